From an optimization exercise on the open Yosys and OpenROAD flow, aimed at small area, a short achievable clock period and few clock cycles per item; shortcuts taken in it are not production practice.
At most, simulation tests tie the RTL to the original design; equivalence was not proved.
Runs are listed by start time; runs that overlapped did not see each other's results, and the first one shown may already differ from the original design.
Not every run is shown, and edits may drop behaviour that the tests do not exercise.
Only the layout flow was run in run 7; the RTL was not checked for function there.
No activity file was given, so power comes from the tool's default toggle rates.

`run.sh`:
```
#!/bin/bash
# synth_recipe.tcl (not shown) runs the flow's synth.tcl, then flattens the netlist and writes it again
# the make line also repeats each setting of config.mk as NAME=value (left out here)
make -C /OpenROAD-flow-scripts/flow DESIGN_CONFIG=/design/flow/config.mk WORK_HOME=/design/flow/orfs CLKGATE_MAP_FILE= SYNTH_SCRIPT=/design/flow/synth_recipe.tcl finish
```
`config.mk`:
```
export PLATFORM = sky130hd
export DESIGN_NAME = wheel_pulse_rate_remapper
export DESIGN_NICKNAME = wheel_pulse_rate_remapper
export VERILOG_FILES = /design/flow/design.v
export SDC_FILE = /design/flow/constraint.sdc
export NUM_CORES = 4
export LEC_CHECK = 0
export CAP_MARGIN = 20
export CORE_MARGIN = 2
export CORE_UTILIZATION = 40
export SLEW_MARGIN = 20
```
`constraint.sdc`:
```
create_clock -name core_clock -period 8.0 [get_ports {clk_i}]
set_input_delay 1.6000 -clock core_clock [delete_from_list [all_inputs] [get_ports {clk_i}]]
set_output_delay 1.6000 -clock core_clock [all_outputs]
set_load 0.01 [all_outputs]
```
`design.v`:
```
module wprr_remap (
  input  logic               clk_i,
  input  logic               rst_ni,
  input  logic               start_i,
  input  logic [11:0] wheel_mm_i,
  input  logic [31:0]  interval_i,
  output logic               done_o,
  output logic [9:0]  quotient_o
);
  localparam int unsigned TIME_BITS = 32;
  localparam int unsigned MEAS_W    = 32;
  localparam int unsigned NEXT_W    = 32;
  localparam int unsigned WHEEL_W    = 12;
  localparam int unsigned SLOW_W     = 16;
  localparam int unsigned DEBOUNCE_W = 10;
  localparam int unsigned IDLE_W     = 16;
  localparam int unsigned PULSE_W    = 8;
  localparam int unsigned HOLD_W     = 22;
  localparam int unsigned CFG_IDX_W  = 3;
  localparam int unsigned CFG_DATA_W = 32;
  localparam logic [WHEEL_W-1:0]    WHEEL_RST    = WHEEL_W'(2360);
  localparam logic [SLOW_W-1:0]     SLOW_RST     = SLOW_W'(383);
  localparam logic [DEBOUNCE_W-1:0] DEBOUNCE_RST = DEBOUNCE_W'(100);
  localparam logic [IDLE_W-1:0]     IDLE_RST     = IDLE_W'(4000);
  localparam logic [PULSE_W-1:0]    PULSE_RST    = PULSE_W'(2);
  localparam logic [HOLD_W-1:0]     HOLD_RST     = HOLD_W'(900000);
  localparam logic [NEXT_W-1:0]     NEXT_RST     = NEXT_W'(999999);
  localparam int unsigned Q_BITS  = 10;
  localparam int unsigned MCAND_W = 21;                    
  localparam int unsigned DEN_W   = 43;                    
  localparam int unsigned REM_W   = MCAND_W + 1 + MEAS_W;  
  localparam int unsigned CNT_W   = $clog2(MEAS_W);
  localparam int unsigned WHEEL_SCALE = 360;
  localparam int unsigned DEN_W_SCALE = 36;
  localparam int unsigned DEN_I_SCALE = 2000;
  localparam int unsigned IN_TDATA_W  = 8;
  localparam int unsigned OUT_FIELD_W = 1 + 2 + MEAS_W;
  localparam int unsigned OUT_TDATA_W = ((OUT_FIELD_W + 7) / 8) * 8;
  typedef enum logic [CFG_IDX_W-1:0] {
    CFG_WHEEL_MM    = 3'd0,
    CFG_SLOW_MS     = 3'd1,
    CFG_DEBOUNCE_MS = 3'd2,
    CFG_IDLE_MS     = 3'd3,
    CFG_PULSE_MS    = 3'd4,
    CFG_HOLD_OFF_MS = 3'd5
  } cfg_index_e;
  typedef enum logic [1:0] {
    LAMP_GREEN = 2'd0,
    LAMP_BLUE  = 2'd1,
    LAMP_RED   = 2'd2
  } lamp_e;
  typedef enum logic [1:0] {
    S_IDLE,
    S_DECIDE,
    S_WAIT,
    S_DUE
  } tick_state_e;
  typedef enum logic [1:0] {
    R_IDLE,
    R_MUL,
    R_DIV,
    R_DONE
  } remap_state_e;
  remap_state_e         state_q, state_d;
  logic [CNT_W-1:0]     cnt_q, cnt_d;
  logic [MCAND_W-1:0]   mcand_q, mcand_d;
  logic [MCAND_W:0]     acc_q, acc_d;
  logic [MEAS_W-1:0]    mplr_q, mplr_d;
  logic [DEN_W-1:0]     den_q, den_d;
  logic [REM_W-1:0]     rem_q, rem_d;
  logic [REM_W-1:0]     dsh_q, dsh_d;
  logic [Q_BITS-1:0]    quo_q, quo_d;
  logic [MCAND_W:0]     sum;
  logic                 ge;
  always_ff @(posedge clk_i or negedge rst_ni) begin
    if (!rst_ni) begin
      state_q <= R_IDLE;
      cnt_q   <= '0;
    end else begin
      state_q <= state_d;
      cnt_q   <= cnt_d;
    end
  end
  always_ff @(posedge clk_i) begin
    mcand_q <= mcand_d;
    acc_q   <= acc_d;
    mplr_q  <= mplr_d;
    den_q   <= den_d;
    rem_q   <= rem_d;
    dsh_q   <= dsh_d;
    quo_q   <= quo_d;
  end
  assign sum = acc_q + (mplr_q[0] ? {1'b0, mcand_q} : '0);
  assign ge  = (rem_q >= dsh_q);
  always_comb begin
    state_d = state_q;
    cnt_d   = cnt_q;
    mcand_d = mcand_q;
    acc_d   = acc_q;
    mplr_d  = mplr_q;
    den_d   = den_q;
    rem_d   = rem_q;
    dsh_d   = dsh_q;
    quo_d   = quo_q;
    unique case (state_q)
      R_IDLE: begin
        if (start_i) begin
          mcand_d = MCAND_W'(MCAND_W'(wheel_mm_i) * MCAND_W'(WHEEL_SCALE));
          den_d   = DEN_W'(wheel_mm_i) * DEN_W'(DEN_W_SCALE)
                  + DEN_W'(interval_i) * DEN_W'(DEN_I_SCALE);
          acc_d   = '0;
          mplr_d  = interval_i;
          cnt_d   = CNT_W'(MEAS_W - 1);
          state_d = R_MUL;
        end
      end
      R_MUL: begin
        acc_d  = {1'b0, sum[MCAND_W:1]};
        mplr_d = {sum[0], mplr_q[MEAS_W-1:1]};
        cnt_d  = cnt_q - 1'b1;
        if (cnt_q == '0) begin
          rem_d   = {1'b0, sum[MCAND_W:1], sum[0], mplr_q[MEAS_W-1:1]};
          dsh_d   = REM_W'(den_q) << (Q_BITS - 1);
          quo_d   = '0;
          cnt_d   = CNT_W'(Q_BITS - 1);
          state_d = R_DIV;
        end
      end
      R_DIV: begin
        rem_d = ge ? rem_q - dsh_q : rem_q;
        quo_d = {quo_q[Q_BITS-2:0], ge};
        dsh_d = dsh_q >> 1;
        cnt_d = cnt_q - 1'b1;
        if (cnt_q == '0) begin
          state_d = R_DONE;
        end
      end
      R_DONE: begin
        state_d = R_IDLE;
      end
      default: begin
        state_d = R_IDLE;
      end
    endcase
  end
  assign done_o     = (state_q == R_DONE);
  assign quotient_o = (den_q == '0) ? '0 : quo_q;
endmodule
module wheel_pulse_rate_remapper (
  input  logic                   clk_i,
  input  logic                   rst_ni,
  input  logic                   s_axis_tvalid,
  output logic                   s_axis_tready,
  input  logic [7:0]  s_axis_tdata,
  output logic                   m_axis_tvalid,
  input  logic                   m_axis_tready,
  output logic [39:0] m_axis_tdata,
  input  logic                   cfg_valid_i,
  output logic                   cfg_ready_o,
  input  logic [2:0]   cfg_index_i,
  input  logic [31:0]  cfg_data_i
);
  localparam int unsigned TIME_BITS = 32;
  localparam int unsigned MEAS_W    = 32;
  localparam int unsigned NEXT_W    = 32;
  localparam int unsigned WHEEL_W    = 12;
  localparam int unsigned SLOW_W     = 16;
  localparam int unsigned DEBOUNCE_W = 10;
  localparam int unsigned IDLE_W     = 16;
  localparam int unsigned PULSE_W    = 8;
  localparam int unsigned HOLD_W     = 22;
  localparam int unsigned CFG_IDX_W  = 3;
  localparam int unsigned CFG_DATA_W = 32;
  localparam logic [WHEEL_W-1:0]    WHEEL_RST    = WHEEL_W'(2360);
  localparam logic [SLOW_W-1:0]     SLOW_RST     = SLOW_W'(383);
  localparam logic [DEBOUNCE_W-1:0] DEBOUNCE_RST = DEBOUNCE_W'(100);
  localparam logic [IDLE_W-1:0]     IDLE_RST     = IDLE_W'(4000);
  localparam logic [PULSE_W-1:0]    PULSE_RST    = PULSE_W'(2);
  localparam logic [HOLD_W-1:0]     HOLD_RST     = HOLD_W'(900000);
  localparam logic [NEXT_W-1:0]     NEXT_RST     = NEXT_W'(999999);
  localparam int unsigned Q_BITS  = 10;
  localparam int unsigned MCAND_W = 21;                    
  localparam int unsigned DEN_W   = 43;                    
  localparam int unsigned REM_W   = MCAND_W + 1 + MEAS_W;  
  localparam int unsigned CNT_W   = $clog2(MEAS_W);
  localparam int unsigned WHEEL_SCALE = 360;
  localparam int unsigned DEN_W_SCALE = 36;
  localparam int unsigned DEN_I_SCALE = 2000;
  localparam int unsigned IN_TDATA_W  = 8;
  localparam int unsigned OUT_FIELD_W = 1 + 2 + MEAS_W;
  localparam int unsigned OUT_TDATA_W = ((OUT_FIELD_W + 7) / 8) * 8;
  typedef enum logic [CFG_IDX_W-1:0] {
    CFG_WHEEL_MM    = 3'd0,
    CFG_SLOW_MS     = 3'd1,
    CFG_DEBOUNCE_MS = 3'd2,
    CFG_IDLE_MS     = 3'd3,
    CFG_PULSE_MS    = 3'd4,
    CFG_HOLD_OFF_MS = 3'd5
  } cfg_index_e;
  typedef enum logic [1:0] {
    LAMP_GREEN = 2'd0,
    LAMP_BLUE  = 2'd1,
    LAMP_RED   = 2'd2
  } lamp_e;
  typedef enum logic [1:0] {
    S_IDLE,
    S_DECIDE,
    S_WAIT,
    S_DUE
  } tick_state_e;
  typedef enum logic [1:0] {
    R_IDLE,
    R_MUL,
    R_DIV,
    R_DONE
  } remap_state_e;
  logic [WHEEL_W-1:0]    wheel_q;
  logic [SLOW_W-1:0]     slow_q;
  logic [DEBOUNCE_W-1:0] debounce_q;
  logic [IDLE_W-1:0]     idle_q;
  logic [PULSE_W-1:0]    pulse_q;
  logic [HOLD_W-1:0]     hold_q;
  tick_state_e           state_q, state_d;
  logic [TIME_BITS-1:0]  now_q, now_d;
  logic [TIME_BITS-1:0]  last_read_q, last_read_d;
  logic [TIME_BITS-1:0]  last_write_q, last_write_d;
  logic [MEAS_W-1:0]     meas_q, meas_d;
  logic [NEXT_W-1:0]     next_q, next_d;
  logic                  pending_q, pending_d;
  logic [PULSE_W-1:0]    pulse_left_q, pulse_left_d;
  lamp_e                 lamp_q, lamp_d;
  logic                  out_valid_q, out_valid_d;
  logic [OUT_TDATA_W-1:0] out_data_q, out_data_d;
  logic                  in_fire;
  logic                  out_free;
  logic [TIME_BITS-1:0]  since_read;
  logic [TIME_BITS-1:0]  since_write;
  logic [TIME_BITS-1:0]  due;
  logic [PULSE_W-1:0]    pulse_now;
  logic                  level;
  logic                  remap_start;
  logic                  remap_done;
  logic [Q_BITS-1:0]     remap_q;
  assign cfg_ready_o   = 1'b1;
  assign s_axis_tready = (state_q == S_IDLE);
  assign in_fire       = s_axis_tvalid && s_axis_tready;
  assign out_free      = !out_valid_q || m_axis_tready;
  assign m_axis_tvalid = out_valid_q;
  assign m_axis_tdata  = out_data_q;
  always_ff @(posedge clk_i or negedge rst_ni) begin
    if (!rst_ni) begin
      wheel_q    <= WHEEL_RST;
      slow_q     <= SLOW_RST;
      debounce_q <= DEBOUNCE_RST;
      idle_q     <= IDLE_RST;
      pulse_q    <= PULSE_RST;
      hold_q     <= HOLD_RST;
    end else if (cfg_valid_i && cfg_ready_o) begin
      unique case (cfg_index_i)
        CFG_WHEEL_MM:    wheel_q    <= cfg_data_i[WHEEL_W-1:0];
        CFG_SLOW_MS:     slow_q     <= cfg_data_i[SLOW_W-1:0];
        CFG_DEBOUNCE_MS: debounce_q <= cfg_data_i[DEBOUNCE_W-1:0];
        CFG_IDLE_MS:     idle_q     <= cfg_data_i[IDLE_W-1:0];
        CFG_PULSE_MS:    pulse_q    <= cfg_data_i[PULSE_W-1:0];
        CFG_HOLD_OFF_MS: hold_q     <= cfg_data_i[HOLD_W-1:0];
        default: ;
      endcase
    end
  end
  always_ff @(posedge clk_i or negedge rst_ni) begin
    if (!rst_ni) begin
      state_q      <= S_IDLE;
      now_q        <= '0;
      last_read_q  <= '0;
      last_write_q <= '0;
      meas_q       <= '0;
      next_q       <= NEXT_RST;
      pending_q    <= 1'b1;
      pulse_left_q <= '0;
      lamp_q       <= LAMP_GREEN;
      out_valid_q  <= 1'b0;
    end else begin
      state_q      <= state_d;
      now_q        <= now_d;
      last_read_q  <= last_read_d;
      last_write_q <= last_write_d;
      meas_q       <= meas_d;
      next_q       <= next_d;
      pending_q    <= pending_d;
      pulse_left_q <= pulse_left_d;
      lamp_q       <= lamp_d;
      out_valid_q  <= out_valid_d;
    end
  end
  always_ff @(posedge clk_i) begin
    out_data_q <= out_data_d;
  end
  assign since_read  = now_q - last_read_q;
  assign since_write = now_q - last_write_q;
  assign due         = last_write_q + TIME_BITS'(next_q);
  assign pulse_now   = (due <= now_q) ? pulse_q : pulse_left_q;
  assign level       = (pulse_now != '0);
  always_comb begin
    state_d      = state_q;
    now_d        = now_q;
    last_read_d  = last_read_q;
    last_write_d = last_write_q;
    meas_d       = meas_q;
    next_d       = next_q;
    pending_d    = pending_q;
    pulse_left_d = pulse_left_q;
    lamp_d       = lamp_q;
    out_valid_d  = out_valid_q && !m_axis_tready;
    out_data_d   = out_data_q;
    remap_start  = 1'b0;
    unique case (state_q)
      S_IDLE: begin
        if (in_fire) begin
          if (s_axis_tdata[0] && (since_read > TIME_BITS'(debounce_q))) begin
            meas_d      = MEAS_W'(since_read);
            last_read_d = now_q;
            pending_d   = 1'b1;
          end
          state_d = S_DECIDE;
        end
      end
      S_DECIDE: begin
        if (pending_q) begin
          pending_d = 1'b0;
          if ((meas_q > MEAS_W'(slow_q)) && (since_write >= TIME_BITS'(slow_q))) begin
            next_d  = '0;
            lamp_d  = LAMP_BLUE;
            state_d = S_DUE;
          end else begin
            remap_start = 1'b1;
            state_d     = S_WAIT;
          end
        end else begin
          if (since_write > TIME_BITS'(idle_q)) begin
            lamp_d = LAMP_GREEN;
          end
          state_d = S_DUE;
        end
      end
      S_WAIT: begin
        if (remap_done) begin
          next_d  = NEXT_W'(remap_q);
          lamp_d  = LAMP_RED;
          state_d = S_DUE;
        end
      end
      S_DUE: begin
        if (out_free) begin
          if (due <= now_q) begin
            last_write_d = now_q;
            next_d       = NEXT_W'(hold_q);
          end
          pulse_left_d = level ? pulse_now - 1'b1 : '0;
          out_data_d   = OUT_TDATA_W'({meas_q, lamp_q, level});
          out_valid_d  = 1'b1;
          now_d        = now_q + 1'b1;
          state_d      = S_IDLE;
        end
      end
      default: begin
        state_d = S_IDLE;
      end
    endcase
  end
  wprr_remap u_remap (
    .clk_i      (clk_i),
    .rst_ni     (rst_ni),
    .start_i    (remap_start),
    .wheel_mm_i (wheel_q),
    .interval_i (meas_q),
    .done_o     (remap_done),
    .quotient_o (remap_q)
  );
endmodule
```
==> summary.txt, run 1 <==
- The highest fanout seen on the critical path is 9.
- The number of design rule violations left after detail routing is 0.
- The maximum number of pins on one net before global-route repair is 137.
- Clock latency on the worst-skew pair, taken at its later pin, is 0.65 ns.
- The total wirelength of the detailed-routed design is 98900 um.
- The hold-fix buffer count after cts is 0.
- The CTS tree is done.
- Summed over its instances, the top area cell type makes up 20.0% of the synthesized netlist area.
- The global placement routability congestion is 0.875.
- The detailed-placement wirelength estimate is 78400 um.
- Among all flip-flop cells after synthesis, the most frequent one is sky130_fd_sc_hd__edfxtp_1.
- The worst setup path is of the reg2reg kind.
- The share of flip-flops with an asynchronous set or reset after synthesis is 49.4%.
- The most frequent cell after synthesis is sky130_fd_sc_hd__inv_1.
- The clock tree synthesis step divided the H-tree into 2 levels.
- Cells with a size suffix above 1 make up 8.80% of the layout.
- The cell taking the most area after synthesis is sky130_fd_sc_hd__edfxtp_1.
- The core region is 96900 um^2.
- The number of hold violations in the final report is 0.
- At the worst endpoint, the required time is 8.38 ns.
- The number of fill cells in the layout is 9179.
- The pre-antenna-repair detailed-routing pass consisted of 5 iterations.
- In this run the worst hold path is classified as reg2reg.
- The routed design could run at a clock period as short as 7.18 ns.
- The slew at the pin closest to its max-slew limit is 1.05 ns.
- The worst setup path is launched from a flop.
- The XOR/XNOR share of the synthesized area is 5.70%.
- Global routing finished with a remaining overflow of 0.
- The cell at the root of the clock tree is sky130_fd_sc_hd__clkbuf_16.
- After clock tree synthesis, the setup repair step added 0 buffers.
- The depth of the most critical reg-to-reg path is 22.
- The row count is 114.
- In the global route stage, overall resource usage came out at 20.0%.
- Of the post-synthesis cell area, the part taken by muxes is 6.62%.
- Clock tree synthesis found a total of 516 sinks.
- The initial antenna violation count was 1.
- The mapped cell area is 39100 um^2.
- The count of buffers added on input and output ports is 67.
- Of the synthesized area, sequential elements account for 36.5%.
- The routed via count is 27900.
- For this run, the number of Yosys warnings is 2.
- The number of buffers inserted during clock tree synthesis is 60.
- The starting utilization of the core area is 40.4%.
- Derived from the worst setup path, the maximum achievable clock frequency is 139 MHz.
- The number of max-capacitance violations reported is 0.
- The number of global-route vias before repair was 28200.
- The number of nets in the final layout is 4526.
- Gates resized during post-CTS repair numbered 0.
- The summed negative setup slack over all endpoints is 0 ns.
- The simple-gate share of the synthesized area is 10.6%.
- The die is 317 um tall.
- The clock input transition at the sequential cells of the worst setup and hold paths is 0.06 ns.
- Counting instances in the post-synthesis netlist gives the leading cell types as 497 x sky130_fd_sc_hd__inv_1, 416 x sky130_fd_sc_hd__ha_1, 262 x sky130_fd_sc_hd__nand2_1.
- Dividing the detail-routed via count by the number of cells gives 5.31.
- After synthesis, the largest family of logic cells by area is adder cells.
- Setup slack closes at 0.825 ns.
- The area overhead of the layout relative to synthesis is 10.6%.
- The synthesized netlist devotes 20.6% of its cell area to adder and majority cells.
- The area occupied by registers is 14300 um^2.
- During I/O placement, the number of pins put on the boundary was 91.
- Counting along the longest clock path gives a buffer depth of 3.
- The worst setup slack after placement is 0.814 ns.
- The register bit count reported by yosys is 516.
- The detailed router finished its first iteration with 1606 violations.
- The count of cell types in the netlist is 93.
- The synthesized netlist devotes 14.2% of its cell area to compound gates.
- The final cell utilization of the core is 44.7%.
- Setup violations remaining at the end of the flow were counted as 0.
- Summing all multi-input logic gate instances after layout gives 22600 um^2.
- The final routed wire length divided by cell count is 18.9 um.
- The run finished with no timing, DRC or antenna violations.
- Setup repair after global routing left no endpoint under its margin.
- The cell count of the worst hold path is 0.
- The floorplan step defined a die boundary enclosing 100000 um^2.
- The number of antenna diodes is 0.
- The mean instance size in the synthesized netlist is 10.1 um^2.
- STA classifies the critical path endpoint as a flop.
- Yosys mapped a number of flops with a built-in enable equal to 261.
- The max-slew violation total from the final report is 0.
- The worst slew slack as a fraction of its limit is 30.1%.
- Data arrives at the worst endpoint at 7.56 ns.
- The fraction of the cycle the final worst path needs is 89.7%.
- In the synthesized netlist, the number of instances is 3861.
- After synthesis, the cell types taking the most area are sky130_fd_sc_hd__edfxtp_1 20%, sky130_fd_sc_hd__dfrtp_1 13%, sky130_fd_sc_hd__ha_1 13%.
- The first global-routing pass estimated 157000 um of wire.
- The width of the die is 317 um.
- The largest clock skew in the final design is 0.0449 ns.
- The antenna violation net count after detailed routing is 0.
## worst max-delay path: stages (launching register included)
cell	delay (ns)
sky130_fd_sc_hd__dfrtp_1	0.63
sky130_fd_sc_hd__inv_1	0.18
sky130_fd_sc_hd__fa_1	0.60
sky130_fd_sc_hd__fa_1	0.46
sky130_fd_sc_hd__fa_1	0.51
sky130_fd_sc_hd__fa_1	0.51
sky130_fd_sc_hd__inv_1	0.04
sky130_fd_sc_hd__ha_1	0.33
sky130_fd_sc_hd__o21a_1	0.13
sky130_fd_sc_hd__o31a_1	0.12
sky130_fd_sc_hd__o31ai_1	0.72
sky130_fd_sc_hd__nand2_1	0.11
sky130_fd_sc_hd__a21oi_1	0.20
sky130_fd_sc_hd__xnor2_1	0.14
sky130_fd_sc_hd__ha_1	0.23
sky130_fd_sc_hd__or3_1	0.12
sky130_fd_sc_hd__o21ai_0	0.06
sky130_fd_sc_hd__a21oi_1	0.22
sky130_fd_sc_hd__nor4b_1	0.66
sky130_fd_sc_hd__and3b_1	0.33
sky130_fd_sc_hd__nor2b_1	0.33
sky130_fd_sc_hd__nand3_1	0.14
sky130_fd_sc_hd__xnor2_1	0.14
## routing by layer
layer | part of all wire (%) | vias to the layer above | track usage, %
met3 | 3.0 | 126 | 1.85
met1 | 47 | 13600 | 27.0
met5 | 0 | - | 0
met4 | 2.4 | 0 | 5.34
met2 | 48 | 447 | 34.6
li1 | - | 13700 | -
## cell usage in the layout (no fill, tap or decap), drive strengths merged, types with 11 or more instances in the layout
| master | Yosys | final |
|---|---|---|
| a22o | 13 | 13 |
| a221o | 11 | 11 |
| nor4 | 32 | 32 |
| a21oi | 231 | 231 |
| and3 | 31 | 31 |
| clkdlybuf4s50 | 0 | 66 |
| buf | 28 | 23 |
| o211ai | 16 | 16 |
| a21o | 121 | 121 |
| nor2 | 173 | 173 |
| mux2i | 56 | 56 |
| ha | 416 | 416 |
| xor2 | 76 | 76 |
| and2 | 57 | 57 |
| inv | 498 | 501 |
| and4 | 12 | 12 |
| nand2b | 33 | 33 |
| o31ai | 13 | 13 |
| nand2 | 263 | 263 |
| o21a | 35 | 35 |
| nand4 | 48 | 48 |
| edfxtp | 261 | 261 |
| dfstp | 47 | 47 |
| clkbuf | 69 | 76 |
| clkinv | 0 | 21 |
| nor2b | 34 | 34 |
| xnor2 | 176 | 176 |
| mux2 | 177 | 177 |
| a211oi | 22 | 22 |
| o21ai | 223 | 223 |
| o21bai | 28 | 28 |
| dfrtp | 208 | 208 |
| a31oi | 25 | 25 |
| or3 | 17 | 17 |
| fa | 143 | 143 |
| nor3 | 55 | 55 |
| nand3 | 58 | 58 |
## final timing paths
kind / startpoint / end / slack, ns
setup / recovery: meas_q[1] / u_remap.den_q[37] / 0.82
hold / removal: lamp_q[0] / out_data_q[1] / 0.46
setup reg to reg: meas_q[1] / u_remap.den_q[37] / 0.82
hold reg to reg: lamp_q[0] / out_data_q[1] / 0.46
max in group asynchronous: rst_ni / wheel_q[10] / 5.73
min in group asynchronous: rst_ni / last_write_q[31] / 0.94
## cell type report
type / instances / share of cell area (%)
multi-input cells: 2754 / 52.3
well taps: 1276 / 3.69
inverters: 498 / 4.32
clock buffers: 76 / 3.72
flip-flops and latches: 516 / 33.0
repair buffers: 89 / 2.00
clock inverters: 35 / 0.940
## per-stage QoR
stage	instance area [um^2]	cells	hold WS (ns)
after floorplan	39100	3865	0.418
after global placement	41300	5133	0.436
after detailed placement	41300	5133	0.448
after CTS	43300	5244	0.463
after global routing	43300	5244	0.480
final	43300	5244	0.463
## state kept, by name (all words and copies together), names as in the netlist, 21 cells and up
signal          count
u_remap.den_q      41
out_data_q         35
meas_q             32
now_q              32
last_write_q       32
u_remap.acc_q      21
last_read_q        32
next_q             22
u_remap.dsh_q      52
hold_q             22
u_remap.rem_q      54
u_remap.mplr_q     32
## cell families after synthesis
logic type,count (synthesis)
simple gates,843
flops,516
compound gates,860
buf+inv,595
mux,233
fa+ha+maj,559
other cells,2
xor+xnor,253
Testbench counts, summed over its fixed seeds: cycles 41,778, items 8,000.
Power of run 1 is left out: the tool's default activity adds up to more than one toggle a clock period on the data nets, which glitch-free logic cannot reach.
==> run 2: changes to the inputs <==
==> design.v (replaced) <==
module wprr_remap (
  input  logic        clk_i,
  input  logic        rst_ni,
  input  logic        start_i,
  input  logic [11:0] wheel_mm_i,
  input  logic [31:0] interval_i,
  output logic        done_o,
  output logic [9:0]  quotient_o,
  output logic [31:0] interval_o
);
  typedef enum logic [1:0] {
    R_DONE,
    R_MUL,
    R_DIV
  } remap_state_e;
  remap_state_e state_q;
  logic [3:0]   cnt_q;
  logic [40:0]  acc_q;
  logic [31:0]  ival_q;
  logic [18:0]  mcand;       
  logic [20:0]  mcand3;      
  logic [30:0]  den;         
  logic [21:0]  ic_in, ic_q;
  function automatic logic [21:0] clamp22(input logic [31:0] v);
    clamp22 = (v[31:22] != '0) ? 22'h3fffff : v[21:0];
  endfunction
  function automatic logic [3:0] top_pair(input logic [21:0] v);
    top_pair = 4'd0;
    for (int j = 1; j < 11; j++) begin
      if (v[2*j +: 2] != 2'b00) top_pair = 4'(j);
    end
  endfunction
  function automatic logic [20:0] digit_mul(input logic [1:0] d, input logic [18:0] m,
                                            input logic [20:0] m3);
    unique case (d)
      2'd0: digit_mul = '0;
      2'd1: digit_mul = {2'b00, m};
      2'd2: digit_mul = {1'b0, m, 1'b0};
      default: digit_mul = m3;
    endcase
  endfunction
  assign mcand  = 19'(wheel_mm_i) * 19'd90;
  assign mcand3 = 21'(mcand) * 21'd3;
  assign ic_in  = clamp22(interval_i);
  assign ic_q   = clamp22(ival_q);
  assign den    = 31'(wheel_mm_i) * 31'd9 + 31'(ic_q) * 31'd500;
  logic [40:0] div1, div2;
  function automatic logic [40:0] div_step(input logic [40:0] a, input logic [30:0] d);
    logic [31:0] p2;
    logic        ge;
    p2 = {a[40:10], a[9]};
    ge = (p2 >= {1'b0, d});
    div_step = {ge ? 31'(p2 - {1'b0, d}) : p2[30:0], a[8:0], ge};
  endfunction
  assign div1 = div_step(acc_q, den);
  assign div2 = div_step(div1, den);
  logic [3:0]  tp_in;
  logic [1:0]  dig;
  assign tp_in = top_pair(ic_in);
  assign dig   = ic_q[2*(cnt_q - 4'd1) +: 2];
  always_ff @(posedge clk_i or negedge rst_ni) begin
    if (!rst_ni) begin
      state_q <= R_DONE;
      cnt_q   <= '0;
    end else if (start_i) begin
      if (tp_in == '0) begin
        state_q <= R_DIV;
        cnt_q   <= 4'd5;
      end else begin
        state_q <= R_MUL;
        cnt_q   <= tp_in;
      end
    end else begin
      unique case (state_q)
        R_MUL: begin
          if (cnt_q == 4'd1) begin
            state_q <= R_DIV;
            cnt_q   <= 4'd5;
          end else begin
            cnt_q <= cnt_q - 4'd1;
          end
        end
        R_DIV: begin
          if (cnt_q == 4'd1) state_q <= R_DONE;
          cnt_q <= cnt_q - 4'd1;
        end
        default: ;
      endcase
    end
  end
  always_ff @(posedge clk_i) begin
    if (start_i) begin
      ival_q <= interval_i;
      acc_q  <= 41'(digit_mul(ic_in[2*tp_in +: 2], mcand, mcand3));
    end else if (state_q == R_MUL) begin
      acc_q  <= {acc_q[38:0], 2'b00} + 41'(digit_mul(dig, mcand, mcand3));
    end else if (state_q == R_DIV) begin
      acc_q  <= div2;
    end
  end
  assign done_o     = (state_q == R_DONE);
  assign quotient_o = acc_q[9:0];
  assign interval_o = ival_q;
endmodule
module wheel_pulse_rate_remapper (
  input  logic        clk_i,
  input  logic        rst_ni,
  input  logic        s_axis_tvalid,
  output logic        s_axis_tready,
  input  logic [7:0]  s_axis_tdata,
  output logic        m_axis_tvalid,
  input  logic        m_axis_tready,
  output logic [39:0] m_axis_tdata,
  input  logic        cfg_valid_i,
  output logic        cfg_ready_o,
  input  logic [2:0]  cfg_index_i,
  input  logic [31:0] cfg_data_i
);
  localparam int QCNT_W = 4;
  localparam logic [QCNT_W-1:0] QCNT_LIM = QCNT_W'(13);
  logic [11:0] wheel_q;
  logic [15:0] slow_q;
  logic [9:0]  debounce_q;
  logic [15:0] idle_q;
  logic [7:0]  pulse_q;
  logic [21:0] hold_q;
  assign cfg_ready_o = 1'b1;
  always_ff @(posedge clk_i or negedge rst_ni) begin
    if (!rst_ni) begin
      wheel_q    <= 12'd2360;
      slow_q     <= 16'd383;
      debounce_q <= 10'd100;
      idle_q     <= 16'd4000;
      pulse_q    <= 8'd2;
      hold_q     <= 22'd900000;
    end else if (cfg_valid_i) begin
      case (cfg_index_i)
        3'd0: wheel_q    <= cfg_data_i[11:0];
        3'd1: slow_q     <= cfg_data_i[15:0];
        3'd2: debounce_q <= cfg_data_i[9:0];
        3'd3: idle_q     <= cfg_data_i[15:0];
        3'd4: pulse_q    <= cfg_data_i[7:0];
        3'd5: hold_q     <= cfg_data_i[21:0];
        default: ;
      endcase
    end
  end
  logic        h_valid, h_m;
  logic [31:0] sr_q;           
  logic        e_q;            
  logic [QCNT_W-1:0] k_q;      
  logic [QCNT_W-1:0] k2_q;     
  logic        h_edge, a_go, q_full;
  assign h_edge = h_m && (sr_q > {22'd0, debounce_q});
  assign q_full = e_q ? (k2_q >= QCNT_LIM) : (k_q >= QCNT_LIM);
  assign a_go   = h_valid && !(h_edge && e_q) && !q_full;
  assign s_axis_tready = !h_valid || a_go;
  always_ff @(posedge clk_i or negedge rst_ni) begin
    if (!rst_ni) begin
      h_valid <= 1'b0;
      h_m     <= 1'b0;
    end else if (s_axis_tready) begin
      h_valid <= s_axis_tvalid;
      h_m     <= s_axis_tdata[0];
    end
  end
  always_ff @(posedge clk_i or negedge rst_ni) begin
    if (!rst_ni) begin
      sr_q <= '0;
    end else if (a_go) begin
      sr_q <= h_edge ? 32'd1 : sr_q + 32'd1;
    end
  end
  logic        q_done;
  logic [9:0]  q_val;
  logic [31:0] q_meas;
  logic        q_gt_slow;
  logic        b_go, b_edge;
  wprr_remap u_remap (
    .clk_i      (clk_i),
    .rst_ni     (rst_ni),
    .start_i    (a_go && h_edge),
    .wheel_mm_i (wheel_q),
    .interval_i (sr_q),
    .done_o     (q_done),
    .quotient_o (q_val),
    .interval_o (q_meas)
  );
  assign q_gt_slow = (q_meas > {16'd0, slow_q});
  logic out_free;
  logic out_valid_q;
  assign out_free = !out_valid_q || m_axis_tready;
  assign b_edge   = (k_q == '0) && e_q;
  assign b_go     = out_free && ((k_q != '0) || (e_q && q_done));
  always_ff @(posedge clk_i or negedge rst_ni) begin
    if (!rst_ni) begin
      e_q  <= 1'b0;
      k_q  <= '0;
      k2_q <= '0;
    end else begin
      if (b_go && b_edge) begin
        e_q  <= 1'b0;
        k_q  <= k2_q + QCNT_W'(a_go);
        k2_q <= '0;
      end else begin
        if (a_go && h_edge) e_q <= 1'b1;
        if (e_q) begin
          k_q  <= k_q - QCNT_W'(b_go);
          k2_q <= k2_q + QCNT_W'(a_go);
        end else begin
          k_q  <= k_q - QCNT_W'(b_go) + QCNT_W'(a_go && !h_edge);
        end
      end
    end
  end
  logic [31:0] now_q, sw_q, meas_q;
  logic [21:0] next_q;
  logic [7:0]  pl_q;
  logic [1:0]  lamp_q;
  logic        level_q, first_q;
  logic        pend, blue, ge_slow, gt_idle;
  logic [21:0] xnext;
  logic        fire_x, fire_0, fire;
  logic        lvl_f, lvl_n, level;
  logic [7:0]  pl_f, pl_n;
  assign ge_slow = (sw_q >= {16'd0, slow_q});
  assign gt_idle = (sw_q > {16'd0, idle_q});
  assign pend    = b_edge || first_q;
  assign blue    = b_edge && q_gt_slow && ge_slow;
  assign xnext   = b_edge ? {12'd0, q_val} : (first_q ? 22'd0 : next_q);
  assign fire_x  = ((sw_q - {10'd0, xnext}) <= now_q);
  assign fire_0  = (sw_q <= now_q);
  assign fire    = blue ? fire_0 : fire_x;
  assign lvl_f   = (pulse_q != '0);
  assign pl_f    = lvl_f ? pulse_q - 8'd1 : 8'd0;
  assign lvl_n   = (pl_q != '0);
  assign pl_n    = lvl_n ? pl_q - 8'd1 : 8'd0;
  assign level   = fire ? lvl_f : lvl_n;
  always_ff @(posedge clk_i or negedge rst_ni) begin
    if (!rst_ni) begin
      now_q       <= '0;
      sw_q        <= '0;
      meas_q      <= '0;
      next_q      <= 22'd999999;
      pl_q        <= '0;
      lamp_q      <= 2'd0;
      level_q     <= 1'b0;
      first_q     <= 1'b1;
      out_valid_q <= 1'b0;
    end else begin
      if (out_free) out_valid_q <= b_go;
      if (b_go) begin
        first_q <= 1'b0;
        now_q   <= now_q + 32'd1;
        sw_q    <= fire ? 32'd1 : sw_q + 32'd1;
        if (b_edge) meas_q <= q_meas;
        next_q  <= fire ? hold_q : (blue ? 22'd0 : xnext);
        pl_q    <= fire ? pl_f : pl_n;
        level_q <= level;
        if (pend)         lamp_q <= blue ? 2'd1 : 2'd2;
        else if (gt_idle) lamp_q <= 2'd0;
      end
    end
  end
  assign m_axis_tvalid = out_valid_q;
  assign m_axis_tdata  = {5'd0, meas_q, lamp_q, level_q};
endmodule
==> run 2 against run 1 <==
Register-to-register slack worse by 5.2 ns; area after synthesis is 16% lower; critical path depth is 39 higher; first-iteration DRC count is 23% higher; clock-buffer cell count is 18 lower; non-clock buffer count is 644 higher; the layout now fails its checks (setup timing); flip-flop and latch count is 179 lower; final area is 4.1% lower; global-route usage is 2.6 points higher; via count is 6.0% higher; utilization is 6.2 points higher.
==> summary.txt, run 2 <==
- The flip-flop count of the largest register, all copies and words added is 41 (-24%).
- The largest clock skew in the final design is 0.0354 ns (-0.00950 ns).
- The number of hold violations in the final report is 0 (unchanged).
- The detailed-placement wirelength estimate was 75100 um (-4.2%).
- The mapped cell area was 32800 um^2 (-16%).
- The width of the die is 290 um (-8.3%).
- The startpoint identified for the worst hold timing path is now_q[9].
- The latest clock arrival within the worst-skew pair came to 0.60 ns (-0.05 ns).
- The initial antenna violation count is 0 (-1).
- The critical path class is reg2reg.
- The buffers plus inverters on the worst setup path is 9 (+7).
- For hold timing, the worst endpoint is now_q[9].
- The number of search-and-repair iterations in the first detailed-routing pass is 5 (unchanged).
- The number of buffers inserted during clock tree synthesis was 40 (-33%).
- The count of placed standard cells including taps is 5424 (+5.7%).
- From synthesis to final layout, the design area changed by 26.5%.
- The biggest area contributor in the post-synthesis netlist is sky130_fd_sc_hd__dfrtp_1.
- The number of warnings printed during yosys synthesis is 2 (unchanged).
- The worst setup slack after placement is -4.72 ns (-5.53 ns).
- The count of flip-flops with a built-in enable after synthesis is 53 (-80%).
- The slowest stage of the critical path belongs to the cell sky130_fd_sc_hd__fa_1.
- The final cell utilization of the core is 50.9% (+6.2 points).
- The overall die height is 290 um (-8.3%).
- CTS placed an instance of sky130_fd_sc_hd__clkbuf_16 at the clock tree root.
- The delay of the slowest critical-path stage is 0.58 ns (-0.14 ns).
- The hold-fix buffer count after cts is 0 (unchanged).
- The routed via count was 29500 (+6.0%).
- The cell count of the worst hold path is 1 (+1).
- The total wirelength of the detailed-routed design came to 95900 um (-3.0%).
- The share of flip-flops with an asynchronous set or reset after synthesis is 78.3% (+29 points).
- The startpoint type of the worst setup path is a flop.
- sky130_fd_sc_hd__ha_1 is the most common cell in the netlist.
- The H-tree depth is 2 (unchanged).
- The time the worst path needs with I/O delays and setup is 12.39 ns (+5.22 ns).
- In the layout the commonest cells are 643 x sky130_fd_sc_hd__buf_4, 367 x sky130_fd_sc_hd__ha_1, 364 x sky130_fd_sc_hd__nand2_1.
- The commonest non-fill, non-tap cell in the layout is sky130_fd_sc_hd__buf_4.
- The instance count of the mapped netlist came to 3781 (-2.1%).
- The number of nets in the final layout is 4954 (+9.5%).
- The simple-gate share of the synthesized area came to 17.0% (+6.5 points).
- The antenna violation net count after detailed routing is 0 (unchanged).
- Grouping stages by cell kind, the critical path spends the most delay in compound AO/OA/AOI/OAI gates.
- The XOR/XNOR share of the synthesized area is 8.29% (+2.6 points).
- The clock input transition at the sequential cells of the worst setup and hold paths is 0.06 ns (about the same).
- In this run the layout check failures are setup timing.
- Setup repair after global routing could not meet its margin everywhere.
- The share of the synthesized area in the top cell type is 16.6% (-3.5 points).
- The share of synthesized area occupied by flip-flops and latches is 26.4% (-10 points).
- Among all flip-flop cells after synthesis, the most frequent one is sky130_fd_sc_hd__dfrtp_1.
- The compound-cell area share of the yosys netlist was 18.3% (+4.1 points).
- The data required time at the worst endpoint is 8.30 ns (-0.08 ns).
- The dominant combinational cell family by area after synthesis is adder cells.
- The proportion of layout cells with a drive suffix above 1 is 23.4% (+15 points).
- The maximum buffer depth of the clock tree is 3 (unchanged).
- The number of clock sinks came to 337 (-35%).
- The total routing usage reported by global routing came to 22.6% (+2.6 points).
- The register bit count reported by yosys is 337 (-35%).
- The count of boundary I/O pins is 91 (unchanged).
- The number of design rule violations left after detail routing is 0 (unchanged).
- The depth of the most critical reg-to-reg path is 61 (+180%).
- The starting utilization of the core area was 40.2% (-0.18 points).
- The area of the die is 84300 um^2 (-16%).
- The worst setup path is captured at a flop.
- The count of cell types in the netlist is 123 (+32%).
- The mean instance size in the synthesized netlist is 8.68 um^2 (-14%).
- The total congestion overflow after global routing is 0 (unchanged).
- The worst-case register-to-register setup slack is -4.39 ns (-5.22 ns).
- The multiplexer share of the synthesized area was 4.18% (-2.4 points).
- The core area was 81600 um^2 (-16%).
- The number of global-route vias before repair is 29300 (+3.8%).
- The arrival time reported for the critical path endpoint is 12.70 ns (+5.14 ns).
- The global placement routability congestion is 0.917 (+4.8%).
- The worst slew slack as a fraction of its limit was 36.6% (+6.5 points).
- The flow ran to the end, but the layout failed its checks.
- The starting DRC count in detailed routing was 1981 (+23%).
- The fraction of the cycle the final worst path needs is 155% (+65 points).
- The post-detailed-route via-to-cell ratio came to 5.33 (+0.29%).
- The summed negative setup slack over all endpoints was -138.46 ns (-138.46 ns).
- The maximum number of pins on one net before global-route repair is 176 (+28%).
- More flip-flops sit in one register than any other, and that register is u_remap.acc_q.
- The number of input and output port buffers inserted was 67 (unchanged).
- The CTS tree is done.
- The highest fanout seen on the critical path came to 8 (-1).
- The final routed wire length divided by cell count is 17.3 um (-8.2%).
- The upper clock frequency limit is 80.7 MHz (-42%).
- Sorting the synthesized cells by area gives the leading types as sky130_fd_sc_hd__dfrtp_1 17%, sky130_fd_sc_hd__ha_1 14%, sky130_fd_sc_hd__fa_1 5.6%.
- The smallest setup slack after layout is -4.39 ns (-5.22 ns).
- Ranked by instance count, the synthesized netlist is headed by 374 x sky130_fd_sc_hd__ha_1, 370 x sky130_fd_sc_hd__nand2_1, 351 x sky130_fd_sc_hd__inv_1.
- The number of max-capacitance violations reported is 0 (unchanged).
- The arithmetic-cell share of the synthesized area counting full adders, half adders and majority gates is 20.0% (-0.59 points).
- The global-route wire length before repair is 156000 um (-0.95%).
- The worst reg2reg path startpoint is u_remap.ival_q[31].
- The slew at the pin closest to its max-slew limit came to 0.942 ns (-0.107 ns).
- The classification of the worst-slack hold path is reg2reg.
- The final count of negative-setup-slack endpoints came to 33 (+33).
- The post-route non-filler standard cell count is 5543 (+5.7%).
- The max-slew violation total from the final report is 0 (unchanged).
- The end of the worst register-to-register path is u_remap.acc_q[20].
- The row count was 105 (-7.9%).
-- run 2: how the worst max path moves through the flow --
stage | endpoint | from | cells after the start | slack, ns
4_1_cts | u_remap.acc_q[11] | u_remap.ival_q[29] | 56 | -4.27
5_1_grt | u_remap.acc_q[20] | u_remap.ival_q[31] | 59 | -5.10
3_5_place_dp | u_remap.acc_q[39] | u_remap.ival_q[31] | 59 | -4.72
3_3_place_gp | u_remap.acc_q[11] | u_remap.ival_q[31] | 58 | -4.52
2_1_floorplan | u_remap.acc_q[11] | u_remap.ival_q[31] | 61 | -4.46
6_report | u_remap.acc_q[20] | u_remap.ival_q[31] | 61 | -4.39
-- run 2: per-stage QoR --
stage	hold WS (ns)	cell area [um^2]
floorplan	0.441	33100
global placement	0.458	39300
detailed placement	0.464	39300
CTS	0.476	41000
global route	0.495	41500
finish	0.472	41500
-- run 2: what timing repair did --
action                     4_1_cts  5_1_grt
setup endpoints to repair       34       96
gates resized for setup         51       80
setup buffers                   17       24
pin swaps                       35       78
gates cloned                     2        0
-- run 2: per-layer routing --
metal / vias to the layer above / share of wire (%) / wire (um) / GRT usage (%)
li1: 14700 / - / - / -
met1: 14200 / 49 / 46900 / 33.1
met2: 615 / 45 / 42800 / 35.9
met3: 103 / 4.7 / 4550 / 2.62
met4: 0 / 1.8 / 1770 / 4.78
met5: - / 0 / 0 / 0
-- run 2: layout make-up --
type	instances	area (um^2)
fillers	7608	40100
well taps	1070	1340
clock buffers	58	1100
repair buffers	733	5830
flip-flops and latches	337	8660
diodes	1	2.50
inverters	354	1330
clock inverters	16	208
multi-input cells	2974	23000
-- run 2: logic make-up (layout without fill, tap and decap cells) --
logic type | Yosys count | after routing
AND/OR/NAND/NOR | 1177 | 1177
AO/OA/AOI/OAI | 891 | 892
multiplexers | 122 | 122
flip-flops | 337 | 337
other | 2 | 7
XOR/XNOR | 306 | 306
buffers and inverters | 475 | 1161
adder cells (fa/ha/maj) | 471 | 471
Testbench counts for the RTL of run 2, summed over its fixed seeds: cycles 8,751, items 8,000.
Power of run 2 is left out for the same reason.
==> run 3: changes to the inputs <==
--- a/design.v
+++ b/design.v
@@ -43,7 +43,8 @@
   assign mcand3 = 21'(mcand) * 21'd3;
   assign ic_in  = clamp22(interval_i);
   assign ic_q   = clamp22(ival_q);
-  assign den    = 31'(wheel_mm_i) * 31'd9 + 31'(ic_q) * 31'd500;
+  logic [30:0]  den_q;
+  assign den    = den_q;
   logic [40:0] div1, div2;
   function automatic logic [40:0] div_step(input logic [40:0] a, input logic [30:0] d);
     logic [31:0] p2;
@@ -91,6 +92,7 @@
   always_ff @(posedge clk_i) begin
     if (start_i) begin
       ival_q <= interval_i;
+      den_q  <= 31'(wheel_mm_i) * 31'd9 + 31'(ic_in) * 31'd500;
       acc_q  <= 41'(digit_mul(ic_in[2*tp_in +: 2], mcand, mcand3));
     end else if (state_q == R_MUL) begin
       acc_q  <= {acc_q[38:0], 2'b00} + 41'(digit_mul(dig, mcand, mcand3));
==> run 3 against run 2 <==
The run now finishes clean; worst hold slack worse by 0.0031 ns; area after synthesis is 2.2% higher; fmax is 65% higher; final area is 11% lower; non-clock buffer count is 619 lower; first-iteration DRC count is 22% lower; flip-flop and latch count is 31 higher; wire length is 10% lower; global-route usage is 2.5 points lower; via count is 8.8% lower; highest routed layer unchanged.
==> summary.txt, run 3 <==
- The flow ran to the end and the layout has no timing, DRC or antenna violations.
- Ranked by flip-flop count, first place goes to u_remap.acc_q.
- The share of flip-flops with an asynchronous set or reset after synthesis came to 71.7% (-6.6 points).
- The maximum number of pins on one net before global-route repair is 158 (-10%).
- The initial antenna violation count is 1 (+1).
- The H-tree depth was 2 (unchanged).
- Among all flip-flop cells after synthesis, the most frequent one is sky130_fd_sc_hd__dfrtp_1.
- The post-detailed-route via-to-cell ratio is 5.44 (+2.0%).
- The buffers plus inverters on the worst setup path is 4 (-5).
- The total congestion overflow after global routing is 0 (unchanged).
- Among cell families on the critical path, the largest total delay comes from adder cells.
- STA classifies the critical path endpoint as a flop.
- The width of the die is 293 um (+1.1%).
- The count of flip-flops with a built-in enable after synthesis is 84 (+58%).
- TritonCTS built the clock tree.
- The upper clock frequency limit was 133 MHz (+65%).
- The instance count of the mapped netlist is 3794 (+0.34%).
- On the critical path, the stage with the largest delay is an instance of sky130_fd_sc_hd__dfstp_2.
- The number of nets in the final layout is 4390 (-11%).
- The flip-flop count of the largest register, all copies and words added is 41 (unchanged).
- The arrival time reported for the critical path endpoint came to 8.03 ns (-4.67 ns).
- The worst setup path is of the reg2reg kind.
- The count of cell types in the netlist came to 91 (-26%).
- The area of the die is 86100 um^2 (+2.1%).
- STA classifies the critical path startpoint as a flop.
- The number of max-capacitance violations reported came to 0 (unchanged).
- The core area came to 83300 um^2 (+2.1%).
- The time the worst path needs with I/O delays and setup was 7.52 ns (-4.87 ns).
- The commonest non-fill, non-tap cell in the layout is sky130_fd_sc_hd__ha_1.
- The register bit count reported by yosys is 368 (+9.2%).
- The proportion of layout cells with a drive suffix above 1 is 8.10% (-15 points).
- The share of synthesized area occupied by flip-flops and latches is 28.6% (+2.2 points).
- The antenna violation net count after detailed routing is 0 (unchanged).
- Counting instances in the post-synthesis netlist gives the leading cell types as 397 x sky130_fd_sc_hd__ha_1, 387 x sky130_fd_sc_hd__inv_1, 366 x sky130_fd_sc_hd__nand2_1.
- The detailed-placement wirelength estimate is 66000 um (-12%).
- After synthesis, the cell types taking the most area are sky130_fd_sc_hd__dfrtp_1 16%, sky130_fd_sc_hd__ha_1 15%, sky130_fd_sc_hd__edfxtp_1 7.5%.
- The global-route wire length before repair was 142000 um (-9.1%).
- The summed negative setup slack over all endpoints is 0 ns (+138.46 ns).
- The final count of negative-setup-slack endpoints is 0 (-100%).
- The number of hold violations in the final report is 0 (unchanged).
- The cell taking the most area after synthesis is sky130_fd_sc_hd__dfrtp_1.
- The clock input transition at the sequential cells of the worst setup and hold paths came to 0.06 ns (about the same).
- The mapped cell area was 33500 um^2 (+2.2%).
- Setup repair after global routing left no endpoint under its margin.
- The multi-input gate area in the final layout is 22200 um^2 (-3.8%).
- The total routing usage reported by global routing is 20.1% (-2.5 points).
- The number of clock sinks was 368 (+9.2%).
- The total wirelength of the detailed-routed design is 86300 um (-10%).
- The global placement routability congestion came to 0.890 (-2.9%).
- The routed via count was 26900 (-8.8%).
- The maximum buffer depth of the clock tree came to 3 (unchanged).
- The highest fanout seen on the critical path came to 6 (-2).
- The number of design rule violations left after detail routing was 0 (unchanged).
- The number of fill cells in the layout is 8155 (+7.2%).
- The slew at the pin closest to its max-slew limit is 1.12 ns (+0.180 ns).
- The number of global-route vias before repair is 26700 (-8.9%).
- The number of input and output port buffers inserted was 67 (unchanged).
- The share of the synthesized area in the top cell type was 16.2% (-0.35 points).
- The starting DRC count in detailed routing is 1543 (-22%).
- The area overhead of the layout relative to synthesis is 10.7%.
- The fraction of the cycle the final worst path needs is 94.0% (-61 points).
- The cell at the root of the clock tree is sky130_fd_sc_hd__clkbuf_16.
- The worst slew slack as a fraction of its limit is 24.5% (-12 points).
- Leaving out fill and tap cells, the most frequent cells in the layout are 393 x sky130_fd_sc_hd__ha_1, 385 x sky130_fd_sc_hd__inv_1, 366 x sky130_fd_sc_hd__nand2_1.
- The latest clock arrival within the worst-skew pair is 0.60 ns (about the same).
- The final routed wire length divided by cell count is 17.4 um (+0.54%).
- The row count came to 106 (+0.95%).
- The area occupied by registers is 9590 um^2 (+11%).
- The delay of the slowest critical-path stage is 0.59 ns (about the same).
- The min-delay analysis places its worst path in the category reg2reg.
- The overall die height is 293 um (+1.1%).
- The starting utilization of the core area was 40.2% (about the same).
- The number of buffers inserted during clock tree synthesis was 43 (+7.5%).
- The number of warnings printed during yosys synthesis is 2 (unchanged).
- The data required time at the worst endpoint was 8.51 ns (+0.21 ns).
- The count of boundary I/O pins was 91 (unchanged).
- The most frequent cell after synthesis is sky130_fd_sc_hd__ha_1.
- The max-slew violation total from the final report is 0 (unchanged).
- The largest clock skew in the final design is 0.0347 ns (-0.000658 ns).
- The number of search-and-repair iterations in the first detailed-routing pass was 5 (unchanged).
- The mean instance size in the synthesized netlist came to 8.84 um^2 (+1.8%).
-- run 3: cell count changes in the layout (fill, tap and decap cells not counted), moves of 31 or more --
cell,previous run,this run
sky130_fd_sc_hd__edfxtp_1,53,84
sky130_fd_sc_hd__a21oi_1,204,241
sky130_fd_sc_hd__buf_4,643,46
sky130_fd_sc_hd__inv_1,347,385
sky130_fd_sc_hd__xnor2_1,191,159
sky130_fd_sc_hd__o21ai_0,185,224
-- run 3: path summary, 6_finish.rpt --
| check | from | to | slack [ns] | depth (start not counted) |
|---|---|---|---|---|
| max | wheel_q[3] | u_remap.acc_q[37] | 0.48 | 32 |
| min | now_q[25] | now_q[25] | 0.47 | 1 |
| max reg2reg | wheel_q[3] | u_remap.acc_q[37] | 0.48 | 32 |
| min reg2reg | now_q[25] | now_q[25] | 0.47 | 1 |
| max in group asynchronous | rst_ni | sr_q[10] | 5.57 | 2 |
| min in group asynchronous | rst_ni | now_q[19] | 1.05 | 1 |
-- run 3: repair_timing --
action                     4_1_cts  5_1_grt
hold buffers                     0        0
resized for setup                0       25
setup buffers                    0        1
setup endpoints to repair        0       85
-- run 3: through the flow --
step           instances  area, um^2  hold slack [ns]  worst slack (ns)  util (%)
3_3_place_gp        4875       35500            0.452             0.273      42.6
6_report            4957       37100            0.469             0.478      44.5
3_5_place_dp        4875       35500            0.461             0.209      42.6
4_1_cts             4955       36900            0.474             0.176      44.3
2_1_floorplan       3798       33500            0.423             0.791         -
5_1_grt             4956       37100            0.486           0.00663      44.5
-- run 3: metal layers --
metal | vias to the layer above | routed length [um] | global-route usage [%] | share of wire [%]
met4 | 0 | 1250 | 3.86 | 1.4
met1 | 13000 | 41300 | 28.2 | 48
met5 | - | 0 | 0 | 0
met3 | 84 | 3530 | 2.36 | 4.1
met2 | 457 | 40200 | 33.7 | 47
li1 | 13400 | - | - | -
-- run 3: final cells by class --
class | instances | share of cell area [%]
repair buffers | 114 | 2.81
clock inverters | 22 | 0.668
well taps | 1080 | 3.64
diodes | 1 | 0.00675
flip-flops and latches | 368 | 25.8
inverters | 388 | 3.93
clock buffers | 58 | 3.30
multi-input cells | 2926 | 59.8
-- run 3: cells by family after synthesis --
logic type | share of synthesized area (%)
DFF | 28.6
other | 0.0224
xor gates and xnor gates | 7.64
buffers and inverters | 5.82
and+or+nand+nor | 15.8
muxes | 4.22
adders and majority gates | 21.1
AOI/OAI and AO/OA | 16.9
Testbench counts for the RTL of run 3, summed over its fixed seeds: cycles 8,751, items 8,000.
Power of run 3 is left out for the same reason.
==> run 4: changes to the inputs <==
==> design.v (replaced) <==
module wprr_remap (
  input  logic        clk_i,
  input  logic        rst_ni,
  input  logic        start_i,        
  input  logic        cfg_i,          
  input  logic [11:0] wheel_i,
  input  logic [31:0] interval_i,
  output logic        busy_o,         
  output logic        done_o,
  output logic [9:0]  quotient_o,
  output logic [31:0] interval_o
);
  typedef enum logic [1:0] {
    R_DONE,
    R_MUL,
    R_DIV
  } remap_state_e;
  remap_state_e state_q;
  logic         cfg_q;           
  logic [3:0]   cnt_q;
  logic [1:0]   dig_q;
  logic [40:0]  acc_q;           
  logic         neg_q;           
  logic [30:0]  den_q;           
  logic [31:0]  ival_q;
  logic [18:0]  mcand_q;         
  logic [15:0]  wden_q;          
  function automatic logic [21:0] clamp22(input logic [31:0] v);
    clamp22 = (v[31:22] != '0) ? 22'h3fffff : v[21:0];
  endfunction
  function automatic logic [3:0] top_pair(input logic [21:0] v);
    top_pair = 4'd0;
    for (int j = 1; j < 11; j++) begin
      if (v[2*j +: 2] != 2'b00) top_pair = 4'(j);
    end
  endfunction
  logic [21:0] ic_in, ic_q;
  logic [3:0]  tp_in, cnt_m1;
  assign ic_in  = clamp22(interval_i);
  assign ic_q   = clamp22(ival_q);
  assign tp_in  = top_pair(ic_in);
  assign cnt_m1 = cnt_q - 4'd1;
  logic [18:0] mul_m;
  logic [10:0] den_t;
  logic [21:0] lo_sum;
  logic [40:0] acc_mul;
  logic [30:0] den_mul;
  logic        last_add;
  assign mul_m   = cfg_q ? 19'd90 : mcand_q;
  assign lo_sum  = {1'b0, acc_q[18:0], 2'b00} + (dig_q[1] ? {2'b00, mul_m, 1'b0} : 22'd0)
                                              + (dig_q[0] ? {3'b000, mul_m} : 22'd0);
  assign acc_mul = {acc_q[38:19] + 20'(lo_sum[21]), lo_sum[20:0]};
  always_comb begin
    unique case (dig_q)
      2'd0: den_t = 11'd0;
      2'd1: den_t = cfg_q ? 11'd9  : 11'd500;
      2'd2: den_t = cfg_q ? 11'd18 : 11'd1000;
      default: den_t = cfg_q ? 11'd27 : 11'd1500;
    endcase
  end
  assign last_add = !cfg_q && (cnt_q == 4'd0);
  assign den_mul  = {den_q[28:0], 2'b00} + 31'(den_t) + (last_add ? 31'(wden_q) : 31'd0);
  logic [32:0] p2, rem_n;
  assign p2    = {neg_q, acc_q[40:10], acc_q[9]};
  assign rem_n = neg_q ? p2 + {2'b00, den_q} : p2 - {2'b00, den_q};
  always_ff @(posedge clk_i or negedge rst_ni) begin
    if (!rst_ni) begin
      state_q <= R_DONE;
      cfg_q   <= 1'b0;
      cnt_q   <= '0;
      mcand_q <= 19'd212400;      
      wden_q  <= 16'd21240;       
    end else if (cfg_i) begin
      state_q <= R_MUL;
      cfg_q   <= 1'b1;
      cnt_q   <= 4'd5;
    end else if (start_i) begin
      state_q <= R_MUL;
      cfg_q   <= 1'b0;
      cnt_q   <= tp_in;
    end else begin
      unique case (state_q)
        R_MUL: begin
          if (cnt_q == 4'd0) begin
            if (cfg_q) begin
              state_q <= R_DONE;
              cfg_q   <= 1'b0;
              mcand_q <= acc_mul[18:0];
              wden_q  <= den_mul[15:0];
            end else begin
              state_q <= R_DIV;
              cnt_q   <= 4'd9;
            end
          end else begin
            cnt_q <= cnt_m1;
          end
        end
        R_DIV: begin
          if (cnt_q == 4'd0) state_q <= R_DONE;
          cnt_q <= cnt_m1;
        end
        default: ;
      endcase
    end
  end
  always_ff @(posedge clk_i) begin
    if (cfg_i) begin
      ival_q <= {20'd0, wheel_i};
      dig_q  <= wheel_i[11:10];
      acc_q  <= '0;
      den_q  <= '0;
    end else if (start_i) begin
      ival_q <= interval_i;
      dig_q  <= ic_in[2*tp_in +: 2];
      acc_q  <= '0;
      den_q  <= '0;
      neg_q  <= 1'b0;
    end else if (state_q == R_MUL) begin
      acc_q  <= acc_mul;
      den_q  <= den_mul;
      dig_q  <= cfg_q ? ival_q[2*cnt_m1 +: 2] : ic_q[2*cnt_m1 +: 2];
    end else if (state_q == R_DIV) begin
      acc_q  <= {rem_n[30:0], acc_q[8:0], !rem_n[32]};
      neg_q  <= rem_n[32];
    end
  end
  assign busy_o     = cfg_q;
  assign done_o     = (state_q == R_DONE);
  assign quotient_o = acc_q[9:0];
  assign interval_o = ival_q;
endmodule
module wheel_pulse_rate_remapper (
  input  logic        clk_i,
  input  logic        rst_ni,
  input  logic        s_axis_tvalid,
  output logic        s_axis_tready,
  input  logic [7:0]  s_axis_tdata,
  output logic        m_axis_tvalid,
  input  logic        m_axis_tready,
  output logic [39:0] m_axis_tdata,
  input  logic        cfg_valid_i,
  output logic        cfg_ready_o,
  input  logic [2:0]  cfg_index_i,
  input  logic [31:0] cfg_data_i
);
  localparam int QCNT_W = 5;
  localparam logic [QCNT_W-1:0] QCNT_LIM = QCNT_W'(28);
  logic [15:0] slow_q;
  logic [9:0]  debounce_q;
  logic [15:0] idle_q;
  logic [7:0]  pulse_q;
  logic [21:0] hold_q;
  assign cfg_ready_o = 1'b1;
  always_ff @(posedge clk_i or negedge rst_ni) begin
    if (!rst_ni) begin
      slow_q     <= 16'd383;
      debounce_q <= 10'd100;
      idle_q     <= 16'd4000;
      pulse_q    <= 8'd2;
      hold_q     <= 22'd900000;
    end else if (cfg_valid_i) begin
      case (cfg_index_i)
        3'd1: slow_q     <= cfg_data_i[15:0];
        3'd2: debounce_q <= cfg_data_i[9:0];
        3'd3: idle_q     <= cfg_data_i[15:0];
        3'd4: pulse_q    <= cfg_data_i[7:0];
        3'd5: hold_q     <= cfg_data_i[21:0];
        default: ;
      endcase
    end
  end
  logic        q_busy;
  logic [1:0]  occ_q;                  
  logic        ent0_q, ent1_q;         
  logic        tready_q;
  logic [31:0] sr_q;                   
  logic        e_q;                    
  logic [QCNT_W-1:0] k_q;              
  logic [QCNT_W-1:0] k2_q;             
  logic        in_fire, h_edge, a_go, q_full;
  logic [1:0]  occ_d;
  assign s_axis_tready = tready_q;
  assign in_fire = tready_q && s_axis_tvalid;
  assign h_edge  = ent0_q && (sr_q > {22'd0, debounce_q});
  assign q_full  = e_q ? (k2_q >= QCNT_LIM) : (k_q >= QCNT_LIM);
  assign a_go    = (occ_q != 2'd0) && !(h_edge && (e_q || q_busy)) && !q_full;
  assign occ_d   = occ_q + 2'(in_fire) - 2'(a_go);
  always_ff @(posedge clk_i or negedge rst_ni) begin
    if (!rst_ni) begin
      occ_q    <= '0;
      ent0_q   <= 1'b0;
      ent1_q   <= 1'b0;
      tready_q <= 1'b1;
    end else begin
      occ_q    <= occ_d;
      tready_q <= (occ_d != 2'd2);
      if (a_go) begin
        ent0_q <= (occ_q == 2'd2) ? ent1_q : s_axis_tdata[0];
        if (in_fire) ent1_q <= s_axis_tdata[0];
      end else if (in_fire) begin
        if (occ_q == 2'd0) ent0_q <= s_axis_tdata[0];
        else               ent1_q <= s_axis_tdata[0];
      end
    end
  end
  always_ff @(posedge clk_i or negedge rst_ni) begin
    if (!rst_ni) begin
      sr_q <= '0;
    end else if (a_go) begin
      sr_q <= h_edge ? 32'd1 : sr_q + 32'd1;
    end
  end
  logic        q_done;
  logic [9:0]  q_val;
  logic [31:0] q_meas;
  wprr_remap u_remap (
    .clk_i      (clk_i),
    .rst_ni     (rst_ni),
    .start_i    (a_go && h_edge),
    .cfg_i      (cfg_valid_i && (cfg_index_i == 3'd0)),
    .wheel_i    (cfg_data_i[11:0]),
    .interval_i (sr_q),
    .busy_o     (q_busy),
    .done_o     (q_done),
    .quotient_o (q_val),
    .interval_o (q_meas)
  );
  logic out_valid_q, out_free;
  logic b_go, b_edge;
  assign out_free = !out_valid_q || m_axis_tready;
  assign b_edge   = (k_q == '0) && e_q;
  assign b_go     = out_free && ((k_q != '0) || (e_q && q_done));
  always_ff @(posedge clk_i or negedge rst_ni) begin
    if (!rst_ni) begin
      e_q  <= 1'b0;
      k_q  <= '0;
      k2_q <= '0;
    end else begin
      if (b_go && b_edge) begin
        e_q  <= 1'b0;
        k_q  <= k2_q + QCNT_W'(a_go);
        k2_q <= '0;
      end else begin
        if (a_go && h_edge) e_q <= 1'b1;
        if (e_q) begin
          k_q  <= k_q - QCNT_W'(b_go);
          k2_q <= k2_q + QCNT_W'(a_go);
        end else begin
          k_q  <= k_q - QCNT_W'(b_go) + QCNT_W'(a_go && !h_edge);
        end
      end
    end
  end
  logic [31:0] now_q, sw_q, meas_q;
  logic [21:0] next_q;
  logic [7:0]  pl_q;
  logic [1:0]  lamp_q;
  logic        level_q, first_q;
  logic        fnp_q;    
  logic        f0_q;     
  logic [9:0]  lwlo_q;   
  logic        lwhi_q;   
  logic        pend, blue, use_q, fire;
  logic        now_max, sw_max;
  logic [31:0] sw_inc;
  logic        eq_next, eq_q;
  logic        fq, q_le_sw, q_wrap;
  logic        hold_carry;
  logic        fnp_fired, f0_fired;
  logic        fnp_kept, f0_kept;
  logic        lvl_f, lvl_n, level;
  logic [7:0]  pl_f, pl_n;
  assign q_le_sw = (sw_q[31:10] != '0) || (sw_q[9:0] >= q_val);
  assign q_wrap  = lwhi_q && (({1'b0, lwlo_q} + {1'b0, q_val}) >= 11'h400);
  assign fq      = f0_q ? (q_wrap || q_le_sw) : (q_wrap && q_le_sw);
  assign pend    = b_edge || first_q;
  assign blue    = b_edge && (q_meas > {16'd0, slow_q}) && (sw_q >= {16'd0, slow_q});
  assign use_q   = b_edge && !blue;
  assign fire    = !pend ? fnp_q : (use_q ? fq : f0_q);
  assign now_max = &now_q;
  assign sw_max  = &sw_q;
  assign sw_inc  = sw_q + 32'd1;
  assign eq_next = (sw_inc == {10'd0, next_q});
  assign eq_q    = (sw_inc == {22'd0, q_val});
  assign hold_carry = ({1'b0, now_q[21:0]} + {1'b0, hold_q}) >= 23'h400000 && (&now_q[31:22]);
  assign fnp_fired  = (hold_q == 22'd1) || (!now_max && ((hold_q == 22'd0) || hold_carry));
  assign f0_fired   = !now_max;
  assign fnp_kept = !pend ? (eq_next || (!now_max && fnp_q)) : (use_q ? eq_q : sw_max);
  assign f0_kept  = sw_max || (!now_max && f0_q);
  assign lvl_f = (pulse_q != '0);
  assign pl_f  = lvl_f ? pulse_q - 8'd1 : 8'd0;
  assign lvl_n = (pl_q != '0);
  assign pl_n  = lvl_n ? pl_q - 8'd1 : 8'd0;
  assign level = fire ? lvl_f : lvl_n;
  always_ff @(posedge clk_i or negedge rst_ni) begin
    if (!rst_ni) begin
      now_q       <= '0;
      sw_q        <= '0;
      meas_q      <= '0;
      next_q      <= 22'd999999;
      pl_q        <= '0;
      lamp_q      <= 2'd0;
      level_q     <= 1'b0;
      first_q     <= 1'b1;
      out_valid_q <= 1'b0;
      fnp_q       <= 1'b0;
      f0_q        <= 1'b1;
      lwlo_q      <= '0;
      lwhi_q      <= 1'b0;
    end else begin
      if (out_free) out_valid_q <= b_go;
      if (b_go) begin
        first_q <= 1'b0;
        now_q   <= now_q + 32'd1;
        sw_q    <= fire ? 32'd1 : sw_inc;
        if (b_edge) meas_q <= q_meas;
        next_q  <= fire ? hold_q : (!pend ? next_q : (use_q ? {12'd0, q_val} : 22'd0));
        pl_q    <= fire ? pl_f : pl_n;
        level_q <= level;
        if (pend)                            lamp_q <= blue ? 2'd1 : 2'd2;
        else if (sw_q > {16'd0, idle_q})     lamp_q <= 2'd0;
        fnp_q   <= fire ? fnp_fired : fnp_kept;
        f0_q    <= fire ? f0_fired : f0_kept;
        if (fire) begin
          lwlo_q <= now_q[9:0];
          lwhi_q <= &now_q[31:10];
        end
      end
    end
  end
  assign m_axis_tvalid = out_valid_q;
  assign m_axis_tdata  = {5'd0, meas_q, lamp_q, level_q};
endmodule
==> run 4 against run 3 <==
Still clean on timing, DRC and antenna; global-route usage grew 1.0 points; register-to-register slack gained 1.7 ns; final area shrank 17%; flip-flop and latch count grew 45; non-clock buffer count shrank 18; clock skew shrank 0.0013 ns; synthesized cell count shrank 19%; worst hold slack gained 0.0084 ns; utilization grew 0.39 points; first-iteration DRC count shrank 4.5%; largest cell class unchanged; highest routed layer unchanged.
==> summary.txt, run 4 <==
- The number of clock sinks came to 413 (+12%).
- The H-tree depth came to 2 (unchanged).
- The final cell utilization of the core was 44.9% (+0.39 points).
- The maximum number of pins on one net before global-route repair is 126 (-20%).
- The worst setup path is launched from a flop.
- The flow ran to the end and the layout has no timing, DRC or antenna violations.
- In the post-synthesis netlist, the cell with the most instances is sky130_fd_sc_hd__nand2_1.
- The count of flip-flops with a built-in enable after synthesis is 15 (-82%).
- The synthesized design spends more area on one cell type than any other, namely sky130_fd_sc_hd__dfrtp_1.
- The worst setup slack after placement was 2.25 ns (+2.04 ns).
- The flip-flop count of the largest register, all copies and words added came to 41 (unchanged).
- The total congestion overflow after global routing came to 0 (unchanged).
- The detailed-placement wirelength estimate was 52800 um (-20%).
- The starting utilization of the core area came to 40.4% (+0.13 points).
- The count of placed standard cells including taps is 3905 (-20%).
- The share of the synthesized area in the top cell type was 22.1% (+5.9 points).
- The number of max-capacitance violations reported is 0 (unchanged).
- The slew at the pin closest to its max-slew limit is 1.05 ns (-0.0724 ns).
- The area of the die is 71200 um^2 (-17%).
- The share of flip-flops with an asynchronous set or reset after synthesis is 74.1% (+2.4 points).
- Net switching is 43.7% of the power.
- The max-slew violation total from the final report was 0 (unchanged).
- The summed negative setup slack over all endpoints is 0 ns (unchanged).
- In this run, the clock network consumes 19.2% of the power.
- The data required time at the worst endpoint is 8.55 ns (+0.04 ns).
- The maximum buffer depth of the clock tree is 3 (unchanged).
- The register with the most flip-flops is u_remap.acc_q.
- The total wirelength of the detailed-routed design is 75300 um (-13%).
- The worst setup path is captured at a flop.
- The count of cell types in the netlist is 85 (-6.6%).
- The total leakage power is 13.3 nW.
- The arrival time reported for the critical path endpoint was 6.37 ns (-1.66 ns).
- The number of warnings printed during yosys synthesis is 2 (unchanged).
- The routed via count is 22400 (-17%).
- The number of instances resized during post-cts repair is 0 (unchanged).
- Leaving out fill and tap cells, the most frequent cell in the layout is sky130_fd_sc_hd__nand2_1.
- The global-route wire length before repair is 121000 um (-15%).
- The number of design rule violations left after detail routing is 0 (unchanged).
- The proportion of layout cells with a drive suffix above 1 is 10.6% (+2.5 points).
- The core area came to 68500 um^2 (-18%).
- The starting DRC count in detailed routing was 1473 (-4.5%).
- The number of antenna diodes is 0 (-1).
- The mean instance size in the synthesized netlist came to 9.00 um^2 (+1.9%).
- The final routed wire length divided by cell count is 18.8 um (+8.2%).
- The number of search-and-repair iterations in the first detailed-routing pass is 5 (unchanged).
- The latest clock arrival within the worst-skew pair is 0.62 ns (+0.02 ns).
- The instance count of the mapped netlist is 3071 (-19%).
- The most used flip-flop cell after synthesis is sky130_fd_sc_hd__dfrtp_1.
- The count of boundary I/O pins came to 91 (unchanged).
- The upper clock frequency limit is 172 MHz (+29%).
- The hold-fix buffer count after cts was 0 (unchanged).
- The share of synthesized area occupied by flip-flops and latches is 36.3% (+7.7 points).
- The cell at the root of the clock tree is sky130_fd_sc_hd__clkbuf_16.
- The buffer count from post-CTS setup fixing is 0 (unchanged).
- After synthesis, the cell types taking the most area are sky130_fd_sc_hd__dfrtp_1 22%, sky130_fd_sc_hd__ha_1 8.8%, sky130_fd_sc_hd__dfxtp_1 6.7%.
- The register bit count reported by yosys was 413 (+12%).
- The number of input and output port buffers inserted is 67 (unchanged).
- The number of global-route vias before repair is 21700 (-19%).
- The overall die height is 267 um (-9.1%).
- The smallest setup slack after layout is 2.18 ns (+1.70 ns).
- The commonest cells after synthesis are 288 x sky130_fd_sc_hd__nand2_1, 244 x sky130_fd_sc_hd__dfrtp_1, 233 x sky130_fd_sc_hd__nor2_1.
- The time the worst path needs with I/O delays and setup was 5.82 ns (-1.70 ns).
- The initial antenna violation count is 0 (-1).
- The number of buffers inserted during clock tree synthesis is 49 (+14%).
- The final count of negative-setup-slack endpoints is 0 (unchanged).
- The highest fanout seen on the critical path is 8 (+2).
- TritonCTS built the clock tree.
- The width of the die is 267 um (-9.1%).
- Combinational logic is responsible for 51.8% of the overall power.
- The global placement routability congestion is 0.875 (-1.8%).
- The antenna violation net count after detailed routing was 0 (unchanged).
- The number of nets in the final layout came to 3348 (-24%).
- The part of the total power dissipated in sequential elements is 29.0%.
- The ratio of total power to cell area is 395 nW/um^2.
- Summed over all nets, the switching power comes to 0.00531 W.
- The critical path class is reg2reg.
- The number of fill cells in the layout is 6712 (-18%).
- The post-detailed-route via-to-cell ratio is 5.60 (+3.1%).
- The worst slew slack as a fraction of its limit is 29.8% (+5.3 points).
- In the layout the commonest cells are 288 x sky130_fd_sc_hd__nand2_1, 244 x sky130_fd_sc_hd__dfrtp_1, 231 x sky130_fd_sc_hd__nor2_1.
- The multi-input gate area in the final layout is 16300 um^2 (-26%).
- The worst hold path belongs to the class reg2reg.
- Setup repair after global routing left no endpoint under its margin.
- The post-route non-filler standard cell count is 3997 (-19%).
- The largest clock skew in the final design is 0.0334 ns (-0.00129 ns).
- The internal power contribution is 0.00685 W.
- The worst-case IR drop observed on VDD is 0.270 mV.
- The fraction of the cycle the final worst path needs came to 72.7% (-21 points).
- The total routing usage reported by global routing was 21.2% (+1.0 points).
- Compared with the post-synthesis result, the final layout area differs by 11.3%.
- The area occupied by registers is 10000 um^2 (+4.6%).
- The row count is 96 (-9.4%).
- The number of hold violations in the final report is 0 (unchanged).
- The clock input transition at the sequential cells of the worst setup and hold paths is 0.06 ns (about the same).
- The mapped cell area was 27600 um^2 (-18%).
## run 4: worst max-delay path, stage by stage, from the launching register on
cell                       delay (ns)
sky130_fd_sc_hd__edfxtp_1        0.61
sky130_fd_sc_hd__nor2b_1         0.67
sky130_fd_sc_hd__nand2_1         0.17
sky130_fd_sc_hd__fa_1            0.46
sky130_fd_sc_hd__inv_1           0.08
sky130_fd_sc_hd__ha_1            0.23
sky130_fd_sc_hd__a211oi_1        0.34
sky130_fd_sc_hd__o21a_1          0.22
sky130_fd_sc_hd__nor3_1          0.07
sky130_fd_sc_hd__a211oi_1        0.29
sky130_fd_sc_hd__a21oi_1         0.19
sky130_fd_sc_hd__a311oi_1        0.51
sky130_fd_sc_hd__o21bai_1        0.18
sky130_fd_sc_hd__a21boi_0        0.21
sky130_fd_sc_hd__o21bai_1        0.11
sky130_fd_sc_hd__ha_1            0.21
sky130_fd_sc_hd__ha_1            0.22
sky130_fd_sc_hd__and2_1          0.22
sky130_fd_sc_hd__nand4_1         0.19
sky130_fd_sc_hd__nor2_1          0.07
sky130_fd_sc_hd__xnor2_1         0.13
sky130_fd_sc_hd__a21oi_1         0.16
sky130_fd_sc_hd__nor2_1          0.05
sky130_fd_sc_hd__a21oi_1         0.14
## run 4: power groups by stage
stage	Clock (W)	Sequential [W]	Combinational [W]
finish	0.00234	0.00352	0.00630
global route	0.00248	0.00361	0.00713
CTS	0.00240	0.00352	0.00630
detailed placement	0	0.00355	0.00625
global placement	0	0.00354	0.00620
floorplan	0	0.00322	0.00500
## run 4: layout make-up
| class | instances | share of cell area [%] |
|---|---|---|
| clock buffer | 70 | 4.41 |
| tap | 882 | 3.59 |
| multi-input combinational | 2321 | 53.1 |
| clock inverter | 22 | 0.964 |
| inverter | 193 | 2.36 |
| timing repair buffer | 96 | 2.94 |
| sequential | 413 | 32.6 |
## run 4: routing by layer
| layer | vias up | part of all wire [%] | track usage, % |
|---|---|---|---|
| met2 | 514 | 45 | 33.5 |
| met4 | 0 | 2.2 | 5.45 |
| met1 | 10800 | 48 | 30.1 |
| met3 | 97 | 5.5 | 3.32 |
| met5 | - | 0 | 0 |
| li1 | 11000 | - | - |
## run 4: per-stage QoR
step | hold WS (ns) | power (W) | instance area, um^2
3_3_place_gp | 0.459 | 0.00974 | 29100
6_report | 0.477 | 0.0122 | 30800
4_1_cts | 0.482 | 0.0122 | 30800
5_1_grt | 0.504 | 0.0132 | 30800
2_1_floorplan | 0.439 | 0.00822 | 27700
3_5_place_dp | 0.469 | 0.00980 | 29100
## run 4: cell families after synthesis
kind of cell | after synthesis | synth area share [%]
mux | 167 | 6.87
simple gates | 1013 | 18.0
xor+xnor | 219 | 7.04
flops | 413 | 36.3
fa+ha+maj | 226 | 11.1
buf+inv | 341 | 4.85
compound gates | 690 | 15.8
other cells | 2 | 0.0272
## run 4: path summary, 6_finish.rpt
kind	to	slack (ns)	cells after the start	start
setup / recovery	u_remap.acc_q[39]	2.18	23	u_remap.dig_q[0]
hold / removal	u_remap.wden_q[3]	0.48	2	u_remap.wden_q[3]
setup reg to reg	u_remap.acc_q[39]	2.18	23	u_remap.dig_q[0]
hold reg to reg	u_remap.wden_q[3]	0.48	2	u_remap.wden_q[3]
max in group asynchronous	meas_q[0]	5.42	2	rst_ni
min in group asynchronous	sw_q[24]	0.99	1	rst_ni
Testbench counts for the RTL of run 4, summed over its fixed seeds: cycles 9,637, items 8,000.
==> run 5: changes to the inputs <==
--- a/config.mk
+++ b/config.mk
@@ -8,4 +8,5 @@
 export CAP_MARGIN = 20
 export CORE_MARGIN = 2
 export CORE_UTILIZATION = 40
+export SETUP_SLACK_MARGIN = 4
 export SLEW_MARGIN = 20
==> run 5 against run 4 <==
Still clean; worst hold slack improved by 0.0061 ns; cell count increased by 1.9%; sequential share of layout area shrank 1.7 points; fmax is 28% higher; sequential power about the same; clock skew is 0.015 ns higher; largest cell class unchanged.
==> summary.txt, run 5 <==
- The ratio of total power to cell area is 407 nW/um^2 (+3.0%).
- The max-slew violation total from the final report is 0 (unchanged).
- The worst reg2reg path startpoint is u_remap.cfg_q.
- The routed via count is 22800 (+1.6%).
- The highest fanout seen on the critical path is 11 (+3).
- The share of synthesized area occupied by flip-flops and latches came to 36.3% (unchanged).
- By area, the combinational part of the netlist is dominated by simple AND/OR/NAND/NOR gates.
- The instance count of the mapped netlist is 3071 (unchanged).
- The row count is 96 (unchanged).
- The global placement routability congestion is 0.864 (-1.2%).
- The summed negative setup slack over all endpoints is 0 ns (unchanged).
- The clock input transition at the sequential cells of the worst setup and hold paths is 0.06 ns (about the same).
- The count of cell types in the netlist was 85 (unchanged).
- The total leakage power was 13.9 nW (+5.1%).
- The width of the die is 267 um (unchanged).
- The final routed wire length divided by cell count came to 18.7 um (-0.72%).
- The number of search-and-repair iterations in the first detailed-routing pass was 5 (unchanged).
- The most used flip-flop cell after synthesis is sky130_fd_sc_hd__dfrtp_1.
- The data required time at the worst endpoint is 8.52 ns (-0.03 ns).
- The number of global-route vias before repair is 22400 (+2.9%).
- The number of warnings printed during yosys synthesis came to 2 (unchanged).
- The starting DRC count in detailed routing was 1536 (+4.3%).
- The worst setup path is captured at a flop.
- The time the worst path needs with I/O delays and setup is 4.53 ns (-1.28 ns).
- The critical path is of the reg2reg type.
- The proportion of layout cells with a drive suffix above 1 came to 16.9% (+6.3 points).
- The share of the synthesized area in the top cell type is 22.1% (unchanged).
- The compound-cell area share of the yosys netlist came to 15.8% (unchanged).
- The flip-flop count of the largest register, all copies and words added came to 41 (unchanged).
- The number of antenna diodes is 0 (unchanged).
- The total power is 0.0132 W (+8.8%).
- The maximum number of pins on one net before global-route repair came to 166 (+32%).
- The most critical setup path has its startpoint at u_remap.cfg_q.
- The critical path endpoint is u_remap.acc_q[40].
- The area overhead of the layout relative to synthesis is 17.5%.
- The multiplexer share of the synthesized area is 6.87% (unchanged).
- The area of the die is 71200 um^2 (unchanged).
- The starting utilization of the core area came to 40.4% (unchanged).
- By area the synthesized netlist is led by sky130_fd_sc_hd__dfrtp_1 22%, sky130_fd_sc_hd__ha_1 8.8%, sky130_fd_sc_hd__dfxtp_1 6.7%.
- Setup repair after global routing could not meet its margin everywhere.
- The mapped cell area came to 27600 um^2 (unchanged).
- The count of boundary I/O pins is 91 (unchanged).
- The register with the most flip-flops is u_remap.acc_q.
- The worst slew slack as a fraction of its limit came to 26.3% (-3.4 points).
- The arrival time reported for the critical path endpoint is 5.06 ns (-1.31 ns).
- The detailed-placement wirelength estimate is 52600 um (-0.23%).
- The total routing usage reported by global routing is 21.5% (+0.33 points).
- The number of buffers inserted during clock tree synthesis came to 50 (+2.0%).
- The number of design rule violations left after detail routing came to 0 (unchanged).
- The number of nets in the final layout is 3423 (+2.2%).
- The number of hold violations in the final report is 0 (unchanged).
- Clock tree synthesis selected as its root buffer the cell sky130_fd_sc_hd__clkbuf_16.
- The core area is 68500 um^2 (unchanged).
- The path class of the tightest hold or removal check is reg2reg.
- The XOR/XNOR share of the synthesized area is 7.04% (unchanged).
- The final count of negative-setup-slack endpoints came to 0 (unchanged).
- The count of flip-flops with a built-in enable after synthesis is 15 (unchanged).
- Ranked by instance count, the synthesized netlist is headed by 288 x sky130_fd_sc_hd__nand2_1, 244 x sky130_fd_sc_hd__dfrtp_1, 233 x sky130_fd_sc_hd__nor2_1.
- The initial antenna violation count was 0 (unchanged).
- The number of clock sinks is 413 (unchanged).
- The worst setup path is launched from a flop.
- The upper clock frequency limit is 221 MHz (+28%).
- The overall die height was 267 um (unchanged).
- The slew at the pin closest to its max-slew limit is 1.10 ns (+0.0552 ns).
- The total congestion overflow after global routing is 0 (unchanged).
- The total wirelength of the detailed-routed design is 76100 um (+1.2%).
- In the layout the commonest cells are 281 x sky130_fd_sc_hd__nand2_1, 243 x sky130_fd_sc_hd__dfrtp_1, 223 x sky130_fd_sc_hd__nor2_1.
- The maximum buffer depth of the clock tree was 3 (unchanged).
- The H-tree depth was 2 (unchanged).
- The number of input and output port buffers inserted is 67 (unchanged).
- The antenna violation net count after detailed routing was 0 (unchanged).
- The number of max-capacitance violations reported is 0 (unchanged).
- The fraction of the cycle the final worst path needs is 56.7% (-16 points).
- The depth of the most critical reg-to-reg path is 23 (unchanged).
- The arithmetic-cell share of the synthesized area counting full adders, half adders and majority gates is 11.1% (unchanged).
- The worst-case register-to-register setup slack is 3.47 ns (+1.28 ns).
- The register bit count reported by yosys is 413 (unchanged).
- TritonCTS built the clock tree.
- The worst ir drop on vdd is 0.208 mV (-23%).
- The post-detailed-route via-to-cell ratio is 5.59 (-0.28%).
- The latest clock arrival within the worst-skew pair is 0.63 ns (about the same).
- The library cell used most frequently in the layout, excluding fill and tap cells, is sky130_fd_sc_hd__nand2_1.
- The simple-gate share of the synthesized area was 18.0% (unchanged).
- The endpoint identified for the worst register-to-register timing path is u_remap.acc_q[40].
- The global-route wire length before repair is 123000 um (+2.2%).
- The most frequent cell after synthesis is sky130_fd_sc_hd__nand2_1.
- The cell taking the most area after synthesis is sky130_fd_sc_hd__dfrtp_1.
- The run finished with no timing, DRC or antenna violations.
- The share of flip-flops with an asynchronous set or reset after synthesis is 74.1% (unchanged).
- The largest clock skew in the final design was 0.0483 ns (+0.0149 ns).
- The mean instance size in the synthesized netlist is 9.00 um^2 (unchanged).
## run 5: cell counts after synthesis
No cell type changed its count.
## run 5: how the worst min path moves through the flow
stage	slack [ns]	to	from	cells after the start
after CTS	0.48	u_remap.wden_q[3]	u_remap.wden_q[3]	2
after global placement	0.46	u_remap.wden_q[13]	u_remap.wden_q[13]	2
final	0.48	u_remap.wden_q[8]	u_remap.wden_q[8]	2
after global routing	0.51	now_q[25]	now_q[25]	1
after detailed placement	0.47	u_remap.wden_q[3]	u_remap.wden_q[3]	2
after floorplan	0.44	now_q[31]	now_q[31]	1
## run 5: repair_timing
action	4_1_cts	5_1_grt
setup buffers	54	23
cloned	1	0
hold buffers	0	0
gates resized for setup	88	76
pin swaps	65	47
hold endpoints to repair	0	0
setup endpoints to repair	80	116
## run 5: area by class of cell
| cell class | instances | area, um^2 |
|---|---|---|
| timing repair buffer | 170 | 1600 |
| clock buffer | 64 | 1400 |
| fill | 6594 | 36000 |
| multi-input combinational | 2321 | 17200 |
| clock inverter | 30 | 465 |
| sequential | 413 | 10000 |
| tap | 882 | 1100 |
| inverter | 193 | 729 |
## run 5: through the flow
step | area, um^2 | std cells | hold slack (ns) | setup WS [ns] | utilization (%)
after floorplan | 27800 | 3075 | 0.439 | 3.40 | -
after global placement | 29200 | 3900 | 0.459 | 2.36 | 42.6
after detailed placement | 29200 | 3900 | 0.474 | 2.36 | 42.6
final | 32500 | 4073 | 0.483 | 3.47 | 47.5
after CTS | 31900 | 4049 | 0.483 | 3.42 | 46.6
after global routing | 32500 | 4073 | 0.506 | 3.22 | 47.5
## run 5: report_power, final
part	leakage [nW]	switching [W]	internal, W
logic	8.32	0.00393	0.00322
clock network	0.899	0.00102	0.00154
registers	4.73	0.000740	0.00278
## run 5: logic make-up after synthesis
kind of cell | Yosys count
flip-flops | 413
XOR/XNOR | 219
multiplexers | 167
other | 2
AO/OA/AOI/OAI | 690
AND/OR/NAND/NOR | 1013
buffers and inverters | 341
adder cells (fa/ha/maj) | 226
## run 5: layer usage
layer	part of all wire, %	GRT usage, %	up-vias
met2	44	33.7	458
met5	0	0	-
met4	2.7	6.38	0
li1	-	-	11100
met1	48	30.4	11100
met3	4.8	3.47	112
## run 5: critical path: stages, from the launching register on
cell	delay, ns
sky130_fd_sc_hd__dfrtp_1	0.40
sky130_fd_sc_hd__buf_12	0.15
sky130_fd_sc_hd__nor2b_4	0.16
sky130_fd_sc_hd__buf_12	0.13
sky130_fd_sc_hd__buf_4	0.19
sky130_fd_sc_hd__nand2_1	0.09
sky130_fd_sc_hd__fa_1	0.50
sky130_fd_sc_hd__inv_1	0.04
sky130_fd_sc_hd__ha_1	0.35
sky130_fd_sc_hd__a21o_1	0.22
sky130_fd_sc_hd__a21oi_1	0.14
sky130_fd_sc_hd__nor2b_1	0.06
sky130_fd_sc_hd__a311oi_2	0.34
sky130_fd_sc_hd__o21bai_2	0.12
sky130_fd_sc_hd__a21boi_1	0.17
sky130_fd_sc_hd__o21bai_1	0.09
sky130_fd_sc_hd__ha_2	0.21
sky130_fd_sc_hd__and3_4	0.20
sky130_fd_sc_hd__nand4_1	0.16
sky130_fd_sc_hd__nor3_2	0.07
sky130_fd_sc_hd__xnor2_1	0.14
sky130_fd_sc_hd__nand2_1	0.06
sky130_fd_sc_hd__nor4b_2	0.18
sky130_fd_sc_hd__a31o_2	0.22
==> run 6: changes to the inputs <==
--- a/design.v
+++ b/design.v
@@ -6,7 +6,7 @@
   input  logic [11:0] wheel_i,
   input  logic [31:0] interval_i,
   output logic        busy_o,         
-  output logic        done_o,
+  output logic        done_o,         
   output logic [9:0]  quotient_o,
   output logic [31:0] interval_o
 );
@@ -22,6 +22,7 @@
   logic [40:0]  acc_q;           
   logic         neg_q;           
   logic [30:0]  den_q;           
+  logic [9:0]   quo_q;           
   logic [31:0]  ival_q;
   logic [18:0]  mcand_q;         
   logic [15:0]  wden_q;          
@@ -46,7 +47,7 @@
   logic [40:0] acc_mul;
   logic [30:0] den_mul;
   logic        last_add;
-  assign mul_m   = cfg_q ? 19'd90 : mcand_q;
+  assign mul_m   = mcand_q;        
   assign lo_sum  = {1'b0, acc_q[18:0], 2'b00} + (dig_q[1] ? {2'b00, mul_m, 1'b0} : 22'd0)
                                               + (dig_q[0] ? {3'b000, mul_m} : 22'd0);
   assign acc_mul = {acc_q[38:19] + 20'(lo_sum[21]), lo_sum[20:0]};
@@ -74,6 +75,7 @@
       state_q <= R_MUL;
       cfg_q   <= 1'b1;
       cnt_q   <= 4'd5;
+      mcand_q <= 19'd90;
     end else if (start_i) begin
       state_q <= R_MUL;
       cfg_q   <= 1'b0;
@@ -115,6 +117,7 @@
       acc_q  <= '0;
       den_q  <= '0;
       neg_q  <= 1'b0;
+      quo_q  <= '0;
     end else if (state_q == R_MUL) begin
       acc_q  <= acc_mul;
       den_q  <= den_mul;
@@ -122,11 +125,12 @@
     end else if (state_q == R_DIV) begin
       acc_q  <= {rem_n[30:0], acc_q[8:0], !rem_n[32]};
       neg_q  <= rem_n[32];
+      if (!rem_n[32]) quo_q[cnt_q] <= 1'b1;
     end
   end
   assign busy_o     = cfg_q;
   assign done_o     = (state_q == R_DONE);
-  assign quotient_o = acc_q[9:0];
+  assign quotient_o = quo_q;
   assign interval_o = ival_q;
 endmodule
 module wheel_pulse_rate_remapper (
@@ -169,7 +173,7 @@
       endcase
     end
   end
-  logic        q_busy;
+  logic        q_busy;    
   logic [1:0]  occ_q;                  
   logic        ent0_q, ent1_q;         
   logic        tready_q;
@@ -183,7 +187,7 @@
   assign in_fire = tready_q && s_axis_tvalid;
   assign h_edge  = ent0_q && (sr_q > {22'd0, debounce_q});
   assign q_full  = e_q ? (k2_q >= QCNT_LIM) : (k_q >= QCNT_LIM);
-  assign a_go    = (occ_q != 2'd0) && !(h_edge && (e_q || q_busy)) && !q_full;
+  assign a_go    = (occ_q != 2'd0) && !(h_edge && (e_q || !q_done)) && !q_full;
   assign occ_d   = occ_q + 2'(in_fire) - 2'(a_go);
   always_ff @(posedge clk_i or negedge rst_ni) begin
     if (!rst_ni) begin
@@ -226,10 +230,10 @@
     .interval_o (q_meas)
   );
   logic out_valid_q, out_free;
-  logic b_go, b_edge;
+  logic b_go, b_edge, b_known;
   assign out_free = !out_valid_q || m_axis_tready;
   assign b_edge   = (k_q == '0) && e_q;
-  assign b_go     = out_free && ((k_q != '0) || (e_q && q_done));
+  assign b_go     = out_free && (k_q != '0 || e_q) && b_known;
   always_ff @(posedge clk_i or negedge rst_ni) begin
     if (!rst_ni) begin
       e_q  <= 1'b0;
@@ -258,13 +262,15 @@
   logic        level_q, first_q;
   logic        fnp_q;    
   logic        f0_q;     
+  logic        qnext_q;  
   logic [9:0]  lwlo_q;   
   logic        lwhi_q;   
   logic        pend, blue, use_q, fire;
   logic        now_max, sw_max;
   logic [31:0] sw_inc;
   logic        eq_next, eq_q;
-  logic        fq, q_le_sw, q_wrap;
+  logic        fq, q_le_sw, q_wrap, fq_known;
+  logic        fnp_cur, eq_cur;
   logic        hold_carry;
   logic        fnp_fired, f0_fired;
   logic        fnp_kept, f0_kept;
@@ -273,10 +279,14 @@
   assign q_le_sw = (sw_q[31:10] != '0) || (sw_q[9:0] >= q_val);
   assign q_wrap  = lwhi_q && (({1'b0, lwlo_q} + {1'b0, q_val}) >= 11'h400);
   assign fq      = f0_q ? (q_wrap || q_le_sw) : (q_wrap && q_le_sw);
+  assign fq_known = q_done || (f0_q && !lwhi_q && !q_le_sw);
   assign pend    = b_edge || first_q;
   assign blue    = b_edge && (q_meas > {16'd0, slow_q}) && (sw_q >= {16'd0, slow_q});
   assign use_q   = b_edge && !blue;
-  assign fire    = !pend ? fnp_q : (use_q ? fq : f0_q);
+  assign fnp_cur = qnext_q ? fq : fnp_q;
+  assign eq_cur  = qnext_q ? eq_q : eq_next;
+  assign fire    = !pend ? fnp_cur : (use_q ? fq : f0_q);
+  assign b_known = (use_q || (!pend && qnext_q)) ? fq_known : 1'b1;
   assign now_max = &now_q;
   assign sw_max  = &sw_q;
   assign sw_inc  = sw_q + 32'd1;
@@ -285,7 +295,7 @@
   assign hold_carry = ({1'b0, now_q[21:0]} + {1'b0, hold_q}) >= 23'h400000 && (&now_q[31:22]);
   assign fnp_fired  = (hold_q == 22'd1) || (!now_max && ((hold_q == 22'd0) || hold_carry));
   assign f0_fired   = !now_max;
-  assign fnp_kept = !pend ? (eq_next || (!now_max && fnp_q)) : (use_q ? eq_q : sw_max);
+  assign fnp_kept = !pend ? (eq_cur || (!now_max && fnp_cur)) : (use_q ? eq_q : sw_max);
   assign f0_kept  = sw_max || (!now_max && f0_q);
   assign lvl_f = (pulse_q != '0);
   assign pl_f  = lvl_f ? pulse_q - 8'd1 : 8'd0;
@@ -307,6 +317,7 @@
       f0_q        <= 1'b1;
       lwlo_q      <= '0;
       lwhi_q      <= 1'b0;
+      qnext_q     <= 1'b0;
     end else begin
       if (out_free) out_valid_q <= b_go;
       if (b_go) begin
@@ -314,7 +325,9 @@
         now_q   <= now_q + 32'd1;
         sw_q    <= fire ? 32'd1 : sw_inc;
         if (b_edge) meas_q <= q_meas;
-        next_q  <= fire ? hold_q : (!pend ? next_q : (use_q ? {12'd0, q_val} : 22'd0));
+        next_q  <= fire ? hold_q : ((use_q || (!pend && qnext_q)) ? {12'd0, q_val} :
+                                    (!pend ? next_q : 22'd0));
+        qnext_q <= !fire && (use_q || (!pend && qnext_q)) && !q_done;
         pl_q    <= fire ? pl_f : pl_n;
         level_q <= level;
         if (pend)                            lamp_q <= blue ? 2'd1 : 2'd2;
@@ -325,6 +338,10 @@
           lwlo_q <= now_q[9:0];
           lwhi_q <= &now_q[31:10];
         end
+      end else if (qnext_q && q_done) begin
+        next_q  <= {12'd0, q_val};
+        fnp_q   <= fq;
+        qnext_q <= 1'b0;
       end
     end
   end
--- a/config.mk
+++ b/config.mk
@@ -8,5 +8,5 @@
 export CAP_MARGIN = 20
 export CORE_MARGIN = 2
 export CORE_UTILIZATION = 40
-export SETUP_SLACK_MARGIN = 4
+export SETUP_SLACK_MARGIN = 5
 export SLEW_MARGIN = 20
==> run 6 against run 5 <==
Sequential power up 6.0%; register-to-register slack gained 0.35 ns; via count is 13% higher; flip-flop and latch count is 11 higher; power grew 18%; combinational power is about 30% higher; cell count rose by 9.6%; global-route usage up 3.2 points; highest routed layer is now met5; sequential share of layout area fell by 3.4 points; fmax grew 8.4%; still clean on timing, DRC and antenna; wire length increased by 23%; first-iteration DRC count is 48% higher.
==> summary.txt, run 6 <==
- The highest-delay cell along the critical path is sky130_fd_sc_hd__fa_1.
- The worst reg2reg path startpoint is u_remap.dig_q[1].
- The number of buffers inserted during clock tree synthesis is 51 (+2.0%).
- The simple-gate share of the synthesized area is 18.8% (+0.74 points).
- The proportion of layout cells with a drive suffix above 1 came to 29.2% (+12 points).
- The antenna violation net count after detailed routing is 0 (unchanged).
- The summed negative setup slack over all endpoints is 0 ns (unchanged).
- The upper clock frequency limit came to 239 MHz (+8.4%).
- The core area is 70000 um^2 (+2.3%).
- The global placement routability congestion is 0.895 (+3.6%).
- The number of hold violations in the final report is 0 (unchanged).
- The row count is 97 (+1.0%).
- The cell taking the most area after synthesis is sky130_fd_sc_hd__dfrtp_1.
- The final count of negative-setup-slack endpoints is 0 (unchanged).
- The maximum number of pins on one net before global-route repair was 110 (-34%).
- The critical path class is reg2reg.
- The internal power contribution is 0.00879 W (+17%).
- The maximum buffer depth of the clock tree came to 3 (unchanged).
- The post-detailed-route via-to-cell ratio came to 5.77 (+3.2%).
- The launch point of the worst path is u_remap.dig_q[1].
- The number of fill cells in the layout was 6104 (-7.4%).
- The global-route wire length before repair is 145000 um (+18%).
- The startpoint type of the worst setup path is a flop.
- The area growth from synthesis to layout is 34.3%.
- TritonCTS built the clock tree.
- The fraction of the cycle the final worst path needs was 52.3% (-4.4 points).
- The post-route standard cell area excluding fillers is 38000 um^2 (+17%).
- The arithmetic-cell share of the synthesized area counting full adders, half adders and majority gates came to 11.0% (-0.12 points).
- Walking the worst path, the cells encountered are buf_4, bufbuf_16, nand2_1, fa_1, inv_1, ha_2, a31o_2, a41oi_2, a21oi_2, a31oi_4, a21oi_2, a21oi_2, o21ai_1, ha_2, ha_4, and2_4, nand4_1, xor2_1, a21oi_1, nand4_1, o21ai_1.
- The count of flip-flops with a built-in enable after synthesis is 25 (+10).
- The total wirelength of the detailed-routed design is 93900 um (+23%).
- The final routed wire length divided by cell count is 21.0 um (+12%).
- The cell at the root of the clock tree is sky130_fd_sc_hd__clkbuf_16.
- The number of nets in the final layout is 3757 (+9.8%).
- The instance count of the mapped netlist is 3203 (+4.3%).
- Setup repair after global routing could not meet its margin everywhere.
- The relative contribution of the clock network to total power came to 16.4% (-2.9 points).
- The most frequent cell after synthesis is sky130_fd_sc_hd__nand2_1.
- The total placed instance area is 30400 um^2 (+4.3%).
- The total congestion overflow after global routing was 0 (unchanged).
- The compound-cell area share of the yosys netlist is 16.5% (+0.61 points).
- The multiplexer share of the synthesized area came to 5.08% (-1.8 points).
- The most common flop cell mapped by yosys is sky130_fd_sc_hd__dfrtp_1.
- The width of the die is 270 um (+1.1%).
- The flip-flop count of the largest register, all copies and words added is 41 (unchanged).
- The number of clock sinks is 424 (+2.7%).
- The worst slew slack as a fraction of its limit is 25.7% (-0.62 points).
- The hold path startpoint is now_q[24].
- The number of global-route vias before repair is 25000 (+12%).
- The dominant combinational cell family by area after synthesis is simple AND/OR/NAND/NOR gates.
- The max-slew violation total from the final report came to 0 (unchanged).
- The overall die height is 270 um (+1.1%).
- The mapped cell area is 28300 um^2 (+2.3%).
- The H-tree depth is 2 (unchanged).
- The share of synthesized area occupied by flip-flops and latches is 36.6% (+0.33 points).
- The net switching power figure was 0.00676 W (+19%).
- The largest clock skew in the final design was 0.0357 ns (-0.0127 ns).
- The area of the die is 72900 um^2 (+2.3%).
- The latest clock arrival within the worst-skew pair is 0.63 ns (about the same).
- The hold-fix buffer count after cts came to 0 (unchanged).
- The number of design rule violations left after detail routing is 0 (unchanged).
- The arrival time reported for the critical path endpoint is 4.73 ns (-0.33 ns).
- The share of the synthesized area in the top cell type was 21.7% (-0.41 points).
- The share of flip-flops with an asynchronous set or reset after synthesis was 72.4% (-1.7 points).
- The delay of the slowest critical-path stage is 0.50 ns (about the same).
- The commonest non-fill, non-tap cell in the layout is sky130_fd_sc_hd__nand2_1.
- The starting utilization of the core area is 40.4% (about the same).
- The classification of the worst-slack hold path is reg2reg.
- The XOR/XNOR share of the synthesized area came to 6.97% (-0.066 points).
- The worst ir drop on vdd came to 0.315 mV (+51%).
- The count of cell types in the netlist is 102 (+20%).
- The data required time at the worst endpoint came to 8.55 ns (+0.03 ns).
- The detailed-placement wirelength estimate is 55300 um (+5.1%).
- The clock input transition at the sequential cells of the worst setup and hold paths is 0.06 ns (about the same).
- u_remap.acc_q holds more flip-flops than any other register.
- The library cell appearing most often on the critical path is sky130_fd_sc_hd__a21oi_2.
- Sorting the synthesized cells by how often they occur yields 414 x sky130_fd_sc_hd__nand2_1, 245 x sky130_fd_sc_hd__dfrtp_1, 236 x sky130_fd_sc_hd__nor2_1.
- The total leakage power is 16.6 nW (+19%).
- The register bit count reported by yosys is 424 (+2.7%).
- The switching share of power is 43.5% (+0.51 points).
- The initial antenna violation count was 1 (+1).
- The starting DRC count in detailed routing was 2279 (+48%).
- The number of antenna diodes is 0 (unchanged).
- Ranked by total cell area, the synthesized netlist is headed by sky130_fd_sc_hd__dfrtp_1 22%, sky130_fd_sc_hd__ha_1 8.8%, sky130_fd_sc_hd__dfxtp_1 6.5%.
- The number of warnings printed during yosys synthesis is 2 (unchanged).
- The routed via count was 25700 (+13%).
- The number of search-and-repair iterations in the first detailed-routing pass is 6 (+1).
- The number of input and output port buffers inserted is 67 (unchanged).
- The relative contribution of combinational cells to total power is 59.7% (+5.7 points).
- The total routing usage reported by global routing came to 24.7% (+3.2 points).
- The mean instance size in the synthesized netlist is 8.83 um^2 (-1.9%).
- The part of the total power dissipated in sequential elements is 24.0% (-2.6 points).
- The number of max-capacitance violations reported is 0 (unchanged).
- Leaving out fill and tap cells, the most frequent cells in the layout are 333 x sky130_fd_sc_hd__nand2_1, 216 x sky130_fd_sc_hd__dfrtp_1, 212 x sky130_fd_sc_hd__nor2_1.
- The slew at the pin closest to its max-slew limit came to 1.10 ns (-0.000887 ns).
- The count of boundary I/O pins came to 91 (unchanged).
- The time the worst path needs with I/O delays and setup came to 4.18 ns (-0.352 ns).
- The critical path capture point type is a flop.
- The highest fanout seen on the critical path was 6 (-5).
- The flow ran to the end and the layout has no timing, DRC or antenna violations.
- The ratio of total power to cell area was 410 nW/um^2 (+0.65%).
-- run 6: changes by cell type in the layout (fill, tap and decap cells not counted), moves of 40 or more --
cell                              previous run  this run
sky130_fd_sc_hd__o21ai_0                   173        94
sky130_fd_sc_hd__buf_6                       7        57
sky130_fd_sc_hd__nand2_2                     5        45
sky130_fd_sc_hd__mux2_2                    123        65
sky130_fd_sc_hd__nand2_1                   281       333
sky130_fd_sc_hd__buf_4                      87       171
sky130_fd_sc_hd__clkdlybuf4s50_1            66        25
sky130_fd_sc_hd__dlygate4sd2_1               0        40
-- run 6: path summary, 6_finish.rpt --
check	endpoint	slack [ns]	cells after the start
max	u_remap.acc_q[39]	3.82	21
min	now_q[24]	0.47	1
max reg2reg	u_remap.acc_q[39]	3.82	21
min reg2reg	now_q[24]	0.47	1
max in group asynchronous	u_remap.cfg_q	5.60	2
min in group asynchronous	pulse_q[5]	0.93	1
-- run 6: critical path, delay by kind of cell (launching register included) --
| family | cells | cell delay [ns] |
|---|---|---|
| adders and majority gates | 4 | 1.24 |
| AOI/OAI and AO/OA | 9 | 1.33 |
| and+or+nand+nor | 4 | 0.52 |
| DFF | 1 | 0.39 |
| xor gates and xnor gates | 1 | 0.17 |
| buffers and inverters | 3 | 0.46 |
-- run 6: final cells by class --
cell class                 instances  area (um^2)  area share, %
tap                              940         1180           3.10
clock inverter                    24          369          0.972
inverter                         202          788           2.08
timing repair buffer             373         4320           11.4
clock buffer                      72         1440           3.78
timing repair inverter             2         32.5         0.0857
sequential                       424        10400           27.4
multi-input combinational       2426        19400           51.2
-- run 6: per-layer routing --
metal / part of all wire (%) / track usage, % / up-vias
met5: 0.014 / 0 / -
met4: 3.8 / 8.93 / 2
met3: 7.4 / 4.32 / 221
met2: 45 / 38.9 / 960
met1: 43 / 34.1 / 12600
li1: - / - / 12000
-- run 6: cell families (layout without fill, tap and decap cells) --
kind of cell | count (synthesis) | in the layout
adder cells (fa/ha/maj) | 229 | 229
XOR/XNOR | 222 | 222
flip-flops | 424 | 424
buffers and inverters | 364 | 673
AND/OR/NAND/NOR | 1122 | 1127
other | 2 | 6
multiplexers | 127 | 127
AO/OA/AOI/OAI | 713 | 715
-- run 6: power by group through the flow --
| stage | clock [W] | combinational [W] | sequential (W) |
|---|---|---|---|
| after floorplan | 0 | 0.00551 | 0.00339 |
| after global placement | 0 | 0.00684 | 0.00367 |
| after detailed placement | 0 | 0.00693 | 0.00368 |
| after CTS | 0.00258 | 0.00823 | 0.00366 |
| after global routing | 0.00267 | 0.0101 | 0.00381 |
| final | 0.00255 | 0.00928 | 0.00373 |
-- run 6: through the flow --
step / setup slack (ns) / utilization, % / std cells / hold slack (ns) / power (W)
2_1_floorplan: 3.98 / - / 3207 / 0.429 / 0.00890
3_3_place_gp: 3.26 / 43.4 / 4075 / 0.456 / 0.0105
3_5_place_dp: 3.22 / 43.4 / 4076 / 0.454 / 0.0106
4_1_cts: 3.86 / 51.4 / 4379 / 0.464 / 0.0145
5_1_grt: 3.59 / 54.2 / 4463 / 0.491 / 0.0166
6_report: 3.82 / 54.2 / 4463 / 0.469 / 0.0156
-- run 6: timing repair --
item | CTS | global route
setup buffers | 171 | 79
gates resized for setup | 433 | 283
setup endpoints to repair | 426 | 323
gates cloned | 36 | 5
pin swaps | 139 | 143
Testbench counts for the RTL of run 6, summed over its fixed seeds: cycles 9,308, items 8,000.
==> run 7: changes to the inputs <==
--- a/design.v
+++ b/design.v
@@ -5,7 +5,6 @@
   input  logic        cfg_i,          
   input  logic [11:0] wheel_i,
   input  logic [31:0] interval_i,
-  output logic        busy_o,         
   output logic        done_o,         
   output logic [9:0]  quotient_o,
   output logic [31:0] interval_o
@@ -26,6 +25,9 @@
   logic [31:0]  ival_q;
   logic [18:0]  mcand_q;         
   logic [15:0]  wden_q;          
+  logic [1:0]   skip_q;          
+  logic [1:0]   skip_in;         
+  assign skip_in = (wheel_i <= 12'd1422) ? 2'd2 : (wheel_i <= 12'd2844) ? 2'd1 : 2'd0;
   function automatic logic [21:0] clamp22(input logic [31:0] v);
     clamp22 = (v[31:22] != '0) ? 22'h3fffff : v[21:0];
   endfunction
@@ -44,13 +46,15 @@
   logic [18:0] mul_m;
   logic [10:0] den_t;
   logic [21:0] lo_sum;
+  logic [19:0] hi_inc;
   logic [40:0] acc_mul;
   logic [30:0] den_mul;
   logic        last_add;
   assign mul_m   = mcand_q;        
   assign lo_sum  = {1'b0, acc_q[18:0], 2'b00} + (dig_q[1] ? {2'b00, mul_m, 1'b0} : 22'd0)
                                               + (dig_q[0] ? {3'b000, mul_m} : 22'd0);
-  assign acc_mul = {acc_q[38:19] + 20'(lo_sum[21]), lo_sum[20:0]};
+  assign hi_inc  = acc_q[38:19] + 20'd1;
+  assign acc_mul = {lo_sum[21] ? hi_inc : acc_q[38:19], lo_sum[20:0]};
   always_comb begin
     unique case (dig_q)
       2'd0: den_t = 11'd0;
@@ -69,13 +73,15 @@
       state_q <= R_DONE;
       cfg_q   <= 1'b0;
       cnt_q   <= '0;
-      mcand_q <= 19'd212400;      
+      mcand_q <= 19'd424800;      
       wden_q  <= 16'd21240;       
+      skip_q  <= 2'd1;
     end else if (cfg_i) begin
       state_q <= R_MUL;
       cfg_q   <= 1'b1;
       cnt_q   <= 4'd5;
-      mcand_q <= 19'd90;
+      mcand_q <= 19'd90 << skip_in;
+      skip_q  <= skip_in;
     end else if (start_i) begin
       state_q <= R_MUL;
       cfg_q   <= 1'b0;
@@ -91,7 +97,7 @@
               wden_q  <= den_mul[15:0];
             end else begin
               state_q <= R_DIV;
-              cnt_q   <= 4'd9;
+              cnt_q   <= 4'd9 - 4'(skip_q);
             end
           end else begin
             cnt_q <= cnt_m1;
@@ -128,7 +134,6 @@
       if (!rem_n[32]) quo_q[cnt_q] <= 1'b1;
     end
   end
-  assign busy_o     = cfg_q;
   assign done_o     = (state_q == R_DONE);
   assign quotient_o = quo_q;
   assign interval_o = ival_q;
@@ -173,7 +178,6 @@
       endcase
     end
   end
-  logic        q_busy;    
   logic [1:0]  occ_q;                  
   logic        ent0_q, ent1_q;         
   logic        tready_q;
@@ -224,7 +228,6 @@
     .cfg_i      (cfg_valid_i && (cfg_index_i == 3'd0)),
     .wheel_i    (cfg_data_i[11:0]),
     .interval_i (sr_q),
-    .busy_o     (q_busy),
     .done_o     (q_done),
     .quotient_o (q_val),
     .interval_o (q_meas)
--- a/config.mk
+++ b/config.mk
@@ -7,6 +7,6 @@
 export LEC_CHECK = 0
 export CAP_MARGIN = 20
 export CORE_MARGIN = 2
-export CORE_UTILIZATION = 40
-export SETUP_SLACK_MARGIN = 5
+export CORE_UTILIZATION = 55
+export SETUP_SLACK_MARGIN = 4.2
 export SLEW_MARGIN = 20
==> run 7 against run 6 <==
Combinational power fell by 9.9%; worst hold slack got worse by 0.0048 ns; worst setup slack improved by 0.12 ns; area after synthesis fell by 0.38%; first-iteration DRC count fell by 3.5%; non-clock buffer count fell by 171; register-to-register slack improved by 0.12 ns; flip-flop and latch count rose by 2; clock power fell by 13%; via count fell by 5.5%; utilization rose by 12 points; sequential power fell by 2%.
==> summary.txt, run 7 <==
- The area of the die came to 53100 um^2 (-27%).
- The overall die height is 230 um (-15%).
- The run finished with no timing, DRC or antenna violations.
- The number of nets in the final layout came to 3582 (-4.7%).
- By count the netlist is led by 432 x sky130_fd_sc_hd__nand2_1, 246 x sky130_fd_sc_hd__dfrtp_1, 235 x sky130_fd_sc_hd__nor2_1.
- The number of warnings printed during yosys synthesis is 2 (unchanged).
- The total routing usage reported by global routing is 30.1% (+5.3 points).
- In the post-synthesis netlist, the biggest area contributors are sky130_fd_sc_hd__dfrtp_1 22%, sky130_fd_sc_hd__ha_1 8.7%, sky130_fd_sc_hd__dfxtp_1 6.5%.
- The global-route wire length before repair is 128000 um (-12%).
- The count of cell types in the netlist is 92 (-9.8%).
- The total leakage power is 14.5 nW (-13%).
- The number of design rule violations left after detail routing is 0 (unchanged).
- The instance count of the mapped netlist came to 3209 (+0.19%).
- The final count of negative-setup-slack endpoints is 0 (unchanged).
- The detailed-placement wirelength estimate came to 54000 um (-2.4%).
- STA classifies the critical path startpoint as a flop.
- The starting utilization of the core area was 55.9% (+16 points).
- The number of max-capacitance violations reported is 0 (unchanged).
- The cell at the root of the clock tree is sky130_fd_sc_hd__clkbuf_16.
- The number of clock sinks is 426 (+0.47%).
- The max-slew violation total from the final report is 0 (unchanged).
- The post-detailed-route via-to-cell ratio is 6.05 (+4.9%).
- The number of search-and-repair iterations in the first detailed-routing pass came to 5 (-1).
- The library cell used most frequently in the layout, excluding fill and tap cells, is sky130_fd_sc_hd__nand2_1.
- The share of flip-flops with an asynchronous set or reset after synthesis is 72.5% (+0.13 points).
- The classification of the worst-slack hold path is reg2reg.
- The slew at the pin closest to its max-slew limit came to 0.891 ns (-0.213 ns).
- The maximum buffer depth of the clock tree is 3 (unchanged).
- The simple-gate share of the synthesized area is 18.8% (+0.028 points).
- The register with the most flip-flops is u_remap.acc_q.
- Broken down by cell family, the worst path's largest delay share belongs to compound AO/OA/AOI/OAI gates.
- The proportion of layout cells with a drive suffix above 1 came to 17.9% (-11 points).
- The worst slew slack as a fraction of its limit is 40.0% (+14 points).
- The clock input transition at the sequential cells of the worst setup and hold paths is 0.06 ns (about the same).
- The multiplexer share of the synthesized area is 5.08% (about the same).
- In the layout the commonest cells are 412 x sky130_fd_sc_hd__nand2_1, 235 x sky130_fd_sc_hd__dfrtp_1, 222 x sky130_fd_sc_hd__nor2_1.
- Yosys instantiated no cell more often than sky130_fd_sc_hd__nand2_1.
- Compared with the post-synthesis result, the final layout area differs by 18.1%.
- The row count is 82 (-15%).
- The number of input and output port buffers inserted is 67 (unchanged).
- The flip-flop count of the largest register, all copies and words added is 41 (unchanged).
- The final cell utilization of the core was 66.1% (+12 points).
- The number of buffers inserted during clock tree synthesis is 49 (-3.9%).
- The delay of the slowest critical-path stage is 0.40 ns (-0.10 ns).
- The share of synthesized area occupied by flip-flops and latches is 36.9% (+0.32 points).
- The most used flip-flop cell after synthesis is sky130_fd_sc_hd__dfrtp_1.
- The mapped cell area is 28200 um^2 (-0.38%).
- The synthesized design spends more area on one cell type than any other, namely sky130_fd_sc_hd__dfrtp_1.
- The summed negative setup slack over all endpoints is 0 ns (unchanged).
- The arrival time reported for the critical path endpoint is 4.38 ns (-0.35 ns).
- The number of fill cells in the layout is 4115 (-33%).
- The hold-fix buffer count after cts was 0 (unchanged).
- The buffers plus inverters on the worst setup path is 2 (-1).
- The routed via count is 24300 (-5.5%).
- The antenna violation net count after detailed routing is 0 (unchanged).
- The core area is 50400 um^2 (-28%).
- Setup repair after global routing could not meet its margin everywhere.
- The width of the die was 230 um (-15%).
- The maximum number of pins on one net before global-route repair came to 137 (+25%).
- The share of the synthesized area in the top cell type is 21.8% (+0.17 points).
- The critical path goes through nor4_4, nand2b_1, buf_4, nor3_4, and2_4, buf_4, a21oi_1, xnor2_1, ha_1, a21oi_1, nor2b_1, o21a_1, o32ai_4, xnor2_4, o21a_4.
- TritonCTS built the clock tree.
- The upper clock frequency limit is 246 MHz (+2.9%).
- The XOR/XNOR share of the synthesized area is 6.93% (-0.040 points).
- The register bit count reported by yosys came to 426 (+0.47%).
- The latest clock arrival within the worst-skew pair came to 0.60 ns (-0.03 ns).
- The number of global-route vias before repair is 23600 (-5.9%).
- The total wirelength of the detailed-routed design is 82000 um (-13%).
- The count of flip-flops with a built-in enable after synthesis is 25 (unchanged).
- The mean instance size in the synthesized netlist is 8.78 um^2 (-0.57%).
- The dominant combinational cell family by area after synthesis is simple AND/OR/NAND/NOR gates.
- The worst setup path is of the reg2reg kind.
- The highest-delay cell along the critical path is sky130_fd_sc_hd__o32ai_4.
- The highest fanout seen on the critical path is 6 (unchanged).
- The H-tree depth was 2 (unchanged).
- The fraction of the cycle the final worst path needs is 50.8% (-1.5 points).
- The time the worst path needs with I/O delays and setup came to 4.07 ns (-0.117 ns).
- The compound-cell area share of the yosys netlist is 16.2% (-0.22 points).
- The total congestion overflow after global routing is 0 (unchanged).
- The largest clock skew in the final design is 0.0137 ns (-0.0219 ns).
- The data required time at the worst endpoint is 8.31 ns (-0.24 ns).
- The final routed wire length divided by cell count came to 20.4 um (-3.0%).
- The number of hold violations in the final report is 0 (unchanged).
- The global placement routability congestion is 0.915 (+2.2%).
- The worst ir drop on vdd is 0.361 mV (+15%).
- The ratio of total power to cell area came to 428 nW/um^2 (+4.5%).
- The starting DRC count in detailed routing came to 2199 (-3.5%).
- The critical path capture point type is a flop.
- The number of antenna diodes was 0 (unchanged).
- The count of boundary I/O pins was 91 (unchanged).
- The initial antenna violation count was 0 (-1).
- The arithmetic-cell share of the synthesized area counting full adders, half adders and majority gates is 11.0% (+0.038 points).
## run 7: routing by layer
| metal | GRT usage [%] | part of all wire (%) | routed length [um] | vias up |
|---|---|---|---|---|
| met4 | 8.69 | 2.4 | 1960 | 0 |
| met2 | 47.7 | 46 | 37300 | 756 |
| li1 | - | - | - | 11500 |
| met5 | 0 | 0 | 0 | - |
| met3 | 4.26 | 6.3 | 5130 | 114 |
| met1 | 42.9 | 46 | 37600 | 11900 |
## run 7: power by group
group	total (W)	leakage, nW	internal (W)	switching, W
Sequential	0.00365	4.82	0.00294	0.000719
Combinational	0.00836	8.89	0.00372	0.00465
Clock	0.00223	0.780	0.00128	0.000947
Total	0.0142	14.5	0.00793	0.00631
## run 7: cell type report
type                    count  area (um^2)  area share [%]
flip-flops and latches    426        10400            31.4
well taps                 672          841            2.53
repair inverters            1         6.26          0.0188
clock buffers              75         1450            4.35
clock inverters            17          119           0.357
repair buffers            202         1950            5.86
inverters                 192          742            2.23
multi-input cells        2434        17700            53.3
## run 7: kinds of logic after synthesis
group	after synthesis
muxes	125
DFF	426
adders and majority gates	229
buffers and inverters	357
and+or+nand+nor	1122
xor gates and xnor gates	223
other	2
AOI/OAI and AO/OA	725
## run 7: path summary, 6_finish.rpt
path	end	cells past startpoint	slack (ns)	start
worst max-delay path	u_remap.quo_q[4]	15	3.93	u_remap.den_q[7]
worst min-delay path	now_q[27]	1	0.46	now_q[27]
worst max register to register	u_remap.quo_q[4]	15	3.93	u_remap.den_q[7]
worst min register to register	now_q[27]	1	0.46	now_q[27]
max in group asynchronous	u_remap.cfg_q	2	5.61	rst_ni
min in group asynchronous	pl_q[0]	1	1.00	rst_ni
## run 7: metrics by stage
stage               total power [W]  setup WS (ns)  instance area, um^2  instances  hold WS (ns)
floorplan                   0.00867           4.21                28300       3213         0.430
global placement             0.0103           2.98                29300       3809         0.458
detailed placement           0.0105           2.99                29300       3809         0.456
CTS                          0.0133           3.85                31900       3959         0.466
global route                 0.0153           3.73                33300       4019         0.488
finish                       0.0142           3.93                33300       4019         0.464
## run 7: worst reg2reg max path, stage by stage, from the launching register on
cell and delay (ns):
sky130_fd_sc_hd__dfxtp_4 0.35, sky130_fd_sc_hd__nor4_4 0.30, sky130_fd_sc_hd__nand2b_1 0.18, sky130_fd_sc_hd__buf_4 0.18, sky130_fd_sc_hd__nor3_4 0.26, sky130_fd_sc_hd__and2_4 0.22
sky130_fd_sc_hd__buf_4 0.11, sky130_fd_sc_hd__a21oi_1 0.07, sky130_fd_sc_hd__xnor2_1 0.26, sky130_fd_sc_hd__ha_1 0.34, sky130_fd_sc_hd__a21oi_1 0.34, sky130_fd_sc_hd__nor2b_1 0.11
sky130_fd_sc_hd__o21a_1 0.24, sky130_fd_sc_hd__o32ai_4 0.40, sky130_fd_sc_hd__xnor2_4 0.20, sky130_fd_sc_hd__o21a_4 0.20
## run 7: timing repair
action / CTS / global route
gates cloned: 3 / 7
setup endpoints to repair: 257 / 157
pin swaps: 56 / 117
resized for setup: 134 / 178
hold endpoints to repair: 0 / 0
setup buffers: 55 / 53
==> run 8: changes to the inputs <==
--- a/design.v
+++ b/design.v
@@ -3,9 +3,11 @@
   input  logic        rst_ni,
   input  logic        start_i,        
   input  logic        cfg_i,          
+  input  logic        keep_i,         
   input  logic [11:0] wheel_i,
   input  logic [31:0] interval_i,
-  output logic        done_o,         
+  output logic        idle_o,         
+  output logic        final_o,        
   output logic [9:0]  quotient_o,
   output logic [31:0] interval_o
 );
@@ -27,7 +29,14 @@
   logic [15:0]  wden_q;          
   logic [1:0]   skip_q;          
   logic [1:0]   skip_in;         
-  assign skip_in = (wheel_i <= 12'd1422) ? 2'd2 : (wheel_i <= 12'd2844) ? 2'd1 : 2'd0;
+  logic         cfgp_q;          
+  logic         final_q;         
+  logic         protect, cfg_go;
+  logic [11:0]  w_src;
+  assign protect = keep_i && !cfg_q && (state_q != R_DONE);
+  assign cfg_go  = (cfg_i || cfgp_q) && !protect;
+  assign w_src   = cfg_i ? wheel_i : ival_q[11:0];
+  assign skip_in = (w_src <= 12'd1422) ? 2'd2 : (w_src <= 12'd2844) ? 2'd1 : 2'd0;
   function automatic logic [21:0] clamp22(input logic [31:0] v);
     clamp22 = (v[31:22] != '0) ? 22'h3fffff : v[21:0];
   endfunction
@@ -76,7 +85,10 @@
       mcand_q <= 19'd424800;      
       wden_q  <= 16'd21240;       
       skip_q  <= 2'd1;
-    end else if (cfg_i) begin
+      cfgp_q  <= 1'b0;
+      final_q <= 1'b0;
+    end else if (cfg_go) begin
+      cfgp_q  <= 1'b0;
       state_q <= R_MUL;
       cfg_q   <= 1'b1;
       cnt_q   <= 4'd5;
@@ -85,6 +97,7 @@
     end else if (start_i) begin
       state_q <= R_MUL;
       cfg_q   <= 1'b0;
+      final_q <= 1'b0;
       cnt_q   <= tp_in;
     end else begin
       unique case (state_q)
@@ -104,17 +117,21 @@
           end
         end
         R_DIV: begin
-          if (cnt_q == 4'd0) state_q <= R_DONE;
+          if (cnt_q == 4'd0) begin
+            state_q <= R_DONE;
+            final_q <= 1'b1;
+          end
           cnt_q <= cnt_m1;
         end
         default: ;
       endcase
+      if (cfg_i) cfgp_q <= 1'b1;
     end
   end
   always_ff @(posedge clk_i) begin
-    if (cfg_i) begin
-      ival_q <= {20'd0, wheel_i};
-      dig_q  <= wheel_i[11:10];
+    if (cfg_go) begin
+      ival_q <= {20'd0, w_src};
+      dig_q  <= w_src[11:10];
       acc_q  <= '0;
       den_q  <= '0;
     end else if (start_i) begin
@@ -129,12 +146,14 @@
       den_q  <= den_mul;
       dig_q  <= cfg_q ? ival_q[2*cnt_m1 +: 2] : ic_q[2*cnt_m1 +: 2];
     end else if (state_q == R_DIV) begin
-      acc_q  <= {rem_n[30:0], acc_q[8:0], !rem_n[32]};
+      if (cfg_i) ival_q <= {20'd0, wheel_i};
+      acc_q  <= {rem_n[30:0], acc_q[8:0], 1'b0};
       neg_q  <= rem_n[32];
       if (!rem_n[32]) quo_q[cnt_q] <= 1'b1;
     end
   end
-  assign done_o     = (state_q == R_DONE);
+  assign idle_o     = (state_q == R_DONE) && !cfgp_q;
+  assign final_o    = final_q;
   assign quotient_o = quo_q;
   assign interval_o = ival_q;
 endmodule
@@ -178,6 +197,9 @@
       endcase
     end
   end
+  logic        q_done;       
+  logic        q_final;      
+  logic        qnext_q;      
   logic [1:0]  occ_q;                  
   logic        ent0_q, ent1_q;         
   logic        tready_q;
@@ -218,7 +240,6 @@
       sr_q <= h_edge ? 32'd1 : sr_q + 32'd1;
     end
   end
-  logic        q_done;
   logic [9:0]  q_val;
   logic [31:0] q_meas;
   wprr_remap u_remap (
@@ -226,17 +247,26 @@
     .rst_ni     (rst_ni),
     .start_i    (a_go && h_edge),
     .cfg_i      (cfg_valid_i && (cfg_index_i == 3'd0)),
+    .keep_i     (qnext_q),
     .wheel_i    (cfg_data_i[11:0]),
     .interval_i (sr_q),
-    .done_o     (q_done),
+    .idle_o     (q_done),
+    .final_o    (q_final),
     .quotient_o (q_val),
     .interval_o (q_meas)
   );
   logic out_valid_q, out_free;
   logic b_go, b_edge, b_known;
+  logic e_old_q;
   assign out_free = !out_valid_q || m_axis_tready;
   assign b_edge   = (k_q == '0) && e_q;
-  assign b_go     = out_free && (k_q != '0 || e_q) && b_known;
+  assign b_go     = out_free && (k_q != '0 || (e_q && e_old_q)) && b_known;
+  logic [QCNT_W-1:0] k_inc, k_dec, k2_inc;
+  logic              a_plain;
+  assign k_inc   = k_q + 1'b1;
+  assign k_dec   = k_q - 1'b1;
+  assign k2_inc  = k2_q + 1'b1;
+  assign a_plain = a_go && !h_edge;
   always_ff @(posedge clk_i or negedge rst_ni) begin
     if (!rst_ni) begin
       e_q  <= 1'b0;
@@ -245,15 +275,15 @@
     end else begin
       if (b_go && b_edge) begin
         e_q  <= 1'b0;
-        k_q  <= k2_q + QCNT_W'(a_go);
+        k_q  <= a_go ? k2_inc : k2_q;
         k2_q <= '0;
       end else begin
         if (a_go && h_edge) e_q <= 1'b1;
         if (e_q) begin
-          k_q  <= k_q - QCNT_W'(b_go);
-          k2_q <= k2_q + QCNT_W'(a_go);
+          k_q  <= b_go ? k_dec : k_q;
+          k2_q <= a_go ? k2_inc : k2_q;
         end else begin
-          k_q  <= k_q - QCNT_W'(b_go) + QCNT_W'(a_go && !h_edge);
+          k_q  <= (b_go == a_plain) ? k_q : (b_go ? k_dec : k_inc);
         end
       end
     end
@@ -265,10 +295,12 @@
   logic        level_q, first_q;
   logic        fnp_q;    
   logic        f0_q;     
-  logic        qnext_q;  
   logic [9:0]  lwlo_q;   
   logic        lwhi_q;   
   logic        pend, blue, use_q, fire;
+  logic        mgt_slow_q;    
+  logic        ge_slow_q;     
+  logic        ge_slow_now, ge_slow_inc;
   logic        now_max, sw_max;
   logic [31:0] sw_inc;
   logic        eq_next, eq_q;
@@ -282,9 +314,11 @@
   assign q_le_sw = (sw_q[31:10] != '0) || (sw_q[9:0] >= q_val);
   assign q_wrap  = lwhi_q && (({1'b0, lwlo_q} + {1'b0, q_val}) >= 11'h400);
   assign fq      = f0_q ? (q_wrap || q_le_sw) : (q_wrap && q_le_sw);
-  assign fq_known = q_done || (f0_q && !lwhi_q && !q_le_sw);
+  assign fq_known = q_final || (f0_q && !lwhi_q && !q_le_sw);
   assign pend    = b_edge || first_q;
-  assign blue    = b_edge && (q_meas > {16'd0, slow_q}) && (sw_q >= {16'd0, slow_q});
+  assign blue    = b_edge && mgt_slow_q && ge_slow_q;
+  assign ge_slow_now = (sw_q >= {16'd0, slow_q});
+  assign ge_slow_inc = sw_max ? (slow_q == '0) : (ge_slow_now || (sw_inc == {16'd0, slow_q}));
   assign use_q   = b_edge && !blue;
   assign fnp_cur = qnext_q ? fq : fnp_q;
   assign eq_cur  = qnext_q ? eq_q : eq_next;
@@ -321,7 +355,13 @@
       lwlo_q      <= '0;
       lwhi_q      <= 1'b0;
       qnext_q     <= 1'b0;
+      mgt_slow_q  <= 1'b0;
+      e_old_q     <= 1'b0;
+      ge_slow_q   <= 1'b0;
     end else begin
+      mgt_slow_q <= (q_meas > {16'd0, slow_q});
+      e_old_q    <= e_q && !(b_go && b_edge);
+      ge_slow_q  <= !b_go ? ge_slow_now : (fire ? (slow_q <= 16'd1) : ge_slow_inc);
       if (out_free) out_valid_q <= b_go;
       if (b_go) begin
         first_q <= 1'b0;
@@ -330,7 +370,7 @@
         if (b_edge) meas_q <= q_meas;
         next_q  <= fire ? hold_q : ((use_q || (!pend && qnext_q)) ? {12'd0, q_val} :
                                     (!pend ? next_q : 22'd0));
-        qnext_q <= !fire && (use_q || (!pend && qnext_q)) && !q_done;
+        qnext_q <= !fire && (use_q || (!pend && qnext_q)) && !q_final;
         pl_q    <= fire ? pl_f : pl_n;
         level_q <= level;
         if (pend)                            lamp_q <= blue ? 2'd1 : 2'd2;
@@ -341,7 +381,7 @@
           lwlo_q <= now_q[9:0];
           lwhi_q <= &now_q[31:10];
         end
-      end else if (qnext_q && q_done) begin
+      end else if (qnext_q && q_final) begin
         next_q  <= {12'd0, q_val};
         fnp_q   <= fq;
         qnext_q <= 1'b0;
--- a/config.mk
+++ b/config.mk
@@ -7,6 +7,6 @@
 export LEC_CHECK = 0
 export CAP_MARGIN = 20
 export CORE_MARGIN = 2
-export CORE_UTILIZATION = 55
-export SETUP_SLACK_MARGIN = 4.2
+export CORE_UTILIZATION = 40
+export SETUP_SLACK_MARGIN = 4.5
 export SLEW_MARGIN = 20
==> run 8 against run 7 <==
Still clean; clock-buffer cell count shrank 1; critical path depth up 3; register-to-register slack gained 0.25 ns; global-route usage shrank 7.1 points; via count is 1.7% higher; sequential share of layout area decreased by 1.3 points; combinational power hardly changed; first-iteration DRC count is 11% lower; power is 2.4% higher; flip-flop and latch count is 5 higher; non-clock buffer count up 33; utilization down 17 points.
==> summary.txt, run 8 <==
- The library cell used most frequently in the layout, excluding fill and tap cells, is sky130_fd_sc_hd__nand2_1.
- The overall die height was 273 um (+18%).
- The relative contribution of combinational cells to total power is 57.5% (-1.2 points).
- The summed negative setup slack over all endpoints is 0 ns (unchanged).
- The number of global-route vias before repair was 23700 (+0.70%).
- The share of synthesized area occupied by flip-flops and latches is 36.5% (-0.47 points).
- STA classifies the critical path startpoint as a flop.
- The total congestion overflow after global routing came to 0 (unchanged).
- The hold-fix buffer count after cts is 0 (unchanged).
- The relative contribution of the clock network to total power was 17.1% (+1.5 points).
- The top cell types in the final layout, fill and taps aside, are 333 x sky130_fd_sc_hd__nand2_1, 287 x sky130_fd_sc_hd__nor2_1, 239 x sky130_fd_sc_hd__dfrtp_1.
- The count of flip-flops with a built-in enable after synthesis is 25 (unchanged).
- The mapped cell area is 28900 um^2 (+2.5%).
- The number of buffers inserted during clock tree synthesis was 53 (+8.2%).
- The net switching power figure is 0.00643 W (+1.8%).
- The instance count of the mapped netlist is 3245 (+1.1%).
- The worst setup slack after placement is 3.11 ns (+0.123 ns).
- The number of clock sinks was 431 (+1.2%).
- Setup repair after global routing could not meet its margin everywhere.
- For this run, the leading register cell type out of synthesis is sky130_fd_sc_hd__dfrtp_1.
- The number of search-and-repair iterations in the first detailed-routing pass is 6 (+1).
- The fraction of the cycle the final worst path needs came to 47.7% (-3.2 points).
- The global placement routability congestion was 0.926 (+1.2%).
- The initial antenna violation count was 1 (+1).
- The area overhead of the layout relative to synthesis is 21.4%.
- Of all cell types, the one taking the most synthesized area is sky130_fd_sc_hd__dfrtp_1.
- The worst slew slack as a fraction of its limit came to 36.2% (-3.8 points).
- The global-route wire length before repair is 136000 um (+6.5%).
- The smallest setup slack after layout was 4.19 ns (+0.253 ns).
- The mean instance size in the synthesized netlist is 8.90 um^2 (+1.4%).
- The cell at the root of the clock tree is sky130_fd_sc_hd__clkbuf_16.
- The post-route non-filler standard cell count is 4389 (+9.2%).
- TritonCTS built the clock tree.
- The maximum buffer depth of the clock tree is 3 (unchanged).
- The core area was 71500 um^2 (+42%).
- The total routing usage reported by global routing is 23.0% (-7.1 points).
- The final count of negative-setup-slack endpoints was 0 (unchanged).
- The run finished with no timing, DRC or antenna violations.
- The number of max-capacitance violations reported is 0 (unchanged).
- The max-slew violation total from the final report is 0 (unchanged).
- The post-detailed-route via-to-cell ratio was 5.64 (-6.9%).
- The antenna violation net count after detailed routing is 0 (unchanged).
- The total wirelength of the detailed-routed design is 87200 um (+6.4%).
- The maximum number of pins on one net before global-route repair is 78 (-43%).
- The ratio of total power to cell area is 416 nW/um^2 (-2.9%).
- The largest clock skew in the final design was 0.0400 ns (+0.0263 ns).
- The multi-input gate area in the final layout is 18500 um^2 (+4.3%).
- The upper clock frequency limit was 262 MHz (+6.6%).
- The proportion of layout cells with a drive suffix above 1 is 20.8% (+2.9 points).
- The number of design rule violations left after detail routing is 0 (unchanged).
- The count of boundary I/O pins was 91 (unchanged).
- The total leakage power came to 15.2 nW (+4.8%).
- The arrival time reported for the critical path endpoint came to 4.33 ns (-0.05 ns).
- The part of the total power dissipated in sequential elements is 25.4% (-0.3 points).
- The critical path capture point type is a flop.
- The starting DRC count in detailed routing is 1952 (-11%).
- The critical path class is reg2reg.
- The register bit count reported by yosys is 431 (+1.2%).
- The worst ir drop on vdd came to 0.281 mV (-22%).
- More flip-flops sit in one register than any other, and that register is u_remap.acc_q.
- The number of hold violations in the final report is 0 (unchanged).
- The number of nets in the final layout is 3669 (+2.4%).
- The routed via count came to 24800 (+1.7%).
- The number of input and output port buffers inserted is 67 (unchanged).
- The highest fanout seen on the critical path is 6 (unchanged).
- The final routed wire length divided by cell count is 19.9 um (-2.6%).
- The switching share of power was 44.1% (-0.24 points).
- The classification of the worst-slack hold path is reg2reg.
- The internal power contribution came to 0.00815 W (+2.8%).
- The most frequent cell after synthesis is sky130_fd_sc_hd__nand2_1.
- The data required time at the worst endpoint came to 8.52 ns (+0.21 ns).
- The flip-flop count of the largest register, all copies and words added is 41 (unchanged).
- The row count was 98 (+20%).
- The latest clock arrival within the worst-skew pair is 0.64 ns (+0.04 ns).
- The area occupied by registers came to 10600 um^2 (+1.1%).
- The number of warnings printed during yosys synthesis was 2 (unchanged).
- The clock input transition at the sequential cells of the worst setup and hold paths came to 0.07 ns (about the same).
- The width of the die is 273 um (+18%).
- The share of the synthesized area in the top cell type is 21.8% (-0.099 points).
- The H-tree depth is 2 (unchanged).
- In the post-synthesis netlist, the biggest area contributors are sky130_fd_sc_hd__dfrtp_1 22%, sky130_fd_sc_hd__ha_1 8.5%, sky130_fd_sc_hd__dfxtp_1 6.4%.
- The share of flip-flops with an asynchronous set or reset after synthesis is 72.9% (+0.32 points).
- The time the worst path needs with I/O delays and setup came to 3.81 ns (-0.253 ns).
- Ranked by instance count, the synthesized netlist is headed by 350 x sky130_fd_sc_hd__nand2_1, 307 x sky130_fd_sc_hd__nor2_1, 251 x sky130_fd_sc_hd__dfrtp_1.
- The starting utilization of the core area is 40.4% (-16 points).
- The count of placed standard cells including taps is 4146 (+8.8%).
- The number of fill cells in the layout was 6682 (+62%).
- The detailed-placement wirelength estimate was 57500 um (+6.4%).
- The number of antenna diodes came to 0 (unchanged).
- The slew at the pin closest to its max-slew limit is 0.952 ns (+0.0611 ns).
- The count of cell types in the netlist was 104 (+13%).
- The area of the die is 74400 um^2 (+40%).
[run 8: cell count changes in the layout (fill, tap and decap cells not counted), sizes merged, moves of 21 or more]
cell and change:
nor2 +78, buf +32, a211oi -21, a21oi -24, nand2 -82, mux2 +31
[run 8: final cells by class]
class | instances | share of cell area [%]
Tap cell | 950 | 3.39
Inverter | 197 | 2.16
Clock inverter | 26 | 0.667
Sequential cell | 431 | 30.1
Multi-Input combinational cell | 2476 | 52.7
Clock buffer | 74 | 4.45
Timing Repair Buffer | 235 | 6.52
[run 8: kinds of logic after synthesis]
| family | Yosys count | share of synthesized area, % |
|---|---|---|
| AO/OA/AOI/OAI | 729 | 16.2 |
| flip-flops | 431 | 36.5 |
| multiplexers | 148 | 5.94 |
| AND/OR/NAND/NOR | 1112 | 18.3 |
| other | 2 | 0.0260 |
| XOR/XNOR | 248 | 7.59 |
| adder cells (fa/ha/maj) | 227 | 10.6 |
| buffers and inverters | 348 | 4.85 |
[run 8: per-stage QoR]
stage | area, um^2 | total power (W) | hold slack (ns) | utilization, %
floorplan | 29200 | 0.00887 | 0.434 | -
global placement | 30600 | 0.0104 | 0.451 | 42.8
detailed placement | 30600 | 0.0105 | 0.456 | 42.8
CTS | 33900 | 0.0138 | 0.464 | 47.4
global route | 35100 | 0.0157 | 0.475 | 49.1
finish | 35100 | 0.0146 | 0.460 | 49.1
[run 8: worst paths after layout]
kind                                        from                 to  slack (ns)  cells after the start
worst max-delay path            u_remap.cnt_q[0]  u_remap.den_q[28]        4.19                     18
worst min-delay path                   now_q[30]          now_q[30]        0.46                      1
worst max register to register  u_remap.cnt_q[0]  u_remap.den_q[28]        4.19                     18
worst min register to register         now_q[30]          now_q[30]        0.46                      1
max in group asynchronous                 rst_ni            sw_q[5]        5.64                      2
min in group asynchronous                 rst_ni           sw_q[31]        0.93                      1
[run 8: worst max-delay path, stage by stage, from the launching register on]
cell and delay (ns):
sky130_fd_sc_hd__dfrtp_4 0.51, sky130_fd_sc_hd__clkinv_4 0.07, sky130_fd_sc_hd__ha_4 0.16, sky130_fd_sc_hd__nand2_8 0.07
sky130_fd_sc_hd__nor2_4 0.17, sky130_fd_sc_hd__buf_12 0.13, sky130_fd_sc_hd__nand2_2 0.06, sky130_fd_sc_hd__fa_1 0.50
sky130_fd_sc_hd__inv_1 0.07, sky130_fd_sc_hd__ha_4 0.19, sky130_fd_sc_hd__nor4_4 0.29, sky130_fd_sc_hd__a21oi_2 0.06
sky130_fd_sc_hd__a41o_1 0.31, sky130_fd_sc_hd__a311o_1 0.37, sky130_fd_sc_hd__a21oi_4 0.19, sky130_fd_sc_hd__buf_12 0.14
sky130_fd_sc_hd__nor3_4 0.04, sky130_fd_sc_hd__xnor2_1 0.12, sky130_fd_sc_hd__a211oi_1 0.23
[run 8: metal layers]
| layer | GRT usage [%] | routed length [um] | vias up |
|---|---|---|---|
| met3 | 3.92 | 5510 | 182 |
| met2 | 35.7 | 38600 | 745 |
| met1 | 32.2 | 40100 | 12000 |
| li1 | - | - | 11800 |
| met4 | 7.91 | 3060 | 0 |
| met5 | 0 | 0 | - |
[run 8: power groups by stage]
stage          clock (W)  combinational (W)  sequential, W
5_1_grt          0.00263            0.00927        0.00379
6_report         0.00249            0.00839        0.00370
4_1_cts          0.00253            0.00759        0.00367
3_5_place_dp           0            0.00676        0.00374
2_1_floorplan          0            0.00550        0.00337
3_3_place_gp           0            0.00668        0.00373
[run 8: what timing repair did]
| action | in CTS | in global routing |
|---|---|---|
| setup buffers | 71 | 61 |
| setup endpoints to repair | 230 | 208 |
| gates resized for setup | 158 | 140 |
| gates cloned | 9 | 2 |
| pin swaps | 75 | 118 |
Testbench counts for the RTL of run 8, summed over its fixed seeds: cycles 9,152, items 8,000.
==> run 9: changes to the inputs <==
--- a/design.v
+++ b/design.v
@@ -34,8 +34,8 @@
   logic         protect, cfg_go;
   logic [11:0]  w_src;
   assign protect = keep_i && !cfg_q && (state_q != R_DONE);
-  assign cfg_go  = (cfg_i || cfgp_q) && !protect;
-  assign w_src   = cfg_i ? wheel_i : ival_q[11:0];
+  assign cfg_go  = cfgp_q && !protect;
+  assign w_src   = ival_q[11:0];
   assign skip_in = (w_src <= 12'd1422) ? 2'd2 : (w_src <= 12'd2844) ? 2'd1 : 2'd0;
   function automatic logic [21:0] clamp22(input logic [31:0] v);
     clamp22 = (v[31:22] != '0) ? 22'h3fffff : v[21:0];
@@ -87,7 +87,8 @@
       skip_q  <= 2'd1;
       cfgp_q  <= 1'b0;
       final_q <= 1'b0;
-    end else if (cfg_go) begin
+    end else begin
+    if (cfg_go) begin
       cfgp_q  <= 1'b0;
       state_q <= R_MUL;
       cfg_q   <= 1'b1;
@@ -125,17 +126,18 @@
         end
         default: ;
       endcase
-      if (cfg_i) cfgp_q <= 1'b1;
+    end
+    if (cfg_i) cfgp_q <= 1'b1;
     end
   end
   always_ff @(posedge clk_i) begin
+    if (cfg_i) ival_q <= {20'd0, wheel_i};
     if (cfg_go) begin
-      ival_q <= {20'd0, w_src};
       dig_q  <= w_src[11:10];
       acc_q  <= '0;
       den_q  <= '0;
     end else if (start_i) begin
-      ival_q <= interval_i;
+      if (!cfg_i) ival_q <= interval_i;
       dig_q  <= ic_in[2*tp_in +: 2];
       acc_q  <= '0;
       den_q  <= '0;
@@ -146,7 +148,6 @@
       den_q  <= den_mul;
       dig_q  <= cfg_q ? ival_q[2*cnt_m1 +: 2] : ic_q[2*cnt_m1 +: 2];
     end else if (state_q == R_DIV) begin
-      if (cfg_i) ival_q <= {20'd0, wheel_i};
       acc_q  <= {rem_n[30:0], acc_q[8:0], 1'b0};
       neg_q  <= rem_n[32];
       if (!rem_n[32]) quo_q[cnt_q] <= 1'b1;
--- a/config.mk
+++ b/config.mk
@@ -7,6 +7,6 @@
 export LEC_CHECK = 0
 export CAP_MARGIN = 20
 export CORE_MARGIN = 2
-export CORE_UTILIZATION = 40
-export SETUP_SLACK_MARGIN = 4.5
+export CORE_UTILIZATION = 55
+export SETUP_SLACK_MARGIN = 4.3
 export SLEW_MARGIN = 20
==> run 9 against run 8 <==
First-iteration DRC count decreased by 4.3%; register-to-register slack got worse by 0.91 ns; clock-buffer cell count decreased by 3; largest power group unchanged; clock skew decreased by 0.014 ns; final area decreased by 4.5%; flip-flop and latch count unchanged; highest routed layer unchanged; clock power increased by 3%; via count increased by 1.2%; non-clock buffer count decreased by 69.
==> summary.txt, run 9 <==
- The H-tree depth came to 2 (unchanged).
- The count of cell types in the netlist is 100 (-3.8%).
- The family of cells with the greatest summed delay on the critical path is compound AO/OA/AOI/OAI gates.
- The worst setup path is launched from a flop.
- The register bit count reported by yosys was 431 (unchanged).
- The summed negative setup slack over all endpoints came to 0 ns (unchanged).
- The fraction of the cycle the final worst path needs is 59.1% (+11 points).
- The buffers plus inverters on the worst setup path is 5 (+1).
- The total leakage power is 14.9 nW (-2.2%).
- The maximum buffer depth of the clock tree is 3 (unchanged).
- The number of global-route vias before repair is 24400 (+2.8%).
- The share of the synthesized area in the top cell type is 21.7% (about the same).
- The count of boundary I/O pins is 91 (unchanged).
- The number of nets in the final layout is 3623 (-1.3%).
- The total congestion overflow after global routing came to 0 (unchanged).
- The post-route non-filler standard cell count is 4078 (-7.1%).
- The number of clock sinks is 431 (unchanged).
- The share of synthesized area occupied by flip-flops and latches was 36.0% (-0.44 points).
- The minimum hold slack is 0.460 ns (-0.000207 ns).
- The worst ir drop on vdd is 0.276 mV (-1.5%).
- The mean instance size in the synthesized netlist is 8.79 um^2 (-1.2%).
- The number of buffers inserted during clock tree synthesis was 51 (-3.8%).
- The arrival time reported for the critical path endpoint was 5.04 ns (+0.71 ns).
- The proportion of layout cells with a drive suffix above 1 is 15.5% (-5.3 points).
- The instance count of the mapped netlist is 3286 (+1.3%).
- The area of the die came to 54400 um^2 (-27%).
- The number of hold violations in the final report is 0 (unchanged).
- The share of flip-flops with an asynchronous set or reset after synthesis is 72.9% (unchanged).
- The number of antenna diodes came to 0 (unchanged).
- The global-route wire length before repair is 135000 um (-0.87%).
- The count of flip-flops with a built-in enable after synthesis is 13 (-48%).
- The initial antenna violation count came to 1 (unchanged).
- In the post-synthesis netlist, the biggest area contributors are sky130_fd_sc_hd__dfrtp_1 22%, sky130_fd_sc_hd__ha_1 8.5%, sky130_fd_sc_hd__dfxtp_1 7.2%.
- The core area is 52200 um^2 (-27%).
- The number of input and output port buffers inserted came to 67 (unchanged).
- The global placement routability congestion is 0.912 (-1.4%).
- The ratio of total power to cell area is 420 nW/um^2 (+1.0%).
- The cell that appears most often on the critical path is sky130_fd_sc_hd__buf_6.
- The delay of the slowest critical-path stage was 0.55 ns (+0.04 ns).
- The final count of negative-setup-slack endpoints was 0 (unchanged).
- The most frequent cell after synthesis is sky130_fd_sc_hd__nand2_1.
- Walking the worst path, the cells encountered are or4_4, nor4_4, nand2_2, nor3_4, buf_4, buf_6, buf_6, a31oi_4, xor2_1, ha_2, a21o_1, a21o_1, a221oi_4, a2bb2oi_2, a211oi_2, o41ai_2, xor2_2, buf_6, o21ai_4, buf_12.
- The row count is 84 (-14%).
- The slew at the pin closest to its max-slew limit came to 1.03 ns (+0.0741 ns).
- The upper clock frequency limit is 212 MHz (-19%).
- The run finished with no timing, DRC or antenna violations.
- The top cell types in the final layout, fill and taps aside, are 416 x sky130_fd_sc_hd__nand2_1, 249 x sky130_fd_sc_hd__dfrtp_1, 228 x sky130_fd_sc_hd__nor2_1.
- The detailed-placement wirelength estimate is 59700 um (+3.8%).
- The met2 routing resource usage after global routing came to 49.4% (+14 points).
- The clock input transition at the sequential cells of the worst setup and hold paths is 0.07 ns (about the same).
- The data required time at the worst endpoint was 8.32 ns (-0.20 ns).
- The cell at the root of the clock tree is sky130_fd_sc_hd__clkbuf_16.
- The number of warnings printed during yosys synthesis was 2 (unchanged).
- The number of search-and-repair iterations in the first detailed-routing pass is 6 (unchanged).
- The final cell utilization of the core came to 64.1% (+15 points).
- The library cell used most frequently in the layout, excluding fill and tap cells, is sky130_fd_sc_hd__nand2_1.
- The mapped cell area is 28900 um^2 (about the same).
- The register with the most flip-flops is u_remap.acc_q.
- The time the worst path needs with I/O delays and setup is 4.72 ns (+0.912 ns).
- The starting utilization of the core area was 55.3% (+15 points).
- The highest fanout seen on the critical path is 10 (+4).
- The post-detailed-route via-to-cell ratio was 6.14 (+8.9%).
- Among all flip-flop cells after synthesis, the most frequent one is sky130_fd_sc_hd__dfrtp_1.
- TritonCTS built the clock tree.
- The total wirelength of the detailed-routed design is 86700 um (-0.64%).
- The commonest cells after synthesis are 426 x sky130_fd_sc_hd__nand2_1, 251 x sky130_fd_sc_hd__dfrtp_1, 239 x sky130_fd_sc_hd__nor2_1.
- In this run the most used layer during global routing was met2.
- The count of placed standard cells including taps is 3909 (-5.7%).
- The starting DRC count in detailed routing came to 1868 (-4.3%).
- Setup repair after global routing could not meet its margin everywhere.
- The worst setup path is captured at a flop.
- The number of design rule violations left after detail routing came to 0 (unchanged).
- The total routing usage reported by global routing is 31.5% (+8.5 points).
- The worst slew slack as a fraction of its limit is 31.4% (-4.9 points).
- The cell taking the most area after synthesis is sky130_fd_sc_hd__dfrtp_1.
- The overall die height was 233 um (-14%).
- The width of the die came to 233 um (-14%).
- The largest clock skew in the final design came to 0.0256 ns (-0.0144 ns).
- The flip-flop count of the largest register, all copies and words added is 41 (unchanged).
- From synthesis to final layout, the design area changed by 15.9%.
- The met3 usage came to 4.13% (+0.21 points).
- The routed via count is 25000 (+1.2%).
- The maximum number of pins on one net before global-route repair came to 138 (+77%).
- Among all stages on the critical path, the largest delay is contributed by sky130_fd_sc_hd__or4_4.
- The critical path class is reg2reg.
- The number of max-capacitance violations reported is 0 (unchanged).
- The max-slew violation total from the final report is 0 (unchanged).
- The met1 track demand over resource is 45.8% (+14 points).
- The antenna violation net count after detailed routing was 0 (unchanged).
- The latest clock arrival within the worst-skew pair is 0.61 ns (-0.03 ns).
- The classification of the worst-slack hold path is reg2reg.
- The final routed wire length divided by cell count is 21.3 um (+6.9%).
==> run 9: changes by cell type in the layout (fill, tap and decap cells not counted), moves of 13 or more <==
cell,delta
sky130_fd_sc_hd__o2111ai_1,+14
sky130_fd_sc_hd__dfxtp_1,+15
sky130_fd_sc_hd__mux2i_1,+23
sky130_fd_sc_hd__nor2_1,-59
sky130_fd_sc_hd__a21o_1,+27
sky130_fd_sc_hd__a21oi_1,+34
sky130_fd_sc_hd__buf_4,-49
sky130_fd_sc_hd__nand2_1,+83
sky130_fd_sc_hd__a21oi_2,-20
sky130_fd_sc_hd__mux2_2,-27
sky130_fd_sc_hd__ha_4,-13
sky130_fd_sc_hd__nor4_1,+26
==> run 9: cell type report <==
cell class / instances / area, um^2
Tap cell: 688 / 861
Inverter: 192 / 729
Clock buffer: 71 / 1460
Fill cell: 4435 / 18700
Timing Repair Buffer: 166 / 1580
Sequential cell: 431 / 10400
Clock inverter: 24 / 383
Multi-Input combinational cell: 2506 / 18100
==> run 9: power by group <==
part / switching, W / internal (W)
clock: 0.000998 / 0.00157
sequential: 0.000823 / 0.00294
combinational: 0.00435 / 0.00339
==> run 9: path summary, 6_finish.rpt <==
kind	start	depth (start not counted)	to	slack (ns)
worst min register to register	now_q[29]	1	now_q[29]	0.46
max in group asynchronous	rst_ni	2	u_remap.mcand_q[0]	5.37
worst max register to register	u_remap.den_q[3]	20	u_remap.quo_q[8]	3.28
worst min-delay path	now_q[29]	1	now_q[29]	0.46
min in group asynchronous	rst_ni	1	hold_q[21]	1.08
worst max-delay path	u_remap.den_q[3]	20	u_remap.quo_q[8]	3.28
==> run 9: timing repair <==
action | CTS | global route
endpoints found under the hold margin | 0 | 0
pin swaps | 30 | 31
endpoints found under the setup margin | 235 | 143
gates resized for setup | 86 | 94
hold buffers | 0 | 0
setup buffers | 56 | 14
gates cloned | 2 | 2
==> run 9: per-stage QoR <==
stage                     setup slack [ns]  power [W]  area [um^2]
after floorplan                       3.87    0.00871        29200
after global placement                2.47     0.0103        30200
after detailed placement              2.44     0.0106        30200
after CTS                             3.28     0.0136        32900
after global routing                  3.05     0.0150        33500
final                                 3.28     0.0141        33500
==> run 9: logic make-up after synthesis <==
group,Yosys count,share of synthesized area (%)
XOR/XNOR,241,7.30
multiplexers,142,5.52
AND/OR/NAND/NOR,1129,18.6
flip-flops,431,36.0
adder cells (fa/ha/maj),228,10.7
other,2,0.0260
AO/OA/AOI/OAI,758,16.9
buffers and inverters,355,5.00
==> run 9: worst reg2reg max path, delay by kind of cell, from the launching register on <==
family | cells | cell delay (ns)
flops | 1 | 0.32
simple gates | 4 | 1.12
compound gates | 8 | 1.70
buf+inv | 5 | 0.63
xor+xnor | 2 | 0.32
fa+ha+maj | 1 | 0.34
==> run 9: layer usage <==
metal | vias to the layer above | routed length, um | part of all wire [%]
met5 | - | 0 | 0
met4 | 0 | 1920 | 2.2
met3 | 134 | 5290 | 6.1
met2 | 792 | 39100 | 45
met1 | 12400 | 40400 | 47
li1 | 11800 | - | -
Testbench counts for the RTL of run 9, summed over its fixed seeds: cycles 9,152, items 8,000.
==> run 10: changes to the inputs <==
--- a/config.mk
+++ b/config.mk
@@ -8,5 +8,5 @@
 export CAP_MARGIN = 20
 export CORE_MARGIN = 2
 export CORE_UTILIZATION = 55
-export SETUP_SLACK_MARGIN = 4.3
+export SETUP_SLACK_MARGIN = 4.6
 export SLEW_MARGIN = 20
==> run 10 against run 9 <==
Non-clock buffer count up 71; wire length increased by 3.1%; sequential share of layout area shrank 1.2 points; worst hold slack gained 0.0074 ns; area after synthesis is the same; sequential power is essentially flat; die area is the same; fmax rose by 1.7%; flip-flop and latch count unchanged; critical path type unchanged; still clean on timing, DRC and antenna; worst setup slack improved by 0.079 ns.
==> summary.txt, run 10 <==
- The flow ran to the end and the layout has no timing, DRC or antenna violations.
- The cell taking the most area after synthesis is sky130_fd_sc_hd__dfrtp_1.
- The highest fanout seen on the critical path is 10 (unchanged).
- The mean instance size in the synthesized netlist is 8.79 um^2 (unchanged).
- The count of boundary I/O pins is 91 (unchanged).
- The worst slew slack as a fraction of its limit is 29.0% (-2.3 points).
- TritonCTS built the clock tree.
- The total routed wire length on the met1 layer is 40500 um (+0.32%).
- The data required time at the worst endpoint is 8.31 ns (about the same).
- The tree is rooted in a sky130_fd_sc_hd__clkbuf_16.
- The number of input and output port buffers inserted is 67 (unchanged).
- The starting DRC count in detailed routing is 2388 (+28%).
- The area of the die is 54400 um^2 (unchanged).
- The starting utilization of the core area is 55.3% (unchanged).
- The largest clock skew in the final design is 0.0175 ns (-0.00809 ns).
- The number of hold violations in the final report came to 0 (unchanged).
- The mapped cell area came to 28900 um^2 (unchanged).
- Compared with the post-synthesis result, the final layout area differs by 20.8%.
- The flip-flop count of the largest register, all copies and words added is 41 (unchanged).
- The core area came to 52200 um^2 (unchanged).
- The total wirelength of the detailed-routed design is 89400 um (+3.1%).
- The number of fill cells in the layout is 4159 (-6.2%).
- The number of global-route vias before repair is 24600 (+0.93%).
- Traced cell by cell, the critical path runs through or4_4, nor4_4, nand2_2, nor3_4, and3_4, and2b_2, a21oi_1, xor2_1, ha_1, nand2_1, o21ai_1, a41o_1, a2bb2oi_2, a211oi_2, o41ai_2, xor2_2, buf_6, o21ai_4, buf_12.
- The final cell utilization of the core is 66.8% (+2.7 points).
- On the critical path, the stage with the largest delay is an instance of sky130_fd_sc_hd__or4_4.
- The critical path class is reg2reg.
- The number of warnings printed during yosys synthesis is 2 (unchanged).
- The most used flip-flop cell after synthesis is sky130_fd_sc_hd__dfrtp_1.
- The maximum buffer depth of the clock tree was 3 (unchanged).
- The clock input transition at the sequential cells of the worst setup and hold paths came to 0.06 ns (about the same).
- The minimum hold slack is 0.467 ns (+0.00737 ns).
- The post-detailed-route via-to-cell ratio was 6.19 (+0.82%).
- The global placement routability congestion is 0.950 (+4.1%).
- The met2 wire length came to 40700 um (+4.3%).
- Ranked by instance count, the synthesized netlist is headed by 426 x sky130_fd_sc_hd__nand2_1, 251 x sky130_fd_sc_hd__dfrtp_1, 239 x sky130_fd_sc_hd__nor2_1.
- The relative contribution of the clock network to total power is 16.1% (-2.1 points).
- The uppermost metal layer occupied by signal nets is met4.
- The post-route standard cell area excluding fillers came to 34900 um^2 (+4.2%).
- The proportion of layout cells with a drive suffix above 1 was 20.4% (+4.8 points).
- Yosys instantiated no cell more often than sky130_fd_sc_hd__nand2_1.
- The H-tree depth is 2 (unchanged).
- The final routed wire length divided by cell count came to 21.5 um (+1.3%).
- The final count of negative-setup-slack endpoints is 0 (unchanged).
- The hold-fix buffer count after cts is 0 (unchanged).
- The summed negative setup slack over all endpoints is 0 ns (unchanged).
- The time the worst path needs with I/O delays and setup is 4.65 ns (-0.0787 ns).
- The overall die height is 233 um (unchanged).
- The antenna violation net count after detailed routing was 0 (unchanged).
- The count of cell types in the netlist is 100 (unchanged).
- The fraction of the cycle the final worst path needs is 58.1% (-0.98 points).
- The total routing usage reported by global routing is 32.1% (+0.65 points).
- The part of the total power dissipated in sequential elements was 25.4% (-1.4 points).
- The total placed instance area is 30200 um^2 (+0.14%).
- Ranked by total cell area, the synthesized netlist is headed by sky130_fd_sc_hd__dfrtp_1 22%, sky130_fd_sc_hd__ha_1 8.5%, sky130_fd_sc_hd__dfxtp_1 7.2%.
- The maximum number of pins on one net before global-route repair is 157 (+14%).
- The routed wire length on met3 was 5820 um (+10%).
- The count of flip-flops with a built-in enable after synthesis is 13 (unchanged).
- The relative contribution of combinational cells to total power is 58.5% (+3.5 points).
- The latest clock arrival within the worst-skew pair is 0.61 ns (about the same).
- The number of nets in the final layout is 3693 (+1.9%).
- The number of clock sinks is 431 (unchanged).
- The initial antenna violation count is 3 (+2).
- The max-slew violation total from the final report is 0 (unchanged).
- The routed via count is 25700 (+2.6%).
- The worst setup path is launched from a flop.
- The slew at the pin closest to its max-slew limit came to 1.06 ns (+0.0308 ns).
- The total congestion overflow after global routing was 0 (unchanged).
- The worst ir drop on vdd is 0.241 mV (-13%).
- The critical path capture point type is a flop.
- The classification of the worst-slack hold path is reg2reg.
- The share of synthesized area occupied by flip-flops and latches is 36.0% (unchanged).
- Setup repair after global routing could not meet its margin everywhere.
- The internal power contribution is 0.00831 W (+5.2%).
- The register with the most flip-flops in the final layout is u_remap.acc_q.
- The arrival time reported for the critical path endpoint is 4.96 ns (-0.08 ns).
- The number of design rule violations left after detail routing is 0 (unchanged).
- Leaving out fill and tap cells, the most frequent cells in the layout are 406 x sky130_fd_sc_hd__nand2_1, 242 x sky130_fd_sc_hd__dfrtp_1, 226 x sky130_fd_sc_hd__nor2_1.
- The library cell used most frequently in the layout, excluding fill and tap cells, is sky130_fd_sc_hd__nand2_1.
- The global-route wire length before repair came to 138000 um (+1.7%).
- The ratio of total power to cell area is 426 nW/um^2 (+1.3%).
- The share of the synthesized area in the top cell type was 21.7% (unchanged).
- The number of buffers inserted during clock tree synthesis is 51 (unchanged).
- The delay of the slowest critical-path stage is 0.53 ns (-0.02 ns).
- The row count was 84 (unchanged).
- The width of the die is 233 um (unchanged).
- The register bit count reported by yosys is 431 (unchanged).
- The number of search-and-repair iterations in the first detailed-routing pass was 6 (unchanged).
- The share of flip-flops with an asynchronous set or reset after synthesis is 72.9% (unchanged).
- The switching share of power is 44.1% (+0.22 points).
- The net switching power figure was 0.00655 W (+6.1%).
- The upper clock frequency limit was 215 MHz (+1.7%).
- The detailed-placement wirelength estimate is 59100 um (-0.91%).
- The total leakage power came to 15.3 nW (+3.2%).
- The instance count of the mapped netlist came to 3286 (unchanged).
- The number of max-capacitance violations reported is 0 (unchanged).
==> run 10: cell counts after synthesis <==
Identical to the previous run, type by type.
==> run 10: logic make-up after synthesis <==
family                   Yosys count  share of synthesized area, %
flip-flops                       431                          36.0
other                              2                        0.0260
multiplexers                     142                          5.52
AO/OA/AOI/OAI                    758                          16.9
buffers and inverters            355                          5.00
AND/OR/NAND/NOR                 1129                          18.6
XOR/XNOR                         241                          7.30
adder cells (fa/ha/maj)          228                          10.7
==> run 10: final cells by class <==
type                       instances  area [um^2]  share of cell area, %
sequential                       431        10400                   29.9
inverter                         192          726                   2.08
clock inverter                    27          270                  0.774
clock buffer                      68         1430                   4.10
timing repair buffer             237         2420                   6.93
antenna                            2         5.00                 0.0143
tap                              688          861                   2.47
multi-input combinational       2505        18800                   53.8
==> run 10: power by group through the flow <==
| stage | clock, W | combinational (W) | sequential, W |
|---|---|---|---|
| 4_1_cts | 0.00243 | 0.00763 | 0.00372 |
| 6_report | 0.00239 | 0.00870 | 0.00377 |
| 5_1_grt | 0.00252 | 0.00946 | 0.00385 |
| 2_1_floorplan | 0 | 0.00529 | 0.00345 |
| 3_3_place_gp | 0 | 0.00657 | 0.00378 |
| 3_5_place_dp | 0 | 0.00675 | 0.00380 |
==> run 10: per-stage QoR <==
step | setup slack, ns | instances | total power (W)
3_5_place_dp | 2.78 | 3909 | 0.0106
2_1_floorplan | 3.87 | 3290 | 0.00874
3_3_place_gp | 2.86 | 3909 | 0.0103
6_report | 3.35 | 4150 | 0.0149
5_1_grt | 3.23 | 4148 | 0.0158
4_1_cts | 3.38 | 4099 | 0.0138
==> run 10: worst paths after layout <==
check	startpoint	end	slack, ns	cells after the start
worst min-delay path	u_remap.ival_q[27]	meas_q[27]	0.47	2
min in group asynchronous	rst_ni	now_q[19]	0.96	1
worst max-delay path	u_remap.den_q[4]	u_remap.quo_q[9]	3.35	19
worst min register to register	u_remap.ival_q[27]	meas_q[27]	0.47	2
max in group asynchronous	rst_ni	sr_q[7]	5.57	2
worst max register to register	u_remap.den_q[4]	u_remap.quo_q[9]	3.35	19
==> run 10: timing repair <==
| item | in CTS | in global routing |
|---|---|---|
| pin swaps | 79 | 80 |
| endpoints found under the hold margin | 0 | 0 |
| gates resized for setup | 185 | 174 |
| cloned | 6 | 2 |
| setup buffers | 89 | 47 |
| endpoints found under the setup margin | 317 | 237 |
==> run 10: worst max-delay path, delay by kind of cell (launching register included) <==
kind                       cells  cell delay (ns)
DFF                            1             0.33
AOI/OAI and AO/OA              7             1.25
buffers and inverters          2             0.30
adders and majority gates      1             0.36
and+or+nand+nor                7             1.62
xor gates and xnor gates       2             0.46
==> run 10: routing by layer <==
metal / track usage (%) / vias to the layer above
li1: - / 11900
met1: 45.9 / 12700
met2: 50.5 / 908
met5: 0 / -
met4: 9.06 / 0
met3: 5.02 / 195
==> run 11: changes to the inputs <==
--- a/design.v
+++ b/design.v
@@ -4,6 +4,7 @@
   input  logic        start_i,        
   input  logic        cfg_i,          
   input  logic        keep_i,         
+  input  logic        drop_i,         
   input  logic [11:0] wheel_i,
   input  logic [31:0] interval_i,
   output logic        idle_o,         
@@ -14,7 +15,8 @@
   typedef enum logic [1:0] {
     R_DONE,
     R_MUL,
-    R_DIV
+    R_DIV,
+    R_KEEP
   } remap_state_e;
   remap_state_e state_q;
   logic         cfg_q;           
@@ -105,10 +107,7 @@
         R_MUL: begin
           if (cnt_q == 4'd0) begin
             if (cfg_q) begin
-              state_q <= R_DONE;
-              cfg_q   <= 1'b0;
-              mcand_q <= acc_mul[18:0];
-              wden_q  <= den_mul[15:0];
+              state_q <= R_KEEP;
             end else begin
               state_q <= R_DIV;
               cnt_q   <= 4'd9 - 4'(skip_q);
@@ -124,8 +123,15 @@
           end
           cnt_q <= cnt_m1;
         end
+        R_KEEP: begin
+          state_q <= R_DONE;
+          cfg_q   <= 1'b0;
+          mcand_q <= acc_q[18:0];
+          wden_q  <= den_q[15:0];
+        end
         default: ;
       endcase
+      if (drop_i && !cfg_q) state_q <= R_DONE;
     end
     if (cfg_i) cfgp_q <= 1'b1;
     end
@@ -201,6 +207,7 @@
   logic        q_done;       
   logic        q_final;      
   logic        qnext_q;      
+  logic        b_go, b_edge, blue;
   logic [1:0]  occ_q;                  
   logic        ent0_q, ent1_q;         
   logic        tready_q;
@@ -249,6 +256,7 @@
     .start_i    (a_go && h_edge),
     .cfg_i      (cfg_valid_i && (cfg_index_i == 3'd0)),
     .keep_i     (qnext_q),
+    .drop_i     (b_go && b_edge && blue),
     .wheel_i    (cfg_data_i[11:0]),
     .interval_i (sr_q),
     .idle_o     (q_done),
@@ -257,7 +265,7 @@
     .interval_o (q_meas)
   );
   logic out_valid_q, out_free;
-  logic b_go, b_edge, b_known;
+  logic b_known;
   logic e_old_q;
   assign out_free = !out_valid_q || m_axis_tready;
   assign b_edge   = (k_q == '0) && e_q;
@@ -298,7 +306,7 @@
   logic        f0_q;     
   logic [9:0]  lwlo_q;   
   logic        lwhi_q;   
-  logic        pend, blue, use_q, fire;
+  logic        pend, use_q, fire;
   logic        mgt_slow_q;    
   logic        ge_slow_q;     
   logic        ge_slow_now, ge_slow_inc;
--- a/config.mk
+++ b/config.mk
@@ -7,6 +7,6 @@
 export LEC_CHECK = 0
 export CAP_MARGIN = 20
 export CORE_MARGIN = 2
-export CORE_UTILIZATION = 55
-export SETUP_SLACK_MARGIN = 4.6
+export CORE_UTILIZATION = 40
+export SETUP_SLACK_MARGIN = 4.5
 export SLEW_MARGIN = 20
==> run 11 against run 10 <==
Register-to-register slack better by 0.48 ns; largest power group unchanged; via count is 3.6% lower; global-route usage is 9.7 points lower; area after synthesis is 0.17% lower; final area is 1.3% lower; clock skew is 0.031 ns higher; largest cell class unchanged; critical endpoint is now u_remap.quo_q[4]; flip-flop and latch count stayed put; synthesized cell count stayed put; cell count is 6.3% higher.
==> summary.txt, run 11 <==
- The initial antenna violation count came to 0 (-3).
- The summed negative setup slack over all endpoints is 0 ns (unchanged).
- The detailed-placement wirelength estimate was 57000 um (-3.7%).
- The time the worst path needs with I/O delays and setup was 4.17 ns (-0.475 ns).
- The fraction of the cycle the final worst path needs came to 52.1% (-5.9 points).
- The number of clock sinks is 431 (unchanged).
- The largest clock skew in the final design came to 0.0487 ns (+0.0312 ns).
- The number of antenna diodes is 0 (-2).
- The latest clock arrival within the worst-skew pair is 0.63 ns (+0.02 ns).
- In the layout the commonest cells are 411 x sky130_fd_sc_hd__nand2_1, 235 x sky130_fd_sc_hd__dfrtp_1, 223 x sky130_fd_sc_hd__nor2_1.
- The dominant combinational cell family by area after synthesis is simple AND/OR/NAND/NOR gates.
- The number of buffers inserted during clock tree synthesis is 50 (-2.0%).
- The upper clock frequency limit is 240 MHz (+11%).
- The count of cell types in the netlist is 100 (unchanged).
- The ratio of total power to cell area is 430 nW/um^2 (+0.96%).
- The min-delay analysis places its worst path in the category reg2reg.
- The simple-gate share of the synthesized area is 19.2% (+0.60 points).
- The starting DRC count in detailed routing is 1686 (-29%).
- The final routed wire length divided by cell count is 19.4 um (-10%).
- The count of flip-flops with a built-in enable after synthesis is 13 (unchanged).
- The mapped cell area is 28800 um^2 (-0.17%).
- The total congestion overflow after global routing came to 0 (unchanged).
- The data required time at the worst endpoint is 8.32 ns (about the same).
- The total placed instance area is 30500 um^2 (+1.0%).
- The overall die height is 273 um (+17%).
- The number of warnings printed during yosys synthesis was 2 (unchanged).
- The maximum number of pins on one net before global-route repair was 155 (-1.3%).
- The area of the die is 74300 um^2 (+37%).
- The global-route wire length before repair is 134000 um (-2.3%).
- The hold-fix buffer count after cts is 0 (unchanged).
- The cell at the root of the clock tree is sky130_fd_sc_hd__clkbuf_16.
- The core area is 71500 um^2 (+37%).
- STA classifies the critical path endpoint as a flop.
- The total routing usage reported by global routing is 22.5% (-9.7 points).
- The share of flip-flops with an asynchronous set or reset after synthesis came to 72.9% (unchanged).
- The arrival time reported for the critical path endpoint is 4.49 ns (-0.47 ns).
- The highest fanout seen on the critical path is 10 (unchanged).
- The post-detailed-route via-to-cell ratio is 5.62 (-9.2%).
- The number of global-route vias before repair is 23700 (-3.7%).
- The register bit count reported by yosys is 431 (unchanged).
- The compound-cell area share of the yosys netlist is 16.9% (about the same).
- The maximum buffer depth of the clock tree is 3 (unchanged).
- The post-route standard cell area excluding fillers is 34500 um^2 (-1.3%).
- The XOR/XNOR share of the synthesized area is 7.56% (+0.25 points).
- The multiplexer share of the synthesized area is 4.78% (-0.74 points).
- The proportion of layout cells with a drive suffix above 1 is 17.6% (-2.8 points).
- The clock input transition at the sequential cells of the worst setup and hold paths is 0.06 ns (about the same).
- The final cell utilization of the core is 48.2% (-19 points).
- The H-tree depth is 2 (unchanged).
- The number of hold violations in the final report is 0 (unchanged).
- The global placement routability congestion is 0.874 (-8.0%).
- The synthesized design spends more area on one cell type than any other, namely sky130_fd_sc_hd__dfrtp_1.
- The routed via count is 24800 (-3.6%).
- The final count of negative-setup-slack endpoints was 0 (unchanged).
- The antenna violation net count after detailed routing came to 0 (unchanged).
- The mean instance size in the synthesized netlist is 8.78 um^2 (-0.17%).
- The worst slew slack as a fraction of its limit is 33.5% (+4.5 points).
- The share of synthesized area occupied by flip-flops and latches is 36.1% (+0.062 points).
- The share of the synthesized area in the top cell type was 21.8% (+0.038 points).
- The worst setup path is launched from a flop.
- The number of input and output port buffers inserted is 67 (unchanged).
- The critical path class is reg2reg.
- The number of search-and-repair iterations in the first detailed-routing pass is 5 (-1).
- The number of max-capacitance violations reported came to 0 (unchanged).
- The area overhead of the layout relative to synthesis is 19.5%.
- TritonCTS built the clock tree.
- Setup repair after global routing could not meet its margin everywhere.
- The flip-flop count of the largest register, all copies and words added was 41 (unchanged).
- The number of nets in the final layout is 3694 (+0.027%).
- The row count came to 98 (+17%).
- The number of design rule violations left after detail routing came to 0 (unchanged).
- The starting utilization of the core area came to 40.4% (-15 points).
- The instance count of the mapped netlist is 3286 (unchanged).
- The run finished with no timing, DRC or antenna violations.
- The count of boundary I/O pins is 91 (unchanged).
- The slew at the pin closest to its max-slew limit came to 0.990 ns (-0.0665 ns).
- Sorting the synthesized cells by area gives the leading types as sky130_fd_sc_hd__dfrtp_1 22%, sky130_fd_sc_hd__ha_1 8.5%, sky130_fd_sc_hd__dfxtp_1 7.2%.
- The most used flip-flop cell after synthesis is sky130_fd_sc_hd__dfrtp_1.
- The total wirelength of the detailed-routed design is 85400 um (-4.5%).
- The total leakage power is 14.8 nW (-3.2%).
- Counting flops per register, the top entry is u_remap.acc_q.
- The commonest non-fill, non-tap cell in the layout is sky130_fd_sc_hd__nand2_1.
- The worst ir drop on vdd is 0.195 mV (-19%).
- Among all cell types in the netlist, the one instantiated most often is sky130_fd_sc_hd__nand2_1.
- The width of the die was 273 um (+17%).
- The arithmetic-cell share of the synthesized area counting full adders, half adders and majority gates came to 10.7% (+0.027 points).
- By count the netlist is led by 421 x sky130_fd_sc_hd__nand2_1, 251 x sky130_fd_sc_hd__dfrtp_1, 241 x sky130_fd_sc_hd__nor2_1.
- The max-slew violation total from the final report is 0 (unchanged).
run 11: cell count changes after synthesis, moves of 8 or more:
| cell | previous run | this run |
|---|---|---|
| sky130_fd_sc_hd__nor4_1 | 52 | 43 |
| sky130_fd_sc_hd__a31oi_1 | 36 | 24 |
| sky130_fd_sc_hd__mux2_2 | 78 | 61 |
| sky130_fd_sc_hd__nor2b_1 | 25 | 33 |
| sky130_fd_sc_hd__xor2_1 | 89 | 78 |
| sky130_fd_sc_hd__nor3_1 | 82 | 92 |
| sky130_fd_sc_hd__and2_1 | 15 | 29 |
| sky130_fd_sc_hd__o211ai_1 | 15 | 24 |
| sky130_fd_sc_hd__a21oi_1 | 208 | 194 |
| sky130_fd_sc_hd__xnor2_1 | 152 | 169 |
| sky130_fd_sc_hd__o2111ai_1 | 18 | 10 |
| sky130_fd_sc_hd__o21ai_0 | 182 | 197 |
| sky130_fd_sc_hd__o31ai_1 | 30 | 18 |
run 11: kinds of logic (layout without fill, tap and decap cells):
group           Yosys count  after routing
compound gates          753            754
xor+xnor                248            248
buf+inv                 347            512
fa+ha+maj               228            228
other cells               2              6
simple gates           1157           1161
flops                   431            431
mux                     120            120
run 11: layout make-up:
cell class / count / area (um^2)
Sequential cell: 431 / 10400
Inverter: 192 / 732
Clock buffer: 70 / 1430
Tap cell: 950 / 1190
Clock inverter: 24 / 352
Timing Repair Buffer: 226 / 2090
Fill cell: 6707 / 37000
Multi-Input combinational cell: 2517 / 18200
run 11: layer usage:
metal | vias up | share of wire [%] | global-route usage (%)
met4 | 0 | 2.2 | 5.65
li1 | 11900 | - | -
met3 | 120 | 5.3 | 2.86
met2 | 611 | 46 | 36.5
met1 | 12100 | 46 | 31.7
met5 | - | 0 | 0
run 11: final timing paths:
kind | slack (ns) | start | cells after the start | endpoint
setup / recovery | 3.83 | u_remap.den_q[11] | 16 | u_remap.quo_q[4]
hold / removal | 0.46 | u_remap.wden_q[12] | 2 | u_remap.wden_q[12]
setup reg to reg | 3.83 | u_remap.den_q[11] | 16 | u_remap.quo_q[4]
hold reg to reg | 0.46 | u_remap.wden_q[12] | 2 | u_remap.wden_q[12]
max in group asynchronous | 5.58 | rst_ni | 2 | sw_q[12]
min in group asynchronous | 0.97 | rst_ni | 1 | sr_q[15]
run 11: what timing repair did:
item / 4_1_cts / 5_1_grt
setup buffers: 78 / 55
pin swaps: 79 / 80
endpoints found under the setup margin: 232 / 135
gates resized for setup: 127 / 109
gates cloned: 2 / 3
run 11: metrics by stage:
step	hold slack [ns]	power [W]	setup slack, ns	instances
after floorplan	0.430	0.00915	4.02	3290
after global placement	0.446	0.0109	2.84	4178
after detailed placement	0.448	0.0110	2.85	4178
after CTS	0.457	0.0142	3.67	4352
after global routing	0.472	0.0160	3.68	4410
final	0.456	0.0148	3.83	4410
run 11: where the power goes:
group          internal (W)  leakage, nW  switching (W)  total, W
sequential          0.00298         4.87       0.000832   0.00382
clock               0.00148        0.874        0.00100   0.00248
combinational       0.00388         9.10        0.00463   0.00851
run 11: worst max-delay path, stage by stage (launching register included):
cell,delay [ns]
sky130_fd_sc_hd__dfxtp_4,0.35
sky130_fd_sc_hd__or4_4,0.56
sky130_fd_sc_hd__nor4_4,0.36
sky130_fd_sc_hd__and4b_2,0.34
sky130_fd_sc_hd__a21oi_2,0.07
sky130_fd_sc_hd__xor2_1,0.17
sky130_fd_sc_hd__ha_2,0.33
sky130_fd_sc_hd__nand2_1,0.12
sky130_fd_sc_hd__o21ai_2,0.07
sky130_fd_sc_hd__nor4_2,0.29
sky130_fd_sc_hd__o41ai_2,0.11
sky130_fd_sc_hd__a31oi_2,0.21
sky130_fd_sc_hd__a21oi_2,0.11
sky130_fd_sc_hd__o41ai_4,0.27
sky130_fd_sc_hd__xnor2_2,0.20
sky130_fd_sc_hd__o21ai_4,0.18
sky130_fd_sc_hd__buf_12,0.15
Testbench counts for the RTL of run 11, summed over its fixed seeds: cycles 9,054, items 8,000.
==> run 12: changes to the inputs <==
--- a/design.v
+++ b/design.v
@@ -33,6 +33,7 @@
   logic [1:0]   skip_in;         
   logic         cfgp_q;          
   logic         final_q;         
+  logic         last_q;          
   logic         protect, cfg_go;
   logic [11:0]  w_src;
   assign protect = keep_i && !cfg_q && (state_q != R_DONE);
@@ -74,11 +75,15 @@
       default: den_t = cfg_q ? 11'd27 : 11'd1500;
     endcase
   end
-  assign last_add = !cfg_q && (cnt_q == 4'd0);
+  assign last_add = last_q;
   assign den_mul  = {den_q[28:0], 2'b00} + 31'(den_t) + (last_add ? 31'(wden_q) : 31'd0);
   logic [32:0] p2, rem_n;
   assign p2    = {neg_q, acc_q[40:10], acc_q[9]};
-  assign rem_n = neg_q ? p2 + {2'b00, den_q} : p2 - {2'b00, den_q};
+  logic [32:0] dx;
+  logic [33:0] rsum;
+  assign dx    = {2'b00, den_q} ^ {33{!neg_q}};
+  assign rsum  = {p2, 1'b1} + {dx, !neg_q};
+  assign rem_n = rsum[33:1];
   always_ff @(posedge clk_i or negedge rst_ni) begin
     if (!rst_ni) begin
       state_q <= R_DONE;
@@ -89,7 +94,9 @@
       skip_q  <= 2'd1;
       cfgp_q  <= 1'b0;
       final_q <= 1'b0;
+      last_q  <= 1'b0;
     end else begin
+    last_q <= 1'b0;
     if (cfg_go) begin
       cfgp_q  <= 1'b0;
       state_q <= R_MUL;
@@ -102,6 +109,7 @@
       cfg_q   <= 1'b0;
       final_q <= 1'b0;
       cnt_q   <= tp_in;
+      last_q  <= (tp_in == 4'd0);
     end else begin
       unique case (state_q)
         R_MUL: begin
@@ -113,7 +121,8 @@
               cnt_q   <= 4'd9 - 4'(skip_q);
             end
           end else begin
-            cnt_q <= cnt_m1;
+            cnt_q  <= cnt_m1;
+            last_q <= !cfg_q && (cnt_q == 4'd1);
           end
         end
         R_DIV: begin
==> run 12 against run 11 <==
Critical path depth is 1 higher; clock power about the same; flip-flop and latch count up 1; worst setup slack improved by 0.32 ns; power is 0.73% lower; sequential share of layout area increased by 0.089 points; register-to-register slack better by 0.32 ns; critical path type unchanged; critical endpoint is now u_remap.den_q[24]; highest routed layer is now met5.
==> summary.txt, run 12 <==
- The final routed wire length divided by cell count is 20.1 um (+4.1%).
- The count of flip-flops with a built-in enable after synthesis is 13 (unchanged).
- Counting stages on the worst path, the most repeated cell is sky130_fd_sc_hd__buf_6.
- Ranked by instance count, the synthesized netlist is headed by 453 x sky130_fd_sc_hd__nand2_1, 252 x sky130_fd_sc_hd__dfrtp_1, 229 x sky130_fd_sc_hd__nor2_1.
- The H-tree depth is 2 (unchanged).
- The data required time at the worst endpoint is 8.47 ns (+0.15 ns).
- The routed via count is 24900 (+0.48%).
- The cell count of the worst hold path is 2 (unchanged).
- The starting DRC count in detailed routing came to 2019 (+20%).
- The number of fill cells in the layout is 6709 (+0.030%).
- The summed negative setup slack over all endpoints is 0 ns (unchanged).
- The buffers plus inverters on the worst setup path was 4 (+3).
- The area occupied by registers was 10400 um^2 (about the same).
- The most common flop cell mapped by yosys is sky130_fd_sc_hd__dfrtp_1.
- The count of boundary I/O pins was 91 (unchanged).
- The width of the die came to 272 um (-0.34%).
- The arrival time reported for the critical path endpoint was 4.32 ns (-0.17 ns).
- The upper clock frequency limit is 259 MHz (+8.2%).
- The worst ir drop on vdd is 0.292 mV (+50%).
- The ratio of total power to cell area came to 428 nW/um^2 (-0.41%).
- The kind of cell with the highest combined delay along the critical path is compound AO/OA/AOI/OAI gates.
- The area of the die is 73800 um^2 (-0.67%).
- Setup repair after global routing could not meet its margin everywhere.
- For hold timing, the worst endpoint is u_remap.wden_q[14].
- The starting utilization of the core area is 40.2% (-0.14 points).
- The final cell utilization of the core is 48.2% (about the same).
- The hold-fix buffer count after cts is 0 (unchanged).
- The initial antenna violation count is 2 (+2).
- The number of hold violations in the final report is 0 (unchanged).
- The core area is 71200 um^2 (-0.34%).
- The maximum buffer depth of the clock tree is 3 (unchanged).
- The final count of negative-setup-slack endpoints is 0 (unchanged).
- The highest fanout seen on the critical path is 7 (-3).
- The number of search-and-repair iterations in the first detailed-routing pass is 6 (+1).
- The number of nets in the final layout was 3666 (-0.76%).
- The worst register-to-register path begins at u_remap.dig_q[0].
- The detailed-placement wirelength estimate is 58000 um (+1.8%).
- The flip-flop count of the largest register, all copies and words added is 41 (unchanged).
- The antenna violation net count after detailed routing is 0 (unchanged).
- The worst slew slack as a fraction of its limit was 25.2% (-8.3 points).
- The end of the worst register-to-register path is u_remap.den_q[24].
- The multi-input gate area in the final layout was 18100 um^2 (-0.71%).
- Of all cell types, the one taking the most synthesized area is sky130_fd_sc_hd__dfrtp_1.
- The CTS tree is done.
- The global placement routability congestion is 0.882 (+1.0%).
- The commonest non-fill, non-tap cell in the layout is sky130_fd_sc_hd__nand2_1.
- The mapped cell area is 28700 um^2 (-0.68%).
- The maximum number of pins on one net before global-route repair is 85 (-45%).
- The total routing usage reported by global routing came to 23.1% (+0.63 points).
- The worst-case register-to-register setup slack came to 4.15 ns (+0.32 ns).
- The row count is 98 (unchanged).
- The delay of the slowest critical-path stage is 0.54 ns (-0.02 ns).
- The proportion of layout cells with a drive suffix above 1 came to 16.3% (-1.3 points).
- The clock input transition at the sequential cells of the worst setup and hold paths is 0.06 ns (about the same).
- The most frequent cell after synthesis is sky130_fd_sc_hd__nand2_1.
- The overall die height came to 272 um (-0.34%).
- The total congestion overflow after global routing is 0 (unchanged).
- The number of max-capacitance violations reported is 0 (unchanged).
- The register bit count reported by yosys was 432 (+0.23%).
- The number of warnings printed during yosys synthesis is 2 (unchanged).
- The latest clock arrival within the worst-skew pair is 0.63 ns (about the same).
- The count of cell types in the netlist is 86 (-14%).
- More flip-flops sit in one register than any other, and that register is u_remap.acc_q.
- The slowest stage of the critical path belongs to the cell sky130_fd_sc_hd__fa_1.
- The total wirelength of the detailed-routed design was 88300 um (+3.5%).
- Walking the worst path, the cells encountered are buf_6, buf_12, and2_4, nand2b_4, fa_1, ha_4, o21a_4, a2111oi_4, o31ai_2, buf_4, o31ai_4, o2111a_2, nor3_4, buf_6, nand2_2, xor2_1, a211oi_1.
- The share of the synthesized area in the top cell type is 22.0% (+0.24 points).
- The run finished with no timing, DRC or antenna violations.
- The fraction of the cycle the final worst path needs is 48.2% (-3.9 points).
- The tightest min-delay check is of the reg2reg type.
- The mean instance size in the synthesized netlist is 8.70 um^2 (-0.89%).
- STA classifies the critical path endpoint as a flop.
- The area overhead of the layout relative to synthesis is 19.9%.
- The slew at the pin closest to its max-slew limit is 1.11 ns (+0.124 ns).
- The time the worst path needs with I/O delays and setup came to 3.85 ns (-0.316 ns).
- The top cell types in the final layout, fill and taps aside, are 443 x sky130_fd_sc_hd__nand2_1, 243 x sky130_fd_sc_hd__dfrtp_1, 216 x sky130_fd_sc_hd__nor2_1.
- CTS placed an instance of sky130_fd_sc_hd__clkbuf_16 at the clock tree root.
- The number of buffers inserted during clock tree synthesis is 51 (+2.0%).
- The total leakage power is 14.8 nW (-0.21%).
- The global-route wire length before repair is 136000 um (+1.4%).
- The number of design rule violations left after detail routing is 0 (unchanged).
- The number of clock sinks is 432 (+0.23%).
- The number of global-route vias before repair came to 23700 (+0.26%).
- The critical path class is reg2reg.
- Sorting the synthesized cells by area gives the leading types as sky130_fd_sc_hd__dfrtp_1 22%, sky130_fd_sc_hd__ha_1 8.6%, sky130_fd_sc_hd__dfxtp_1 7.3%.
- The instance count on the critical path was 17 (+1).
- The max-slew violation total from the final report is 0 (unchanged).
- The startpoint type of the worst setup path is a flop.
- The share of synthesized area occupied by flip-flops and latches is 36.4% (+0.33 points).
- The largest clock skew in the final design is 0.0260 ns (-0.0227 ns).
- The share of flip-flops with an asynchronous set or reset after synthesis is 72.9% (about the same).
- The number of input and output port buffers inserted is 67 (unchanged).
- The instance count of the mapped netlist is 3293 (+0.21%).
- The depth of the most critical reg-to-reg path is 17 (+1).
- The hold path startpoint is u_remap.wden_q[14].
- The post-detailed-route via-to-cell ratio is 5.68 (+1.0%).
## run 12: changes by cell type in the layout (fill, tap and decap cells not counted), sizes merged, moves of 9 or more
cell / delta
nand2: +32
o31ai: +9
a21oi: -35
a211o: +14
nand3: +16
nor2: -11
a21o: -18
xor2: -9
a22o: -15
buf: -26
## run 12: layout make-up
class / count / share of cell area [%]
sequential: 432 / 30.4
clock inverter: 23 / 0.776
antenna: 2 / 0.0146
inverter: 183 / 2.00
tap: 950 / 3.46
timing repair buffer: 208 / 6.36
multi-input combinational: 2516 / 52.7
clock buffer: 72 / 4.30
## run 12: worst reg2reg max path: cells and delay by family, from the launching register on
family	cells	cell delay, ns
adder cells (fa/ha/maj)	2	0.77
XOR/XNOR	1	0.17
buffers and inverters	4	0.59
AND/OR/NAND/NOR	4	0.39
flip-flops	1	0.40
AO/OA/AOI/OAI	6	1.38
## run 12: layer usage
metal,GRT usage (%),vias to the layer above,share of wire (%)
li1,-,11900,-
met1,32.2,12200,46
met2,37.1,658,46
met3,3.13,170,5.3
met4,7.49,2,3.2
met5,0,-,0.012
## run 12: kinds of logic after synthesis
family | share of synthesized area (%)
other | 0.0262
AND/OR/NAND/NOR | 19.6
AO/OA/AOI/OAI | 16.5
flip-flops | 36.4
adder cells (fa/ha/maj) | 10.7
buffers and inverters | 4.79
multiplexers | 4.61
XOR/XNOR | 7.40
## run 12: power breakdown
group | switching [W] | leakage, nW | internal [W] | total (W)
Clock | 0.00102 | 0.851 | 0.00142 | 0.00245
Sequential | 0.000851 | 4.90 | 0.00298 | 0.00383
Combinational | 0.00452 | 9.07 | 0.00390 | 0.00842
Total | 0.00639 | 14.8 | 0.00831 | 0.0147
## run 12: repair_timing
item,4_1_cts,5_1_grt
endpoints found under the hold margin,0,0
cloned,9,5
setup buffers,55,49
gates resized for setup,87,179
pin swaps,33,103
endpoints found under the setup margin,244,165
## run 12: worst max-delay path by stage
stage	start	to
floorplan	u_remap.dig_q[1]	u_remap.acc_q[33]
global placement	m_axis_tready	k2_q[1]
detailed placement	m_axis_tready	k2_q[1]
CTS	u_remap.dig_q[0]	u_remap.acc_q[33]
global route	u_remap.dig_q[0]	u_remap.den_q[24]
finish	u_remap.dig_q[0]	u_remap.den_q[24]
## run 12: through the flow
| step | cells | setup slack [ns] | power (W) | cell area (um^2) | hold WS, ns |
|---|---|---|---|---|---|
| 3_5_place_dp | 4171 | 2.46 | 0.0109 | 30300 | 0.446 |
| 5_1_grt | 4384 | 4.05 | 0.0158 | 34400 | 0.475 |
| 3_3_place_gp | 4170 | 2.49 | 0.0109 | 30300 | 0.443 |
| 6_report | 4386 | 4.15 | 0.0147 | 34400 | 0.454 |
| 4_1_cts | 4330 | 4.11 | 0.0138 | 33100 | 0.456 |
| 2_1_floorplan | 3297 | 4.47 | 0.00911 | 28800 | 0.420 |
Testbench counts for the RTL of run 12, summed over its fixed seeds: cycles 9,054, items 8,000.
==> run 13: changes to the inputs <==
--- a/design.v
+++ b/design.v
@@ -161,7 +161,7 @@
     end else if (state_q == R_MUL) begin
       acc_q  <= acc_mul;
       den_q  <= den_mul;
-      dig_q  <= cfg_q ? ival_q[2*cnt_m1 +: 2] : ic_q[2*cnt_m1 +: 2];
+      dig_q  <= ic_q[2*cnt_m1 +: 2];    
     end else if (state_q == R_DIV) begin
       acc_q  <= {rem_n[30:0], acc_q[8:0], 1'b0};
       neg_q  <= rem_n[32];
==> run 13 against run 12 <==
Synthesized cell count down 2.3%; utilization up 0.96 points; critical path depth down 1; critical endpoint is now u_remap.den_q[29]; cell count down 1.6%; still clean.
==> summary.txt, run 13 <==
- The number of buffers inserted during clock tree synthesis is 51 (unchanged).
- The mean instance size in the synthesized netlist is 8.88 um^2 (+2.0%).
- The number of hold violations in the final report is 0 (unchanged).
- The share of synthesized area occupied by flip-flops and latches is 36.5% (+0.11 points).
- The largest clock skew in the final design came to 0.0768 ns (+0.0508 ns).
- The flip-flop count of the largest register, all copies and words added is 41 (unchanged).
- The global-route wire length before repair came to 130000 um (-5.0%).
- The multi-input gate area in the final layout was 18100 um^2 (+0.24%).
- After synthesis, the cell types taking the most area are sky130_fd_sc_hd__dfrtp_1 22%, sky130_fd_sc_hd__ha_1 8.6%, sky130_fd_sc_hd__dfxtp_1 7.3%.
- The mapped cell area is 28600 um^2 (-0.29%).
- The time the worst path needs with I/O delays and setup came to 3.70 ns (-0.153 ns).
- The area occupied by registers was 10400 um^2 (about the same).
- The number of clock sinks is 432 (unchanged).
- The slew at the pin closest to its max-slew limit was 1.18 ns (+0.0665 ns).
- The routed via count is 24100 (-3.3%).
- The overall die height is 271 um (-0.15%).
- The share of the synthesized area in the top cell type is 22.1% (+0.065 points).
- The starting DRC count in detailed routing is 1727 (-14%).
- The worst ir drop on vdd is 0.206 mV (-29%).
- The total leakage power is 15.1 nW (+1.9%).
- By instance count, the leading cell after synthesis is sky130_fd_sc_hd__nand2_1.
- The net switching power figure is 0.00656 W (+2.6%).
- The worst setup path is launched from a flop.
- The hold-fix buffer count after cts is 0 (unchanged).
- The register bit count reported by yosys is 432 (unchanged).
- The antenna violation net count after detailed routing was 0 (unchanged).
- The total wirelength of the detailed-routed design is 83500 um (-5.5%).
- The run finished with no timing, DRC or antenna violations.
- The number of search-and-repair iterations in the first detailed-routing pass is 6 (unchanged).
- Counting flops per register, the top entry is u_remap.acc_q.
- The ratio of total power to cell area was 438 nW/um^2 (+2.4%).
- The global placement routability congestion is 0.884 (+0.17%).
- The final routed wire length divided by cell count was 19.3 um (-4.0%).
- The total routing usage reported by global routing is 21.6% (-1.5 points).
- The post-detailed-route via-to-cell ratio is 5.58 (-1.8%).
- The latest clock arrival within the worst-skew pair is 0.63 ns (about the same).
- The initial antenna violation count is 0 (-2).
- The area overhead of the layout relative to synthesis is 21.2%.
- The path class of the tightest hold or removal check is reg2reg.
- The relative contribution of combinational cells to total power is 58.2% (+0.9 points).
- The maximum buffer depth of the clock tree is 3 (unchanged).
- The worst setup slack after placement came to 3.11 ns (+0.649 ns).
- The row count is 97 (-1.0%).
- The number of nets in the final layout is 3608 (-1.6%).
- The proportion of layout cells with a drive suffix above 1 is 18.9% (+2.6 points).
- In the layout the commonest cells are 387 x sky130_fd_sc_hd__nand2_1, 243 x sky130_fd_sc_hd__dfrtp_1, 215 x sky130_fd_sc_hd__nor2_1.
- The max-slew violation total from the final report came to 0 (unchanged).
- The number of fill cells in the layout is 6622 (-1.3%).
- The number of global-route vias before repair is 23000 (-3.1%).
- The H-tree depth is 2 (unchanged).
- The switching share of power was 43.3% (-0.23 points).
- The smallest setup slack after layout is 4.30 ns (+0.153 ns).
- TritonCTS built the clock tree.
- The width of the die came to 271 um (-0.15%).
- The count of flip-flops with a built-in enable after synthesis is 13 (unchanged).
- The count of cell types in the netlist came to 104 (+21%).
- The internal power contribution is 0.00861 W (+3.6%).
- The worst slew slack as a fraction of its limit came to 21.0% (-4.2 points).
- The relative contribution of the clock network to total power is 16.9% (+0.2 points).
- The number of design rule violations left after detail routing is 0 (unchanged).
- The total power came to 0.0152 W (+3.2%).
- The detailed-placement wirelength estimate was 54200 um (-6.5%).
- The count of boundary I/O pins is 91 (unchanged).
- The upper clock frequency limit is 270 MHz (+4.1%).
- The starting utilization of the core area was 40.6% (+0.37 points).
- The data required time at the worst endpoint is 8.43 ns (-0.04 ns).
- Setup repair after global routing could not meet its margin everywhere.
- The library cell used most frequently in the layout, excluding fill and tap cells, is sky130_fd_sc_hd__nand2_1.
- The area of the die is 73600 um^2 (-0.29%).
- The share of flip-flops with an asynchronous set or reset after synthesis is 72.9% (unchanged).
- The part of the total power dissipated in sequential elements is 24.9% (-1.2 points).
- The final count of negative-setup-slack endpoints is 0 (unchanged).
- The instance count of the mapped netlist is 3218 (-2.3%).
- The clock input transition at the sequential cells of the worst setup and hold paths is 0.06 ns (about the same).
- The arrival time reported for the critical path endpoint was 4.13 ns (-0.19 ns).
- The maximum number of pins on one net before global-route repair is 141 (+66%).
- The fraction of the cycle the final worst path needs came to 46.3% (-1.9 points).
- The total congestion overflow after global routing is 0 (unchanged).
- The summed negative setup slack over all endpoints is 0 ns (unchanged).
- The most used flip-flop cell after synthesis is sky130_fd_sc_hd__dfrtp_1.
- The number of warnings printed during yosys synthesis is 2 (unchanged).
- The core area is 70400 um^2 (-1.2%).
- The biggest area contributor in the post-synthesis netlist is sky130_fd_sc_hd__dfrtp_1.
- The number of input and output port buffers inserted is 67 (unchanged).
- The commonest cells after synthesis are 406 x sky130_fd_sc_hd__nand2_1, 252 x sky130_fd_sc_hd__dfrtp_1, 223 x sky130_fd_sc_hd__nor2_1.
- The number of max-capacitance violations reported was 0 (unchanged).
- The worst setup path is captured at a flop.
- The critical path class is reg2reg.
- The highest fanout seen on the critical path is 7 (unchanged).
- CTS placed an instance of sky130_fd_sc_hd__clkbuf_16 at the clock tree root.
[run 13: changes by cell type after synthesis, moves of 14 or more]
cell / previous run / this run
sky130_fd_sc_hd__nand2_1: 453 / 406
sky130_fd_sc_hd__nand4_1: 60 / 46
sky130_fd_sc_hd__a211o_1: 16 / 1
sky130_fd_sc_hd__clkbuf_1: 137 / 109
sky130_fd_sc_hd__nor4_1: 42 / 28
sky130_fd_sc_hd__a21oi_1: 161 / 184
sky130_fd_sc_hd__nor3_1: 86 / 53
sky130_fd_sc_hd__mux2_2: 60 / 76
sky130_fd_sc_hd__buf_2: 5 / 34
[run 13: timing repair]
| item | 4_1_cts | 5_1_grt |
|---|---|---|
| gates cloned | 7 | 9 |
| setup endpoints to repair | 272 | 194 |
| pin swaps | 65 | 134 |
| gates resized for setup | 141 | 219 |
| setup buffers | 71 | 46 |
[run 13: routing by layer]
layer  global-route usage [%]  up-vias  routed length (um)
li1                         -    11600                   -
met4                     6.61        0                2320
met2                     34.1      623               37500
met5                        0        -                   0
met3                     3.18      129                4600
met1                     30.7    11800               39100
[run 13: final cells by class]
type                       instances  area share [%]
multi-input combinational       2449            52.4
antenna                            2          0.0145
sequential                       432            30.2
clock inverter                    22            1.12
clock buffer                      73            4.18
inverter                         181            1.97
tap                              940            3.40
timing repair buffer             218            6.72
[run 13: cell families after synthesis]
group / share of synthesized area, %
and+or+nand+nor: 18.5
other: 0.0263
DFF: 36.5
xor gates and xnor gates: 7.85
buffers and inverters: 4.91
AOI/OAI and AO/OA: 16.4
adders and majority gates: 10.8
muxes: 5.00
[run 13: power by group through the flow]
| stage | logic [W] | clock network, W | registers [W] |
|---|---|---|---|
| CTS | 0.00798 | 0.00262 | 0.00373 |
| finish | 0.00884 | 0.00256 | 0.00377 |
| floorplan | 0.00564 | 0 | 0.00349 |
| detailed placement | 0.00713 | 0 | 0.00380 |
| global route | 0.00974 | 0.00270 | 0.00387 |
| global placement | 0.00707 | 0 | 0.00380 |
[run 13: worst paths after layout]
path                                    from           endpoint  slack, ns  cells after the start
max                         u_remap.dig_q[1]  u_remap.den_q[29]       4.30                     16
min                        u_remap.den_q[29]  u_remap.den_q[29]       0.46                      2
max reg2reg                 u_remap.dig_q[1]  u_remap.den_q[29]       4.30                     16
min reg2reg                u_remap.den_q[29]  u_remap.den_q[29]       0.46                      2
max in group asynchronous             rst_ni     u_remap.last_q       5.83                      2
min in group asynchronous             rst_ni           sw_q[29]       0.87                      1
[run 13: stage by stage]
stage          utilization (%)  hold slack [ns]  cells  area (um^2)
2_1_floorplan                -            0.426   3222        28600
4_1_cts                   47.1            0.462   4260        33200
3_5_place_dp              42.6            0.452   4087        30000
5_1_grt                   49.2            0.475   4315        34600
6_report                  49.2            0.458   4317        34600
3_3_place_gp              42.6            0.452   4087        30000
[run 13: critical path, cell delays in order, from the launching register on]
cell	delay, ns
sky130_fd_sc_hd__edfxtp_1	0.44
sky130_fd_sc_hd__buf_6	0.17
sky130_fd_sc_hd__nand2_1	0.09
sky130_fd_sc_hd__inv_2	0.05
sky130_fd_sc_hd__ha_4	0.22
sky130_fd_sc_hd__ha_4	0.17
sky130_fd_sc_hd__fa_2	0.39
sky130_fd_sc_hd__a21o_1	0.20
sky130_fd_sc_hd__a21oi_2	0.17
sky130_fd_sc_hd__o21bai_2	0.10
sky130_fd_sc_hd__a2111o_1	0.41
sky130_fd_sc_hd__a2111o_1	0.50
sky130_fd_sc_hd__a41oi_4	0.19
sky130_fd_sc_hd__buf_12	0.16
sky130_fd_sc_hd__nor2_1	0.05
sky130_fd_sc_hd__xnor2_1	0.13
sky130_fd_sc_hd__o21ai_1	0.06
Testbench counts for the RTL of run 13, summed over its fixed seeds: cycles 9,054, items 8,000.
==> run 14: changes to the inputs <==
--- a/config.mk
+++ b/config.mk
@@ -7,6 +7,6 @@
 export LEC_CHECK = 0
 export CAP_MARGIN = 20
 export CORE_MARGIN = 2
-export CORE_UTILIZATION = 40
-export SETUP_SLACK_MARGIN = 4.5
+export CORE_UTILIZATION = 50
+export SETUP_SLACK_MARGIN = 4.7
 export SLEW_MARGIN = 20
==> run 14 against run 13 <==
Still clean; flip-flop and latch count is the same; register-to-register slack got worse by 0.04 ns; sequential share of layout area about the same; first-iteration DRC count up 12%; via count grew 3.1%; critical path depth is 2 lower; synthesized cell count unchanged.
==> summary.txt, run 14 <==
- The total routing usage reported by global routing came to 28.5% (+6.9 points).
- The width of the die is 243 um (-10%).
- The classification of the worst-slack hold path is reg2reg.
- The startpoint type of the worst setup path is a flop.
- The proportion of layout cells with a drive suffix above 1 was 20.2% (+1.3 points).
- The overall die height is 243 um (-10%).
- The met2 wire length is 39200 um (+4.5%).
- TritonCTS built the clock tree.
- The row count is 87 (-10%).
- The global placement routability congestion is 0.911 (+3.1%).
- The maximum number of pins on one net before global-route repair is 114 (-19%).
- Ranked by instance count, the synthesized netlist is headed by 406 x sky130_fd_sc_hd__nand2_1, 252 x sky130_fd_sc_hd__dfrtp_1, 223 x sky130_fd_sc_hd__nor2_1.
- The number of design rule violations left after detail routing came to 0 (unchanged).
- The summed negative setup slack over all endpoints is 0 ns (unchanged).
- The cell at the root of the clock tree is sky130_fd_sc_hd__clkbuf_16.
- The share of flip-flops with an asynchronous set or reset after synthesis came to 72.9% (unchanged).
- The register bit count reported by yosys was 432 (unchanged).
- The total congestion overflow after global routing was 0 (unchanged).
- The count of cell types in the netlist is 104 (unchanged).
- The count of flip-flops with a built-in enable after synthesis was 13 (unchanged).
- The starting DRC count in detailed routing is 1930 (+12%).
- The highest layer touched by signal routing is met4.
- From synthesis to final layout, the design area changed by 21.5%.
- The number of search-and-repair iterations in the first detailed-routing pass is 6 (unchanged).
- The upper clock frequency limit is 267 MHz (-1.1%).
- The core area came to 56400 um^2 (-20%).
- The largest clock skew in the final design is 0.0200 ns (-0.0568 ns).
- The maximum buffer depth of the clock tree was 3 (unchanged).
- Leaving out fill and tap cells, the most frequent cells in the layout are 390 x sky130_fd_sc_hd__nand2_1, 236 x sky130_fd_sc_hd__dfrtp_1, 216 x sky130_fd_sc_hd__nor2_1.
- The detailed-placement wirelength estimate is 56900 um (+5.0%).
- The H-tree depth was 2 (unchanged).
- The ratio of total power to cell area was 453 nW/um^2 (+3.4%).
- The arrival time reported for the critical path endpoint is 4.26 ns (+0.13 ns).
- The number of buffers inserted during clock tree synthesis is 51 (unchanged).
- The hold-fix buffer count after cts came to 0 (unchanged).
- The number of max-capacitance violations reported is 0 (unchanged).
- The mean instance size in the synthesized netlist is 8.88 um^2 (unchanged).
- The final routed wire length divided by cell count was 21.0 um (+8.8%).
- The number of hold violations in the final report was 0 (unchanged).
- The routed via count is 24800 (+3.1%).
- The clock input transition at the sequential cells of the worst setup and hold paths was 0.06 ns (about the same).
- The antenna violation net count after detailed routing is 0 (unchanged).
- The number of input and output port buffers inserted is 67 (unchanged).
- The final cell utilization of the core is 61.5% (+12 points).
- The number of clock sinks is 432 (unchanged).
- The latest clock arrival within the worst-skew pair was 0.61 ns (-0.02 ns).
- The final count of negative-setup-slack endpoints is 0 (unchanged).
- Setup repair after global routing could not meet its margin everywhere.
- The flip-flop count of the largest register, all copies and words added is 41 (unchanged).
- The highest fanout seen on the critical path is 7 (unchanged).
- The number of warnings printed during yosys synthesis came to 2 (unchanged).
- The starting utilization of the core area came to 50.7% (+10 points).
- The most common flop cell mapped by yosys is sky130_fd_sc_hd__dfrtp_1.
- The mapped cell area is 28600 um^2 (unchanged).
- The initial antenna violation count is 2 (+2).
- The time the worst path needs with I/O delays and setup is 3.74 ns (+0.0422 ns).
- The critical path capture point type is a flop.
- The count of boundary I/O pins is 91 (unchanged).
- The data required time at the worst endpoint is 8.52 ns (+0.09 ns).
- The worst ir drop on vdd is 0.315 mV (+53%).
- The cell taking the most area after synthesis is sky130_fd_sc_hd__dfrtp_1.
- The instance count of the mapped netlist is 3218 (unchanged).
- The share of synthesized area occupied by flip-flops and latches is 36.5% (unchanged).
- The max-slew violation total from the final report is 0 (unchanged).
- The most frequent cell after synthesis is sky130_fd_sc_hd__nand2_1.
- The routed wire length on met3 is 5940 um (+29%).
- Counting flops per register, the top entry is u_remap.acc_q.
- The slew at the pin closest to its max-slew limit came to 1.02 ns (-0.164 ns).
- The commonest non-fill, non-tap cell in the layout is sky130_fd_sc_hd__nand2_1.
- The total power is 0.0157 W (+3.6%).
- In the post-synthesis netlist, the biggest area contributors are sky130_fd_sc_hd__dfrtp_1 22%, sky130_fd_sc_hd__ha_1 8.6%, sky130_fd_sc_hd__dfxtp_1 7.3%.
- The fraction of the cycle the final worst path needs is 46.8% (+0.53 points).
- The number of global-route vias before repair came to 24100 (+4.8%).
- The area of the die came to 59100 um^2 (-20%).
- The run finished with no timing, DRC or antenna violations.
- The critical path class is reg2reg.
- The post-detailed-route via-to-cell ratio was 5.99 (+7.5%).
- The total routed wire length on the met1 layer was 39400 um (+0.77%).
- The number of fill cells in the layout is 4829 (-27%).
- The global-route wire length before repair is 136000 um (+4.7%).
- The number of nets in the final layout is 3616 (+0.22%).
- The total leakage power was 15.2 nW (+0.67%).
- The total wirelength of the detailed-routed design is 87100 um (+4.4%).
- The worst slew slack as a fraction of its limit is 31.9% (+11 points).
- The share of the synthesized area in the top cell type was 22.1% (unchanged).
-- run 14: cell counts after synthesis --
Identical to the previous run, type by type.
-- run 14: metal layers --
layer | up-vias | global-route usage [%]
li1 | 11600 | -
met1 | 12300 | 40.7
met2 | 750 | 45.0
met3 | 150 | 4.37
met4 | 0 | 7.81
met5 | - | 0
-- run 14: through the flow --
step | hold WS (ns) | cells | setup slack, ns | cell area [um^2]
6_report | 0.450 | 4140 | 4.26 | 34700
5_1_grt | 0.475 | 4139 | 4.12 | 34700
4_1_cts | 0.455 | 4081 | 4.24 | 33100
3_5_place_dp | 0.446 | 3905 | 3.67 | 29800
3_3_place_gp | 0.449 | 3905 | 3.72 | 29800
2_1_floorplan | 0.426 | 3222 | 4.57 | 28700
-- run 14: area by class of cell --
cell class	count	area, um^2	share of cell area [%]
diodes	1	2.50	0.00721
clock buffers	83	1580	4.55
clock inverters	12	190	0.548
inverters	181	679	1.96
multi-input cells	2446	18300	52.8
flip-flops and latches	432	10500	30.1
well taps	756	946	2.73
repair buffers	229	2510	7.24
-- run 14: kinds of logic after synthesis --
family / synth area share, %
and+or+nand+nor: 18.5
buffers and inverters: 4.91
DFF: 36.5
other: 0.0263
adders and majority gates: 10.8
AOI/OAI and AO/OA: 16.4
xor gates and xnor gates: 7.85
muxes: 5.00
-- run 14: where the power goes --
part           total [W]  internal, W  switching (W)  leakage [nW]
logic            0.00941      0.00439        0.00502          9.47
clock network    0.00248      0.00150       0.000973         0.862
registers        0.00383      0.00297       0.000851          4.86
-- run 14: worst paths after layout --
path / start / end / slack (ns) / depth (start not counted)
min: u_remap.ival_q[31] / meas_q[31] / 0.45 / 2
max in group asynchronous: rst_ni / sw_q[2] / 5.53 / 2
min reg2reg: u_remap.ival_q[31] / meas_q[31] / 0.45 / 2
max: u_remap.dig_q[0] / u_remap.den_q[19] / 4.26 / 14
max reg2reg: u_remap.dig_q[0] / u_remap.den_q[19] / 4.26 / 14
min in group asynchronous: rst_ni / hold_q[17] / 1.10 / 1
-- run 14: what timing repair did --
item                                    CTS  global route
gates resized for setup                 177           217
pin swaps                                72           135
setup buffers                            71            51
endpoints found under the setup margin  326           200
cloned                                   10             6
-- run 14: worst max-delay path, stage by stage (launching register included) --
cell	delay (ns)
sky130_fd_sc_hd__edfxtp_1	0.43
sky130_fd_sc_hd__buf_12	0.17
sky130_fd_sc_hd__and2_4	0.14
sky130_fd_sc_hd__nand2b_4	0.13
sky130_fd_sc_hd__fa_1	0.52
sky130_fd_sc_hd__ha_4	0.21
sky130_fd_sc_hd__a21o_1	0.19
sky130_fd_sc_hd__a21oi_2	0.16
sky130_fd_sc_hd__o21bai_1	0.10
sky130_fd_sc_hd__a2111o_1	0.42
sky130_fd_sc_hd__a2111o_1	0.50
sky130_fd_sc_hd__a41oi_4	0.29
sky130_fd_sc_hd__nor2_1	0.10
sky130_fd_sc_hd__xnor2_1	0.14
sky130_fd_sc_hd__o21ai_0	0.16
==> run 15: changes to the inputs <==
--- a/design.v
+++ b/design.v
@@ -9,6 +9,7 @@
   input  logic [31:0] interval_i,
   output logic        idle_o,         
   output logic        final_o,        
+  output logic        busy_o,         
   output logic [9:0]  quotient_o,
   output logic [31:0] interval_o
 );
@@ -170,6 +171,7 @@
   end
   assign idle_o     = (state_q == R_DONE) && !cfgp_q;
   assign final_o    = final_q;
+  assign busy_o     = (state_q != R_DONE) && !cfg_q && !cfgp_q;
   assign quotient_o = quo_q;
   assign interval_o = ival_q;
 endmodule
@@ -216,6 +218,8 @@
   logic        q_done;       
   logic        q_final;      
   logic        qnext_q;      
+  logic        orph_q;       
+  logic        q_busy, q_drop_ok;
   logic        b_go, b_edge, blue;
   logic [1:0]  occ_q;                  
   logic        ent0_q, ent1_q;         
@@ -230,7 +234,15 @@
   assign in_fire = tready_q && s_axis_tvalid;
   assign h_edge  = ent0_q && (sr_q > {22'd0, debounce_q});
   assign q_full  = e_q ? (k2_q >= QCNT_LIM) : (k_q >= QCNT_LIM);
-  assign a_go    = (occ_q != 2'd0) && !(h_edge && (e_q || !q_done)) && !q_full;
+  logic q_drop_ok_q;
+  always_ff @(posedge clk_i or negedge rst_ni) begin
+    if (!rst_ni) q_drop_ok_q <= 1'b0;
+    else q_drop_ok_q <= q_busy && qnext_q && !e_q && f0_q && !lwhi_q && (sw_q[31:10] == '0) &&
+                        (now_q[31:5] != '1) &&
+                        (({1'b0, sw_q[9:0]} + {6'd0, k_q} + 11'd1) < {1'b0, q_val});
+  end
+  assign q_drop_ok = q_drop_ok_q && qnext_q && q_busy;
+  assign a_go    = (occ_q != 2'd0) && !(h_edge && (e_q || (!q_done && !q_drop_ok))) && !q_full;
   assign occ_d   = occ_q + 2'(in_fire) - 2'(a_go);
   always_ff @(posedge clk_i or negedge rst_ni) begin
     if (!rst_ni) begin
@@ -270,6 +282,7 @@
     .interval_i (sr_q),
     .idle_o     (q_done),
     .final_o    (q_final),
+    .busy_o     (q_busy),
     .quotient_o (q_val),
     .interval_o (q_meas)
   );
@@ -338,7 +351,7 @@
   assign ge_slow_now = (sw_q >= {16'd0, slow_q});
   assign ge_slow_inc = sw_max ? (slow_q == '0) : (ge_slow_now || (sw_inc == {16'd0, slow_q}));
   assign use_q   = b_edge && !blue;
-  assign fnp_cur = qnext_q ? fq : fnp_q;
+  assign fnp_cur = orph_q ? 1'b0 : (qnext_q ? fq : fnp_q);
   assign eq_cur  = qnext_q ? eq_q : eq_next;
   assign fire    = !pend ? fnp_cur : (use_q ? fq : f0_q);
   assign b_known = (use_q || (!pend && qnext_q)) ? fq_known : 1'b1;
@@ -373,6 +386,7 @@
       lwlo_q      <= '0;
       lwhi_q      <= 1'b0;
       qnext_q     <= 1'b0;
+      orph_q      <= 1'b0;
       mgt_slow_q  <= 1'b0;
       e_old_q     <= 1'b0;
       ge_slow_q   <= 1'b0;
@@ -399,11 +413,16 @@
           lwlo_q <= now_q[9:0];
           lwhi_q <= &now_q[31:10];
         end
+        if (pend) orph_q <= 1'b0;
       end else if (qnext_q && q_final) begin
         next_q  <= {12'd0, q_val};
         fnp_q   <= fq;
         qnext_q <= 1'b0;
       end
+      if (a_go && h_edge && !q_done) begin
+        qnext_q <= 1'b0;
+        orph_q  <= 1'b1;
+      end
     end
   end
   assign m_axis_tvalid = out_valid_q;
--- a/config.mk
+++ b/config.mk
@@ -7,6 +7,6 @@
 export LEC_CHECK = 0
 export CAP_MARGIN = 20
 export CORE_MARGIN = 2
-export CORE_UTILIZATION = 50
-export SETUP_SLACK_MARGIN = 4.7
+export CORE_UTILIZATION = 40
+export SETUP_SLACK_MARGIN = 4.5
 export SLEW_MARGIN = 20
==> run 15 against run 14 <==
Synthesized cell count is 0.25% lower; critical path depth is 4 higher; sequential share of layout area is 0.83 points higher; non-clock buffer count is 44 lower; clock skew is 0.020 ns higher; largest power group unchanged; global-route usage is 6.0 points lower; critical path type unchanged; sequential power is 2% lower; final area is 2.2% lower.
==> summary.txt, run 15 <==
- The core area is 70300 um^2 (+25%).
- The worst-case register-to-register setup slack came to 4.26 ns (about the same).
- The most common flop cell mapped by yosys is sky130_fd_sc_hd__dfrtp_1.
- The clock input transition at the sequential cells of the worst setup and hold paths is 0.06 ns (about the same).
- The starting DRC count in detailed routing is 1472 (-24%).
- The number of design rule violations left after detail routing is 0 (unchanged).
- The switching share of power is 43.4% (-0.18 points).
- The mean instance size in the synthesized netlist came to 8.87 um^2 (about the same).
- The register bit count reported by yosys is 434 (+0.46%).
- The net switching power figure is 0.00609 W (-11%).
- The time the worst path needs with I/O delays and setup was 3.74 ns (-0.00744 ns).
- The number of buffers inserted during clock tree synthesis was 53 (+3.9%).
- The share of the synthesized area in the top cell type is 22.3% (+0.24 points).
- The number of clock sinks is 434 (+0.46%).
- The overall die height is 271 um (+11%).
- The number of search-and-repair iterations in the first detailed-routing pass is 7 (+1).
- The width of the die is 271 um (+11%).
- The area overhead of the layout relative to synthesis is 19.1%.
- The number of fill cells in the layout is 6578 (+36%).
- The count of placed standard cells including taps was 4094 (+4.8%).
- The upper clock frequency limit is 268 MHz (+0.20%).
- The arrival time reported for the critical path endpoint is 4.24 ns (-0.02 ns).
- The commonest non-fill, non-tap cell in the layout is sky130_fd_sc_hd__nand2_1.
- The area occupied by registers came to 10500 um^2 (+0.49%).
- The highest fanout seen on the critical path is 6 (-1).
- The post-route non-filler standard cell count was 4290 (+3.6%).
- The depth of the most critical reg-to-reg path is 18 (+4).
- The max-slew violation total from the final report is 0 (unchanged).
- TritonCTS built the clock tree.
- The H-tree depth is 2 (unchanged).
- The proportion of layout cells with a drive suffix above 1 was 16.8% (-3.4 points).
- The flip-flop count of the largest register, all copies and words added is 41 (unchanged).
- In the layout the commonest cells are 400 x sky130_fd_sc_hd__nand2_1, 236 x sky130_fd_sc_hd__dfrtp_1, 202 x sky130_fd_sc_hd__nor2_1, 202 x sky130_fd_sc_hd__o21ai_0, 193 x sky130_fd_sc_hd__ha_1.
- Ranked by total cell area, the synthesized netlist is headed by sky130_fd_sc_hd__dfrtp_1 22%, sky130_fd_sc_hd__ha_1 9.3%, sky130_fd_sc_hd__dfxtp_1 7.3%.
- More flip-flops sit in one register than any other, and that register is u_remap.acc_q.
- The total congestion overflow after global routing came to 0 (unchanged).
- The largest clock skew in the final design came to 0.0395 ns (+0.0195 ns).
- The number of max-capacitance violations reported is 0 (unchanged).
- The mapped cell area is 28500 um^2 (-0.30%).
- In the post-synthesis netlist, the cell with the most instances is sky130_fd_sc_hd__nand2_1.
- The share of flip-flops with an asynchronous set or reset after synthesis is 73.0% (+0.12 points).
- The relative contribution of the clock network to total power is 17.6% (+1.8 points).
- The number of hold violations in the final report is 0 (unchanged).
- The relative contribution of combinational cells to total power was 55.7% (-4.2 points).
- The final count of negative-setup-slack endpoints was 0 (unchanged).
- The post-detailed-route via-to-cell ratio came to 5.59 (-6.8%).
- STA classifies the critical path endpoint as a flop.
- The total routing usage reported by global routing is 22.5% (-6.0 points).
- The startpoint type of the worst setup path is a flop.
- Setup repair after global routing could not meet its margin everywhere.
- CTS placed an instance of sky130_fd_sc_hd__clkbuf_16 at the clock tree root.
- The number of input and output port buffers inserted came to 67 (unchanged).
- The share of synthesized area occupied by flip-flops and latches was 36.8% (+0.29 points).
- The total leakage power is 14.9 nW (-2.1%).
- The total power came to 0.0140 W (-11%).
- The flow ran to the end and the layout has no timing, DRC or antenna violations.
- The part of the total power dissipated in sequential elements is 26.7% (+2.4 points).
- The total placed instance area is 30100 um^2 (+0.92%).
- The routed via count was 24000 (-3.4%).
- The count of flip-flops with a built-in enable after synthesis is 13 (unchanged).
- The critical path class is reg2reg.
- The maximum buffer depth of the clock tree is 3 (unchanged).
- By count the netlist is led by 413 x sky130_fd_sc_hd__nand2_1, 254 x sky130_fd_sc_hd__dfrtp_1, 221 x sky130_fd_sc_hd__nor2_1.
- The number of global-route vias before repair is 23500 (-2.7%).
- The latest clock arrival within the worst-skew pair is 0.63 ns (+0.02 ns).
- The worst hold path belongs to the class reg2reg.
- The number of nets in the final layout is 3595 (-0.58%).
- The detailed-placement wirelength estimate was 55500 um (-2.5%).
- The count of cell types in the netlist was 90 (-13%).
- The row count is 97 (+11%).
- The initial antenna violation count is 1 (-1).
- The cell count of the worst hold path is 2 (unchanged).
- The instance count of the mapped netlist is 3210 (-0.25%).
- The worst slew slack as a fraction of its limit came to 23.8% (-8.2 points).
- The area of the die is 73400 um^2 (+24%).
- The total wirelength of the detailed-routed design was 83700 um (-4.0%).
- The data required time at the worst endpoint is 8.51 ns (about the same).
- The global-route wire length before repair is 133000 um (-1.7%).
- The fraction of the cycle the final worst path needs is 46.7% (-0.093 points).
- The minimum hold slack is 0.458 ns (+0.00823 ns).
- The number of warnings printed during yosys synthesis is 2 (unchanged).
- The internal power contribution came to 0.00795 W (-10%).
- The post-route standard cell area excluding fillers came to 33900 um^2 (-2.2%).
- The cell taking the most area after synthesis is sky130_fd_sc_hd__dfrtp_1.
- The starting utilization of the core area is 40.5% (-10 points).
- The ratio of total power to cell area is 414 nW/um^2 (-8.7%).
- The maximum number of pins on one net before global-route repair came to 142 (+25%).
- The final routed wire length divided by cell count is 19.5 um (-7.3%).
- The worst ir drop on vdd was 0.240 mV (-24%).
- The global placement routability congestion is 0.895 (-1.8%).
- The count of boundary I/O pins is 91 (unchanged).
- The multi-input gate area in the final layout is 17900 um^2 (-2.4%).
- The antenna violation net count after detailed routing is 0 (unchanged).
- The slew at the pin closest to its max-slew limit is 1.14 ns (+0.119 ns).
- The summed negative setup slack over all endpoints is 0 ns (unchanged).
[run 15: cell count changes after synthesis, moves of 14 or more]
cell | previous run | this run
sky130_fd_sc_hd__buf_2 | 34 | 11
sky130_fd_sc_hd__ha_1 | 197 | 211
sky130_fd_sc_hd__o21ai_0 | 201 | 218
sky130_fd_sc_hd__xnor2_1 | 176 | 159
sky130_fd_sc_hd__o211ai_1 | 20 | 6
sky130_fd_sc_hd__xor2_1 | 80 | 101
[run 15: critical path, stage by stage (launching register included)]
cell and delay (ns):
sky130_fd_sc_hd__edfxtp_1 0.33, sky130_fd_sc_hd__buf_6 0.14, sky130_fd_sc_hd__buf_12 0.14, sky130_fd_sc_hd__nand2_4 0.05
sky130_fd_sc_hd__fa_1 0.54, sky130_fd_sc_hd__inv_2 0.06, sky130_fd_sc_hd__ha_4 0.21, sky130_fd_sc_hd__a211o_1 0.34
sky130_fd_sc_hd__a2111oi_4 0.34, sky130_fd_sc_hd__nor3_2 0.12, sky130_fd_sc_hd__o2111ai_2 0.31, sky130_fd_sc_hd__a41oi_4 0.17
sky130_fd_sc_hd__buf_6 0.17, sky130_fd_sc_hd__nand3_4 0.16, sky130_fd_sc_hd__buf_4 0.15, sky130_fd_sc_hd__nor2_2 0.03
sky130_fd_sc_hd__xor2_1 0.13, sky130_fd_sc_hd__o22ai_1 0.16, sky130_fd_sc_hd__nor2_1 0.06
[run 15: logic make-up after synthesis]
group                    count (synthesis)  synth area share [%]
AND/OR/NAND/NOR                       1084                  18.2
AO/OA/AOI/OAI                          733                  16.2
flip-flops                             434                  36.8
buffers and inverters                  334                  4.55
XOR/XNOR                               260                  8.00
adder cells (fa/ha/maj)                242                  11.4
multiplexers                           121                  4.78
other                                    2                0.0264
[run 15: routing by layer]
layer	vias up	track usage (%)	wire (um)
met2	572	36.4	38600
met3	146	2.83	3910
met4	0	6.59	2180
met5	-	0	0
li1	11500	-	-
met1	11700	31.5	39000
[run 15: path summary, 6_finish.rpt]
kind	start	end
worst max-delay path	u_remap.dig_q[1]	u_remap.acc_q[38]
worst max register to register	u_remap.dig_q[1]	u_remap.acc_q[38]
worst min-delay path	u_remap.ival_q[26]	meas_q[26]
worst min register to register	u_remap.ival_q[26]	meas_q[26]
min in group asynchronous	rst_ni	pl_q[5]
max in group asynchronous	rst_ni	u_remap.last_q
[run 15: metrics by stage]
step | util [%] | setup WS (ns)
2_1_floorplan | - | 4.37
3_3_place_gp | 42.8 | 3.46
4_1_cts | 47.3 | 4.30
6_report | 48.3 | 4.26
3_5_place_dp | 42.8 | 3.35
5_1_grt | 48.3 | 4.12
[run 15: what timing repair did]
item | in CTS | in global routing
hold buffers | 0 | 0
gates cloned | 8 | 1
pin swaps | 88 | 57
gates resized for setup | 175 | 109
setup buffers | 65 | 22
setup endpoints to repair | 267 | 165
hold endpoints to repair | 0 | 0
[run 15: power by group through the flow]
| stage | clock [W] | combinational, W | sequential [W] |
|---|---|---|---|
| after CTS | 0.00253 | 0.00734 | 0.00373 |
| after detailed placement | 0 | 0.00661 | 0.00379 |
| final | 0.00247 | 0.00782 | 0.00375 |
| after floorplan | 0 | 0.00529 | 0.00344 |
| after global placement | 0 | 0.00652 | 0.00379 |
| after global routing | 0.00262 | 0.00869 | 0.00384 |
[run 15: cell type report]
cell class	count	area share, %
Clock inverter	15	0.538
Tap cell	940	3.47
Antenna cell	1	0.00737
Timing Repair Buffer	185	5.57
Inverter	182	2.03
Sequential cell	434	31.0
Multi-Input combinational cell	2449	52.7
Clock buffer	84	4.72
Testbench counts for the RTL of run 15, summed over its fixed seeds: cycles 8,885, items 8,000.
==> run 16: changes to the inputs <==
==> design.v: back to that of run 13 <==
--- a/config.mk
+++ b/config.mk
@@ -7,6 +7,6 @@
 export LEC_CHECK = 0
 export CAP_MARGIN = 20
 export CORE_MARGIN = 2
-export CORE_UTILIZATION = 40
+export CORE_UTILIZATION = 30
 export SETUP_SLACK_MARGIN = 4.5
 export SLEW_MARGIN = 20
==> run 16 against run 15 <==
Via count down 0.41%; global-route usage fell by 6.2 points; worst setup slack better by 0.014 ns; combinational power grew 5.8%; still clean.
==> summary.txt, run 16 <==
- The mean instance size in the synthesized netlist is 8.88 um^2 (about the same).
- The fraction of the cycle the final worst path needs came to 46.5% (-0.17 points).
- The number of nets in the final layout was 3573 (-0.61%).
- The overall die height is 313 um (+15%).
- The share of the synthesized area in the top cell type is 22.1% (-0.24 points).
- The number of clock sinks is 432 (-0.46%).
- The time the worst path needs with I/O delays and setup is 3.72 ns (-0.0140 ns).
- Compared with the post-synthesis result, the final layout area differs by 18.5%.
- The commonest non-fill, non-tap cell in the layout is sky130_fd_sc_hd__nand2_1.
- The arrival time reported for the critical path endpoint is 4.20 ns (-0.04 ns).
- The count of boundary I/O pins is 91 (unchanged).
- The number of antenna diodes was 0 (-1).
- The number of buffers inserted during clock tree synthesis is 52 (-1.9%).
- The max-slew violation total from the final report came to 0 (unchanged).
- The post-detailed-route via-to-cell ratio is 5.18 (-7.2%).
- The register with the most flip-flops is u_remap.acc_q.
- The core area is 94700 um^2 (+35%).
- The number of design rule violations left after detail routing was 0 (unchanged).
- The detailed-placement wirelength estimate was 55400 um (-0.26%).
- Among all flip-flop cells after synthesis, the most frequent one is sky130_fd_sc_hd__dfrtp_1.
- The global-route layer with the greatest usage is met2.
- The number of warnings printed during yosys synthesis was 2 (unchanged).
- The flip-flop count of the largest register, all copies and words added is 41 (unchanged).
- The maximum buffer depth of the clock tree is 3 (unchanged).
- The number of search-and-repair iterations in the first detailed-routing pass was 6 (-1).
- The count of flip-flops with a built-in enable after synthesis is 13 (unchanged).
- The number of max-capacitance violations reported was 0 (unchanged).
- By instance count, the leading cell after synthesis is sky130_fd_sc_hd__nand2_1.
- The clock input transition at the sequential cells of the worst setup and hold paths is 0.06 ns (about the same).
- The largest clock skew in the final design is 0.0533 ns (+0.0138 ns).
- The share of flip-flops with an asynchronous set or reset after synthesis is 72.9% (-0.12 points).
- The cell at the root of the clock tree is sky130_fd_sc_hd__clkbuf_16.
- The register bit count reported by yosys is 432 (-0.46%).
- The ratio of total power to cell area is 429 nW/um^2 (+3.8%).
- The total congestion overflow after global routing is 0 (unchanged).
- The H-tree depth is 2 (unchanged).
- The proportion of layout cells with a drive suffix above 1 is 16.1% (-0.65 points).
- The number of global-route vias before repair is 23300 (-0.85%).
- The mapped cell area is 28600 um^2 (+0.30%).
- Ranked by total cell area, the synthesized netlist is headed by sky130_fd_sc_hd__dfrtp_1 22%, sky130_fd_sc_hd__ha_1 8.6%, sky130_fd_sc_hd__dfxtp_1 7.3%.
- The upper clock frequency limit is 269 MHz (+0.38%).
- The CTS tree is done.
- The number of hold violations in the final report is 0 (unchanged).
- The initial antenna violation count came to 0 (-1).
- Of all cell types, the one taking the most synthesized area is sky130_fd_sc_hd__dfrtp_1.
- The final count of negative-setup-slack endpoints is 0 (unchanged).
- The slew at the pin closest to its max-slew limit is 1.05 ns (-0.0877 ns).
- STA classifies the critical path endpoint as a flop.
- The total leakage power came to 14.6 nW (-1.9%).
- The total routing usage reported by global routing is 16.3% (-6.2 points).
- The worst slew slack as a fraction of its limit is 29.8% (+6.0 points).
- Setup repair after global routing could not meet its margin everywhere.
- The min-delay analysis places its worst path in the category reg2reg.
- The maximum number of pins on one net before global-route repair is 157 (+11%).
- In the synthesized netlist, the cells that appear most often are 406 x sky130_fd_sc_hd__nand2_1, 252 x sky130_fd_sc_hd__dfrtp_1, 223 x sky130_fd_sc_hd__nor2_1.
- The met1 track demand over resource is 22.8% (-8.7 points).
- The antenna violation net count after detailed routing is 0 (unchanged).
- The top cell types in the final layout, fill and taps aside, are 400 x sky130_fd_sc_hd__nand2_1, 241 x sky130_fd_sc_hd__dfrtp_1, 219 x sky130_fd_sc_hd__nor2_1.
- The number of input and output port buffers inserted came to 67 (unchanged).
- The met3 usage was 2.16% (-0.67 points).
- The total wirelength of the detailed-routed design is 82200 um (-1.8%).
- The instance count of the mapped netlist was 3218 (+0.25%).
- The starting DRC count in detailed routing came to 1691 (+15%).
- The share of synthesized area occupied by flip-flops and latches is 36.5% (-0.29 points).
- The count of cell types in the netlist was 104 (+16%).
- The final routed wire length divided by cell count is 17.8 um (-8.6%).
- The worst ir drop on vdd is 0.210 mV (-13%).
- The starting utilization of the core area is 30.2% (-10 points).
- The row count came to 113 (+16%).
- The run finished with no timing, DRC or antenna violations.
- The width of the die came to 313 um (+15%).
- The setup path with the least slack is of type reg2reg.
- The global-route wire length before repair came to 130000 um (-2.4%).
- The routed via count is 23900 (-0.41%).
- The count of placed standard cells including taps is 4415 (+7.8%).
- The data required time at the worst endpoint came to 8.47 ns (-0.04 ns).
- The worst setup path is launched from a flop.
- The met2 routing resource usage after global routing is 26.2% (-10 points).
- The global placement routability congestion is 0.871 (-2.7%).
- The post-route non-filler standard cell count is 4606 (+7.4%).
- The area of the die is 97700 um^2 (+33%).
- The highest fanout seen on the critical path is 7 (+1).
- The summed negative setup slack over all endpoints came to 0 ns (unchanged).
- The latest clock arrival within the worst-skew pair is 0.65 ns (+0.02 ns).
run 16: cell count changes in the layout (fill, tap and decap cells not counted), moves of 9 or more:
cell	change
sky130_fd_sc_hd__a22oi_1	+11
sky130_fd_sc_hd__and3_1	+9
sky130_fd_sc_hd__buf_4	+13
sky130_fd_sc_hd__ha_1	-13
sky130_fd_sc_hd__nand4_1	-9
sky130_fd_sc_hd__nor2_1	+17
sky130_fd_sc_hd__o211ai_1	+14
sky130_fd_sc_hd__o21ai_0	-16
sky130_fd_sc_hd__or3_1	+9
sky130_fd_sc_hd__xnor2_1	+27
sky130_fd_sc_hd__xnor2_2	-9
sky130_fd_sc_hd__xor2_1	-22
run 16: repair_timing:
action | 4_1_cts | 5_1_grt
setup buffers | 51 | 35
gates cloned | 3 | 5
pin swaps | 56 | 61
hold buffers | 0 | 0
gates resized for setup | 102 | 105
endpoints found under the setup margin | 230 | 152
run 16: per-layer routing:
layer | vias to the layer above | part of all wire [%]
li1 | 11500 | -
met1 | 11700 | 47
met2 | 530 | 45
met3 | 130 | 4.4
met4 | 0 | 2.9
met5 | - | 0
run 16: kinds of logic (layout without fill, tap and decap cells):
kind of cell	after synthesis	in the layout	share of synthesized area [%]
compound gates	729	730	16.4
xor+xnor	256	256	7.85
fa+ha+maj	229	229	10.8
buf+inv	348	462	4.91
flops	432	432	36.5
mux	128	128	5.00
other cells	2	6	0.0263
simple gates	1094	1098	18.5
run 16: cell type report:
cell class	instances	area (um^2)
inverters	181	679
multi-input cells	2447	17600
repair buffers	184	1760
clock inverters	10	203
clock buffers	87	1610
well taps	1265	1580
flip-flops and latches	432	10400
fillers	9746	60900
run 16: where the power goes:
part	switching [W]	total, W	leakage, nW	internal, W
logic	0.00449	0.00827	8.85	0.00378
clock network	0.00100	0.00250	0.881	0.00150
registers	0.000783	0.00376	4.87	0.00297
total	0.00628	0.0145	14.6	0.00825
run 16: worst max-delay path: stages (launching register included):
cell                       delay [ns]
sky130_fd_sc_hd__edfxtp_1        0.46
sky130_fd_sc_hd__buf_6           0.17
sky130_fd_sc_hd__and2_4          0.15
sky130_fd_sc_hd__nand2b_4        0.13
sky130_fd_sc_hd__fa_1            0.52
sky130_fd_sc_hd__ha_4            0.21
sky130_fd_sc_hd__a21o_1          0.16
sky130_fd_sc_hd__a21oi_2         0.14
sky130_fd_sc_hd__o21bai_1        0.10
sky130_fd_sc_hd__a2111o_1        0.41
sky130_fd_sc_hd__a2111o_1        0.52
sky130_fd_sc_hd__a41oi_4         0.20
sky130_fd_sc_hd__buf_12          0.16
sky130_fd_sc_hd__nor2_1          0.05
sky130_fd_sc_hd__xnor2_1         0.13
sky130_fd_sc_hd__o21ai_1         0.07
run 16: metrics by stage:
| step | worst slack (ns) | instance area [um^2] | hold slack [ns] | power (W) | utilization (%) |
|---|---|---|---|---|---|
| 2_1_floorplan | 4.50 | 28600 | 0.426 | 0.00912 | - |
| 3_3_place_gp | 3.19 | 30400 | 0.453 | 0.0108 | 32.1 |
| 3_5_place_dp | 3.15 | 30400 | 0.450 | 0.0109 | 32.1 |
| 4_1_cts | 4.23 | 33100 | 0.454 | 0.0140 | 34.9 |
| 5_1_grt | 4.16 | 33800 | 0.490 | 0.0157 | 35.7 |
| 6_report | 4.28 | 33800 | 0.450 | 0.0145 | 35.7 |
run 16: final timing paths:
check                      cells past startpoint          startpoint  slack (ns)                 to
max                                           15    u_remap.dig_q[0]        4.28  u_remap.den_q[25]
min reg2reg                                    2  u_remap.ival_q[28]        0.45         meas_q[28]
max in group asynchronous                      2              rst_ni        5.49            sw_q[8]
min                                            2  u_remap.ival_q[28]        0.45         meas_q[28]
min in group asynchronous                      1              rst_ni        0.97      debounce_q[4]
max reg2reg                                   15    u_remap.dig_q[0]        4.28  u_remap.den_q[25]
Testbench counts for the RTL of run 16, summed over its fixed seeds: cycles 9,054, items 8,000.
==> run 17: changes to the inputs <==
--- a/config.mk
+++ b/config.mk
@@ -8,5 +8,6 @@
 export CAP_MARGIN = 20
 export CORE_MARGIN = 2
 export CORE_UTILIZATION = 30
+export CTS_BUF_LIST = sky130_fd_sc_hd__clkbuf_8
 export SETUP_SLACK_MARGIN = 4.5
 export SLEW_MARGIN = 20
==> run 17 against run 16 <==
Still clean on timing, DRC and antenna; clock skew shrank 0.0064 ns; sequential power about the same; cell count grew 1.3%; highest routed layer unchanged.
==> summary.txt, run 17 <==
- The buffers plus inverters on the worst setup path came to 2 (unchanged).
- The mean instance size in the synthesized netlist was 8.88 um^2 (unchanged).
- The row count came to 113 (unchanged).
- The delay of the slowest critical-path stage is 0.56 ns (+0.04 ns).
- The maximum buffer depth of the clock tree was 3 (unchanged).
- The max-slew violation total from the final report is 0 (unchanged).
- The number of clock sinks is 432 (unchanged).
- The family of cells with the greatest summed delay on the critical path is compound AO/OA/AOI/OAI gates.
- The ratio of total power to cell area is 432 nW/um^2 (+0.56%).
- The total wirelength of the detailed-routed design came to 82900 um (+0.90%).
- The cell taking the most area after synthesis is sky130_fd_sc_hd__dfrtp_1.
- The detailed-placement wirelength estimate was 55400 um (unchanged).
- The clock input transition at the sequential cells of the worst setup and hold paths came to 0.06 ns (about the same).
- The starting DRC count in detailed routing is 1881 (+11%).
- From synthesis to final layout, the design area changed by 19.2%.
- TritonCTS built the clock tree.
- The total routed wire length on the met1 layer is 38700 um (-0.70%).
- The signal on the critical path passes through buf_6, and2_4, nand2b_4, fa_1, ha_4, a21o_1, a21oi_2, o21bai_2, a2111o_1, a2111o_1, a41oi_4, buf_12, nor2_1, xnor2_1, o21ai_0.
- The met2 wire length is 37400 um (+0.62%).
- The total power is 0.0147 W (+1.2%).
- The classification of the worst-slack hold path is reg2reg.
- The share of synthesized area occupied by flip-flops and latches is 36.5% (unchanged).
- The highest fanout seen on the critical path is 7 (unchanged).
- The fraction of the cycle the final worst path needs was 46.7% (+0.22 points).
- The uppermost metal layer occupied by signal nets is met4.
- The initial antenna violation count is 2 (+2).
- The share of the synthesized area in the top cell type is 22.1% (unchanged).
- The number of design rule violations left after detail routing came to 0 (unchanged).
- The net switching power figure is 0.00640 W (+1.9%).
- The instance count of the mapped netlist is 3218 (unchanged).
- The worst-case register-to-register setup slack was 4.26 ns (-0.02 ns).
- On the critical path, the stage with the largest delay is an instance of sky130_fd_sc_hd__fa_1.
- The starting utilization of the core area is 30.2% (unchanged).
- The register with the most flip-flops is u_remap.acc_q.
- The upper clock frequency limit is 267 MHz (-0.47%).
- The summed negative setup slack over all endpoints is 0 ns (unchanged).
- The number of buffers inserted during clock tree synthesis is 84 (+62%).
- The number of global-route vias before repair is 23400 (+0.48%).
- The data required time at the worst endpoint is 8.57 ns (+0.10 ns).
- The number of warnings printed during yosys synthesis is 2 (unchanged).
- The run finished with no timing, DRC or antenna violations.
- The antenna violation net count after detailed routing is 0 (unchanged).
- Setup repair after global routing could not meet its margin everywhere.
- The most common flop cell mapped by yosys is sky130_fd_sc_hd__dfrtp_1.
- The total leakage power was 14.8 nW (+1.4%).
- The routed wire length on met3 came to 4390 um (+20%).
- The share of flip-flops with an asynchronous set or reset after synthesis is 72.9% (unchanged).
- The largest clock skew in the final design is 0.0468 ns (-0.00645 ns).
- The relative contribution of combinational cells to total power is 57.3% (+0.4 points).
- The count of boundary I/O pins was 91 (unchanged).
- The proportion of layout cells with a drive suffix above 1 is 17.9% (+1.8 points).
- The final routed wire length divided by cell count is 17.8 um (-0.41%).
- The total routing usage reported by global routing is 16.4% (+0.051 points).
- The global-route wire length before repair is 130000 um (-0.39%).
- The total congestion overflow after global routing is 0 (unchanged).
- The H-tree depth came to 3 (+1).
- The overall die height is 313 um (unchanged).
- The relative contribution of the clock network to total power came to 17.2% (about the same).
- The register bit count reported by yosys was 432 (unchanged).
- The internal power contribution came to 0.00830 W (+0.62%).
- The post-detailed-route via-to-cell ratio is 5.15 (-0.70%).
- The startpoint type of the worst setup path is a flop.
- The number of search-and-repair iterations in the first detailed-routing pass is 5 (-1).
- The final cell utilization of the core was 36.0% (+0.22 points).
- Yosys attributes the largest share of cell area to sky130_fd_sc_hd__dfrtp_1 22%, sky130_fd_sc_hd__ha_1 8.6%, sky130_fd_sc_hd__dfxtp_1 7.3%.
- The switching share of power came to 43.5% (+0.32 points).
- The maximum number of pins on one net before global-route repair came to 157 (unchanged).
- The number of max-capacitance violations reported was 0 (unchanged).
- The part of the total power dissipated in sequential elements came to 25.6% (-0.3 points).
- Counting instances in the post-synthesis netlist gives the leading cell types as 406 x sky130_fd_sc_hd__nand2_1, 252 x sky130_fd_sc_hd__dfrtp_1, 223 x sky130_fd_sc_hd__nor2_1.
- The width of the die is 313 um (unchanged).
- The time the worst path needs with I/O delays and setup is 3.74 ns (+0.0174 ns).
- The number of input and output port buffers inserted was 67 (unchanged).
- The library cells used most frequently in the layout, excluding fill and tap cells, are 396 x sky130_fd_sc_hd__nand2_1, 240 x sky130_fd_sc_hd__dfrtp_1, 218 x sky130_fd_sc_hd__nor2_1.
- The count of flip-flops with a built-in enable after synthesis came to 13 (unchanged).
- The worst ir drop on vdd came to 0.230 mV (+9.8%).
- The global placement routability congestion is 0.871 (unchanged).
- The slew at the pin closest to its max-slew limit is 1.10 ns (+0.0500 ns).
- The final count of negative-setup-slack endpoints came to 0 (unchanged).
- The mapped cell area was 28600 um^2 (unchanged).
- The commonest non-fill, non-tap cell in the layout is sky130_fd_sc_hd__nand2_1.
- The routed via count is 24000 (+0.62%).
- The most frequent cell after synthesis is sky130_fd_sc_hd__nand2_1.
- The critical path class is reg2reg.
- The worst setup path is captured at a flop.
- The count of cell types in the netlist is 104 (unchanged).
- The area of the die is 97700 um^2 (unchanged).
- By instance count, the cell type seen most on the critical path is sky130_fd_sc_hd__a2111o_1.
- The number of nets in the final layout is 3605 (+0.90%).
- The latest clock arrival within the worst-skew pair is 0.74 ns (+0.09 ns).
- The worst slew slack as a fraction of its limit is 26.5% (-3.3 points).
- The hold-fix buffer count after cts came to 0 (unchanged).
- The arrival time reported for the critical path endpoint is 4.31 ns (+0.11 ns).
- The cell at the root of the clock tree is sky130_fd_sc_hd__clkbuf_8.
- The flip-flop count of the largest register, all copies and words added was 41 (unchanged).
- The number of hold violations in the final report came to 0 (unchanged).
- The core area was 94700 um^2 (unchanged).
==> run 17: cell counts after synthesis <==
Identical to the previous run, type by type.
==> run 17: worst paths after layout <==
path,startpoint,to,cells past startpoint
max,u_remap.dig_q[0],u_remap.den_q[23],15
max reg2reg,u_remap.dig_q[0],u_remap.den_q[23],15
min,u_remap.ival_q[28],meas_q[28],2
max in group asynchronous,rst_ni,sw_q[6],2
min in group asynchronous,rst_ni,debounce_q[4],1
min reg2reg,u_remap.ival_q[28],meas_q[28],2
==> run 17: cell families after synthesis <==
family	Yosys count	synth area share [%]
buf+inv	348	4.91
simple gates	1094	18.5
fa+ha+maj	229	10.8
flops	432	36.5
xor+xnor	256	7.85
compound gates	729	16.4
mux	128	5.00
other cells	2	0.0263
==> run 17: what timing repair did <==
| item | 4_1_cts | 5_1_grt |
|---|---|---|
| setup buffers | 42 | 43 |
| pin swaps | 19 | 88 |
| endpoints found under the setup margin | 228 | 154 |
| gates cloned | 2 | 7 |
| resized for setup | 66 | 162 |
==> run 17: layout make-up <==
class	instances	area [um^2]
sequential	432	10500
timing repair buffer	184	1800
fill	9740	60700
clock buffer	109	1500
tap	1265	1580
clock inverter	48	420
multi-input combinational	2447	17600
antenna	1	2.50
inverter	181	679
==> run 17: power groups by stage <==
stage	logic (W)	clock network (W)	registers (W)
finish	0.00842	0.00252	0.00376
detailed placement	0.00713	0	0.00379
floorplan	0.00564	0	0.00349
global placement	0.00703	0	0.00379
global route	0.00936	0.00269	0.00386
CTS	0.00749	0.00258	0.00373
==> run 17: per-layer routing <==
layer	up-vias	GRT usage, %
met3	157	2.87
li1	11600	-
met2	537	26.0
met5	-	0
met1	11700	22.4
met4	0	5.49
==> run 17: tightest hold or removal path, stage by stage (launching register included) <==
cell and delay [ns]:
sky130_fd_sc_hd__dfxtp_1 0.31, sky130_fd_sc_hd__nand2_1 0.06, sky130_fd_sc_hd__nand2_1 0.04
==> run 17: per-stage QoR <==
stage	hold WS (ns)	std cells	instance area (um^2)	setup slack [ns]
5_1_grt	0.488	4667	34100	4.09
2_1_floorplan	0.426	3222	28600	4.50
4_1_cts	0.451	4616	32900	4.29
6_report	0.440	4667	34100	4.26
3_5_place_dp	0.450	4415	30400	3.15
3_3_place_gp	0.453	4414	30400	3.19
==> run 18: changes to the inputs <==
==> design.v: back to that of run 15 <==
--- a/config.mk
+++ b/config.mk
@@ -8,6 +8,5 @@
 export CAP_MARGIN = 20
 export CORE_MARGIN = 2
 export CORE_UTILIZATION = 30
-export CTS_BUF_LIST = sky130_fd_sc_hd__clkbuf_8
 export SETUP_SLACK_MARGIN = 4.5
 export SLEW_MARGIN = 20
==> run 18 against run 17 <==
Critical endpoint is now u_remap.acc_q[33]; flip-flop and latch count increased by 2; still clean on timing, DRC and antenna; synthesized cell count decreased by 0.25%; final area increased by 1.1%; utilization increased by 0.46 points.
==> summary.txt, run 18 <==
- The run finished with no timing, DRC or antenna violations.
- The switching share of power is 43.2% (-0.28 points).
- The slew at the pin closest to its max-slew limit came to 1.10 ns (+0.00175 ns).
- The share of the synthesized area in the top cell type was 22.3% (+0.24 points).
- The H-tree depth is 2 (-1).
- The ratio of total power to cell area came to 418 nW/um^2 (-3.2%).
- The total placed instance area was 30500 um^2 (+0.17%).
- The number of design rule violations left after detail routing was 0 (unchanged).
- The number of antenna diodes was 0 (-1).
- The highest metal layer carrying signal wires in the routed design is met4.
- The area of the die came to 97400 um^2 (-0.30%).
- The CTS tree is done.
- The maximum buffer depth of the clock tree came to 3 (unchanged).
- The time the worst path needs with I/O delays and setup is 3.76 ns (+0.0239 ns).
- The global-route wire length before repair is 131000 um (+1.1%).
- The worst setup path is launched from a flop.
- The flip-flop count of the largest register, all copies and words added is 41 (unchanged).
- The number of max-capacitance violations reported is 0 (unchanged).
- The number of fill cells in the layout was 9524 (-2.2%).
- The area occupied by registers is 10500 um^2 (+0.58%).
- The starting utilization of the core area is 30.1% (-0.046 points).
- For this run, the leading register cell type out of synthesis is sky130_fd_sc_hd__dfrtp_1.
- By instance count, the cell type seen most on the critical path is sky130_fd_sc_hd__buf_6.
- The post-detailed-route via-to-cell ratio was 5.19 (+0.80%).
- The number of clock sinks was 434 (+0.46%).
- The relative contribution of the clock network to total power is 17.5% (+0.3 points).
- The total routed wire length on the met1 layer is 38200 um (-1.2%).
- The delay of the slowest critical-path stage is 0.45 ns (-0.11 ns).
- The count of flip-flops with a built-in enable after synthesis is 13 (unchanged).
- The min-delay analysis places its worst path in the category reg2reg.
- The width of the die came to 312 um (-0.15%).
- The number of input and output port buffers inserted is 67 (unchanged).
- The relative contribution of combinational cells to total power was 56.4% (-0.9 points).
- The starting DRC count in detailed routing is 1626 (-14%).
- The tree is rooted in a sky130_fd_sc_hd__clkbuf_16.
- By area the synthesized netlist is led by sky130_fd_sc_hd__dfrtp_1 22%, sky130_fd_sc_hd__ha_1 9.3%, sky130_fd_sc_hd__dfxtp_1 7.3%.
- The mapped cell area is 28500 um^2 (-0.30%).
- The final count of negative-setup-slack endpoints was 0 (unchanged).
- The upper clock frequency limit was 266 MHz (-0.64%).
- The fraction of the cycle the final worst path needs was 47.0% (+0.30 points).
- The number of global-route vias before repair is 23100 (-1.0%).
- The summed negative setup slack over all endpoints was 0 ns (unchanged).
- The highest fanout seen on the critical path is 4 (-3).
- The cell taking the most area after synthesis is sky130_fd_sc_hd__dfrtp_1.
- The arrival time reported for the critical path endpoint came to 4.27 ns (-0.04 ns).
- The detailed-placement wirelength estimate came to 56500 um (+2.1%).
- The number of search-and-repair iterations in the first detailed-routing pass came to 5 (unchanged).
- The register with the most flip-flops is u_remap.acc_q.
- The proportion of layout cells with a drive suffix above 1 is 17.6% (-0.26 points).
- The share of synthesized area occupied by flip-flops and latches came to 36.8% (+0.29 points).
- The latest clock arrival within the worst-skew pair came to 0.63 ns (-0.11 ns).
- The count of boundary I/O pins is 91 (unchanged).
- The total leakage power was 14.9 nW (+0.48%).
- The commonest non-fill, non-tap cell in the layout is sky130_fd_sc_hd__nand2_1.
- The largest clock skew in the final design came to 0.0478 ns (+0.000958 ns).
- The register bit count reported by yosys was 434 (+0.46%).
- Walking the worst path, the cells encountered are buf_6, buf_6, nand2_4, fa_1, inv_2, ha_4, a211o_1, a2111oi_4, nor3_4, o2111ai_4, a41oi_4, and4_4, buf_6, nand2_1, o21ai_0, a2111oi_2.
- The hold-fix buffer count after cts was 0 (unchanged).
- The total routing usage reported by global routing was 16.5% (+0.13 points).
- The number of warnings printed during yosys synthesis came to 2 (unchanged).
- The number of buffers inserted during clock tree synthesis came to 51 (-39%).
- The total congestion overflow after global routing is 0 (unchanged).
- The mean instance size in the synthesized netlist is 8.87 um^2 (about the same).
- For this design, the slowest cell found on the critical path is sky130_fd_sc_hd__a2111oi_4.
- The worst-case register-to-register setup slack came to 4.24 ns (-0.02 ns).
- The routed wire length on met3 is 3920 um (-11%).
- The core area was 94600 um^2 (-0.15%).
- The row count is 113 (unchanged).
- The number of hold violations in the final report is 0 (unchanged).
- Setup repair after global routing could not meet its margin everywhere.
- The internal power contribution came to 0.00817 W (-1.6%).
- The overall die height is 312 um (-0.15%).
- The total wirelength of the detailed-routed design was 83400 um (+0.57%).
- The max-slew violation total from the final report is 0 (unchanged).
- The critical path in this run is classified as reg2reg.
- The share of flip-flops with an asynchronous set or reset after synthesis is 73.0% (+0.12 points).
- The multi-input gate area in the final layout is 18000 um^2 (+2.3%).
- The data required time at the worst endpoint is 8.51 ns (-0.06 ns).
- The maximum number of pins on one net before global-route repair is 136 (-13%).
- The most frequent cell after synthesis is sky130_fd_sc_hd__nand2_1.
- The global placement routability congestion is 0.889 (+2.1%).
- In the synthesized netlist, the cells that appear most often are 413 x sky130_fd_sc_hd__nand2_1, 254 x sky130_fd_sc_hd__dfrtp_1, 221 x sky130_fd_sc_hd__nor2_1.
- The antenna violation net count after detailed routing was 0 (unchanged).
- The worst ir drop on vdd is 0.199 mV (-14%).
- In the layout the commonest cells are 399 x sky130_fd_sc_hd__nand2_1, 235 x sky130_fd_sc_hd__dfrtp_1, 204 x sky130_fd_sc_hd__nor2_1.
- The clock input transition at the sequential cells of the worst setup and hold paths came to 0.06 ns (about the same).
- The post-route standard cell area excluding fillers is 34400 um^2 (+1.1%).
- The final routed wire length divided by cell count came to 18.1 um (+1.7%).
- The net switching power figure came to 0.00622 W (-2.7%).
- The worst slew slack as a fraction of its limit was 25.7% (-0.81 points).
- The initial antenna violation count is 0 (-2).
- The routed via count is 23900 (-0.35%).
- The met2 wire length is 38500 um (+3.2%).
- The instance count of the mapped netlist is 3210 (-0.25%).
- The count of cell types in the netlist is 90 (-13%).
- The part of the total power dissipated in sequential elements was 26.2% (+0.6 points).
- The number of nets in the final layout is 3596 (-0.25%).
- The area growth from synthesis to layout is 20.9%.
- STA classifies the critical path endpoint as a flop.
-- run 18: path summary, 6_finish.rpt --
check	from	cells past startpoint	end
worst max-delay path	u_remap.dig_q[1]	16	u_remap.acc_q[33]
worst min-delay path	u_remap.ival_q[27]	2	meas_q[27]
worst max register to register	u_remap.dig_q[1]	16	u_remap.acc_q[33]
worst min register to register	u_remap.ival_q[27]	2	meas_q[27]
max in group asynchronous	rst_ni	2	u_remap.mcand_q[16]
min in group asynchronous	rst_ni	1	pl_q[2]
-- run 18: layout make-up --
type,count,share of cell area (%)
Multi-Input combinational cell,2448,52.3
Sequential cell,434,30.5
Timing Repair Buffer,189,5.39
Tap cell,1265,4.60
Clock buffer,74,4.25
Inverter,182,1.99
Clock inverter,22,0.919
-- run 18: per-stage QoR --
step	std cells	setup slack (ns)	hold slack [ns]	util (%)	total power, W
6_report	4614	4.24	0.452	36.4	0.0144
5_1_grt	4614	4.16	0.481	36.4	0.0155
4_1_cts	4573	4.24	0.464	35.3	0.0136
3_5_place_dp	4417	3.45	0.454	32.2	0.0104
3_3_place_gp	4417	3.48	0.453	32.2	0.0103
2_1_floorplan	3214	4.37	0.426	-	0.00873
-- run 18: timing repair --
action / 4_1_cts / 5_1_grt
resized for setup: 137 / 177
pin swaps: 34 / 108
setup buffers: 57 / 39
setup endpoints to repair: 301 / 176
gates cloned: 3 / 2
-- run 18: kinds of logic (layout without fill, tap and decap cells) --
logic type                 after synthesis  in the layout  synth area share (%)
DFF                                    434            434                  36.8
adders and majority gates              242            242                  11.4
buffers and inverters                  334            467                  4.55
other                                    2              6                0.0264
AOI/OAI and AO/OA                      733            734                  16.2
muxes                                  121            121                  4.78
xor gates and xnor gates               260            260                  8.00
and+or+nand+nor                       1084           1085                  18.2
-- run 18: power groups by stage --
stage / Combinational [W] / Clock (W) / Sequential [W]
finish: 0.00811 / 0.00251 / 0.00376
global route: 0.00901 / 0.00265 / 0.00385
CTS: 0.00728 / 0.00257 / 0.00374
detailed placement: 0.00662 / 0 / 0.00379
global placement: 0.00653 / 0 / 0.00378
floorplan: 0.00529 / 0 / 0.00344
-- run 18: routing by layer --
metal  global-route usage [%]  up-vias
li1                         -    11500
met4                     5.59        0
met5                        0        -
met1                     22.7    11800
met2                     26.5      535
met3                     2.29      139
-- run 18: worst max-delay path: cells and delay by family (launching register included) --
kind / cells / cell delay [ns]
adder cells (fa/ha/maj): 2 / 0.63
AND/OR/NAND/NOR: 4 / 0.43
buffers and inverters: 4 / 0.50
AO/OA/AOI/OAI: 6 / 1.66
flip-flops: 1 / 0.43
Testbench counts for the RTL of run 18, summed over its fixed seeds: cycles 8,885, items 8,000.
==> run 19: changes to the inputs <==
--- a/config.mk
+++ b/config.mk
@@ -7,6 +7,6 @@
 export LEC_CHECK = 0
 export CAP_MARGIN = 20
 export CORE_MARGIN = 2
-export CORE_UTILIZATION = 30
+export CORE_UTILIZATION = 20
 export SETUP_SLACK_MARGIN = 4.5
 export SLEW_MARGIN = 20
==> run 19 against run 18 <==
Worst hold slack improved by 0.0047 ns; flip-flop and latch count unchanged; clock skew increased by 0.011 ns; synthesized cell count unchanged; via count increased by 2.1%; fmax increased by 2.2%; combinational power increased by 4.9%; critical endpoint unchanged; largest cell class unchanged.
==> summary.txt, run 19 <==
- The total congestion overflow after global routing is 0 (unchanged).
- The internal power contribution is 0.00841 W (+2.9%).
- The library cells used most frequently in the layout, excluding fill and tap cells, are 393 x sky130_fd_sc_hd__nand2_1, 233 x sky130_fd_sc_hd__dfrtp_1, 206 x sky130_fd_sc_hd__nor2_1.
- The time the worst path needs with I/O delays and setup is 3.68 ns (-0.0824 ns).
- The count of flip-flops with a built-in enable after synthesis was 13 (unchanged).
- The CTS tree is done.
- The signal on the critical path passes through buf_6, buf_8, nand2_4, fa_1, inv_2, ha_4, a211o_1, a2111oi_4, nor3_4, o2111ai_4, a41oi_4, buf_12, and4_4, nand2_1, o21ai_0, a2111oi_1.
- The share of flip-flops with an asynchronous set or reset after synthesis was 73.0% (unchanged).
- The worst register-to-register path begins at u_remap.dig_q[1].
- The data required time at the worst endpoint is 8.50 ns (about the same).
- The net switching power figure was 0.00638 W (+2.5%).
- The tightest min-delay check is of the reg2reg type.
- The clock input transition at the sequential cells of the worst setup and hold paths was 0.06 ns (about the same).
- The latest clock arrival within the worst-skew pair is 0.64 ns (about the same).
- The cell count of the worst hold path came to 2 (unchanged).
- The slew at the pin closest to its max-slew limit is 1.19 ns (+0.0863 ns).
- The starting DRC count in detailed routing is 1823 (+12%).
- The overall die height was 381 um (+22%).
- The row count is 138 (+22%).
- The starting utilization of the core area is 20.1% (-10 points).
- The number of buffers inserted during clock tree synthesis is 52 (+2.0%).
- By instance count, the leading cell after synthesis is sky130_fd_sc_hd__nand2_1.
- The number of input and output port buffers inserted was 67 (unchanged).
- The share of synthesized area occupied by flip-flops and latches is 36.8% (unchanged).
- Counting flops per register, the top entry is u_remap.acc_q.
- The antenna violation net count after detailed routing came to 0 (unchanged).
- The worst-case register-to-register setup slack is 4.32 ns (+0.08 ns).
- The initial antenna violation count is 1 (+1).
- The maximum number of pins on one net before global-route repair is 161 (+18%).
- The width of the die is 381 um (+22%).
- The maximum buffer depth of the clock tree is 3 (unchanged).
- The root buffer cell chosen for the clock tree is sky130_fd_sc_hd__clkbuf_16.
- The number of search-and-repair iterations in the first detailed-routing pass is 6 (+1).
- The final routed wire length divided by cell count is 16.7 um (-7.7%).
- The highest fanout seen on the critical path is 6 (+2).
- The max-slew violation total from the final report was 0 (unchanged).
- The worst setup path is of the reg2reg kind.
- The number of design rule violations left after detail routing is 0 (unchanged).
- The number of clock sinks is 434 (unchanged).
- The delay of the slowest critical-path stage came to 0.49 ns (+0.04 ns).
- The fraction of the cycle the final worst path needs was 46.0% (-1.0 points).
- The highest-delay cell along the critical path is sky130_fd_sc_hd__fa_1.
- The mean instance size in the synthesized netlist is 8.87 um^2 (unchanged).
- The post-detailed-route via-to-cell ratio is 4.64 (-11%).
- The critical path capture point type is a flop.
- The number of warnings printed during yosys synthesis is 2 (unchanged).
- The share of the synthesized area in the top cell type is 22.3% (unchanged).
- The count of cell types in the netlist came to 90 (unchanged).
- The mapped cell area came to 28500 um^2 (unchanged).
- The global-route wire length before repair was 139000 um (+5.8%).
- The largest clock skew in the final design is 0.0586 ns (+0.0108 ns).
- The most common flop cell mapped by yosys is sky130_fd_sc_hd__dfrtp_1.
- The routed via count is 24400 (+2.1%).
- The summed negative setup slack over all endpoints is 0 ns (unchanged).
- The worst ir drop on vdd is 0.234 mV (+18%).
- The ratio of total power to cell area is 415 nW/um^2 (-0.77%).
- The number of global-route vias before repair is 24000 (+3.8%).
- The hold path startpoint is u_remap.ival_q[26].
- The proportion of layout cells with a drive suffix above 1 was 18.8% (+1.1 points).
- The post-route standard cell area excluding fillers came to 35700 um^2 (+3.5%).
- The number of max-capacitance violations reported came to 0 (unchanged).
- The total power is 0.0148 W (+2.7%).
- The number of hold violations in the final report is 0 (unchanged).
- The upper clock frequency limit came to 272 MHz (+2.2%).
- Setup repair after global routing could not meet its margin everywhere.
- By count the netlist is led by 413 x sky130_fd_sc_hd__nand2_1, 254 x sky130_fd_sc_hd__dfrtp_1, 221 x sky130_fd_sc_hd__nor2_1.
- The path with the worst hold slack has its endpoint at meas_q[26].
- The switching share of power was 43.1% (-0.10 points).
- The number of fill cells in the layout is 15100 (+58%).
- The flow ran to the end and the layout has no timing, DRC or antenna violations.
- The depth of the most critical reg-to-reg path is 16 (unchanged).
- The instance count of the mapped netlist was 3210 (unchanged).
- The core area is 141000 um^2 (+50%).
- The total leakage power was 15.1 nW (+1.3%).
- The total placed instance area came to 31200 um^2 (+2.5%).
- The register bit count reported by yosys is 434 (unchanged).
- The detailed-placement wirelength estimate is 59200 um (+4.8%).
- The library cell used most frequently in the layout, excluding fill and tap cells, is sky130_fd_sc_hd__nand2_1.
- The area of the die is 145000 um^2 (+49%).
- The buffers plus inverters on the worst setup path is 4 (unchanged).
- STA classifies the critical path startpoint as a flop.
- The area overhead of the layout relative to synthesis is 25.2%.
- The arrival time reported for the critical path endpoint came to 4.19 ns (-0.08 ns).
- The flip-flop count of the largest register, all copies and words added is 41 (unchanged).
- By area the synthesized netlist is led by sky130_fd_sc_hd__dfrtp_1 22%, sky130_fd_sc_hd__ha_1 9.3%, sky130_fd_sc_hd__dfxtp_1 7.3%.
- The worst register-to-register path ends at u_remap.acc_q[33].
- sky130_fd_sc_hd__dfrtp_1 takes more of the synthesized area than any other cell.
- The number of nets in the final layout is 3620 (+0.67%).
- The total wirelength of the detailed-routed design is 87800 um (+5.3%).
- The H-tree depth is 2 (unchanged).
- The hold-fix buffer count after cts is 0 (unchanged).
- The family of cells with the greatest summed delay on the critical path is compound AO/OA/AOI/OAI gates.
- The final count of negative-setup-slack endpoints was 0 (unchanged).
- The total routing usage reported by global routing is 11.7% (-4.8 points).
- The count of boundary I/O pins is 91 (unchanged).
- The global placement routability congestion is 0.894 (+0.63%).
- The minimum hold slack is 0.457 ns (+0.00468 ns).
- The worst slew slack as a fraction of its limit is 20.6% (-5.1 points).
- The part of the total power dissipated in sequential elements is 25.4% (-0.8 points).
- The relative contribution of the clock network to total power is 17.1% (-0.4 points).
- The relative contribution of combinational cells to total power is 57.6% (+1.2 points).
## run 19: cell counts after synthesis
No cell type changed its count.
## run 19: power by group through the flow
stage                     logic, W  registers, W  clock network, W
after floorplan            0.00529       0.00344                 0
after global routing       0.00940       0.00384           0.00267
after global placement     0.00652       0.00377                 0
after detailed placement   0.00665       0.00379                 0
after CTS                  0.00770       0.00373           0.00258
final                      0.00851       0.00375           0.00252
## run 19: worst max path at each step
stage / start / to / cells after the start
global placement: u_remap.dig_q[0] / u_remap.den_q[30] / 13
detailed placement: u_remap.dig_q[0] / u_remap.den_q[30] / 13
finish: u_remap.dig_q[1] / u_remap.acc_q[33] / 16
floorplan: u_remap.dig_q[0] / u_remap.acc_q[39] / 17
global route: u_remap.dig_q[1] / u_remap.acc_q[33] / 16
CTS: u_remap.neg_q / u_remap.quo_q[8] / 14
## run 19: worst min-delay path, cell delays in order (launching register included)
cell and delay [ns]:
sky130_fd_sc_hd__dfxtp_1 0.32, sky130_fd_sc_hd__nand2_1 0.06, sky130_fd_sc_hd__nand2_1 0.04
## run 19: timing repair
| action | CTS | global route |
|---|---|---|
| setup endpoints to repair | 266 | 165 |
| setup buffers | 75 | 42 |
| gates cloned | 6 | 2 |
| pin swaps | 80 | 93 |
| resized for setup | 198 | 137 |
## run 19: logic make-up after synthesis
family                   share of synthesized area [%]
AO/OA/AOI/OAI                                     16.2
XOR/XNOR                                          8.00
adder cells (fa/ha/maj)                           11.4
buffers and inverters                             4.55
flip-flops                                        36.8
multiplexers                                      4.78
other                                           0.0264
AND/OR/NAND/NOR                                   18.2
## run 19: layout make-up
class / instances / area (um^2) / area share, %
multi-input cells: 2449 / 18100 / 50.9
flip-flops and latches: 434 / 10500 / 29.5
well taps: 1890 / 2360 / 6.63
repair buffers: 211 / 2120 / 5.96
clock buffers: 70 / 1440 / 4.04
inverters: 182 / 686 / 1.92
clock inverters: 28 / 392 / 1.10
diodes: 1 / 2.50 / 0.00702
## run 19: layer usage
| metal | track usage, % | part of all wire, % | vias to the layer above |
|---|---|---|---|
| met4 | 3.67 | 2.9 | 0 |
| met2 | 19.2 | 46 | 730 |
| met5 | 0 | 0 | - |
| met1 | 15.8 | 45 | 12000 |
| li1 | - | - | 11500 |
| met3 | 1.53 | 5.4 | 161 |
## run 19: through the flow
step / cells / utilization (%) / worst slack (ns)
2_1_floorplan: 3214 / - / 4.37
3_3_place_gp: 5041 / 22.1 / 3.44
3_5_place_dp: 5041 / 22.1 / 3.40
4_1_cts: 5220 / 24.5 / 4.29
5_1_grt: 5264 / 25.2 / 4.14
6_report: 5265 / 25.2 / 4.32
==> run 20: changes to the inputs <==
--- a/config.mk
+++ b/config.mk
@@ -7,6 +7,6 @@
 export LEC_CHECK = 0
 export CAP_MARGIN = 20
 export CORE_MARGIN = 2
-export CORE_UTILIZATION = 20
-export SETUP_SLACK_MARGIN = 4.5
+export CORE_UTILIZATION = 40
+export SETUP_SLACK_MARGIN = 4.3
 export SLEW_MARGIN = 20
==> run 20 against run 19 <==
Still clean on timing, DRC and antenna; clock power rose by 2%; final area fell by 6.2%; power fell by 6.2%; critical endpoint is now u_remap.acc_q[30]; largest power group unchanged; highest routed layer unchanged.
==> summary.txt, run 20 <==
- The row count came to 97 (-30%).
- The mean instance size in the synthesized netlist is 8.87 um^2 (unchanged).
- The number of search-and-repair iterations in the first detailed-routing pass is 5 (-1).
- The number of max-capacitance violations reported was 0 (unchanged).
- The minimum hold slack came to 0.453 ns (-0.00373 ns).
- The final routed wire length divided by cell count is 19.1 um (+14%).
- The maximum buffer depth of the clock tree is 3 (unchanged).
- The switching share of power is 42.8% (-0.37 points).
- The starting DRC count in detailed routing was 1470 (-19%).
- In this run the most critical hold path is launched from u_remap.ival_q[28].
- The smallest setup slack after layout is 4.18 ns (-0.143 ns).
- The worst slew slack as a fraction of its limit is 29.7% (+9.1 points).
- The total routing usage reported by global routing is 21.9% (+10 points).
- The number of warnings printed during yosys synthesis is 2 (unchanged).
- The slew at the pin closest to its max-slew limit was 1.05 ns (-0.132 ns).
- The flip-flop count of the largest register, all copies and words added is 41 (unchanged).
- The initial antenna violation count is 0 (-1).
- Setup repair after global routing could not meet its margin everywhere.
- The max-slew violation total from the final report was 0 (unchanged).
- The proportion of layout cells with a drive suffix above 1 is 15.0% (-3.7 points).
- The cell family contributing the most delay on the critical path is compound AO/OA/AOI/OAI gates.
- The maximum number of pins on one net before global-route repair was 110 (-32%).
- The total routed wire length on the met1 layer is 38200 um (-4.2%).
- The highest fanout seen on the critical path is 6 (unchanged).
- The most common flop cell mapped by yosys is sky130_fd_sc_hd__dfrtp_1.
- The detailed-placement wirelength estimate is 55200 um (-6.8%).
- The end of the worst register-to-register path is u_remap.acc_q[30].
- The total power is 0.0139 W (-6.2%).
- The part of the total power dissipated in sequential elements is 27.0% (+1.6 points).
- The worst ir drop on vdd is 0.292 mV (+25%).
- The number of buffers inserted during clock tree synthesis is 53 (+1.9%).
- The H-tree depth came to 2 (unchanged).
- The number of hold violations in the final report was 0 (unchanged).
- The worst setup path is launched from a flop.
- Compared with the post-synthesis result, the final layout area differs by 17.4%.
- The width of the die is 271 um (-29%).
- The number of design rule violations left after detail routing came to 0 (unchanged).
- The top cell types in the final layout, fill and taps aside, are 404 x sky130_fd_sc_hd__nand2_1, 240 x sky130_fd_sc_hd__dfrtp_1, 210 x sky130_fd_sc_hd__nor2_1.
- The number of input and output port buffers inserted is 67 (unchanged).
- STA classifies the critical path endpoint as a flop.
- By area the synthesized netlist is led by sky130_fd_sc_hd__dfrtp_1 22%, sky130_fd_sc_hd__ha_1 9.3%, sky130_fd_sc_hd__dfxtp_1 7.3%.
- The cell taking the most area after synthesis is sky130_fd_sc_hd__dfrtp_1.
- The final cell utilization of the core is 47.6% (+22 points).
- The worst setup slack after placement is 3.23 ns (-0.169 ns).
- The summed negative setup slack over all endpoints is 0 ns (unchanged).
- The number of global-route vias before repair is 23200 (-3.4%).
- The core area is 70300 um^2 (-50%).
- The cell at the root of the clock tree is sky130_fd_sc_hd__clkbuf_16.
- The highest-delay cell along the critical path is sky130_fd_sc_hd__fa_1.
- The total leakage power is 14.8 nW (-1.9%).
- The upper clock frequency limit is 262 MHz (-3.7%).
- The share of synthesized area occupied by flip-flops and latches was 36.8% (unchanged).
- The sink of the worst hold path is meas_q[28].
- The cell count of the worst hold path is 2 (unchanged).
- The number of nets in the final layout is 3582 (-1.0%).
- Walking the worst path, the cells encountered are buf_12, nand2_2, fa_1, inv_2, ha_4, a211o_1, a2111oi_4, nor3_2, o2111ai_2, a41oi_4, buf_6, nand3_4, nor2_2, xnor2_1, o221ai_1, and2_1.
- The register bit count reported by yosys is 434 (unchanged).
- The final count of negative-setup-slack endpoints is 0 (unchanged).
- The data required time at the worst endpoint is 8.49 ns (about the same).
- The arrival time reported for the critical path endpoint is 4.32 ns (+0.13 ns).
- The count of boundary I/O pins is 91 (unchanged).
- The commonest cells after synthesis are 413 x sky130_fd_sc_hd__nand2_1, 254 x sky130_fd_sc_hd__dfrtp_1, 221 x sky130_fd_sc_hd__nor2_1.
- The count of flip-flops with a built-in enable after synthesis is 13 (unchanged).
- The global placement routability congestion came to 0.908 (+1.5%).
- The routed wire length on met3 is 4530 um (-3.7%).
- The delay of the slowest critical-path stage is 0.54 ns (+0.05 ns).
- The share of the synthesized area in the top cell type was 22.3% (unchanged).
- The buffers plus inverters on the worst setup path is 3 (-1).
- The critical path in this run is classified as reg2reg.
- The depth of the most critical reg-to-reg path is 16 (unchanged).
- TritonCTS built the clock tree.
- The instance count of the mapped netlist is 3210 (unchanged).
- The net switching power figure was 0.00593 W (-7.0%).
- The total congestion overflow after global routing is 0 (unchanged).
- The instance count on the critical path is 16 (unchanged).
- The clock input transition at the sequential cells of the worst setup and hold paths was 0.06 ns (about the same).
- The internal power contribution is 0.00793 W (-5.6%).
- The mapped cell area is 28500 um^2 (unchanged).
- The relative contribution of combinational cells to total power is 54.6% (-3.0 points).
- In this run the top signal layer used is met4.
- The share of flip-flops with an asynchronous set or reset after synthesis is 73.0% (unchanged).
- The most common cell in the synthesized netlist is sky130_fd_sc_hd__nand2_1.
- The antenna violation net count after detailed routing is 0 (unchanged).
- The relative contribution of the clock network to total power was 18.4% (+1.3 points).
- The largest clock skew in the final design came to 0.0440 ns (-0.0146 ns).
- The number of antenna diodes was 0 (-1).
- The starting utilization of the core area is 40.5% (+20 points).
- The flow ran to the end and the layout has no timing, DRC or antenna violations.
- The path class of the tightest hold or removal check is reg2reg.
- The global-route wire length before repair is 130000 um (-5.9%).
- The post-detailed-route via-to-cell ratio is 5.57 (+20%).
- The met2 wire length is 37000 um (-9.1%).
- The ratio of total power to cell area is 414 nW/um^2 (about the same).
- The routed via count was 23800 (-2.5%).
- The worst reg2reg path startpoint is u_remap.dig_q[1].
- The total wirelength of the detailed-routed design was 81600 um (-7.1%).
- The time the worst path needs with I/O delays and setup is 3.82 ns (+0.143 ns).
- The overall die height is 271 um (-29%).
- The register with the most flip-flops is u_remap.acc_q.
- The fraction of the cycle the final worst path needs came to 47.8% (+1.8 points).
- The latest clock arrival within the worst-skew pair is 0.62 ns (-0.02 ns).
- The area of the die was 73400 um^2 (-50%).
- The commonest non-fill, non-tap cell in the layout is sky130_fd_sc_hd__nand2_1.
- The worst-case register-to-register setup slack came to 4.18 ns (-0.14 ns).
- The count of cell types in the netlist is 90 (unchanged).
- The number of clock sinks was 434 (unchanged).
==> run 20: worst max-delay path by stage <==
stage / slack (ns) / end / from
floorplan: 4.32 / u_remap.quo_q[0] / u_remap.neg_q
global placement: 3.29 / u_remap.quo_q[8] / u_remap.neg_q
detailed placement: 3.23 / u_remap.quo_q[8] / u_remap.neg_q
CTS: 4.22 / u_remap.acc_q[39] / u_remap.dig_q[0]
global route: 4.00 / u_remap.acc_q[32] / u_remap.dig_q[0]
finish: 4.18 / u_remap.acc_q[30] / u_remap.dig_q[1]
==> run 20: worst register-to-register path: stages, from the launching register on <==
cell	delay, ns
sky130_fd_sc_hd__edfxtp_1	0.44
sky130_fd_sc_hd__buf_12	0.14
sky130_fd_sc_hd__nand2_2	0.05
sky130_fd_sc_hd__fa_1	0.54
sky130_fd_sc_hd__inv_2	0.06
sky130_fd_sc_hd__ha_4	0.21
sky130_fd_sc_hd__a211o_1	0.35
sky130_fd_sc_hd__a2111oi_4	0.41
sky130_fd_sc_hd__nor3_2	0.10
sky130_fd_sc_hd__o2111ai_2	0.33
sky130_fd_sc_hd__a41oi_4	0.23
sky130_fd_sc_hd__buf_6	0.17
sky130_fd_sc_hd__nand3_4	0.15
sky130_fd_sc_hd__nor2_2	0.06
sky130_fd_sc_hd__xnor2_1	0.17
sky130_fd_sc_hd__o221ai_1	0.12
sky130_fd_sc_hd__and2_1	0.18
==> run 20: power groups by stage <==
stage	Clock (W)	Combinational (W)	Sequential [W]
final	0.00256	0.00757	0.00374
after global routing	0.00270	0.00846	0.00383
after CTS	0.00261	0.00717	0.00371
after detailed placement	0	0.00662	0.00378
after global placement	0	0.00654	0.00378
after floorplan	0	0.00528	0.00344
==> run 20: metal layers <==
layer / vias to the layer above / global-route usage, %
li1: 11500 / -
met2: 639 / 34.9
met1: 11600 / 30.9
met4: 0 / 5.92
met3: 133 / 3.07
met5: - / 0
==> run 20: kinds of logic after synthesis <==
| group | after synthesis | synth area share, % |
|---|---|---|
| buffers and inverters | 334 | 4.55 |
| XOR/XNOR | 260 | 8.00 |
| multiplexers | 121 | 4.78 |
| AO/OA/AOI/OAI | 733 | 16.2 |
| flip-flops | 434 | 36.8 |
| AND/OR/NAND/NOR | 1084 | 18.2 |
| adder cells (fa/ha/maj) | 242 | 11.4 |
| other | 2 | 0.0264 |
==> run 20: repair_timing <==
action / in CTS / in global routing
hold buffers: 0 / 0
cloned: 3 / 3
resized for setup: 95 / 88
setup buffers: 35 / 39
hold endpoints to repair: 0 / 0
pin swaps: 28 / 61
endpoints found under the setup margin: 215 / 216
==> run 20: layout make-up <==
cell class	count	area, um^2
sequential	434	10500
multi-input combinational	2449	17500
tap	940	1180
inverter	182	686
timing repair buffer	172	1700
clock buffer	77	1590
clock inverter	22	285
fill	6691	36800
==> run 20: stage by stage <==
step / std cells / cell area (um^2)
after floorplan: 3214 / 28600
after global placement: 4097 / 30100
after detailed placement: 4097 / 30100
after CTS: 4234 / 32700
after global routing: 4276 / 33400
final: 4276 / 33400
==> run 21: changes to the inputs <==
--- a/config.mk
+++ b/config.mk
@@ -7,6 +7,6 @@
 export LEC_CHECK = 0
 export CAP_MARGIN = 20
 export CORE_MARGIN = 2
-export CORE_UTILIZATION = 40
-export SETUP_SLACK_MARGIN = 4.3
+export CORE_UTILIZATION = 35
+export SETUP_SLACK_MARGIN = 4.6
 export SLEW_MARGIN = 20
==> run 21 against run 20 <==
Critical path depth stayed put; area after synthesis is the same; synthesized cell count unchanged; first-iteration DRC count grew 6.2%; register-to-register slack improved by 0.15 ns.
==> summary.txt, run 21 <==
- In this run the critical register-to-register path is captured at u_remap.acc_q[34].
- In the synthesized netlist, the cells that appear most often are 413 x sky130_fd_sc_hd__nand2_1, 254 x sky130_fd_sc_hd__dfrtp_1, 221 x sky130_fd_sc_hd__nor2_1.
- The maximum buffer depth of the clock tree is 3 (unchanged).
- The number of clock sinks is 434 (unchanged).
- The depth of the most critical reg-to-reg path is 16 (unchanged).
- The time the worst path needs with I/O delays and setup is 3.67 ns (-0.154 ns).
- The final count of negative-setup-slack endpoints came to 0 (unchanged).
- The fraction of the cycle the final worst path needs is 45.9% (-1.9 points).
- The count of cell types in the netlist is 90 (unchanged).
- The register with the most flip-flops in the final layout is u_remap.acc_q.
- The total wirelength of the detailed-routed design was 82200 um (+0.73%).
- The proportion of layout cells with a drive suffix above 1 is 16.6% (+1.6 points).
- The mapped cell area was 28500 um^2 (unchanged).
- The starting utilization of the core area is 35.4% (-5.2 points).
- The largest total area in the synthesized netlist belongs to sky130_fd_sc_hd__dfrtp_1.
- The share of flip-flops with an asynchronous set or reset after synthesis is 73.0% (unchanged).
- The number of global-route vias before repair is 23100 (-0.66%).
- The overall die height is 289 um (+6.8%).
- The number of design rule violations left after detail routing was 0 (unchanged).
- The initial antenna violation count is 0 (unchanged).
- The buffers plus inverters on the worst setup path is 4 (+1).
- The global placement routability congestion was 0.889 (-2.1%).
- The area occupied by registers is 10500 um^2 (+0.14%).
- The upper clock frequency limit is 272 MHz (+4.2%).
- The core area is 80500 um^2 (+15%).
- The count of flip-flops with a built-in enable after synthesis is 13 (unchanged).
- The data required time at the worst endpoint is 8.49 ns (about the same).
- The number of search-and-repair iterations in the first detailed-routing pass is 6 (+1).
- The total placed instance area came to 30200 um^2 (+0.57%).
- Traced cell by cell, the critical path runs through buf_6, nand2_4, fa_1, inv_2, ha_4, a211o_1, a2111oi_4, nor3_4, o2111ai_4, a41oi_4, buf_4, buf_6, nand4_1, xor2_1, a211oi_1, a31o_2.
- The multi-input gate area in the final layout is 17800 um^2 (+1.8%).
- The post-detailed-route via-to-cell ratio is 5.42 (-2.7%).
- The global-route wire length before repair is 130000 um (-0.21%).
- The worst setup path is launched from a flop.
- The instance count on the critical path came to 16 (unchanged).
- The worst slew slack as a fraction of its limit is 27.3% (-2.4 points).
- The highest fanout seen on the critical path was 4 (-2).
- The library cell appearing most often on the critical path is sky130_fd_sc_hd__buf_6.
- The hold-fix buffer count after cts is 0 (unchanged).
- The worst-case register-to-register setup slack is 4.33 ns (+0.15 ns).
- The cell count of the worst hold path came to 2 (unchanged).
- The starting DRC count in detailed routing is 1561 (+6.2%).
- The ratio of total power to cell area is 410 nW/um^2 (-1.1%).
- The share of synthesized area occupied by flip-flops and latches is 36.8% (unchanged).
- The antenna violation net count after detailed routing was 0 (unchanged).
- The classification of the worst-slack hold path is reg2reg.
- Leaving out fill and tap cells, the most frequent cells in the layout are 405 x sky130_fd_sc_hd__nand2_1, 232 x sky130_fd_sc_hd__dfrtp_1, 206 x sky130_fd_sc_hd__nor2_1.
- The latest clock arrival within the worst-skew pair was 0.62 ns (about the same).
- The CTS tree is done.
- On the critical path the largest part of the delay comes from compound AO/OA/AOI/OAI gates.
- The share of the synthesized area in the top cell type is 22.3% (unchanged).
- The critical path capture point type is a flop.
- The number of input and output port buffers inserted is 67 (unchanged).
- The row count came to 104 (+7.2%).
- The worst setup path is of the reg2reg kind.
- The detailed-placement wirelength estimate was 55900 um (+1.3%).
- The final routed wire length divided by cell count is 18.6 um (-2.5%).
- The instance count of the mapped netlist came to 3210 (unchanged).
- The total power is 0.0139 W (+0.54%).
- The worst setup slack after placement is 3.45 ns (+0.219 ns).
- The maximum number of pins on one net before global-route repair was 144 (+31%).
- The largest clock skew in the final design is 0.0369 ns (-0.00712 ns).
- The H-tree depth is 2 (unchanged).
- The number of hold violations in the final report is 0 (unchanged).
- The mean instance size in the synthesized netlist is 8.87 um^2 (unchanged).
- The count of boundary I/O pins is 91 (unchanged).
- The flip-flop count of the largest register, all copies and words added is 41 (unchanged).
- The slew at the pin closest to its max-slew limit is 1.09 ns (+0.0312 ns).
- From synthesis to final layout, the design area changed by 19.4%.
- The worst ir drop on vdd is 0.189 mV (-35%).
- The register bit count reported by yosys is 434 (unchanged).
- Setup repair after global routing could not meet its margin everywhere.
- The number of buffers inserted during clock tree synthesis was 52 (-1.9%).
- The commonest non-fill, non-tap cell in the layout is sky130_fd_sc_hd__nand2_1.
- The cell at the root of the clock tree is sky130_fd_sc_hd__clkbuf_16.
- The number of warnings printed during yosys synthesis is 2 (unchanged).
- The area of the die was 83700 um^2 (+14%).
- The number of fill cells in the layout is 7847 (+17%).
- The clock input transition at the sequential cells of the worst setup and hold paths was 0.06 ns (about the same).
- The number of max-capacitance violations reported is 0 (unchanged).
- The hold path startpoint is u_remap.ival_q[27].
- The total congestion overflow after global routing is 0 (unchanged).
- The slowest stage of the critical path is the sky130_fd_sc_hd__fa_1 cell.
- The number of antenna diodes came to 0 (unchanged).
- The run finished with no timing, DRC or antenna violations.
- The arrival time reported for the critical path endpoint is 4.16 ns (-0.16 ns).
- The number of nets in the final layout is 3604 (+0.61%).
- The most common flop cell mapped by yosys is sky130_fd_sc_hd__dfrtp_1.
- The smallest setup slack after layout is 4.33 ns (+0.154 ns).
- The routed via count is 23900 (+0.44%).
- By area the synthesized netlist is led by sky130_fd_sc_hd__dfrtp_1 22%, sky130_fd_sc_hd__ha_1 9.3%, sky130_fd_sc_hd__dfxtp_1 7.3%.
- The delay of the slowest critical-path stage was 0.55 ns (about the same).
- The path with the worst hold slack has its endpoint at meas_q[27].
- The total routing usage reported by global routing is 19.4% (-2.5 points).
- The max-slew violation total from the final report is 0 (unchanged).
- The most frequent cell after synthesis is sky130_fd_sc_hd__nand2_1.
- The worst reg2reg path startpoint is u_remap.dig_q[1].
- The summed negative setup slack over all endpoints is 0 ns (unchanged).
- The total leakage power is 14.9 nW (+0.69%).
- The post-route standard cell area excluding fillers is 34000 um^2 (+1.7%).
- The width of the die is 289 um (+6.8%).
==> run 21: cell counts after synthesis <==
Identical to the previous run, type by type.
==> run 21: logic make-up (layout without fill, tap and decap cells) <==
kind of cell               after synthesis  after routing  synth area share, %
and+or+nand+nor                       1084           1086                 18.2
other                                    2              6               0.0264
muxes                                  121            121                 4.78
DFF                                    434            434                 36.8
AOI/OAI and AO/OA                      733            734                 16.2
adders and majority gates              242            242                 11.4
buffers and inverters                  334            473                 4.55
xor gates and xnor gates               260            260                 8.00
==> run 21: through the flow <==
step	std cells	hold slack, ns	util (%)
3_5_place_dp	4212	0.444	37.5
2_1_floorplan	3214	0.426	-
3_3_place_gp	4212	0.441	37.5
5_1_grt	4416	0.483	42.2
6_report	4416	0.452	42.2
4_1_cts	4367	0.451	41.1
==> run 21: how the worst max path moves through the flow <==
stage                     startpoint                 to
finish              u_remap.dig_q[1]  u_remap.acc_q[34]
global route        u_remap.dig_q[1]  u_remap.acc_q[40]
CTS                 u_remap.dig_q[1]  u_remap.acc_q[37]
detailed placement  u_remap.dig_q[0]  u_remap.den_q[30]
global placement    u_remap.dig_q[0]  u_remap.den_q[30]
floorplan           u_remap.dig_q[0]  u_remap.acc_q[39]
==> run 21: final cells by class <==
cell class	count	share of cell area, %
Multi-Input combinational cell	2449	52.4
Sequential cell	434	30.9
Timing Repair Buffer	195	5.73
Clock buffer	85	4.58
Tap cell	1060	3.90
Inverter	182	2.02
Clock inverter	11	0.397
==> run 21: layer usage <==
layer	track usage, %	wire length [um]	vias to the layer above
li1	-	-	11500
met1	26.8	38100	11800
met2	31.9	38300	512
met3	2.26	3590	120
met4	5.40	2220	0
met5	0	0	-
==> run 21: power by group <==
group	internal, W	switching, W	total (W)
Combinational	0.00358	0.00424	0.00782
Clock	0.00139	0.000977	0.00237
Sequential	0.00294	0.000803	0.00375
==> run 21: worst min-delay path, stage by stage, from the launching register on <==
cell and delay [ns]:
sky130_fd_sc_hd__dfxtp_1 0.32, sky130_fd_sc_hd__nand2_1 0.06, sky130_fd_sc_hd__nand2_1 0.04
==> run 21: what timing repair did <==
action / CTS / global route
endpoints found under the setup margin: 282 / 214
gates resized for setup: 150 / 112
setup buffers: 54 / 47
gates cloned: 5 / 2
pin swaps: 68 / 59
==> run 22: changes to the inputs <==
--- a/config.mk
+++ b/config.mk
@@ -5,8 +5,8 @@
 export SDC_FILE = /design/flow/constraint.sdc
 export NUM_CORES = 4
 export LEC_CHECK = 0
-export CAP_MARGIN = 20
+export CAP_MARGIN = 10
 export CORE_MARGIN = 2
-export CORE_UTILIZATION = 35
-export SETUP_SLACK_MARGIN = 4.6
-export SLEW_MARGIN = 20
+export CORE_UTILIZATION = 40
+export SETUP_SLACK_MARGIN = 4.5
+export SLEW_MARGIN = 10
==> run 22 against run 21 <==
Final area is 0.14% lower; global-route usage is 3.1 points higher; combinational power hardly changed; worst setup slack worse by 0.055 ns.
==> summary.txt, run 22 <==
- The flow ran to the end and the layout has no timing, DRC or antenna violations.
- The count of boundary I/O pins is 91 (unchanged).
- The fraction of the cycle the final worst path needs is 46.6% (+0.69 points).
- The data required time at the worst endpoint is 8.51 ns (+0.02 ns).
- The global-route wire length before repair came to 133000 um (+2.4%).
- The time the worst path needs with I/O delays and setup came to 3.73 ns (+0.0549 ns).
- The total wirelength of the detailed-routed design is 83800 um (+1.9%).
- The delay of the slowest critical-path stage is 0.54 ns (about the same).
- The maximum number of pins on one net before global-route repair is 142 (-1.4%).
- The final cell utilization of the core came to 48.3% (+6.1 points).
- The share of the synthesized area in the top cell type was 22.3% (unchanged).
- The mapped cell area came to 28500 um^2 (unchanged).
- The latest clock arrival within the worst-skew pair was 0.63 ns (about the same).
- The summed negative setup slack over all endpoints is 0 ns (unchanged).
- The number of nets in the final layout was 3596 (-0.22%).
- The H-tree depth is 2 (unchanged).
- Tracing the worst setup path back leads to its startpoint at u_remap.dig_q[1].
- The number of hold violations in the final report is 0 (unchanged).
- The global placement routability congestion is 0.895 (+0.66%).
- The arrival time reported for the critical path endpoint is 4.23 ns (+0.07 ns).
- The routed via count is 24000 (+0.19%).
- Broken down by cell family, the worst path's largest delay share belongs to compound AO/OA/AOI/OAI gates.
- The cell at the root of the clock tree is sky130_fd_sc_hd__clkbuf_16.
- The antenna violation net count after detailed routing was 0 (unchanged).
- The count of cell types in the netlist came to 90 (unchanged).
- The number of fill cells in the layout came to 6578 (-16%).
- The count of placed standard cells including taps came to 4094 (-2.8%).
- The clock input transition at the sequential cells of the worst setup and hold paths is 0.06 ns (about the same).
- The startpoint identified for the worst register-to-register timing path is u_remap.dig_q[1].
- The core area is 70300 um^2 (-13%).
- The critical path capture point type is a flop.
- More flip-flops sit in one register than any other, and that register is u_remap.acc_q.
- The post-detailed-route via-to-cell ratio came to 5.59 (+3.1%).
- The max-slew violation total from the final report was 0 (unchanged).
- The row count came to 97 (-6.7%).
- The proportion of layout cells with a drive suffix above 1 was 16.8% (+0.18 points).
- The largest clock skew in the final design came to 0.0388 ns (+0.00192 ns).
- The number of input and output port buffers inserted came to 67 (unchanged).
- The width of the die came to 271 um (-6.4%).
- The ratio of total power to cell area is 413 nW/um^2 (+0.85%).
- The largest total area in the synthesized netlist belongs to sky130_fd_sc_hd__dfrtp_1.
- The library cells used most frequently in the layout, excluding fill and tap cells, are 400 x sky130_fd_sc_hd__nand2_1, 236 x sky130_fd_sc_hd__dfrtp_1, 202 x sky130_fd_sc_hd__nor2_1, 202 x sky130_fd_sc_hd__o21ai_0, 193 x sky130_fd_sc_hd__ha_1.
- The detailed-placement wirelength estimate was 55500 um (-0.68%).
- The buffers plus inverters on the worst setup path came to 5 (+1).
- The slew at the pin closest to its max-slew limit is 1.12 ns (+0.0312 ns).
- The number of design rule violations left after detail routing was 0 (unchanged).
- The flip-flop count of the largest register, all copies and words added was 41 (unchanged).
- The maximum buffer depth of the clock tree is 3 (unchanged).
- The number of buffers inserted during clock tree synthesis is 53 (+1.9%).
- The share of synthesized area occupied by flip-flops and latches is 36.8% (unchanged).
- The total leakage power is 14.9 nW (about the same).
- The instance count of the mapped netlist is 3210 (unchanged).
- The worst ir drop on vdd is 0.241 mV (+28%).
- The share of flip-flops with an asynchronous set or reset after synthesis is 73.0% (unchanged).
- The library cell used most frequently in the layout, excluding fill and tap cells, is sky130_fd_sc_hd__nand2_1.
- The final count of negative-setup-slack endpoints is 0 (unchanged).
- The register bit count reported by yosys is 434 (unchanged).
- The initial antenna violation count is 1 (+1).
- The instance count on the critical path is 18 (+2).
- The most frequent cell after synthesis is sky130_fd_sc_hd__nand2_1.
- The mean instance size in the synthesized netlist came to 8.87 um^2 (unchanged).
- The cell count of the worst hold path is 2 (unchanged).
- The starting DRC count in detailed routing is 1519 (-2.7%).
- Setup repair after global routing could not meet its margin everywhere.
- By count the netlist is led by 413 x sky130_fd_sc_hd__nand2_1, 254 x sky130_fd_sc_hd__dfrtp_1, 221 x sky130_fd_sc_hd__nor2_1.
- The post-route non-filler standard cell count was 4291 (-2.8%).
- The number of clock sinks came to 434 (unchanged).
- The area of the die is 73400 um^2 (-12%).
- The total congestion overflow after global routing is 0 (unchanged).
- The critical path is of the reg2reg type.
- The worst slew slack as a fraction of its limit is 25.1% (-2.3 points).
- The minimum hold slack is 0.458 ns (+0.00650 ns).
- The number of global-route vias before repair is 23500 (+1.7%).
- The number of warnings printed during yosys synthesis came to 2 (unchanged).
- The largest individual stage delay along the critical path comes from the cell sky130_fd_sc_hd__fa_1.
- The number of max-capacitance violations reported is 0 (unchanged).
- The total routing usage reported by global routing is 22.5% (+3.1 points).
- The starting utilization of the core area was 40.5% (+5.2 points).
- The number of search-and-repair iterations in the first detailed-routing pass is 5 (-1).
- The overall die height was 271 um (-6.4%).
- The area growth from synthesis to layout is 19.2%.
- Ranked by total cell area, the synthesized netlist is headed by sky130_fd_sc_hd__dfrtp_1 22%, sky130_fd_sc_hd__ha_1 9.3%, sky130_fd_sc_hd__dfxtp_1 7.3%.
- TritonCTS built the clock tree.
- The final routed wire length divided by cell count came to 19.5 um (+4.9%).
- The upper clock frequency limit is 268 MHz (-1.5%).
- The tightest min-delay check is of the reg2reg type.
- The critical path goes through buf_6, buf_12, nand2_4, fa_1, inv_2, ha_4, a211o_1, a2111oi_4, nor3_2, o2111ai_2, a41oi_4, buf_6, nand3_4, buf_4, nor2_2, xor2_1, o22ai_1, nor2_1.
- The depth of the most critical reg-to-reg path was 18 (+2).
- The highest fanout seen on the critical path is 6 (+2).
- The cell that appears most often on the critical path is sky130_fd_sc_hd__buf_6.
- The worst setup path is launched from a flop.
- The most common flop cell mapped by yosys is sky130_fd_sc_hd__dfrtp_1.
- In this run the most critical hold path is launched from u_remap.ival_q[26].
- The count of flip-flops with a built-in enable after synthesis is 13 (unchanged).
## run 22: cell counts after synthesis
Identical to the previous run, type by type.
## run 22: repair_timing
action	in CTS	in global routing
setup endpoints to repair	267	170
hold buffers	0	0
setup buffers	65	22
gates resized for setup	175	110
gates cloned	8	2
pin swaps	88	58
## run 22: area by class of cell
class | count | area, um^2 | area share [%]
clock inverters | 15 | 183 | 0.538
clock buffers | 84 | 1600 | 4.72
diodes | 1 | 2.50 | 0.00737
inverters | 182 | 688 | 2.03
multi-input cells | 2449 | 17900 | 52.7
repair buffers | 186 | 1910 | 5.64
well taps | 940 | 1180 | 3.46
flip-flops and latches | 434 | 10500 | 30.9
## run 22: report_power, final
| part | switching [W] | leakage (nW) | internal [W] |
|---|---|---|---|
| clock network | 0.00103 | 0.872 | 0.00144 |
| registers | 0.000810 | 4.92 | 0.00294 |
| logic | 0.00425 | 9.10 | 0.00356 |
| total | 0.00609 | 14.9 | 0.00795 |
## run 22: path summary, 6_finish.rpt
| check | to | slack (ns) |
|---|---|---|
| hold / removal | meas_q[26] | 0.46 |
| min in group asynchronous | pl_q[5] | 0.90 |
| setup / recovery | u_remap.acc_q[38] | 4.27 |
| max in group asynchronous | u_remap.last_q | 5.81 |
| setup reg to reg | u_remap.acc_q[38] | 4.27 |
| hold reg to reg | meas_q[26] | 0.46 |
## run 22: per-stage QoR
| stage | worst slack [ns] | instance area (um^2) | power (W) |
|---|---|---|---|
| final | 4.27 | 34000 | 0.0140 |
| after global placement | 3.46 | 30100 | 0.0103 |
| after detailed placement | 3.35 | 30100 | 0.0104 |
| after CTS | 4.30 | 33200 | 0.0136 |
| after global routing | 4.12 | 34000 | 0.0152 |
| after floorplan | 4.37 | 28600 | 0.00873 |
## run 22: logic make-up (layout without fill, tap and decap cells)
kind of cell / count (synthesis) / in the layout / synth area share (%)
AO/OA/AOI/OAI: 733 / 735 / 16.2
XOR/XNOR: 260 / 260 / 8.00
adder cells (fa/ha/maj): 242 / 242 / 11.4
buffers and inverters: 334 / 467 / 4.55
flip-flops: 434 / 434 / 36.8
multiplexers: 121 / 121 / 4.78
other: 2 / 7 / 0.0264
AND/OR/NAND/NOR: 1084 / 1085 / 18.2
## run 22: routing by layer
layer  GRT usage (%)  vias up  share of wire, %
met5               0        -                 0
met4            6.59        0               2.4
met3            2.83      143               5.0
met2            36.4      607                46
met1            31.5    11700                46
li1                -    11500                 -
## run 22: worst register-to-register path, delay by kind of cell (launching register included)
kind	cells	cell delay (ns)
compound gates	5	1.31
xor+xnor	1	0.13
fa+ha+maj	2	0.75
buf+inv	5	0.66
flops	1	0.33
simple gates	5	0.43
==> run 23: changes to the inputs <==
--- a/design.v
+++ b/design.v
@@ -189,8 +189,8 @@
   input  logic [2:0]  cfg_index_i,
   input  logic [31:0] cfg_data_i
 );
-  localparam int QCNT_W = 5;
-  localparam logic [QCNT_W-1:0] QCNT_LIM = QCNT_W'(28);
+  localparam int QCNT_W = 4;
+  localparam logic [QCNT_W-1:0] QCNT_LIM = QCNT_W'(14);
   logic [15:0] slow_q;
   logic [9:0]  debounce_q;
   logic [15:0] idle_q;
@@ -239,7 +239,7 @@
     if (!rst_ni) q_drop_ok_q <= 1'b0;
     else q_drop_ok_q <= q_busy && qnext_q && !e_q && f0_q && !lwhi_q && (sw_q[31:10] == '0) &&
                         (now_q[31:5] != '1) &&
-                        (({1'b0, sw_q[9:0]} + {6'd0, k_q} + 11'd1) < {1'b0, q_val});
+                        (({1'b0, sw_q[9:0]} + 11'(k_q) + 11'd1) < {1'b0, q_val});
   end
   assign q_drop_ok = q_drop_ok_q && qnext_q && q_busy;
   assign a_go    = (occ_q != 2'd0) && !(h_edge && (e_q || (!q_done && !q_drop_ok))) && !q_full;
--- a/config.mk
+++ b/config.mk
@@ -5,8 +5,8 @@
 export SDC_FILE = /design/flow/constraint.sdc
 export NUM_CORES = 4
 export LEC_CHECK = 0
-export CAP_MARGIN = 10
+export CAP_MARGIN = 20
 export CORE_MARGIN = 2
-export CORE_UTILIZATION = 40
-export SETUP_SLACK_MARGIN = 4.5
-export SLEW_MARGIN = 10
+export CORE_UTILIZATION = 35
+export SETUP_SLACK_MARGIN = 4.6
+export SLEW_MARGIN = 20
==> run 23 against run 22 <==
Area after synthesis is 1.7% higher; combinational power increased by 16%; final area is 2.9% higher; via count rose by 4.5%; sequential share of layout area fell by 1.0 points; synthesized cell count is 4.1% higher; worst setup slack improved by 0.088 ns; worst hold slack worse by 0.0047 ns; clock skew grew 0.0061 ns; fmax rose by 2.4%; highest routed layer unchanged; still clean on timing, DRC and antenna; critical path depth unchanged.
==> summary.txt, run 23 <==
- The number of design rule violations left after detail routing was 0 (unchanged).
- The latest clock arrival within the worst-skew pair came to 0.64 ns (about the same).
- The arrival time reported for the critical path endpoint is 4.12 ns (-0.11 ns).
- Setup repair after global routing could not meet its margin everywhere.
- The depth of the most critical reg-to-reg path is 18 (unchanged).
- The number of nets in the final layout is 3754 (+4.4%).
- The cell count of the worst hold path is 2 (unchanged).
- The routed via count came to 25100 (+4.5%).
- The most common flop cell mapped by yosys is sky130_fd_sc_hd__dfrtp_1.
- The flow ran to the end and the layout has no timing, DRC or antenna violations.
- The data required time at the worst endpoint was 8.49 ns (-0.02 ns).
- The width of the die is 292 um (+7.7%).
- The total congestion overflow after global routing is 0 (unchanged).
- The share of synthesized area occupied by flip-flops and latches is 36.0% (-0.78 points).
- The area occupied by registers is 10500 um^2 (-0.45%).
- The starting utilization of the core area is 35.3% (-5.2 points).
- The total routing usage reported by global routing was 20.1% (-2.4 points).
- The share of flip-flops with an asynchronous set or reset after synthesis is 72.9% (-0.12 points).
- The number of buffers inserted during clock tree synthesis is 52 (-1.9%).
- The hold-fix buffer count after cts is 0 (unchanged).
- The number of max-capacitance violations reported came to 0 (unchanged).
- The starting DRC count in detailed routing came to 1865 (+23%).
- The register with the most flip-flops in the final layout is u_remap.acc_q.
- The flip-flop count of the largest register, all copies and words added came to 41 (unchanged).
- The worst hold path belongs to the class reg2reg.
- The time the worst path needs with I/O delays and setup is 3.64 ns (-0.0875 ns).
- The count of flip-flops with a built-in enable after synthesis is 13 (unchanged).
- The number of clock sinks is 432 (-0.46%).
- The fraction of the cycle the final worst path needs is 45.5% (-1.1 points).
- The CTS tree is done.
- The ratio of total power to cell area came to 439 nW/um^2 (+6.1%).
- The area of the die was 85100 um^2 (+16%).
- The met2 wire length is 40600 um (+4.7%).
- The number of hold violations in the final report is 0 (unchanged).
- The count of cell types in the netlist came to 90 (unchanged).
- The instance count of the mapped netlist came to 3343 (+4.1%).
- The mean instance size in the synthesized netlist is 8.66 um^2 (-2.4%).
- The final count of negative-setup-slack endpoints is 0 (unchanged).
- Sorting the synthesized cells by area gives the leading types as sky130_fd_sc_hd__dfrtp_1 22%, sky130_fd_sc_hd__ha_1 9.1%, sky130_fd_sc_hd__dfxtp_1 7.2%.
- The total leakage power came to 15.3 nW (+2.7%).
- In the layout the commonest cells are 479 x sky130_fd_sc_hd__nand2_1, 236 x sky130_fd_sc_hd__dfrtp_1, 214 x sky130_fd_sc_hd__o21ai_0.
- The initial antenna violation count is 0 (-1).
- The antenna violation net count after detailed routing was 0 (unchanged).
- The proportion of layout cells with a drive suffix above 1 is 17.3% (+0.50 points).
- The number of global-route vias before repair is 24100 (+2.9%).
- The total wirelength of the detailed-routed design came to 88400 um (+5.5%).
- The uppermost metal layer occupied by signal nets is met4.
- The mapped cell area is 29000 um^2 (+1.7%).
- The register bit count reported by yosys is 432 (-0.46%).
- The post-detailed-route via-to-cell ratio was 5.47 (-2.1%).
- The routed wire length on met3 is 4370 um (+4.9%).
- The total routed wire length on the met1 layer is 40300 um (+3.8%).
- The number of input and output port buffers inserted came to 67 (unchanged).
- The detailed-placement wirelength estimate is 59400 um (+7.1%).
- The largest clock skew in the final design came to 0.0449 ns (+0.00614 ns).
- The summed negative setup slack over all endpoints is 0 ns (unchanged).
- The upper clock frequency limit came to 275 MHz (+2.4%).
- The worst slew slack as a fraction of its limit is 31.9% (+6.8 points).
- The row count is 105 (+8.2%).
- After synthesis, the most frequently instantiated cells are 499 x sky130_fd_sc_hd__nand2_1, 252 x sky130_fd_sc_hd__dfrtp_1, 237 x sky130_fd_sc_hd__o21ai_0.
- The final cell utilization of the core is 42.6% (-5.7 points).
- The post-route non-filler standard cell count is 4578 (+6.7%).
- The overall die height was 292 um (+7.7%).
- STA classifies the critical path endpoint as a flop.
- The number of warnings printed during yosys synthesis is 2 (unchanged).
- The multi-input gate area in the final layout is 18500 um^2 (+3.7%).
- The worst ir drop on vdd is 0.244 mV (+1.2%).
- Compared with the post-synthesis result, the final layout area differs by 20.6%.
- The max-slew violation total from the final report is 0 (unchanged).
- The count of placed standard cells including taps was 4345 (+6.1%).
- The largest total area in the synthesized netlist belongs to sky130_fd_sc_hd__dfrtp_1.
- Leaving out fill and tap cells, the most frequent cell in the layout is sky130_fd_sc_hd__nand2_1.
- The highest fanout seen on the critical path is 6 (unchanged).
- The final routed wire length divided by cell count is 19.3 um (-1.1%).
- The worst setup path is launched from a flop.
- The H-tree depth is 2 (unchanged).
- The most frequent cell after synthesis is sky130_fd_sc_hd__nand2_1.
- The number of fill cells in the layout is 8034 (+22%).
- The clock input transition at the sequential cells of the worst setup and hold paths is 0.06 ns (about the same).
- The slew at the pin closest to its max-slew limit is 1.02 ns (-0.0983 ns).
- The global placement routability congestion is 0.894 (-0.12%).
- The maximum buffer depth of the clock tree came to 3 (unchanged).
- The critical path class is reg2reg.
- The maximum number of pins on one net before global-route repair is 151 (+6.3%).
- The count of boundary I/O pins was 91 (unchanged).
- The cell at the root of the clock tree is sky130_fd_sc_hd__clkbuf_16.
- The number of search-and-repair iterations in the first detailed-routing pass was 6 (+1).
- The global-route wire length before repair is 138000 um (+3.4%).
- The core area is 82000 um^2 (+17%).
- The share of the synthesized area in the top cell type was 21.8% (-0.54 points).
==> run 23: cell count changes in the layout (fill, tap and decap cells not counted), sizes merged, moves of 15 or more <==
cell    previous run  this run
nor3              60        84
o211ai             6        23
nand2            413       499
nor2b             42        26
xor2             101        84
buf              114       161
mux2              71        56
o21ai            220       240
==> run 23: final cells by class <==
cell class                 count  share of cell area, %
clock inverter                16                  0.544
inverter                     175                   1.93
tap                         1070                   3.83
timing repair buffer         229                   6.40
sequential                   432                   29.9
multi-input combinational   2574                   53.1
clock buffer                  81                   4.29
antenna                        1                0.00716
==> run 23: stage by stage <==
step	hold WS [ns]	total power (W)	area, um^2	setup WS [ns]
after floorplan	0.420	0.00924	29200	4.54
final	0.453	0.0153	34900	4.36
after global routing	0.479	0.0165	34900	4.22
after global placement	0.444	0.0110	30700	3.19
after detailed placement	0.444	0.0111	30700	3.18
after CTS	0.457	0.0146	33800	4.40
==> run 23: kinds of logic after synthesis <==
kind of cell               after synthesis  synth area share [%]
DFF                                    432                  36.0
xor gates and xnor gates               250                  7.59
muxes                                  108                  4.15
adders and majority gates              244                  11.3
and+or+nand+nor                       1187                  19.3
buffers and inverters                  343                  4.68
AOI/OAI and AO/OA                      777                  16.9
other                                    2                0.0259
==> run 23: what timing repair did <==
action,CTS,global route
cloned,4,2
setup endpoints to repair,295,151
setup buffers,67,62
pin swaps,75,119
resized for setup,181,140
==> run 23: where the power goes <==
group | internal, W | switching [W] | leakage (nW)
Sequential | 0.00299 | 0.000886 | 4.88
Clock | 0.00133 | 0.00102 | 0.821
Combinational | 0.00423 | 0.00487 | 9.60
==> run 23: worst paths after layout <==
kind / from / slack [ns] / endpoint
setup / recovery: u_remap.dig_q[0] / 4.36 / u_remap.acc_q[40]
hold / removal: u_remap.den_q[14] / 0.45 / u_remap.wden_q[14]
setup reg to reg: u_remap.dig_q[0] / 4.36 / u_remap.acc_q[40]
hold reg to reg: u_remap.den_q[14] / 0.45 / u_remap.wden_q[14]
max in group asynchronous: rst_ni / 5.39 / sr_q[3]
min in group asynchronous: rst_ni / 0.93 / now_q[24]
==> run 23: critical path: stages, from the launching register on <==
cell and delay, ns:
sky130_fd_sc_hd__edfxtp_1 0.38, sky130_fd_sc_hd__buf_6 0.16, sky130_fd_sc_hd__buf_4 0.13, sky130_fd_sc_hd__buf_6 0.11, sky130_fd_sc_hd__buf_16 0.14, sky130_fd_sc_hd__nand2_2 0.06, sky130_fd_sc_hd__fa_1 0.42, sky130_fd_sc_hd__inv_2 0.08
sky130_fd_sc_hd__ha_4 0.21, sky130_fd_sc_hd__and3_4 0.18, sky130_fd_sc_hd__a221o_1 0.38, sky130_fd_sc_hd__or2_4 0.29, sky130_fd_sc_hd__a31oi_4 0.26, sky130_fd_sc_hd__buf_6 0.14, sky130_fd_sc_hd__buf_6 0.08, sky130_fd_sc_hd__nor3_1 0.05
sky130_fd_sc_hd__xor2_1 0.18, sky130_fd_sc_hd__o211ai_1 0.18, sky130_fd_sc_hd__a21oi_1 0.06
==> run 23: layer usage <==
metal,global-route usage (%),vias to the layer above
met5,0,-
met4,6.79,0
met3,2.72,180
met2,32.9,608
met1,27.4,12200
li1,-,12000
Testbench counts for the RTL of run 23, summed over its fixed seeds: cycles 8,885, items 8,000.
==> run 24: changes to the inputs <==
--- a/design.v
+++ b/design.v
@@ -189,8 +189,8 @@
   input  logic [2:0]  cfg_index_i,
   input  logic [31:0] cfg_data_i
 );
-  localparam int QCNT_W = 4;
-  localparam logic [QCNT_W-1:0] QCNT_LIM = QCNT_W'(14);
+  localparam int QCNT_W = 5;
+  localparam logic [QCNT_W-1:0] QCNT_LIM = QCNT_W'(28);
   logic [15:0] slow_q;
   logic [9:0]  debounce_q;
   logic [15:0] idle_q;
@@ -239,7 +239,7 @@
     if (!rst_ni) q_drop_ok_q <= 1'b0;
     else q_drop_ok_q <= q_busy && qnext_q && !e_q && f0_q && !lwhi_q && (sw_q[31:10] == '0) &&
                         (now_q[31:5] != '1) &&
-                        (({1'b0, sw_q[9:0]} + 11'(k_q) + 11'd1) < {1'b0, q_val});
+                        (({1'b0, sw_q[9:0]} + {6'd0, k_q} + 11'd1) < {1'b0, q_val});
   end
   assign q_drop_ok = q_drop_ok_q && qnext_q && q_busy;
   assign a_go    = (occ_q != 2'd0) && !(h_edge && (e_q || (!q_done && !q_drop_ok))) && !q_full;
--- a/config.mk
+++ b/config.mk
@@ -8,5 +8,6 @@
 export CAP_MARGIN = 20
 export CORE_MARGIN = 2
 export CORE_UTILIZATION = 35
+export PLACE_DENSITY = 0.7
 export SETUP_SLACK_MARGIN = 4.6
 export SLEW_MARGIN = 20
==> run 24 against run 23 <==
Sequential share of layout area increased by 0.54 points; clock-buffer cell count decreased by 12; first-iteration DRC count decreased by 13%; flip-flop and latch count increased by 2; via count decreased by 2.1%; largest power group unchanged; synthesized cell count decreased by 4.0%; utilization increased by 0.20 points; critical endpoint is now u_remap.acc_q[39].
==> summary.txt, run 24 <==
- The share of flip-flops with an asynchronous set or reset after synthesis came to 73.0% (+0.12 points).
- The commonest non-fill, non-tap cell in the layout is sky130_fd_sc_hd__nand2_1.
- The fraction of the cycle the final worst path needs is 46.8% (+1.3 points).
- The share of the synthesized area in the top cell type is 22.3% (+0.54 points).
- The starting DRC count in detailed routing is 1631 (-13%).
- The post-detailed-route via-to-cell ratio was 5.52 (+0.85%).
- The hold-fix buffer count after cts is 0 (unchanged).
- The ratio of total power to cell area is 420 nW/um^2 (-4.3%).
- The detailed-placement wirelength estimate came to 54900 um (-7.6%).
- The number of input and output port buffers inserted is 67 (unchanged).
- The number of search-and-repair iterations in the first detailed-routing pass is 7 (+1).
- The highest-delay cell along the critical path is sky130_fd_sc_hd__fa_1.
- The total wirelength of the detailed-routed design is 82700 um (-6.4%).
- The mapped cell area came to 28500 um^2 (-1.7%).
- The flow ran to the end and the layout has no timing, DRC or antenna violations.
- Yosys attributes the largest share of cell area to sky130_fd_sc_hd__dfrtp_1 22%, sky130_fd_sc_hd__ha_1 9.3%, sky130_fd_sc_hd__dfxtp_1 7.3%.
- The number of warnings printed during yosys synthesis is 2 (unchanged).
- The data required time at the worst endpoint is 8.46 ns (-0.03 ns).
- The worst slew slack as a fraction of its limit is 30.8% (-1.1 points).
- The flip-flop count of the largest register, all copies and words added is 41 (unchanged).
- The cell at the root of the clock tree is sky130_fd_sc_hd__clkbuf_16.
- The critical path in this run is classified as reg2reg.
- The maximum number of pins on one net before global-route repair is 166 (+9.9%).
- The latest clock arrival within the worst-skew pair was 0.60 ns (-0.04 ns).
- The number of design rule violations left after detail routing is 0 (unchanged).
- Ranked by instance count, the synthesized netlist is headed by 413 x sky130_fd_sc_hd__nand2_1, 254 x sky130_fd_sc_hd__dfrtp_1, 221 x sky130_fd_sc_hd__nor2_1.
- The proportion of layout cells with a drive suffix above 1 came to 18.2% (+0.94 points).
- The total power is 0.0145 W (-5.6%).
- The number of clock sinks is 434 (+0.46%).
- The number of antenna diodes is 0 (-1).
- The simple-gate share of the synthesized area is 18.2% (-1.1 points).
- The core area is 80500 um^2 (-1.7%).
- The most common flop cell mapped by yosys is sky130_fd_sc_hd__dfrtp_1.
- The slew at the pin closest to its max-slew limit is 1.04 ns (+0.0197 ns).
- The register bit count reported by yosys is 434 (+0.46%).
- Yosys instantiated no cell more often than sky130_fd_sc_hd__nand2_1.
- The area overhead of the layout relative to synthesis is 21.1%.
- The H-tree depth came to 2 (unchanged).
- The arrival time reported for the critical path endpoint is 4.20 ns (+0.08 ns).
- The count of flip-flops with a built-in enable after synthesis came to 13 (unchanged).
- Traced cell by cell, the critical path runs through buf_6, buf_6, nand2_2, fa_1, inv_2, ha_4, a211o_1, a2111oi_4, nor3_4, o2111ai_4, a41oi_4, and4_4, nor2b_4, xnor2_2, o221ai_1, a21oi_1.
- The worst-case register-to-register setup slack came to 4.26 ns (-0.11 ns).
- The upper clock frequency limit is 267 MHz (-2.8%).
- The XOR/XNOR share of the synthesized area is 8.00% (+0.41 points).
- The cell taking the most area after synthesis is sky130_fd_sc_hd__dfrtp_1.
- The row count is 104 (-0.95%).
- The global placement routability congestion was 0.942 (+5.4%).
- The number of global-route vias before repair is 23800 (-1.2%).
- The library cells used most frequently in the layout, excluding fill and tap cells, are 396 x sky130_fd_sc_hd__nand2_1, 235 x sky130_fd_sc_hd__dfrtp_1, 207 x sky130_fd_sc_hd__nor2_1.
- The overall die height is 289 um (-0.82%).
- In this run the worst hold path is classified as reg2reg.
- The area of the die is 83700 um^2 (-1.6%).
- The worst ir drop on vdd is 0.252 mV (+3.4%).
- The max-slew violation total from the final report was 0 (unchanged).
- The count of boundary I/O pins is 91 (unchanged).
- The initial antenna violation count is 0 (unchanged).
- The dominant combinational cell family by area after synthesis is simple AND/OR/NAND/NOR gates.
- The starting utilization of the core area is 35.4% (about the same).
- The number of hold violations in the final report came to 0 (unchanged).
- The register with the most flip-flops is u_remap.acc_q.
- Setup repair after global routing could not meet its margin everywhere.
- The number of buffers inserted during clock tree synthesis came to 49 (-5.8%).
- The share of synthesized area occupied by flip-flops and latches was 36.8% (+0.78 points).
- The largest clock skew in the final design is 0.0266 ns (-0.0183 ns).
- In this run the worst setup path begins at u_remap.dig_q[0].
- The startpoint identified for the worst register-to-register timing path is u_remap.dig_q[0].
- The total leakage power is 15.0 nW (-1.6%).
- The number of fill cells in the layout came to 7690 (-4.3%).
- The highest fanout seen on the critical path came to 7 (+1).
- The total congestion overflow after global routing is 0 (unchanged).
- The maximum buffer depth of the clock tree was 3 (unchanged).
- The library cell appearing most often on the critical path is sky130_fd_sc_hd__buf_6.
- The worst hold path begins at u_remap.ival_q[26].
- The arithmetic-cell share of the synthesized area counting full adders, half adders and majority gates is 11.4% (+0.12 points).
- The multiplexer share of the synthesized area is 4.78% (+0.64 points).
- The final count of negative-setup-slack endpoints came to 0 (unchanged).
- The count of cell types in the netlist is 90 (unchanged).
- The instance count of the mapped netlist was 3210 (-4.0%).
- The summed negative setup slack over all endpoints is 0 ns (unchanged).
- The worst setup path is launched from a flop.
- The antenna violation net count after detailed routing was 0 (unchanged).
- STA classifies the critical path endpoint as a flop.
- The time the worst path needs with I/O delays and setup is 3.74 ns (+0.105 ns).
- The total placed instance area is 30200 um^2 (-1.6%).
- The compound-cell area share of the yosys netlist was 16.2% (-0.68 points).
- The width of the die is 289 um (-0.82%).
- The post-route standard cell area excluding fillers is 34500 um^2 (-1.3%).
- The global-route wire length before repair is 130000 um (-6.0%).
- The number of max-capacitance violations reported is 0 (unchanged).
- The clock input transition at the sequential cells of the worst setup and hold paths came to 0.06 ns (about the same).
- The routed via count is 24500 (-2.1%).
- The delay of the slowest critical-path stage is 0.56 ns (+0.14 ns).
- The number of nets in the final layout came to 3632 (-3.2%).
- The final routed wire length divided by cell count was 18.6 um (-3.6%).
- The total routing usage reported by global routing is 19.2% (-0.97 points).
- TritonCTS built the clock tree.
- The mean instance size in the synthesized netlist is 8.87 um^2 (+2.4%).
run 24: cells by family (layout without fill, tap and decap cells):
group	after synthesis	after routing
adder cells (fa/ha/maj)	242	242
multiplexers	121	121
XOR/XNOR	260	260
AND/OR/NAND/NOR	1084	1086
flip-flops	434	434
other	2	6
AO/OA/AOI/OAI	733	734
buffers and inverters	334	499
run 24: layout make-up:
class | instances | area, um^2 | area share, %
clock buffers | 69 | 1400 | 4.06
clock inverters | 22 | 330 | 0.958
flip-flops and latches | 434 | 10500 | 30.5
multi-input cells | 2449 | 18000 | 52.3
well taps | 1060 | 1330 | 3.85
inverters | 182 | 686 | 1.99
repair buffers | 226 | 2210 | 6.40
run 24: stage by stage:
stage / setup slack, ns / util, % / cells / hold WS, ns
4_1_cts: 4.37 / 41.7 / 4395 / 0.462
5_1_grt: 4.11 / 42.8 / 4442 / 0.474
6_report: 4.26 / 42.8 / 4442 / 0.454
3_3_place_gp: 3.39 / 37.5 / 4209 / 0.450
2_1_floorplan: 4.37 / - / 3214 / 0.426
3_5_place_dp: 3.36 / 37.5 / 4209 / 0.454
run 24: worst max-delay path, delay by kind of cell, from the launching register on:
family                   cells  cell delay [ns]
AO/OA/AOI/OAI                6             1.47
flip-flops                   1             0.34
XOR/XNOR                     1             0.14
adder cells (fa/ha/maj)      2             0.77
AND/OR/NAND/NOR              4             0.61
buffers and inverters        3             0.30
run 24: final timing paths:
check / endpoint / cells past startpoint
worst max-delay path: u_remap.acc_q[39] / 16
worst min-delay path: meas_q[26] / 2
worst max register to register: u_remap.acc_q[39] / 16
worst min register to register: meas_q[26] / 2
max in group asynchronous: sr_q[2] / 2
min in group asynchronous: pl_q[4] / 1
run 24: power by group:
group	switching, W	internal, W
sequential	0.000821	0.00294
combinational	0.00443	0.00384
clock	0.000959	0.00148
run 24: repair_timing:
| item | in CTS | in global routing |
|---|---|---|
| pin swaps | 61 | 52 |
| gates resized for setup | 195 | 110 |
| endpoints found under the setup margin | 274 | 247 |
| cloned | 7 | 4 |
| setup buffers | 88 | 43 |
run 24: layer usage:
| metal | global-route usage [%] | up-vias | wire [um] |
|---|---|---|---|
| li1 | - | 11600 | - |
| met1 | 25.4 | 12000 | 35900 |
| met2 | 31.2 | 767 | 38400 |
| met3 | 3.25 | 197 | 5130 |
| met4 | 7.24 | 0 | 3270 |
| met5 | 0 | - | 0 |
Testbench counts for the RTL of run 24, summed over its fixed seeds: cycles 8,885, items 8,000.
==> run 25: changes to the inputs <==
--- a/design.v
+++ b/design.v
@@ -166,7 +166,7 @@
     end else if (state_q == R_DIV) begin
       acc_q  <= {rem_n[30:0], acc_q[8:0], 1'b0};
       neg_q  <= rem_n[32];
-      if (!rem_n[32]) quo_q[cnt_q] <= 1'b1;
+      quo_q[cnt_q] <= !rem_n[32];
     end
   end
   assign idle_o     = (state_q == R_DONE) && !cfgp_q;
@@ -189,8 +189,8 @@
   input  logic [2:0]  cfg_index_i,
   input  logic [31:0] cfg_data_i
 );
-  localparam int QCNT_W = 5;
-  localparam logic [QCNT_W-1:0] QCNT_LIM = QCNT_W'(28);
+  localparam int QCNT_W = 4;
+  localparam logic [QCNT_W-1:0] QCNT_LIM = QCNT_W'(14);
   logic [15:0] slow_q;
   logic [9:0]  debounce_q;
   logic [15:0] idle_q;
@@ -239,7 +239,7 @@
     if (!rst_ni) q_drop_ok_q <= 1'b0;
     else q_drop_ok_q <= q_busy && qnext_q && !e_q && f0_q && !lwhi_q && (sw_q[31:10] == '0) &&
                         (now_q[31:5] != '1) &&
-                        (({1'b0, sw_q[9:0]} + {6'd0, k_q} + 11'd1) < {1'b0, q_val});
+                        (({1'b0, sw_q[9:0]} + 11'(k_q) + 11'd1) < {1'b0, q_val});
   end
   assign q_drop_ok = q_drop_ok_q && qnext_q && q_busy;
   assign a_go    = (occ_q != 2'd0) && !(h_edge && (e_q || (!q_done && !q_drop_ok))) && !q_full;
--- a/config.mk
+++ b/config.mk
@@ -8,6 +8,5 @@
 export CAP_MARGIN = 20
 export CORE_MARGIN = 2
 export CORE_UTILIZATION = 35
-export PLACE_DENSITY = 0.7
 export SETUP_SLACK_MARGIN = 4.6
 export SLEW_MARGIN = 20
==> run 25 against run 24 <==
Register-to-register slack got worse by 0.02 ns; wire length rose by 4.3%; clock skew rose by 0.013 ns; sequential share of layout area fell by 0.59 points; area after synthesis rose by 0.90%; first-iteration DRC count fell by 1.2%; sequential power rose by 3%; fmax fell by 0.66%; worst hold slack got worse by 0.0040 ns; critical endpoint unchanged; critical path type unchanged; clock power rose by 5%.
==> summary.txt, run 25 <==
- The width of the die is 291 um (+0.44%).
- The number of fill cells in the layout came to 7984 (+3.8%).
- The number of design rule violations left after detail routing came to 0 (unchanged).
- Setup repair after global routing could not meet its margin everywhere.
- The count of flip-flops with a built-in enable after synthesis is 13 (unchanged).
- In the synthesized netlist, the cells that appear most often are 460 x sky130_fd_sc_hd__nand2_1, 252 x sky130_fd_sc_hd__dfrtp_1, 230 x sky130_fd_sc_hd__o21ai_0.
- The number of global-route vias before repair is 23600 (-0.94%).
- The worst ir drop on vdd was 0.250 mV (-0.71%).
- The number of warnings printed during yosys synthesis was 2 (unchanged).
- The upper clock frequency limit is 265 MHz (-0.66%).
- The largest clock skew in the final design was 0.0398 ns (+0.0132 ns).
- Relative to the synthesized area, the layout overhead comes to 21.7%.
- The time the worst path needs with I/O delays and setup was 3.77 ns (+0.0247 ns).
- The maximum buffer depth of the clock tree was 3 (unchanged).
- The total power is 0.0151 W (+4.6%).
- The global placement routability congestion is 0.869 (-7.8%).
- The overall die height was 291 um (+0.44%).
- The detailed-placement wirelength estimate was 57300 um (+4.3%).
- The most common flop cell mapped by yosys is sky130_fd_sc_hd__dfrtp_1.
- The share of the synthesized area in the top cell type is 21.9% (-0.37 points).
- The switching share of power is 43.7% (+0.77 points).
- The proportion of layout cells with a drive suffix above 1 was 17.7% (-0.59 points).
- The flip-flop count of the largest register, all copies and words added is 41 (unchanged).
- The total wirelength of the detailed-routed design is 86300 um (+4.3%).
- The net switching power figure came to 0.00661 W (+6.4%).
- The worst slew slack as a fraction of its limit is 34.8% (+4.0 points).
- After synthesis, the cell types taking the most area are sky130_fd_sc_hd__dfrtp_1 22%, sky130_fd_sc_hd__ha_1 9.1%, sky130_fd_sc_hd__dfxtp_1 7.2%.
- The number of nets in the final layout is 3661 (+0.80%).
- The CTS tree is done.
- The critical path class is reg2reg.
- The mapped cell area is 28700 um^2 (+0.90%).
- The ratio of total power to cell area is 433 nW/um^2 (+3.1%).
- The most numerous cell type found on the critical path is sky130_fd_sc_hd__a211oi_1.
- The core area is 81700 um^2 (+1.5%).
- The final count of negative-setup-slack endpoints is 0 (unchanged).
- The slew at the pin closest to its max-slew limit was 0.979 ns (-0.0598 ns).
- The row count is 105 (+0.96%).
- The buffers plus inverters on the worst setup path is 1 (-2).
- The number of hold violations in the final report came to 0 (unchanged).
- The clock input transition at the sequential cells of the worst setup and hold paths is 0.06 ns (about the same).
- The delay of the slowest critical-path stage came to 0.64 ns (+0.08 ns).
- The antenna violation net count after detailed routing came to 0 (unchanged).
- The register bit count reported by yosys is 432 (-0.46%).
- The instance count of the mapped netlist is 3271 (+1.9%).
- The critical path goes through buf_12, xnor2_1, ha_1, a21oi_1, and2_1, o221ai_1, a211oi_1, o21a_1, o21ai_0, a311oi_1, xor2_1, a211oi_1.
- The worst-case register-to-register setup slack is 4.23 ns (-0.02 ns).
- The maximum number of pins on one net before global-route repair came to 90 (-46%).
- The total congestion overflow after global routing is 0 (unchanged).
- The number of buffers inserted during clock tree synthesis is 53 (+8.2%).
- The worst register-to-register path begins at u_remap.neg_q.
- The number of input and output port buffers inserted is 67 (unchanged).
- The highest fanout seen on the critical path came to 17 (+10).
- The worst hold path belongs to the class reg2reg.
- The count of cell types in the netlist is 92 (+2.2%).
- The smallest setup slack after layout is 4.23 ns (-0.0247 ns).
- The register with the most flip-flops in the final layout is u_remap.acc_q.
- The number of antenna diodes is 0 (unchanged).
- The starting DRC count in detailed routing is 1611 (-1.2%).
- The fraction of the cycle the final worst path needs was 47.1% (+0.31 points).
- The library cells used most frequently in the layout, excluding fill and tap cells, are 443 x sky130_fd_sc_hd__nand2_1, 239 x sky130_fd_sc_hd__dfrtp_1, 194 x sky130_fd_sc_hd__o21ai_0.
- The latest clock arrival within the worst-skew pair is 0.63 ns (+0.03 ns).
- The cell at the root of the clock tree is sky130_fd_sc_hd__clkbuf_16.
- The critical path capture point type is a flop.
- The summed negative setup slack over all endpoints came to 0 ns (unchanged).
- The arrival time reported for the critical path endpoint is 4.21 ns (about the same).
- The H-tree depth is 2 (unchanged).
- The run finished with no timing, DRC or antenna violations.
- The count of placed standard cells including taps came to 4278 (+1.6%).
- The hold-fix buffer count after cts was 0 (unchanged).
- The highest-delay cell along the critical path is sky130_fd_sc_hd__a211oi_1.
- The total routing usage reported by global routing is 19.6% (+0.49 points).
- The cell taking the most area after synthesis is sky130_fd_sc_hd__dfrtp_1.
- The post-route non-filler standard cell count is 4486 (+0.99%).
- The global-route wire length before repair was 135000 um (+3.8%).
- The starting utilization of the core area is 35.2% (-0.19 points).
- The count of boundary I/O pins is 91 (unchanged).
- The depth of the most critical reg-to-reg path is 12 (-4).
- The number of max-capacitance violations reported is 0 (unchanged).
- The library cell used most frequently in the layout, excluding fill and tap cells, is sky130_fd_sc_hd__nand2_1.
- The share of synthesized area occupied by flip-flops and latches is 36.3% (-0.50 points).
- The hold path startpoint is u_remap.ival_q[27].
- The sink of the worst hold path is meas_q[27].
- The most frequent cell after synthesis is sky130_fd_sc_hd__nand2_1.
- The routed via count is 24600 (+0.26%).
- The total leakage power is 14.9 nW (-0.68%).
- The area of the die is 84400 um^2 (+0.89%).
- The worst setup slack after placement is 3.49 ns (+0.129 ns).
- The mean instance size in the synthesized netlist is 8.79 um^2 (-0.98%).
- The number of search-and-repair iterations in the first detailed-routing pass is 6 (-1).
- The relative contribution of combinational cells to total power was 57.6% (+0.5 points).
- The initial antenna violation count was 0 (unchanged).
- The max-slew violation total from the final report is 0 (unchanged).
- The part of the total power dissipated in sequential elements is 25.6% (-0.4 points).
- The end of the worst register-to-register path is u_remap.acc_q[39].
- The cell count of the worst hold path is 2 (unchanged).
- The internal power contribution is 0.00852 W (+3.1%).
- The worst setup path is launched from a flop.
- The relative contribution of the clock network to total power is 16.9% (about the same).
- The final routed wire length divided by cell count is 19.2 um (+3.3%).
- The family of cells with the greatest summed delay on the critical path is compound AO/OA/AOI/OAI gates.
- The number of clock sinks is 432 (-0.46%).
- The share of flip-flops with an asynchronous set or reset after synthesis is 72.9% (-0.12 points).
- The post-detailed-route via-to-cell ratio is 5.48 (-0.72%).
- The data required time at the worst endpoint is 8.45 ns (about the same).
## run 25: cell types whose count changed in the layout (fill, tap and decap cells not counted), sizes merged, moves of 16 or more
cell	previous run	this run
buf	157	128
a21oi	189	170
nor2	222	183
nand2	413	462
xnor2	159	181
xor2	101	68
nor3	60	79
nand3	93	109
## run 25: routing by layer
layer / global-route usage (%) / share of wire (%)
met5: 0 / 0
met4: 5.88 / 2.9
met3: 2.68 / 5.6
met2: 31.9 / 46
met1: 27.2 / 45
## run 25: worst reg2reg max path, delay by kind of cell, from the launching register on
kind	cells	cell delay, ns
simple gates	1	0.16
fa+ha+maj	1	0.33
buf+inv	1	0.19
compound gates	7	2.07
xor+xnor	2	0.45
flops	1	0.43
## run 25: logic make-up (layout without fill, tap and decap cells)
logic type               after synthesis  after routing  share of synthesized area [%]
multiplexers                         122            122                           4.69
other                                  2              6                         0.0261
AO/OA/AOI/OAI                        722            724                           15.9
XOR/XNOR                             249            249                           7.59
AND/OR/NAND/NOR                     1150           1151                           19.3
adder cells (fa/ha/maj)              242            242                           11.3
buffers and inverters                352            490                           4.82
flip-flops                           432            432                           36.3
## run 25: repair_timing
action,in CTS,in global routing
cloned,7,11
setup endpoints to repair,218,183
pin swaps,96,99
setup buffers,62,28
gates resized for setup,160,199
## run 25: final cells by class
| type | instances | area [um^2] | share of cell area (%) |
|---|---|---|---|
| timing repair buffer | 201 | 2200 | 6.30 |
| clock buffer | 76 | 1480 | 4.24 |
| sequential | 432 | 10500 | 29.9 |
| multi-input combinational | 2494 | 18400 | 52.7 |
| inverter | 190 | 716 | 2.05 |
| tap | 1070 | 1340 | 3.83 |
| clock inverter | 23 | 343 | 0.981 |
## run 25: how the worst max path moves through the flow
stage                     cells after the start  slack (ns)                end             start
after floorplan                              15        4.55  u_remap.acc_q[34]  u_remap.dig_q[0]
after global placement                        9        3.53          now_q[26]     m_axis_tready
after detailed placement                      9        3.49          now_q[26]     m_axis_tready
after CTS                                    16        4.26  u_remap.acc_q[38]  u_remap.dig_q[1]
after global routing                         17        4.10  u_remap.den_q[24]  u_remap.dig_q[1]
final                                        12        4.23  u_remap.acc_q[39]     u_remap.neg_q
## run 25: per-stage QoR
step | utilization, % | hold slack (ns) | area [um^2]
floorplan | - | 0.426 | 28900
finish | 42.8 | 0.450 | 35000
global placement | 37.3 | 0.446 | 30500
global route | 42.8 | 0.487 | 35000
CTS | 41.3 | 0.457 | 33700
detailed placement | 37.3 | 0.447 | 30500
## run 25: power by group through the flow
stage	Combinational, W	Sequential (W)	Clock [W]
after detailed placement	0.00726	0.00385	0
after CTS	0.00802	0.00384	0.00261
after floorplan	0.00570	0.00354	0
final	0.00871	0.00387	0.00255
after global placement	0.00717	0.00385	0
after global routing	0.00969	0.00397	0.00269
Testbench counts for the RTL of run 25, summed over its fixed seeds: cycles 8,885, items 8,000.
==> run 26: changes to the inputs <==
--- a/config.mk
+++ b/config.mk
@@ -7,6 +7,6 @@
 export LEC_CHECK = 0
 export CAP_MARGIN = 20
 export CORE_MARGIN = 2
-export CORE_UTILIZATION = 35
-export SETUP_SLACK_MARGIN = 4.6
+export CORE_UTILIZATION = 40
+export SETUP_SLACK_MARGIN = 4.5
 export SLEW_MARGIN = 20
==> run 26 against run 25 <==
Still clean on timing, DRC and antenna; sequential share of layout area grew 0.80 points; worst hold slack better by 0.0028 ns; power down 2.0%; cell count down 3.2%; worst setup slack worse by 0.015 ns; sequential power about the same; final area is 2.6% lower; global-route usage grew 2.6 points; combinational power fell by 2%; utilization up 4.9 points; non-clock buffer count down 20; via count down 1.4%; critical path type unchanged; largest cell class unchanged.
==> summary.txt, run 26 <==
- The width of the die is 272 um (-6.4%).
- The overall die height is 272 um (-6.4%).
- Ranked by total cell area, the synthesized netlist is headed by sky130_fd_sc_hd__dfrtp_1 22%, sky130_fd_sc_hd__ha_1 9.1%, sky130_fd_sc_hd__dfxtp_1 7.2%.
- The instance count of the mapped netlist is 3271 (unchanged).
- The number of max-capacitance violations reported is 0 (unchanged).
- The number of search-and-repair iterations in the first detailed-routing pass is 6 (unchanged).
- The largest clock skew in the final design is 0.0212 ns (-0.0186 ns).
- The mapped cell area is 28700 um^2 (unchanged).
- The proportion of layout cells with a drive suffix above 1 came to 16.0% (-1.7 points).
- The fraction of the cycle the final worst path needs is 47.3% (+0.18 points).
- In the layout the commonest cells are 445 x sky130_fd_sc_hd__nand2_1, 239 x sky130_fd_sc_hd__dfrtp_1, 207 x sky130_fd_sc_hd__o21ai_0.
- The number of buffers inserted during clock tree synthesis was 50 (-5.7%).
- The H-tree depth was 2 (unchanged).
- The classification of the worst-slack hold path is reg2reg.
- The hold-fix buffer count after cts is 0 (unchanged).
- The number of global-route vias before repair is 22900 (-2.8%).
- The initial antenna violation count is 0 (unchanged).
- The total leakage power is 14.7 nW (-1.7%).
- The number of hold violations in the final report came to 0 (unchanged).
- In the synthesized netlist, the cells that appear most often are 460 x sky130_fd_sc_hd__nand2_1, 252 x sky130_fd_sc_hd__dfrtp_1, 230 x sky130_fd_sc_hd__o21ai_0.
- The latest clock arrival within the worst-skew pair was 0.61 ns (-0.02 ns).
- The total routing usage reported by global routing came to 22.2% (+2.6 points).
- The total wirelength of the detailed-routed design is 83800 um (-2.8%).
- The count of cell types in the netlist is 92 (unchanged).
- The critical path capture point type is a flop.
- The row count is 98 (-6.7%).
- The number of fill cells in the layout is 6761 (-15%).
- The cell taking the most area after synthesis is sky130_fd_sc_hd__dfrtp_1.
- The time the worst path needs with I/O delays and setup is 3.78 ns (+0.0145 ns).
- The worst slew slack as a fraction of its limit is 25.4% (-9.3 points).
- The detailed-placement wirelength estimate was 56100 um (-2.0%).
- The global-route wire length before repair is 132000 um (-1.7%).
- The starting DRC count in detailed routing is 1861 (+16%).
- The number of input and output port buffers inserted is 67 (unchanged).
- The worst setup path is launched from a flop.
- The run finished with no timing, DRC or antenna violations.
- The total power is 0.0148 W (-2.0%).
- The antenna violation net count after detailed routing is 0 (unchanged).
- The final count of negative-setup-slack endpoints came to 0 (unchanged).
- The area of the die is 74000 um^2 (-12%).
- The relative contribution of the clock network to total power was 16.0% (-0.9 points).
- The routed via count was 24200 (-1.4%).
- The number of nets in the final layout is 3638 (-0.63%).
- The number of clock sinks is 432 (unchanged).
- The number of antenna diodes was 0 (unchanged).
- The met3 usage is 3.26% (+0.59 points).
- The total congestion overflow after global routing is 0 (unchanged).
- The count of boundary I/O pins is 91 (unchanged).
- The critical path class is reg2reg.
- The starting utilization of the core area is 40.3% (+5.1 points).
- The arrival time reported for the critical path endpoint is 4.27 ns (+0.06 ns).
- The met2 routing resource usage after global routing came to 33.8% (+2.0 points).
- The clock input transition at the sequential cells of the worst setup and hold paths came to 0.06 ns (about the same).
- The net switching power figure is 0.00649 W (-1.9%).
- The highest fanout seen on the critical path came to 8 (-9).
- The mean instance size in the synthesized netlist was 8.79 um^2 (unchanged).
- The max-slew violation total from the final report is 0 (unchanged).
- The global placement routability congestion is 0.884 (+1.7%).
- The count of flip-flops with a built-in enable after synthesis is 13 (unchanged).
- The internal power contribution is 0.00833 W (-2.2%).
- The cell at the root of the clock tree is sky130_fd_sc_hd__clkbuf_16.
- The share of flip-flops with an asynchronous set or reset after synthesis was 72.9% (unchanged).
- The share of the synthesized area in the top cell type came to 21.9% (unchanged).
- The post-detailed-route via-to-cell ratio is 5.58 (+1.9%).
- The maximum number of pins on one net before global-route repair is 153 (+70%).
- The commonest non-fill, non-tap cell in the layout is sky130_fd_sc_hd__nand2_1.
- The ratio of total power to cell area was 435 nW/um^2 (+0.54%).
- The met1 track demand over resource is 32.8% (+5.6 points).
- The core area came to 71400 um^2 (-13%).
- The slew at the pin closest to its max-slew limit is 1.11 ns (+0.133 ns).
- u_remap.acc_q holds more flip-flops than any other register.
- In this run the most used layer during global routing was met2.
- The upper clock frequency limit is 264 MHz (-0.38%).
- The number of design rule violations left after detail routing came to 0 (unchanged).
- The data required time at the worst endpoint came to 8.48 ns (+0.03 ns).
- By instance count, the leading cell after synthesis is sky130_fd_sc_hd__nand2_1.
- The number of warnings printed during yosys synthesis is 2 (unchanged).
- The relative contribution of combinational cells to total power is 57.8% (+0.2 points).
- The part of the total power dissipated in sequential elements was 26.2% (+0.6 points).
- TritonCTS built the clock tree.
- The final cell utilization of the core is 47.7% (+4.9 points).
- The summed negative setup slack over all endpoints is 0 ns (unchanged).
- The final routed wire length divided by cell count came to 19.3 um (+0.40%).
- The register bit count reported by yosys is 432 (unchanged).
- Setup repair after global routing could not meet its margin everywhere.
- For this run, the leading register cell type out of synthesis is sky130_fd_sc_hd__dfrtp_1.
- From synthesis to final layout, the design area changed by 18.5%.
- The switching share of power is 43.8% (+0.086 points).
- The maximum buffer depth of the clock tree came to 3 (unchanged).
- The worst ir drop on vdd was 0.218 mV (-13%).
- The share of synthesized area occupied by flip-flops and latches was 36.3% (unchanged).
- The flip-flop count of the largest register, all copies and words added is 41 (unchanged).
## run 26: changes by cell type in the layout (fill, tap and decap cells not counted), sizes merged
| cell | change |
|---|---|
| or2 | +1 |
| clkbuf | -11 |
| buf | -16 |
| clkinv | +5 |
| inv | +1 |
| bufinv | -2 |
| o22ai | -1 |
| clkinvlp | -2 |
## run 26: final timing paths
check                                   startpoint                 to  slack (ns)  depth (start not counted)
worst min register to register  u_remap.ival_q[22]         meas_q[22]        0.45                          2
max in group asynchronous                   rst_ni           sw_q[19]        5.59                          2
worst min-delay path            u_remap.ival_q[22]         meas_q[22]        0.45                          2
min in group asynchronous                   rst_ni         pulse_q[5]        1.01                          1
worst max register to register    u_remap.dig_q[0]  u_remap.acc_q[34]        4.22                         17
worst max-delay path              u_remap.dig_q[0]  u_remap.acc_q[34]        4.22                         17
## run 26: cell type report
cell class	instances	area (um^2)	area share, %
Sequential cell	432	10500	30.7
Tap cell	950	1190	3.49
Clock inverter	25	268	0.786
Inverter	190	716	2.10
Multi-Input combinational cell	2494	18100	53.1
Timing Repair Buffer	181	1930	5.68
Clock buffer	69	1410	4.15
## run 26: routing by layer
metal  up-vias  share of wire, %
li1      11700                 -
met1     11800                48
met2       604                44
met3       118               5.8
met4         0               2.2
met5         -                 0
## run 26: cells by family after synthesis
kind of cell / Yosys count / share of synthesized area, %
compound gates: 722 / 15.9
xor+xnor: 249 / 7.59
fa+ha+maj: 242 / 11.3
buf+inv: 352 / 4.82
flops: 432 / 36.3
mux: 122 / 4.69
other cells: 2 / 0.0261
simple gates: 1150 / 19.3
## run 26: stage by stage
step                      hold slack, ns  cells  setup WS [ns]  area (um^2)
final                              0.453   4341           4.22        34100
after global routing               0.489   4341           4.12        34100
after CTS                          0.462   4315           4.27        33200
after detailed placement           0.452   4157           3.38        30300
after global placement             0.444   4157           3.41        30300
after floorplan                    0.426   3275           4.48        28900
## run 26: power groups by stage
stage / registers [W] / clock network [W] / logic, W
detailed placement: 0.00386 / 0 / 0.00717
CTS: 0.00383 / 0.00243 / 0.00789
finish: 0.00388 / 0.00238 / 0.00857
global route: 0.00397 / 0.00252 / 0.00949
global placement: 0.00386 / 0 / 0.00709
floorplan: 0.00354 / 0 / 0.00567
## run 26: repair_timing
action | 4_1_cts | 5_1_grt
gates cloned | 6 | 3
endpoints found under the setup margin | 256 | 163
pin swaps | 64 | 97
setup buffers | 58 | 23
gates resized for setup | 126 | 164
## run 26: critical path, cell delays in order, from the launching register on
cell                       delay [ns]
sky130_fd_sc_hd__edfxtp_1        0.42
sky130_fd_sc_hd__buf_12          0.13
sky130_fd_sc_hd__buf_8           0.11
sky130_fd_sc_hd__buf_6           0.12
sky130_fd_sc_hd__nand2_4         0.04
sky130_fd_sc_hd__fa_1            0.50
sky130_fd_sc_hd__inv_2           0.05
sky130_fd_sc_hd__ha_4            0.29
sky130_fd_sc_hd__nand2_4         0.05
sky130_fd_sc_hd__or3_4           0.39
sky130_fd_sc_hd__a211oi_4        0.33
sky130_fd_sc_hd__o221ai_4        0.20
sky130_fd_sc_hd__a211oi_4        0.28
sky130_fd_sc_hd__buf_6           0.18
sky130_fd_sc_hd__nand3_4         0.08
sky130_fd_sc_hd__xnor2_2         0.14
sky130_fd_sc_hd__a222oi_1        0.27
sky130_fd_sc_hd__nor2_1          0.06
==> run 27: changes to the inputs <==
--- a/design.v
+++ b/design.v
@@ -166,7 +166,7 @@
     end else if (state_q == R_DIV) begin
       acc_q  <= {rem_n[30:0], acc_q[8:0], 1'b0};
       neg_q  <= rem_n[32];
-      quo_q[cnt_q] <= !rem_n[32];
+      if (!rem_n[32]) quo_q[cnt_q] <= 1'b1;
     end
   end
   assign idle_o     = (state_q == R_DONE) && !cfgp_q;
@@ -189,8 +189,8 @@
   input  logic [2:0]  cfg_index_i,
   input  logic [31:0] cfg_data_i
 );
-  localparam int QCNT_W = 4;
-  localparam logic [QCNT_W-1:0] QCNT_LIM = QCNT_W'(14);
+  localparam int QCNT_W = 5;
+  localparam logic [QCNT_W-1:0] QCNT_LIM = QCNT_W'(28);
   logic [15:0] slow_q;
   logic [9:0]  debounce_q;
   logic [15:0] idle_q;
@@ -239,7 +239,7 @@
     if (!rst_ni) q_drop_ok_q <= 1'b0;
     else q_drop_ok_q <= q_busy && qnext_q && !e_q && f0_q && !lwhi_q && (sw_q[31:10] == '0) &&
                         (now_q[31:5] != '1) &&
-                        (({1'b0, sw_q[9:0]} + 11'(k_q) + 11'd1) < {1'b0, q_val});
+                        (({1'b0, sw_q[9:0]} + {6'd0, k_q} + 11'd1) < {1'b0, q_val});
   end
   assign q_drop_ok = q_drop_ok_q && qnext_q && q_busy;
   assign a_go    = (occ_q != 2'd0) && !(h_edge && (e_q || (!q_done && !q_drop_ok))) && !q_full;
--- a/config.mk
+++ b/config.mk
@@ -7,6 +7,8 @@
 export LEC_CHECK = 0
 export CAP_MARGIN = 20
 export CORE_MARGIN = 2
-export CORE_UTILIZATION = 40
-export SETUP_SLACK_MARGIN = 4.5
+export CORE_UTILIZATION = 35
+export CTS_CLUSTER_DIAMETER = 120
+export CTS_CLUSTER_SIZE = 20
+export SETUP_SLACK_MARGIN = 4.6
 export SLEW_MARGIN = 20
==> run 27 against run 26 <==
Still clean on timing, DRC and antenna; fmax grew 3.0%; global-route usage shrank 3.1 points; sequential share of layout area grew 0.71 points; register-to-register slack gained 0.11 ns; synthesized cell count shrank 1.9%; cell count grew 1.2%; critical path depth shrank 1; largest cell class unchanged; largest power group unchanged.
==> summary.txt, run 27 <==
- The number of input and output port buffers inserted was 67 (unchanged).
- The maximum buffer depth of the clock tree came to 3 (unchanged).
- The initial antenna violation count is 0 (unchanged).
- The cell taking the most area after synthesis is sky130_fd_sc_hd__dfrtp_1.
- Counting instances in the post-synthesis netlist gives the leading cell types as 413 x sky130_fd_sc_hd__nand2_1, 254 x sky130_fd_sc_hd__dfrtp_1, 221 x sky130_fd_sc_hd__nor2_1.
- The cell at the root of the clock tree is sky130_fd_sc_hd__clkbuf_16.
- The post-route standard cell area excluding fillers is 33500 um^2 (-1.7%).
- The count of boundary I/O pins is 91 (unchanged).
- The classification of the worst-slack hold path is reg2reg.
- The most common flop cell mapped by yosys is sky130_fd_sc_hd__dfrtp_1.
- The width of the die is 289 um (+6.3%).
- The post-detailed-route via-to-cell ratio is 5.41 (-3.0%).
- The row count is 104 (+6.1%).
- The starting utilization of the core area was 35.4% (-4.9 points).
- The total routing usage reported by global routing is 19.1% (-3.1 points).
- The largest clock skew in the final design is 0.0489 ns (+0.0276 ns).
- The max-slew violation total from the final report is 0 (unchanged).
- The core area was 80500 um^2 (+13%).
- The share of synthesized area occupied by flip-flops and latches came to 36.8% (+0.50 points).
- The highest fanout seen on the critical path was 6 (-2).
- The arrival time reported for the critical path endpoint was 4.19 ns (-0.08 ns).
- The depth of the most critical reg-to-reg path is 16 (-1).
- The proportion of layout cells with a drive suffix above 1 is 16.9% (+0.91 points).
- The number of antenna diodes was 0 (unchanged).
- The global placement routability congestion was 0.889 (+0.66%).
- The number of buffers inserted during clock tree synthesis is 26 (-48%).
- The delay of the slowest critical-path stage is 0.54 ns (+0.04 ns).
- The slew at the pin closest to its max-slew limit is 1.03 ns (-0.0771 ns).
- In this run the most critical hold path is launched from u_remap.ival_q[27].
- The end of the worst register-to-register path is u_remap.acc_q[37].
- The detailed-placement wirelength estimate was 55900 um (-0.38%).
- The total placed instance area was 30200 um^2 (-0.26%).
- The total wirelength of the detailed-routed design is 82300 um (-1.8%).
- The latest clock arrival within the worst-skew pair is 0.63 ns (+0.02 ns).
- The most frequent cell after synthesis is sky130_fd_sc_hd__nand2_1.
- The data required time at the worst endpoint is 8.52 ns (+0.04 ns).
- The area occupied by registers is 10500 um^2 (+0.60%).
- The area growth from synthesis to layout is 17.6%.
- The share of flip-flops with an asynchronous set or reset after synthesis is 73.0% (+0.12 points).
- The upper clock frequency limit was 272 MHz (+3.0%).
- The final routed wire length divided by cell count is 18.7 um (-3.0%).
- The worst setup path is launched from a flop.
- In this run the critical register-to-register path is launched from u_remap.dig_q[1].
- The number of search-and-repair iterations in the first detailed-routing pass is 5 (-1).
- The H-tree depth is 1 (-1).
- The worst-case register-to-register setup slack came to 4.33 ns (+0.11 ns).
- The instance count of the mapped netlist is 3210 (-1.9%).
- The share of the synthesized area in the top cell type is 22.3% (+0.37 points).
- The number of nets in the final layout is 3602 (-0.99%).
- The clock input transition at the sequential cells of the worst setup and hold paths came to 0.09 ns (+0.03 ns).
- The starting DRC count in detailed routing is 1362 (-27%).
- The count of flip-flops with a built-in enable after synthesis came to 13 (unchanged).
- The routed via count is 23800 (-1.9%).
- The signal on the critical path passes through buf_6, nand2_2, fa_1, inv_2, ha_4, a211o_1, a2111oi_4, nor3_2, o2111ai_2, a41oi_4, and4_4, buf_6, nand3_2, xnor2_1, o22ai_1, nor3_1.
- The count of cell types in the netlist is 90 (-2.2%).
- By instance count, the cell type seen most on the critical path is sky130_fd_sc_hd__buf_6.
- The mean instance size in the synthesized netlist is 8.87 um^2 (+0.99%).
- Setup repair after global routing could not meet its margin everywhere.
- TritonCTS built the clock tree.
- The multi-input gate area in the final layout was 18000 um^2 (-0.70%).
- The final cell utilization of the core came to 41.6% (-6.2 points).
- The worst setup path is captured at a flop.
- The register with the most flip-flops is u_remap.acc_q.
- The commonest non-fill, non-tap cell in the layout is sky130_fd_sc_hd__nand2_1.
- The slowest stage of the critical path is the sky130_fd_sc_hd__fa_1 cell.
- The mapped cell area is 28500 um^2 (-0.89%).
- The number of hold violations in the final report came to 0 (unchanged).
- The worst slew slack as a fraction of its limit came to 30.8% (+5.4 points).
- The number of fill cells in the layout is 7875 (+16%).
- The number of design rule violations left after detail routing is 0 (unchanged).
- The maximum number of pins on one net before global-route repair is 144 (-5.9%).
- The total power came to 0.0132 W (-11%).
- The number of warnings printed during yosys synthesis was 2 (unchanged).
- The register bit count reported by yosys is 434 (+0.46%).
- The critical path endpoint is u_remap.acc_q[37].
- The area of the die is 83700 um^2 (+13%).
- The number of global-route vias before repair is 22800 (-0.50%).
- The overall die height came to 289 um (+6.3%).
- The hold-fix buffer count after cts is 0 (unchanged).
- The fraction of the cycle the final worst path needs is 45.9% (-1.4 points).
- The final count of negative-setup-slack endpoints is 0 (unchanged).
- The number of clock sinks is 434 (+0.46%).
- The number of max-capacitance violations reported was 0 (unchanged).
- The time the worst path needs with I/O delays and setup is 3.67 ns (-0.111 ns).
- The worst ir drop on vdd was 0.204 mV (-6.3%).
- The antenna violation net count after detailed routing was 0 (unchanged).
- The total leakage power is 14.6 nW (-0.40%).
- The summed negative setup slack over all endpoints was 0 ns (unchanged).
- In the layout the commonest cells are 405 x sky130_fd_sc_hd__nand2_1, 229 x sky130_fd_sc_hd__dfrtp_1, 206 x sky130_fd_sc_hd__nor2_1.
- The total congestion overflow after global routing is 0 (unchanged).
- Sorting the synthesized cells by area gives the leading types as sky130_fd_sc_hd__dfrtp_1 22%, sky130_fd_sc_hd__ha_1 9.3%, sky130_fd_sc_hd__dfxtp_1 7.3%.
- The launch point of the worst path is u_remap.dig_q[1].
- The run finished with no timing, DRC or antenna violations.
- The global-route wire length before repair came to 128000 um (-3.0%).
- The ratio of total power to cell area came to 395 nW/um^2 (-9.2%).
- The flip-flop count of the largest register, all copies and words added came to 41 (unchanged).
- The critical path class is reg2reg.
run 27: through the flow:
step                setup slack (ns)  hold slack, ns  std cells
floorplan                       4.37           0.426       3214
global placement                3.49           0.441       4212
detailed placement              3.45           0.444       4212
CTS                             4.41           0.457       4338
global route                    4.15           0.482       4392
finish                          4.33           0.453       4392
run 27: kinds of logic (layout without fill, tap and decap cells):
logic type / count (synthesis) / count (layout) / synth area share, %
AND/OR/NAND/NOR: 1084 / 1086 / 18.2
AO/OA/AOI/OAI: 733 / 734 / 16.2
multiplexers: 121 / 121 / 4.78
buffers and inverters: 334 / 449 / 4.55
other: 2 / 6 / 0.0264
XOR/XNOR: 260 / 260 / 8.00
flip-flops: 434 / 434 / 36.8
adder cells (fa/ha/maj): 242 / 242 / 11.4
run 27: report_power, final:
part / internal, W / leakage, nW / switching (W)
Clock: 0.000647 / 0.379 / 0.000821
Sequential: 0.00294 / 4.91 / 0.000813
Combinational: 0.00375 / 9.35 / 0.00426
Total: 0.00733 / 14.6 / 0.00589
run 27: repair_timing:
action	4_1_cts	5_1_grt
hold endpoints to repair	0	0
resized for setup	150	138
cloned	5	5
setup endpoints to repair	283	237
setup buffers	73	49
pin swaps	62	50
run 27: layer usage:
layer  global-route usage (%)  wire [um]  vias up
met5                        0          0        -
met4                     5.18       2270        0
met3                     2.20       3330      112
met2                     31.3      38300      475
met1                     26.6      38400    11700
li1                         -          -    11500
run 27: area by class of cell:
cell class              instances  area share, %
clock buffers                  45           2.22
clock inverters                 3          0.164
inverters                     182           2.04
multi-input cells            2449           53.6
flip-flops and latches        434           31.4
well taps                    1060           3.96
repair buffers                219           6.57
run 27: worst min path at each step:
stage	to	depth (start not counted)	slack [ns]
finish	meas_q[27]	2	0.45
global route	meas_q[24]	2	0.48
CTS	meas_q[27]	2	0.46
detailed placement	meas_q[27]	2	0.44
global placement	meas_q[27]	2	0.44
floorplan	meas_q[23]	2	0.43
run 27: worst max-delay path, delay by kind of cell (launching register included):
family	cells	cell delay [ns]
flops	1	0.44
buf+inv	3	0.34
simple gates	5	0.70
xor+xnor	1	0.11
fa+ha+maj	2	0.75
compound gates	5	1.24
Testbench counts for the RTL of run 27, summed over its fixed seeds: cycles 8,885, items 8,000.
==> run 28: changes to the inputs <==
--- a/design.v
+++ b/design.v
@@ -166,7 +166,7 @@
     end else if (state_q == R_DIV) begin
       acc_q  <= {rem_n[30:0], acc_q[8:0], 1'b0};
       neg_q  <= rem_n[32];
-      if (!rem_n[32]) quo_q[cnt_q] <= 1'b1;
+      quo_q[cnt_q] <= !rem_n[32];
     end
   end
   assign idle_o     = (state_q == R_DONE) && !cfgp_q;
@@ -189,8 +189,8 @@
   input  logic [2:0]  cfg_index_i,
   input  logic [31:0] cfg_data_i
 );
-  localparam int QCNT_W = 5;
-  localparam logic [QCNT_W-1:0] QCNT_LIM = QCNT_W'(28);
+  localparam int QCNT_W = 4;
+  localparam logic [QCNT_W-1:0] QCNT_LIM = QCNT_W'(14);
   logic [15:0] slow_q;
   logic [9:0]  debounce_q;
   logic [15:0] idle_q;
@@ -239,7 +239,7 @@
     if (!rst_ni) q_drop_ok_q <= 1'b0;
     else q_drop_ok_q <= q_busy && qnext_q && !e_q && f0_q && !lwhi_q && (sw_q[31:10] == '0) &&
                         (now_q[31:5] != '1) &&
-                        (({1'b0, sw_q[9:0]} + {6'd0, k_q} + 11'd1) < {1'b0, q_val});
+                        (({1'b0, sw_q[9:0]} + 11'(k_q) + 11'd1) < {1'b0, q_val});
   end
   assign q_drop_ok = q_drop_ok_q && qnext_q && q_busy;
   assign a_go    = (occ_q != 2'd0) && !(h_edge && (e_q || (!q_done && !q_drop_ok))) && !q_full;
==> run 28 against run 27 <==
Worst setup slack lost 0.032 ns; cell count grew 1.1%; still clean on timing, DRC and antenna; largest power group unchanged; critical path type unchanged; wire length grew 4.5%.
==> summary.txt, run 28 <==
- The flow ran to the end and the layout has no timing, DRC or antenna violations.
- The row count is 105 (+0.96%).
- The latest clock arrival within the worst-skew pair was 0.62 ns (about the same).
- The compound-cell area share of the yosys netlist is 15.9% (-0.30 points).
- The post-route standard cell area excluding fillers is 34100 um^2 (+1.9%).
- The minimum hold slack is 0.456 ns (+0.00327 ns).
- The ratio of total power to cell area was 415 nW/um^2 (+5.1%).
- The instance count of the mapped netlist is 3271 (+1.9%).
- The number of fill cells in the layout was 8105 (+2.9%).
- The flip-flop count of the largest register, all copies and words added is 41 (unchanged).
- The detailed-placement wirelength estimate was 57300 um (+2.5%).
- The delay of the slowest critical-path stage came to 0.52 ns (-0.02 ns).
- The arithmetic-cell share of the synthesized area counting full adders, half adders and majority gates is 11.3% (-0.11 points).
- The area overhead of the layout relative to synthesis is 18.8%.
- The worst setup path is launched from a flop.
- The number of nets in the final layout is 3641 (+1.1%).
- The count of cell types in the netlist is 92 (+2.2%).
- The part of the total power dissipated in sequential elements is 27.3% (-1.0 points).
- By area, the combinational part of the netlist is dominated by simple AND/OR/NAND/NOR gates.
- The initial antenna violation count is 0 (unchanged).
- The simple-gate share of the synthesized area is 19.3% (+1.1 points).
- The count of flip-flops with a built-in enable after synthesis is 13 (unchanged).
- Yosys instantiated no cell more often than sky130_fd_sc_hd__nand2_1.
- The maximum buffer depth of the clock tree was 3 (unchanged).
- The worst ir drop on vdd is 0.195 mV (-4.8%).
- The number of buffers inserted during clock tree synthesis came to 26 (unchanged).
- The number of warnings printed during yosys synthesis came to 2 (unchanged).
- The number of antenna diodes is 0 (unchanged).
- The relative contribution of combinational cells to total power is 62.4% (+1.8 points).
- The critical path in this run is classified as reg2reg.
- The commonest non-fill, non-tap cell in the layout is sky130_fd_sc_hd__nand2_1.
- The relative contribution of the clock network to total power is 10.3% (-0.8 points).
- Clock tree synthesis selected as its root buffer the cell sky130_fd_sc_hd__clkbuf_16.
- The multi-input gate area in the final layout came to 18500 um^2 (+3.0%).
- The max-slew violation total from the final report was 0 (unchanged).
- The fraction of the cycle the final worst path needs is 46.3% (+0.40 points).
- The core area is 81700 um^2 (+1.5%).
- The largest clock skew in the final design is 0.0399 ns (-0.00893 ns).
- The number of clock sinks is 432 (-0.46%).
- The classification of the worst-slack hold path is reg2reg.
- The total congestion overflow after global routing came to 0 (unchanged).
- The total placed instance area is 30500 um^2 (+0.84%).
- The internal power contribution is 0.00770 W (+5.0%).
- The mean instance size in the synthesized netlist is 8.79 um^2 (-0.98%).
- The number of hold violations in the final report is 0 (unchanged).
- The hold-fix buffer count after cts is 0 (unchanged).
- The slew at the pin closest to its max-slew limit is 0.980 ns (-0.0540 ns).
- In the post-synthesis netlist, the biggest area contributors are sky130_fd_sc_hd__dfrtp_1 22%, sky130_fd_sc_hd__ha_1 9.1%, sky130_fd_sc_hd__dfxtp_1 7.2%.
- The number of design rule violations left after detail routing came to 0 (unchanged).
- The share of synthesized area occupied by flip-flops and latches is 36.3% (-0.50 points).
- The overall die height came to 291 um (+0.44%).
- The post-detailed-route via-to-cell ratio is 5.50 (+1.6%).
- The CTS tree is done.
- The highest fanout seen on the critical path is 8 (+2).
- Of all cell types, the one taking the most synthesized area is sky130_fd_sc_hd__dfrtp_1.
- The time the worst path needs with I/O delays and setup was 3.70 ns (+0.0318 ns).
- The net switching power figure came to 0.00647 W (+9.8%).
- The share of flip-flops with an asynchronous set or reset after synthesis is 72.9% (-0.12 points).
- The number of search-and-repair iterations in the first detailed-routing pass came to 7 (+2).
- The mapped cell area is 28700 um^2 (+0.90%).
- The total routing usage reported by global routing is 19.5% (+0.34 points).
- The antenna violation net count after detailed routing is 0 (unchanged).
- The switching share of power is 45.7% (+1.1 points).
- The register bit count reported by yosys is 432 (-0.46%).
- The multiplexer share of the synthesized area is 4.69% (-0.095 points).
- Counting flops per register, the top entry is u_remap.acc_q.
- The number of max-capacitance violations reported is 0 (unchanged).
- The width of the die came to 291 um (+0.44%).
- The area of the die is 84400 um^2 (+0.89%).
- The arrival time reported for the critical path endpoint is 4.18 ns (about the same).
- The final count of negative-setup-slack endpoints is 0 (unchanged).
- The most used flip-flop cell after synthesis is sky130_fd_sc_hd__dfrtp_1.
- The critical path goes through buf_12, buf_12, nand2_2, fa_1, inv_2, ha_4, nand4_1, or3_4, a211oi_4, o221ai_4, a211oi_4, buf_12, buf_4, nand3_4, xnor2_2, o221ai_2, nor2_1.
- The worst slew slack as a fraction of its limit is 34.7% (+3.9 points).
- The area occupied by registers is 10500 um^2 (-0.58%).
- The library cell appearing most often on the critical path is sky130_fd_sc_hd__buf_12.
- The critical path capture point type is a flop.
- The final routed wire length divided by cell count was 19.4 um (+3.3%).
- The proportion of layout cells with a drive suffix above 1 is 17.2% (+0.36 points).
- The starting utilization of the core area is 35.2% (-0.19 points).
- The total wirelength of the detailed-routed design is 86000 um (+4.5%).
- Among all stages on the critical path, the largest delay is contributed by sky130_fd_sc_hd__fa_1.
- The summed negative setup slack over all endpoints is 0 ns (unchanged).
- The buffers plus inverters on the worst setup path is 5 (+2).
- The count of boundary I/O pins came to 91 (unchanged).
- The routed via count is 24400 (+2.8%).
- Broken down by cell family, the worst path's largest delay share belongs to compound AO/OA/AOI/OAI gates.
- The commonest cells after synthesis are 460 x sky130_fd_sc_hd__nand2_1, 252 x sky130_fd_sc_hd__dfrtp_1, 230 x sky130_fd_sc_hd__o21ai_0.
- The H-tree depth is 1 (unchanged).
- The number of global-route vias before repair came to 23400 (+2.4%).
- The global placement routability congestion is 0.869 (-2.3%).
- The clock input transition at the sequential cells of the worst setup and hold paths is 0.09 ns (about the same).
- The data required time at the worst endpoint was 8.48 ns (-0.04 ns).
- The total leakage power was 14.5 nW (-0.95%).
- The XOR/XNOR share of the synthesized area was 7.59% (-0.41 points).
- The number of input and output port buffers inserted is 67 (unchanged).
- The global-route wire length before repair is 134000 um (+4.3%).
- The final cell utilization of the core is 41.8% (+0.19 points).
- The share of the synthesized area in the top cell type is 21.9% (-0.37 points).
- The upper clock frequency limit came to 270 MHz (-0.86%).
- The starting DRC count in detailed routing came to 1763 (+29%).
- The maximum number of pins on one net before global-route repair is 90 (-38%).
- In the layout the commonest cells are 435 x sky130_fd_sc_hd__nand2_1, 238 x sky130_fd_sc_hd__dfrtp_1, 187 x sky130_fd_sc_hd__o21ai_0, 187 x sky130_fd_sc_hd__ha_1.
- Setup repair after global routing could not meet its margin everywhere.
-- run 28: cell types whose count changed in the layout (fill, tap and decap cells not counted), moves of 20 or more --
| cell | previous run | this run |
|---|---|---|
| sky130_fd_sc_hd__a21oi_1 | 171 | 151 |
| sky130_fd_sc_hd__buf_4 | 113 | 79 |
| sky130_fd_sc_hd__nand2_1 | 405 | 435 |
| sky130_fd_sc_hd__nor2_1 | 206 | 173 |
| sky130_fd_sc_hd__nor3_1 | 50 | 74 |
| sky130_fd_sc_hd__o21ai_1 | 8 | 29 |
| sky130_fd_sc_hd__xnor2_1 | 139 | 173 |
| sky130_fd_sc_hd__xor2_1 | 99 | 67 |
-- run 28: metrics by stage --
stage,setup WS [ns],power [W],std cells
detailed placement,3.49,0.0111,4278
global route,4.12,0.0154,4442
floorplan,4.55,0.00924,3275
finish,4.30,0.0142,4442
CTS,4.26,0.0135,4402
global placement,3.53,0.0110,4278
-- run 28: power by group through the flow --
| stage | Combinational (W) | Clock [W] | Sequential (W) |
|---|---|---|---|
| 2_1_floorplan | 0.00570 | 0 | 0.00354 |
| 3_3_place_gp | 0.00717 | 0 | 0.00385 |
| 3_5_place_dp | 0.00726 | 0 | 0.00385 |
| 4_1_cts | 0.00814 | 0.00151 | 0.00383 |
| 5_1_grt | 0.00982 | 0.00158 | 0.00397 |
| 6_report | 0.00884 | 0.00146 | 0.00387 |
-- run 28: cell type report --
| cell class | instances | share of cell area (%) |
|---|---|---|
| Multi-Input combinational cell | 2494 | 54.2 |
| Timing Repair Buffer | 208 | 6.85 |
| Clock buffer | 43 | 2.12 |
| Clock inverter | 5 | 0.183 |
| Inverter | 190 | 2.10 |
| Sequential cell | 432 | 30.6 |
| Tap cell | 1070 | 3.92 |
-- run 28: worst paths after layout --
path                                    start           endpoint  slack (ns)  depth (start not counted)
max                          u_remap.dig_q[1]  u_remap.acc_q[25]        4.30                         17
min                        u_remap.ival_q[27]         meas_q[27]        0.46                          2
max in group asynchronous              rst_ni            sw_q[5]        5.56                          2
max reg2reg                  u_remap.dig_q[1]  u_remap.acc_q[25]        4.30                         17
min reg2reg                u_remap.ival_q[27]         meas_q[27]        0.46                          2
min in group asynchronous              rst_ni         pulse_q[4]        0.96                          1
-- run 28: layer usage --
metal	vias up	track usage (%)	wire length, um
li1	11700	-	-
met1	12000	27.5	39900
met2	568	31.8	39800
met3	101	2.42	4370
met4	0	4.46	1980
met5	-	0	0
-- run 28: worst min-delay path: cells and delay by family (launching register included) --
kind / cells / cell delay, ns
flip-flops: 1 / 0.33
AND/OR/NAND/NOR: 2 / 0.10
-- run 28: kinds of logic (layout without fill, tap and decap cells) --
family / count (synthesis) / after routing
compound gates: 722 / 724
xor+xnor: 249 / 249
fa+ha+maj: 242 / 242
buf+inv: 352 / 446
flops: 432 / 432
mux: 122 / 122
other cells: 2 / 6
simple gates: 1150 / 1151
-- run 28: what timing repair did --
| item | 4_1_cts | 5_1_grt |
|---|---|---|
| resized for setup | 166 | 230 |
| hold endpoints to repair | 0 | 0 |
| cloned | 9 | 10 |
| setup buffers | 67 | 29 |
| endpoints found under the setup margin | 225 | 197 |
| pin swaps | 112 | 107 |
Testbench counts for the RTL of run 28, summed over its fixed seeds: cycles 8,885, items 8,000.
==> run 29: changes to the inputs <==
--- a/design.v
+++ b/design.v
@@ -166,7 +166,7 @@
     end else if (state_q == R_DIV) begin
       acc_q  <= {rem_n[30:0], acc_q[8:0], 1'b0};
       neg_q  <= rem_n[32];
-      quo_q[cnt_q] <= !rem_n[32];
+      if (!rem_n[32]) quo_q[cnt_q] <= 1'b1;
     end
   end
   assign idle_o     = (state_q == R_DONE) && !cfgp_q;
@@ -189,8 +189,8 @@
   input  logic [2:0]  cfg_index_i,
   input  logic [31:0] cfg_data_i
 );
-  localparam int QCNT_W = 4;
-  localparam logic [QCNT_W-1:0] QCNT_LIM = QCNT_W'(14);
+  localparam int QCNT_W = 5;
+  localparam logic [QCNT_W-1:0] QCNT_LIM = QCNT_W'(28);
   logic [15:0] slow_q;
   logic [9:0]  debounce_q;
   logic [15:0] idle_q;
@@ -239,7 +239,7 @@
     if (!rst_ni) q_drop_ok_q <= 1'b0;
     else q_drop_ok_q <= q_busy && qnext_q && !e_q && f0_q && !lwhi_q && (sw_q[31:10] == '0) &&
                         (now_q[31:5] != '1) &&
-                        (({1'b0, sw_q[9:0]} + 11'(k_q) + 11'd1) < {1'b0, q_val});
+                        (({1'b0, sw_q[9:0]} + {6'd0, k_q} + 11'd1) < {1'b0, q_val});
   end
   assign q_drop_ok = q_drop_ok_q && qnext_q && q_busy;
   assign a_go    = (occ_q != 2'd0) && !(h_edge && (e_q || (!q_done && !q_drop_ok))) && !q_full;
--- a/config.mk
+++ b/config.mk
@@ -7,7 +7,7 @@
 export LEC_CHECK = 0
 export CAP_MARGIN = 20
 export CORE_MARGIN = 2
-export CORE_UTILIZATION = 35
+export CORE_UTILIZATION = 30
 export CTS_CLUSTER_DIAMETER = 120
 export CTS_CLUSTER_SIZE = 20
 export SETUP_SLACK_MARGIN = 4.6
==> run 29 against run 28 <==
Still clean; fmax grew 0.90%; clock power grew 5%; final area is 0.55% lower; highest routed layer unchanged.
==> summary.txt, run 29 <==
- The number of input and output port buffers inserted is 67 (unchanged).
- Counting flops per register, the top entry is u_remap.acc_q.
- The number of max-capacitance violations reported is 0 (unchanged).
- The width of the die is 312 um (+7.4%).
- In this run the most critical hold path is launched from u_remap.ival_q[26].
- The routed wire length on met3 came to 3700 um (-15%).
- The number of nets in the final layout was 3604 (-1.0%).
- The max-slew violation total from the final report is 0 (unchanged).
- The number of buffers inserted during clock tree synthesis came to 27 (+3.8%).
- The highest-delay cell along the critical path is sky130_fd_sc_hd__fa_1.
- The family of cells with the greatest summed delay on the critical path is compound AO/OA/AOI/OAI gates.
- The delay of the slowest critical-path stage is 0.51 ns (about the same).
- The number of warnings printed during yosys synthesis is 2 (unchanged).
- The detailed router used layers up to and including met4.
- The row count is 113 (+7.6%).
- The run finished with no timing, DRC or antenna violations.
- The commonest non-fill, non-tap cell in the layout is sky130_fd_sc_hd__nand2_1.
- The total routing usage reported by global routing was 16.4% (-3.1 points).
- The most frequent cell after synthesis is sky130_fd_sc_hd__nand2_1.
- The number of global-route vias before repair is 22900 (-2.0%).
- The cell taking the most area after synthesis is sky130_fd_sc_hd__dfrtp_1.
- The total routed wire length on the met1 layer is 38600 um (-3.1%).
- The starting utilization of the core area came to 30.1% (-5.1 points).
- The tree is rooted in a sky130_fd_sc_hd__clkbuf_16.
- The area of the die is 97400 um^2 (+15%).
- The relative contribution of combinational cells to total power is 61.2% (-1.2 points).
- The total leakage power is 14.7 nW (+1.1%).
- The final cell utilization of the core was 35.9% (-5.9 points).
- The register bit count reported by yosys was 434 (+0.46%).
- The most used flip-flop cell after synthesis is sky130_fd_sc_hd__dfrtp_1.
- In the layout the commonest cells are 401 x sky130_fd_sc_hd__nand2_1, 230 x sky130_fd_sc_hd__dfrtp_1, 205 x sky130_fd_sc_hd__nor2_1.
- TritonCTS built the clock tree.
- The starting DRC count in detailed routing came to 1603 (-9.1%).
- The min-delay analysis places its worst path in the category reg2reg.
- The startpoint type of the worst setup path is a flop.
- The net switching power figure is 0.00607 W (-6.2%).
- The final routed wire length divided by cell count is 18.1 um (-6.5%).
- The upper clock frequency limit is 272 MHz (+0.90%).
- Walking the worst path, the cells encountered are buf_12, nand2_4, fa_1, inv_2, ha_4, a211o_1, a2111oi_4, nor3_4, o2111ai_4, a41oi_4, and4_4, buf_6, nor2b_4, xnor2_2, o221ai_2, a21oi_1.
- The clock input transition at the sequential cells of the worst setup and hold paths came to 0.09 ns (about the same).
- The hold-fix buffer count after cts is 0 (unchanged).
- The mean instance size in the synthesized netlist is 8.87 um^2 (+0.99%).
- The maximum buffer depth of the clock tree came to 3 (unchanged).
- The global-route wire length before repair is 130000 um (-2.6%).
- The ratio of total power to cell area is 401 nW/um^2 (-3.4%).
- The antenna violation net count after detailed routing is 0 (unchanged).
- The share of the synthesized area in the top cell type is 22.3% (+0.37 points).
- The largest clock skew in the final design is 0.0404 ns (+0.000447 ns).
- The H-tree depth came to 1 (unchanged).
- The buffers plus inverters on the worst setup path is 3 (-2).
- The maximum number of pins on one net before global-route repair came to 135 (+50%).
- Setup repair after global routing could not meet its margin everywhere.
- The slew at the pin closest to its max-slew limit was 1.04 ns (+0.0568 ns).
- The internal power contribution is 0.00754 W (-2.1%).
- The initial antenna violation count came to 0 (unchanged).
- The post-detailed-route via-to-cell ratio is 5.19 (-5.6%).
- The worst ir drop on vdd is 0.234 mV (+20%).
- The instance count on the critical path is 16 (-1).
- The proportion of layout cells with a drive suffix above 1 came to 17.5% (+0.32 points).
- The number of clock sinks is 434 (+0.46%).
- The highest fanout seen on the critical path is 6 (-2).
- Ranked by total cell area, the synthesized netlist is headed by sky130_fd_sc_hd__dfrtp_1 22%, sky130_fd_sc_hd__ha_1 9.3%, sky130_fd_sc_hd__dfxtp_1 7.3%.
- The part of the total power dissipated in sequential elements is 27.5% (+0.2 points).
- The cell count of the worst hold path is 2 (unchanged).
- The data required time at the worst endpoint came to 8.47 ns (about the same).
- The routed via count came to 23900 (-2.3%).
- The count of flip-flops with a built-in enable after synthesis came to 13 (unchanged).
- The critical path capture point type is a flop.
- The final count of negative-setup-slack endpoints was 0 (unchanged).
- The depth of the most critical reg-to-reg path is 16 (-1).
- The latest clock arrival within the worst-skew pair is 0.62 ns (about the same).
- The area overhead of the layout relative to synthesis is 19.2%.
- The detailed-placement wirelength estimate is 56800 um (-0.91%).
- The switching share of power is 44.6% (-1.1 points).
- The core area is 94600 um^2 (+16%).
- The global placement routability congestion was 0.900 (+3.6%).
- The count of boundary I/O pins is 91 (unchanged).
- The overall die height is 312 um (+7.4%).
- The worst-case register-to-register setup slack is 4.33 ns (+0.03 ns).
- The mapped cell area was 28500 um^2 (-0.89%).
- The flip-flop count of the largest register, all copies and words added is 41 (unchanged).
- The share of flip-flops with an asynchronous set or reset after synthesis came to 73.0% (+0.12 points).
- The total congestion overflow after global routing came to 0 (unchanged).
- The count of cell types in the netlist was 90 (-2.2%).
- The number of search-and-repair iterations in the first detailed-routing pass came to 5 (-2).
- The instance count of the mapped netlist was 3210 (-1.9%).
- The number of design rule violations left after detail routing is 0 (unchanged).
- The share of synthesized area occupied by flip-flops and latches is 36.8% (+0.50 points).
- The summed negative setup slack over all endpoints was 0 ns (unchanged).
- The relative contribution of the clock network to total power was 11.3% (+1.0 points).
- The met2 wire length came to 38800 um (-2.5%).
- The fraction of the cycle the final worst path needs came to 45.9% (-0.41 points).
- The time the worst path needs with I/O delays and setup is 3.67 ns (-0.0329 ns).
- The arrival time reported for the critical path endpoint came to 4.14 ns (-0.04 ns).
- The worst slew slack as a fraction of its limit is 30.9% (-3.8 points).
- The total wirelength of the detailed-routed design is 83200 um (-3.2%).
- The startpoint identified for the worst register-to-register timing path is u_remap.dig_q[0].
- The number of hold violations in the final report is 0 (unchanged).
- In the synthesized netlist, the cells that appear most often are 413 x sky130_fd_sc_hd__nand2_1, 254 x sky130_fd_sc_hd__dfrtp_1, 221 x sky130_fd_sc_hd__nor2_1.
- The critical path class is reg2reg.
- The number of antenna diodes came to 0 (unchanged).
- The critical path starts at u_remap.dig_q[0].
-- run 29: what timing repair did --
| item | 4_1_cts | 5_1_grt |
|---|---|---|
| endpoints found under the setup margin | 270 | 215 |
| setup buffers | 79 | 48 |
| resized for setup | 184 | 158 |
| gates cloned | 6 | 1 |
| pin swaps | 70 | 83 |
-- run 29: path summary, 6_finish.rpt --
check,endpoint
worst max-delay path,u_remap.acc_q[39]
worst max register to register,u_remap.acc_q[39]
min in group asynchronous,idle_q[14]
worst min-delay path,meas_q[26]
max in group asynchronous,u_remap.cfg_q
worst min register to register,meas_q[26]
-- run 29: stage by stage --
stage	std cells	hold slack, ns	worst slack, ns	instance area [um^2]	total power [W]
6_report	4599	0.464	4.33	33900	0.0136
5_1_grt	4599	0.496	4.16	33900	0.0147
4_1_cts	4550	0.466	4.40	32800	0.0129
3_5_place_dp	4416	0.453	3.38	30500	0.0105
3_3_place_gp	4415	0.453	3.38	30500	0.0104
2_1_floorplan	3214	0.426	4.37	28700	0.00878
-- run 29: power by group through the flow --
stage	Combinational, W	Sequential, W	Clock, W
CTS	0.00758	0.00372	0.00158
finish	0.00833	0.00375	0.00153
detailed placement	0.00669	0.00378	0
global route	0.00926	0.00384	0.00165
floorplan	0.00534	0.00344	0
global placement	0.00659	0.00377	0
-- run 29: worst register-to-register path, cell delays in order, from the launching register on --
cell	delay (ns)
sky130_fd_sc_hd__edfxtp_1	0.44
sky130_fd_sc_hd__buf_12	0.17
sky130_fd_sc_hd__nand2_4	0.05
sky130_fd_sc_hd__fa_1	0.51
sky130_fd_sc_hd__inv_2	0.05
sky130_fd_sc_hd__ha_4	0.21
sky130_fd_sc_hd__a211o_1	0.30
sky130_fd_sc_hd__a2111oi_4	0.45
sky130_fd_sc_hd__nor3_4	0.09
sky130_fd_sc_hd__o2111ai_4	0.26
sky130_fd_sc_hd__a41oi_4	0.17
sky130_fd_sc_hd__and4_4	0.22
sky130_fd_sc_hd__buf_6	0.13
sky130_fd_sc_hd__nor2b_4	0.13
sky130_fd_sc_hd__xnor2_2	0.14
sky130_fd_sc_hd__o221ai_2	0.14
sky130_fd_sc_hd__a21oi_1	0.06
-- run 29: cells by family (layout without fill, tap and decap cells) --
| logic type | count (synthesis) | in the layout | synth area share [%] |
|---|---|---|---|
| simple gates | 1084 | 1086 | 18.2 |
| xor+xnor | 260 | 260 | 8.00 |
| buf+inv | 334 | 450 | 4.55 |
| other cells | 2 | 6 | 0.0264 |
| mux | 121 | 121 | 4.78 |
| fa+ha+maj | 242 | 242 | 11.4 |
| compound gates | 733 | 735 | 16.2 |
| flops | 434 | 434 | 36.8 |
-- run 29: layout make-up --
cell class	count	area (um^2)
clock buffer	45	764
clock inverter	4	71.3
fill	9573	60600
inverter	182	686
multi-input combinational	2450	18200
sequential	434	10500
tap	1265	1580
timing repair buffer	219	2120
-- run 29: layer usage --
layer	global-route usage, %	up-vias
met3	1.86	116
met2	27.2	522
met5	0	-
li1	-	11500
met1	22.7	11700
met4	4.33	0
Testbench counts for the RTL of run 29, summed over its fixed seeds: cycles 8,885, items 8,000.
==> run 30: changes to the inputs <==
--- a/config.mk
+++ b/config.mk
@@ -7,8 +7,8 @@
 export LEC_CHECK = 0
 export CAP_MARGIN = 20
 export CORE_MARGIN = 2
-export CORE_UTILIZATION = 30
+export CORE_UTILIZATION = 35
 export CTS_CLUSTER_DIAMETER = 120
 export CTS_CLUSTER_SIZE = 20
-export SETUP_SLACK_MARGIN = 4.6
+export SETUP_SLACK_MARGIN = 4.8
 export SLEW_MARGIN = 20
==> run 30 against run 29 <==
Synthesized cell count is the same; die area shrank 14%; area after synthesis is the same; utilization grew 7.7 points; sequential share of layout area shrank 1.0 points; register-to-register slack lost 0.06 ns; via count grew 2.2%; flip-flop and latch count is the same; clock power shrank 3%; first-iteration DRC count grew 11%; global-route usage grew 3.4 points; combinational power grew 8.2%; critical endpoint unchanged.
==> summary.txt, run 30 <==
- The row count is 104 (-8.0%).
- The flip-flop count of the largest register, all copies and words added is 41 (unchanged).
- The highest fanout seen on the critical path is 6 (unchanged).
- The number of clock sinks is 434 (unchanged).
- The worst reg2reg path startpoint is u_remap.dig_q[1].
- The final routed wire length divided by cell count is 19.6 um (+8.4%).
- In this design, the critical path's most frequently occurring cell is sky130_fd_sc_hd__a21o_1.
- The number of nets in the final layout is 3672 (+1.9%).
- The antenna violation net count after detailed routing is 0 (unchanged).
- The ratio of total power to cell area is 406 nW/um^2 (+1.2%).
- The internal power contribution is 0.00787 W (+4.3%).
- The top cell types in the final layout, fill and taps aside, are 391 x sky130_fd_sc_hd__nand2_1, 221 x sky130_fd_sc_hd__dfrtp_1, 201 x sky130_fd_sc_hd__nor2_1.
- The area of the die is 83700 um^2 (-14%).
- The register with the most flip-flops is u_remap.acc_q.
- The number of warnings printed during yosys synthesis was 2 (unchanged).
- The number of input and output port buffers inserted was 67 (unchanged).
- The clock input transition at the sequential cells of the worst setup and hold paths is 0.10 ns (about the same).
- The global placement routability congestion is 0.917 (+1.9%).
- The total leakage power was 15.2 nW (+4.0%).
- The number of search-and-repair iterations in the first detailed-routing pass is 6 (+1).
- The worst ir drop on vdd is 0.246 mV (+5.0%).
- The critical path is of the reg2reg type.
- The number of design rule violations left after detail routing is 0 (unchanged).
- Compared with the post-synthesis result, the final layout area differs by 23.4%.
- The classification of the worst-slack hold path is reg2reg.
- The maximum buffer depth of the clock tree is 3 (unchanged).
- In the synthesized netlist the dominant register cell turns out to be sky130_fd_sc_hd__dfrtp_1.
- The post-detailed-route via-to-cell ratio came to 5.47 (+5.3%).
- The starting DRC count in detailed routing was 1776 (+11%).
- The commonest non-fill, non-tap cell in the layout is sky130_fd_sc_hd__nand2_1.
- The slew at the pin closest to its max-slew limit is 1.03 ns (-0.00573 ns).
- Summed over all instances, the cell type with the most area after synthesis is sky130_fd_sc_hd__dfrtp_1.
- The global-route wire length before repair is 133000 um (+1.6%).
- The net switching power figure came to 0.00639 W (+5.2%).
- The post-route standard cell area excluding fillers is 35100 um^2 (+3.5%).
- The worst slew slack as a fraction of its limit came to 31.0% (+0.13 points).
- Walking the worst path, the cells encountered are buf_12, buf_4, nand2_1, fa_1, inv_1, ha_1, a21o_1, a21o_1, a21o_1, a31oi_2, a41oi_4, and4_4, nor2b_4, xnor2_2, o221ai_1, a21oi_1.
- The mapped cell area is 28500 um^2 (unchanged).
- The part of the total power dissipated in sequential elements is 26.4% (-1.1 points).
- The flow ran to the end and the layout has no timing, DRC or antenna violations.
- The routed via count is 24400 (+2.2%).
- The switching share of power is 44.8% (+0.21 points).
- Ranked by total cell area, the synthesized netlist is headed by sky130_fd_sc_hd__dfrtp_1 22%, sky130_fd_sc_hd__ha_1 9.3%, sky130_fd_sc_hd__dfxtp_1 7.3%.
- The hold-fix buffer count after cts is 0 (unchanged).
- TritonCTS built the clock tree.
- The time the worst path needs with I/O delays and setup was 3.73 ns (+0.0596 ns).
- The number of global-route vias before repair is 23400 (+2.0%).
- The mean instance size in the synthesized netlist is 8.87 um^2 (unchanged).
- The number of buffers inserted during clock tree synthesis is 26 (-3.7%).
- The count of placed standard cells including taps was 4212 (-4.6%).
- The arrival time reported for the critical path endpoint is 4.23 ns (+0.09 ns).
- The family of cells with the greatest summed delay on the critical path is compound AO/OA/AOI/OAI gates.
- The buffers plus inverters on the worst setup path is 3 (unchanged).
- The total wirelength of the detailed-routed design came to 87500 um (+5.2%).
- The data required time at the worst endpoint is 8.50 ns (+0.03 ns).
- The maximum number of pins on one net before global-route repair is 133 (-1.5%).
- The share of synthesized area occupied by flip-flops and latches was 36.8% (unchanged).
- The cell at the root of the clock tree is sky130_fd_sc_hd__clkbuf_16.
- The highest-delay cell along the critical path is sky130_fd_sc_hd__fa_1.
- The worst setup path is launched from a flop.
- The instance count of the mapped netlist was 3210 (unchanged).
- The starting utilization of the core area is 35.4% (+5.2 points).
- The final count of negative-setup-slack endpoints came to 0 (unchanged).
- The count of cell types in the netlist is 90 (unchanged).
- The relative contribution of the clock network to total power is 10.4% (-0.9 points).
- STA classifies the critical path endpoint as a flop.
- The width of the die was 289 um (-7.3%).
- The number of antenna diodes is 0 (unchanged).
- The number of max-capacitance violations reported was 0 (unchanged).
- The total routing usage reported by global routing is 19.8% (+3.4 points).
- The H-tree depth is 1 (unchanged).
- The summed negative setup slack over all endpoints was 0 ns (unchanged).
- The proportion of layout cells with a drive suffix above 1 was 21.7% (+4.1 points).
- The largest clock skew in the final design came to 0.0383 ns (-0.00207 ns).
- The most frequent cell after synthesis is sky130_fd_sc_hd__nand2_1.
- The upper clock frequency limit was 268 MHz (-1.6%).
- The most critical setup path has its startpoint at u_remap.dig_q[1].
- The fraction of the cycle the final worst path needs came to 46.6% (+0.74 points).
- The overall die height is 289 um (-7.3%).
- The count of flip-flops with a built-in enable after synthesis was 13 (unchanged).
- Setup repair after global routing could not meet its margin everywhere.
- The relative contribution of combinational cells to total power was 63.2% (+2.0 points).
- The total placed instance area is 30300 um^2 (-0.70%).
- The share of the synthesized area in the top cell type came to 22.3% (unchanged).
- The count of boundary I/O pins is 91 (unchanged).
- The register bit count reported by yosys came to 434 (unchanged).
- The total congestion overflow after global routing is 0 (unchanged).
- The share of flip-flops with an asynchronous set or reset after synthesis is 73.0% (unchanged).
- The core area was 80500 um^2 (-15%).
- The latest clock arrival within the worst-skew pair came to 0.62 ns (about the same).
- The max-slew violation total from the final report came to 0 (unchanged).
- The delay of the slowest critical-path stage came to 0.50 ns (about the same).
- Counting instances in the post-synthesis netlist gives the leading cell types as 413 x sky130_fd_sc_hd__nand2_1, 254 x sky130_fd_sc_hd__dfrtp_1, 221 x sky130_fd_sc_hd__nor2_1.
- The startpoint identified for the worst hold timing path is u_remap.ival_q[27].
- The number of hold violations in the final report was 0 (unchanged).
- The initial antenna violation count is 1 (+1).
- The post-route non-filler standard cell count is 4462 (-3.0%).
- The detailed-placement wirelength estimate is 56200 um (-1.1%).
-- run 30: path summary, 6_finish.rpt --
| path | end | slack, ns | cells past startpoint |
|---|---|---|---|
| hold / removal | meas_q[27] | 0.45 | 2 |
| max in group asynchronous | u_remap.last_q | 5.64 | 2 |
| hold reg to reg | meas_q[27] | 0.45 | 2 |
| min in group asynchronous | pl_q[2] | 1.04 | 1 |
| setup reg to reg | u_remap.acc_q[39] | 4.27 | 16 |
| setup / recovery | u_remap.acc_q[39] | 4.27 | 16 |
-- run 30: stage by stage --
step	total power (W)	util, %	worst slack (ns)	hold WS [ns]
2_1_floorplan	0.00880	-	4.37	0.426
3_3_place_gp	0.0104	37.6	3.48	0.443
3_5_place_dp	0.0105	37.6	3.45	0.440
4_1_cts	0.0131	41.2	4.37	0.453
5_1_grt	0.0153	43.6	4.15	0.489
6_report	0.0143	43.6	4.27	0.452
-- run 30: power groups by stage --
stage                     Clock (W)  Sequential, W  Combinational [W]
after global placement            0        0.00378            0.00663
after global routing        0.00158        0.00386            0.00985
after detailed placement          0        0.00378            0.00672
final                       0.00148        0.00377            0.00901
after CTS                   0.00152        0.00370            0.00789
after floorplan                   0        0.00344            0.00536
-- run 30: logic make-up (layout without fill, tap and decap cells) --
logic type	Yosys count	after routing	synth area share (%)
xor gates and xnor gates	260	260	8.00
buffers and inverters	334	513	4.55
adders and majority gates	242	242	11.4
and+or+nand+nor	1084	1091	18.2
other	2	6	0.0264
AOI/OAI and AO/OA	733	735	16.2
muxes	121	121	4.78
DFF	434	434	36.8
-- run 30: cell type report --
type | instances | area, um^2
Sequential cell | 434 | 10500
Clock inverter | 3 | 25.0
Multi-Input combinational cell | 2455 | 18900
Clock buffer | 45 | 773
Tap cell | 1060 | 1330
Timing Repair Buffer | 283 | 2930
Inverter | 182 | 701
Fill cell | 7729 | 45400
-- run 30: routing by layer --
layer | vias to the layer above | share of wire [%] | track usage [%]
li1 | 11600 | - | -
met1 | 12000 | 45 | 27.0
met2 | 643 | 47 | 33.1
met3 | 127 | 5.1 | 2.13
met4 | 0 | 2.8 | 5.54
met5 | - | 0 | 0
-- run 30: worst register-to-register path, stage by stage, from the launching register on --
cell and delay (ns):
sky130_fd_sc_hd__edfxtp_1 0.43, sky130_fd_sc_hd__buf_12 0.16, sky130_fd_sc_hd__buf_4 0.12, sky130_fd_sc_hd__nand2_1 0.06, sky130_fd_sc_hd__fa_1 0.50, sky130_fd_sc_hd__inv_1 0.04
sky130_fd_sc_hd__ha_1 0.39, sky130_fd_sc_hd__a21o_1 0.23, sky130_fd_sc_hd__a21o_1 0.18, sky130_fd_sc_hd__a21o_1 0.19, sky130_fd_sc_hd__a31oi_2 0.26, sky130_fd_sc_hd__a41oi_4 0.25
sky130_fd_sc_hd__and4_4 0.30, sky130_fd_sc_hd__nor2b_4 0.14, sky130_fd_sc_hd__xnor2_2 0.13, sky130_fd_sc_hd__o221ai_1 0.16, sky130_fd_sc_hd__a21oi_1 0.06
-- run 30: repair_timing --
action                                  4_1_cts  5_1_grt
resized for setup                           267      213
setup buffers                                91       88
endpoints found under the setup margin      370      207
pin swaps                                   123      110
cloned                                       12       11
hold endpoints to repair                      0        0

separate check: timing with driven ports:
Ports are ideal in the flow. The routed layouts listed here were re-timed in OpenROAD.
Step 1 sets driving cells, clkbuf_16 on the clock port and buf_2 on the other inputs (assumed; they add their load-dependent delay and slew).
Step 2 adds t to the input delays and takes it off the output delays; t is the mean of the earliest and latest rising clock arrival at the registers after step 1. Input paths then give back, and output paths get back, about the clock's delay inside the block.
Three values: ideal, step 1, step 2; two values: the first two.
run | t, ns | setup WS [ns] | worst setup path at the end | clock arrival spread, ns | worst slew at a driven data input, ns
run 1 | 0.699 | 0.825 / 0.825 / 0.825 | register to register | 0.045 / 0.045 | 0.08
run 2 | 0.647 | -4.391 / -4.391 / -4.391 | register to register | 0.036 / 0.036 | 0.05
run 3 | 0.643 | 0.478 / 0.478 / 0.478 | register to register | 0.035 / 0.036 | 0.05
run 4 | 0.672 | 2.183 / 2.183 / 2.183 | register to register | 0.035 / 0.035 | 0.05
run 5 | 0.667 | 3.466 / 3.466 / 3.426 | input to register | 0.049 / 0.049 | 0.05
run 6 | 0.678 | 3.817 / 3.817 / 3.668 | input to register | 0.036 / 0.036 | 0.05
run 7 | 0.661 | 3.934 / 3.934 / 3.476 | input to register | 0.014 / 0.014 | 0.06
run 8 | 0.690 | 4.187 / 4.187 / 3.904 | input to register | 0.041 / 0.041 | 0.07
run 9 | 0.665 | 3.275 / 3.275 / 3.275 | register to register | 0.026 / 0.025 | 0.05
run 10 | 0.668 | 3.354 / 3.354 / 3.354 | register to register | 0.018 / 0.018 | 0.05
run 11 | 0.671 | 3.829 / 3.829 / 3.829 | register to register | 0.049 / 0.049 | 0.06
run 12 | 0.685 | 4.145 / 4.145 / 3.893 | input to register | 0.027 / 0.027 | 0.05
run 13 | 0.655 | 4.299 / 4.299 / 3.930 | input to register | 0.082 / 0.082 | 0.05
run 14 | 0.661 | 4.256 / 4.256 / 4.256 | register to register | 0.021 / 0.021 | 0.05
run 15 | 0.681 | 4.264 / 4.264 / 3.924 | input to register | 0.040 / 0.040 | 0.05
run 16 | 0.681 | 4.278 / 4.278 / 4.033 | input to register | 0.055 / 0.055 | 0.05
run 17 | 0.780 | 4.260 / 4.260 / 4.151 | input to register | 0.050 / 0.050 | 0.05
run 18 | 0.666 | 4.236 / 4.236 / 4.003 | input to register | 0.049 / 0.049 | 0.05
run 19 | 0.675 | 4.319 / 4.319 / 3.971 | input to register | 0.060 / 0.060 | 0.19
run 20 | 0.668 | 4.176 / 4.176 / 3.804 | input to register | 0.045 / 0.045 | 0.05
run 21 | 0.663 | 4.329 / 4.329 / 4.300 | input to register | 0.037 / 0.037 | 0.05
run 22 | 0.681 | 4.275 / 4.275 / 3.935 | input to register | 0.039 / 0.039 | 0.05
run 23 | 0.686 | 4.362 / 4.362 / 4.030 | input to register | 0.046 / 0.046 | 0.05
run 24 | 0.647 | 4.257 / 4.257 / 4.257 | register to register | 0.028 / 0.028 | 0.05
run 25 | 0.668 | 4.232 / 4.232 / 3.939 | input to register | 0.041 / 0.041 | 0.05
run 26 | 0.663 | 4.218 / 4.218 / 3.970 | input to register | 0.022 / 0.021 | 0.05
run 27 | 0.670 | 4.329 / 4.329 / 4.283 | input to register | 0.049 / 0.049 | 0.05
run 28 | 0.666 | 4.297 / 4.297 / 3.934 | input to register | 0.039 / 0.040 | 0.05
run 29 | 0.661 | 4.330 / 4.330 / 4.260 | input to register | 0.040 / 0.040 | 0.05
run 30 | 0.667 | 4.271 / 4.271 / 4.271 | register to register | 0.042 / 0.042 | 0.05
For run 7, which loses most, drivers alone change the setup slack by 0.000 ns; drivers and shift together by -0.458 ns.
